Source: an optimization exercise on an open RTL-to-GDS flow (aim: small area). Production flows keep margins and buffers that such runs may drop.
RTL that was checked went through simulation tests only; none was proved equivalent to the original.
Runs are listed by start time; runs that overlapped did not see each other's results, and the first one shown may already differ from the original design.
Not every run is shown, and edits may drop behaviour that the tests do not exercise.
Function not checked in runs 3, 4, 6, 9 to 14, 16, 22, 26, 28 and 35: the RTL went through the layout flow alone.
Power and IR drop assume default switching activity. The clock port is modelled as an ideal driver; clocking choices that lean on that would not hold on a real chip.

File: design.v
`default_nettype none
package apb_pkg;
  localparam int WAIT_CNT_W = 4;
  typedef enum logic [1:0] {
    MST_IDLE   = 2'd0,
    MST_SETUP  = 2'd1,
    MST_ACCESS = 2'd2
  } apb_mst_state_t;
  typedef enum logic [0:0] {
    IDLE   = 1'b0,
    ACCESS = 1'b1
  } apb_slv_state_t;
endpackage
`default_nettype wire
`default_nettype none
module apb_mem_array #(
  parameter int DATA_WIDTH = 32,
  parameter int DEPTH      = 64,
  parameter int IDX_W      = 6
) (
  input  logic                  clk,
  input  logic                  rst_n,
  input  logic                  we,
  input  logic [IDX_W-1:0]      waddr,
  input  logic [DATA_WIDTH-1:0] wdata,
  input  logic [IDX_W-1:0]      raddr,
  output logic [DATA_WIDTH-1:0] rdata
);
  logic [DATA_WIDTH-1:0] mem [DEPTH];
  always_ff @(posedge clk) begin
    if (!rst_n) begin
      for (int i = 0; i < DEPTH; i++) begin
        mem[i] <= '0;
      end
    end else if (we) begin
      mem[waddr] <= wdata;
    end
  end
  assign rdata = mem[raddr];
endmodule
`default_nettype wire
`default_nettype none
module apb_slave_mem #(
  parameter int ADDR_WIDTH  = 16,
  parameter int DATA_WIDTH  = 32,
  parameter int MEM_DEPTH   = 64,
  parameter int RO_BASE     = 48,
  parameter int WAIT_STATES = 2
) (
  input  logic                  pclk,
  input  logic                  preset_n,
  input  logic                  psel,
  input  logic                  penable,
  input  logic                  pwrite,
  input  logic [ADDR_WIDTH-1:0] paddr,
  input  logic [DATA_WIDTH-1:0] pwdata,
  output logic [DATA_WIDTH-1:0] prdata,
  output logic                  pready,
  output logic                  pslverr
);
  localparam int IDX_W = (MEM_DEPTH > 1) ? $clog2(MEM_DEPTH) : 1;
  localparam logic [ADDR_WIDTH:0] DEPTH_LIM = (ADDR_WIDTH+1)'(MEM_DEPTH);
  localparam logic [ADDR_WIDTH:0] RO_LIM    = (ADDR_WIDTH+1)'(RO_BASE);
  localparam logic [apb_pkg::WAIT_CNT_W-1:0] WAIT_LOAD = apb_pkg::WAIT_CNT_W'(WAIT_STATES);
  apb_pkg::apb_slv_state_t        state;
  logic [apb_pkg::WAIT_CNT_W-1:0] cnt;
  logic                  err;
  logic                  setup;
  logic                  addr_err;
  logic                  mem_we;
  logic [IDX_W-1:0]      idx;
  logic [DATA_WIDTH-1:0] mem_rdata;
  assign setup    = psel && !penable;
  assign addr_err = ({1'b0, paddr} >= DEPTH_LIM) ||
                    (pwrite && ({1'b0, paddr} >= RO_LIM));
  assign idx      = paddr[IDX_W-1:0];
  assign pready  = preset_n && (state == apb_pkg::ACCESS) && psel && penable && (cnt == '0);
  assign pslverr = pready && err;
  assign mem_we  = pready && pwrite && !err;
  apb_mem_array #(
    .DATA_WIDTH (DATA_WIDTH),
    .DEPTH      (MEM_DEPTH),
    .IDX_W      (IDX_W)
  ) u_mem (
    .clk   (pclk),
    .rst_n (preset_n),
    .we    (mem_we),
    .waddr (idx),
    .wdata (pwdata),
    .raddr (idx),
    .rdata (mem_rdata)
  );
  always_ff @(posedge pclk) begin
    if (!preset_n) begin
      state  <= apb_pkg::IDLE;
      cnt    <= '0;
      err    <= 1'b0;
      prdata <= '0;
    end else begin
      case (state)
        apb_pkg::IDLE: begin
          if (setup) begin
            state  <= apb_pkg::ACCESS;
            cnt    <= WAIT_LOAD;
            err    <= addr_err;
            prdata <= (addr_err || pwrite) ? '0 : mem_rdata;
          end
        end
        apb_pkg::ACCESS: begin
          if (!psel) begin
            state  <= apb_pkg::IDLE;
            cnt    <= '0;
            err    <= 1'b0;
            prdata <= '0;
          end else if (setup) begin
            state  <= apb_pkg::ACCESS;
            cnt    <= WAIT_LOAD;
            err    <= addr_err;
            prdata <= (addr_err || pwrite) ? '0 : mem_rdata;
          end else if (cnt != '0) begin
            cnt <= cnt - 1'b1;
          end else begin
            state  <= apb_pkg::IDLE;
            err    <= 1'b0;
            prdata <= '0;
          end
        end
        default: begin
          state  <= apb_pkg::IDLE;
          cnt    <= '0;
          err    <= 1'b0;
          prdata <= '0;
        end
      endcase
    end
  end
endmodule
`default_nettype wire
File: run.sh
#!/bin/bash
# synth_recipe.tcl (not shown) runs the flow's synth.tcl, then flattens the netlist and writes it again
# the make line also repeats each setting of config.mk as NAME=value (left out here)
make -C /OpenROAD-flow-scripts/flow DESIGN_CONFIG=/design/flow/config.mk WORK_HOME=/design/flow/orfs CLKGATE_MAP_FILE= SYNTH_SCRIPT=/design/flow/synth_recipe.tcl finish
File: config.mk
export PLATFORM = sky130hd
export DESIGN_NAME = apb_slave_mem
export DESIGN_NICKNAME = apb_slave_mem
export VERILOG_FILES = /design/flow/design.v
export SDC_FILE = /design/flow/constraint.sdc
export NUM_CORES = 4
export LEC_CHECK = 0
export CAP_MARGIN = 20
export CORE_MARGIN = 2
export CORE_UTILIZATION = 40
export SLEW_MARGIN = 20
File: constraint.sdc
create_clock -name core_clock -period 5.0 [get_ports {pclk}]
set_input_delay 1.0000 -clock core_clock [delete_from_list [all_inputs] [get_ports {pclk}]]
set_output_delay 1.0000 -clock core_clock [all_outputs]
set_load 0.01 [all_outputs]
==> run_results.csv, run 1 <==
group,metric,value,unit
clock_tree,numCtsBuffers,215,
timing,maxSlewViolCount,0,
yosys,synth-compound-area-share,6.45,%
timing,fin_tns_setup,0,ps
drt,vias,61000,
clock_tree,htreeDepth,4,
yosys,synth-xor-area-share,0.0276,%
global_route,overflow,0,
clock_tree,cts_tree,"done",
cells_and_area,fin_area,0.108,sq mm
cells_and_area,final_cells,10100,
critical_path,crit_fanout,46,
clock_tree,clock_latency,900,ps
floorplanning,coreArea,0.237,sq mm
global_route,grt_max_degree,72,
timing,tightest_slew,1220,ps
cells_and_area,fillCellCount,20900,
critical_path,ff2ff_setup_slack,1230,ps
floorplanning,pin_count,87,
timing,grt_setup_unrepaired,"false",
yosys,yosys_warnings,2,
hold_path,hp-class,"primary input to flip-flop",
yosys,yosysTopAreaCellShare,64.6,%
timing,finalSetupViolCount,0,
placed_design,place_area,0.101,sq mm
placed_design,post-place-cells,9718,
hold_path,min-delay-start,"preset_n",
cells_and_area,layout-drive-gt1-share,17.7,%
pwr,cellLeakagePower,0.0391,uW
yosys,synth_nets,6847,
clock_tree,hold_buffers,0,
critical_path,endpoint_kind,"flip-flop",
critical_path,critPathLaunchType,"primary input",
clock_tree,clockBufferDepth,3,
placed_design,place_congestion,0.988,
timing,finalCritPeriodShare,77.1,%
timing,slew_headroom,18.5,%
timing,hold_violations,0,
drt,post-route-drc-count,0,
yosys,muxShareOfSynthArea,8.64,%
yosys,synth_edf_count,2048,
pwr,total_power,38300,uW
floorplanning,die_area,0.242,sq mm
yosys,synth_area_per_cell,14.0,sq um
drt,wl_per_cell,34.8,microns
timing,max_freq,260,MHz
status,outcome,"no timing/DRC/antenna violations",
drt,antenna_left,0,
clock_tree,cts.clk_slew.worst_paths,60,ps
yosys,synth-async-reset-ratio,0,%
yosys,synth_comb_area_leader,"simple AND/OR/NAND/NOR gates",
cells_and_area,final_nets,6822,
floorplanning,die_height,492,microns
drt,drt_iter0_markers,9318,
placed_design,dp.final_hpwl,217000,microns
yosys,synth_top_flop_cell,"edfxtp_1",
yosys,synthAdderAreaFrac,0.0131,%
pwr,power.density,356,mW/mm^2
critical_path,r2r-start,"cnt[0]",
yosys,synth_cells,6793,
yosys,ys_top_cells_by_area,"edfxtp_1 (65%), and2_1 (13%), mux4_2 (4.8%)",
placed_design,dp_slack,367,ps
floorplanning,fp.dieW,492,microns
timing,finClkSkew,51.7,ps
critical_path,cp.arrival,4690,ps
clock_tree,cts_setup_buffers,0,
cells_and_area,area_delta_synth_final,13.1,%
yosys,yosys_register_bits,2086,
yosys,synth_simple_gate_area_share,15.8,%
drt,drt-pass1-iter-count,6,
clock_tree,root_buffer,"clkbuf_16",
global_route,antenna_found_initial,35,
clock_tree,cts_sinks,2086,
global_route,grt_pass1_vias,58100,
yosys,synth.distinct_cells,79,
critical_path,crit_type,"primary input to flip-flop",
clock_tree,cts_resized,0,
drt,viasPerCell,6.03,
timing,worst_slack,1150,ps
flow_run,drv_cap,0,
yosys,synth_area,0.0953,sq mm
critical_path,critPathLaunch,"paddr[0]",
global_route,grtUsageTotal,28.6,%
global_route,grt_pass1_wl,483000,microns
yosys,seq_area_frac_synth,65.4,%
floorplanning,core.rowCount,179,
drt,wirelength,352000,microns
timing,period_minus_slack,3850,ps
floorplanning,initial_core_util,40.1,%
yosys,synth_top_area_cell,"edfxtp_1",
placed_design,numPortBuffers,86,
pwr,vdd_drop_max,312,uV
critical_path,worstPathRequired,5840,ps
## cells in the final DEF (no fill, tap or decap), drive strengths merged, types with 26 or more instances in the layout
cell type / synthesis / final
mux2i: 171 / 171
clkbuf: 461 / 277
o221ai: 108 / 108
mux2: 159 / 159
a21oi: 115 / 115
nor2: 157 / 157
o22ai: 238 / 238
nor3: 30 / 30
dfxtp: 38 / 38
nand3: 26 / 26
and2: 2055 / 2055
o21ai: 177 / 177
a211oi: 48 / 48
clkdlybuf4s50: 0 / 50
edfxtp: 2048 / 2048
clkinv: 0 / 89
buf: 259 / 428
nand2: 153 / 153
mux4: 209 / 209
a22oi: 41 / 41
## cells by family (layout without fill, tap and decap cells)
kind of cell	after synthesis	after routing
AOI/OAI and AO/OA	913	913
xor gates and xnor gates	3	3
adders and majority gates	1	1
buffers and inverters	734	871
DFF	2086	2086
muxes	539	539
other	0	18
and+or+nand+nor	2517	2517
## where the power goes
part           leakage (uW)  switching, uW  internal [uW]
clock network       0.00315           6990           8330
registers            0.0217            149          19700
logic                0.0143           2320            869
total                0.0391           9460          28900
## per-layer routing
layer / GRT usage, % / vias up / share of wire (%)
met2: 42.4 / 3888 / 44
li1: - / 24900 / -
met5: 0 / - / 0.020
met4: 14.8 / 12 / 6.1
met3: 6.77 / 746 / 11
met1: 39.0 / 31500 / 39
## area by class of cell
class,count,area [sq um],area share (%)
diodes,18,45.0,0.0418
clock buffers,277,5670,5.26
clock inverters,102,843,0.783
inverters,14,60.1,0.0557
multi-input cells,3973,30500,28.3
flip-flops and latches,2086,62300,57.8
well taps,3167,3960,3.68
repair buffers,478,4460,4.14
## worst max-delay path: stages
cell and delay (ps):
buf_8 500, nand2b_4 790, buf_4 410, o22ai_1 160
o21ai_0 910, nand4_1 200, a2111oi_0 440, a21o_1 130
## stage by stage
stage          utilization [%]  hold slack, ps
2_1_floorplan                -             464
3_3_place_gp              42.6             508
3_5_place_dp              42.6             516
4_1_cts                   45.4             447
5_1_grt                   45.4             472
6_report                  45.4             485
## state kept, by name, indices dropped and copies added (netlist names)
signal and flops:
cnt 4, state 1, err 1, prdata 32, u_mem.mem 2048
## path summary, 6_finish.rpt
path,to,cells past startpoint
max,prdata[15],8
min reg2reg,cnt[1],2
max reg2reg,u_mem.mem[42][20],9
min,err,3
## cells in the mapped netlist, types with 7 or more instances
master and count:
a2111oi_0 8, a211o_1 7, a211oi_1 48, a21oi_1 115
a221oi_1 24, a22o_1 19, a22oi_1 41, a2bb2oi_1 22
a31oi_1 10, and2_1 2055, and3_1 12, buf_1 47
buf_2 102, buf_4 69, buf_6 41, clkbuf_1 429
clkbuf_2 32, dfxtp_1 38, edfxtp_1 2048, inv_1 13
mux2_2 159, mux2i_1 171, mux4_2 203, nand2_1 152
nand3_1 20, nand4_1 8, nor2_1 145, nor2_4 7
nor2b_1 22, nor3_1 29, nor4_1 8, o211ai_1 8
o21ai_0 174, o221ai_1 108, o22a_1 24, o22ai_1 238
o31ai_1 21, or3_1 13
==> inputs of run 2 (changes only) <==
==> design.v (replaced) <==
`default_nettype none
package apb_pkg;
  localparam int WAIT_CNT_W = 4;
  typedef enum logic [1:0] {
    MST_IDLE   = 2'd0,
    MST_SETUP  = 2'd1,
    MST_ACCESS = 2'd2
  } apb_mst_state_t;
  typedef enum logic [0:0] {
    IDLE   = 1'b0,
    ACCESS = 1'b1
  } apb_slv_state_t;
endpackage
`default_nettype wire
`default_nettype none
module apb_mem_array #(
  parameter int DATA_WIDTH = 32,
  parameter int RINGS      = 12
) (
  input  logic                  clk,
  input  logic                  rst_n,
  input  logic                  we,
  input  logic [3:0]            wring,
  input  logic [1:0]            wslot,
  input  logic [DATA_WIDTH-1:0] wdata,    
  input  logic                  rvalid,
  input  logic [3:0]            rring,
  input  logic [1:0]            rslot,
  output logic [DATA_WIDTH-1:0] rdata
);
  localparam int W = DATA_WIDTH;
  logic [RINGS*W-1:0] p0, p1, p2, p3;
  logic [1:0]         u;           
  logic [1:0]         u_in;        
  logic [1:0]         clr_cnt;
  logic               clear;
  logic               pend;
  logic [3:0]         pend_ring;
  logic [1:0]         pend_slot;
  logic [W-1:0]       wbuf;
  logic               now_ok;      
  logic               pend_go;     
  logic [RINGS-1:0]   ins;
  logic [W-1:0]       ins_data;
  assign u_in     = u - 2'd1;
  assign clear    = !rst_n || (clr_cnt != 2'd0);
  assign now_ok   = (wslot == u_in);
  assign pend_go  = pend && (pend_slot == u_in);
  assign ins_data = clear ? '0 : wbuf;
  always_comb begin
    for (int r = 0; r < RINGS; r++) begin
      ins[r] = clear ||
               (we   && now_ok && (wring == 4'(r))) ||
               (pend_go && (pend_ring == 4'(r)));
    end
  end
  always_ff @(posedge clk) begin
    for (int r = 0; r < RINGS; r++) begin
      p0[r*W +: W] <= ins[r] ? ins_data : p3[r*W +: W];
    end
    p1 <= p0;
    p2 <= p1;
    p3 <= p2;
  end
  always_ff @(posedge clk) begin
    if (!rst_n) begin
      u       <= 2'd0;
      clr_cnt <= 2'd3;
      pend    <= 1'b0;
    end else begin
      u <= u_in;
      if (clr_cnt != 2'd0) clr_cnt <= clr_cnt - 2'd1;
      if (we && !now_ok) begin
        pend      <= 1'b1;
        pend_ring <= wring;
        pend_slot <= wslot;
      end else if (pend_go) begin
        pend <= 1'b0;
      end
    end
  end
  always_ff @(posedge clk) begin
    if (!pend || pend_go) wbuf <= wdata;
  end
  logic [W-1:0] tap;
  logic [W-1:0] rcap;
  logic         rd_hit;
  always_comb begin
    tap = '0;
    for (int r = 0; r < RINGS; r++) begin
      if (rvalid && rring == 4'(r)) tap = tap | p0[r*W +: W];
    end
  end
  assign rd_hit = (rslot == u);
  always_ff @(posedge clk) begin
    if (rd_hit) rcap <= tap;
  end
  assign rdata = rd_hit ? tap : rcap;
endmodule
`default_nettype wire
`default_nettype none
module apb_slave_mem #(
  parameter int ADDR_WIDTH  = 16,
  parameter int DATA_WIDTH  = 32,
  parameter int MEM_DEPTH   = 64,
  parameter int RO_BASE     = 48,
  parameter int WAIT_STATES = 2
) (
  input  logic                  pclk,
  input  logic                  preset_n,
  input  logic                  psel,
  input  logic                  penable,
  input  logic                  pwrite,
  input  logic [ADDR_WIDTH-1:0] paddr,
  input  logic [DATA_WIDTH-1:0] pwdata,
  output logic [DATA_WIDTH-1:0] prdata,
  output logic                  pready,
  output logic                  pslverr
);
  logic [1:0] cnt;
  logic       setup;
  logic       in_rw;      
  logic       in_mem;     
  logic       addr_err;
  assign setup    = psel && !penable;
  assign in_mem   = ({1'b0, paddr} < (ADDR_WIDTH+1)'(MEM_DEPTH));
  assign in_rw    = ({1'b0, paddr} < (ADDR_WIDTH+1)'(RO_BASE));
  assign addr_err = pwrite ? !in_rw : !in_mem;
  assign pready  = preset_n && psel && penable && (cnt == 2'(WAIT_STATES + 1));
  assign pslverr = addr_err;
  always_ff @(posedge pclk) begin
    if (!preset_n || !psel) begin
      cnt <= 2'd0;
    end else if (!penable) begin
      cnt <= 2'd1;
    end else if (cnt == 2'(WAIT_STATES + 1)) begin
      cnt <= 2'd0;
    end else if (cnt != 2'd0) begin
      cnt <= cnt + 2'd1;
    end
  end
  apb_mem_array #(
    .DATA_WIDTH (DATA_WIDTH),
    .RINGS      (RO_BASE / 4)
  ) u_mem (
    .clk    (pclk),
    .rst_n  (preset_n),
    .we     (pready && pwrite && in_rw),
    .wring  (paddr[5:2]),
    .wslot  (paddr[1:0]),
    .wdata  (pwdata),
    .rvalid (in_rw),
    .rring  (paddr[5:2]),
    .rslot  (paddr[1:0]),
    .rdata  (prdata)
  );
endmodule
`default_nettype wire
==> run 2 against run 1 <==
Still clean on timing, DRC and antenna. Final area is 52% lower. Worst hold slack got worse by 180 ps. Flip-flop and latch count decreased by 473. Maximum frequency fell by 22%. Clock skew shrank 18 ps. Synthesized area shrank 55%. Critical path depth grew 2. Critical path type is now primary input to primary output. Largest cell class unchanged. Largest power group unchanged. Highest routed layer is now met4.
==> run_results.csv, run 2 <==
group,metric,value,unit
clock_tree,cts_tree,"done",
global_route,overflow,0,
floorplanning,die_height,330,microns
drt,wirelength,107000,microns
yosys,synth.most_common_cell,"dfxtp_1",
critical_path,cpPeakStageDelay,570,ps
critical_path,worstPathRequired,4000,ps
cells_and_area,utilization,48.9,%
clock_tree,cts_sinks,1613,
clock_tree,cts.clk_slew.worst_paths,70,ps
floorplanning,core.rowCount,119,
cells_and_area,final_cell_mix,"dfxtp_1 (1575), nand2_1 (452), mux2i_1 (423), clkbuf_16 (159), buf_4 (141)",
critical_path,cp_num_buf_inv,5,
cells_and_area,fin_area,0.0515,sq mm
drt,post-route-drc-count,0,
placed_design,place_congestion,0.833,
yosys,yosys_warnings,2,
yosys,synth_area,0.0426,sq mm
global_route,grtUsageTotal,19.6,%
placed_design,place_area,0.0464,sq mm
yosys,seq_area_frac_synth,76.7,%
timing,fin_tns_setup,0,ps
pwr,p_sw_share,20.9,%
cells_and_area,final_nets,3412,
pwr,power_frac_comb,3.4,%
clock_tree,clockBufferDepth,3,
drt,antenna_left,0,
timing,finalSetupViolCount,0,
clock_tree,clock_latency,750,ps
floorplanning,die_area,0.109,sq mm
floorplanning,pin_count,87,
critical_path,reg2reg_depth,8,
yosys,synth.distinct_cells,61,
flow_run,drv_cap,0,
global_route,antenna_found_initial,1,
pwr,cellLeakagePower,0.0219,uW
global_route,grt_max_degree,71,
yosys,ys_top_cells_by_count,"dfxtp_1 (1575), nand2_1 (453), mux2i_1 (423)",
critical_path,worstPathCellList,"clkdlybuf4s50_1, or4_4, buf_12, nor4_2, buf_4, a22oi_1, and3_1, a21oi_1, buf_4, clkdlybuf4s50_1",
yosys,synth_top_area_cell,"dfxtp_1",
cells_and_area,multi_input_area,0.00943,sq mm
critical_path,cp.arrival,3960,ps
pwr,seqPwrFrac,51.4,%
drt,drt_iter0_markers,1660,
drt,wl_per_cell,22.0,microns
cells_and_area,layout-drive-gt1-share,13.5,%
floorplanning,initial_core_util,40.4,%
cells_and_area,area_delta_synth_final,20.9,%
yosys,synth_nets,3172,
global_route,grt_pass1_wl,157000,microns
clock_tree,hold_buffers,0,
yosys,synth_top_flop_cell,"dfxtp_1",
clock_tree,htreeDepth,4,
timing,tightest_slew,1110,ps
drt,viasPerCell,4.81,
timing,finalCritPeriodShare,99.1,%
critical_path,crit_family,"buffers and inverters",
placed_design,dp_slack,-58.3,ps
floorplanning,fp.dieW,330,microns
yosys,synth-async-reset-ratio,0,%
pwr,vdd_drop_max,326,uV
timing,hold_violations,0,
yosys,yosys_register_bits,1613,
critical_path,critPathLaunch,"paddr[14]",
timing,max_freq,202,MHz
timing,grt_setup_unrepaired,"true",
yosys,yosysTopAreaCellShare,74.0,%
yosys,synth_cells,3116,
critical_path,ff2ff_setup_slack,1680,ps
critical_path,critPathLaunchType,"primary input",
critical_path,crit_type,"primary input to primary output",
status,outcome,"no timing/DRC/antenna violations",
timing,period_minus_slack,4960,ps
clock_tree,numCtsBuffers,152,
placed_design,post-place-cells,4593,
clock_tree,root_buffer,"clkbuf_16",
hold_path,whs_path_depth,0,
timing,maxSlewViolCount,0,
cells_and_area,final_common_cell,"dfxtp_1",
critical_path,endpoint_kind,"primary output",
global_route,grt_pass1_vias,23600,
floorplanning,coreArea,0.105,sq mm
yosys,ys_top_cells_by_area,"dfxtp_1 (74%), mux2i_1 (9.9%), nand2_1 (4.0%)",
critical_path,worstReg2RegEnd,"u_mem.p0[382]",
cells_and_area,seq_area,0.0327,sq mm
pwr,power_switching,5310,uW
timing,finClkSkew,33.3,ps
critical_path,path_depth,10,
critical_path,r2r-start,"cnt[0]",
cells_and_area,final_cells,4866,
drt,vias,23400,
drt,drt-pass1-iter-count,5,
yosys,synth_edf_count,38,
pwr,clkPwrFrac,45.2,%
cells_and_area,fillCellCount,9128,
yosys,synth_area_per_cell,13.7,sq um
pwr,power.density,492,mW/mm^2
placed_design,dp.final_hpwl,66800,microns
pwr,p_int,20100,uW
critical_path,crit_path_top_delay_cell,"or4_4",
critical_path,crit_fanout,19,
placed_design,numPortBuffers,86,
hold_path,hp-class,"flip-flop to flip-flop",
critical_path,endpoint,"prdata[7]",
hold_path,min-delay-start,"u_mem.p1[252]",
timing,worst_slack,43.8,ps
timing,slew_headroom,25.9,%
## run 2: logic make-up (layout without fill, tap and decap cells)
family	count (synthesis)	after routing	synth area share (%)
buffers and inverters	181	539	1.86
other	0	1	0
flip-flops	1613	1613	76.7
AO/OA/AOI/OAI	257	257	4.59
multiplexers	435	435	10.3
AND/OR/NAND/NOR	622	622	6.42
adder cells (fa/ha/maj)	3	3	0.0881
XOR/XNOR	5	5	0.103
## run 2: cell type report
| type | count | share of cell area, % |
|---|---|---|
| sequential | 1613 | 63.4 |
| tap | 1391 | 3.38 |
| timing repair buffer | 262 | 5.08 |
| inverter | 5 | 0.0364 |
| clock buffer | 241 | 9.09 |
| antenna | 1 | 0.00486 |
| clock inverter | 31 | 0.709 |
| multi-input combinational | 1322 | 18.3 |
## run 2: how the worst min path moves through the flow
stage | end | slack, ps
detailed placement | u_mem.p2[41] | 310
CTS | u_mem.p2[252] | 300
floorplan | u_mem.p2[0] | 310
finish | u_mem.p2[252] | 300
global placement | u_mem.p2[91] | 310
global route | u_mem.p3[181] | 310
## run 2: layer usage
metal | GRT usage [%] | share of wire [%]
met3 | 4.01 | 5.2
met4 | 6.62 | 2.9
met5 | 0 | 0
met1 | 27.7 | 48
met2 | 30.0 | 44
## run 2: stage by stage
step / total power (uW) / hold slack [ps]
2_1_floorplan: 13600 / 310
3_3_place_gp: 14200 / 310
3_5_place_dp: 14200 / 312
4_1_cts: 25600 / 300
5_1_grt: 26100 / 308
6_report: 25400 / 304
## run 2: power groups by stage
stage / Combinational [uW] / Clock (uW) / Sequential, uW
detailed placement: 881 / 0 / 13300
global route: 925 / 12200 / 13000
CTS: 886 / 11700 / 13000
global placement: 880 / 0 / 13300
floorplan: 347 / 0 / 13300
finish: 874 / 11500 / 13000
## run 2: what timing repair did
item,in CTS,in global routing
pin swaps,0,1
gates resized for setup,4,8
setup buffers,0,0
setup endpoints to repair,7,14
hold endpoints to repair,0,0
==> inputs of run 3 (changes only) <==
--- a/design.v
+++ b/design.v
@@ -85,17 +85,21 @@
   logic [W-1:0] tap;
   logic [W-1:0] rcap;
   logic         rd_hit;
+  logic         hit_q;
+  logic         ok_q;
   always_comb begin
     tap = '0;
     for (int r = 0; r < RINGS; r++) begin
-      if (rvalid && rring == 4'(r)) tap = tap | p0[r*W +: W];
+      if (rring == 4'(r)) tap = tap | p0[r*W +: W];
     end
   end
   assign rd_hit = (rslot == u);
   always_ff @(posedge clk) begin
     if (rd_hit) rcap <= tap;
+    hit_q <= (rslot == u_in);
+    ok_q  <= rvalid;
   end
-  assign rdata = rd_hit ? tap : rcap;
+  assign rdata = ok_q ? (hit_q ? tap : rcap) : '0;
 endmodule
 `default_nettype wire
 `default_nettype none
--- a/config.mk
+++ b/config.mk
@@ -5,7 +5,9 @@
 export SDC_FILE = /design/flow/constraint.sdc
 export NUM_CORES = 4
 export LEC_CHECK = 0
+export ABC_AREA = 1
 export CAP_MARGIN = 20
 export CORE_MARGIN = 2
 export CORE_UTILIZATION = 40
+export CTS_BUF_LIST = sky130_fd_sc_hd__clkbuf_4
 export SLEW_MARGIN = 20
==> run 3 against run 2 <==
Maximum frequency rose by 5.4%. Synthesized cell count rose by 29%. Worst hold slack got worse by 44 ps. Highest routed layer unchanged.
==> run_results.csv, run 3 <==
group,metric,value,unit
pwr,vdd_drop_max,223,uV
cells_and_area,area_delta_synth_final,17.4,%
critical_path,reg2reg_depth,11,
hold_path,hp-class,"flip-flop to flip-flop",
global_route,overflow,0,
global_route,grt_pass1_wl,187000,microns
global_route,grtUsageTotal,22.7,%
timing,period_minus_slack,4700,ps
timing,finClkSkew,124,ps
yosys,synth_top_flop_cell,"dfxtp_1",
timing,grt_setup_unrepaired,"false",
clock_tree,clockBufferDepth,4,
cells_and_area,final_cell_mix,"dfxtp_1 (1543), nand2_1 (1372), clkbuf_4 (553), nand4_1 (396), nor2_1 (208)",
critical_path,worstPathRequired,4000,ps
drt,drt-pass1-iter-count,5,
yosys,synth_cells,4016,
drt,antenna_left,0,
critical_path,worstReg2RegEnd,"u_mem.p0[109]",
clock_tree,htreeDepth,5,
global_route,antenna_found_initial,5,
timing,finalCritPeriodShare,94.0,%
global_route,met3_usage,4.85,%
critical_path,critPathLaunchType,"primary input",
critical_path,cp.arrival,3700,ps
pwr,cellLeakagePower,0.0225,uW
drt,drt_iter0_markers,2559,
global_route,met2_usage,34.7,%
hold_path,whs_path_depth,0,
cells_and_area,final_cells,6035,
floorplanning,die_area,0.111,sq mm
yosys,synth_edf_count,70,
status,outcome,"no timing/DRC/antenna violations",
global_route,use_met1,32.1,%
yosys,synth.distinct_cells,22,
timing,whs,260,ps
yosys,yosysTopAreaCellShare,71.1,%
clock_tree,cts_sinks,1615,
critical_path,ff2ff_setup_slack,2110,ps
cells_and_area,layout-drive-gt1-share,15.8,%
timing,worst_slack,299,ps
floorplanning,coreArea,0.108,sq mm
yosys,synth_nets,4072,
floorplanning,die_height,334,microns
clock_tree,hold_buffers,0,
pwr,total_power,24500,uW
critical_path,r2r-start,"u_mem.u[0]",
pwr,power.density,479,mW/mm^2
yosys,synth-async-reset-ratio,0,%
placed_design,dp_slack,249,ps
critical_path,crit_path_top_delay_cell,"clkdlybuf4s50_1",
drt,wirelength,127000,microns
floorplanning,initial_core_util,40.5,%
placed_design,dp.final_hpwl,69200,microns
cells_and_area,final_nets,4417,
yosys,yosys_warnings,2,
placed_design,numPortBuffers,86,
global_route,grt_pass1_vias,29400,
yosys,synth_top_area_cell,"dfxtp_1",
yosys,ys_top_cells_by_count,"dfxtp_1 (1545), nand2_1 (1374), nand4_1 (396)",
yosys,synth.most_common_cell,"dfxtp_1",
timing,hold_violations,0,
yosys,seq_area_frac_synth,76.0,%
clock_tree,cts_setup_buffers,0,
critical_path,cpPeakStageDelay,570,ps
clock_tree,clock_latency,1230,ps
critical_path,worstPathCellList,"clkdlybuf4s50_1, inv_1, nand2_1, nor2_4, buf_12, nand2_1, nand2_1, nor2_1, nand3_1, nor2_1, nor2_1, clkdlybuf4s50_1",
placed_design,place_congestion,0.806,
drt,viasPerCell,4.90,
timing,fin_tns_setup,0,ps
clock_tree,cts_resized,0,
placed_design,post-place-cells,5367,
clock_tree,cts.clk_slew.worst_paths,70,ps
cells_and_area,final_common_cell,"dfxtp_1",
flow_run,drv_cap,0,
timing,finalSetupViolCount,0,
timing,tightest_slew,1150,ps
drt,vias,29600,
timing,max_freq,213,MHz
clock_tree,cts_tree,"done",
floorplanning,core.rowCount,120,
clock_tree,numCtsBuffers,394,
hold_path,min-delay-start,"u_mem.p2[10]",
drt,wl_per_cell,21.1,microns
cells_and_area,fillCellCount,10000,
hold_path,holdPathEnd,"u_mem.p3[10]",
yosys,yosys_register_bits,1615,
critical_path,crit_fanout,33,
global_route,grt.busiest_layer,"met2",
clock_tree,root_buffer,"clkbuf_4",
timing,maxSlewViolCount,0,
floorplanning,fp.dieW,334,microns
yosys,ys_top_cells_by_area,"dfxtp_1 (71%), nand2_1 (12%), nand4_1 (5.7%)",
critical_path,endpoint_kind,"primary output",
yosys,synth_area,0.0435,sq mm
critical_path,crit_type,"primary input to primary output",
drt,post-route-drc-count,0,
global_route,grt_max_degree,124,
yosys,synth_area_per_cell,10.8,sq um
floorplanning,pin_count,87,
timing,slew_headroom,23.2,%
[run 3: cell types whose count changed after synthesis, sizes merged, moves of 37 or more]
cell and delta:
nand3 +37, inv +50, nor2 +191, mux2i -423, a22oi -56, nand4 +374
clkbuf +82, nand2 +921
[run 3: power breakdown]
group / internal [uW] / switching, uW / leakage, uW
combinational: 166 / 481 / 0.00657
sequential: 13400 / 151 / 0.0132
clock: 5280 / 4970 / 0.00279
total: 18900 / 5600 / 0.0225
[run 3: worst max-delay path by stage]
stage / depth (start not counted) / startpoint / slack, ps / endpoint
floorplan: 10 / paddr[5] / 1780 / prdata[14]
detailed placement: 12 / paddr[5] / 250 / prdata[30]
finish: 12 / paddr[5] / 300 / prdata[30]
global placement: 12 / paddr[5] / 300 / prdata[30]
CTS: 12 / paddr[5] / 260 / prdata[30]
global route: 12 / paddr[5] / 160 / prdata[25]
[run 3: critical path: cells and delay by family]
kind          cells  cell delay [ps]
buf+inv           4             1580
simple gates      8             1090
[run 3: metal layers]
layer / up-vias / share of wire (%)
li1: 13900 / -
met5: - / 0
met1: 14300 / 46
met3: 212 / 7.9
met4: 0 / 2.0
met2: 1160 / 45
[run 3: layout make-up]
| type | instances | area [sq um] | area share (%) |
|---|---|---|---|
| antenna | 10 | 25.0 | 0.0490 |
| clock buffer | 553 | 4150 | 8.13 |
| clock inverter | 104 | 539 | 1.06 |
| inverter | 55 | 214 | 0.419 |
| multi-input combinational | 2110 | 9390 | 18.4 |
| sequential | 1615 | 33000 | 64.7 |
| tap | 1403 | 1760 | 3.44 |
| timing repair buffer | 185 | 1930 | 3.78 |
[run 3: per-stage QoR]
step	util [%]	area [sq um]
2_1_floorplan	-	43500
3_3_place_gp	43.1	46300
3_5_place_dp	43.1	46300
4_1_cts	47.4	51000
5_1_grt	47.5	51000
6_report	47.5	51000
[run 3: cells by family after synthesis]
group / after synthesis / share of synthesized area (%)
and+or+nand+nor: 2062 / 20.6
AOI/OAI and AO/OA: 42 / 0.492
adders and majority gates: 3 / 0.0863
DFF: 1615 / 76.0
xor gates and xnor gates: 3 / 0.0604
buffers and inverters: 291 / 2.81
==> inputs of run 4 (changes only) <==
--- a/config.mk
+++ b/config.mk
@@ -5,9 +5,7 @@
 export SDC_FILE = /design/flow/constraint.sdc
 export NUM_CORES = 4
 export LEC_CHECK = 0
-export ABC_AREA = 1
 export CAP_MARGIN = 20
 export CORE_MARGIN = 2
 export CORE_UTILIZATION = 40
-export CTS_BUF_LIST = sky130_fd_sc_hd__clkbuf_4
 export SLEW_MARGIN = 20
==> run 4 against run 3 <==
Still clean on timing, DRC and antenna. Final area shrank 1.0%. Maximum frequency shrank 2.9%. Sequential power shrank 4%. Wire length shrank 22%. Synthesized area shrank 1.7%. Clock-buffer cell count shrank 332. Total power grew 0.95%. Via count shrank 23%. Utilization grew 0.30 points. Synthesized cell count shrank 21%.
==> run_results.csv, run 4 <==
group,metric,value,unit
timing,whs,306,ps
clock_tree,cts_resized,0,
timing,finalSetupViolCount,0,
timing,maxSlewViolCount,0,
critical_path,cp_num_buf_inv,5,
floorplanning,initial_core_util,40.5,%
floorplanning,die_area,0.110,sq mm
cells_and_area,layout-drive-gt1-share,10.3,%
critical_path,cp.arrival,3840,ps
cells_and_area,final_common_cell,"dfxtp_1",
pwr,cellLeakagePower,0.0210,uW
floorplanning,coreArea,0.106,sq mm
yosys,synth_edf_count,70,
drt,wl_per_cell,20.6,microns
cells_and_area,multi_input_area,0.00899,sq mm
timing,hold_violations,0,
timing,grt_setup_unrepaired,"false",
drt,drt_iter0_markers,1434,
yosys,synth.distinct_cells,45,
clock_tree,numCtsBuffers,147,
global_route,overflow,0,
global_route,grtUsageTotal,18.0,%
drt,highest_layer,"met4",
critical_path,critPathLaunchType,"primary input",
drt,wl_met2,44200,microns
clock_tree,cts_setup_buffers,0,
critical_path,worstPathRequired,4000,ps
cells_and_area,seq_area,0.0330,sq mm
cells_and_area,fillCellCount,9307,
cells_and_area,final_nets,3355,
timing,tightest_slew,1110,ps
timing,finClkSkew,24.8,ps
yosys,ys_top_cells_by_area,"dfxtp_1 (72%), mux2i_1 (8.3%), edfxtp_1 (4.9%)",
yosys,yosys_register_bits,1615,
yosys,synth_top_area_cell,"dfxtp_1",
cells_and_area,area_delta_synth_final,18.1,%
status,outcome,"no timing/DRC/antenna violations",
drt,post-route-drc-count,0,
drt,wirelength,98700,microns
critical_path,crit_type,"primary input to primary output",
yosys,synth_area,0.0428,sq mm
pwr,power.density,489,mW/mm^2
critical_path,cpPeakStageDelay,530,ps
clock_tree,cts_sinks,1615,
clock_tree,cts.clk_slew.worst_paths,70,ps
floorplanning,core.rowCount,119,
floorplanning,die_height,331,microns
critical_path,crit_path_top_delay_cell,"clkdlybuf4s50_1",
clock_tree,cts_tree,"done",
cells_and_area,final_cell_mix,"dfxtp_1 (1543), nand2_1 (484), mux2i_1 (355), a22oi_1 (160), clkbuf_16 (156)",
clock_tree,root_buffer,"clkbuf_16",
yosys,synth_top_flop_cell,"dfxtp_1",
critical_path,crit_fanout,20,
drt,vias,22900,
timing,period_minus_slack,4840,ps
floorplanning,fp.dieW,331,microns
placed_design,numPortBuffers,86,
clock_tree,clock_latency,740,ps
placed_design,place_congestion,0.736,
drt,antenna_left,0,
drt,dr_wl_met3,4280,microns
floorplanning,pin_count,87,
drt,drt-pass1-iter-count,5,
cells_and_area,antenna_cells,0,
yosys,synth_cells,3169,
critical_path,ff2ff_setup_slack,1830,ps
yosys,synth_nets,3225,
placed_design,dp.final_hpwl,57000,microns
global_route,grt_max_degree,58,
yosys,ys_top_cells_by_count,"dfxtp_1 (1545), nand2_1 (486), mux2i_1 (355)",
timing,slew_headroom,25.4,%
yosys,seq_area_frac_synth,77.2,%
drt,viasPerCell,4.77,
critical_path,worstPathCellList,"clkdlybuf4s50_1, buf_12, nor2_1, and2_2, buf_12, a22oi_1, a2bb2oi_1, a31oi_1, buf_4, clkdlybuf4s50_1",
yosys,yosys_warnings,2,
flow_run,drv_cap,0,
drt,wl_met1,48100,microns
pwr,vdd_drop_max,313,uV
yosys,synth_area_per_cell,13.5,sq um
critical_path,crit_family,"buffers and inverters",
yosys,synth-async-reset-ratio,0,%
timing,fin_tns_setup,0,ps
critical_path,endpoint_kind,"primary output",
hold_path,hp-class,"flip-flop to flip-flop",
global_route,grt_pass1_wl,148000,microns
clock_tree,htreeDepth,4,
yosys,synth.most_common_cell,"dfxtp_1",
clock_tree,hold_buffers,0,
global_route,antenna_found_initial,1,
timing,max_freq,207,MHz
timing,finalCritPeriodShare,96.8,%
global_route,grt_pass1_vias,23300,
yosys,yosysTopAreaCellShare,72.3,%
clock_tree,clockBufferDepth,3,
[run 4: changes by cell type after synthesis, sizes merged, moves of 41 or more]
cell / previous run / this run
a22oi: 0 / 160
a31oi: 0 / 41
clkbuf: 192 / 143
inv: 55 / 6
mux2i: 0 / 355
nand2: 1374 / 486
nand3: 60 / 12
nand4: 396 / 4
nor2: 231 / 49
[run 4: final cells by class]
class	count	area share, %
Sequential cell	1615	65.4
Multi-Input combinational cell	1352	17.8
Clock buffer	221	8.73
Timing Repair Buffer	177	3.63
Tap cell	1391	3.45
Clock inverter	40	0.959
Inverter	6	0.0446
[run 4: path summary, 6_finish.rpt]
path              endpoint     startpoint  cells after the start
max              prdata[9]       paddr[2]                     10
min          u_mem.p3[180]  u_mem.p2[180]                      0
max reg2reg  u_mem.p0[214]     u_mem.u[1]                      6
min reg2reg  u_mem.p3[180]  u_mem.p2[180]                      0
[run 4: worst register-to-register path, stage by stage, from the launching register on]
cell and delay, ps:
dfxtp_1 400, xor2_1 270, mux2i_1 270, nor3_4 970
a31oi_4 590, buf_12 350, mux2i_1 170
[run 4: power breakdown]
group / total [uW] / switching, uW / internal, uW / leakage [uW]
registers: 13000 / 37.0 / 13000 / 0.0131
clock network: 11200 / 4720 / 6490 / 0.00241
logic: 445 / 321 / 125 / 0.00543
[run 4: cell families (layout without fill, tap and decap cells)]
family          after synthesis  count (layout)  share of synthesized area, %
fa+ha+maj                     3               3                        0.0878
xor+xnor                      5               5                         0.102
buf+inv                     202             444                          2.00
flops                      1615            1615                          77.2
simple gates                587             587                          5.47
mux                         356             356                          8.34
compound gates              401             401                          6.76
[run 4: layer usage]
layer,global-route usage [%],vias to the layer above
met5,0,-
met4,5.67,0
met3,3.01,166
met2,28.1,506
met1,25.5,11300
li1,-,11000
[run 4: through the flow]
step | power, uW | util (%) | instances | setup slack, ps | area, sq um
6_report | 24700 | 47.8 | 4802 | 161 | 50500
5_1_grt | 25400 | 47.8 | 4802 | 50.4 | 50500
4_1_cts | 24900 | 47.8 | 4802 | 154 | 50500
3_5_place_dp | 13800 | 43.2 | 4541 | 180 | 45600
3_3_place_gp | 13800 | 43.2 | 4541 | 194 | 45600
2_1_floorplan | 13500 | - | 3169 | 1120 | 42800
==> inputs of run 5 (changes only) <==
--- a/design.v
+++ b/design.v
@@ -33,7 +33,8 @@
   logic [1:0]         u;           
   logic [1:0]         u_in;        
   logic [1:0]         clr_cnt;
-  logic               clear;
+  logic               clear;       
+  logic [RINGS-1:0]   stale;       
   logic               pend;
   logic [3:0]         pend_ring;
   logic [1:0]         pend_slot;
@@ -43,10 +44,10 @@
   logic [RINGS-1:0]   ins;
   logic [W-1:0]       ins_data;
   assign u_in     = u - 2'd1;
-  assign clear    = !rst_n || (clr_cnt != 2'd0);
+  assign clear    = (clr_cnt != 2'd0);
   assign now_ok   = (wslot == u_in);
   assign pend_go  = pend && (pend_slot == u_in);
-  assign ins_data = clear ? '0 : wbuf;
+  assign ins_data = wbuf;
   always_comb begin
     for (int r = 0; r < RINGS; r++) begin
       ins[r] = clear ||
@@ -64,12 +65,16 @@
   end
   always_ff @(posedge clk) begin
     if (!rst_n) begin
-      u       <= 2'd0;
+      u       <= 2'd3;
       clr_cnt <= 2'd3;
       pend    <= 1'b0;
+      stale   <= '1;
     end else begin
       u <= u_in;
       if (clr_cnt != 2'd0) clr_cnt <= clr_cnt - 2'd1;
+      for (int r = 0; r < RINGS; r++) begin
+        if (ins[r] && u_in == 2'd3) stale[r] <= 1'b0;
+      end
       if (we && !now_ok) begin
         pend      <= 1'b1;
         pend_ring <= wring;
@@ -80,7 +85,8 @@
     end
   end
   always_ff @(posedge clk) begin
-    if (!pend || pend_go) wbuf <= wdata;
+    if (!rst_n || clr_cnt[1]) wbuf <= '0;
+    else if (!pend || pend_go) wbuf <= wdata;
   end
   logic [W-1:0] tap;
   logic [W-1:0] rcap;
@@ -90,7 +96,7 @@
   always_comb begin
     tap = '0;
     for (int r = 0; r < RINGS; r++) begin
-      if (rring == 4'(r)) tap = tap | p0[r*W +: W];
+      if (rring == 4'(r) && !(rslot == 2'd3 && stale[r])) tap = tap | p0[r*W +: W];
     end
   end
   assign rd_hit = (rslot == u);
==> run 5 against run 4 <==
Still clean. Global-route usage decreased by 0.35 points. Total power is 12% higher. Maximum frequency increased by 0.62%. Utilization decreased by 0.20 points. Final area rose by 2.4%. Via count decreased by 2.8%. Clock skew up 13 ps. Die area increased by 2.3%. Clock power increased by 5%. Non-clock buffer count shrank 2. Critical endpoint is now prdata[25]. Highest routed layer unchanged.
==> run_results.csv, run 5 <==
group,metric,value,unit
pwr,clkPwrFrac,42.6,%
pwr,p_int,21600,uW
clock_tree,cts_resized,0,
pwr,power_frac_comb,4.6,%
timing,finalCritPeriodShare,96.2,%
placed_design,place_congestion,0.744,
critical_path,cp.arrival,3810,ps
drt,drt-pass1-iter-count,5,
critical_path,path_common_cell,"clkdlybuf4s50_1",
pwr,total_power,27700,uW
timing,period_minus_slack,4810,ps
clock_tree,cts_setup_buffers,0,
timing,slew_headroom,30.1,%
yosys,synth_edf_count,38,
pwr,vdd_drop_max,402,uV
clock_tree,cts_sinks,1627,
drt,wl_per_cell,21.2,microns
cells_and_area,area_delta_synth_final,18.2,%
timing,finClkSkew,37.7,ps
flow_run,drv_cap,0,
timing,maxSlewViolCount,0,
cells_and_area,final_common_cell,"dfxtp_1",
status,outcome,"no timing/DRC/antenna violations",
yosys,seq_area_frac_synth,75.3,%
placed_design,dp.final_hpwl,58300,microns
pwr,cellLeakagePower,0.0205,uW
timing,tightest_slew,1050,ps
yosys,synth_top_flop_cell,"dfxtp_1",
clock_tree,htreeDepth,4,
timing,grt_setup_unrepaired,"false",
critical_path,crit_fanout,10,
drt,vias,22300,
floorplanning,core.rowCount,121,
drt,wirelength,98900,microns
yosys,synth-async-reset-ratio,0,%
drt,viasPerCell,4.79,
hold_path,hp-class,"flip-flop to flip-flop",
drt,antenna_left,0,
floorplanning,initial_core_util,40.3,%
global_route,antenna_found_initial,4,
drt,post-route-drc-count,0,
pwr,seqPwrFrac,52.8,%
drt,drt_iter0_markers,1414,
cells_and_area,antenna_cells,0,
floorplanning,die_area,0.112,sq mm
yosys,ys_top_cells_by_count,"dfxtp_1 (1589), nand3_1 (335), mux2_2 (198)",
yosys,synth_area,0.0438,sq mm
critical_path,crit_family,"buffers and inverters",
pwr,power.density,536,mW/mm^2
clock_tree,clock_latency,740,ps
global_route,grt_max_degree,34,
timing,finalSetupViolCount,0,
timing,worst_slack,190,ps
floorplanning,fp.dieW,335,microns
yosys,synth.most_common_cell,"dfxtp_1",
clock_tree,root_buffer,"clkbuf_16",
critical_path,worstPathCellList,"clkdlybuf4s50_1, and4bb_2, and2_2, buf_4, a22oi_1, nand4_1, o31a_1, clkdlybuf4s50_1",
global_route,grt_pass1_wl,146000,microns
cells_and_area,utilization,47.6,%
floorplanning,die_height,335,microns
critical_path,worstPathRequired,4000,ps
timing,hold_violations,0,
floorplanning,coreArea,0.109,sq mm
cells_and_area,layout-drive-gt1-share,25.1,%
clock_tree,cts.clk_slew.worst_paths,60,ps
global_route,grtUsageTotal,17.7,%
placed_design,dp_slack,203,ps
placed_design,numPortBuffers,86,
floorplanning,pin_count,87,
global_route,grt_pass1_vias,22400,
yosys,synth_top_area_cell,"dfxtp_1",
yosys,synth.distinct_cells,50,
yosys,yosys_register_bits,1627,
critical_path,cpPeakStageDelay,570,ps
yosys,synth_cells,2956,
clock_tree,clockBufferDepth,3,
critical_path,critPathLaunchType,"primary input",
clock_tree,numCtsBuffers,155,
global_route,overflow,0,
critical_path,crit_path_top_delay_cell,"clkdlybuf4s50_1",
yosys,synth_nets,3013,
timing,fin_tns_setup,0,ps
clock_tree,cts_tree,"done",
cells_and_area,fillCellCount,9388,
critical_path,endpoint_kind,"primary output",
critical_path,crit_type,"primary input to primary output",
critical_path,cp_num_buf_inv,3,
yosys,ys_top_cells_by_area,"dfxtp_1 (73%), mux2_4 (6.3%), mux2_2 (5.1%)",
yosys,synth_area_per_cell,14.8,sq um
yosys,yosys_warnings,2,
pwr,p_sw_share,21.9,%
clock_tree,hold_buffers,0,
timing,max_freq,208,MHz
cells_and_area,final_cell_mix,"dfxtp_1 (1587), nand3_1 (325), mux2_2 (198), mux2_4 (183), clkbuf_16 (160)",
yosys,yosysTopAreaCellShare,72.7,%
cells_and_area,final_nets,3171,
pwr,power_switching,6080,uW
[run 5: worst paths after layout]
check	depth (start not counted)	slack (ps)	start	end
worst min register to register	0	310	u_mem.p2[107]	u_mem.p3[107]
worst max-delay path	8	190	paddr[5]	prdata[25]
worst min-delay path	0	310	u_mem.p2[107]	u_mem.p3[107]
worst max register to register	8	2010	u_mem.u[0]	u_mem.wbuf[24]
[run 5: cell type report]
cell class	instances	area [sq um]	area share, %
Sequential cell	1627	33000	63.7
Multi-Input combinational cell	1135	9900	19.1
Clock buffer	211	4440	8.58
Timing Repair Buffer	175	1780	3.44
Tap cell	1414	1770	3.42
Clock inverter	73	810	1.57
Inverter	20	75.1	0.145
[run 5: per-stage QoR]
step | instances | cell area [sq um] | hold slack [ps]
floorplan | 2956 | 43800 | 310
global placement | 4371 | 46500 | 310
detailed placement | 4371 | 46500 | 312
CTS | 4655 | 51700 | 310
global route | 4655 | 51700 | 312
finish | 4655 | 51700 | 309
[run 5: worst register-to-register path, cell delays in order, from the launching register on]
cell     delay [ps]
dfxtp_1         410
inv_1            70
ha_1            350
xor2_1          190
nand2_2         350
and2_2          940
buf_4           380
nand2_1          80
a21oi_1         140
[run 5: routing by layer]
layer	vias up	wire length (microns)	GRT usage (%)
met3	170	5210	3.34
met4	0	2720	6.44
met1	11000	48400	25.6
met5	-	0	0
li1	10500	-	-
met2	584	42600	26.2
[run 5: power groups by stage]
stage	Sequential, uW	Clock [uW]	Combinational (uW)
after global placement	14900	0	1260
final	14600	11800	1270
after global routing	14700	12600	1340
after CTS	14600	12000	1280
after floorplan	14700	0	902
after detailed placement	14900	0	1270
[run 5: cells by family (layout without fill, tap and decap cells)]
family                     Yosys count  after routing  synth area share [%]
AOI/OAI and AO/OA                  168            168                  3.45
xor gates and xnor gates             7              7                 0.140
adders and majority gates            4              4                 0.114
buffers and inverters              194            479                  2.39
DFF                               1627           1627                  75.3
muxes                              386            386                  11.5
and+or+nand+nor                    570            570                  7.14
==> inputs of run 6 (changes only) <==
--- a/design.v
+++ b/design.v
@@ -29,12 +29,11 @@
   output logic [DATA_WIDTH-1:0] rdata
 );
   localparam int W = DATA_WIDTH;
-  logic [RINGS*W-1:0] p0, p1, p2, p3;
+  logic [RINGS*W-1:0] p0;
   logic [1:0]         u;           
   logic [1:0]         u_in;        
   logic [1:0]         clr_cnt;
-  logic               clear;       
-  logic [RINGS-1:0]   stale;       
+  logic               clear;
   logic               pend;
   logic [3:0]         pend_ring;
   logic [1:0]         pend_slot;
@@ -44,10 +43,10 @@
   logic [RINGS-1:0]   ins;
   logic [W-1:0]       ins_data;
   assign u_in     = u - 2'd1;
-  assign clear    = (clr_cnt != 2'd0);
+  assign clear    = !rst_n || (clr_cnt != 2'd0);
   assign now_ok   = (wslot == u_in);
   assign pend_go  = pend && (pend_slot == u_in);
-  assign ins_data = wbuf;
+  assign ins_data = clear ? '0 : wbuf;
   always_comb begin
     for (int r = 0; r < RINGS; r++) begin
       ins[r] = clear ||
@@ -55,26 +54,22 @@
                (pend_go && (pend_ring == 4'(r)));
     end
   end
-  always_ff @(posedge clk) begin
-    for (int r = 0; r < RINGS; r++) begin
-      p0[r*W +: W] <= ins[r] ? ins_data : p3[r*W +: W];
-    end
-    p1 <= p0;
-    p2 <= p1;
-    p3 <= p2;
+  for (genvar r = 0; r < RINGS; r++) begin : g_ring
+    apb_mem_ring #(.W(W)) u_ring (
+      .clk  (clk),
+      .ins  (ins[r]),
+      .din  (ins_data),
+      .pos0 (p0[r*W +: W])
+    );
   end
   always_ff @(posedge clk) begin
     if (!rst_n) begin
-      u       <= 2'd3;
+      u       <= 2'd0;
       clr_cnt <= 2'd3;
       pend    <= 1'b0;
-      stale   <= '1;
     end else begin
       u <= u_in;
       if (clr_cnt != 2'd0) clr_cnt <= clr_cnt - 2'd1;
-      for (int r = 0; r < RINGS; r++) begin
-        if (ins[r] && u_in == 2'd3) stale[r] <= 1'b0;
-      end
       if (we && !now_ok) begin
         pend      <= 1'b1;
         pend_ring <= wring;
@@ -85,8 +80,7 @@
     end
   end
   always_ff @(posedge clk) begin
-    if (!rst_n || clr_cnt[1]) wbuf <= '0;
-    else if (!pend || pend_go) wbuf <= wdata;
+    if (!pend || pend_go) wbuf <= wdata;
   end
   logic [W-1:0] tap;
   logic [W-1:0] rcap;
@@ -96,7 +90,7 @@
   always_comb begin
     tap = '0;
     for (int r = 0; r < RINGS; r++) begin
-      if (rring == 4'(r) && !(rslot == 2'd3 && stale[r])) tap = tap | p0[r*W +: W];
+      if (rring == 4'(r)) tap = tap | p0[r*W +: W];
     end
   end
   assign rd_hit = (rslot == u);
@@ -106,6 +100,22 @@
     ok_q  <= rvalid;
   end
   assign rdata = ok_q ? (hit_q ? tap : rcap) : '0;
+endmodule
+module apb_mem_ring #(
+  parameter int W = 32
+) (
+  input  logic         clk,
+  input  logic         ins,
+  input  logic [W-1:0] din,
+  output logic [W-1:0] pos0
+);
+  logic [W-1:0] pos1, pos2, pos3;
+  always_ff @(posedge clk) begin
+    pos0 <= ins ? din : pos3;
+    pos1 <= pos0;
+    pos2 <= pos1;
+    pos3 <= pos2;
+  end
 endmodule
 `default_nettype wire
 `default_nettype none
--- a/config.mk
+++ b/config.mk
@@ -9,3 +9,4 @@
 export CORE_MARGIN = 2
 export CORE_UTILIZATION = 40
 export SLEW_MARGIN = 20
+export SYNTH_HIERARCHICAL = 1
==> run 6 against run 5 <==
Cell count shrank 1.4%. Combinational power is 35% lower. Total power down 6.2%. Largest cell class unchanged.
==> run_results.csv, run 6 <==
group,metric,value,unit
global_route,grt_pass1_wl,140000,microns
critical_path,worstPathRequired,4000,ps
timing,period_minus_slack,4530,ps
drt,post-route-drc-count,0,
critical_path,reg2reg_depth,6,
yosys,synth_nets,2877,
timing,fin_tns_setup,0,ps
critical_path,crit_fanout,32,
cells_and_area,multi_input_area,0.0106,sq mm
timing,finalCritPeriodShare,90.5,%
yosys,yosysTopAreaCellShare,68.7,%
cells_and_area,layout-drive-gt1-share,24.7,%
timing,hold_violations,0,
clock_tree,cts_setup_buffers,0,
drt,antenna_left,0,
hold_path,min-delay-start,"u_mem.g_ring[11].u_ring.pos2[1]",
hold_path,holdPathEnd,"u_mem.g_ring[11].u_ring.pos3[1]",
drt,wl_per_cell,20.4,microns
yosys,seq_area_frac_synth,73.4,%
status,outcome,"no timing/DRC/antenna violations",
yosys,ys_top_cells_by_count,"dfxtp_1 (1545), mux2_4 (360), nand3b_1 (129)",
placed_design,dp_slack,427,ps
yosys,synth_cells,2821,
timing,slew_headroom,29.3,%
cells_and_area,final_common_cell,"dfxtp_1",
clock_tree,root_buffer,"clkbuf_16",
cells_and_area,seq_area,0.0330,sq mm
clock_tree,cts.clk_slew.worst_paths,60,ps
clock_tree,cts_tree,"done",
global_route,grtUsageTotal,16.2,%
pwr,vdd_drop_max,311,uV
placed_design,dp.final_hpwl,52200,microns
yosys,synth.most_common_cell,"dfxtp_1",
drt,vias,21100,
hold_path,whs_path_depth,0,
clock_tree,clock_latency,740,ps
global_route,overflow,0,
timing,worst_slack,475,ps
floorplanning,initial_core_util,40.2,%
drt,wl_met2,41500,microns
global_route,grt_pass1_vias,21600,
clock_tree,numCtsBuffers,152,
drt,wirelength,93900,microns
yosys,synth-async-reset-ratio,0,%
drt,drt_iter0_markers,1131,
clock_tree,cts_sinks,1615,
floorplanning,die_area,0.115,sq mm
timing,finClkSkew,23.3,ps
clock_tree,cts_resized,0,
cells_and_area,final_nets,3023,
floorplanning,coreArea,0.112,sq mm
critical_path,cp.arrival,3530,ps
cells_and_area,fillCellCount,9801,
timing,max_freq,221,MHz
placed_design,numPortBuffers,86,
clock_tree,hold_buffers,0,
global_route,antenna_found_initial,6,
drt,wl_met1,46200,microns
critical_path,r2r-start,"u_mem.u[1]",
flow_run,drv_cap,0,
floorplanning,pin_count,87,
timing,finalSetupViolCount,0,
clock_tree,htreeDepth,4,
yosys,yosys_register_bits,1615,
critical_path,endpoint_kind,"primary output",
yosys,synth_top_flop_cell,"dfxtp_1",
pwr,power.density,498,mW/mm^2
floorplanning,die_height,340,microns
yosys,synth_area_per_cell,16.0,sq um
yosys,synth_top_area_cell,"dfxtp_1",
drt,drt-pass1-iter-count,5,
critical_path,critPathLaunchType,"primary input",
global_route,grt_max_degree,74,
timing,tightest_slew,1060,ps
critical_path,ff2ff_setup_slack,1900,ps
drt,viasPerCell,4.60,
yosys,yosys_warnings,9,
drt,highest_layer,"met4",
clock_tree,clockBufferDepth,3,
pwr,cellLeakagePower,0.0213,uW
yosys,synth_area,0.0450,sq mm
floorplanning,core.rowCount,123,
critical_path,worstReg2RegEnd,"u_mem.g_ring[4].u_ring.pos0[30]",
cells_and_area,area_delta_synth_final,15.9,%
timing,grt_setup_unrepaired,"false",
placed_design,place_congestion,0.717,
yosys,synth_edf_count,70,
yosys,synth.distinct_cells,47,
critical_path,crit_type,"primary input to primary output",
drt,dr_wl_met3,4160,microns
yosys,ys_top_cells_by_area,"dfxtp_1 (69%), mux2_4 (12%), edfxtp_1 (4.7%)",
timing,maxSlewViolCount,0,
cells_and_area,final_cell_mix,"dfxtp_1 (1543), mux2_4 (360), clkbuf_16 (157), nand3b_1 (129), a21oi_1 (82)",
floorplanning,fp.dieW,340,microns
hold_path,hp-class,"flip-flop to flip-flop",
==> run 6: changes by cell type after synthesis, sizes merged, moves of 37 or more <==
| cell | before | now |
|---|---|---|
| nand3 | 335 | 40 |
| nand2 | 77 | 40 |
| dfxtp | 1589 | 1545 |
| clkbuf | 118 | 35 |
| nand3b | 0 | 129 |
| a21oi | 34 | 97 |
| nand4 | 64 | 0 |
| a22o | 0 | 64 |
| buf | 56 | 115 |
==> run 6: final cells by class <==
class | instances | share of cell area (%)
sequential | 1615 | 63.3
tap | 1500 | 3.60
clock buffer | 229 | 8.76
inverter | 6 | 0.0432
clock inverter | 49 | 1.06
multi-input combinational | 1050 | 20.3
timing repair buffer | 142 | 2.92
antenna | 1 | 0.00480
==> run 6: cell families (layout without fill, tap and decap cells) <==
group                      Yosys count  count (layout)  share of synthesized area (%)
AOI/OAI and AO/OA                  306             306                           4.71
xor gates and xnor gates             7               7                          0.136
buffers and inverters              156             426                           3.45
adders and majority gates            3               3                         0.0834
DFF                               1615            1615                           73.4
muxes                              388             388                           12.7
and+or+nand+nor                    346             346                           5.56
other                                0               1                              0
==> run 6: per-stage QoR <==
step                      total power, uW  util, %  std cells  hold WS [ps]  cell area (sq um)
after global placement              14700     42.0       4313           310              47100
after CTS                           26200     46.6       4591           305              52200
after detailed placement            14700     42.0       4313           312              47100
after global routing                26800     46.6       4592           311              52200
final                               26000     46.6       4592           307              52200
after floorplan                     14400        -       2821           310              45000
==> run 6: how the worst max path moves through the flow <==
| stage | start | end | slack (ps) | depth (start not counted) |
|---|---|---|---|---|
| after floorplan | paddr[2] | prdata[10] | 1830 | 7 |
| after global placement | paddr[4] | prdata[16] | 410 | 6 |
| after detailed placement | paddr[4] | prdata[16] | 430 | 6 |
| after CTS | paddr[4] | prdata[16] | 430 | 6 |
| after global routing | paddr[4] | prdata[16] | 360 | 6 |
| final | paddr[4] | prdata[16] | 470 | 6 |
==> run 6: per-layer routing <==
| metal | up-vias | track usage (%) |
|---|---|---|
| met5 | - | 0 |
| met4 | 0 | 5.37 |
| met3 | 130 | 2.98 |
| met2 | 418 | 24.9 |
| met1 | 10500 | 23.1 |
| li1 | 10100 | - |
==> run 6: power by group <==
| group | switching, uW | internal [uW] |
|---|---|---|
| Clock | 4840 | 6680 |
| Combinational | 473 | 356 |
| Sequential | 184 | 13400 |
==> run 6: worst max-delay path, stage by stage <==
cell and delay, ps:
buf_4 320, or2b_4 760, a21oi_1 130, nor4_2 450
a31oi_1 250, clkdlybuf4s50_1 570
==> inputs of run 7 (changes only) <==
==> design.v: back to that of run 5 <==
==> flow/run.sh (new file) <==
#!/bin/bash
# Own layout flow: the standard ORFS flow (standard.sh), with
#  - synthesis: synth_recipe.tcl unchanged except that the final abc mapping
#    uses an area-oriented script (flow/area.abc) instead of abc_speed.script;
#    registers, flattening and renaming are as in the standard synthesis;
#  - CTS without dummy loads;
#  - CTS, port buffer and repair settings from the variables below.
# Each tool's full output stays in orfs/logs/; make's output goes to make.log.
set -euo pipefail
W=$(pwd)
mkdir -p "$W/areasynth"
# synth.tcl with its abc call replaced by flow/abc_call.tcl
awk -v f="$W/flow/abc_call.tcl" '
  /^  log_cmd abc \{\*\}\$abc_args$/ { while ((getline l < f) > 0) print l; next }
  { print }' "$FLOW_HOME/scripts/synth.tcl" > "$W/areasynth/synth_core.tcl"
grep -q AREA_ABC_SCRIPT "$W/areasynth/synth_core.tcl"
sed "s|^source \$::env(SCRIPTS_DIR)/synth.tcl\$|source $W/areasynth/synth_core.tcl|" \
  "$W/synth_recipe.tcl" > "$W/areasynth/synth.tcl"
grep -q "areasynth/synth_core.tcl" "$W/areasynth/synth.tcl"
export AREA_ABC_SCRIPT="$W/flow/area.abc"

CTS="-sink_clustering_enable -repair_clock_nets -dont_use_dummy_load"
[[ -n "${MY_CTS_EXTRA:-}" ]] && CTS="$CTS $MY_CTS_EXTRA"
source "$W/flow/knobs.sh"

bash "$W/standard.sh" \
  SYNTH_SCRIPT="$W/areasynth/synth.tcl" \
  CTS_ARGS="$CTS $CTS_EXTRA" \
  "${EXTRA_VARS[@]}" \
  finish > "$W/make.log" 2>&1
==> flow/abc_call.tcl (new file) <==
  # Area-oriented mapping: the same abc arguments without the speed script
  # and delay target, and this folder's area.abc script instead.
  set area_abc_args {}
  set skip 0
  foreach a $abc_args {
    if { $skip } { set skip 0; continue }
    if { $a eq "-script" || $a eq "-D" } { set skip 1; continue }
    lappend area_abc_args $a
  }
  log_cmd abc -script $::env(AREA_ABC_SCRIPT) {*}$area_abc_args
==> flow/area.abc (new file) <==
strash; dch; amap; topo
==> flow/knobs.sh (new file) <==
# extra settings read by run.sh
CTS_EXTRA=""
EXTRA_VARS=()
==> standard.sh (new file) <==
#!/bin/bash
# synth_recipe.tcl (not shown) runs the flow's synth.tcl, then flattens the netlist and writes it again
# the make line also repeats each setting of config.mk as NAME=value (left out here)
make -C /OpenROAD-flow-scripts/flow DESIGN_CONFIG=/design/flow/config.mk WORK_HOME=/design/flow/orfs CLKGATE_MAP_FILE= SYNTH_SCRIPT=/design/flow/synth_recipe.tcl "${@:-finish}"
--- a/config.mk
+++ b/config.mk
@@ -9,4 +9,3 @@
 export CORE_MARGIN = 2
 export CORE_UTILIZATION = 40
 export SLEW_MARGIN = 20
-export SYNTH_HIERARCHICAL = 1
removed: run.sh
==> run 7 against run 6 <==
Sequential share of layout area up 6.1 points. Synthesized cell count up 5.9%. Cell count about the same. Synthesized area down 11%. Combinational power up 58%. Register-to-register slack worse by 50 ps. Via count up 3.2%. Final area down 9.0%. Largest cell class unchanged.
==> run_results.csv, run 7 <==
group,metric,value,unit
status,outcome,"no timing/DRC/antenna violations",
yosys,yosys_register_bits,1627,
clock_tree,numCtsBuffers,149,
hold_path,min-delay-start,"u_mem.p2[109]",
yosys,ys_top_cells_by_area,"dfxtp_1 (80%), a21oi_1 (5.2%), nor2_1 (3.9%)",
global_route,grt_pass1_vias,21700,
yosys,synth.most_common_cell,"dfxtp_1",
pwr,vdd_drop_max,271,uV
timing,grt_setup_unrepaired,"false",
cells_and_area,fillCellCount,8469,
timing,max_freq,205,MHz
timing,period_minus_slack,4880,ps
floorplanning,initial_core_util,40.5,%
yosys,ys_top_cells_by_count,"dfxtp_1 (1589), nor2_1 (418), a21oi_1 (417)",
hold_path,hp-class,"flip-flop to flip-flop",
timing,maxSlewViolCount,0,
timing,tightest_slew,1090,ps
drt,wirelength,85200,microns
drt,drt-pass1-iter-count,7,
placed_design,numPortBuffers,86,
drt,wl_per_cell,18.5,microns
critical_path,crit_fanout,22,
pwr,p_int,20900,uW
global_route,grt_pass1_wl,130000,microns
critical_path,cp.arrival,3880,ps
hold_path,whs_path_depth,0,
timing,worst_slack,124,ps
timing,whs,283,ps
pwr,p_sw_share,21.6,%
cells_and_area,multi_input_area,0.00688,sq mm
cells_and_area,layout-drive-gt1-share,8.04,%
hold_path,holdPathEnd,"u_mem.p3[109]",
yosys,seq_area_frac_synth,82.6,%
placed_design,dp_slack,-42.6,ps
floorplanning,pin_count,87,
clock_tree,clockBufferDepth,3,
critical_path,cpPeakStageDelay,500,ps
critical_path,ff2ff_setup_slack,1850,ps
cells_and_area,seq_area,0.0330,sq mm
drt,viasPerCell,4.74,
global_route,overflow,0,
floorplanning,die_height,320,microns
critical_path,worstReg2RegEnd,"u_mem.p0[162]",
yosys,yosysTopAreaCellShare,79.7,%
critical_path,reg2reg_depth,10,
yosys,synth_top_area_cell,"dfxtp_1",
clock_tree,root_buffer,"clkbuf_16",
pwr,power_switching,5770,uW
cells_and_area,final_nets,3366,
pwr,total_power,26700,uW
cells_and_area,final_common_cell,"dfxtp_1",
global_route,grt_max_degree,66,
critical_path,cp_num_buf_inv,5,
drt,post-route-drc-count,0,
clock_tree,cts.clk_slew.worst_paths,60,ps
clock_tree,cts_sinks,1627,
floorplanning,core.rowCount,115,
timing,finalCritPeriodShare,97.5,%
floorplanning,fp.dieW,320,microns
yosys,synth_edf_count,38,
yosys,synth.distinct_cells,30,
placed_design,dp.final_hpwl,50700,microns
global_route,antenna_found_initial,3,
critical_path,worstPathCellList,"clkdlybuf4s50_1, clkinv_1, buf_4, nand4_1, a31oi_4, buf_12, a22oi_1, nand2_1, a21oi_1, nand3_1, o221a_1, clkdlybuf4s50_1",
critical_path,crit_type,"primary input to primary output",
global_route,grtUsageTotal,16.7,%
clock_tree,htreeDepth,4,
critical_path,path_common_cell,"clkdlybuf4s50_1",
cells_and_area,utilization,48.2,%
timing,finClkSkew,58.9,ps
pwr,cellLeakagePower,0.0195,uW
flow_run,drv_cap,0,
critical_path,critPathLaunchType,"primary input",
yosys,synth-async-reset-ratio,0,%
yosys,synth_top_flop_cell,"dfxtp_1",
critical_path,r2r-start,"u_mem.u[0]",
floorplanning,coreArea,0.0986,sq mm
critical_path,critPathLaunch,"paddr[5]",
timing,hold_violations,0,
pwr,power.density,563,mW/mm^2
placed_design,place_congestion,0.790,
critical_path,worstPathRequired,4000,ps
critical_path,crit_path_top_delay_cell,"clkdlybuf4s50_1",
clock_tree,clock_latency,720,ps
yosys,yosys_warnings,2,
yosys,synth_area,0.0399,sq mm
drt,antenna_left,0,
cells_and_area,antenna_cells,0,
timing,slew_headroom,27.4,%
yosys,synth_area_per_cell,13.4,sq um
floorplanning,die_area,0.102,sq mm
cells_and_area,area_delta_synth_final,19.0,%
drt,vias,21800,
critical_path,endpoint_kind,"primary output",
drt,drt_iter0_markers,1375,
clock_tree,cts_tree,"done",
critical_path,crit_family,"buffers and inverters",
timing,finalSetupViolCount,0,
yosys,synth_nets,3045,
yosys,synth_cells,2988,
pwr,clkPwrFrac,35.3,%
pwr,seqPwrFrac,59.8,%
cells_and_area,final_cell_mix,"dfxtp_1 (1587), nor2_1 (418), a21oi_1 (417), clkbuf_16 (149), clkinv_1 (120)",
pwr,power_frac_comb,4.9,%
## run 7: kinds of logic after synthesis
group | synth area share [%]
compound gates | 10.6
fa+ha+maj | 0.125
buf+inv | 1.16
flops | 82.6
simple gates | 5.51
## run 7: what timing repair did
item | 4_1_cts | 5_1_grt
pin swaps | 0 | 2
resized for setup | 0 | 7
hold buffers | 0 | 0
setup endpoints to repair | 2 | 24
setup buffers | 1 | 1
## run 7: worst max-delay path by stage
stage / to / slack [ps] / cells after the start
after floorplan: u_mem.stale[0] / 90 / 8
after global placement: prdata[21] / -330 / 10
after detailed placement: prdata[27] / -40 / 10
after CTS: prdata[27] / 20 / 10
after global routing: prdata[5] / 1 / 12
final: prdata[5] / 120 / 12
## run 7: area by class of cell
type / instances / share of cell area (%)
Sequential cell: 1627 / 69.4
Multi-Input combinational cell: 1238 / 14.5
Clock buffer: 149 / 7.85
Timing Repair Buffer: 170 / 3.89
Tap cell: 1287 / 3.39
Inverter: 123 / 0.975
## run 7: power by group through the flow
stage | clock network, uW | logic [uW] | registers (uW)
6_report | 9420 | 1310 | 16000
5_1_grt | 10200 | 1460 | 16200
4_1_cts | 9660 | 1330 | 16000
3_5_place_dp | 0 | 1310 | 16200
3_3_place_gp | 0 | 1290 | 16200
2_1_floorplan | 0 | 816 | 16000
## run 7: layer usage
| metal | track usage [%] | vias up | part of all wire [%] |
|---|---|---|---|
| met3 | 3.77 | 126 | 5.9 |
| met2 | 24.4 | 489 | 42 |
| met5 | 0 | - | 0 |
| li1 | - | 10800 | - |
| met1 | 24.3 | 10400 | 50 |
| met4 | 5.39 | 0 | 2.4 |
## run 7: per-stage QoR
step	TNS, ps	area (sq um)	cells
after floorplan	0	39900	2988
after global placement	-7990	43700	4440
after detailed placement	-52.7	43700	4443
after CTS	0	47500	4593
after global routing	0	47500	4594
final	0	47500	4594
==> inputs of run 8 (changes only) <==
==> flow/knobs.sh (replaced) <==
CTS_EXTRA="-sink_clustering_size 30 -sink_clustering_max_diameter 100"
EXTRA_VARS=(BUFFER_PORTS_ARGS="-buffer_cell sky130_fd_sc_hd__buf_1")
--- a/config.mk
+++ b/config.mk
@@ -5,7 +5,7 @@
 export SDC_FILE = /design/flow/constraint.sdc
 export NUM_CORES = 4
 export LEC_CHECK = 0
-export CAP_MARGIN = 20
+export CAP_MARGIN = 0
 export CORE_MARGIN = 2
 export CORE_UTILIZATION = 40
-export SLEW_MARGIN = 20
+export SLEW_MARGIN = 0
==> run 8 against run 7 <==
Still clean. Combinational power shrank 6%. Die area unchanged. Via count shrank 3.0%. Clock skew down 3.7 ps. Final area fell by 6.8%. Synthesized cell count did not move. Sequential share of layout area up 5.1 points. Non-clock buffer count down 44. Global-route usage shrank 0.99 points. Sequential power about the same.
==> run_results.csv, run 8 <==
group,metric,value,unit
critical_path,cpPeakStageDelay,970,ps
critical_path,worstPathCellList,"buf_1, nand4_1, a31oi_4, buf_4, a222oi_1, nand3_1, o221a_1, buf_1",
clock_tree,cts_tree,"done",
yosys,synth_top_flop_cell,"dfxtp_1",
placed_design,place_congestion,0.734,
clock_tree,cts_sinks,1627,
yosys,ys_top_cells_by_count,"dfxtp_1 (1589), nor2_1 (418), a21oi_1 (417)",
critical_path,cp.arrival,3800,ps
flow_run,drv_cap,0,
clock_tree,clock_latency,640,ps
yosys,synth_edf_count,38,
pwr,vdd_drop_max,275,uV
critical_path,path_depth,8,
drt,antenna_left,0,
clock_tree,hold_buffers,0,
timing,finClkSkew,55.1,ps
critical_path,path_common_cell,"buf_1",
floorplanning,fp.dieW,320,microns
timing,max_freq,208,MHz
clock_tree,numCtsBuffers,60,
yosys,synth_top_area_cell,"dfxtp_1",
yosys,synth_nets,3045,
placed_design,numPortBuffers,86,
cells_and_area,antenna_cells,0,
hold_path,hp-class,"flip-flop to flip-flop",
drt,viasPerCell,4.74,
timing,finalSetupViolCount,0,
critical_path,r2r-start,"u_mem.u[0]",
yosys,yosys_warnings,2,
critical_path,crit_path_top_delay_cell,"a31oi_4",
critical_path,reg2reg_depth,11,
cells_and_area,final_common_cell,"dfxtp_1",
critical_path,worstReg2RegEnd,"u_mem.stale[6]",
drt,wl_per_cell,18.2,microns
global_route,overflow,0,
critical_path,crit_type,"primary input to primary output",
cells_and_area,final_nets,3233,
drt,vias,21100,
yosys,ys_top_cells_by_area,"dfxtp_1 (80%), a21oi_1 (5.2%), nor2_1 (3.9%)",
global_route,grt_pass1_wl,124000,microns
placed_design,post-place-cells,4401,
timing,grt_setup_unrepaired,"false",
timing,finalCritPeriodShare,95.9,%
critical_path,ff2ff_setup_slack,1720,ps
drt,wirelength,81300,microns
cells_and_area,fillCellCount,8821,
pwr,cellLeakagePower,0.0179,uW
timing,hold_violations,0,
critical_path,worstPathRequired,4000,ps
yosys,synth-async-reset-ratio,0,%
critical_path,endpoint_kind,"primary output",
floorplanning,pin_count,87,
cells_and_area,final_cells,4461,
status,outcome,"no timing/DRC/antenna violations",
floorplanning,initial_core_util,40.5,%
yosys,seq_area_frac_synth,82.6,%
clock_tree,cts_setup_buffers,0,
clock_tree,clockBufferDepth,3,
clock_tree,cts.clk_slew.worst_paths,110,ps
cells_and_area,multi_input_area,0.00687,sq mm
timing,period_minus_slack,4800,ps
timing,fin_tns_setup,0,ps
cells_and_area,final_cell_mix,"dfxtp_1 (1587), nor2_1 (418), a21oi_1 (417), clkinv_1 (121), buf_1 (86)",
global_route,antenna_found_initial,0,
critical_path,critPathLaunch,"paddr[2]",
pwr,power.density,518,mW/mm^2
global_route,grtUsageTotal,15.7,%
drt,drt_iter0_markers,1444,
global_route,grt_max_degree,66,
yosys,synth_cells,2988,
cells_and_area,fin_area,0.0442,sq mm
placed_design,place_area,0.0427,sq mm
floorplanning,die_area,0.102,sq mm
yosys,yosys_register_bits,1627,
yosys,synth.distinct_cells,30,
timing,maxSlewViolCount,0,
floorplanning,coreArea,0.0986,sq mm
clock_tree,root_buffer,"clkbuf_16",
critical_path,crit_fanout,19,
clock_tree,cts_resized,0,
yosys,synth_area,0.0399,sq mm
floorplanning,core.rowCount,115,
yosys,yosysTopAreaCellShare,79.7,%
cells_and_area,area_delta_synth_final,10.9,%
critical_path,critPathLaunchType,"primary input",
floorplanning,die_height,320,microns
timing,tightest_slew,1140,ps
timing,slew_headroom,24.2,%
placed_design,dp.final_hpwl,46600,microns
critical_path,crit_family,"compound AO/OA/AOI/OAI gates",
drt,drt-pass1-iter-count,5,
cells_and_area,layout-drive-gt1-share,4.10,%
cells_and_area,seq_area,0.0330,sq mm
drt,post-route-drc-count,0,
global_route,grt_pass1_vias,20300,
yosys,synth.most_common_cell,"dfxtp_1",
yosys,synth_area_per_cell,13.4,sq um
critical_path,cp_num_buf_inv,3,
pwr,total_power,22900,uW
clock_tree,htreeDepth,2,
critical_path,endpoint,"prdata[24]",
==> run 8: cell families (layout without fill, tap and decap cells) <==
logic type | Yosys count | count (layout) | share of synthesized area, %
fa+ha+maj | 4 | 4 | 0.125
simple gates | 557 | 557 | 5.51
compound gates | 677 | 677 | 10.6
buf+inv | 123 | 309 | 1.16
flops | 1627 | 1627 | 82.6
==> run 8: stage by stage <==
step / hold WS (ps) / setup slack (ps) / util (%)
finish: 265 / 204 / 44.9
global route: 279 / 137 / 44.9
CTS: 268 / 257 / 44.9
detailed placement: 312 / 269 / 43.4
global placement: 310 / 338 / 43.4
floorplan: 310 / 93.1 / -
==> run 8: routing by layer <==
layer  track usage (%)  vias to the layer above  part of all wire (%)
met5                 0                        -                     0
li1                  -                    10500                     -
met4              2.71                        0                   1.2
met1              24.0                    10300                    52
met2              23.8                      307                    42
met3              2.15                       75                   4.0
==> run 8: cell type report <==
cell class	instances	share of cell area (%)
Clock buffer	60	3.39
Inverter	123	1.05
Multi-Input combinational cell	1238	15.5
Sequential cell	1627	74.5
Tap cell	1287	3.64
Timing Repair Buffer	126	1.92
==> run 8: worst min path at each step <==
stage	from	to	slack (ps)	cells past startpoint
3_3_place_gp	u_mem.p1[118]	u_mem.p2[118]	310	0
5_1_grt	u_mem.p2[240]	u_mem.p3[240]	280	0
2_1_floorplan	u_mem.p1[0]	u_mem.p2[0]	310	0
3_5_place_dp	u_mem.p2[169]	u_mem.p3[169]	310	0
4_1_cts	u_mem.p2[240]	u_mem.p3[240]	270	0
6_report	u_mem.p2[240]	u_mem.p3[240]	270	0
==> run 8: worst register-to-register path: cells and delay by family (launching register included) <==
kind / cells / cell delay, ps
adders and majority gates: 1 / 350
AOI/OAI and AO/OA: 2 / 1320
buffers and inverters: 4 / 720
and+or+nand+nor: 4 / 340
DFF: 1 / 430
==> run 8: power by group <==
| group | internal, uW | switching (uW) | total (uW) | leakage, uW |
|---|---|---|---|---|
| logic | 399 | 834 | 1230 | 0.00373 |
| clock network | 2160 | 3570 | 5730 | 0.000739 |
| registers | 15200 | 690 | 15900 | 0.0134 |
| total | 17800 | 5090 | 22900 | 0.0179 |
==> inputs of run 9 (changes only) <==
--- a/design.v
+++ b/design.v
@@ -38,7 +38,7 @@
   logic               pend;
   logic [3:0]         pend_ring;
   logic [1:0]         pend_slot;
-  logic [W-1:0]       wbuf;
+  logic [W-1:0]       wbuf_n;      
   logic               now_ok;      
   logic               pend_go;     
   logic [RINGS-1:0]   ins;
@@ -47,7 +47,7 @@
   assign clear    = (clr_cnt != 2'd0);
   assign now_ok   = (wslot == u_in);
   assign pend_go  = pend && (pend_slot == u_in);
-  assign ins_data = wbuf;
+  assign ins_data = ~wbuf_n;
   always_comb begin
     for (int r = 0; r < RINGS; r++) begin
       ins[r] = clear ||
@@ -85,8 +85,8 @@
     end
   end
   always_ff @(posedge clk) begin
-    if (!rst_n || clr_cnt[1]) wbuf <= '0;
-    else if (!pend || pend_go) wbuf <= wdata;
+    if (!rst_n || clr_cnt[1]) wbuf_n <= '1;
+    else if (!pend || pend_go) wbuf_n <= ~wdata;
   end
   logic [W-1:0] tap;
   logic [W-1:0] rcap;
==> flow/area.abc (replaced) <==
strash; dc2; dch; amap; topo
==> run 9 against run 8 <==
Still clean. Setup slack gained 22 ps. Combinational power decreased by 4%. Synthesized cell count fell by 4.5%. Largest cell class unchanged.
==> run_results.csv, run 9 <==
group,metric,value,unit
status,outcome,"no timing/DRC/antenna violations",
yosys,synth_edf_count,38,
timing,slew_headroom,10.9,%
cells_and_area,final_cells,4365,
critical_path,endpoint_kind,"primary output",
timing,fin_tns_setup,0,ps
clock_tree,clockBufferDepth,3,
timing,maxSlewViolCount,0,
floorplanning,die_area,0.101,sq mm
clock_tree,cts_setup_buffers,0,
floorplanning,coreArea,0.0981,sq mm
floorplanning,die_height,318,microns
critical_path,crit_fanout,20,
global_route,met2_usage,25.1,%
global_route,grtUsageTotal,16.8,%
pwr,power_frac_comb,5.1,%
critical_path,worstPathRequired,4000,ps
global_route,overflow,0,
pwr,total_power,23000,uW
hold_path,whs_path_depth,0,
pwr,p_sw_share,22.4,%
placed_design,post-place-cells,4305,
clock_tree,cts_resized,0,
global_route,use_met1,26.2,%
drt,wirelength,86200,microns
flow_run,drv_cap,0,
global_route,grt_pass1_vias,20200,
pwr,vdd_drop_max,321,uV
timing,whs,260,ps
timing,finClkSkew,80.5,ps
pwr,clkPwrFrac,25.0,%
pwr,power_switching,5140,uW
drt,wl_per_cell,19.8,microns
cells_and_area,antenna_cells,0,
yosys,synth_top_area_cell,"dfxtp_1",
pwr,cellLeakagePower,0.0180,uW
floorplanning,pin_count,87,
timing,tightest_slew,1340,ps
cells_and_area,fillCellCount,8790,
placed_design,place_congestion,0.770,
timing,hold_violations,0,
critical_path,critPathLaunchType,"primary input",
critical_path,reg2reg_depth,8,
timing,period_minus_slack,4770,ps
drt,antenna_left,0,
floorplanning,core.rowCount,115,
yosys,synth_nets,2910,
global_route,grt.busiest_layer,"met1",
yosys,synth_cells,2853,
placed_design,numPortBuffers,86,
cells_and_area,area_delta_synth_final,11.8,%
drt,drt_iter0_markers,1834,
yosys,yosys_register_bits,1627,
yosys,synth-async-reset-ratio,0,%
pwr,p_int,17800,uW
critical_path,cp.arrival,3770,ps
clock_tree,cts_sinks,1627,
yosys,synth_area_per_cell,13.9,sq um
timing,finalSetupViolCount,0,
clock_tree,numCtsBuffers,60,
yosys,ys_top_cells_by_count,"dfxtp_1 (1589), a21oi_1 (421), nor2_1 (393)",
cells_and_area,final_nets,3137,
floorplanning,initial_core_util,40.3,%
clock_tree,clock_latency,660,ps
global_route,grt_max_degree,66,
pwr,power.density,520,mW/mm^2
clock_tree,root_buffer,"clkbuf_16",
clock_tree,cts.clk_slew.worst_paths,100,ps
clock_tree,cts_tree,"done",
yosys,seq_area_frac_synth,83.3,%
yosys,synth.distinct_cells,32,
timing,grt_setup_unrepaired,"false",
cells_and_area,final_common_cell,"dfxtp_1",
clock_tree,hold_buffers,0,
hold_path,hp-class,"flip-flop to flip-flop",
global_route,met3_usage,1.90,%
timing,finalCritPeriodShare,95.5,%
yosys,ys_top_cells_by_area,"dfxtp_1 (80%), a21oi_1 (5.3%), nor2_1 (3.7%)",
drt,vias,21000,
yosys,yosys_warnings,2,
drt,drt-pass1-iter-count,8,
drt,post-route-drc-count,0,
timing,max_freq,209,MHz
cells_and_area,layout-drive-gt1-share,5.49,%
critical_path,crit_type,"primary input to primary output",
yosys,yosysTopAreaCellShare,80.4,%
global_route,antenna_found_initial,1,
global_route,grt_pass1_wl,130000,microns
floorplanning,fp.dieW,318,microns
cells_and_area,utilization,45.0,%
yosys,synth_top_flop_cell,"dfxtp_1",
placed_design,dp.final_hpwl,51000,microns
clock_tree,htreeDepth,2,
pwr,seqPwrFrac,69.9,%
drt,viasPerCell,4.82,
cells_and_area,final_cell_mix,"dfxtp_1 (1587), a21oi_1 (421), nor2_1 (393), buf_1 (86), a222oi_1 (62)",
yosys,synth_area,0.0395,sq mm
yosys,synth.most_common_cell,"dfxtp_1",
run 9: cell type report:
type	count	area, sq um	area share [%]
Inverter	34	128	0.289
Timing Repair Buffer	165	1150	2.61
Multi-Input combinational cell	1192	6860	15.5
Clock buffer	60	1500	3.40
Sequential cell	1627	33000	74.5
Tap cell	1287	1610	3.64
run 9: path summary, 6_finish.rpt:
check	start	endpoint	slack, ps
worst max-delay path	paddr[5]	prdata[11]	230
worst max register to register	u_mem.u[0]	u_mem.p0[20]	1890
worst min register to register	u_mem.p2[319]	u_mem.p3[319]	260
worst min-delay path	u_mem.p2[319]	u_mem.p3[319]	260
run 9: worst max-delay path, stage by stage:
cell	delay [ps]
buf_1	90
clkinv_1	70
nand2_1	130
nor2_1	130
clkinv_1	120
a31oi_4	1040
buf_4	320
a22o_1	130
a221o_1	90
nand4b_1	130
o221a_1	300
buf_1	190
run 9: metrics by stage:
stage	area (sq um)	setup slack, ps
5_1_grt	44200	83.3
3_3_place_gp	42700	261
4_1_cts	44200	235
2_1_floorplan	39600	-1510
6_report	44200	226
3_5_place_dp	42700	249
run 9: power by group through the flow:
| stage | sequential (uW) | clock (uW) | combinational (uW) |
|---|---|---|---|
| global route | 16300 | 6340 | 1310 |
| global placement | 16300 | 0 | 1160 |
| detailed placement | 16300 | 0 | 1190 |
| CTS | 16100 | 5880 | 1200 |
| floorplan | 16000 | 0 | 753 |
| finish | 16000 | 5740 | 1180 |
run 9: layer usage:
layer | part of all wire, % | vias to the layer above
met4 | 1.6 | 0
li1 | - | 10300
met5 | 0 | -
met3 | 4.3 | 83
met1 | 52 | 10200
met2 | 42 | 422
run 9: kinds of logic (layout without fill, tap and decap cells):
group	after synthesis	count (layout)	synth area share [%]
buf+inv	34	259	0.323
flops	1627	1627	83.3
simple gates	511	511	5.28
compound gates	677	677	11.0
fa+ha+maj	4	4	0.127
==> inputs of run 10 (changes only) <==
--- a/design.v
+++ b/design.v
@@ -34,7 +34,6 @@
   logic [1:0]         u_in;        
   logic [1:0]         clr_cnt;
   logic               clear;       
-  logic [RINGS-1:0]   stale;       
   logic               pend;
   logic [3:0]         pend_ring;
   logic [1:0]         pend_slot;
@@ -44,10 +43,10 @@
   logic [RINGS-1:0]   ins;
   logic [W-1:0]       ins_data;
   assign u_in     = u - 2'd1;
-  assign clear    = (clr_cnt != 2'd0);
+  assign clear    = !rst_n || (clr_cnt != 2'd0);
   assign now_ok   = (wslot == u_in);
   assign pend_go  = pend && (pend_slot == u_in);
-  assign ins_data = ~wbuf_n;
+  assign ins_data = clear ? '0 : ~wbuf_n;
   always_comb begin
     for (int r = 0; r < RINGS; r++) begin
       ins[r] = clear ||
@@ -65,16 +64,12 @@
   end
   always_ff @(posedge clk) begin
     if (!rst_n) begin
-      u       <= 2'd3;
+      u       <= 2'd0;
       clr_cnt <= 2'd3;
       pend    <= 1'b0;
-      stale   <= '1;
     end else begin
       u <= u_in;
       if (clr_cnt != 2'd0) clr_cnt <= clr_cnt - 2'd1;
-      for (int r = 0; r < RINGS; r++) begin
-        if (ins[r] && u_in == 2'd3) stale[r] <= 1'b0;
-      end
       if (we && !now_ok) begin
         pend      <= 1'b1;
         pend_ring <= wring;
@@ -85,8 +80,7 @@
     end
   end
   always_ff @(posedge clk) begin
-    if (!rst_n || clr_cnt[1]) wbuf_n <= '1;
-    else if (!pend || pend_go) wbuf_n <= ~wdata;
+    if (!pend || pend_go) wbuf_n <= ~wdata;
   end
   logic [W-1:0] tap;
   logic [W-1:0] rcap;
@@ -96,7 +90,7 @@
   always_comb begin
     tap = '0;
     for (int r = 0; r < RINGS; r++) begin
-      if (rring == 4'(r) && !(rslot == 2'd3 && stale[r])) tap = tap | p0[r*W +: W];
+      if (rring == 4'(r)) tap = tap | p0[r*W +: W];
     end
   end
   assign rd_hit = (rslot == u);
==> run 10 against run 9 <==
Global-route usage increased by 2.3 points. Final area decreased by 0.91%. Critical path depth is 3 lower. Still clean on timing, DRC and antenna. Synthesized cell count shrank 15%. Utilization down 0.35 points. Non-clock buffer count decreased by 16. Wire length increased by 15%. Worst hold slack better by 24 ps. Flip-flop and latch count is 12 lower. Sequential power down 9%. Sequential share of layout area increased by 0.87 points. Cell count decreased by 10%.
==> run_results.csv, run 10 <==
group,metric,value,unit
status,outcome,"no timing/DRC/antenna violations",
timing,tightest_slew,1340,ps
placed_design,numPortBuffers,86,
timing,max_freq,207,MHz
clock_tree,htreeDepth,2,
timing,hold_violations,0,
cells_and_area,final_nets,2695,
global_route,grt_max_degree,34,
critical_path,endpoint_kind,"primary output",
cells_and_area,fillCellCount,8390,
clock_tree,cts_tree,"done",
global_route,grt_pass1_vias,21400,
drt,antenna_left,0,
pwr,power_switching,4540,uW
pwr,power_frac_comb,4.0,%
critical_path,crit_type,"primary input to primary output",
yosys,seq_area_frac_synth,83.9,%
yosys,synth_nets,2484,
hold_path,whs_path_depth,0,
yosys,synth_top_area_cell,"dfxtp_1",
clock_tree,cts_sinks,1615,
cells_and_area,antenna_cells,0,
yosys,synth_cells,2428,
flow_run,drv_cap,0,
clock_tree,cts_setup_buffers,0,
global_route,overflow,0,
critical_path,critPathLaunchType,"primary input",
cells_and_area,layout-drive-gt1-share,6.22,%
critical_path,cpPeakStageDelay,1100,ps
global_route,grtUsageTotal,19.1,%
global_route,grt_pass1_wl,144000,microns
clock_tree,numCtsBuffers,60,
pwr,clkPwrFrac,27.3,%
cells_and_area,final_cells,3924,
placed_design,place_area,0.0423,sq mm
yosys,synth_area_per_cell,16.2,sq um
drt,post-route-drc-count,0,
clock_tree,clock_latency,650,ps
critical_path,reg2reg_depth,9,
cells_and_area,final_cell_mix,"dfxtp_1 (1543), o22a_1 (384), buf_1 (86), edfxtp_1 (70)",
pwr,p_int,16600,uW
timing,grt_setup_unrepaired,"false",
drt,viasPerCell,5.22,
yosys,ys_top_cells_by_count,"dfxtp_1 (1545), o22a_1 (384), clkinv_1 (76)",
floorplanning,initial_core_util,40.2,%
clock_tree,cts.clk_slew.worst_paths,110,ps
pwr,cellLeakagePower,0.0165,uW
global_route,antenna_found_initial,0,
floorplanning,fp.dieW,318,microns
drt,drt_iter0_markers,1910,
clock_tree,root_buffer,"clkbuf_16",
drt,vias,20500,
drt,wirelength,98800,microns
critical_path,crit_path_top_delay_cell,"nor4_4",
cells_and_area,fin_area,0.0438,sq mm
floorplanning,pin_count,87,
placed_design,post-place-cells,3864,
timing,whs,284,ps
yosys,yosys_register_bits,1615,
yosys,synth_top_flop_cell,"dfxtp_1",
placed_design,dp.final_hpwl,51700,microns
floorplanning,die_area,0.101,sq mm
clock_tree,cts_resized,0,
pwr,p_sw_share,21.5,%
clock_tree,clockBufferDepth,3,
yosys,synth.most_common_cell,"dfxtp_1",
yosys,synth_area,0.0393,sq mm
cells_and_area,final_common_cell,"dfxtp_1",
timing,finalSetupViolCount,0,
hold_path,hp-class,"flip-flop to flip-flop",
yosys,synth_edf_count,70,
timing,maxSlewViolCount,0,
timing,finClkSkew,49.2,ps
timing,finalCritPeriodShare,96.5,%
timing,period_minus_slack,4830,ps
drt,wl_per_cell,25.2,microns
yosys,synth.distinct_cells,30,
cells_and_area,area_delta_synth_final,11.3,%
floorplanning,core.rowCount,115,
critical_path,path_common_cell,"buf_1",
cells_and_area,seq_area,0.0330,sq mm
pwr,vdd_drop_max,270,uV
cells_and_area,multi_input_area,0.00644,sq mm
pwr,power.density,482,mW/mm^2
floorplanning,die_height,318,microns
floorplanning,coreArea,0.0980,sq mm
placed_design,place_congestion,0.762,
yosys,synth-async-reset-ratio,0,%
critical_path,cp.arrival,3830,ps
pwr,seqPwrFrac,68.6,%
critical_path,worstPathRequired,4000,ps
yosys,yosys_warnings,2,
yosys,ys_top_cells_by_area,"dfxtp_1 (79%), o22a_1 (8.5%), edfxtp_1 (5.3%)",
critical_path,crit_fanout,9,
clock_tree,hold_buffers,0,
yosys,yosysTopAreaCellShare,78.6,%
timing,slew_headroom,10.5,%
drt,drt-pass1-iter-count,6,
critical_path,worstPathCellList,"buf_1, clkinv_1, nor4_4, buf_4, a22o_1, a221oi_1, nand4_1, o221a_1, buf_1",
-- run 10: cell count changes after synthesis, moves of 5 or more --
cell and change:
a21o_1 -5, a21oi_1 -417, a31oi_1 -6, clkinv_1 +42
dfxtp_1 -44, edfxtp_1 +32, nand2_1 -23, nand4_1 +8
nand4b_1 -5, nor2_1 -352, nor4_1 +12, o21ai_0 -34
o22a_1 +384, or3_1 -9
-- run 10: final cells by class --
type | count | share of cell area [%]
Sequential cell | 1615 | 75.4
Timing Repair Buffer | 149 | 2.13
Inverter | 76 | 0.651
Tap cell | 1287 | 3.68
Clock buffer | 60 | 3.43
Multi-Input combinational cell | 737 | 14.7
-- run 10: final timing paths --
check,start,to,slack [ps]
worst min-delay path,u_mem.p1[113],u_mem.p2[113],280
worst max-delay path,paddr[2],prdata[28],170
worst min register to register,u_mem.p1[113],u_mem.p2[113],280
worst max register to register,u_mem.u[0],u_mem.p0[151],1570
-- run 10: critical path, delay by kind of cell --
kind / cells / cell delay (ps)
AND/OR/NAND/NOR: 2 / 1270
buffers and inverters: 4 / 1110
AO/OA/AOI/OAI: 3 / 430
-- run 10: logic make-up (layout without fill, tap and decap cells) --
kind of cell	Yosys count	count (layout)	synth area share, %
AO/OA/AOI/OAI	593	593	13.5
adder cells (fa/ha/maj)	3	3	0.0954
flip-flops	1615	1615	83.9
buffers and inverters	76	285	0.725
AND/OR/NAND/NOR	141	141	1.77
-- run 10: per-stage QoR --
stage	util [%]	setup WS [ps]	power (uW)	setup TNS, ps
finish	44.7	174	21100	0
global route	44.7	147	21800	0
CTS	44.7	227	21200	0
detailed placement	43.2	226	15600	0
global placement	43.2	264	15600	0
floorplan	-	-493	15100	-105080
-- run 10: power groups by stage --
stage                     Sequential [uW]  Combinational (uW)  Clock (uW)
after floorplan                     14600                 453           0
after global placement              14700                 832           0
after detailed placement            14800                 851           0
after CTS                           14500                 858        5860
after global routing                14600                 898        6290
final                               14500                 853        5770
-- run 10: per-layer routing --
| layer | vias up | part of all wire (%) | GRT usage (%) |
|---|---|---|---|
| met2 | 612 | 45 | 30.2 |
| met3 | 140 | 5.2 | 2.50 |
| met1 | 10500 | 48 | 27.9 |
| li1 | 9259 | - | - |
| met4 | 0 | 2.3 | 4.68 |
| met5 | - | 0 | 0 |
==> inputs of run 11 (changes only) <==
==> flow/knobs.sh (replaced) <==
CTS_EXTRA="-sink_clustering_size 18 -sink_clustering_max_diameter 60 -buf_list sky130_fd_sc_hd__clkbuf_8 -root_buf sky130_fd_sc_hd__clkbuf_16"
EXTRA_VARS=(BUFFER_PORTS_ARGS="-buffer_cell sky130_fd_sc_hd__buf_1")
==> run 11 against run 10 <==
Still clean on timing, DRC and antenna. Utilization barely moved. Setup slack improved by 17 ps. Clock-buffer cell count rose by 42. Clock skew fell by 3.5 ps. Global-route usage rose by 0.26 points. Worst hold slack barely moved. Sequential power barely moved. Cell count rose by 1.1%. Register-to-register slack improved by 40 ps. Total power fell by 0.54%. Critical endpoint unchanged. Highest routed layer unchanged.
==> run_results.csv, run 11 <==
group,metric,value,unit
global_route,overflow,0,
floorplanning,coreArea,0.0980,sq mm
timing,tightest_slew,1330,ps
drt,drt_iter0_markers,1552,
placed_design,dp.final_hpwl,51700,microns
yosys,synth_area_per_cell,16.2,sq um
yosys,synth-async-reset-ratio,0,%
placed_design,post-place-cells,3864,
timing,finalCritPeriodShare,96.2,%
hold_path,hp-class,"flip-flop to flip-flop",
critical_path,cp.arrival,3810,ps
drt,wl_per_cell,25.0,microns
yosys,ys_top_cells_by_count,"dfxtp_1 (1545), o22a_1 (384), clkinv_1 (76)",
yosys,synth_nets,2484,
clock_tree,root_buffer,"clkbuf_16",
yosys,yosysTopAreaCellShare,78.6,%
placed_design,place_area,0.0423,sq mm
pwr,vdd_drop_max,240,uV
pwr,cellLeakagePower,0.0166,uW
drt,post-route-drc-count,0,
yosys,synth_top_area_cell,"dfxtp_1",
yosys,synth_edf_count,70,
floorplanning,pin_count,87,
placed_design,numPortBuffers,86,
critical_path,cp_num_buf_inv,4,
timing,finClkSkew,45.7,ps
floorplanning,fp.dieW,318,microns
status,outcome,"no timing/DRC/antenna violations",
drt,viasPerCell,5.22,
critical_path,r2r-start,"u_mem.u[0]",
global_route,grt_pass1_vias,21700,
drt,wirelength,99300,microns
critical_path,cpPeakStageDelay,1100,ps
cells_and_area,final_common_cell,"dfxtp_1",
clock_tree,clockBufferDepth,3,
timing,finalSetupViolCount,0,
clock_tree,hold_buffers,0,
pwr,total_power,21000,uW
critical_path,endpoint,"prdata[28]",
timing,maxSlewViolCount,0,
timing,slew_headroom,11.0,%
timing,grt_setup_unrepaired,"false",
yosys,yosys_register_bits,1615,
cells_and_area,seq_area,0.0330,sq mm
critical_path,crit_family,"simple AND/OR/NAND/NOR gates",
critical_path,ff2ff_setup_slack,1610,ps
yosys,synth.distinct_cells,30,
floorplanning,initial_core_util,40.2,%
yosys,synth_area,0.0393,sq mm
clock_tree,htreeDepth,3,
clock_tree,clock_latency,640,ps
critical_path,crit_path_top_delay_cell,"nor4_4",
flow_run,drv_cap,0,
floorplanning,core.rowCount,115,
cells_and_area,fillCellCount,8415,
global_route,grt_pass1_wl,146000,microns
floorplanning,die_height,318,microns
cells_and_area,fin_area,0.0438,sq mm
global_route,grt_max_degree,34,
yosys,synth.most_common_cell,"dfxtp_1",
critical_path,path_common_cell,"buf_1",
clock_tree,cts.clk_slew.worst_paths,100,ps
clock_tree,cts_tree,"done",
yosys,synth_cells,2428,
critical_path,worstPathCellList,"buf_1, clkinv_1, nor4_4, buf_4, a22o_1, a221oi_1, nand4_1, o221a_1, buf_1",
pwr,power.density,480,mW/mm^2
yosys,seq_area_frac_synth,83.9,%
critical_path,critPathLaunchType,"primary input",
timing,max_freq,208,MHz
cells_and_area,multi_input_area,0.00644,sq mm
placed_design,place_congestion,0.762,
drt,drt-pass1-iter-count,6,
critical_path,worstReg2RegEnd,"u_mem.p0[140]",
cells_and_area,area_delta_synth_final,11.3,%
drt,vias,20700,
clock_tree,cts_setup_buffers,0,
drt,wl_met1,47000,microns
timing,hold_violations,0,
critical_path,reg2reg_depth,9,
clock_tree,cts_resized,0,
critical_path,critPathLaunch,"paddr[2]",
timing,period_minus_slack,4810,ps
yosys,ys_top_cells_by_area,"dfxtp_1 (79%), o22a_1 (8.5%), edfxtp_1 (5.3%)",
critical_path,worstPathRequired,4000,ps
global_route,grtUsageTotal,19.4,%
clock_tree,numCtsBuffers,102,
timing,whs,284,ps
cells_and_area,final_cells,3967,
drt,wl_met2,45100,microns
critical_path,path_depth,9,
drt,highest_layer,"met4",
critical_path,endpoint_kind,"primary output",
global_route,antenna_found_initial,0,
cells_and_area,final_cell_mix,"dfxtp_1 (1543), o22a_1 (384), clkbuf_8 (93), buf_1 (86), edfxtp_1 (70)",
clock_tree,cts_sinks,1615,
yosys,yosys_warnings,2,
drt,dr_wl_met3,5480,microns
floorplanning,die_area,0.101,sq mm
cells_and_area,final_nets,2737,
critical_path,crit_fanout,9,
cells_and_area,layout-drive-gt1-share,7.69,%
yosys,synth_top_flop_cell,"dfxtp_1",
drt,antenna_left,0,
critical_path,crit_type,"primary input to primary output",
## run 11: worst min path at each step
| stage | to | start | slack [ps] | cells after the start |
|---|---|---|---|---|
| after floorplan | u_mem.p2[0] | u_mem.p1[0] | 310 | 0 |
| after global placement | u_mem.p3[103] | u_mem.p2[103] | 310 | 0 |
| after detailed placement | u_mem.p2[319] | u_mem.p1[319] | 310 | 0 |
| after CTS | u_mem.p3[325] | u_mem.p2[325] | 290 | 0 |
| after global routing | u_mem.p3[325] | u_mem.p2[325] | 290 | 0 |
| final | u_mem.p3[325] | u_mem.p2[325] | 280 | 0 |
## run 11: power by group
group / switching, uW / internal (uW) / total (uW)
Sequential: 393 / 14100 / 14500
Clock: 3650 / 2010 / 5660
Combinational: 538 / 313 / 851
## run 11: stage by stage
step	TNS [ps]	utilization [%]	setup WS [ps]
floorplan	-105080	-	-493
global placement	0	43.2	264
detailed placement	0	43.2	226
CTS	0	44.7	227
global route	0	44.7	147
finish	0	44.7	191
## run 11: cells by family after synthesis
logic type / share of synthesized area (%)
compound gates: 13.5
fa+ha+maj: 0.0954
buf+inv: 0.725
flops: 83.9
simple gates: 1.77
## run 11: layout make-up
class                   instances  area share (%)
diodes                          1         0.00571
clock buffers                 102            3.44
inverters                      76           0.651
multi-input cells             737            14.7
flip-flops and latches       1615            75.4
well taps                    1287            3.68
repair buffers                149            2.13
## run 11: metal layers
layer	GRT usage [%]	up-vias
met3	2.62	128
met2	30.9	649
li1	-	9339
met1	28.0	10600
met4	4.54	0
met5	0	-
==> inputs of run 12 (changes only) <==
==> flow/knobs.sh (replaced) <==
CTS_EXTRA="-sink_clustering_size 30 -sink_clustering_max_diameter 100"
EXTRA_VARS=(BUFFER_PORTS_ARGS="-buffer_cell sky130_fd_sc_hd__buf_1")
--- a/config.mk
+++ b/config.mk
@@ -7,5 +7,6 @@
 export LEC_CHECK = 0
 export CAP_MARGIN = 0
 export CORE_MARGIN = 2
-export CORE_UTILIZATION = 40
+export CORE_UTILIZATION = 70
+export PLACE_DENSITY = 0.85
 export SLEW_MARGIN = 0
==> run 12 against run 11 <==
Synthesized area stayed put. Sequential power hardly changed. Sequential share of layout area is 1.1 points higher. Largest power group unchanged. Worst hold slack better by 13 ps. Total power is 0.73% higher. Highest routed layer unchanged. Critical path depth is 1 higher. Cell count is 14% lower. Critical endpoint is now prdata[17]. Final area is 1.5% lower. Clock power is 1% higher.
==> run_results.csv, run 12 <==
group,metric,value,unit
critical_path,worstReg2RegEnd,"u_mem.p0[281]",
critical_path,r2r-start,"u_mem.u[0]",
yosys,synth_nets,2484,
global_route,grt_pass1_vias,22700,
floorplanning,pin_count,87,
drt,wirelength,99700,microns
critical_path,worstPathRequired,4000,ps
timing,hold_violations,0,
drt,drt_iter0_markers,2743,
floorplanning,initial_core_util,71.1,%
cells_and_area,final_common_cell,"dfxtp_1",
drt,dr_wl_met3,10000,microns
cells_and_area,final_cell_mix,"dfxtp_1 (1543), o22a_1 (384), buf_1 (86), clkinv_1 (76), buf_4 (74)",
yosys,synth.distinct_cells,30,
drt,viasPerCell,6.46,
yosys,synth_comb_area_leader,"compound AO/OA/AOI/OAI gates",
drt,antenna_left,0,
cells_and_area,fillCellCount,2805,
yosys,synth_simple_gate_area_share,1.77,%
yosys,synth.most_common_cell,"dfxtp_1",
pwr,power.density,490,mW/mm^2
drt,post-route-drc-count,0,
critical_path,endpoint,"prdata[17]",
floorplanning,die_height,241,microns
flow_run,drv_cap,0,
yosys,synth_area_per_cell,16.2,sq um
clock_tree,clock_latency,690,ps
yosys,ys_top_cells_by_area,"dfxtp_1 (79%), o22a_1 (8.5%), edfxtp_1 (5.3%)",
critical_path,critPathLaunchType,"primary input",
placed_design,place_congestion,0.813,
yosys,synth_top_flop_cell,"dfxtp_1",
timing,tightest_slew,1230,ps
cells_and_area,area_delta_synth_final,9.71,%
global_route,grt_pass1_wl,147000,microns
cells_and_area,layout-drive-gt1-share,6.33,%
pwr,total_power,21200,uW
critical_path,crit_fanout,33,
floorplanning,fp.dieW,241,microns
drt,drt-pass1-iter-count,9,
drt,wl_met1,39300,microns
cells_and_area,utilization,78.1,%
timing,fin_tns_setup,0,ps
yosys,ys_top_cells_by_count,"dfxtp_1 (1545), o22a_1 (384), clkinv_1 (76)",
timing,finClkSkew,63.5,ps
critical_path,worstPathCellList,"buf_1, clkinv_1, nor4_4, buf_12, a22o_1, a221o_1, a211oi_1, nand3_1, o221a_1, buf_1",
clock_tree,cts_setup_buffers,0,
clock_tree,cts_resized,0,
timing,grt_setup_unrepaired,"false",
cells_and_area,antenna_cells,0,
critical_path,critPathLaunch,"paddr[4]",
pwr,cellLeakagePower,0.0165,uW
timing,maxSlewViolCount,0,
critical_path,cp_num_buf_inv,4,
yosys,synth_edf_count,70,
timing,finalCritPeriodShare,91.8,%
placed_design,dp.final_hpwl,55000,microns
yosys,synth_cells,2428,
yosys,seq_area_frac_synth,83.9,%
drt,wl_met2,46400,microns
critical_path,crit_family,"buffers and inverters",
floorplanning,core.rowCount,86,
yosys,synth_top_area_cell,"dfxtp_1",
cells_and_area,fin_area,0.0432,sq mm
yosys,synth_area,0.0393,sq mm
clock_tree,numCtsBuffers,59,
timing,slew_headroom,18.0,%
critical_path,cpPeakStageDelay,510,ps
placed_design,dp_slack,469,ps
drt,vias,22000,
clock_tree,cts_tree,"done",
yosys,yosysTopAreaCellShare,78.6,%
critical_path,path_common_cell,"buf_1",
yosys,yosys_register_bits,1615,
placed_design,place_area,0.0417,sq mm
cells_and_area,multi_input_area,0.00644,sq mm
timing,max_freq,218,MHz
critical_path,crit_path_top_delay_cell,"clkinv_1",
clock_tree,cts_sinks,1615,
timing,finalSetupViolCount,0,
drt,highest_layer,"met4",
clock_tree,hold_buffers,0,
clock_tree,cts.clk_slew.worst_paths,110,ps
timing,period_minus_slack,4590,ps
critical_path,ff2ff_setup_slack,1440,ps
floorplanning,die_area,0.0581,sq mm
critical_path,path_depth,10,
cells_and_area,final_nets,2711,
critical_path,cp.arrival,3590,ps
clock_tree,clockBufferDepth,3,
global_route,antenna_found_initial,0,
critical_path,endpoint_kind,"primary output",
yosys,synthAdderAreaFrac,0.0954,%
global_route,grtUsageTotal,34.6,%
yosys,synth-xor-area-share,0,%
yosys,synth-compound-area-share,13.5,%
hold_path,hp-class,"flip-flop to flip-flop",
placed_design,numPortBuffers,86,
cells_and_area,seq_area,0.0330,sq mm
timing,worst_slack,412,ps
critical_path,crit_type,"primary input to primary output",
clock_tree,root_buffer,"clkbuf_16",
pwr,vdd_drop_max,343,uV
drt,wl_per_cell,29.3,microns
yosys,synth-async-reset-ratio,0,%
yosys,muxShareOfSynthArea,0,%
status,outcome,"no timing/DRC/antenna violations",
floorplanning,coreArea,0.0553,sq mm
global_route,overflow,0,
global_route,grt_max_degree,34,
clock_tree,htreeDepth,2,
yosys,yosys_warnings,2,
critical_path,reg2reg_depth,10,
==> run 12: cell counts after synthesis <==
Identical to the previous run, type by type.
==> run 12: final cells by class <==
class | instances | area share, %
sequential | 1615 | 76.5
multi-input combinational | 737 | 14.9
clock buffer | 59 | 3.42
timing repair buffer | 166 | 2.31
tap | 748 | 2.17
inverter | 76 | 0.661
==> run 12: worst min path at each step <==
stage / startpoint / cells past startpoint / to
after global routing: u_mem.p2[195] / 0 / u_mem.p3[195]
after CTS: u_mem.p2[323] / 0 / u_mem.p3[323]
after global placement: u_mem.p2[248] / 0 / u_mem.p3[248]
after detailed placement: u_mem.p2[110] / 0 / u_mem.p3[110]
after floorplan: u_mem.p1[0] / 0 / u_mem.p2[0]
final: u_mem.p2[323] / 0 / u_mem.p3[323]
==> run 12: cells by family (layout without fill, tap and decap cells) <==
logic type | Yosys count | after routing
AO/OA/AOI/OAI | 593 | 593
AND/OR/NAND/NOR | 141 | 141
flip-flops | 1615 | 1615
adder cells (fa/ha/maj) | 3 | 3
buffers and inverters | 76 | 301
==> run 12: power by group <==
group | total (uW) | internal (uW) | switching, uW
clock | 5720 | 2130 | 3600
sequential | 14600 | 14100 | 460
combinational | 870 | 323 | 547
==> run 12: per-layer routing <==
layer	GRT usage (%)	up-vias
met3	7.51	300
met4	13.8	0
li1	-	9286
met2	55.2	1389
met1	46.7	11000
met5	0	-
==> run 12: per-stage QoR <==
| stage | hold slack, ps | cells |
|---|---|---|
| finish | 297 | 3401 |
| global placement | 309 | 3342 |
| detailed placement | 312 | 3342 |
| CTS | 289 | 3401 |
| global route | 300 | 3401 |
| floorplan | 310 | 2428 |
==> inputs of run 13 (changes only) <==
--- a/design.v
+++ b/design.v
@@ -37,7 +37,7 @@
   logic               pend;
   logic [3:0]         pend_ring;
   logic [1:0]         pend_slot;
-  logic [W-1:0]       wbuf_n;      
+  logic [W-1:0]       wbuf;
   logic               now_ok;      
   logic               pend_go;     
   logic [RINGS-1:0]   ins;
@@ -46,7 +46,7 @@
   assign clear    = !rst_n || (clr_cnt != 2'd0);
   assign now_ok   = (wslot == u_in);
   assign pend_go  = pend && (pend_slot == u_in);
-  assign ins_data = clear ? '0 : ~wbuf_n;
+  assign ins_data = clear ? '0 : wbuf;
   always_comb begin
     for (int r = 0; r < RINGS; r++) begin
       ins[r] = clear ||
@@ -80,13 +80,11 @@
     end
   end
   always_ff @(posedge clk) begin
-    if (!pend || pend_go) wbuf_n <= ~wdata;
+    if (!pend || pend_go) wbuf <= wdata;
   end
   logic [W-1:0] tap;
   logic [W-1:0] rcap;
   logic         rd_hit;
-  logic         hit_q;
-  logic         ok_q;
   always_comb begin
     tap = '0;
     for (int r = 0; r < RINGS; r++) begin
@@ -96,10 +94,8 @@
   assign rd_hit = (rslot == u);
   always_ff @(posedge clk) begin
     if (rd_hit) rcap <= tap;
-    hit_q <= (rslot == u_in);
-    ok_q  <= rvalid;
   end
-  assign rdata = ok_q ? (hit_q ? tap : rcap) : '0;
+  assign rdata = rvalid ? (rd_hit ? tap : rcap) : '0;
 endmodule
 `default_nettype wire
 `default_nettype none
--- a/config.mk
+++ b/config.mk
@@ -7,6 +7,5 @@
 export LEC_CHECK = 0
 export CAP_MARGIN = 0
 export CORE_MARGIN = 2
-export CORE_UTILIZATION = 70
-export PLACE_DENSITY = 0.85
+export CORE_UTILIZATION = 40
 export SLEW_MARGIN = 0
==> run 13 against run 12 <==
Largest power group unchanged. Non-clock buffer count is the same. Via count shrank 6.6%. Sequential share of layout area shrank 1.4 points. Synthesized cell count grew 1.5%. Critical path type unchanged.
==> run_results.csv, run 13 <==
group,metric,value,unit
timing,slew_headroom,13.5,%
drt,viasPerCell,5.17,
timing,whs,305,ps
placed_design,place_congestion,0.795,
floorplanning,initial_core_util,40.4,%
critical_path,worstPathRequired,4000,ps
cells_and_area,multi_input_area,0.00644,sq mm
critical_path,reg2reg_depth,9,
pwr,cellLeakagePower,0.0164,uW
timing,grt_setup_unrepaired,"false",
global_route,overflow,0,
yosys,synth.most_common_cell,"dfxtp_1",
yosys,seq_area_frac_synth,83.7,%
drt,wl_met1,44200,microns
global_route,grt_pass1_vias,21400,
yosys,synth_cells,2465,
critical_path,endpoint_kind,"primary output",
drt,drt_iter0_markers,1837,
drt,dr_wl_met3,4980,microns
yosys,ys_top_cells_by_area,"dfxtp_1 (81%), o22a_1 (8.6%), edfxtp_1 (2.9%)",
placed_design,numPortBuffers,86,
critical_path,crit_family,"buffers and inverters",
floorplanning,fp.dieW,316,microns
cells_and_area,layout-drive-gt1-share,6.69,%
clock_tree,cts_resized,0,
critical_path,crit_fanout,14,
timing,finClkSkew,38.6,ps
clock_tree,cts.clk_slew.worst_paths,110,ps
critical_path,path_common_cell,"buf_1",
timing,hold_violations,0,
yosys,synth_top_flop_cell,"dfxtp_1",
clock_tree,clock_latency,670,ps
hold_path,whs_path_depth,0,
clock_tree,cts_setup_buffers,0,
cells_and_area,final_cell_mix,"dfxtp_1 (1575), o22a_1 (384), buf_1 (86), buf_4 (75), clkinv_1 (67)",
yosys,synth_area_per_cell,15.8,sq um
timing,finalCritPeriodShare,94.9,%
hold_path,holdPathEnd,"u_mem.p2[120]",
timing,tightest_slew,1290,ps
critical_path,cp.arrival,3750,ps
global_route,grt_max_degree,34,
flow_run,drv_cap,0,
clock_tree,htreeDepth,2,
drt,highest_layer,"met4",
clock_tree,clockBufferDepth,3,
yosys,yosysTopAreaCellShare,80.7,%
placed_design,place_area,0.0420,sq mm
global_route,grtUsageTotal,19.4,%
drt,antenna_left,0,
floorplanning,core.rowCount,114,
yosys,synth_nets,2521,
cells_and_area,final_nets,2748,
critical_path,cpPeakStageDelay,510,ps
floorplanning,coreArea,0.0967,sq mm
drt,wl_per_cell,24.7,microns
critical_path,crit_path_top_delay_cell,"o32ai_1",
clock_tree,cts_tree,"done",
clock_tree,cts_sinks,1613,
critical_path,crit_type,"primary input to primary output",
critical_path,critPathLaunchType,"primary input",
drt,wirelength,98200,microns
critical_path,ff2ff_setup_slack,1470,ps
drt,drt-pass1-iter-count,6,
yosys,synth_area,0.0391,sq mm
floorplanning,pin_count,87,
yosys,synth-async-reset-ratio,0,%
floorplanning,die_area,0.100,sq mm
cells_and_area,seq_area,0.0327,sq mm
cells_and_area,area_delta_synth_final,11.3,%
yosys,yosys_warnings,2,
timing,max_freq,211,MHz
status,outcome,"no timing/DRC/antenna violations",
cells_and_area,fillCellCount,8415,
clock_tree,numCtsBuffers,59,
timing,finalSetupViolCount,0,
global_route,antenna_found_initial,1,
critical_path,cp_num_buf_inv,4,
yosys,synth.distinct_cells,32,
yosys,synth_top_area_cell,"dfxtp_1",
drt,vias,20500,
clock_tree,root_buffer,"clkbuf_16",
hold_path,hp-class,"flip-flop to flip-flop",
yosys,synth_edf_count,38,
floorplanning,die_height,316,microns
drt,wl_met2,46200,microns
timing,maxSlewViolCount,0,
pwr,vdd_drop_max,273,uV
clock_tree,hold_buffers,0,
yosys,yosys_register_bits,1613,
critical_path,r2r-start,"u_mem.u[0]",
global_route,grt_pass1_wl,144000,microns
critical_path,worstPathCellList,"buf_1, clkinv_1, nand2_1, nor2_4, buf_4, a222oi_1, nand3_1, o32ai_1, nor2_1, buf_1",
timing,period_minus_slack,4750,ps
cells_and_area,fin_area,0.0435,sq mm
drt,post-route-drc-count,0,
critical_path,worstReg2RegEnd,"u_mem.p0[94]",
pwr,power.density,485,mW/mm^2
hold_path,min-delay-start,"u_mem.p1[120]",
yosys,ys_top_cells_by_count,"dfxtp_1 (1575), o22a_1 (384), clkinv_1 (80)",
placed_design,dp.final_hpwl,54700,microns
cells_and_area,final_common_cell,"dfxtp_1",
-- run 13: cell types whose count changed after synthesis, sizes merged, moves of 12 or more --
cell / delta
nor2b: +50
edfxtp: -32
o221a: -32
a221oi: +12
nand2: -17
a22oi: +16
o22ai: +17
dfxtp: +30
-- run 13: stage by stage --
| step | power, uW | util [%] | TNS [ps] | setup slack (ps) | cells |
|---|---|---|---|---|---|
| 5_1_grt | 21800 | 45.0 | 0 | 102 | 3966 |
| 3_3_place_gp | 15600 | 43.4 | 0 | 353 | 3907 |
| 3_5_place_dp | 15700 | 43.4 | 0 | 313 | 3907 |
| 2_1_floorplan | 15100 | - | -229180 | -627 | 2465 |
| 6_report | 21100 | 45.0 | 0 | 254 | 3967 |
| 4_1_cts | 21200 | 45.0 | 0 | 295 | 3966 |
-- run 13: logic make-up after synthesis --
kind of cell	after synthesis	synth area share [%]
compound gates	602	13.3
fa+ha+maj	3	0.0961
buf+inv	80	0.769
flops	1613	83.7
simple gates	167	2.21
-- run 13: final cells by class --
| type | instances | area share, % |
|---|---|---|
| diodes | 1 | 0.00576 |
| well taps | 1276 | 3.67 |
| flip-flops and latches | 1613 | 75.1 |
| inverters | 80 | 0.691 |
| repair buffers | 166 | 2.27 |
| clock buffers | 59 | 3.40 |
| multi-input cells | 772 | 14.8 |
-- run 13: routing by layer --
layer / GRT usage, % / vias to the layer above
met5: 0 / -
met4: 5.83 / 0
met3: 2.12 / 157
met2: 32.6 / 631
met1: 26.5 / 10400
li1: - / 9324
-- run 13: worst register-to-register path, cell delays in order, from the launching register on --
cell and delay, ps:
dfxtp_1 430, clkinv_1 160, o21ai_0 390, nor2_1 80, a211oi_1 550, nand4_1 470
o221ai_4 290, inv_2 380, buf_4 420, o22a_1 250
-- run 13: report_power, final --
| part | switching (uW) | internal (uW) | leakage (uW) |
|---|---|---|---|
| clock network | 3540 | 2120 | 0.000727 |
| registers | 410 | 14100 | 0.0132 |
| logic | 571 | 363 | 0.00250 |
-- run 13: worst max-delay path by stage --
stage                         start       endpoint  cells past startpoint  slack [ps]
after floorplan           paddr[13]  u_mem.p0[192]                      8        -630
after global routing       paddr[2]     prdata[27]                     10         100
after CTS                  paddr[2]     prdata[27]                     10         300
final                      paddr[2]     prdata[27]                     10         250
after detailed placement   paddr[2]     prdata[27]                     10         310
after global placement     paddr[2]     prdata[27]                     10         350
==> inputs of run 14 (changes only) <==
==> flow/area.abc (replaced) <==
strash; dc2; dch; amap; topo; buffer -c; topo
==> run 14 against run 13 <==
Critical path type unchanged. Critical endpoint is now prdata[16]. Clock-buffer cell count stayed put. Final area is 1.5% higher. Via count is 0.72% higher. Synthesized area is 7.0% higher. Highest routed layer unchanged.
==> run_results.csv, run 14 <==
group,metric,value,unit
drt,wirelength,102000,microns
global_route,overflow,0,
timing,finalCritPeriodShare,97.1,%
critical_path,endpoint_kind,"primary output",
timing,grt_setup_unrepaired,"false",
critical_path,critPathLaunchType,"primary input",
clock_tree,numCtsBuffers,59,
critical_path,crit_fanout,8,
cells_and_area,fillCellCount,9122,
yosys,synth_area_per_cell,16.0,sq um
placed_design,place_area,0.0426,sq mm
timing,finClkSkew,57.0,ps
clock_tree,clockBufferDepth,3,
drt,drt_iter0_markers,1910,
yosys,yosys_register_bits,1613,
yosys,synth_edf_count,38,
drt,antenna_left,0,
critical_path,worstPathRequired,4000,ps
global_route,grtUsageTotal,18.7,%
cells_and_area,final_cell_mix,"dfxtp_1 (1575), o22a_2 (384), buf_1 (86), inv_1 (66), clkbuf_16 (59)",
yosys,yosys_warnings,2,
timing,tightest_slew,1290,ps
floorplanning,coreArea,0.103,sq mm
clock_tree,cts_sinks,1613,
yosys,ys_top_cells_by_count,"dfxtp_1 (1575), o22a_2 (384), clkbuf_8 (150)",
drt,wl_per_cell,25.1,microns
yosys,seq_area_frac_synth,78.2,%
global_route,grt_max_degree,34,
placed_design,place_congestion,0.767,
floorplanning,pin_count,87,
clock_tree,cts_tree,"done",
yosys,synth_simple_gate_area_share,2.41,%
yosys,synth_top_flop_cell,"dfxtp_1",
global_route,antenna_found_initial,3,
flow_run,drv_cap,0,
cells_and_area,utilization,42.6,%
pwr,vdd_drop_max,300,uV
yosys,synth-async-reset-ratio,0,%
drt,drt-pass1-iter-count,5,
yosys,ys_top_cells_by_area,"dfxtp_1 (75%), o22a_2 (9.2%), clkbuf_8 (4.9%)",
hold_path,hp-class,"flip-flop to flip-flop",
yosys,muxShareOfSynthArea,0,%
critical_path,cp.arrival,3850,ps
cells_and_area,final_cells,4054,
timing,finalSetupViolCount,0,
pwr,cellLeakagePower,0.0169,uW
yosys,synth_area,0.0418,sq mm
pwr,power.density,480,mW/mm^2
drt,viasPerCell,5.10,
clock_tree,htreeDepth,2,
clock_tree,root_buffer,"clkbuf_16",
placed_design,numPortBuffers,86,
placed_design,dp.final_hpwl,55400,microns
global_route,grt_pass1_wl,148000,microns
yosys,yosysTopAreaCellShare,75.5,%
clock_tree,clock_latency,690,ps
yosys,synth-xor-area-share,0,%
yosys,synth.distinct_cells,36,
clock_tree,hold_buffers,0,
timing,period_minus_slack,4850,ps
critical_path,worstPathCellList,"buf_1, inv_1, nand2_1, nor3_4, inv_1, and2b_2, a2111oi_0, a41oi_1, and2b_2, buf_1",
drt,post-route-drc-count,0,
clock_tree,cts.clk_slew.worst_paths,110,ps
yosys,synth_cells,2618,
timing,maxSlewViolCount,0,
floorplanning,initial_core_util,40.4,%
status,outcome,"no timing/DRC/antenna violations",
timing,fin_tns_setup,0,ps
timing,slew_headroom,14.1,%
yosys,synth.most_common_cell,"dfxtp_1",
floorplanning,core.rowCount,118,
critical_path,cp_num_buf_inv,4,
yosys,synth_nets,2674,
global_route,grt_pass1_vias,21600,
cells_and_area,layout-drive-gt1-share,23.1,%
cells_and_area,final_nets,2729,
yosys,synth_comb_area_leader,"compound AO/OA/AOI/OAI gates",
floorplanning,die_height,327,microns
drt,vias,20700,
placed_design,post-place-cells,3992,
timing,hold_violations,0,
critical_path,crit_type,"primary input to primary output",
critical_path,crit_path_top_delay_cell,"a2111oi_0",
cells_and_area,area_delta_synth_final,5.62,%
timing,max_freq,206,MHz
cells_and_area,final_common_cell,"dfxtp_1",
critical_path,crit_family,"simple AND/OR/NAND/NOR gates",
floorplanning,fp.dieW,327,microns
critical_path,cpPeakStageDelay,500,ps
yosys,synth-compound-area-share,13.6,%
cells_and_area,fin_area,0.0441,sq mm
floorplanning,die_area,0.107,sq mm
yosys,synth_top_area_cell,"dfxtp_1",
yosys,synthAdderAreaFrac,0.0899,%
[run 14: cell types whose count changed in the layout (fill, tap and decap cells not counted), sizes merged]
cell    before  now
and2b        0   53
buf        166  147
clkinv      67    1
diode        1    3
inv         13   79
nand2b       2    0
nor2b       53    0
or2b         0    2
[run 14: report_power, final]
| group | switching [uW] | total, uW | leakage [uW] | internal [uW] |
|---|---|---|---|---|
| registers | 406 | 14500 | 0.0132 | 14100 |
| clock network | 3580 | 5710 | 0.000727 | 2120 |
| logic | 589 | 996 | 0.00297 | 407 |
[run 14: cell type report]
cell class	count	area, sq um	share of cell area, %
flip-flops and latches	1613	32700	74.0
well taps	1380	1730	3.91
repair buffers	147	906	2.05
diodes	3	7.51	0.0170
inverters	80	300	0.681
clock buffers	59	1480	3.35
multi-input cells	772	7030	15.9
[run 14: routing by layer]
metal,up-vias,global-route usage (%),share of wire [%]
met5,-,0,0
met4,0,5.10,2.6
met3,133,2.74,5.3
met2,571,30.3,46
met1,10700,26.2,46
li1,9294,-,-
[run 14: timing repair]
| action | CTS | global route |
|---|---|---|
| setup buffers | 0 | 0 |
| setup endpoints to repair | 0 | 1 |
| gates resized for setup | 0 | 1 |
[run 14: cell families (layout without fill, tap and decap cells)]
family          after synthesis  count (layout)
other cells                   0               3
simple gates                167             167
flops                      1613            1613
compound gates              602             602
fa+ha+maj                     3               3
buf+inv                     233             286
[run 14: path summary, 6_finish.rpt]
check,startpoint,endpoint,slack (ps),depth (start not counted)
min,u_mem.p2[152],u_mem.p3[152],280,0
min reg2reg,u_mem.p2[152],u_mem.p3[152],280,0
max reg2reg,u_mem.u[0],u_mem.p0[81],1310,8
max,paddr[5],prdata[16],150,10
[run 14: per-stage QoR]
stage	worst slack, ps	power, uW	hold slack, ps
3_5_place_dp	62.2	15800	312
4_1_cts	58.2	21300	271
5_1_grt	83.9	21900	282
6_report	146	21200	281
2_1_floorplan	1440	15300	310
3_3_place_gp	91.9	15700	310
[run 14: worst register-to-register path: stages, from the launching register on]
cell and delay (ps):
dfxtp_1 430, inv_1 110, o21ai_0 360, nor2_1 70, a211oi_1 750, nand4_1 540
o221ai_4 320, inv_2 530, o22a_2 480
==> inputs of run 15 (changes only) <==
--- a/design.v
+++ b/design.v
@@ -84,6 +84,7 @@
   end
   logic [W-1:0] tap;
   logic [W-1:0] rcap;
+  logic [W-1:0] rout;
   logic         rd_hit;
   always_comb begin
     tap = '0;
@@ -92,10 +93,12 @@
     end
   end
   assign rd_hit = (rslot == u);
+  assign rout = ({W{rvalid &&  rd_hit}} & tap) |
+                ({W{rvalid && !rd_hit}} & rcap);
   always_ff @(posedge clk) begin
-    if (rd_hit) rcap <= tap;
+    rcap <= rout;
   end
-  assign rdata = rvalid ? (rd_hit ? tap : rcap) : '0;
+  assign rdata = rout;
 endmodule
 `default_nettype wire
 `default_nettype none
==> flow/area.abc (replaced) <==
strash; dc2; dch; amap; topo
==> run 15 against run 14 <==
Setup slack gained 200 ps. Cell count shrank 2.6%. Clock skew grew 2.4 ps.
==> run_results.csv, run 15 <==
group,metric,value,unit
status,outcome,"no timing/DRC/antenna violations",
timing,finalCritPeriodShare,93.1,%
critical_path,reg2reg_depth,9,
floorplanning,core.rowCount,114,
floorplanning,coreArea,0.0966,sq mm
cells_and_area,final_common_cell,"dfxtp_1",
clock_tree,htreeDepth,2,
floorplanning,fp.dieW,316,microns
clock_tree,cts_tree,"done",
timing,worst_slack,345,ps
global_route,overflow,0,
pwr,vdd_drop_max,205,uV
global_route,met3_usage,3.12,%
cells_and_area,final_cell_mix,"dfxtp_1 (1575), o22a_1 (384), buf_1 (86), clkinv_1 (66), a222oi_1 (66)",
clock_tree,clock_latency,670,ps
placed_design,numPortBuffers,86,
critical_path,cp.arrival,3660,ps
global_route,antenna_found_initial,3,
critical_path,crit_path_top_delay_cell,"o2111ai_1",
hold_path,min-delay-start,"u_mem.p1[90]",
hold_path,hp-class,"flip-flop to flip-flop",
drt,viasPerCell,5.21,
yosys,synth.distinct_cells,31,
pwr,total_power,20900,uW
global_route,grt_pass1_vias,21200,
timing,max_freq,215,MHz
drt,drt_iter0_markers,1892,
critical_path,crit_fanout,30,
clock_tree,root_buffer,"clkbuf_16",
drt,antenna_left,0,
hold_path,whs_path_depth,0,
floorplanning,die_height,316,microns
clock_tree,cts_sinks,1613,
yosys,yosys_warnings,2,
yosys,yosysTopAreaCellShare,80.9,%
critical_path,crit_type,"primary input to primary output",
timing,finClkSkew,59.4,ps
timing,fin_tns_setup,0,ps
yosys,synth_area_per_cell,15.9,sq um
placed_design,dp.final_hpwl,51900,microns
clock_tree,cts.clk_slew.worst_paths,100,ps
clock_tree,clockBufferDepth,3,
cells_and_area,area_delta_synth_final,11.6,%
yosys,synth_edf_count,38,
yosys,seq_area_frac_synth,83.9,%
critical_path,worstPathRequired,4000,ps
cells_and_area,layout-drive-gt1-share,6.54,%
clock_tree,cts_resized,0,
yosys,synth.most_common_cell,"dfxtp_1",
clock_tree,hold_buffers,0,
placed_design,place_area,0.0420,sq mm
global_route,grtUsageTotal,19.6,%
drt,post-route-drc-count,0,
global_route,met2_usage,31.3,%
timing,grt_setup_unrepaired,"false",
yosys,synth_top_area_cell,"dfxtp_1",
pwr,cellLeakagePower,0.0164,uW
global_route,grt_pass1_wl,144000,microns
pwr,power.density,482,mW/mm^2
critical_path,r2r-start,"u_mem.u[1]",
drt,vias,20600,
cells_and_area,fin_area,0.0435,sq mm
cells_and_area,final_nets,2732,
floorplanning,die_area,0.0999,sq mm
timing,tightest_slew,1370,ps
flow_run,drv_cap,0,
yosys,synth_nets,2510,
timing,finalSetupViolCount,0,
hold_path,holdPathEnd,"u_mem.p2[90]",
timing,maxSlewViolCount,0,
critical_path,endpoint_kind,"primary output",
critical_path,worstPathCellList,"buf_1, clkinv_1, nor4_4, buf_12, clkinv_1, buf_4, o2111ai_1, o21ai_0, o21ai_0, buf_1",
yosys,yosys_register_bits,1613,
yosys,synth_area,0.0390,sq mm
yosys,ys_top_cells_by_area,"dfxtp_1 (81%), o22a_1 (8.6%), edfxtp_1 (2.9%)",
timing,period_minus_slack,4660,ps
placed_design,place_congestion,0.761,
drt,wirelength,98800,microns
global_route,use_met1,27.8,%
yosys,synth_cells,2454,
global_route,grt.busiest_layer,"met2",
timing,slew_headroom,8.42,%
yosys,synth_top_flop_cell,"dfxtp_1",
global_route,grt_max_degree,34,
critical_path,cpPeakStageDelay,500,ps
placed_design,dp_slack,401,ps
clock_tree,cts_setup_buffers,0,
yosys,synth-async-reset-ratio,0,%
yosys,ys_top_cells_by_count,"dfxtp_1 (1575), o22a_1 (384), clkinv_1 (79)",
drt,wl_per_cell,25.0,microns
cells_and_area,antenna_cells,0,
drt,drt-pass1-iter-count,7,
critical_path,critPathLaunchType,"primary input",
timing,hold_violations,0,
cells_and_area,utilization,45.0,%
clock_tree,numCtsBuffers,60,
critical_path,ff2ff_setup_slack,1510,ps
floorplanning,pin_count,87,
floorplanning,initial_core_util,40.3,%
critical_path,worstReg2RegEnd,"u_mem.p0[287]",
-- run 15: cell types whose count changed after synthesis, moves of 18 or more --
| cell | before | now |
|---|---|---|
| and2b_2 | 53 | 0 |
| clkbuf_8 | 150 | 0 |
| clkinv_1 | 1 | 79 |
| inv_1 | 79 | 0 |
| nand2_1 | 22 | 46 |
| nor2_1 | 44 | 13 |
| nor2b_1 | 0 | 43 |
| o21ai_0 | 9 | 27 |
| o22a_1 | 0 | 384 |
| o22a_2 | 384 | 0 |
-- run 15: kinds of logic after synthesis --
kind of cell	synth area share [%]
buffers and inverters	0.761
DFF	83.9
adders and majority gates	0.0964
and+or+nand+nor	2.11
AOI/OAI and AO/OA	13.2
-- run 15: worst max-delay path by stage --
stage               endpoint  cells past startpoint  slack [ps]  startpoint
6_report          prdata[25]                     10         340    paddr[2]
3_5_place_dp   u_mem.p0[287]                      9         400    paddr[5]
5_1_grt           prdata[25]                     10         260    paddr[2]
3_3_place_gp      prdata[25]                     10         410    paddr[2]
2_1_floorplan  u_mem.p0[224]                      6        -370    paddr[3]
4_1_cts           prdata[25]                     10         450    paddr[2]
-- run 15: critical path: cells and delay by family --
family | cells | cell delay, ps
AOI/OAI and AO/OA | 3 | 810
and+or+nand+nor | 1 | 420
buffers and inverters | 6 | 1410
-- run 15: per-stage QoR --
stage / cells / hold slack (ps)
after floorplan: 2454 / 310
after global placement: 3890 / 310
after detailed placement: 3890 / 312
after CTS: 3950 / 292
after global routing: 3950 / 297
final: 3950 / 288
-- run 15: layout make-up --
| class | instances | area, sq um |
|---|---|---|
| Clock buffer | 60 | 1500 |
| Fill cell | 8353 | 53100 |
| Sequential cell | 1613 | 32700 |
| Tap cell | 1276 | 1600 |
| Inverter | 79 | 297 |
| Timing Repair Buffer | 160 | 991 |
| Multi-Input combinational cell | 762 | 6400 |
-- run 15: power by group --
part,internal [uW],switching (uW),total [uW]
logic,321,486,808
clock network,2160,3560,5720
registers,14000,386,14400
-- run 15: per-layer routing --
metal	vias up	wire (microns)
li1	9290	-
met1	10500	45300
met2	663	44700
met3	132	6400
met4	0	2450
met5	-	0
==> inputs of run 16 (changes only) <==
--- a/design.v
+++ b/design.v
@@ -30,8 +30,12 @@
 );
   localparam int W = DATA_WIDTH;
   logic [RINGS*W-1:0] p0, p1, p2, p3;
+  logic [2:0]         t8;          
   logic [1:0]         u;           
   logic [1:0]         u_in;        
+  logic [2:0]         t8_in;       
+  logic               pol;         
+  logic               pol_in;      
   logic [1:0]         clr_cnt;
   logic               clear;       
   logic               pend;
@@ -42,11 +46,15 @@
   logic               pend_go;     
   logic [RINGS-1:0]   ins;
   logic [W-1:0]       ins_data;
-  assign u_in     = u - 2'd1;
+  assign t8_in    = rst_n ? t8 - 3'd1 : 3'd0;
+  assign u        = t8[1:0];
+  assign u_in     = t8_in[1:0];
+  assign pol      = t8[2];
+  assign pol_in   = t8_in[2];
   assign clear    = !rst_n || (clr_cnt != 2'd0);
   assign now_ok   = (wslot == u_in);
   assign pend_go  = pend && (pend_slot == u_in);
-  assign ins_data = clear ? '0 : wbuf;
+  assign ins_data = (clear ? '0 : wbuf) ^ {W{pol_in}};
   always_comb begin
     for (int r = 0; r < RINGS; r++) begin
       ins[r] = clear ||
@@ -56,19 +64,18 @@
   end
   always_ff @(posedge clk) begin
     for (int r = 0; r < RINGS; r++) begin
-      p0[r*W +: W] <= ins[r] ? ins_data : p3[r*W +: W];
+      p0[r*W +: W] <= ins[r] ? ins_data : ~p3[r*W +: W];
     end
     p1 <= p0;
     p2 <= p1;
     p3 <= p2;
   end
   always_ff @(posedge clk) begin
+    t8 <= t8_in;
     if (!rst_n) begin
-      u       <= 2'd0;
       clr_cnt <= 2'd3;
       pend    <= 1'b0;
     end else begin
-      u <= u_in;
       if (clr_cnt != 2'd0) clr_cnt <= clr_cnt - 2'd1;
       if (we && !now_ok) begin
         pend      <= 1'b1;
@@ -93,7 +100,7 @@
     end
   end
   assign rd_hit = (rslot == u);
-  assign rout = ({W{rvalid &&  rd_hit}} & tap) |
+  assign rout = ({W{rvalid &&  rd_hit}} & (tap ^ {W{pol}})) |
                 ({W{rvalid && !rd_hit}} & rcap);
   always_ff @(posedge clk) begin
     rcap <= rout;
==> flow/area.abc (replaced) <==
strash; dch; amap; topo
==> run 16 against run 15 <==
Critical endpoint is now prdata[23]. Synthesized area fell by 0.78%. Critical path depth rose by 6. Clock skew fell by 15 ps. Critical path type unchanged. Sequential power rose by 11%. Worst hold slack improved by 6.3 ps. Still clean on timing, DRC and antenna.
==> run_results.csv, run 16 <==
group,metric,value,unit
drt,drt-pass1-iter-count,6,
flow_run,drv_cap,0,
clock_tree,hold_buffers,0,
cells_and_area,final_nets,2904,
yosys,synth_area,0.0387,sq mm
yosys,yosys_warnings,2,
yosys,seq_area_frac_synth,84.6,%
critical_path,cp.arrival,3790,ps
timing,slew_headroom,11.0,%
yosys,synth-async-reset-ratio,0,%
floorplanning,coreArea,0.0963,sq mm
cells_and_area,multi_input_area,0.00602,sq mm
clock_tree,clockBufferDepth,3,
yosys,synth_cells,2602,
floorplanning,core.rowCount,114,
floorplanning,die_height,315,microns
timing,period_minus_slack,4790,ps
cells_and_area,fillCellCount,8425,
global_route,overflow,0,
yosys,synth_edf_count,38,
clock_tree,cts_resized,0,
placed_design,numPortBuffers,86,
cells_and_area,seq_area,0.0327,sq mm
clock_tree,cts_tree,"done",
floorplanning,pin_count,87,
placed_design,place_congestion,0.780,
pwr,cellLeakagePower,0.0168,uW
drt,drt_iter0_markers,1868,
yosys,ys_top_cells_by_count,"dfxtp_1 (1576), o22ai_1 (388), clkinv_1 (106)",
pwr,vdd_drop_max,330,uV
clock_tree,htreeDepth,2,
clock_tree,cts.clk_slew.worst_paths,100,ps
critical_path,crit_fanout,14,
drt,dr_wl_met3,5090,microns
timing,hold_violations,0,
pwr,power.density,530,mW/mm^2
floorplanning,die_area,0.0991,sq mm
timing,tightest_slew,1330,ps
placed_design,post-place-cells,4062,
drt,highest_layer,"met4",
global_route,grt_pass1_wl,144000,microns
timing,finalCritPeriodShare,95.9,%
timing,grt_setup_unrepaired,"true",
cells_and_area,antenna_cells,0,
status,outcome,"no timing/DRC/antenna violations",
cells_and_area,final_cells,4121,
drt,wl_met1,45900,microns
critical_path,endpoint_kind,"primary output",
drt,viasPerCell,5.17,
cells_and_area,final_common_cell,"dfxtp_1",
clock_tree,cts_setup_buffers,0,
drt,vias,21300,
yosys,synth_area_per_cell,14.9,sq um
drt,wirelength,97100,microns
yosys,synth_nets,2659,
clock_tree,root_buffer,"clkbuf_16",
cells_and_area,area_delta_synth_final,12.6,%
yosys,synth.most_common_cell,"dfxtp_1",
yosys,synth_top_area_cell,"dfxtp_1",
timing,fin_tns_setup,0,ps
yosys,synth_top_flop_cell,"dfxtp_1",
global_route,antenna_found_initial,3,
critical_path,crit_type,"primary input to primary output",
clock_tree,cts_sinks,1614,
timing,max_freq,209,MHz
floorplanning,initial_core_util,40.2,%
hold_path,hp-class,"flip-flop to flip-flop",
global_route,grtUsageTotal,19.3,%
drt,post-route-drc-count,0,
floorplanning,fp.dieW,315,microns
drt,wl_met2,43600,microns
critical_path,critPathLaunchType,"primary input",
yosys,ys_top_cells_by_area,"dfxtp_1 (82%), o22ai_1 (6.3%), edfxtp_1 (3.0%)",
placed_design,dp.final_hpwl,56600,microns
cells_and_area,final_cell_mix,"dfxtp_1 (1575), o22ai_1 (388), clkinv_1 (99), buf_1 (85), buf_4 (76)",
global_route,grt_max_degree,66,
drt,antenna_left,0,
timing,maxSlewViolCount,0,
timing,finalSetupViolCount,0,
global_route,grt_pass1_vias,22000,
clock_tree,numCtsBuffers,59,
yosys,synth.distinct_cells,26,
timing,whs,294,ps
critical_path,worstPathRequired,4000,ps
yosys,yosysTopAreaCellShare,81.6,%
timing,finClkSkew,44.3,ps
pwr,total_power,23100,uW
yosys,yosys_register_bits,1614,
clock_tree,clock_latency,660,ps
cells_and_area,layout-drive-gt1-share,7.35,%
drt,wl_per_cell,23.6,microns
[run 16: cell types whose count changed after synthesis, moves of 27 or more]
cell / change
o22ai_1: +369
a21oi_1: +63
a222oi_1: -36
o22a_1: -384
nor2b_1: -43
nor2_1: +29
clkinv_1: +27
[run 16: cell families (layout without fill, tap and decap cells)]
family / after synthesis / in the layout / synth area share, %
buffers and inverters: 106 / 349 / 1.03
adders and majority gates: 4 / 4 / 0.129
AOI/OAI and AO/OA: 698 / 698 / 12.2
and+or+nand+nor: 180 / 180 / 2.11
DFF: 1614 / 1614 / 84.6
[run 16: where the power goes]
| part | internal, uW | switching (uW) |
|---|---|---|
| clock network | 2130 | 3580 |
| logic | 496 | 851 |
| registers | 15200 | 799 |
| total | 17900 | 5230 |
[run 16: metrics by stage]
stage	setup WS [ps]	util [%]	instance area, sq um
floorplan	-537	-	38900
global placement	94.8	43.6	42000
detailed placement	70.6	43.6	42000
CTS	46.4	45.2	43500
global route	-3.12	45.2	43500
finish	207	45.2	43500
[run 16: routing by layer]
layer / vias to the layer above / global-route usage, %
met1: 10700 / 28.2
li1: 9851 / -
met5: - / 0
met3: 135 / 2.46
met4: 0 / 5.10
met2: 632 / 30.3
[run 16: worst paths after layout]
check	from	endpoint	slack, ps	cells after the start
setup / recovery	paddr[5]	prdata[23]	210	16
hold / removal	u_mem.p2[112]	u_mem.p3[112]	290	0
setup reg to reg	u_mem.t8[0]	u_mem.p0[171]	1210	12
hold reg to reg	u_mem.p2[112]	u_mem.p3[112]	290	0
[run 16: worst max-delay path, stage by stage]
cell and delay, ps:
buf_1 140, buf_12 180, nor4_4 70, buf_12 170, buf_4 180, a222oi_1 270
nand2_1 100, a221oi_1 320, nand2_1 140, a221oi_1 230, nand2_1 100, a221oi_2 240
clkinv_1 110, o221ai_1 200, o21ai_0 160, buf_1 160
[run 16: layout make-up]
class / instances / area share (%)
Multi-Input combinational cell: 882 / 13.8
Inverter: 106 / 0.986
Sequential cell: 1614 / 75.1
Timing Repair Buffer: 184 / 3.07
Clock buffer: 59 / 3.39
Tap cell: 1276 / 3.67
==> inputs of run 17 (changes only) <==
--- a/design.v
+++ b/design.v
@@ -30,12 +30,8 @@
 );
   localparam int W = DATA_WIDTH;
   logic [RINGS*W-1:0] p0, p1, p2, p3;
-  logic [2:0]         t8;          
   logic [1:0]         u;           
   logic [1:0]         u_in;        
-  logic [2:0]         t8_in;       
-  logic               pol;         
-  logic               pol_in;      
   logic [1:0]         clr_cnt;
   logic               clear;       
   logic               pend;
@@ -46,15 +42,11 @@
   logic               pend_go;     
   logic [RINGS-1:0]   ins;
   logic [W-1:0]       ins_data;
-  assign t8_in    = rst_n ? t8 - 3'd1 : 3'd0;
-  assign u        = t8[1:0];
-  assign u_in     = t8_in[1:0];
-  assign pol      = t8[2];
-  assign pol_in   = t8_in[2];
+  assign u_in     = u - 2'd1;
   assign clear    = !rst_n || (clr_cnt != 2'd0);
   assign now_ok   = (wslot == u_in);
   assign pend_go  = pend && (pend_slot == u_in);
-  assign ins_data = (clear ? '0 : wbuf) ^ {W{pol_in}};
+  assign ins_data = clear ? '0 : wbuf;
   always_comb begin
     for (int r = 0; r < RINGS; r++) begin
       ins[r] = clear ||
@@ -64,18 +56,19 @@
   end
   always_ff @(posedge clk) begin
     for (int r = 0; r < RINGS; r++) begin
-      p0[r*W +: W] <= ins[r] ? ins_data : ~p3[r*W +: W];
+      p0[r*W +: W] <= ins[r] ? ins_data : p3[r*W +: W];
     end
     p1 <= p0;
     p2 <= p1;
     p3 <= p2;
   end
   always_ff @(posedge clk) begin
-    t8 <= t8_in;
     if (!rst_n) begin
+      u       <= 2'd0;
       clr_cnt <= 2'd3;
       pend    <= 1'b0;
     end else begin
+      u <= u_in;
       if (clr_cnt != 2'd0) clr_cnt <= clr_cnt - 2'd1;
       if (we && !now_ok) begin
         pend      <= 1'b1;
@@ -100,7 +93,7 @@
     end
   end
   assign rd_hit = (rslot == u);
-  assign rout = ({W{rvalid &&  rd_hit}} & (tap ^ {W{pol}})) |
+  assign rout = ({W{rvalid &&  rd_hit}} & tap) |
                 ({W{rvalid && !rd_hit}} & rcap);
   always_ff @(posedge clk) begin
     rcap <= rout;
==> flow/area.abc (replaced) <==
strash; dc2; dch; amap; topo
==> flow/knobs.sh (replaced) <==
CTS_EXTRA="-sink_clustering_size 32 -sink_clustering_max_diameter 80"
EXTRA_VARS=(BUFFER_PORTS_ARGS="-buffer_cell sky130_fd_sc_hd__buf_1")
==> run 17 against run 16 <==
Global-route usage up 0.29 points. Total power down 9.4%. Via count decreased by 3.5%. Synthesized area rose by 0.78%. Utilization fell by 0.25 points. Synthesized cell count fell by 5.7%. First-iteration DRC count grew 4.6%. Clock-buffer cell count unchanged. Final area down 0.25%. Register-to-register slack improved by 310 ps. Sequential share of layout area grew 0.14 points.
==> run_results.csv, run 17 <==
group,metric,value,unit
timing,whs,263,ps
drt,viasPerCell,5.21,
placed_design,numPortBuffers,86,
yosys,synth-compound-area-share,13.2,%
global_route,grt_pass1_vias,21200,
clock_tree,numCtsBuffers,59,
critical_path,crit_path_top_delay_cell,"o2111ai_1",
global_route,grt_pass1_wl,144000,microns
yosys,yosys_register_bits,1613,
clock_tree,htreeDepth,2,
pwr,cellLeakagePower,0.0163,uW
yosys,synth_top_flop_cell,"dfxtp_1",
floorplanning,die_height,316,microns
critical_path,cpPeakStageDelay,450,ps
critical_path,crit_family,"buffers and inverters",
critical_path,reg2reg_depth,9,
clock_tree,cts_sinks,1613,
yosys,yosysTopAreaCellShare,80.9,%
critical_path,cp_num_buf_inv,6,
yosys,synth_top_area_cell,"dfxtp_1",
drt,wirelength,99000,microns
critical_path,critPathLaunch,"paddr[2]",
cells_and_area,fin_area,0.0434,sq mm
clock_tree,cts.clk_slew.worst_paths,110,ps
cells_and_area,final_common_cell,"dfxtp_1",
hold_path,min-delay-start,"u_mem.p2[79]",
pwr,power.density,481,mW/mm^2
timing,slew_headroom,8.76,%
timing,tightest_slew,1370,ps
yosys,synth_edf_count,38,
timing,period_minus_slack,4590,ps
cells_and_area,area_delta_synth_final,11.5,%
floorplanning,pin_count,87,
global_route,antenna_found_initial,3,
placed_design,dp.final_hpwl,51900,microns
flow_run,drv_cap,0,
critical_path,endpoint_kind,"primary output",
yosys,synth_nets,2510,
yosys,synthAdderAreaFrac,0.0963,%
timing,finClkSkew,74.5,ps
yosys,yosys_warnings,2,
clock_tree,hold_buffers,0,
critical_path,worstPathRequired,4000,ps
yosys,synth_area,0.0390,sq mm
yosys,synth-async-reset-ratio,0,%
yosys,synth.distinct_cells,31,
critical_path,worstPathCellList,"buf_1, clkinv_1, nor4_4, buf_12, clkinv_1, buf_4, o2111ai_1, o21ai_0, o21ai_0, buf_1",
global_route,overflow,0,
drt,drt-pass1-iter-count,6,
cells_and_area,utilization,45.0,%
critical_path,cp.arrival,3590,ps
yosys,synth_simple_gate_area_share,2.11,%
clock_tree,root_buffer,"clkbuf_16",
timing,maxSlewViolCount,0,
drt,vias,20600,
yosys,synth_comb_area_leader,"compound AO/OA/AOI/OAI gates",
critical_path,crit_fanout,30,
drt,antenna_left,0,
yosys,synth.most_common_cell,"dfxtp_1",
yosys,seq_area_frac_synth,83.9,%
global_route,grtUsageTotal,19.6,%
floorplanning,die_area,0.0999,sq mm
timing,max_freq,218,MHz
clock_tree,clock_latency,680,ps
drt,drt_iter0_markers,1953,
placed_design,dp_slack,401,ps
clock_tree,cts_resized,0,
critical_path,worstReg2RegEnd,"u_mem.p0[263]",
critical_path,endpoint,"prdata[25]",
timing,grt_setup_unrepaired,"false",
yosys,ys_top_cells_by_count,"dfxtp_1 (1575), o22a_1 (384), clkinv_1 (79)",
clock_tree,cts_setup_buffers,0,
timing,finalCritPeriodShare,91.9,%
cells_and_area,antenna_cells,0,
timing,finalSetupViolCount,0,
yosys,synth-xor-area-share,0,%
global_route,grt_max_degree,34,
pwr,vdd_drop_max,289,uV
clock_tree,clockBufferDepth,3,
clock_tree,cts_tree,"done",
timing,worst_slack,406,ps
critical_path,r2r-start,"u_mem.u[1]",
floorplanning,initial_core_util,40.3,%
hold_path,hp-class,"flip-flop to flip-flop",
timing,hold_violations,0,
placed_design,place_area,0.0420,sq mm
yosys,synth_cells,2454,
critical_path,ff2ff_setup_slack,1520,ps
cells_and_area,final_cell_mix,"dfxtp_1 (1575), o22a_1 (384), buf_1 (86), clkinv_1 (66), a222oi_1 (66)",
yosys,ys_top_cells_by_area,"dfxtp_1 (81%), o22a_1 (8.6%), edfxtp_1 (2.9%)",
critical_path,critPathLaunchType,"primary input",
drt,post-route-drc-count,0,
yosys,synth_area_per_cell,15.9,sq um
placed_design,place_congestion,0.761,
yosys,muxShareOfSynthArea,0,%
cells_and_area,layout-drive-gt1-share,6.51,%
status,outcome,"no timing/DRC/antenna violations",
pwr,total_power,20900,uW
critical_path,crit_type,"primary input to primary output",
floorplanning,coreArea,0.0966,sq mm
floorplanning,core.rowCount,114,
cells_and_area,final_nets,2731,
floorplanning,fp.dieW,316,microns
critical_path,path_depth,10,
drt,wl_per_cell,25.1,microns
## run 17: report_power, final
group          switching, uW  internal (uW)  leakage, uW
clock network           3570           2120     0.000727
logic                    486            321      0.00243
registers                384          14000       0.0132
## run 17: worst min-delay path by stage
| stage | slack [ps] | cells after the start | end |
|---|---|---|---|
| global placement | 310 | 0 | u_mem.p3[206] |
| floorplan | 310 | 0 | u_mem.p2[0] |
| detailed placement | 310 | 0 | u_mem.p2[284] |
| CTS | 270 | 0 | u_mem.p3[79] |
| global route | 260 | 0 | u_mem.p3[79] |
| finish | 260 | 0 | u_mem.p3[79] |
## run 17: routing by layer
layer  GRT usage, %  routed length (microns)  vias to the layer above
met3           3.53                     6410                      138
li1               -                        -                     9269
met5              0                        0                        -
met1           27.5                    45200                    10500
met2           31.2                    44800                      643
met4           5.21                     2570                        0
## run 17: cell type report
cell class              instances  area [sq um]
flip-flops and latches       1613         32700
clock buffers                  59          1480
inverters                      79           297
repair buffers                160           991
fillers                      8351         53100
multi-input cells             762          6400
well taps                    1276          1600
## run 17: logic make-up after synthesis
| kind of cell | Yosys count |
|---|---|
| compound gates | 601 |
| fa+ha+maj | 3 |
| buf+inv | 79 |
| flops | 1613 |
| simple gates | 158 |
## run 17: metrics by stage
stage | instances | setup TNS (ps)
2_1_floorplan | 2454 | -41990
4_1_cts | 3949 | 0
3_3_place_gp | 3890 | 0
6_report | 3949 | 0
3_5_place_dp | 3890 | 0
5_1_grt | 3949 | 0
==> inputs of run 18 (changes only) <==
==> flow/knobs.sh (replaced) <==
CTS_EXTRA="-sink_clustering_size 32 -sink_clustering_max_diameter 80"
EXTRA_VARS=(BUFFER_PORTS_ARGS="-buffer_cell sky130_fd_sc_hd__buf_1" RECOVER_POWER=100 REMOVE_ABC_BUFFERS=1)
==> run 18 against run 17 <==
The layout now fails its checks (capacitance limit, slew limit). Clock power about the same. Wire length down 0.15%. Global-route usage about the same. Critical endpoint is now u_mem.p0[319]. Largest cell class unchanged.
==> run_results.csv, run 18 <==
group,metric,value,unit
yosys,yosys_register_bits,1613,
global_route,grt_pass1_wl,145000,microns
placed_design,dp.final_hpwl,53600,microns
drt,drt-pass1-iter-count,6,
timing,tightest_slew,2190,ps
yosys,synth.most_common_cell,"dfxtp_1",
critical_path,worstPathCellList,"buf_1, clkinv_1, o21bai_1, nand3b_1, or2_0, clkbuf_1, o221ai_4, inv_1, o22a_1",
floorplanning,coreArea,0.0966,sq mm
timing,finalCritPeriodShare,95.9,%
drt,post-route-drc-count,0,
timing,hold_violations,0,
floorplanning,core.rowCount,114,
flow_run,drv_cap,7,
yosys,synth_area_per_cell,15.9,sq um
critical_path,crit_family,"buffers and inverters",
yosys,ys_top_cells_by_area,"dfxtp_1 (81%), o22a_1 (8.6%), edfxtp_1 (2.9%)",
drt,vias,20500,
yosys,seq_area_frac_synth,83.9,%
yosys,synth-async-reset-ratio,0,%
yosys,synth_area,0.0390,sq mm
cells_and_area,final_common_cell,"dfxtp_1",
yosys,synth_top_area_cell,"dfxtp_1",
timing,slew_headroom,-46.5,%
placed_design,post-place-cells,3887,
global_route,grt_pass1_vias,21300,
drt,drt_iter0_markers,2069,
critical_path,endpoint_kind,"flip-flop",
timing,worst_slack,204,ps
clock_tree,clock_latency,670,ps
cells_and_area,utilization,44.7,%
clock_tree,cts.clk_slew.worst_paths,110,ps
cells_and_area,fillCellCount,8424,
status,outcome,"failed layout checks",
critical_path,cp.arrival,5410,ps
drt,antenna_left,0,
pwr,power.density,483,mW/mm^2
yosys,yosysTopAreaCellShare,80.9,%
timing,finalSetupViolCount,0,
critical_path,crit_fanout,32,
critical_path,cpPeakStageDelay,1570,ps
cells_and_area,seq_area,0.0327,sq mm
clock_tree,clockBufferDepth,3,
global_route,grtUsageTotal,19.6,%
timing,finClkSkew,57.7,ps
cells_and_area,layout-drive-gt1-share,5.51,%
cells_and_area,final_cells,3947,
timing,period_minus_slack,4800,ps
floorplanning,fp.dieW,316,microns
global_route,grt_max_degree,33,
pwr,total_power,20900,uW
placed_design,dp_slack,-59.9,ps
critical_path,crit_path_top_delay_cell,"inv_1",
floorplanning,die_area,0.0999,sq mm
drt,wirelength,98900,microns
clock_tree,root_buffer,"clkbuf_16",
drt,wl_per_cell,25.0,microns
hold_path,hp-class,"flip-flop to flip-flop",
critical_path,critPathLaunchType,"primary input",
yosys,yosys_warnings,2,
timing,max_freq,208,MHz
critical_path,cp_num_buf_inv,4,
cells_and_area,final_nets,2727,
global_route,antenna_found_initial,4,
pwr,vdd_drop_max,262,uV
cells_and_area,final_cell_mix,"dfxtp_1 (1575), o22a_1 (384), buf_1 (85), a222oi_1 (66), clkinv_1 (65)",
floorplanning,initial_core_util,40.3,%
clock_tree,numCtsBuffers,58,
critical_path,crit_type,"primary input to flip-flop",
clock_tree,cts_tree,"done",
cells_and_area,area_delta_synth_final,10.7,%
cells_and_area,multi_input_area,0.00620,sq mm
timing,maxSlewViolCount,214,
floorplanning,die_height,316,microns
yosys,synth.distinct_cells,31,
yosys,ys_top_cells_by_count,"dfxtp_1 (1575), o22a_1 (384), clkinv_1 (79)",
placed_design,numPortBuffers,86,
global_route,overflow,0,
yosys,synth_cells,2454,
floorplanning,pin_count,87,
yosys,synth_edf_count,38,
placed_design,place_congestion,0.775,
timing,grt_setup_unrepaired,"false",
status,check.faults,"capacitance limit, slew limit",
pwr,cellLeakagePower,0.0163,uW
clock_tree,htreeDepth,2,
timing,whs,272,ps
clock_tree,cts_sinks,1613,
clock_tree,hold_buffers,0,
drt,viasPerCell,5.19,
critical_path,worstPathRequired,5610,ps
yosys,synth_top_flop_cell,"dfxtp_1",
==> run 18: metal layers <==
layer  vias up  wire, microns  GRT usage (%)  part of all wire (%)
met2       641          44900           31.5                    45
met4         6           2220           4.77                   2.2
met3       141           6180           3.58                   6.3
li1       9273              -              -                     -
met1     10400          45500           27.5                    46
met5         -             38              0                 0.038
==> run 18: final cells by class <==
class | instances | area share [%]
well taps | 1276 | 3.70
multi-input cells | 762 | 14.4
clock buffers | 58 | 3.36
diodes | 2 | 0.0116
inverters | 79 | 0.690
repair buffers | 157 | 2.15
flip-flops and latches | 1613 | 75.7
==> run 18: report_power, final <==
part / internal, uW / switching [uW] / leakage, uW / total [uW]
clock network: 2090 / 3580 / 0.000715 / 5670
logic: 316 / 470 / 0.00236 / 787
registers: 14000 / 386 / 0.0132 / 14400
total: 16400 / 4430 / 0.0163 / 20900
==> run 18: through the flow <==
step | TNS [ps] | cell area (sq um)
final | 0 | 43100
after global routing | 0 | 43100
after CTS | 0 | 43300
after detailed placement | -252 | 41800
after global placement | -238 | 41800
after floorplan | -732710 | 39000
==> run 18: path summary, 6_finish.rpt <==
kind	start	endpoint	slack [ps]	cells after the start
worst max-delay path	paddr[5]	u_mem.p0[319]	200	9
worst min-delay path	u_mem.p2[301]	u_mem.p3[301]	270	0
worst max register to register	u_mem.u[0]	u_mem.p0[308]	670	8
worst min register to register	u_mem.p2[301]	u_mem.p3[301]	270	0
==> run 18: cells by family (layout without fill, tap and decap cells) <==
| logic type | after synthesis | in the layout | synth area share, % |
|---|---|---|---|
| AOI/OAI and AO/OA | 601 | 601 | 13.2 |
| adders and majority gates | 3 | 3 | 0.0964 |
| buffers and inverters | 79 | 294 | 0.761 |
| DFF | 1613 | 1613 | 83.9 |
| other | 0 | 2 | 0 |
| and+or+nand+nor | 158 | 158 | 2.11 |
==> run 18: repair_timing <==
action,4_1_cts,5_1_grt
endpoints found under the setup margin,10,0
setup buffers,0,0
resized for setup,1,0
==> run 18: worst register-to-register path: cells and delay by family (launching register included) <==
kind / cells / cell delay (ps)
buf+inv: 2 / 1070
compound gates: 4 / 2050
simple gates: 2 / 610
flops: 1 / 440
==> inputs of run 19 (changes only) <==
==> flow/knobs.sh (replaced) <==
CTS_EXTRA="-sink_clustering_size 32 -sink_clustering_max_diameter 80"
EXTRA_VARS=(BUFFER_PORTS_ARGS="-buffer_cell sky130_fd_sc_hd__buf_1")
--- a/config.mk
+++ b/config.mk
@@ -8,4 +8,5 @@
 export CAP_MARGIN = 0
 export CORE_MARGIN = 2
 export CORE_UTILIZATION = 40
+export GPL_TIMING_DRIVEN = 0
 export SLEW_MARGIN = 0
==> run 19 against run 18 <==
Now clean on timing, DRC and antenna. Utilization grew 1.3 points. Sequential power is essentially flat. Synthesized cell count is the same. Register-to-register slack lost 30 ps. First-iteration DRC count grew 1.2%. Setup slack lost 59 ps. Wire length grew 1.4%. Clock skew shrank 8.5 ps. Clock power is essentially flat. Total power grew 0.46%. Clock-buffer cell count is the same. Flip-flop and latch count is the same.
==> run_results.csv, run 19 <==
group,metric,value,unit
status,outcome,"no timing/DRC/antenna violations",
critical_path,ff2ff_setup_slack,640,ps
yosys,yosys_warnings,2,
pwr,power.density,472,mW/mm^2
timing,fin_tns_setup,0,ps
critical_path,worstReg2RegEnd,"u_mem.p0[374]",
floorplanning,coreArea,0.0966,sq mm
yosys,synth_area_per_cell,15.9,sq um
critical_path,cp_num_buf_inv,4,
clock_tree,hold_buffers,0,
critical_path,worstPathCellList,"clkdlybuf4s15_2, clkinv_1, nor4_4, clkinv_1, o2111ai_1, o21ai_0, o21ai_0, buf_1",
cells_and_area,final_common_cell,"dfxtp_1",
flow_run,drv_cap,0,
placed_design,dp.final_hpwl,63700,microns
cells_and_area,area_delta_synth_final,14.0,%
yosys,synth_top_flop_cell,"dfxtp_1",
clock_tree,htreeDepth,2,
critical_path,crit_family,"buffers and inverters",
yosys,synth_nets,2510,
critical_path,r2r-start,"u_mem.u[0]",
yosys,yosys_register_bits,1613,
critical_path,crit_type,"primary input to primary output",
yosys,synth.most_common_cell,"dfxtp_1",
timing,finClkSkew,49.2,ps
drt,wl_per_cell,25.2,microns
clock_tree,cts_tree,"done",
timing,hold_violations,0,
hold_path,hp-class,"flip-flop to flip-flop",
yosys,synth-async-reset-ratio,0,%
hold_path,whs_path_depth,0,
yosys,synth_cells,2454,
drt,drt-pass1-iter-count,6,
yosys,synth_area,0.0390,sq mm
drt,viasPerCell,5.22,
drt,wirelength,100000,microns
timing,max_freq,206,MHz
yosys,seq_area_frac_synth,83.9,%
global_route,overflow,0,
timing,period_minus_slack,4860,ps
timing,slew_headroom,8.95,%
clock_tree,cts.clk_slew.worst_paths,110,ps
drt,antenna_left,0,
critical_path,endpoint_kind,"primary output",
placed_design,post-place-cells,3905,
cells_and_area,antenna_cells,0,
cells_and_area,final_cell_mix,"dfxtp_1 (1575), o22a_1 (384), buf_1 (82), a222oi_1 (66), clkinv_1 (63)",
floorplanning,fp.dieW,316,microns
clock_tree,numCtsBuffers,58,
yosys,synth.distinct_cells,31,
critical_path,reg2reg_depth,8,
floorplanning,core.rowCount,114,
floorplanning,pin_count,87,
yosys,ys_top_cells_by_count,"dfxtp_1 (1575), o22a_1 (384), clkinv_1 (79)",
critical_path,cpPeakStageDelay,500,ps
timing,worst_slack,144,ps
clock_tree,clockBufferDepth,3,
timing,grt_setup_unrepaired,"false",
critical_path,critPathLaunchType,"primary input",
clock_tree,root_buffer,"clkbuf_16",
floorplanning,die_height,316,microns
yosys,synth_top_area_cell,"dfxtp_1",
floorplanning,die_area,0.0999,sq mm
drt,drt_iter0_markers,2093,
critical_path,crit_path_top_delay_cell,"clkdlybuf4s15_2",
pwr,vdd_drop_max,258,uV
timing,maxSlewViolCount,0,
drt,post-route-drc-count,0,
critical_path,worstPathRequired,4000,ps
placed_design,place_congestion,0.769,
cells_and_area,fillCellCount,8200,
global_route,antenna_found_initial,0,
drt,vias,20700,
clock_tree,clock_latency,660,ps
yosys,yosysTopAreaCellShare,80.9,%
timing,finalCritPeriodShare,97.1,%
clock_tree,cts_sinks,1613,
global_route,grt_pass1_wl,147000,microns
placed_design,numPortBuffers,86,
hold_path,min-delay-start,"u_mem.p2[197]",
global_route,grtUsageTotal,20.0,%
yosys,synth_edf_count,38,
floorplanning,initial_core_util,40.3,%
global_route,grt_pass1_vias,21900,
timing,whs,292,ps
cells_and_area,final_nets,2757,
yosys,ys_top_cells_by_area,"dfxtp_1 (81%), o22a_1 (8.6%), edfxtp_1 (2.9%)",
cells_and_area,final_cells,3975,
global_route,grt_max_degree,33,
timing,finalSetupViolCount,0,
critical_path,cp.arrival,3860,ps
critical_path,crit_fanout,10,
pwr,cellLeakagePower,0.0168,uW
cells_and_area,layout-drive-gt1-share,7.67,%
timing,tightest_slew,1360,ps
placed_design,dp_slack,-1000,ps
hold_path,holdPathEnd,"u_mem.p3[197]",
## run 19: cell count changes in the layout (fill, tap and decap cells not counted), sizes merged
cell / delta
clkdlybuf4s15: +2
clkbuf: -14
clkinv: +13
clkdlybuf4s25: -1
diode: -2
buf: +42
clkdlybuf4s18: +1
inv: -13
## run 19: worst max-delay path by stage
| stage | from | end | slack [ps] | depth (start not counted) |
|---|---|---|---|---|
| 2_1_floorplan | paddr[3] | u_mem.p0[224] | -370 | 6 |
| 3_3_place_gp | paddr[4] | u_mem.p0[142] | -10840 | 7 |
| 3_5_place_dp | paddr[4] | prdata[10] | -1000 | 7 |
| 4_1_cts | paddr[5] | prdata[28] | 70 | 10 |
| 5_1_grt | paddr[4] | prdata[25] | 20 | 8 |
| 6_report | paddr[4] | prdata[25] | 140 | 8 |
## run 19: timing repair
action                     in CTS  in global routing
setup endpoints to repair     135                  3
pin swaps                       8                  1
resized for setup              12                  0
setup buffers                  11                  1
## run 19: metrics by stage
stage                     cell area, sq um  total power [uW]  utilization (%)
after floorplan                      39200             15000                -
after global placement               41100             15400             42.6
after detailed placement             42800             15600             44.3
after CTS                            44400             21000             46.0
after global routing                 44400             21600             46.0
final                                44400             21000             46.0
## run 19: area by class of cell
cell class,count,area (sq um),area share [%]
sequential,1613,32700,73.6
tap,1276,1600,3.60
inverter,79,320,0.721
timing repair buffer,187,1950,4.39
clock buffer,58,1450,3.27
multi-input combinational,762,6410,14.4
## run 19: routing by layer
metal | wire length, microns | track usage (%)
met2 | 45600 | 32.0
met5 | 0 | 0
met4 | 3090 | 6.12
met3 | 5800 | 2.90
met1 | 45700 | 28.1
## run 19: power by group
group	internal, uW	switching, uW
clock network	2090	3550
registers	14000	385
logic	392	514
total	16500	4450
## run 19: cell families after synthesis
| family | synth area share (%) |
|---|---|
| flip-flops | 83.9 |
| AO/OA/AOI/OAI | 13.2 |
| adder cells (fa/ha/maj) | 0.0964 |
| AND/OR/NAND/NOR | 2.11 |
| buffers and inverters | 0.761 |
==> inputs of run 20 (changes only) <==
==> flow/knobs.sh (replaced) <==
CTS_EXTRA="-sink_clustering_size 10 -sink_clustering_max_diameter 40 -buf_list sky130_fd_sc_hd__clkbuf_4"
EXTRA_VARS=(BUFFER_PORTS_ARGS="-buffer_cell sky130_fd_sc_hd__buf_1")
--- a/config.mk
+++ b/config.mk
@@ -8,5 +8,4 @@
 export CAP_MARGIN = 0
 export CORE_MARGIN = 2
 export CORE_UTILIZATION = 40
-export GPL_TIMING_DRIVEN = 0
 export SLEW_MARGIN = 0
==> run 20 against run 19 <==
Clock skew rose by 47 ps. Via count is 2.7% higher. Sequential power is essentially flat. Non-clock buffer count is 23 lower. First-iteration DRC count is 12% lower. Cell count is 2.7% higher. Setup slack improved by 320 ps. Sequential share of layout area rose by 1.7 points. Register-to-register slack improved by 830 ps. Maximum frequency is 6.9% higher. Final area is 2.2% lower. Critical endpoint unchanged.
==> run_results.csv, run 20 <==
group,metric,value,unit
cells_and_area,layout-drive-gt1-share,10.8,%
drt,drt-pass1-iter-count,6,
pwr,power.density,477,mW/mm^2
timing,max_freq,220,MHz
global_route,grt_pass1_wl,148000,microns
drt,wl_per_cell,24.7,microns
critical_path,crit_type,"primary input to primary output",
pwr,cellLeakagePower,0.0165,uW
yosys,synth_area,0.0390,sq mm
cells_and_area,utilization,45.0,%
timing,slew_headroom,9.34,%
drt,antenna_left,0,
yosys,seq_area_frac_synth,83.9,%
yosys,synth.distinct_cells,31,
drt,drt_iter0_markers,1834,
yosys,yosys_register_bits,1613,
drt,wl_met1,45600,microns
yosys,synth_cells,2454,
floorplanning,core.rowCount,114,
floorplanning,pin_count,87,
critical_path,crit_fanout,30,
pwr,p_sw_share,22.4,%
yosys,ys_top_cells_by_count,"dfxtp_1 (1575), o22a_1 (384), clkinv_1 (79)",
yosys,synth_nets,2510,
yosys,yosys_warnings,2,
global_route,antenna_found_initial,4,
yosys,synth_top_area_cell,"dfxtp_1",
timing,period_minus_slack,4540,ps
drt,post-route-drc-count,0,
critical_path,cp_num_buf_inv,6,
clock_tree,cts_tree,"done",
drt,vias,21300,
timing,finalSetupViolCount,0,
floorplanning,fp.dieW,316,microns
critical_path,crit_path_top_delay_cell,"o2111ai_1",
drt,highest_layer,"met4",
cells_and_area,final_cell_mix,"dfxtp_1 (1575), o22a_1 (384), clkbuf_4 (188), buf_1 (86)",
timing,maxSlewViolCount,0,
critical_path,worstPathRequired,4000,ps
critical_path,reg2reg_depth,8,
timing,grt_setup_unrepaired,"false",
drt,wirelength,101000,microns
placed_design,place_congestion,0.761,
yosys,yosysTopAreaCellShare,80.9,%
pwr,power_frac_comb,3.9,%
floorplanning,die_height,316,microns
timing,finalCritPeriodShare,90.8,%
cells_and_area,area_delta_synth_final,11.4,%
clock_tree,clockBufferDepth,3,
timing,tightest_slew,1360,ps
global_route,grt_pass1_vias,22500,
global_route,grt_max_degree,34,
clock_tree,cts_sinks,1613,
yosys,synth_area_per_cell,15.9,sq um
hold_path,hp-class,"primary input to flip-flop",
clock_tree,htreeDepth,4,
global_route,grtUsageTotal,20.3,%
hold_path,whs_path_depth,1,
placed_design,numPortBuffers,86,
critical_path,critPathLaunchType,"primary input",
pwr,seqPwrFrac,69.5,%
yosys,synth-async-reset-ratio,0,%
timing,worst_slack,460,ps
drt,dr_wl_met3,7120,microns
placed_design,dp_slack,401,ps
floorplanning,coreArea,0.0966,sq mm
floorplanning,initial_core_util,40.3,%
pwr,vdd_drop_max,187,uV
global_route,overflow,0,
yosys,synth.most_common_cell,"dfxtp_1",
drt,wl_met2,45700,microns
status,outcome,"no timing/DRC/antenna violations",
critical_path,crit_family,"buffers and inverters",
timing,finClkSkew,96.1,ps
critical_path,worstPathCellList,"buf_1, clkinv_1, nor4_4, buf_12, clkinv_1, buf_4, o2111ai_1, o21ai_0, o21ai_0, buf_1",
yosys,ys_top_cells_by_area,"dfxtp_1 (81%), o22a_1 (8.6%), edfxtp_1 (2.9%)",
pwr,clkPwrFrac,26.5,%
floorplanning,die_area,0.0999,sq mm
cells_and_area,final_common_cell,"dfxtp_1",
pwr,p_int,16100,uW
critical_path,path_depth,10,
clock_tree,root_buffer,"clkbuf_4",
placed_design,dp.final_hpwl,51900,microns
clock_tree,cts.clk_slew.worst_paths,110,ps
pwr,power_switching,4650,uW
critical_path,cp.arrival,3540,ps
flow_run,drv_cap,0,
critical_path,endpoint_kind,"primary output",
clock_tree,numCtsBuffers,188,
critical_path,cpPeakStageDelay,430,ps
cells_and_area,final_nets,2864,
clock_tree,cts_setup_buffers,0,
drt,viasPerCell,5.21,
yosys,synth_top_flop_cell,"dfxtp_1",
timing,hold_violations,0,
clock_tree,clock_latency,1060,ps
yosys,synth_edf_count,38,
==> run 20: path summary, 6_finish.rpt <==
| check | start | end | slack [ps] |
|---|---|---|---|
| worst max-delay path | paddr[2] | prdata[25] | 460 |
| worst min-delay path | pwdata[31] | u_mem.wbuf[31] | 130 |
| worst max register to register | u_mem.u[0] | u_mem.p0[259] | 1470 |
| worst min register to register | u_mem.p1[90] | u_mem.p2[90] | 280 |
==> run 20: cell families (layout without fill, tap and decap cells) <==
family                   after synthesis  after routing  synth area share [%]
flip-flops                          1613           1613                  83.9
adder cells (fa/ha/maj)                3              3                0.0964
other                                  0              2                     0
buffers and inverters                 79            431                 0.761
AND/OR/NAND/NOR                      158            158                  2.11
AO/OA/AOI/OAI                        601            601                  13.2
==> run 20: metal layers <==
metal | vias to the layer above | GRT usage [%]
met4 | 0 | 7.38
met5 | - | 0
li1 | 9595 | -
met3 | 178 | 4.40
met2 | 863 | 31.6
met1 | 10700 | 27.8
==> run 20: through the flow <==
step	cells	hold slack, ps	total power (uW)	TNS [ps]	cell area (sq um)
global placement	3890	310	15400	0	42000
finish	4084	132	20700	0	43400
global route	4083	49.9	21500	0	43400
detailed placement	3890	312	15500	0	42000
CTS	4082	3.97	20900	0	43400
floorplan	2454	310	15000	-41990	39200
==> run 20: cell type report <==
cell class,count,area (sq um)
fill,8436,53100
sequential,1613,32700
multi-input combinational,762,6400
tap,1276,1600
clock buffer,188,1410
timing repair buffer,164,1030
inverter,79,297
antenna,2,5.00
==> run 20: repair_timing <==
item,CTS,global route
hold buffers,4,0
endpoints found under the hold margin,4,0
resized for setup,0,0
==> run 20: power by group through the flow <==
stage / Sequential [uW] / Clock, uW / Combinational [uW]
finish: 14400 / 5500 / 811
global route: 14500 / 6170 / 847
CTS: 14400 / 5650 / 811
detailed placement: 14700 / 0 / 802
global placement: 14600 / 0 / 786
floorplan: 14500 / 0 / 445
==> inputs of run 21 (changes only) <==
==> flow/knobs.sh (replaced) <==
CTS_EXTRA="-sink_clustering_size 20 -sink_clustering_max_diameter 60 -buf_list sky130_fd_sc_hd__clkbuf_8"
EXTRA_VARS=(BUFFER_PORTS_ARGS="-buffer_cell sky130_fd_sc_hd__buf_1")
==> run 21 against run 20 <==
Die area unchanged. Maximum frequency down 0.63%. Sequential share of layout area is 0.25 points higher. Non-clock buffer count shrank 4. Synthesized cell count did not move. Critical endpoint unchanged. Highest routed layer unchanged.
==> run_results.csv, run 21 <==
group,metric,value,unit
timing,tightest_slew,1370,ps
timing,slew_headroom,8.78,%
drt,wl_per_cell,25.0,microns
timing,finClkSkew,77.0,ps
global_route,antenna_found_initial,4,
pwr,power.density,475,mW/mm^2
placed_design,dp.final_hpwl,51900,microns
clock_tree,cts_setup_buffers,0,
drt,post-route-drc-count,0,
timing,period_minus_slack,4570,ps
placed_design,dp_slack,401,ps
clock_tree,numCtsBuffers,95,
timing,whs,274,ps
yosys,synth-async-reset-ratio,0,%
status,outcome,"no timing/DRC/antenna violations",
critical_path,worstPathRequired,4000,ps
yosys,synth_edf_count,38,
pwr,cellLeakagePower,0.0163,uW
yosys,synth_area_per_cell,15.9,sq um
global_route,overflow,0,
cells_and_area,fillCellCount,8365,
timing,grt_setup_unrepaired,"false",
yosys,ys_top_cells_by_area,"dfxtp_1 (81%), o22a_1 (8.6%), edfxtp_1 (2.9%)",
yosys,ys_top_cells_by_count,"dfxtp_1 (1575), o22a_1 (384), clkinv_1 (79)",
floorplanning,coreArea,0.0966,sq mm
placed_design,numPortBuffers,86,
critical_path,critPathLaunch,"paddr[2]",
cells_and_area,final_common_cell,"dfxtp_1",
floorplanning,pin_count,87,
clock_tree,htreeDepth,3,
clock_tree,hold_buffers,0,
yosys,yosys_register_bits,1613,
clock_tree,clockBufferDepth,3,
yosys,synth.most_common_cell,"dfxtp_1",
cells_and_area,layout-drive-gt1-share,7.75,%
critical_path,crit_type,"primary input to primary output",
drt,drt_iter0_markers,1858,
yosys,synth_top_flop_cell,"dfxtp_1",
cells_and_area,utilization,44.8,%
drt,vias,20600,
timing,finalCritPeriodShare,91.4,%
floorplanning,die_area,0.0999,sq mm
clock_tree,cts_tree,"done",
timing,maxSlewViolCount,0,
clock_tree,root_buffer,"clkbuf_8",
critical_path,crit_fanout,30,
hold_path,hp-class,"flip-flop to flip-flop",
drt,antenna_left,0,
global_route,grt_pass1_vias,21600,
timing,fin_tns_setup,0,ps
yosys,synth_top_area_cell,"dfxtp_1",
clock_tree,clock_latency,760,ps
cells_and_area,area_delta_synth_final,11.1,%
drt,drt-pass1-iter-count,5,
yosys,seq_area_frac_synth,83.9,%
pwr,vdd_drop_max,231,uV
cells_and_area,fin_area,0.0433,sq mm
critical_path,ff2ff_setup_slack,1490,ps
global_route,grt_max_degree,34,
yosys,synth_area,0.0390,sq mm
yosys,synth_cells,2454,
placed_design,place_area,0.0420,sq mm
timing,worst_slack,431,ps
critical_path,r2r-start,"u_mem.u[1]",
hold_path,min-delay-start,"u_mem.p2[79]",
clock_tree,cts_resized,0,
clock_tree,cts_sinks,1613,
timing,max_freq,219,MHz
clock_tree,cts.clk_slew.worst_paths,110,ps
critical_path,endpoint_kind,"primary output",
placed_design,place_congestion,0.761,
flow_run,drv_cap,0,
floorplanning,initial_core_util,40.3,%
critical_path,cp.arrival,3570,ps
floorplanning,core.rowCount,114,
yosys,synth.distinct_cells,31,
drt,wirelength,99800,microns
drt,viasPerCell,5.18,
floorplanning,fp.dieW,316,microns
critical_path,critPathLaunchType,"primary input",
yosys,synth_nets,2510,
yosys,yosysTopAreaCellShare,80.9,%
cells_and_area,final_nets,2767,
yosys,yosys_warnings,2,
global_route,grtUsageTotal,19.9,%
timing,hold_violations,0,
timing,finalSetupViolCount,0,
global_route,grt_pass1_wl,146000,microns
floorplanning,die_height,316,microns
cells_and_area,final_cell_mix,"dfxtp_1 (1575), o22a_1 (384), clkbuf_8 (95), buf_1 (86)",
## run 21: changes by cell type in the layout (fill, tap and decap cells not counted), sizes merged
cell / previous run / this run
clkbuf: 188 / 95
dlygate4sd3: 4 / 0
diode: 2 / 1
## run 21: power breakdown
group	switching, uW	internal [uW]
clock	3620	1720
sequential	385	14000
combinational	488	321
## run 21: layer usage
metal / up-vias / share of wire, % / global-route usage, %
li1: 9327 / - / -
met1: 10500 / 47 / 28.0
met2: 626 / 45 / 31.6
met3: 147 / 5.6 / 2.91
met4: 0 / 2.5 / 6.17
met5: - / 0 / 0
## run 21: final cells by class
cell class	count	area (sq um)	share of cell area (%)
inverter	79	297	0.685
antenna	1	2.50	0.00578
clock buffer	95	1310	3.02
sequential	1613	32700	75.5
timing repair buffer	160	991	2.29
tap	1276	1600	3.69
multi-input combinational	762	6400	14.8
## run 21: logic make-up (layout without fill, tap and decap cells)
| group | count (synthesis) | in the layout | share of synthesized area (%) |
|---|---|---|---|
| flops | 1613 | 1613 | 83.9 |
| compound gates | 601 | 601 | 13.2 |
| simple gates | 158 | 158 | 2.11 |
| buf+inv | 79 | 334 | 0.761 |
| fa+ha+maj | 3 | 3 | 0.0964 |
| other cells | 0 | 1 | 0 |
## run 21: path summary, 6_finish.rpt
| path | end | cells past startpoint |
|---|---|---|
| worst min-delay path | u_mem.p3[79] | 0 |
| worst max register to register | u_mem.p0[287] | 9 |
| worst max-delay path | prdata[25] | 10 |
| worst min register to register | u_mem.p3[79] | 0 |
## run 21: worst max-delay path: stages
cell and delay [ps]:
buf_1 140, clkinv_1 400, nor4_4 430, buf_12 330
clkinv_1 110, buf_4 180, o2111ai_1 410, o21ai_0 150
o21ai_0 130, buf_1 260
## run 21: stage by stage
stage / std cells / total power, uW
5_1_grt: 3986 / 21300
3_3_place_gp: 3890 / 15400
3_5_place_dp: 3890 / 15500
4_1_cts: 3985 / 20700
6_report: 3986 / 20500
2_1_floorplan: 2454 / 15000
==> inputs of run 22 (changes only) <==
--- a/design.v
+++ b/design.v
@@ -30,8 +30,12 @@
 );
   localparam int W = DATA_WIDTH;
   logic [RINGS*W-1:0] p0, p1, p2, p3;
+  logic [2:0]         t8;          
   logic [1:0]         u;           
   logic [1:0]         u_in;        
+  logic [2:0]         t8_in;       
+  logic               pol;         
+  logic               pol_in;      
   logic [1:0]         clr_cnt;
   logic               clear;       
   logic               pend;
@@ -42,11 +46,15 @@
   logic               pend_go;     
   logic [RINGS-1:0]   ins;
   logic [W-1:0]       ins_data;
-  assign u_in     = u - 2'd1;
+  assign t8_in    = rst_n ? t8 - 3'd1 : 3'd0;
+  assign u        = t8[1:0];
+  assign u_in     = t8_in[1:0];
+  assign pol      = t8[2];
+  assign pol_in   = t8_in[2];
   assign clear    = !rst_n || (clr_cnt != 2'd0);
   assign now_ok   = (wslot == u_in);
   assign pend_go  = pend && (pend_slot == u_in);
-  assign ins_data = clear ? '0 : wbuf;
+  assign ins_data = (clear ? '0 : wbuf) ^ {W{pol_in}};
   always_comb begin
     for (int r = 0; r < RINGS; r++) begin
       ins[r] = clear ||
@@ -56,19 +64,18 @@
   end
   always_ff @(posedge clk) begin
     for (int r = 0; r < RINGS; r++) begin
-      p0[r*W +: W] <= ins[r] ? ins_data : p3[r*W +: W];
+      p0[r*W +: W] <= ins[r] ? ins_data : ~p3[r*W +: W];
     end
     p1 <= p0;
     p2 <= p1;
     p3 <= p2;
   end
   always_ff @(posedge clk) begin
+    t8 <= t8_in;
     if (!rst_n) begin
-      u       <= 2'd0;
       clr_cnt <= 2'd3;
       pend    <= 1'b0;
     end else begin
-      u <= u_in;
       if (clr_cnt != 2'd0) clr_cnt <= clr_cnt - 2'd1;
       if (we && !now_ok) begin
         pend      <= 1'b1;
@@ -93,7 +100,7 @@
     end
   end
   assign rd_hit = (rslot == u);
-  assign rout = ({W{rvalid &&  rd_hit}} & tap) |
+  assign rout = ({W{rvalid &&  rd_hit}} & (tap ^ {W{pol}})) |
                 ({W{rvalid && !rd_hit}} & rcap);
   always_ff @(posedge clk) begin
     rcap <= rout;
==> flow/area.abc (replaced) <==
strash; dch; amap; topo
==> run 22 against run 21 <==
Die area down 0.77%. Non-clock buffer count grew 24. Clock power hardly changed. Sequential power rose by 11%. Register-to-register slack worse by 260 ps. First-iteration DRC count shrank 7.9%. Wire length fell by 2.1%. Largest power group unchanged.
==> run_results.csv, run 22 <==
group,metric,value,unit
status,outcome,"no timing/DRC/antenna violations",
timing,finClkSkew,111,ps
yosys,synth_area,0.0387,sq mm
hold_path,holdPathEnd,"u_mem.p3[197]",
drt,viasPerCell,5.17,
floorplanning,fp.dieW,315,microns
global_route,grtUsageTotal,19.5,%
clock_tree,clock_latency,770,ps
global_route,grt_pass1_vias,22400,
clock_tree,cts_sinks,1614,
yosys,yosysTopAreaCellShare,81.6,%
clock_tree,numCtsBuffers,95,
cells_and_area,layout-drive-gt1-share,8.50,%
floorplanning,die_height,315,microns
yosys,synth_cells,2602,
cells_and_area,final_nets,2940,
pwr,power.density,523,mW/mm^2
clock_tree,cts_setup_buffers,0,
timing,tightest_slew,1350,ps
yosys,ys_top_cells_by_count,"dfxtp_1 (1576), o22ai_1 (388), clkinv_1 (106)",
timing,period_minus_slack,4790,ps
timing,maxSlewViolCount,0,
floorplanning,initial_core_util,40.2,%
placed_design,numPortBuffers,86,
floorplanning,die_area,0.0991,sq mm
drt,antenna_left,0,
critical_path,r2r-start,"u_mem.t8[0]",
timing,slew_headroom,9.70,%
timing,max_freq,209,MHz
critical_path,crit_type,"primary input to primary output",
clock_tree,cts_tree,"done",
yosys,yosys_warnings,2,
critical_path,ff2ff_setup_slack,1230,ps
placed_design,place_congestion,0.780,
clock_tree,htreeDepth,3,
floorplanning,coreArea,0.0963,sq mm
timing,hold_violations,0,
hold_path,min-delay-start,"u_mem.p2[197]",
yosys,seq_area_frac_synth,84.6,%
cells_and_area,utilization,45.1,%
global_route,grt_max_degree,66,
global_route,overflow,0,
yosys,synth.most_common_cell,"dfxtp_1",
drt,wl_per_cell,23.5,microns
pwr,seqPwrFrac,70.6,%
hold_path,hp-class,"flip-flop to flip-flop",
critical_path,critPathLaunchType,"primary input",
yosys,synth.distinct_cells,26,
yosys,ys_top_cells_by_area,"dfxtp_1 (82%), o22ai_1 (6.3%), edfxtp_1 (3.0%)",
pwr,cellLeakagePower,0.0168,uW
drt,vias,21500,
pwr,p_int,17400,uW
floorplanning,pin_count,87,
drt,wirelength,97800,microns
timing,grt_setup_unrepaired,"true",
yosys,synth_area_per_cell,14.9,sq um
cells_and_area,area_delta_synth_final,12.2,%
yosys,synth-async-reset-ratio,0,%
global_route,grt_pass1_wl,145000,microns
yosys,synth_top_flop_cell,"dfxtp_1",
clock_tree,root_buffer,"clkbuf_8",
cells_and_area,final_cells,4160,
yosys,yosys_register_bits,1614,
clock_tree,cts.clk_slew.worst_paths,110,ps
yosys,synth_nets,2659,
drt,drt-pass1-iter-count,5,
yosys,synth_edf_count,38,
cells_and_area,final_common_cell,"dfxtp_1",
critical_path,endpoint_kind,"primary output",
drt,post-route-drc-count,0,
critical_path,worstReg2RegEnd,"u_mem.p0[178]",
flow_run,drv_cap,0,
placed_design,dp.final_hpwl,56600,microns
timing,finalCritPeriodShare,95.8,%
critical_path,cp.arrival,3790,ps
cells_and_area,final_cell_mix,"dfxtp_1 (1575), o22ai_1 (388), clkinv_1 (99), clkbuf_8 (95), buf_1 (85)",
placed_design,post-place-cells,4062,
pwr,p_sw_share,23.2,%
pwr,power_switching,5270,uW
timing,finalSetupViolCount,0,
hold_path,whs_path_depth,0,
clock_tree,clockBufferDepth,3,
pwr,power_frac_comb,5.9,%
critical_path,worstPathRequired,4000,ps
global_route,antenna_found_initial,4,
drt,drt_iter0_markers,1711,
pwr,clkPwrFrac,23.5,%
critical_path,crit_fanout,14,
critical_path,reg2reg_depth,12,
yosys,synth_top_area_cell,"dfxtp_1",
floorplanning,core.rowCount,114,
pwr,vdd_drop_max,200,uV
-- run 22: power groups by stage --
stage	Sequential (uW)	Clock [uW]	Combinational [uW]
floorplan	16000	0	750
global placement	16200	0	1290
detailed placement	16300	0	1330
CTS	16000	5440	1340
global route	16200	5890	1450
finish	16000	5330	1350
-- run 22: logic make-up after synthesis --
family                   count (synthesis)  share of synthesized area (%)
adder cells (fa/ha/maj)                  4                          0.129
AO/OA/AOI/OAI                          698                           12.2
buffers and inverters                  106                           1.03
flip-flops                            1614                           84.6
AND/OR/NAND/NOR                        180                           2.11
-- run 22: repair_timing --
item	in CTS	in global routing
resized for setup	0	10
endpoints found under the setup margin	0	8
hold buffers	0	0
-- run 22: worst max-delay path, cell delays in order --
cell	delay, ps
buf_1	150
buf_12	190
nor4_4	70
buf_12	170
buf_4	180
a222oi_1	280
nand2_1	100
a221oi_1	320
nand2_1	140
a221oi_1	240
nand2_1	110
a221oi_2	230
clkinv_1	100
o221ai_1	200
o21ai_0	160
buf_1	150
-- run 22: layer usage --
layer	up-vias	GRT usage [%]	wire length, microns
met3	138	2.82	5530
li1	9913	-	-
met5	-	0	12
met4	2	5.95	2420
met1	10800	28.2	45900
met2	635	30.4	43900
-- run 22: final cells by class --
type | count | area (sq um)
clock buffers | 95 | 1310
well taps | 1276 | 1600
fillers | 8468 | 52900
inverters | 106 | 429
flip-flops and latches | 1614 | 32700
multi-input cells | 882 | 6020
repair buffers | 184 | 1340
diodes | 3 | 7.51
-- run 22: worst max path at each step --
stage          cells after the start      from  slack, ps             to
2_1_floorplan                     10  preset_n       -540  u_mem.p0[258]
3_3_place_gp                      15  paddr[5]         90      prdata[6]
3_5_place_dp                      15  paddr[5]         70      prdata[6]
4_1_cts                           15  paddr[5]         50      prdata[6]
5_1_grt                           15  paddr[5]         -2      prdata[6]
6_report                          16  paddr[5]        210     prdata[23]
-- run 22: stage by stage --
step	instance area (sq um)	hold slack [ps]	worst slack (ps)	power [uW]	TNS (ps)
global placement	42000	310	94.8	17500	0
finish	43400	269	211	22700	0
global route	43400	272	-2.34	23600	-2.34
detailed placement	42000	312	70.6	17600	0
CTS	43300	270	46.2	22800	0
floorplan	38900	310	-537	16700	-83350
==> inputs of run 23 (changes only) <==
--- a/design.v
+++ b/design.v
@@ -30,12 +30,8 @@
 );
   localparam int W = DATA_WIDTH;
   logic [RINGS*W-1:0] p0, p1, p2, p3;
-  logic [2:0]         t8;          
   logic [1:0]         u;           
   logic [1:0]         u_in;        
-  logic [2:0]         t8_in;       
-  logic               pol;         
-  logic               pol_in;      
   logic [1:0]         clr_cnt;
   logic               clear;       
   logic               pend;
@@ -46,15 +42,11 @@
   logic               pend_go;     
   logic [RINGS-1:0]   ins;
   logic [W-1:0]       ins_data;
-  assign t8_in    = rst_n ? t8 - 3'd1 : 3'd0;
-  assign u        = t8[1:0];
-  assign u_in     = t8_in[1:0];
-  assign pol      = t8[2];
-  assign pol_in   = t8_in[2];
+  assign u_in     = u - 2'd1;
   assign clear    = !rst_n || (clr_cnt != 2'd0);
   assign now_ok   = (wslot == u_in);
   assign pend_go  = pend && (pend_slot == u_in);
-  assign ins_data = (clear ? '0 : wbuf) ^ {W{pol_in}};
+  assign ins_data = clear ? '0 : wbuf;
   always_comb begin
     for (int r = 0; r < RINGS; r++) begin
       ins[r] = clear ||
@@ -64,18 +56,19 @@
   end
   always_ff @(posedge clk) begin
     for (int r = 0; r < RINGS; r++) begin
-      p0[r*W +: W] <= ins[r] ? ins_data : ~p3[r*W +: W];
+      p0[r*W +: W] <= ins[r] ? ins_data : p3[r*W +: W];
     end
     p1 <= p0;
     p2 <= p1;
     p3 <= p2;
   end
   always_ff @(posedge clk) begin
-    t8 <= t8_in;
     if (!rst_n) begin
+      u       <= 2'd0;
       clr_cnt <= 2'd3;
       pend    <= 1'b0;
     end else begin
+      u <= u_in;
       if (clr_cnt != 2'd0) clr_cnt <= clr_cnt - 2'd1;
       if (we && !now_ok) begin
         pend      <= 1'b1;
@@ -100,7 +93,7 @@
     end
   end
   assign rd_hit = (rslot == u);
-  assign rout = ({W{rvalid &&  rd_hit}} & (tap ^ {W{pol}})) |
+  assign rout = ({W{rvalid &&  rd_hit}} & tap) |
                 ({W{rvalid && !rd_hit}} & rcap);
   always_ff @(posedge clk) begin
     rcap <= rout;
==> run 23 against run 22 <==
Still clean. Critical path depth down 5. Combinational power down 52%. Synthesized cell count up 9.7%. Cell count up 5.6%. Highest routed layer is now met4.
==> run_results.csv, run 23 <==
group,metric,value,unit
status,outcome,"no timing/DRC/antenna violations",
yosys,synth_area_per_cell,13.6,sq um
yosys,synth.most_common_cell,"dfxtp_1",
yosys,seq_area_frac_synth,83.9,%
pwr,cellLeakagePower,0.0177,uW
cells_and_area,area_delta_synth_final,11.3,%
cells_and_area,seq_area,0.0327,sq mm
yosys,synth_top_flop_cell,"dfxtp_1",
global_route,grtUsageTotal,16.2,%
global_route,grt_pass1_vias,20100,
drt,antenna_left,0,
yosys,synth_cells,2854,
floorplanning,die_height,316,microns
cells_and_area,layout-drive-gt1-share,6.55,%
yosys,synth_top_area_cell,"dfxtp_1",
pwr,power.density,470,mW/mm^2
global_route,antenna_found_initial,2,
yosys,ys_top_cells_by_area,"dfxtp_1 (81%), a21oi_1 (5.0%), nor2_1 (3.8%)",
clock_tree,cts.clk_slew.worst_paths,110,ps
timing,period_minus_slack,4750,ps
drt,viasPerCell,4.63,
timing,finalSetupViolCount,0,
cells_and_area,final_nets,3174,
pwr,power_frac_comb,3.2,%
critical_path,cp.arrival,3750,ps
yosys,synth_edf_count,38,
timing,finalCritPeriodShare,95.0,%
critical_path,critPathLaunchType,"primary input",
critical_path,endpoint_kind,"primary output",
clock_tree,htreeDepth,3,
drt,vias,20300,
placed_design,numPortBuffers,86,
cells_and_area,fillCellCount,8693,
drt,post-route-drc-count,0,
placed_design,dp.final_hpwl,47800,microns
critical_path,worstPathRequired,4000,ps
yosys,synth-async-reset-ratio,0,%
pwr,seqPwrFrac,70.5,%
pwr,clkPwrFrac,26.4,%
pwr,p_int,16000,uW
global_route,grt_max_degree,65,
pwr,power_switching,4360,uW
critical_path,crit_type,"primary input to primary output",
flow_run,drv_cap,0,
clock_tree,root_buffer,"clkbuf_8",
clock_tree,clock_latency,770,ps
floorplanning,pin_count,87,
timing,tightest_slew,990,ps
yosys,synth_area,0.0390,sq mm
global_route,grt_pass1_wl,123000,microns
floorplanning,fp.dieW,316,microns
pwr,vdd_drop_max,314,uV
floorplanning,die_area,0.0999,sq mm
yosys,synth_nets,2910,
clock_tree,hold_buffers,0,
timing,slew_headroom,33.8,%
timing,fin_tns_setup,0,ps
clock_tree,cts_tree,"done",
placed_design,place_congestion,0.729,
timing,max_freq,211,MHz
floorplanning,coreArea,0.0966,sq mm
yosys,yosys_register_bits,1613,
drt,wl_per_cell,18.4,microns
timing,grt_setup_unrepaired,"false",
yosys,yosysTopAreaCellShare,80.9,%
hold_path,hp-class,"flip-flop to flip-flop",
yosys,synth.distinct_cells,26,
clock_tree,clockBufferDepth,3,
timing,finClkSkew,94.1,ps
timing,whs,261,ps
floorplanning,core.rowCount,114,
cells_and_area,multi_input_area,0.00637,sq mm
drt,wirelength,80700,microns
timing,maxSlewViolCount,0,
timing,hold_violations,0,
drt,drt_iter0_markers,1471,
yosys,ys_top_cells_by_count,"dfxtp_1 (1575), nor2_1 (391), a21oi_1 (388)",
cells_and_area,final_cell_mix,"dfxtp_1 (1575), nor2_1 (389), a21oi_1 (388), clkbuf_8 (99), nand2_1 (98)",
clock_tree,cts_sinks,1613,
cells_and_area,final_common_cell,"dfxtp_1",
pwr,p_sw_share,21.4,%
critical_path,crit_fanout,9,
drt,drt-pass1-iter-count,5,
clock_tree,numCtsBuffers,99,
floorplanning,initial_core_util,40.3,%
global_route,overflow,0,
yosys,yosys_warnings,2,
==> run 23: cell count changes after synthesis, moves of 6 or more <==
cell / previous run / this run
o22ai_1: 388 / 10
nand3_1: 42 / 20
o221ai_1: 37 / 16
nor2_1: 42 / 391
clkinv_1: 106 / 70
a21boi_0: 0 / 7
a21oi_1: 65 / 388
a222oi_1: 30 / 49
nor2b_1: 0 / 11
a221o_1: 21 / 27
nand2_1: 60 / 99
a221oi_1: 30 / 19
a22oi_1: 64 / 28
==> run 23: logic make-up (layout without fill, tap and decap cells) <==
logic type	count (synthesis)	in the layout	synth area share, %
buffers and inverters	70	332	0.675
AO/OA/AOI/OAI	611	611	9.63
flip-flops	1613	1613	83.9
adder cells (fa/ha/maj)	3	3	0.0964
other	0	2	0
AND/OR/NAND/NOR	557	557	5.73
==> run 23: final cells by class <==
class	instances	share of cell area, %
antenna	2	0.0115
clock buffer	99	3.14
inverter	70	0.618
multi-input combinational	1171	14.7
sequential	1613	75.3
tap	1276	3.68
timing repair buffer	163	2.51
==> run 23: per-layer routing <==
layer | vias up | wire [microns] | global-route usage, %
met2 | 368 | 34800 | 24.8
met3 | 118 | 3430 | 2.53
met5 | - | 0 | 0
met4 | 0 | 1940 | 5.06
li1 | 10200 | - | -
met1 | 9702 | 40400 | 23.8
==> run 23: stage by stage <==
stage | total power (uW) | setup slack [ps] | instance area, sq um | utilization (%) | instances
final | 20400 | 252 | 43400 | 44.9 | 4394
after CTS | 20600 | 117 | 43300 | 44.9 | 4390
after global placement | 15300 | 231 | 42000 | 43.5 | 4291
after floorplan | 14900 | 7.02 | 39100 | - | 2854
after detailed placement | 15300 | 113 | 42000 | 43.5 | 4291
after global routing | 21200 | 82.3 | 43400 | 44.9 | 4393
==> run 23: critical path, stage by stage <==
cell and delay (ps):
buf_1 410, clkinvlp_4 300, nand4_1 250, inv_2 190, buf_4 240, a22o_1 230, a221oi_1 320, nand3_1 110
o21ai_0 310, o21ai_0 190, buf_1 170
==> run 23: repair_timing <==
item,CTS,global route
endpoints found under the setup margin,0,11
gates resized for setup,0,2
setup buffers,0,2
==> run 23: power groups by stage <==
stage               logic [uW]  clock network [uW]  registers, uW
floorplan                  406                   0          14500
global placement           640                   0          14600
detailed placement         647                   0          14700
CTS                        653                5580          14400
global route               723                6040          14500
finish                     647                5370          14400
==> run 23: final timing paths <==
kind / from / endpoint / slack, ps / depth (start not counted)
setup / recovery: paddr[3] / prdata[17] / 250 / 11
hold reg to reg: u_mem.p2[24] / u_mem.p3[24] / 260 / 0
setup reg to reg: u_mem.u[0] / u_mem.p0[42] / 2110 / 9
hold / removal: u_mem.p2[24] / u_mem.p3[24] / 260 / 0
==> inputs of run 24 (changes only) <==
==> flow/area.abc (replaced) <==
strash; dc2; dch; amap; topo
==> flow/knobs.sh (replaced) <==
CTS_EXTRA="-sink_clustering_size 20 -sink_clustering_max_diameter 45 -buf_list sky130_fd_sc_hd__clkbuf_8"
EXTRA_VARS=(BUFFER_PORTS_ARGS="-buffer_cell sky130_fd_sc_hd__buf_1")
==> run 24 against run 23 <==
Sequential power about the same. Flip-flop and latch count unchanged. Utilization up 0.23 points. Cell count down 8.8%. Critical path depth shrank 1. Final area grew 0.52%. Via count increased by 2.2%. Critical endpoint is now prdata[25]. Largest cell class unchanged.
==> run_results.csv, run 24 <==
group,metric,value,unit
yosys,ys_top_cells_by_area,"dfxtp_1 (81%), o22a_1 (8.6%), edfxtp_1 (2.9%)",
drt,viasPerCell,5.19,
drt,post-route-drc-count,0,
status,outcome,"no timing/DRC/antenna violations",
placed_design,place_congestion,0.761,
drt,drt_iter0_markers,1877,
critical_path,cp.arrival,3590,ps
cells_and_area,fin_area,0.0436,sq mm
drt,vias,20800,
yosys,yosys_warnings,2,
timing,whs,258,ps
timing,period_minus_slack,4590,ps
yosys,synth-compound-area-share,13.2,%
flow_run,drv_cap,0,
floorplanning,fp.dieW,316,microns
global_route,grt_pass1_vias,21800,
clock_tree,clockBufferDepth,3,
cells_and_area,final_cells,4009,
yosys,synth-async-reset-ratio,0,%
timing,max_freq,218,MHz
clock_tree,cts_setup_buffers,0,
critical_path,endpoint_kind,"primary output",
clock_tree,clock_latency,780,ps
clock_tree,htreeDepth,3,
floorplanning,core.rowCount,114,
timing,tightest_slew,1380,ps
pwr,cellLeakagePower,0.0165,uW
pwr,power.density,482,mW/mm^2
global_route,overflow,0,
yosys,synthAdderAreaFrac,0.0963,%
yosys,synth.most_common_cell,"dfxtp_1",
yosys,synth_area_per_cell,15.9,sq um
yosys,muxShareOfSynthArea,0,%
pwr,vdd_drop_max,226,uV
yosys,yosys_register_bits,1613,
yosys,yosysTopAreaCellShare,80.9,%
yosys,synth.distinct_cells,31,
global_route,grt_pass1_wl,146000,microns
critical_path,critPathLaunchType,"primary input",
clock_tree,cts_resized,0,
yosys,ys_top_cells_by_count,"dfxtp_1 (1575), o22a_1 (384), clkinv_1 (79)",
cells_and_area,final_nets,2790,
yosys,synth_top_area_cell,"dfxtp_1",
yosys,synth_nets,2510,
cells_and_area,layout-drive-gt1-share,8.53,%
placed_design,place_area,0.0420,sq mm
critical_path,crit_type,"primary input to primary output",
global_route,grt_max_degree,34,
yosys,synth_top_flop_cell,"dfxtp_1",
floorplanning,die_area,0.0999,sq mm
clock_tree,root_buffer,"clkbuf_8",
drt,wirelength,100000,microns
timing,finalCritPeriodShare,91.8,%
hold_path,hp-class,"flip-flop to flip-flop",
floorplanning,pin_count,87,
clock_tree,hold_buffers,0,
placed_design,post-place-cells,3890,
cells_and_area,utilization,45.1,%
cells_and_area,multi_input_area,0.00640,sq mm
placed_design,numPortBuffers,86,
yosys,synth-xor-area-share,0,%
placed_design,dp.final_hpwl,51900,microns
drt,antenna_left,0,
yosys,synth_comb_area_leader,"compound AO/OA/AOI/OAI gates",
cells_and_area,fillCellCount,8347,
clock_tree,cts_tree,"done",
floorplanning,die_height,316,microns
drt,drt-pass1-iter-count,8,
floorplanning,initial_core_util,40.3,%
drt,wl_per_cell,25.0,microns
yosys,synth_simple_gate_area_share,2.11,%
critical_path,worstPathRequired,4000,ps
global_route,antenna_found_initial,4,
yosys,synth_area,0.0390,sq mm
timing,maxSlewViolCount,0,
timing,finClkSkew,106,ps
floorplanning,coreArea,0.0966,sq mm
clock_tree,cts.clk_slew.worst_paths,100,ps
timing,hold_violations,0,
cells_and_area,final_common_cell,"dfxtp_1",
critical_path,crit_fanout,30,
yosys,synth_edf_count,38,
clock_tree,cts_sinks,1613,
cells_and_area,final_cell_mix,"dfxtp_1 (1575), o22a_1 (384), clkbuf_8 (118), buf_1 (86)",
cells_and_area,area_delta_synth_final,11.9,%
cells_and_area,seq_area,0.0327,sq mm
global_route,grtUsageTotal,19.9,%
clock_tree,numCtsBuffers,118,
yosys,synth_cells,2454,
timing,finalSetupViolCount,0,
timing,slew_headroom,7.86,%
yosys,seq_area_frac_synth,83.9,%
timing,grt_setup_unrepaired,"false",
[run 24: cell families after synthesis]
kind of cell | after synthesis
flip-flops | 1613
AO/OA/AOI/OAI | 601
AND/OR/NAND/NOR | 158
buffers and inverters | 79
adder cells (fa/ha/maj) | 3
[run 24: final cells by class]
| cell class | instances | area share (%) |
|---|---|---|
| Antenna cell | 1 | 0.00574 |
| Clock buffer | 118 | 3.73 |
| Inverter | 79 | 0.680 |
| Multi-Input combinational cell | 762 | 14.7 |
| Sequential cell | 1613 | 75.0 |
| Tap cell | 1276 | 3.66 |
| Timing Repair Buffer | 160 | 2.27 |
[run 24: worst max-delay path: stages]
cell and delay (ps):
buf_1 130, clkinv_1 390, nor4_4 420, buf_12 320, clkinv_1 110, buf_4 180
o2111ai_1 450, o21ai_0 160, o21ai_0 130, buf_1 250
[run 24: per-layer routing]
layer	global-route usage, %	vias up	routed length [microns]
met5	0	-	0
met4	6.48	0	2670
met3	3.48	147	6800
met2	31.4	719	44900
met1	27.9	10500	45700
li1	-	9393	-
[run 24: metrics by stage]
step	power (uW)	TNS [ps]	worst slack, ps
after floorplan	15000	-41990	-372
after global placement	15400	0	414
after detailed placement	15500	0	401
after CTS	21100	0	449
after global routing	21800	0	247
final	21000	0	408
[run 24: where the power goes]
group / total (uW) / internal [uW] / switching (uW) / leakage, uW
logic: 807 / 321 / 486 / 0.00243
clock network: 5790 / 2100 / 3690 / 0.000848
registers: 14400 / 14000 / 385 / 0.0132
total: 21000 / 16400 / 4560 / 0.0165
[run 24: worst paths after layout]
check	startpoint	to	slack [ps]	cells after the start
min	u_mem.p2[300]	u_mem.p3[300]	260	0
max reg2reg	u_mem.u[1]	u_mem.p0[287]	1450	9
max	paddr[2]	prdata[25]	410	10
min reg2reg	u_mem.p2[300]	u_mem.p3[300]	260	0
==> inputs of run 25 (changes only) <==
==> flow/knobs.sh (replaced) <==
CTS_EXTRA="-sink_clustering_size 20 -sink_clustering_max_diameter 60 -buf_list sky130_fd_sc_hd__clkbuf_8"
EXTRA_VARS=(BUFFER_PORTS_ARGS="-buffer_cell sky130_fd_sc_hd__buf_1")
--- a/config.mk
+++ b/config.mk
@@ -7,5 +7,5 @@
 export LEC_CHECK = 0
 export CAP_MARGIN = 0
 export CORE_MARGIN = 2
-export CORE_UTILIZATION = 40
+export CORE_UTILIZATION = 50
 export SLEW_MARGIN = 0
==> run 25 against run 24 <==
Clock power shrank 7.8%. Critical endpoint is now prdata[31]. Critical path type unchanged. Critical path depth increased by 1. Wire length shrank 1.3%. First-iteration DRC count grew 10%.
==> run_results.csv, run 25 <==
group,metric,value,unit
hold_path,whs_path_depth,0,
critical_path,path_depth,11,
yosys,synth-async-reset-ratio,0,%
yosys,synthAdderAreaFrac,0.0963,%
critical_path,cpPeakStageDelay,550,ps
drt,wl_per_cell,26.3,microns
placed_design,numPortBuffers,86,
yosys,synth_area_per_cell,15.9,sq um
yosys,yosysTopAreaCellShare,80.9,%
pwr,total_power,20600,uW
global_route,met3_usage,5.05,%
critical_path,cp_num_buf_inv,5,
timing,grt_setup_unrepaired,"false",
critical_path,worstReg2RegEnd,"u_mem.p0[54]",
cells_and_area,fillCellCount,6227,
global_route,grt.busiest_layer,"met2",
global_route,grt_pass1_vias,21200,
yosys,yosys_register_bits,1613,
pwr,cellLeakagePower,0.0163,uW
critical_path,crit_family,"compound AO/OA/AOI/OAI gates",
critical_path,crit_path_top_delay_cell,"a221oi_1",
yosys,synth_edf_count,38,
floorplanning,fp.dieW,283,microns
hold_path,hp-class,"flip-flop to flip-flop",
floorplanning,pin_count,87,
critical_path,crit_type,"primary input to primary output",
yosys,synth.most_common_cell,"dfxtp_1",
clock_tree,cts_resized,0,
yosys,synth_comb_area_leader,"compound AO/OA/AOI/OAI gates",
yosys,synth-compound-area-share,13.2,%
clock_tree,cts_tree,"done",
critical_path,r2r-start,"u_mem.u[0]",
drt,vias,20600,
placed_design,dp.final_hpwl,52000,microns
critical_path,endpoint_kind,"primary output",
critical_path,worstPathRequired,4000,ps
yosys,synth-xor-area-share,0,%
floorplanning,die_height,283,microns
yosys,seq_area_frac_synth,83.9,%
global_route,grt_max_degree,34,
clock_tree,cts_setup_buffers,0,
critical_path,cp.arrival,3470,ps
drt,antenna_left,0,
cells_and_area,utilization,55.7,%
cells_and_area,final_common_cell,"dfxtp_1",
pwr,power.density,477,mW/mm^2
drt,wirelength,98800,microns
clock_tree,hold_buffers,0,
yosys,ys_top_cells_by_area,"dfxtp_1 (81%), o22a_1 (8.6%), edfxtp_1 (2.9%)",
cells_and_area,layout-drive-gt1-share,7.92,%
timing,whs,274,ps
global_route,overflow,0,
clock_tree,htreeDepth,3,
hold_path,holdPathEnd,"u_mem.p2[344]",
yosys,synth.distinct_cells,31,
floorplanning,initial_core_util,50.4,%
placed_design,place_congestion,0.781,
critical_path,crit_fanout,16,
floorplanning,coreArea,0.0773,sq mm
global_route,grt_pass1_wl,143000,microns
timing,hold_violations,0,
clock_tree,clock_latency,740,ps
flow_run,drv_cap,0,
floorplanning,core.rowCount,102,
pwr,vdd_drop_max,210,uV
cells_and_area,final_cell_mix,"dfxtp_1 (1575), o22a_1 (384), clkbuf_8 (96), buf_1 (86)",
timing,finalCritPeriodShare,89.3,%
cells_and_area,final_nets,2772,
yosys,synth_top_flop_cell,"dfxtp_1",
cells_and_area,final_cells,3756,
timing,max_freq,224,MHz
yosys,synth_cells,2454,
timing,tightest_slew,1420,ps
global_route,grtUsageTotal,24.3,%
drt,post-route-drc-count,0,
global_route,met2_usage,37.8,%
timing,maxSlewViolCount,0,
yosys,muxShareOfSynthArea,0,%
yosys,synth_area,0.0390,sq mm
timing,period_minus_slack,4470,ps
cells_and_area,area_delta_synth_final,10.5,%
critical_path,ff2ff_setup_slack,1440,ps
clock_tree,root_buffer,"clkbuf_8",
placed_design,post-place-cells,3658,
floorplanning,die_area,0.0802,sq mm
critical_path,critPathLaunchType,"primary input",
critical_path,reg2reg_depth,8,
yosys,synth_nets,2510,
clock_tree,cts.clk_slew.worst_paths,110,ps
clock_tree,cts_sinks,1613,
global_route,antenna_found_initial,1,
drt,viasPerCell,5.48,
timing,finClkSkew,82.9,ps
drt,drt_iter0_markers,2074,
clock_tree,clockBufferDepth,3,
global_route,use_met1,34.3,%
yosys,synth_simple_gate_area_share,2.11,%
timing,fin_tns_setup,0,ps
drt,drt-pass1-iter-count,8,
hold_path,min-delay-start,"u_mem.p1[344]",
clock_tree,numCtsBuffers,96,
critical_path,worstPathCellList,"buf_1, buf_4, nor4_4, buf_12, buf_4, a22o_1, a221oi_1, nand3_1, a221oi_1, o22ai_1, buf_1",
yosys,yosys_warnings,2,
timing,slew_headroom,5.41,%
timing,finalSetupViolCount,0,
yosys,synth_top_area_cell,"dfxtp_1",
yosys,ys_top_cells_by_count,"dfxtp_1 (1575), o22a_1 (384), clkinv_1 (79)",
status,outcome,"no timing/DRC/antenna violations",
## run 25: cell counts after synthesis
No cell type changed its count.
## run 25: per-layer routing
layer | routed length [microns] | vias to the layer above | share of wire [%]
met5 | 0 | - | 0
met4 | 2360 | 0 | 2.4
met3 | 6880 | 145 | 7.0
met2 | 44100 | 708 | 45
met1 | 45400 | 10400 | 46
li1 | - | 9344 | -
## run 25: stage by stage
step | area (sq um) | worst slack (ps)
after CTS | 43100 | 453
after global placement | 41700 | 438
after detailed placement | 41700 | 465
after global routing | 43100 | 321
after floorplan | 39200 | -372
final | 43100 | 533
## run 25: kinds of logic (layout without fill, tap and decap cells)
logic type | Yosys count | in the layout
AOI/OAI and AO/OA | 601 | 601
and+or+nand+nor | 158 | 158
adders and majority gates | 3 | 3
DFF | 1613 | 1613
other | 0 | 2
buffers and inverters | 79 | 339
## run 25: worst max-delay path by stage
stage | from | to | slack (ps)
6_report | paddr[5] | prdata[31] | 530
5_1_grt | paddr[4] | prdata[31] | 320
4_1_cts | paddr[5] | prdata[31] | 450
3_5_place_dp | paddr[5] | prdata[31] | 460
3_3_place_gp | paddr[4] | prdata[31] | 440
2_1_floorplan | paddr[3] | u_mem.p0[224] | -370
## run 25: worst register-to-register path: stages (launching register included)
cell and delay [ps]:
dfxtp_1 440, clkinv_1 110, o22ai_1 220, nor2_1 70
a211oi_1 720, nand4_1 560, o221ai_4 320, inv_2 570
o22a_1 460
## run 25: cell type report
cell class	count	area, sq um	area share [%]
tap	1040	1300	3.02
inverter	79	297	0.689
timing repair buffer	164	1060	2.46
sequential	1613	32700	75.9
multi-input combinational	762	6400	14.9
antenna	2	5.00	0.0116
clock buffer	96	1320	3.07
## run 25: report_power, final
group | leakage (uW) | switching [uW] | internal (uW)
sequential | 0.0132 | 387 | 14000
clock | 0.000690 | 3600 | 1730
combinational | 0.00247 | 485 | 324
==> inputs of run 26 (changes only) <==
--- a/design.v
+++ b/design.v
@@ -30,8 +30,12 @@
 );
   localparam int W = DATA_WIDTH;
   logic [RINGS*W-1:0] p0, p1, p2, p3;
+  logic [2:0]         t8;          
   logic [1:0]         u;           
   logic [1:0]         u_in;        
+  logic [2:0]         t8_in;       
+  logic               pol;         
+  logic               pol_in;      
   logic [1:0]         clr_cnt;
   logic               clear;       
   logic               pend;
@@ -42,11 +46,15 @@
   logic               pend_go;     
   logic [RINGS-1:0]   ins;
   logic [W-1:0]       ins_data;
-  assign u_in     = u - 2'd1;
+  assign t8_in    = rst_n ? t8 - 3'd1 : 3'd0;
+  assign u        = t8[1:0];
+  assign u_in     = t8_in[1:0];
+  assign pol      = t8[2];
+  assign pol_in   = t8_in[2];
   assign clear    = !rst_n || (clr_cnt != 2'd0);
   assign now_ok   = (wslot == u_in);
   assign pend_go  = pend && (pend_slot == u_in);
-  assign ins_data = clear ? '0 : wbuf;
+  assign ins_data = (clear ? '0 : wbuf) ^ {W{pol_in}};
   always_comb begin
     for (int r = 0; r < RINGS; r++) begin
       ins[r] = clear ||
@@ -56,19 +64,18 @@
   end
   always_ff @(posedge clk) begin
     for (int r = 0; r < RINGS; r++) begin
-      p0[r*W +: W] <= ins[r] ? ins_data : p3[r*W +: W];
+      p0[r*W +: W] <= ins[r] ? ins_data : ~p3[r*W +: W];
     end
     p1 <= p0;
     p2 <= p1;
     p3 <= p2;
   end
   always_ff @(posedge clk) begin
+    t8 <= t8_in;
     if (!rst_n) begin
-      u       <= 2'd0;
       clr_cnt <= 2'd3;
       pend    <= 1'b0;
     end else begin
-      u <= u_in;
       if (clr_cnt != 2'd0) clr_cnt <= clr_cnt - 2'd1;
       if (we && !now_ok) begin
         pend      <= 1'b1;
@@ -93,7 +100,7 @@
     end
   end
   assign rd_hit = (rslot == u);
-  assign rout = ({W{rvalid &&  rd_hit}} & tap) |
+  assign rout = ({W{rvalid &&  rd_hit}} & (tap ^ {W{pol}})) |
                 ({W{rvalid && !rd_hit}} & rcap);
   always_ff @(posedge clk) begin
     rcap <= rout;
==> flow/area.abc (replaced) <==
strash; dch; amap; topo
==> flow/knobs.sh (replaced) <==
CTS_EXTRA="-sink_clustering_size 20 -sink_clustering_max_diameter 60 -buf_list sky130_fd_sc_hd__clkbuf_8"
EXTRA_VARS=(BUFFER_PORTS_ARGS="-buffer_cell sky130_fd_sc_hd__buf_1" REMOVE_ABC_BUFFERS=1)
--- a/config.mk
+++ b/config.mk
@@ -7,5 +7,5 @@
 export LEC_CHECK = 0
 export CAP_MARGIN = 0
 export CORE_MARGIN = 2
-export CORE_UTILIZATION = 50
+export CORE_UTILIZATION = 40
 export SLEW_MARGIN = 0
==> run 26 against run 25 <==
Global-route usage fell by 4.5 points. Die area rose by 24%. Critical path depth rose by 3. Clock-buffer cell count rose by 2. Total power rose by 11%. Maximum frequency fell by 6.6%. Non-clock buffer count rose by 53. Critical endpoint is now prdata[11]. Combinational power rose by 68%.
==> run_results.csv, run 26 <==
group,metric,value,unit
placed_design,dp.final_hpwl,59800,microns
yosys,ys_top_cells_by_count,"dfxtp_1 (1576), o22ai_1 (388), clkinv_1 (106)",
floorplanning,coreArea,0.0963,sq mm
placed_design,numPortBuffers,86,
critical_path,crit_type,"primary input to primary output",
global_route,overflow,0,
timing,finalSetupViolCount,0,
timing,finalCritPeriodShare,95.7,%
yosys,synth_top_flop_cell,"dfxtp_1",
timing,hold_violations,0,
flow_run,drv_cap,0,
critical_path,endpoint_kind,"primary output",
pwr,vdd_drop_max,242,uV
floorplanning,die_height,315,microns
clock_tree,cts_tree,"done",
yosys,yosys_warnings,2,
timing,max_freq,209,MHz
floorplanning,initial_core_util,40.2,%
timing,finClkSkew,100,ps
yosys,synth_comb_area_leader,"compound AO/OA/AOI/OAI gates",
timing,maxSlewViolCount,0,
yosys,synth.most_common_cell,"dfxtp_1",
cells_and_area,fin_area,0.0434,sq mm
yosys,synth_top_area_cell,"dfxtp_1",
drt,drt_iter0_markers,1758,
yosys,muxShareOfSynthArea,0,%
drt,drt-pass1-iter-count,6,
timing,slew_headroom,14.7,%
critical_path,worstPathRequired,4000,ps
pwr,cellLeakagePower,0.0169,uW
global_route,grt_pass1_vias,22700,
drt,viasPerCell,5.17,
hold_path,hp-class,"flip-flop to flip-flop",
drt,post-route-drc-count,0,
timing,worst_slack,217,ps
global_route,grt_max_degree,66,
timing,period_minus_slack,4780,ps
floorplanning,pin_count,87,
yosys,synth-xor-area-share,0,%
status,outcome,"no timing/DRC/antenna violations",
yosys,synth_simple_gate_area_share,2.11,%
drt,vias,21700,
yosys,seq_area_frac_synth,84.6,%
placed_design,dp_slack,40.0,ps
clock_tree,root_buffer,"clkbuf_8",
cells_and_area,layout-drive-gt1-share,9.32,%
critical_path,crit_fanout,13,
drt,wirelength,98800,microns
yosys,yosys_register_bits,1614,
clock_tree,clock_latency,780,ps
yosys,synth_area_per_cell,14.9,sq um
yosys,ys_top_cells_by_area,"dfxtp_1 (82%), o22ai_1 (6.3%), edfxtp_1 (3.0%)",
yosys,synth_area,0.0387,sq mm
placed_design,place_congestion,0.798,
clock_tree,numCtsBuffers,98,
critical_path,critPathLaunchType,"primary input",
yosys,yosysTopAreaCellShare,81.6,%
floorplanning,core.rowCount,114,
cells_and_area,area_delta_synth_final,12.3,%
yosys,synthAdderAreaFrac,0.129,%
floorplanning,fp.dieW,315,microns
drt,antenna_left,0,
cells_and_area,final_nets,2976,
cells_and_area,final_common_cell,"dfxtp_1",
clock_tree,hold_buffers,0,
yosys,synth-async-reset-ratio,0,%
yosys,synth.distinct_cells,26,
yosys,synth_cells,2602,
global_route,antenna_found_initial,5,
timing,whs,270,ps
clock_tree,cts.clk_slew.worst_paths,90,ps
global_route,grtUsageTotal,19.7,%
placed_design,post-place-cells,4095,
clock_tree,cts_setup_buffers,0,
pwr,power.density,525,mW/mm^2
timing,grt_setup_unrepaired,"false",
cells_and_area,final_cells,4196,
drt,wl_per_cell,23.5,microns
placed_design,place_area,0.0420,sq mm
critical_path,cp.arrival,3780,ps
floorplanning,die_area,0.0991,sq mm
clock_tree,cts_sinks,1614,
cells_and_area,fillCellCount,8450,
yosys,synth_edf_count,38,
timing,tightest_slew,1280,ps
yosys,synth-compound-area-share,12.2,%
global_route,grt_pass1_wl,146000,microns
clock_tree,htreeDepth,3,
clock_tree,clockBufferDepth,3,
cells_and_area,final_cell_mix,"dfxtp_1 (1575), o22ai_1 (388), buf_4 (115), clkinv_1 (106), clkbuf_8 (98)",
[run 26: cell types whose count changed after synthesis, sizes merged, moves of 27 or more]
cell    delta
o22ai    +369
o22a     -384
clkinv    +27
a222oi    -36
nor2b     -43
nor2      +29
a21oi     +63
[run 26: metrics by stage]
step | power, uW | utilization [%] | TNS, ps
after floorplan | 16700 | - | -538140
after global placement | 17500 | 43.6 | 0
after detailed placement | 17600 | 43.6 | 0
after CTS | 22900 | 45.0 | 0
after global routing | 23700 | 45.1 | 0
final | 22800 | 45.1 | 0
[run 26: worst max-delay path, cell delays in order]
cell and delay (ps):
buf_1 200, nor4_2 110, buf_12 170, a222oi_1 310, o21ai_0 170, a221o_1 300, a221o_1 290, a221o_1 300
a221oi_2 220, buf_4 160, clkinv_1 50, o221ai_1 180, o21ai_0 150, buf_1 170
[run 26: path summary, 6_finish.rpt]
kind                 startpoint  slack [ps]             to  cells after the start
setup / recovery       paddr[4]         220     prdata[11]                     14
hold / removal    u_mem.p2[263]         270  u_mem.p3[263]                      0
setup reg to reg    u_mem.t8[0]        1200  u_mem.p0[299]                     12
hold reg to reg   u_mem.p2[263]         270  u_mem.p3[263]                      0
[run 26: layout make-up]
class	instances	area (sq um)	area share, %
repair buffers	217	1510	3.48
clock buffers	98	1350	3.11
diodes	3	7.51	0.0173
flip-flops and latches	1614	32700	75.3
inverters	106	398	0.916
well taps	1276	1600	3.68
multi-input cells	882	5870	13.5
[run 26: metal layers]
| layer | GRT usage [%] | up-vias | wire length (microns) |
|---|---|---|---|
| li1 | - | 9990 | - |
| met1 | 26.9 | 10900 | 44300 |
| met2 | 31.4 | 665 | 45400 |
| met5 | 0 | - | 0 |
| met4 | 6.60 | 0 | 2960 |
| met3 | 4.03 | 156 | 6150 |
[run 26: power by group]
part	total, uW	switching [uW]	internal (uW)
clock network	5400	3630	1770
registers	16000	805	15200
logic	1360	859	506
[run 26: cells by family after synthesis]
logic type | after synthesis
AOI/OAI and AO/OA | 698
adders and majority gates | 4
buffers and inverters | 106
DFF | 1614
and+or+nand+nor | 180
[run 26: what timing repair did]
| action | in CTS | in global routing |
|---|---|---|
| resized for setup | 1 | 12 |
| hold endpoints to repair | 0 | 0 |
| pin swaps | 0 | 0 |
| endpoints found under the setup margin | 1 | 8 |
==> inputs of run 27 (changes only) <==
--- a/design.v
+++ b/design.v
@@ -30,12 +30,8 @@
 );
   localparam int W = DATA_WIDTH;
   logic [RINGS*W-1:0] p0, p1, p2, p3;
-  logic [2:0]         t8;          
   logic [1:0]         u;           
   logic [1:0]         u_in;        
-  logic [2:0]         t8_in;       
-  logic               pol;         
-  logic               pol_in;      
   logic [1:0]         clr_cnt;
   logic               clear;       
   logic               pend;
@@ -46,15 +42,11 @@
   logic               pend_go;     
   logic [RINGS-1:0]   ins;
   logic [W-1:0]       ins_data;
-  assign t8_in    = rst_n ? t8 - 3'd1 : 3'd0;
-  assign u        = t8[1:0];
-  assign u_in     = t8_in[1:0];
-  assign pol      = t8[2];
-  assign pol_in   = t8_in[2];
+  assign u_in     = u - 2'd1;
   assign clear    = !rst_n || (clr_cnt != 2'd0);
   assign now_ok   = (wslot == u_in);
   assign pend_go  = pend && (pend_slot == u_in);
-  assign ins_data = (clear ? '0 : wbuf) ^ {W{pol_in}};
+  assign ins_data = clear ? '0 : wbuf;
   always_comb begin
     for (int r = 0; r < RINGS; r++) begin
       ins[r] = clear ||
@@ -64,18 +56,19 @@
   end
   always_ff @(posedge clk) begin
     for (int r = 0; r < RINGS; r++) begin
-      p0[r*W +: W] <= ins[r] ? ins_data : ~p3[r*W +: W];
+      p0[r*W +: W] <= ins[r] ? ins_data : p3[r*W +: W];
     end
     p1 <= p0;
     p2 <= p1;
     p3 <= p2;
   end
   always_ff @(posedge clk) begin
-    t8 <= t8_in;
     if (!rst_n) begin
+      u       <= 2'd0;
       clr_cnt <= 2'd3;
       pend    <= 1'b0;
     end else begin
+      u <= u_in;
       if (clr_cnt != 2'd0) clr_cnt <= clr_cnt - 2'd1;
       if (we && !now_ok) begin
         pend      <= 1'b1;
@@ -100,7 +93,7 @@
     end
   end
   assign rd_hit = (rslot == u);
-  assign rout = ({W{rvalid &&  rd_hit}} & (tap ^ {W{pol}})) |
+  assign rout = ({W{rvalid &&  rd_hit}} & tap) |
                 ({W{rvalid && !rd_hit}} & rcap);
   always_ff @(posedge clk) begin
     rcap <= rout;
==> flow/area.abc (replaced) <==
strash; dc2; dch; amap; topo
==> run 27 against run 26 <==
Clock skew about the same. Critical path depth down 5. Synthesized cell count down 5.7%. Register-to-register slack worse by 90 ps. Combinational power down 42%. First-iteration DRC count up 1.1%. Critical path type unchanged. Sequential share of layout area up 0.40 points. Non-clock buffer count down 60. Critical endpoint is now prdata[28].
==> run_results.csv, run 27 <==
group,metric,value,unit
yosys,yosys_warnings,2,
timing,maxSlewViolCount,0,
global_route,antenna_found_initial,5,
global_route,grtUsageTotal,19.8,%
flow_run,drv_cap,0,
clock_tree,hold_buffers,0,
clock_tree,cts_setup_buffers,0,
timing,tightest_slew,1360,ps
placed_design,dp_slack,-59.9,ps
yosys,synth_area_per_cell,15.9,sq um
drt,antenna_left,0,
cells_and_area,final_nets,2765,
floorplanning,die_height,316,microns
timing,finalSetupViolCount,0,
timing,worst_slack,219,ps
floorplanning,fp.dieW,316,microns
cells_and_area,layout-drive-gt1-share,7.72,%
placed_design,post-place-cells,3887,
critical_path,crit_fanout,8,
global_route,met3_usage,3.97,%
yosys,synth_area,0.0390,sq mm
critical_path,ff2ff_setup_slack,1110,ps
clock_tree,clockBufferDepth,3,
drt,wl_per_cell,25.0,microns
global_route,grt_pass1_wl,146000,microns
timing,finalCritPeriodShare,95.6,%
floorplanning,core.rowCount,114,
hold_path,holdPathEnd,"u_mem.p2[192]",
floorplanning,die_area,0.0999,sq mm
yosys,synth_cells,2454,
yosys,synth_top_flop_cell,"dfxtp_1",
floorplanning,coreArea,0.0966,sq mm
hold_path,whs_path_depth,0,
yosys,synth_edf_count,38,
yosys,synth_top_area_cell,"dfxtp_1",
critical_path,endpoint_kind,"primary output",
hold_path,hp-class,"flip-flop to flip-flop",
hold_path,min-delay-start,"u_mem.p1[192]",
status,outcome,"no timing/DRC/antenna violations",
pwr,vdd_drop_max,241,uV
clock_tree,clock_latency,750,ps
global_route,grt_max_degree,33,
timing,slew_headroom,9.23,%
timing,max_freq,209,MHz
cells_and_area,final_common_cell,"dfxtp_1",
clock_tree,cts_resized,1,
global_route,use_met1,27.5,%
global_route,grt_pass1_vias,21600,
yosys,synth.most_common_cell,"dfxtp_1",
drt,drt_iter0_markers,1777,
clock_tree,cts_tree,"done",
drt,vias,20600,
global_route,met2_usage,31.7,%
cells_and_area,final_cell_mix,"dfxtp_1 (1575), o22a_1 (384), clkbuf_8 (96), buf_1 (86), a222oi_1 (66)",
clock_tree,numCtsBuffers,96,
yosys,synth-async-reset-ratio,0,%
timing,fin_tns_setup,0,ps
global_route,overflow,0,
placed_design,place_area,0.0418,sq mm
timing,hold_violations,0,
pwr,cellLeakagePower,0.0163,uW
timing,grt_setup_unrepaired,"false",
clock_tree,htreeDepth,3,
drt,wirelength,99500,microns
drt,post-route-drc-count,0,
critical_path,crit_type,"primary input to primary output",
critical_path,r2r-start,"u_mem.u[0]",
cells_and_area,fin_area,0.0432,sq mm
yosys,seq_area_frac_synth,83.9,%
floorplanning,pin_count,87,
clock_tree,cts.clk_slew.worst_paths,110,ps
placed_design,numPortBuffers,86,
clock_tree,root_buffer,"clkbuf_8",
yosys,synth.distinct_cells,31,
critical_path,worstPathRequired,4000,ps
timing,period_minus_slack,4780,ps
cells_and_area,area_delta_synth_final,10.8,%
cells_and_area,final_cells,3985,
critical_path,reg2reg_depth,8,
clock_tree,cts_sinks,1613,
pwr,power.density,476,mW/mm^2
critical_path,cp.arrival,3780,ps
critical_path,critPathLaunchType,"primary input",
critical_path,worstReg2RegEnd,"u_mem.p0[109]",
yosys,ys_top_cells_by_area,"dfxtp_1 (81%), o22a_1 (8.6%), edfxtp_1 (2.9%)",
placed_design,place_congestion,0.775,
global_route,grt.busiest_layer,"met2",
yosys,yosys_register_bits,1613,
placed_design,dp.final_hpwl,53600,microns
yosys,yosysTopAreaCellShare,80.9,%
timing,finClkSkew,100,ps
floorplanning,initial_core_util,40.3,%
drt,drt-pass1-iter-count,7,
yosys,ys_top_cells_by_count,"dfxtp_1 (1575), o22a_1 (384), clkinv_1 (79)",
drt,viasPerCell,5.17,
run 27: cell types whose count changed after synthesis, moves of 14 or more:
cell,change
nand2_1,-14
o22ai_1,-369
a21oi_1,-63
o221ai_1,-22
nor2_1,-29
nand3_1,-25
clkinv_1,-27
o21ai_0,-19
a222oi_1,+36
a22oi_1,-25
o22a_1,+384
nor2b_1,+43
a221o_1,-21
run 27: metal layers:
layer | vias up | routed length, microns
met5 | - | 38
met4 | 6 | 2140
met3 | 153 | 6220
met2 | 619 | 45400
met1 | 10500 | 45600
li1 | 9326 | -
run 27: worst max path at each step:
| stage | startpoint | endpoint | cells after the start |
|---|---|---|---|
| floorplan | paddr[3] | u_mem.p0[224] | 6 |
| global placement | paddr[13] | prdata[24] | 9 |
| detailed placement | paddr[14] | prdata[24] | 9 |
| CTS | paddr[14] | prdata[30] | 9 |
| global route | paddr[14] | prdata[28] | 9 |
| finish | paddr[14] | prdata[28] | 9 |
run 27: stage by stage:
step	utilization, %	power, uW	hold slack, ps
6_report	44.7	20500	267
3_3_place_gp	43.3	15400	310
3_5_place_dp	43.3	15500	312
2_1_floorplan	-	15000	310
4_1_cts	44.7	20700	280
5_1_grt	44.7	21300	283
run 27: where the power goes:
part           total (uW)  internal (uW)  switching [uW]
clock network        5340           1730            3610
registers           14400          14000             385
logic                 792            318             474
run 27: cell type report:
cell class | count | area [sq um]
repair buffers | 157 | 971
flip-flops and latches | 1613 | 32700
inverters | 79 | 298
multi-input cells | 762 | 6300
diodes | 2 | 5.00
fillers | 8430 | 53400
clock buffers | 96 | 1320
well taps | 1276 | 1600
run 27: worst max-delay path: stages:
cell	delay (ps)
buf_1	70
nor4_1	270
nand3_1	390
o21bai_1	520
nor3_2	310
clkinv_2	410
buf_4	310
o22ai_1	290
buf_1	190
run 27: cell families (layout without fill, tap and decap cells):
kind of cell	Yosys count	count (layout)	share of synthesized area, %
AO/OA/AOI/OAI	601	601	13.2
adder cells (fa/ha/maj)	3	3	0.0964
buffers and inverters	79	332	0.761
flip-flops	1613	1613	83.9
other	0	2	0
AND/OR/NAND/NOR	158	158	2.11
==> inputs of run 28 (changes only) <==
--- a/design.v
+++ b/design.v
@@ -38,6 +38,7 @@
   logic [3:0]         pend_ring;
   logic [1:0]         pend_slot;
   logic [W-1:0]       wbuf;
+  logic [W-1:0]       wsrc;        
   logic               now_ok;      
   logic               pend_go;     
   logic [RINGS-1:0]   ins;
@@ -46,7 +47,8 @@
   assign clear    = !rst_n || (clr_cnt != 2'd0);
   assign now_ok   = (wslot == u_in);
   assign pend_go  = pend && (pend_slot == u_in);
-  assign ins_data = clear ? '0 : wbuf;
+  assign wsrc     = pend ? wbuf : wdata;
+  assign ins_data = clear ? '0 : wsrc;
   always_comb begin
     for (int r = 0; r < RINGS; r++) begin
       ins[r] = clear ||
@@ -80,7 +82,7 @@
     end
   end
   always_ff @(posedge clk) begin
-    if (!pend || pend_go) wbuf <= wdata;
+    wbuf <= wsrc;
   end
   logic [W-1:0] tap;
   logic [W-1:0] rcap;
==> run 28 against run 27 <==
Flip-flop and latch count unchanged. Non-clock buffer count up 7. Clock power about the same. Die area down 0.25%. Via count up 2.4%. Setup slack better by 250 ps. Cell count up 1.5%. Clock-buffer cell count down 2. Final area down 0.19%. Synthesized cell count up 2.2%. Global-route usage up 0.29 points. Critical path type unchanged.
==> run_results.csv, run 28 <==
group,metric,value,unit
placed_design,place_congestion,0.786,
timing,fin_tns_setup,0,ps
critical_path,cp.arrival,3540,ps
global_route,antenna_found_initial,1,
yosys,yosys_register_bits,1613,
global_route,use_met1,28.5,%
clock_tree,cts.clk_slew.worst_paths,110,ps
cells_and_area,layout-drive-gt1-share,7.74,%
yosys,synth_cells,2508,
global_route,met2_usage,32.0,%
global_route,grt_max_degree,34,
yosys,yosys_warnings,2,
global_route,met3_usage,3.17,%
flow_run,drv_cap,0,
drt,wl_per_cell,25.1,microns
floorplanning,die_area,0.0997,sq mm
pwr,vdd_drop_max,194,uV
yosys,synth_area,0.0389,sq mm
clock_tree,cts_sinks,1613,
timing,max_freq,220,MHz
floorplanning,pin_count,87,
clock_tree,cts_resized,0,
critical_path,worstPathRequired,4000,ps
timing,worst_slack,464,ps
drt,drt-pass1-iter-count,5,
timing,finalSetupViolCount,0,
yosys,synth_top_area_cell,"dfxtp_1",
clock_tree,numCtsBuffers,94,
hold_path,hp-class,"flip-flop to flip-flop",
floorplanning,die_height,316,microns
global_route,grt_pass1_vias,21600,
global_route,grt.busiest_layer,"met2",
yosys,yosysTopAreaCellShare,82.8,%
clock_tree,clock_latency,740,ps
pwr,power.density,476,mW/mm^2
floorplanning,initial_core_util,40.3,%
critical_path,endpoint_kind,"primary output",
clock_tree,clockBufferDepth,3,
cells_and_area,final_cell_mix,"dfxtp_1 (1606), o22a_1 (384), clkinv_1 (99), clkbuf_8 (94), buf_1 (86)",
cells_and_area,final_nets,2824,
yosys,synth_area_per_cell,15.5,sq um
yosys,muxShareOfSynthArea,0,%
yosys,ys_top_cells_by_count,"dfxtp_1 (1607), o22a_1 (384), clkinv_1 (113)",
drt,vias,21100,
yosys,synth-xor-area-share,0,%
status,outcome,"no timing/DRC/antenna violations",
critical_path,crit_type,"primary input to primary output",
drt,wirelength,101000,microns
clock_tree,cts_setup_buffers,0,
drt,antenna_left,0,
clock_tree,htreeDepth,3,
yosys,synth_edf_count,6,
placed_design,dp.final_hpwl,55600,microns
placed_design,dp_slack,354,ps
yosys,synth_simple_gate_area_share,1.68,%
yosys,synth-compound-area-share,13.9,%
placed_design,numPortBuffers,86,
drt,drt_iter0_markers,1802,
timing,hold_violations,0,
clock_tree,root_buffer,"clkbuf_8",
floorplanning,core.rowCount,114,
timing,whs,290,ps
floorplanning,fp.dieW,316,microns
global_route,grtUsageTotal,20.1,%
clock_tree,hold_buffers,0,
yosys,seq_area_frac_synth,83.2,%
timing,period_minus_slack,4540,ps
global_route,grt_pass1_wl,148000,microns
cells_and_area,fin_area,0.0431,sq mm
yosys,ys_top_cells_by_area,"dfxtp_1 (83%), o22a_1 (8.7%), a222oi_1 (1.5%)",
drt,viasPerCell,5.22,
yosys,synth.distinct_cells,32,
timing,finalCritPeriodShare,90.7,%
timing,grt_setup_unrepaired,"false",
floorplanning,coreArea,0.0964,sq mm
placed_design,place_area,0.0418,sq mm
critical_path,crit_fanout,15,
timing,maxSlewViolCount,0,
yosys,synth.most_common_cell,"dfxtp_1",
yosys,synth_top_flop_cell,"dfxtp_1",
drt,post-route-drc-count,0,
clock_tree,cts_tree,"done",
pwr,cellLeakagePower,0.0163,uW
yosys,synth-async-reset-ratio,0,%
cells_and_area,final_common_cell,"dfxtp_1",
cells_and_area,fillCellCount,8548,
yosys,synthAdderAreaFrac,0.0966,%
global_route,overflow,0,
cells_and_area,utilization,44.7,%
critical_path,critPathLaunchType,"primary input",
timing,tightest_slew,1310,ps
cells_and_area,area_delta_synth_final,10.9,%
yosys,synth_comb_area_leader,"compound AO/OA/AOI/OAI gates",
timing,finClkSkew,69.8,ps
timing,slew_headroom,12.5,%
[run 28: cell count changes after synthesis, sizes merged, moves of 12 or more]
cell / change
a221oi: +12
nor2b: -38
edfxtp: -32
o22ai: +32
clkinv: +34
nor2: +28
dfxtp: +32
[run 28: path summary, 6_finish.rpt]
check                startpoint             to  slack (ps)  cells past startpoint
hold reg to reg   u_mem.p1[333]  u_mem.p2[333]         290                      0
setup / recovery      paddr[11]      prdata[5]         460                      9
hold / removal    u_mem.p1[333]  u_mem.p2[333]         290                      0
setup reg to reg     u_mem.u[1]  u_mem.p0[351]        1520                      8
[run 28: power breakdown]
group,leakage (uW),switching [uW],internal [uW]
logic,0.00251,487,332
clock network,0.000676,3620,1700
registers,0.0131,393,14000
[run 28: logic make-up after synthesis]
| logic type | count (synthesis) |
|---|---|
| AOI/OAI and AO/OA | 641 |
| adders and majority gates | 3 |
| buffers and inverters | 113 |
| DFF | 1613 |
| and+or+nand+nor | 138 |
[run 28: worst max-delay path, stage by stage]
cell      delay, ps
buf_1           170
nor4_1          360
nand3_1         260
o21bai_1        300
nor3_2          220
clkinv_1        340
buf_4           390
o22ai_1         270
buf_1           210
[run 28: routing by layer]
layer  up-vias  part of all wire, %
met5         -                    0
met2       670                   45
met1     10800                   47
met4         0                  2.3
met3       150                  5.5
li1       9510                    -
[run 28: final cells by class]
| cell class | count | area [sq um] | area share (%) |
|---|---|---|---|
| multi-input cells | 782 | 6390 | 14.8 |
| inverters | 113 | 424 | 0.984 |
| clock buffers | 94 | 1290 | 3.00 |
| diodes | 2 | 5.00 | 0.0116 |
| repair buffers | 164 | 1020 | 2.37 |
| well taps | 1276 | 1600 | 3.71 |
| flip-flops and latches | 1613 | 32400 | 75.1 |
[run 28: metrics by stage]
stage	std cells	power, uW
detailed placement	3948	15500
global route	4044	21200
floorplan	2508	14900
CTS	4042	20600
finish	4044	20500
global placement	3948	15400
==> inputs of run 29 (changes only) <==
--- a/design.v
+++ b/design.v
@@ -39,21 +39,23 @@
   logic [1:0]         pend_slot;
   logic [W-1:0]       wbuf;
   logic [W-1:0]       wsrc;        
-  logic               now_ok;      
-  logic               pend_go;     
+  logic               wr_act;
+  logic [3:0]         wr_ring;
+  logic [1:0]         wr_slot;
+  logic               wr_go;       
   logic [RINGS-1:0]   ins;
   logic [W-1:0]       ins_data;
   assign u_in     = u - 2'd1;
   assign clear    = !rst_n || (clr_cnt != 2'd0);
-  assign now_ok   = (wslot == u_in);
-  assign pend_go  = pend && (pend_slot == u_in);
+  assign wr_act   = pend || we;
+  assign wr_ring  = pend ? pend_ring : wring;
+  assign wr_slot  = pend ? pend_slot : wslot;
+  assign wr_go    = wr_act && (wr_slot == u_in);
   assign wsrc     = pend ? wbuf : wdata;
   assign ins_data = clear ? '0 : wsrc;
   always_comb begin
     for (int r = 0; r < RINGS; r++) begin
-      ins[r] = clear ||
-               (we   && now_ok && (wring == 4'(r))) ||
-               (pend_go && (pend_ring == 4'(r)));
+      ins[r] = clear || (wr_go && (wr_ring == 4'(r)));
     end
   end
   always_ff @(posedge clk) begin
@@ -72,14 +74,10 @@
     end else begin
       u <= u_in;
       if (clr_cnt != 2'd0) clr_cnt <= clr_cnt - 2'd1;
-      if (we && !now_ok) begin
-        pend      <= 1'b1;
-        pend_ring <= wring;
-        pend_slot <= wslot;
-      end else if (pend_go) begin
-        pend <= 1'b0;
-      end
+      pend <= wr_act && !wr_go;
     end
+    pend_ring <= wr_ring;
+    pend_slot <= wr_slot;
   end
   always_ff @(posedge clk) begin
     wbuf <= wsrc;
==> flow/run.sh (replaced) <==
#!/bin/bash
# Own layout flow: the standard ORFS flow (standard.sh), with
#  - synthesis: synth_recipe.tcl unchanged except that the final abc mapping
#    uses an area-oriented script instead of abc_speed.script; registers,
#    flattening and renaming are as in the standard synthesis. Each script
#    in flow/abc_scripts.txt is tried and the one giving the smallest
#    synthesized area is kept;
#  - CTS without dummy loads, and the CTS, port buffer and repair settings
#    in flow/knobs.sh.
# Each tool's full output stays in orfs/logs/ (the synthesis trials' logs in
# trials/); make's output goes to make.log and trials/N/make.log.
set -euo pipefail
W=$(pwd)
mkdir -p "$W/areasynth" "$W/trials"
# synth.tcl with its abc call replaced by flow/abc_call.tcl
awk -v f="$W/flow/abc_call.tcl" '
  /^  log_cmd abc \{\*\}\$abc_args$/ { while ((getline l < f) > 0) print l; next }
  { print }' "$FLOW_HOME/scripts/synth.tcl" > "$W/areasynth/synth_core.tcl"
grep -q AREA_ABC_SCRIPT "$W/areasynth/synth_core.tcl"
sed "s|^source \$::env(SCRIPTS_DIR)/synth.tcl\$|source $W/areasynth/synth_core.tcl|" \
  "$W/synth_recipe.tcl" > "$W/areasynth/synth.tcl"
grep -q "areasynth/synth_core.tcl" "$W/areasynth/synth.tcl"

CTS="-sink_clustering_enable -repair_clock_nets -dont_use_dummy_load"
source "$W/flow/knobs.sh"
REPORTS="$W/orfs/reports/$FLOW_PLATFORM/apb_slave_mem/base"

run_std() {
  bash "$W/standard.sh" \
    SYNTH_SCRIPT="$W/areasynth/synth.tcl" \
    CTS_ARGS="$CTS $CTS_EXTRA" \
    "${EXTRA_VARS[@]}" \
    "$@"
}

# Synthesis trials: one per abc script.
best=""
best_area=""
n=0
while IFS= read -r script; do
  [[ -z "$script" ]] && continue
  n=$((n + 1))
  mkdir -p "$W/trials/$n"
  printf '%s\n' "$script" > "$W/trials/$n/area.abc"
  rm -rf "$W/orfs"
  export AREA_ABC_SCRIPT="$W/trials/$n/area.abc"
  if run_std synth > "$W/trials/$n/make.log" 2>&1; then
    area=$(awk '/Chip area for module/ {a=$NF} END {print a}' "$REPORTS/synth_stat.txt")
    cp "$REPORTS/synth_stat.txt" "$W/trials/$n/"
    echo "trial $n: area $area: $script" >> "$W/trials/summary.txt"
    if [[ -n "$area" ]] && { [[ -z "$best_area" ]] || awk -v a="$area" -v b="$best_area" 'BEGIN {exit !(a < b)}'; }; then
      best=$n
      best_area=$area
    fi
  else
    echo "trial $n: failed: $script" >> "$W/trials/summary.txt"
  fi
done < "$W/flow/abc_scripts.txt"
[[ -n "$best" ]]
echo "kept trial $best ($best_area)" >> "$W/trials/summary.txt"

# The layout, with the kept script.
rm -rf "$W/orfs"
export AREA_ABC_SCRIPT="$W/trials/$best/area.abc"
run_std finish > "$W/make.log" 2>&1
==> flow/abc_scripts.txt (new file) <==
strash; dch; amap; topo
strash; dc2; dch; amap; topo
strash; dch -f; amap; topo
strash; balance; rewrite; refactor; balance; rewrite -z; refactor -z; dch; amap; topo
strash; dch; amap -F 2 -A 4; topo
strash; dc2; dch -f; amap; topo
removed: flow/area.abc
==> run 29 against run 28 <==
Final area shrank 0.33%. Clock skew up 24 ps. Critical endpoint is now prdata[18]. Critical path type unchanged. Global-route usage is 3.8 points lower. First-iteration DRC count shrank 15%. Die area hardly changed. Highest routed layer is now met5. Largest cell class unchanged. Still clean. Critical path depth grew 1. Synthesized area about the same. Non-clock buffer count fell by 16. Cell count grew 8.7%.
==> run_results.csv, run 29 <==
group,metric,value,unit
floorplanning,initial_core_util,40.3,%
clock_tree,hold_buffers,0,
critical_path,crit_fanout,18,
clock_tree,cts.clk_slew.worst_paths,110,ps
global_route,grtUsageTotal,16.4,%
cells_and_area,area_delta_synth_final,10.6,%
timing,fin_tns_setup,0,ps
timing,maxSlewViolCount,0,
critical_path,worstPathCellList,"buf_1, clkinv_1, nor4_2, buf_4, a221o_1, a221o_1, a221o_1, o21ai_0, o21ai_0, buf_1",
yosys,synth_top_flop_cell,"dfxtp_1",
yosys,ys_top_cells_by_area,"dfxtp_1 (83%), o21ai_0 (5.5%), nand2_1 (4.3%)",
yosys,synthAdderAreaFrac,0.0967,%
drt,wl_per_cell,18.5,microns
clock_tree,clock_latency,760,ps
yosys,synth.distinct_cells,27,
clock_tree,cts_tree,"done",
pwr,power.density,448,mW/mm^2
drt,drt-pass1-iter-count,6,
global_route,antenna_found_initial,4,
yosys,synth_edf_count,0,
yosys,yosysTopAreaCellShare,83.2,%
drt,wirelength,81500,microns
floorplanning,core.rowCount,114,
critical_path,cp.arrival,3710,ps
yosys,synth-async-reset-ratio,0,%
cells_and_area,layout-drive-gt1-share,6.10,%
global_route,grt_pass1_wl,123000,microns
timing,hold_violations,0,
critical_path,cpPeakStageDelay,480,ps
yosys,synth_area_per_cell,13.5,sq um
yosys,synth_cells,2869,
yosys,muxShareOfSynthArea,0,%
yosys,yosys_register_bits,1613,
floorplanning,pin_count,87,
yosys,synth_simple_gate_area_share,5.87,%
timing,finalCritPeriodShare,94.2,%
yosys,synth.most_common_cell,"dfxtp_1",
clock_tree,root_buffer,"clkbuf_8",
placed_design,place_congestion,0.733,
timing,finClkSkew,93.5,ps
critical_path,reg2reg_depth,11,
global_route,overflow,0,
critical_path,crit_type,"primary input to primary output",
timing,whs,244,ps
drt,viasPerCell,4.64,
timing,period_minus_slack,4710,ps
critical_path,worstPathRequired,4000,ps
drt,vias,20400,
yosys,synth_comb_area_leader,"compound AO/OA/AOI/OAI gates",
critical_path,critPathLaunchType,"primary input",
drt,drt_iter0_markers,1534,
floorplanning,die_height,316,microns
pwr,total_power,19200,uW
pwr,cellLeakagePower,0.0161,uW
cells_and_area,final_common_cell,"dfxtp_1",
placed_design,numPortBuffers,86,
pwr,vdd_drop_max,182,uV
timing,worst_slack,288,ps
timing,finalSetupViolCount,0,
cells_and_area,final_cell_mix,"dfxtp_1 (1612), nand2_1 (440), o21ai_0 (424), clkbuf_8 (98), buf_1 (85)",
yosys,ys_top_cells_by_count,"dfxtp_1 (1613), nand2_1 (441), o21ai_0 (424)",
timing,max_freq,212,MHz
yosys,synth-xor-area-share,0,%
hold_path,hp-class,"flip-flop to flip-flop",
clock_tree,htreeDepth,3,
drt,post-route-drc-count,0,
yosys,synth-compound-area-share,10.3,%
placed_design,post-place-cells,4293,
critical_path,endpoint_kind,"primary output",
hold_path,whs_path_depth,0,
yosys,synth_area,0.0388,sq mm
yosys,yosys_warnings,2,
yosys,synth_top_area_cell,"dfxtp_1",
critical_path,cp_num_buf_inv,4,
critical_path,crit_family,"buffers and inverters",
yosys,seq_area_frac_synth,83.2,%
cells_and_area,final_nets,3173,
clock_tree,cts_resized,0,
drt,antenna_left,0,
flow_run,drv_cap,0,
cells_and_area,final_cells,4395,
timing,tightest_slew,1080,ps
clock_tree,cts_setup_buffers,0,
clock_tree,numCtsBuffers,98,
timing,grt_setup_unrepaired,"false",
critical_path,path_common_cell,"a221o_1",
clock_tree,clockBufferDepth,3,
global_route,grt_max_degree,65,
floorplanning,coreArea,0.0964,sq mm
clock_tree,cts_sinks,1613,
critical_path,path_depth,10,
placed_design,dp_slack,268,ps
timing,slew_headroom,27.5,%
status,outcome,"no timing/DRC/antenna violations",
critical_path,crit_path_top_delay_cell,"nor4_2",
floorplanning,fp.dieW,316,microns
floorplanning,die_area,0.0996,sq mm
global_route,grt_pass1_vias,20100,
placed_design,dp.final_hpwl,48300,microns
[run 29: cell families after synthesis]
| family | after synthesis |
|---|---|
| and+or+nand+nor | 561 |
| DFF | 1613 |
| adders and majority gates | 3 |
| buffers and inverters | 55 |
| AOI/OAI and AO/OA | 637 |
[run 29: where the power goes]
part	internal (uW)	switching [uW]
Combinational	116	335
Sequential	13300	134
Clock	1770	3590
Total	15200	4060
[run 29: final cells by class]
class	count	area (sq um)
well taps	1276	1600
fillers	8869	53500
flip-flops and latches	1613	32300
inverters	55	206
clock buffers	98	1350
diodes	4	10.0
repair buffers	148	990
multi-input cells	1201	6500
[run 29: per-layer routing]
layer | GRT usage (%) | vias up | share of wire (%)
met5 | 0 | - | 0.012
met4 | 4.01 | 2 | 1.8
met3 | 2.70 | 102 | 4.5
met2 | 24.2 | 345 | 42
met1 | 24.9 | 9729 | 52
li1 | - | 10200 | -
[run 29: final timing paths]
| check | startpoint | to | slack (ps) |
|---|---|---|---|
| setup reg to reg | u_mem.u[0] | u_mem.p0[298] | 2350 |
| hold reg to reg | u_mem.p1[200] | u_mem.p2[200] | 240 |
| setup / recovery | paddr[3] | prdata[18] | 290 |
| hold / removal | u_mem.p1[200] | u_mem.p2[200] | 240 |
[run 29: per-stage QoR]
stage / cell area [sq um] / utilization [%]
5_1_grt: 42900 / 44.5
3_5_place_dp: 41600 / 43.1
2_1_floorplan: 38800 / -
3_3_place_gp: 41600 / 43.1
6_report: 42900 / 44.5
4_1_cts: 42900 / 44.5
==> inputs of run 30 (changes only) <==
--- a/design.v
+++ b/design.v
@@ -30,8 +30,12 @@
 );
   localparam int W = DATA_WIDTH;
   logic [RINGS*W-1:0] p0, p1, p2, p3;
+  logic [2:0]         t8;          
+  logic [2:0]         t8_in;       
   logic [1:0]         u;           
   logic [1:0]         u_in;        
+  logic               pol;         
+  logic               pol_in;      
   logic [1:0]         clr_cnt;
   logic               clear;       
   logic               pend;
@@ -45,14 +49,18 @@
   logic               wr_go;       
   logic [RINGS-1:0]   ins;
   logic [W-1:0]       ins_data;
-  assign u_in     = u - 2'd1;
+  assign t8_in    = rst_n ? t8 - 3'd1 : 3'd0;
+  assign u        = t8[1:0];
+  assign u_in     = t8_in[1:0];
+  assign pol      = t8[2];
+  assign pol_in   = t8_in[2];
   assign clear    = !rst_n || (clr_cnt != 2'd0);
   assign wr_act   = pend || we;
   assign wr_ring  = pend ? pend_ring : wring;
   assign wr_slot  = pend ? pend_slot : wslot;
   assign wr_go    = wr_act && (wr_slot == u_in);
   assign wsrc     = pend ? wbuf : wdata;
-  assign ins_data = clear ? '0 : wsrc;
+  assign ins_data = (clear ? '0 : wsrc) ^ {W{pol_in}};
   always_comb begin
     for (int r = 0; r < RINGS; r++) begin
       ins[r] = clear || (wr_go && (wr_ring == 4'(r)));
@@ -60,19 +68,18 @@
   end
   always_ff @(posedge clk) begin
     for (int r = 0; r < RINGS; r++) begin
-      p0[r*W +: W] <= ins[r] ? ins_data : p3[r*W +: W];
+      p0[r*W +: W] <= ins[r] ? ins_data : ~p3[r*W +: W];
     end
     p1 <= p0;
     p2 <= p1;
     p3 <= p2;
   end
   always_ff @(posedge clk) begin
+    t8 <= t8_in;
     if (!rst_n) begin
-      u       <= 2'd0;
       clr_cnt <= 2'd3;
       pend    <= 1'b0;
     end else begin
-      u <= u_in;
       if (clr_cnt != 2'd0) clr_cnt <= clr_cnt - 2'd1;
       pend <= wr_act && !wr_go;
     end
@@ -93,7 +100,7 @@
     end
   end
   assign rd_hit = (rslot == u);
-  assign rout = ({W{rvalid &&  rd_hit}} & tap) |
+  assign rout = ({W{rvalid &&  rd_hit}} & (tap ^ {W{pol}})) |
                 ({W{rvalid && !rd_hit}} & rcap);
   always_ff @(posedge clk) begin
     rcap <= rout;
==> run 30 against run 29 <==
Critical path depth increased by 1. Die area is 1.1% lower. Clock power is 1% lower. Largest cell class unchanged. Still clean on timing, DRC and antenna.
==> run_results.csv, run 30 <==
group,metric,value,unit
status,outcome,"no timing/DRC/antenna violations",
critical_path,endpoint_kind,"primary output",
yosys,synth_area,0.0384,sq mm
critical_path,worstPathRequired,4000,ps
global_route,grtUsageTotal,20.3,%
placed_design,place_area,0.0413,sq mm
yosys,yosys_register_bits,1614,
drt,drt-pass1-iter-count,6,
timing,maxSlewViolCount,0,
floorplanning,die_area,0.0984,sq mm
cells_and_area,final_nets,2929,
cells_and_area,area_delta_synth_final,11.1,%
yosys,synth.most_common_cell,"dfxtp_1",
pwr,seqPwrFrac,70.7,%
critical_path,crit_fanout,24,
yosys,ys_top_cells_by_area,"dfxtp_1 (84%), o22ai_1 (6.9%), a222oi_1 (1.8%)",
timing,finalSetupViolCount,0,
cells_and_area,final_cell_mix,"dfxtp_1 (1612), o22ai_1 (422), clkinv_1 (105), clkbuf_8 (93), buf_1 (86)",
pwr,clkPwrFrac,23.5,%
cells_and_area,fillCellCount,8360,
floorplanning,initial_core_util,40.4,%
yosys,synth.distinct_cells,27,
pwr,p_sw_share,23.2,%
timing,fin_tns_setup,0,ps
flow_run,drv_cap,0,
pwr,vdd_drop_max,224,uV
pwr,p_int,17300,uW
yosys,synth_top_flop_cell,"dfxtp_1",
clock_tree,clockBufferDepth,3,
global_route,grt_pass1_vias,22000,
floorplanning,die_height,314,microns
placed_design,numPortBuffers,86,
pwr,power_switching,5220,uW
yosys,synth_edf_count,0,
placed_design,dp_slack,227,ps
timing,hold_violations,0,
placed_design,place_congestion,0.802,
yosys,ys_top_cells_by_count,"dfxtp_1 (1614), o22ai_1 (422), clkinv_1 (119)",
clock_tree,cts_sinks,1614,
yosys,synth_cells,2610,
clock_tree,numCtsBuffers,93,
clock_tree,root_buffer,"clkbuf_8",
timing,whs,275,ps
timing,finalCritPeriodShare,95.8,%
critical_path,critPathLaunchType,"primary input",
timing,tightest_slew,1230,ps
global_route,overflow,0,
drt,post-route-drc-count,0,
yosys,seq_area_frac_synth,84.2,%
drt,vias,22000,
drt,viasPerCell,5.32,
critical_path,cpPeakStageDelay,460,ps
clock_tree,hold_buffers,0,
pwr,power.density,528,mW/mm^2
drt,wl_per_cell,24.5,microns
clock_tree,cts_resized,0,
clock_tree,cts_tree,"done",
global_route,grt_pass1_wl,148000,microns
yosys,yosysTopAreaCellShare,84.2,%
critical_path,reg2reg_depth,10,
drt,antenna_left,0,
critical_path,crit_type,"primary input to primary output",
floorplanning,pin_count,87,
yosys,synth-async-reset-ratio,0,%
critical_path,worstPathCellList,"buf_1, clkinv_1, nor4_2, buf_12, buf_4, a22oi_1, nand4_1, o21ai_0, o311ai_0, o21ai_0, buf_1",
yosys,synth_area_per_cell,14.7,sq um
timing,max_freq,209,MHz
floorplanning,coreArea,0.0950,sq mm
drt,wirelength,102000,microns
timing,finClkSkew,106,ps
critical_path,crit_path_top_delay_cell,"nor4_2",
timing,period_minus_slack,4790,ps
clock_tree,clock_latency,770,ps
timing,slew_headroom,17.9,%
floorplanning,core.rowCount,113,
timing,worst_slack,211,ps
clock_tree,htreeDepth,3,
cells_and_area,fin_area,0.0426,sq mm
timing,grt_setup_unrepaired,"false",
hold_path,hp-class,"flip-flop to flip-flop",
pwr,cellLeakagePower,0.0165,uW
pwr,total_power,22500,uW
floorplanning,fp.dieW,314,microns
drt,drt_iter0_markers,2379,
hold_path,whs_path_depth,0,
global_route,grt_max_degree,40,
clock_tree,cts_setup_buffers,0,
critical_path,cp.arrival,3790,ps
placed_design,dp.final_hpwl,54200,microns
clock_tree,cts.clk_slew.worst_paths,110,ps
yosys,yosys_warnings,2,
yosys,synth_top_area_cell,"dfxtp_1",
pwr,power_frac_comb,5.8,%
cells_and_area,final_common_cell,"dfxtp_1",
cells_and_area,layout-drive-gt1-share,7.60,%
global_route,antenna_found_initial,5,
-- run 30: layout make-up --
cell class | count | area [sq um] | share of cell area [%]
antenna | 2 | 5.00 | 0.0117
clock buffer | 93 | 1280 | 3.00
inverter | 119 | 447 | 1.05
multi-input combinational | 877 | 5840 | 13.7
sequential | 1614 | 32300 | 75.8
tap | 1265 | 1580 | 3.71
timing repair buffer | 167 | 1160 | 2.71
-- run 30: routing by layer --
metal / global-route usage (%) / part of all wire, % / vias up
met5: 0 / 0.032 / -
li1: - / - / 9901
met2: 31.3 / 44 / 885
met4: 6.87 / 2.9 / 6
met1: 28.5 / 45 / 11000
met3: 3.92 / 7.1 / 199
-- run 30: path summary, 6_finish.rpt --
check | startpoint | to | slack (ps)
max | paddr[2] | prdata[15] | 210
min reg2reg | u_mem.p1[237] | u_mem.p2[237] | 280
max reg2reg | u_mem.pend | u_mem.p0[329] | 1390
min | u_mem.p1[237] | u_mem.p2[237] | 280
-- run 30: power by group through the flow --
stage                     clock (uW)  sequential [uW]  combinational, uW
final                           5290            15900               1310
after detailed placement           0            16100               1280
after CTS                       5380            15900               1300
after global routing            5830            16100               1400
after global placement             0            16100               1250
after floorplan                    0            15800                739
-- run 30: kinds of logic (layout without fill, tap and decap cells) --
family,count (synthesis),count (layout),synth area share [%]
other cells,0,2,0
buf+inv,119,379,1.16
simple gates,174,174,2.08
flops,1614,1614,84.2
fa+ha+maj,4,4,0.130
compound gates,699,699,12.4
-- run 30: worst max-delay path: cells and delay by family --
family / cells / cell delay, ps
simple gates: 2 / 550
buf+inv: 5 / 1560
compound gates: 4 / 650
-- run 30: stage by stage --
step,util (%),std cells
2_1_floorplan,-,2610
3_3_place_gp,43.5,4042
3_5_place_dp,43.5,4042
4_1_cts,44.9,4135
5_1_grt,44.9,4136
6_report,44.9,4137
==> inputs of run 31 (changes only) <==
==> flow/knobs.sh (replaced) <==
CTS_EXTRA="-sink_clustering_size 10 -sink_clustering_max_diameter 40 -buf_list sky130_fd_sc_hd__clkbuf_4"
EXTRA_VARS=(BUFFER_PORTS_ARGS="-buffer_cell sky130_fd_sc_hd__buf_1" REMOVE_ABC_BUFFERS=1)
==> run 31 against run 30 <==
Still clean on timing, DRC and antenna. Worst hold slack got worse by 130 ps. Setup slack got worse by 19 ps. Combinational power barely moved. Sequential share of layout area fell by 0.18 points. Sequential power barely moved. Critical path depth did not move. Via count rose by 2.5%. Maximum frequency fell by 0.39%. Cell count rose by 2.3%. Highest routed layer unchanged.
==> run_results.csv, run 31 <==
group,metric,value,unit
critical_path,ff2ff_setup_slack,1350,ps
drt,vias,22600,
timing,grt_setup_unrepaired,"false",
cells_and_area,final_nets,3019,
cells_and_area,area_delta_synth_final,11.4,%
cells_and_area,layout-drive-gt1-share,10.4,%
timing,finalSetupViolCount,0,
timing,slew_headroom,17.5,%
floorplanning,coreArea,0.0950,sq mm
global_route,overflow,0,
drt,viasPerCell,5.33,
floorplanning,core.rowCount,113,
timing,tightest_slew,1230,ps
hold_path,whs_path_depth,3,
timing,finClkSkew,78.3,ps
clock_tree,numCtsBuffers,183,
floorplanning,pin_count,87,
hold_path,hp-class,"primary input to flip-flop",
placed_design,post-place-cells,4042,
hold_path,holdPathEnd,"u_mem.wbuf[16]",
floorplanning,initial_core_util,40.4,%
yosys,ys_top_cells_by_area,"dfxtp_1 (84%), o22ai_1 (6.9%), a222oi_1 (1.8%)",
timing,maxSlewViolCount,0,
floorplanning,die_area,0.0984,sq mm
pwr,power.density,530,mW/mm^2
clock_tree,hold_buffers,0,
timing,period_minus_slack,4810,ps
global_route,grt_pass1_vias,22900,
yosys,synth-async-reset-ratio,0,%
cells_and_area,fillCellCount,8392,
global_route,grtUsageTotal,20.7,%
clock_tree,cts.clk_slew.worst_paths,100,ps
hold_path,min-delay-start,"pwdata[16]",
cells_and_area,final_cells,4231,
yosys,synth_area_per_cell,14.7,sq um
global_route,antenna_found_initial,6,
global_route,grt_max_degree,40,
yosys,seq_area_frac_synth,84.2,%
critical_path,worstPathCellList,"buf_1, clkinv_1, nor4_2, buf_12, buf_4, a22oi_1, nand4_1, o21ai_0, o311ai_0, o21ai_0, buf_1",
drt,post-route-drc-count,0,
clock_tree,clockBufferDepth,3,
flow_run,drv_cap,0,
critical_path,endpoint_kind,"primary output",
placed_design,numPortBuffers,86,
pwr,cellLeakagePower,0.0166,uW
clock_tree,htreeDepth,4,
cells_and_area,final_common_cell,"dfxtp_1",
status,outcome,"no timing/DRC/antenna violations",
drt,wirelength,103000,microns
yosys,synth.most_common_cell,"dfxtp_1",
yosys,yosysTopAreaCellShare,84.2,%
yosys,yosys_warnings,2,
cells_and_area,fin_area,0.0427,sq mm
clock_tree,root_buffer,"clkbuf_4",
critical_path,cp.arrival,3810,ps
yosys,synth_cells,2610,
yosys,synth.distinct_cells,27,
drt,drt-pass1-iter-count,7,
drt,wl_per_cell,24.3,microns
timing,hold_violations,0,
global_route,grt_pass1_wl,150000,microns
cells_and_area,final_cell_mix,"dfxtp_1 (1612), o22ai_1 (422), clkbuf_4 (183), clkinv_1 (105), buf_1 (86)",
placed_design,place_area,0.0413,sq mm
clock_tree,cts_tree,"done",
placed_design,place_congestion,0.802,
placed_design,dp.final_hpwl,54200,microns
critical_path,r2r-start,"u_mem.pend",
critical_path,critPathLaunchType,"primary input",
yosys,synth_edf_count,0,
pwr,total_power,22600,uW
critical_path,critPathLaunch,"paddr[2]",
floorplanning,die_height,314,microns
drt,drt_iter0_markers,2170,
timing,finalCritPeriodShare,96.1,%
critical_path,reg2reg_depth,10,
critical_path,crit_path_top_delay_cell,"nor4_2",
timing,fin_tns_setup,0,ps
drt,antenna_left,0,
critical_path,crit_fanout,24,
pwr,vdd_drop_max,271,uV
critical_path,cpPeakStageDelay,460,ps
clock_tree,cts_sinks,1614,
yosys,ys_top_cells_by_count,"dfxtp_1 (1614), o22ai_1 (422), clkinv_1 (119)",
yosys,synth_top_area_cell,"dfxtp_1",
clock_tree,clock_latency,1080,ps
yosys,yosys_register_bits,1614,
clock_tree,cts_resized,0,
clock_tree,cts_setup_buffers,0,
timing,max_freq,208,MHz
yosys,synth_area,0.0384,sq mm
critical_path,crit_type,"primary input to primary output",
floorplanning,fp.dieW,314,microns
critical_path,worstPathRequired,4000,ps
critical_path,worstReg2RegEnd,"u_mem.p0[349]",
yosys,synth_top_flop_cell,"dfxtp_1",
-- run 31: cell count changes in the layout (fill, tap and decap cells not counted) --
cell	before	now
diode_2	2	6
clkbuf_8	93	0
clkbuf_4	0	183
-- run 31: per-layer routing --
metal | track usage [%] | routed length (microns) | vias to the layer above
met1 | 28.4 | 46200 | 11200
met2 | 31.5 | 45500 | 965
met4 | 7.81 | 2940 | 8
li1 | - | - | 10200
met3 | 5.12 | 8000 | 219
met5 | 0 | 46 | -
-- run 31: worst max path at each step --
stage	slack, ps	endpoint
detailed placement	230	prdata[15]
global placement	360	prdata[14]
floorplan	-1690	u_mem.p0[128]
CTS	210	prdata[15]
finish	190	prdata[15]
global route	50	prdata[0]
-- run 31: where the power goes --
| group | total (uW) | switching [uW] | internal (uW) |
|---|---|---|---|
| combinational | 1310 | 834 | 479 |
| sequential | 15900 | 778 | 15100 |
| clock | 5440 | 3760 | 1680 |
| total | 22600 | 5370 | 17300 |
-- run 31: kinds of logic (layout without fill, tap and decap cells) --
| logic type | count (synthesis) | count (layout) | synth area share (%) |
|---|---|---|---|
| flip-flops | 1614 | 1614 | 84.2 |
| AO/OA/AOI/OAI | 699 | 699 | 12.4 |
| AND/OR/NAND/NOR | 174 | 174 | 2.08 |
| buffers and inverters | 119 | 469 | 1.16 |
| adder cells (fa/ha/maj) | 4 | 4 | 0.130 |
| other | 0 | 6 | 0 |
-- run 31: layout make-up --
class	count	area (sq um)	area share, %
sequential	1614	32300	75.6
clock buffer	183	1370	3.21
inverter	119	447	1.05
tap	1265	1580	3.70
multi-input combinational	877	5840	13.7
antenna	6	15.0	0.0351
timing repair buffer	167	1160	2.71
-- run 31: per-stage QoR --
| step | setup slack [ps] | hold slack, ps | util, % |
|---|---|---|---|
| floorplan | -1690 | 310 | - |
| global placement | 363 | 310 | 43.5 |
| detailed placement | 227 | 312 | 43.5 |
| CTS | 208 | 28.4 | 45.0 |
| global route | 45.4 | 46.6 | 45.0 |
| finish | 193 | 144 | 45.0 |
-- run 31: worst max-delay path, delay by kind of cell --
| family | cells | cell delay (ps) |
|---|---|---|
| simple gates | 2 | 560 |
| buf+inv | 5 | 1520 |
| compound gates | 4 | 700 |
==> inputs of run 32 (changes only) <==
==> flow/knobs.sh (replaced) <==
CTS_EXTRA="-sink_clustering_size 20 -sink_clustering_max_diameter 60 -buf_list sky130_fd_sc_hd__clkbuf_8"
EXTRA_VARS=(BUFFER_PORTS_ARGS="-buffer_cell sky130_fd_sc_hd__buf_1" REMOVE_ABC_BUFFERS=1)
--- a/config.mk
+++ b/config.mk
@@ -7,5 +7,5 @@
 export LEC_CHECK = 0
 export CAP_MARGIN = 0
 export CORE_MARGIN = 2
-export CORE_UTILIZATION = 40
+export CORE_UTILIZATION = 45
 export SLEW_MARGIN = 0
==> run 32 against run 31 <==
Still clean. Sequential power about the same. Flip-flop and latch count did not move. Sequential share of layout area increased by 0.45 points. Worst hold slack better by 120 ps. Setup slack better by 300 ps. Non-clock buffer count is 4 lower. Utilization grew 5.1 points. Register-to-register slack worse by 50 ps. Total power shrank 0.53%. Combinational power is essentially flat. Clock-buffer cell count fell by 88. Cell count decreased by 5.1%. Critical endpoint is now prdata[4]. Largest cell class unchanged.
==> run_results.csv, run 32 <==
group,metric,value,unit
clock_tree,cts_resized,0,
yosys,yosys_register_bits,1614,
cells_and_area,layout-drive-gt1-share,7.57,%
timing,fin_tns_setup,0,ps
timing,whs,266,ps
global_route,grtUsageTotal,22.9,%
yosys,ys_top_cells_by_count,"dfxtp_1 (1614), o22ai_1 (422), clkinv_1 (119)",
placed_design,place_area,0.0412,sq mm
drt,wirelength,102000,microns
placed_design,dp.final_hpwl,53100,microns
clock_tree,cts_sinks,1614,
global_route,grt_max_degree,36,
critical_path,critPathLaunchType,"primary input",
clock_tree,htreeDepth,3,
timing,grt_setup_unrepaired,"false",
timing,finClkSkew,92.9,ps
floorplanning,pin_count,87,
critical_path,reg2reg_depth,9,
floorplanning,coreArea,0.0849,sq mm
clock_tree,clockBufferDepth,3,
floorplanning,core.rowCount,107,
drt,post-route-drc-count,0,
cells_and_area,final_cells,4014,
clock_tree,cts.clk_slew.worst_paths,90,ps
cells_and_area,multi_input_area,0.00585,sq mm
critical_path,cp.arrival,3500,ps
pwr,total_power,22500,uW
global_route,grt_pass1_wl,147000,microns
global_route,antenna_found_initial,2,
critical_path,crit_fanout,32,
yosys,synth_top_area_cell,"dfxtp_1",
yosys,synth_cells,2610,
cells_and_area,seq_area,0.0323,sq mm
hold_path,hp-class,"flip-flop to flip-flop",
pwr,vdd_drop_max,260,uV
cells_and_area,fin_area,0.0425,sq mm
yosys,synth_top_flop_cell,"dfxtp_1",
critical_path,worstPathRequired,4000,ps
timing,slew_headroom,16.7,%
yosys,yosys_warnings,2,
hold_path,whs_path_depth,0,
hold_path,holdPathEnd,"u_mem.p3[124]",
drt,vias,21900,
timing,tightest_slew,1250,ps
global_route,grt_pass1_vias,21600,
cells_and_area,final_cell_mix,"dfxtp_1 (1612), o22ai_1 (422), clkinv_1 (104), clkbuf_8 (95), buf_1 (86)",
timing,period_minus_slack,4500,ps
drt,drt_iter0_markers,2320,
critical_path,r2r-start,"u_mem.pend",
flow_run,drv_cap,0,
floorplanning,fp.dieW,296,microns
critical_path,worstReg2RegEnd,"u_mem.p0[277]",
yosys,synth_area,0.0384,sq mm
timing,max_freq,222,MHz
yosys,synth_area_per_cell,14.7,sq um
timing,finalSetupViolCount,0,
pwr,power.density,530,mW/mm^2
clock_tree,root_buffer,"clkbuf_8",
placed_design,place_congestion,0.779,
floorplanning,die_height,296,microns
yosys,yosysTopAreaCellShare,84.2,%
clock_tree,hold_buffers,0,
global_route,overflow,0,
critical_path,crit_type,"primary input to primary output",
yosys,synth-async-reset-ratio,0,%
yosys,ys_top_cells_by_area,"dfxtp_1 (84%), o22ai_1 (6.9%), a222oi_1 (1.8%)",
hold_path,min-delay-start,"u_mem.p2[124]",
drt,viasPerCell,5.45,
floorplanning,initial_core_util,45.2,%
floorplanning,die_area,0.0876,sq mm
yosys,synth.most_common_cell,"dfxtp_1",
yosys,synth_edf_count,0,
yosys,seq_area_frac_synth,84.2,%
placed_design,numPortBuffers,86,
status,outcome,"no timing/DRC/antenna violations",
cells_and_area,final_nets,2927,
drt,wl_per_cell,25.3,microns
timing,hold_violations,0,
cells_and_area,final_common_cell,"dfxtp_1",
drt,antenna_left,0,
timing,finalCritPeriodShare,90.1,%
placed_design,post-place-cells,3917,
yosys,synth.distinct_cells,27,
cells_and_area,fillCellCount,7249,
critical_path,endpoint_kind,"primary output",
pwr,cellLeakagePower,0.0165,uW
timing,maxSlewViolCount,0,
clock_tree,cts_setup_buffers,0,
critical_path,ff2ff_setup_slack,1300,ps
drt,drt-pass1-iter-count,8,
cells_and_area,area_delta_synth_final,10.7,%
clock_tree,numCtsBuffers,95,
clock_tree,clock_latency,750,ps
clock_tree,cts_tree,"done",
run 32: cell counts after synthesis:
No cell type changed its count.
run 32: cell type report:
class                   instances  area share, %
clock buffers                  95           3.08
well taps                    1144           3.37
repair buffers                163           2.65
multi-input cells             877           13.8
flip-flops and latches       1614           76.1
inverters                     119           1.05
diodes                          2         0.0118
run 32: cell families (layout without fill, tap and decap cells):
family          count (synthesis)  in the layout  synth area share [%]
compound gates                699            699                  12.4
fa+ha+maj                       4              4                 0.130
buf+inv                       119            377                  1.16
flops                        1614           1614                  84.2
other cells                     0              2                     0
simple gates                  174            174                  2.08
run 32: worst max-delay path, cell delays in order:
cell	delay [ps]
buf_1	130
clkinv_1	270
nor4_2	510
buf_12	360
a221o_1	210
nand4b_1	140
clkinv_1	70
o221ai_1	390
o21ai_0	240
buf_1	180
run 32: per-stage QoR:
step	worst slack (ps)	utilization [%]
global placement	556	48.5
CTS	537	50.0
global route	348	50.0
floorplan	-1690	-
detailed placement	564	48.5
finish	496	50.1
run 32: how the worst max path moves through the flow:
stage,start,endpoint,slack (ps)
after CTS,paddr[5],prdata[13],540
after detailed placement,paddr[5],prdata[13],560
after floorplan,u_mem.pend,u_mem.p0[128],-1690
after global placement,paddr[5],prdata[0],560
after global routing,paddr[5],prdata[24],350
final,paddr[3],prdata[4],500
run 32: layer usage:
metal	up-vias	GRT usage (%)	routed length [microns]
met4	0	6.70	2470
met2	891	33.8	43500
met3	167	3.81	7270
met1	10900	34.6	48300
li1	9886	-	-
met5	-	0	0
run 32: report_power, final:
group	total (uW)	leakage (uW)	switching (uW)	internal (uW)
clock	5320	0.000683	3610	1720
sequential	15900	0.0134	785	15100
combinational	1300	0.00233	828	475
total	22500	0.0165	5220	17300
==> inputs of run 33 (changes only) <==
--- a/flow/abc_scripts.txt
+++ b/flow/abc_scripts.txt
@@ -4,3 +4,7 @@
 strash; balance; rewrite; refactor; balance; rewrite -z; refactor -z; dch; amap; topo
 strash; dch; amap -F 2 -A 4; topo
 strash; dc2; dch -f; amap; topo
+strash; dc2; dch -f; amap -F 3 -A 3; topo
+strash; dc2; dch -f; amap -F 4 -A 6; topo
+strash; dc2; dch -f; amap -F 2 -A 8; topo
+strash; dc2; dch -f; amap; topo; strash; dc2; dch -f; amap; topo
--- a/config.mk
+++ b/config.mk
@@ -7,5 +7,5 @@
 export LEC_CHECK = 0
 export CAP_MARGIN = 0
 export CORE_MARGIN = 2
-export CORE_UTILIZATION = 45
+export CORE_UTILIZATION = 40
 export SLEW_MARGIN = 0
==> run 33 against run 32 <==
Synthesized cell count is 2.1% lower. Worst hold slack improved by 28 ps. Combinational power about the same. Critical path type unchanged. Largest cell class unchanged. Highest routed layer unchanged.
==> run_results.csv, run 33 <==
group,metric,value,unit
pwr,vdd_drop_max,182,uV
timing,max_freq,213,MHz
drt,post-route-drc-count,0,
floorplanning,coreArea,0.0949,sq mm
critical_path,cp.arrival,3700,ps
flow_run,drv_cap,0,
timing,hold_violations,0,
drt,wl_per_cell,24.6,microns
global_route,use_met1,28.5,%
clock_tree,hold_buffers,0,
timing,finalSetupViolCount,0,
yosys,synth_area,0.0383,sq mm
clock_tree,numCtsBuffers,91,
pwr,clkPwrFrac,23.3,%
floorplanning,initial_core_util,40.3,%
critical_path,critPathLaunchType,"primary input",
yosys,synth_cells,2555,
hold_path,hp-class,"flip-flop to flip-flop",
yosys,synth-async-reset-ratio,0,%
status,outcome,"no timing/DRC/antenna violations",
cells_and_area,final_nets,2888,
drt,vias,21600,
drt,drt-pass1-iter-count,6,
yosys,ys_top_cells_by_area,"dfxtp_1 (84%), o22ai_1 (6.4%), a222oi_1 (1.5%)",
global_route,met3_usage,4.00,%
global_route,overflow,0,
floorplanning,pin_count,87,
critical_path,crit_fanout,28,
drt,viasPerCell,5.28,
clock_tree,root_buffer,"clkbuf_8",
cells_and_area,layout-drive-gt1-share,8.20,%
pwr,power.density,528,mW/mm^2
pwr,power_frac_comb,5.9,%
pwr,cellLeakagePower,0.0165,uW
global_route,met2_usage,31.0,%
hold_path,min-delay-start,"u_mem.p2[114]",
cells_and_area,area_delta_synth_final,11.2,%
floorplanning,die_area,0.0982,sq mm
timing,finalCritPeriodShare,94.0,%
floorplanning,die_height,313,microns
timing,maxSlewViolCount,0,
yosys,synth.most_common_cell,"dfxtp_1",
clock_tree,htreeDepth,3,
clock_tree,cts_tree,"done",
yosys,synth.distinct_cells,24,
global_route,grt_pass1_wl,148000,microns
global_route,grt_pass1_vias,21800,
critical_path,cpPeakStageDelay,510,ps
clock_tree,cts_setup_buffers,0,
placed_design,dp.final_hpwl,56800,microns
cells_and_area,final_cell_mix,"dfxtp_1 (1612), o22ai_1 (391), clkbuf_8 (91), buf_1 (86), buf_4 (85)",
yosys,yosys_warnings,2,
critical_path,critPathLaunch,"paddr[2]",
critical_path,r2r-start,"u_mem.pend",
cells_and_area,utilization,44.8,%
yosys,synth_edf_count,0,
clock_tree,clockBufferDepth,3,
global_route,antenna_found_initial,2,
drt,antenna_left,0,
critical_path,worstPathCellList,"buf_1, clkinv_1, nor3_2, buf_12, a221oi_1, nand4_1, clkinv_1, o221ai_1, o21ai_0, buf_1",
pwr,p_sw_share,23.2,%
critical_path,worstPathRequired,4000,ps
placed_design,numPortBuffers,86,
floorplanning,fp.dieW,313,microns
drt,wirelength,101000,microns
yosys,yosysTopAreaCellShare,84.4,%
critical_path,crit_type,"primary input to primary output",
yosys,yosys_register_bits,1614,
timing,tightest_slew,1280,ps
global_route,grt_max_degree,45,
yosys,ys_top_cells_by_count,"dfxtp_1 (1614), o22ai_1 (391), clkinv_1 (96)",
clock_tree,cts.clk_slew.worst_paths,110,ps
global_route,grt.busiest_layer,"met2",
clock_tree,clock_latency,730,ps
timing,slew_headroom,14.9,%
clock_tree,cts_resized,0,
yosys,synth_top_area_cell,"dfxtp_1",
pwr,power_switching,5220,uW
pwr,p_int,17300,uW
timing,finClkSkew,59.8,ps
placed_design,place_congestion,0.779,
timing,period_minus_slack,4700,ps
pwr,total_power,22500,uW
yosys,synth_top_flop_cell,"dfxtp_1",
critical_path,endpoint_kind,"primary output",
drt,drt_iter0_markers,1988,
timing,grt_setup_unrepaired,"false",
cells_and_area,final_common_cell,"dfxtp_1",
critical_path,crit_path_top_delay_cell,"nor3_2",
pwr,seqPwrFrac,70.8,%
global_route,grtUsageTotal,20.1,%
clock_tree,cts_sinks,1614,
floorplanning,core.rowCount,113,
yosys,seq_area_frac_synth,84.4,%
yosys,synth_area_per_cell,15.0,sq um
-- run 33: cell count changes in the layout (fill, tap and decap cells not counted), sizes merged, moves of 10 or more --
cell	before	now
o22ai	422	391
a22oi	45	63
nor3	1	13
nor4	17	2
buf	163	183
a22o	22	43
a221oi	8	25
nor2	77	11
nand4	21	31
clkinv	104	82
a31oi	1	33
-- run 33: area by class of cell --
class,instances,area [sq um]
inverter,96,360
multi-input combinational,845,5830
timing repair buffer,183,1200
clock buffer,91,1250
fill,8302,52300
tap,1265,1580
antenna,2,5.00
sequential,1614,32300
-- run 33: stage by stage --
step	setup TNS (ps)	hold slack [ps]	instance area (sq um)	setup slack (ps)	instances
2_1_floorplan	-641230	310	38300	-1680	2555
3_3_place_gp	0	310	41300	371	4003
3_5_place_dp	0	312	41300	319	4003
4_1_cts	0	294	42500	303	4094
5_1_grt	0	306	42500	134	4095
6_report	0	294	42500	300	4096
-- run 33: cells by family (layout without fill, tap and decap cells) --
kind of cell / count (synthesis) / in the layout / synth area share (%)
flip-flops: 1614 / 1614 / 84.4
adder cells (fa/ha/maj): 4 / 4 / 0.131
AO/OA/AOI/OAI: 740 / 740 / 13.2
other: 0 / 2 / 0
AND/OR/NAND/NOR: 101 / 101 / 1.31
buffers and inverters: 96 / 370 / 0.941
-- run 33: final timing paths --
path                            slack [ps]  cells after the start            end
worst max-delay path                   300                     10     prdata[15]
worst min-delay path                   290                      0  u_mem.p3[114]
worst max register to register        1290                     10  u_mem.p0[381]
worst min register to register         290                      0  u_mem.p3[114]
-- run 33: critical path: cells and delay by family --
kind | cells | cell delay [ps]
buffers and inverters | 5 | 1380
and+or+nand+nor | 2 | 650
AOI/OAI and AO/OA | 3 | 650
-- run 33: power by group through the flow --
stage / combinational [uW] / sequential (uW) / clock (uW)
finish: 1320 / 15900 / 5250
global placement: 1270 / 16100 / 0
floorplan: 741 / 15800 / 0
CTS: 1310 / 15900 / 5340
global route: 1410 / 16100 / 5790
detailed placement: 1300 / 16100 / 0
-- run 33: routing by layer --
layer  part of all wire (%)  vias up
met1                     46    10900
met4                    2.9        0
li1                       -     9843
met3                    6.8      167
met2                     44      746
met5                      0        -
==> inputs of run 34 (changes only) <==
--- a/flow/run.sh
+++ b/flow/run.sh
@@ -8,7 +8,7 @@
 #  - CTS without dummy loads, and the CTS, port buffer and repair settings
 #    in flow/knobs.sh.
 # Each tool's full output stays in orfs/logs/ (the synthesis trials' logs in
-# trials/); make's output goes to make.log and trials/N/make.log.
+# trials/N/logs/); make's output goes to make.log and trials/N/make.log.
 set -euo pipefail
 W=$(pwd)
 mkdir -p "$W/areasynth" "$W/trials"
@@ -47,6 +47,7 @@
   if run_std synth > "$W/trials/$n/make.log" 2>&1; then
     area=$(awk '/Chip area for module/ {a=$NF} END {print a}' "$REPORTS/synth_stat.txt")
     cp "$REPORTS/synth_stat.txt" "$W/trials/$n/"
+    cp -r "$W/orfs/logs" "$W/trials/$n/logs"
     echo "trial $n: area $area: $script" >> "$W/trials/summary.txt"
     if [[ -n "$area" ]] && { [[ -z "$best_area" ]] || awk -v a="$area" -v b="$best_area" 'BEGIN {exit !(a < b)}'; }; then
       best=$n
@@ -54,6 +55,7 @@
     fi
   else
     echo "trial $n: failed: $script" >> "$W/trials/summary.txt"
+    if [[ -d "$W/orfs/logs" ]]; then cp -r "$W/orfs/logs" "$W/trials/$n/logs"; fi
   fi
 done < "$W/flow/abc_scripts.txt"
 [[ -n "$best" ]]
==> flow/knobs.sh (replaced) <==
CTS_EXTRA="-sink_clustering_size 18 -sink_clustering_max_diameter 60 -buf_list sky130_fd_sc_hd__clkbuf_8"
EXTRA_VARS=(BUFFER_PORTS_ARGS="-buffer_cell sky130_fd_sc_hd__buf_1" REMOVE_ABC_BUFFERS=1)
==> run 34 against run 33 <==
Critical path depth stayed put. Utilization is 0.15 points higher. Final area is 0.32% higher. Flip-flop and latch count stayed put. Clock skew is 17 ps lower. Critical path type unchanged. Largest cell class unchanged.
==> run_results.csv, run 34 <==
group,metric,value,unit
status,outcome,"no timing/DRC/antenna violations",
timing,period_minus_slack,4720,ps
floorplanning,die_area,0.0982,sq mm
yosys,synth_edf_count,0,
critical_path,crit_fanout,28,
yosys,synth_cells,2555,
floorplanning,coreArea,0.0949,sq mm
timing,finClkSkew,43.2,ps
placed_design,dp_slack,319,ps
drt,viasPerCell,5.28,
yosys,ys_top_cells_by_area,"dfxtp_1 (84%), o22ai_1 (6.4%), a222oi_1 (1.5%)",
drt,post-route-drc-count,0,
clock_tree,cts_resized,0,
floorplanning,fp.dieW,313,microns
floorplanning,pin_count,87,
hold_path,hp-class,"flip-flop to flip-flop",
cells_and_area,final_nets,2898,
critical_path,cpPeakStageDelay,510,ps
drt,vias,21700,
critical_path,critPathLaunchType,"primary input",
global_route,antenna_found_initial,3,
timing,tightest_slew,1310,ps
clock_tree,htreeDepth,3,
cells_and_area,area_delta_synth_final,11.5,%
clock_tree,clock_latency,730,ps
critical_path,crit_type,"primary input to primary output",
floorplanning,core.rowCount,113,
critical_path,worstPathCellList,"buf_1, clkinv_1, nor3_2, buf_12, a221oi_1, nand4_1, clkinv_1, o221ai_1, o21ai_0, buf_1",
clock_tree,clockBufferDepth,3,
clock_tree,cts_setup_buffers,0,
global_route,grt_pass1_vias,21900,
critical_path,cp.arrival,3720,ps
global_route,overflow,0,
timing,hold_violations,0,
critical_path,endpoint_kind,"primary output",
yosys,synth.distinct_cells,24,
placed_design,numPortBuffers,86,
yosys,synth.most_common_cell,"dfxtp_1",
yosys,yosysTopAreaCellShare,84.4,%
yosys,seq_area_frac_synth,84.4,%
timing,whs,285,ps
timing,finalSetupViolCount,0,
placed_design,place_area,0.0413,sq mm
drt,wirelength,101000,microns
yosys,synth_top_area_cell,"dfxtp_1",
clock_tree,numCtsBuffers,101,
flow_run,drv_cap,0,
yosys,synth_area_per_cell,15.0,sq um
cells_and_area,fillCellCount,8296,
floorplanning,die_height,313,microns
timing,worst_slack,282,ps
yosys,yosys_warnings,2,
timing,slew_headroom,12.4,%
global_route,grtUsageTotal,20.2,%
cells_and_area,layout-drive-gt1-share,8.52,%
yosys,synth_top_flop_cell,"dfxtp_1",
pwr,cellLeakagePower,0.0166,uW
pwr,vdd_drop_max,216,uV
yosys,yosys_register_bits,1614,
drt,antenna_left,0,
clock_tree,hold_buffers,0,
timing,maxSlewViolCount,0,
placed_design,place_congestion,0.779,
timing,finalCritPeriodShare,94.4,%
placed_design,dp.final_hpwl,56800,microns
timing,grt_setup_unrepaired,"false",
cells_and_area,fin_area,0.0427,sq mm
clock_tree,cts_tree,"done",
floorplanning,initial_core_util,40.3,%
drt,wl_per_cell,24.6,microns
drt,drt_iter0_markers,2062,
yosys,synth_area,0.0383,sq mm
pwr,power.density,532,mW/mm^2
yosys,synth-async-reset-ratio,0,%
clock_tree,cts.clk_slew.worst_paths,100,ps
cells_and_area,final_common_cell,"dfxtp_1",
timing,max_freq,212,MHz
clock_tree,cts_sinks,1614,
critical_path,worstPathRequired,4000,ps
yosys,ys_top_cells_by_count,"dfxtp_1 (1614), o22ai_1 (391), clkinv_1 (96)",
critical_path,crit_path_top_delay_cell,"nor3_2",
drt,drt-pass1-iter-count,6,
global_route,grt_max_degree,45,
clock_tree,root_buffer,"clkbuf_8",
global_route,grt_pass1_wl,148000,microns
cells_and_area,final_cell_mix,"dfxtp_1 (1612), o22ai_1 (391), clkbuf_8 (101), buf_1 (86), buf_4 (85)",
==> run 34: per-stage QoR <==
stage / instances / util (%) / total power (uW) / setup TNS (ps)
2_1_floorplan: 2555 / - / 16600 / -641230
3_3_place_gp: 4003 / 43.5 / 17400 / 0
3_5_place_dp: 4003 / 43.5 / 17400 / 0
4_1_cts: 4104 / 45.0 / 22800 / 0
5_1_grt: 4105 / 45.0 / 23500 / 0
6_report: 4106 / 45.0 / 22700 / 0
==> run 34: worst paths after layout <==
path	start	to	slack, ps	depth (start not counted)
worst max register to register	u_mem.pend	u_mem.p0[290]	1320	10
worst min-delay path	u_mem.p2[3]	u_mem.p3[3]	280	0
worst min register to register	u_mem.p2[3]	u_mem.p3[3]	280	0
worst max-delay path	paddr[2]	prdata[15]	280	10
==> run 34: routing by layer <==
layer / vias to the layer above / track usage, % / routed length, microns / part of all wire, %
li1: 9866 / - / - / -
met2: 755 / 31.0 / 44300 / 44
met1: 10900 / 28.8 / 47000 / 46
met5: - / 0 / 12 / 0.012
met4: 2 / 6.92 / 3070 / 3.0
met3: 176 / 3.69 / 6800 / 6.7
==> run 34: cells by family (layout without fill, tap and decap cells) <==
family,count (synthesis),after routing,synth area share [%]
DFF,1614,1614,84.4
AOI/OAI and AO/OA,740,740,13.2
other,0,2,0
and+or+nand+nor,101,101,1.31
buffers and inverters,96,380,0.941
adders and majority gates,4,4,0.131
==> run 34: critical path, delay by kind of cell <==
family                 cells  cell delay, ps
buffers and inverters      5            1390
and+or+nand+nor            2             650
AOI/OAI and AO/OA          3             650
==> run 34: layout make-up <==
cell class | count | area, sq um | share of cell area [%]
repair buffers | 183 | 1200 | 2.81
flip-flops and latches | 1614 | 32300 | 75.7
diodes | 2 | 5.00 | 0.0117
well taps | 1265 | 1580 | 3.71
inverters | 96 | 360 | 0.844
multi-input cells | 845 | 5830 | 13.7
clock buffers | 101 | 1390 | 3.26
==> run 34: power by group <==
group / internal [uW] / switching [uW] / leakage [uW]
Clock: 1820 / 3650 / 0.000726
Combinational: 493 / 829 / 0.00241
Sequential: 15100 / 798 / 0.0134
Total: 17400 / 5270 / 0.0166
==> inputs of run 35 (changes only) <==
--- a/design.v
+++ b/design.v
@@ -100,7 +100,8 @@
     end
   end
   assign rd_hit = (rslot == u);
-  assign rout = ({W{rvalid &&  rd_hit}} & (tap ^ {W{pol}})) |
+  assign rout = ({W{rvalid &&  rd_hit && !pol}} &  tap) |
+                ({W{rvalid &&  rd_hit &&  pol}} & ~tap) |
                 ({W{rvalid && !rd_hit}} & rcap);
   always_ff @(posedge clk) begin
     rcap <= rout;
==> flow/knobs.sh (replaced) <==
CTS_EXTRA="-sink_clustering_size 19 -sink_clustering_max_diameter 55 -buf_list sky130_fd_sc_hd__clkbuf_8"
EXTRA_VARS=(BUFFER_PORTS_ARGS="-buffer_cell sky130_fd_sc_hd__buf_1" REMOVE_ABC_BUFFERS=1)
==> run 35 against run 34 <==
Largest cell class unchanged. Largest power group unchanged. First-iteration DRC count is 6.2% lower. Highest routed layer is now met4. Wire length is 0.62% lower. Setup slack better by 53 ps. Clock power hardly changed. Maximum frequency is 1.1% higher. Global-route usage hardly changed.
==> run_results.csv, run 35 <==
group,metric,value,unit
status,outcome,"no timing/DRC/antenna violations",
hold_path,min-delay-start,"u_mem.p2[212]",
cells_and_area,final_common_cell,"dfxtp_1",
hold_path,holdPathEnd,"u_mem.p3[212]",
placed_design,place_area,0.0412,sq mm
drt,viasPerCell,5.28,
floorplanning,fp.dieW,313,microns
timing,grt_setup_unrepaired,"false",
drt,wirelength,101000,microns
timing,max_freq,214,MHz
clock_tree,htreeDepth,3,
critical_path,worstPathRequired,4000,ps
cells_and_area,final_nets,2864,
clock_tree,cts.clk_slew.worst_paths,110,ps
clock_tree,cts_setup_buffers,0,
drt,post-route-drc-count,0,
yosys,yosysTopAreaCellShare,84.8,%
timing,tightest_slew,1280,ps
clock_tree,hold_buffers,0,
yosys,synth_top_flop_cell,"dfxtp_1",
flow_run,drv_cap,0,
hold_path,hp-class,"flip-flop to flip-flop",
cells_and_area,fin_area,0.0426,sq mm
critical_path,crit_type,"primary input to primary output",
global_route,use_met1,28.2,%
floorplanning,pin_count,87,
critical_path,ff2ff_setup_slack,1140,ps
clock_tree,root_buffer,"clkbuf_8",
global_route,grtUsageTotal,20.2,%
timing,whs,270,ps
critical_path,cp.arrival,3660,ps
clock_tree,clock_latency,780,ps
yosys,yosys_warnings,2,
cells_and_area,final_cell_mix,"dfxtp_1 (1613), o22ai_1 (390), clkbuf_8 (101), buf_4 (101), buf_1 (86)",
cells_and_area,area_delta_synth_final,11.9,%
timing,finClkSkew,102,ps
cells_and_area,fillCellCount,8368,
timing,slew_headroom,14.3,%
global_route,grt_max_degree,37,
floorplanning,initial_core_util,40.2,%
yosys,synth_top_area_cell,"dfxtp_1",
floorplanning,die_area,0.0977,sq mm
yosys,synth_cells,2504,
global_route,met2_usage,32.1,%
timing,period_minus_slack,4660,ps
yosys,synth_area_per_cell,15.2,sq um
clock_tree,cts_tree,"done",
placed_design,place_congestion,0.800,
placed_design,dp_slack,397,ps
yosys,seq_area_frac_synth,84.8,%
pwr,cellLeakagePower,0.0167,uW
clock_tree,cts_resized,0,
drt,vias,21500,
drt,drt_iter0_markers,1934,
critical_path,worstReg2RegEnd,"u_mem.p0[170]",
clock_tree,cts_sinks,1614,
critical_path,r2r-start,"u_mem.pend",
yosys,ys_top_cells_by_count,"dfxtp_1 (1614), o22ai_1 (390), a22oi_1 (70)",
critical_path,reg2reg_depth,10,
global_route,met3_usage,3.63,%
critical_path,cpPeakStageDelay,710,ps
floorplanning,die_height,313,microns
timing,maxSlewViolCount,0,
placed_design,dp.final_hpwl,57600,microns
drt,antenna_left,0,
hold_path,whs_path_depth,0,
yosys,synth-async-reset-ratio,0,%
drt,wl_per_cell,24.7,microns
yosys,synth_edf_count,0,
yosys,synth_area,0.0381,sq mm
critical_path,endpoint_kind,"primary output",
yosys,synth.distinct_cells,26,
placed_design,numPortBuffers,86,
timing,finalCritPeriodShare,93.3,%
critical_path,crit_path_top_delay_cell,"a2111oi_0",
global_route,grt_pass1_vias,22000,
global_route,antenna_found_initial,3,
timing,finalSetupViolCount,0,
critical_path,critPathLaunchType,"primary input",
global_route,grt.busiest_layer,"met2",
placed_design,post-place-cells,3969,
cells_and_area,layout-drive-gt1-share,8.77,%
timing,worst_slack,335,ps
critical_path,worstPathCellList,"buf_1, or2_0, nor3_2, buf_12, a22oi_1, nand2_1, a2111oi_0, a22oi_1, o21ai_0, buf_1",
clock_tree,numCtsBuffers,101,
clock_tree,clockBufferDepth,3,
drt,drt-pass1-iter-count,9,
floorplanning,coreArea,0.0947,sq mm
yosys,synth.most_common_cell,"dfxtp_1",
global_route,overflow,0,
cells_and_area,final_cells,4075,
yosys,ys_top_cells_by_area,"dfxtp_1 (85%), o22ai_1 (6.4%), a222oi_1 (1.7%)",
floorplanning,core.rowCount,113,
global_route,grt_pass1_wl,147000,microns
timing,hold_violations,0,
pwr,power.density,531,mW/mm^2
yosys,yosys_register_bits,1614,
critical_path,crit_fanout,22,
pwr,vdd_drop_max,215,uV
## run 35: worst max-delay path: cells and delay by family
| family | cells | cell delay, ps |
|---|---|---|
| AOI/OAI and AO/OA | 4 | 1260 |
| buffers and inverters | 3 | 790 |
| and+or+nand+nor | 3 | 600 |
## run 35: per-layer routing
metal,part of all wire [%],wire length (microns)
met5,0,0
met4,2.4,2440
met3,6.3,6320
met2,46,45800
met1,46,46000
## run 35: how the worst max path moves through the flow
| stage | from | end | cells past startpoint | slack [ps] |
|---|---|---|---|---|
| after floorplan | u_mem.pend | u_mem.p0[128] | 9 | -1680 |
| after global placement | paddr[5] | prdata[0] | 10 | 460 |
| after detailed placement | paddr[5] | prdata[0] | 10 | 400 |
| after CTS | paddr[5] | prdata[2] | 10 | 390 |
| after global routing | paddr[4] | prdata[21] | 11 | 120 |
| final | paddr[5] | prdata[21] | 10 | 340 |
## run 35: cell type report
class / instances / area, sq um / area share, %
sequential: 1614 / 32300 / 75.8
multi-input combinational: 835 / 5800 / 13.6
tap: 1265 / 1580 / 3.71
clock buffer: 101 / 1390 / 3.26
timing repair buffer: 200 / 1340 / 3.14
inverter: 55 / 206 / 0.484
antenna: 5 / 12.5 / 0.0293
## run 35: stage by stage
stage          setup TNS [ps]  total power [uW]  util [%]
6_report                    0             22600      45.0
5_1_grt                     0             23500      45.0
4_1_cts                     0             22700      45.0
3_5_place_dp                0             17400      43.5
3_3_place_gp                0             17300      43.5
2_1_floorplan         -641360             16500         -
## run 35: power by group
| group | internal [uW] | total, uW | switching (uW) |
|---|---|---|---|
| sequential | 15100 | 15900 | 791 |
| clock | 1820 | 5450 | 3640 |
| combinational | 488 | 1270 | 781 |
## run 35: logic make-up after synthesis
group	Yosys count	share of synthesized area [%]
DFF	1614	84.8
AOI/OAI and AO/OA	702	12.9
and+or+nand+nor	129	1.62
buffers and inverters	55	0.542
adders and majority gates	4	0.131

-- what the ideal ports hide --
How much do the figures lean on ideal ports? The routed layouts below were timed once more, with nothing changed but the port constraints. Step 1 (the two cells are an assumption about what drives the block):
set clk [get_ports {pclk}]
set_driving_cell -lib_cell sky130_fd_sc_hd__clkbuf_16 $clk
set_driving_cell -lib_cell sky130_fd_sc_hd__buf_2 [delete_from_list [all_inputs] $clk]
Step 2 times the ports against the registers' clock, not the clock port: input delays grow and output delays shrink by t, the midpoint of the rising clock arrivals with the driver on. Slacks: ideal ports / drivers / drivers and shift; pairs: ideal ports / drivers.
run	t, ns	setup slack, ns	hold slack, ns	pins driven straight from the clock port
run 1	0.976	1.147 / 1.100 / 0.210	0.485 / 0.423 / 0.536	1
run 2	0.808	0.044 / 0.023 / 0.023	0.304 / 0.304 / 0.304	1
run 3	1.232	0.299 / 0.279 / 0.279	0.260 / 0.260 / 0.260	1
run 4	0.790	0.161 / 0.138 / 0.138	0.306 / 0.306 / 0.306	1
run 5	0.794	0.190 / 0.166 / 0.166	0.309 / 0.309 / 0.309	1
run 6	0.794	0.475 / 0.444 / 0.444	0.307 / 0.307 / 0.307	1
run 7	0.754	0.124 / 0.091 / 0.091	0.283 / 0.283 / 0.283	1
run 8	0.685	0.204 / 0.182 / 0.182	0.265 / 0.265 / 0.265	1
run 9	0.699	0.226 / 0.205 / 0.205	0.260 / 0.260 / 0.260	1
run 10	0.707	0.174 / 0.149 / 0.149	0.284 / 0.284 / 0.284	1
run 11	0.677	0.191 / 0.166 / 0.166	0.284 / 0.284 / 0.284	1
run 12	0.722	0.412 / 0.381 / 0.381	0.297 / 0.297 / 0.297	1
run 13	0.712	0.254 / 0.187 / 0.187	0.305 / 0.305 / 0.305	1
run 14	0.715	0.146 / 0.044 / 0.044	0.281 / 0.281 / 0.281	1
run 15	0.709	0.345 / 0.307 / 0.307	0.288 / 0.288 / 0.288	1
run 16	0.712	0.207 / 0.186 / 0.186	0.294 / 0.294 / 0.294	1
run 17	0.711	0.406 / 0.368 / 0.368	0.263 / 0.263 / 0.263	1
run 18	0.707	0.204 / 0.152 / -0.555	0.272 / 0.272 / 0.272	1
run 19	0.704	0.144 / 0.101 / -0.440	0.292 / 0.292 / 0.292	1
run 20	1.078	0.460 / 0.400 / 0.405	0.132 / 0.096 / 0.277	1
run 21	0.778	0.431 / 0.393 / 0.393	0.274 / 0.274 / 0.274	1
run 22	0.774	0.211 / 0.189 / 0.189	0.269 / 0.269 / 0.269	1
run 23	0.784	0.252 / 0.226 / 0.226	0.261 / 0.261 / 0.261	1
run 24	0.797	0.408 / 0.370 / 0.370	0.258 / 0.258 / 0.258	1
run 25	0.766	0.533 / 0.509 / 0.480	0.274 / 0.274 / 0.274	1
run 26	0.792	0.217 / 0.137 / 0.137	0.270 / 0.270 / 0.270	1
run 27	0.761	0.219 / 0.199 / 0.199	0.267 / 0.267 / 0.267	1
run 28	0.765	0.464 / 0.442 / 0.442	0.290 / 0.290 / 0.290	1
run 29	0.766	0.288 / 0.189 / 0.189	0.244 / 0.244 / 0.244	1
run 30	0.780	0.211 / 0.119 / 0.119	0.275 / 0.275 / 0.275	1
run 31	1.094	0.193 / 0.106 / 0.106	0.144 / 0.109 / 0.287	1
run 32	0.766	0.496 / 0.452 / 0.452	0.266 / 0.266 / 0.266	1
run 33	0.770	0.300 / 0.208 / 0.208	0.294 / 0.294 / 0.294	1
run 34	0.768	0.282 / 0.189 / 0.189	0.285 / 0.285 / 0.285	1
run 35	0.791	0.335 / 0.305 / 0.305	0.270 / 0.270 / 0.270	1
The setup slack of run 1, which loses most, moves by -0.047 ns with the drivers and by -0.937 ns with both steps.
